What follows belongs to an exercise in optimizing a design on an open flow for small area, a short achievable clock period and few clock cycles per item; a production flow would make more cautious choices.
At most, simulation tests tie the RTL to the original design; equivalence was not proved.
Runs are listed by start time; runs that overlapped did not see each other's results, and the first one shown may already differ from the original design.
The series may have gaps, and a smaller design here may also do less where the tests do not look.
Only the layout flow was run in runs 4 to 8, 11 to 21, 31 and 32; the RTL was not checked for function there.
No activity file was given, so power comes from the tool's default toggle rates.

--- flow/config.mk ---
export PLATFORM = sky130hd
export DESIGN_NAME = cnn_top
export DESIGN_NICKNAME = cnn_top
export VERILOG_FILES = /design/flow/design.v
export SDC_FILE = /design/flow/constraint.sdc
export NUM_CORES = 4
export LEC_CHECK = 0
export CAP_MARGIN = 20
export CORE_MARGIN = 2
export CORE_UTILIZATION = 40
export SLEW_MARGIN = 20
--- flow/design.v ---
`timescale 1ns/1ps
`default_nettype none
module conv_engine (
	input  wire        clk,
	input  wire  [7:0] k0,
	input  wire  [7:0] k1,
	input  wire  [7:0] k2,
	input  wire  [7:0] k3,
	input  wire  [7:0] k4,
	input  wire  [7:0] k5,
	input  wire  [7:0] k6,
	input  wire  [7:0] k7,
	input  wire  [7:0] k8,
	input  wire  [7:0] p0,
	input  wire  [7:0] p1,
	input  wire  [7:0] p2,
	input  wire  [7:0] p3,
	input  wire  [7:0] p4,
	input  wire  [7:0] p5,
	input  wire  [7:0] p6,
	input  wire  [7:0] p7,
	input  wire  [7:0] p8,
	output logic [18:0] sum
);
	logic pp1;
	logic pp2;
	logic pp3;
	logic pp4;
	logic pp5;
	logic pp6;
	logic pp7;
	logic pp8;
	logic pp9;
	logic pp10;
	logic pp11;
	logic pp12;
	logic pp13;
	logic pp14;
	logic pp15;
	logic pp16;
	logic pp17;
	logic pp18;
	logic pp19;
	logic pp20;
	logic pp21;
	logic pp22;
	logic pp23;
	logic pp24;
	logic pp25;
	logic pp26;
	logic pp27;
	logic pp28;
	logic pp29;
	logic pp30;
	logic pp31;
	logic pp32;
	logic pp33;
	logic pp34;
	logic pp35;
	logic pp36;
	logic pp37;
	logic pp38;
	logic pp39;
	logic pp40;
	logic pp41;
	logic pp42;
	logic pp43;
	logic pp44;
	logic pp45;
	logic pp46;
	logic pp47;
	logic pp48;
	logic pp49;
	logic pp50;
	logic pp51;
	logic pp52;
	logic pp53;
	logic pp54;
	logic pp55;
	logic pp56;
	logic pp57;
	logic pp58;
	logic pp59;
	logic pp60;
	logic pp61;
	logic pp62;
	logic pp63;
	logic pp64;
	logic pp65;
	logic pp66;
	logic pp67;
	logic pp68;
	logic pp69;
	logic pp70;
	logic pp71;
	logic pp72;
	logic pp73;
	logic pp74;
	logic pp75;
	logic pp76;
	logic pp77;
	logic pp78;
	logic pp79;
	logic pp80;
	logic pp81;
	logic pp82;
	logic pp83;
	logic pp84;
	logic pp85;
	logic pp86;
	logic pp87;
	logic pp88;
	logic pp89;
	logic pp90;
	logic pp91;
	logic pp92;
	logic pp93;
	logic pp94;
	logic pp95;
	logic pp96;
	logic pp97;
	logic pp98;
	logic pp99;
	logic pp100;
	logic pp101;
	logic pp102;
	logic pp103;
	logic pp104;
	logic pp105;
	logic pp106;
	logic pp107;
	logic pp108;
	logic pp109;
	logic pp110;
	logic pp111;
	logic pp112;
	logic pp113;
	logic pp114;
	logic pp115;
	logic pp116;
	logic pp117;
	logic pp118;
	logic pp119;
	logic pp120;
	logic pp121;
	logic pp122;
	logic pp123;
	logic pp124;
	logic pp125;
	logic pp126;
	logic pp127;
	logic pp128;
	logic pp129;
	logic pp130;
	logic pp131;
	logic pp132;
	logic pp133;
	logic pp134;
	logic pp135;
	logic pp136;
	logic pp137;
	logic pp138;
	logic pp139;
	logic pp140;
	logic pp141;
	logic pp142;
	logic pp143;
	logic pp144;
	logic pp145;
	logic pp146;
	logic pp147;
	logic pp148;
	logic pp149;
	logic pp150;
	logic pp151;
	logic pp152;
	logic pp153;
	logic pp154;
	logic pp155;
	logic pp156;
	logic pp157;
	logic pp158;
	logic pp159;
	logic pp160;
	logic pp161;
	logic pp162;
	logic pp163;
	logic pp164;
	logic pp165;
	logic pp166;
	logic pp167;
	logic pp168;
	logic pp169;
	logic pp170;
	logic pp171;
	logic pp172;
	logic pp173;
	logic pp174;
	logic pp175;
	logic pp176;
	logic pp177;
	logic pp178;
	logic pp179;
	logic pp180;
	logic pp181;
	logic pp182;
	logic pp183;
	logic pp184;
	logic pp185;
	logic pp186;
	logic pp187;
	logic pp188;
	logic pp189;
	logic pp190;
	logic pp191;
	logic pp192;
	logic pp193;
	logic pp194;
	logic pp195;
	logic pp196;
	logic pp197;
	logic pp198;
	logic pp199;
	logic pp200;
	logic pp201;
	logic pp202;
	logic pp203;
	logic pp204;
	logic pp205;
	logic pp206;
	logic pp207;
	logic pp208;
	logic pp209;
	logic pp210;
	logic pp211;
	logic pp212;
	logic pp213;
	logic pp214;
	logic pp215;
	logic pp216;
	logic pp217;
	logic pp218;
	logic pp219;
	logic pp220;
	logic pp221;
	logic pp222;
	logic pp223;
	logic pp224;
	logic pp225;
	logic pp226;
	logic pp227;
	logic pp228;
	logic pp229;
	logic pp230;
	logic pp231;
	logic pp232;
	logic pp233;
	logic pp234;
	logic pp235;
	logic pp236;
	logic pp237;
	logic pp238;
	logic pp239;
	logic pp240;
	logic pp241;
	logic pp242;
	logic pp243;
	logic pp244;
	logic pp245;
	logic pp246;
	logic pp247;
	logic pp248;
	logic pp249;
	logic pp250;
	logic pp251;
	logic pp252;
	logic pp253;
	logic pp254;
	logic pp255;
	logic pp256;
	logic pp257;
	logic pp258;
	logic pp259;
	logic pp260;
	logic pp261;
	logic pp262;
	logic pp263;
	logic pp264;
	logic pp265;
	logic pp266;
	logic pp267;
	logic pp268;
	logic pp269;
	logic pp270;
	logic pp271;
	logic pp272;
	logic pp273;
	logic pp274;
	logic pp275;
	logic pp276;
	logic pp277;
	logic pp278;
	logic pp279;
	logic pp280;
	logic pp281;
	logic pp282;
	logic pp283;
	logic pp284;
	logic pp285;
	logic pp286;
	logic pp287;
	logic pp288;
	logic pp289;
	logic pp290;
	logic pp291;
	logic pp292;
	logic pp293;
	logic pp294;
	logic pp295;
	logic pp296;
	logic pp297;
	logic pp298;
	logic pp299;
	logic pp300;
	logic pp301;
	logic pp302;
	logic pp303;
	logic pp304;
	logic pp305;
	logic pp306;
	logic pp307;
	logic pp308;
	logic pp309;
	logic pp310;
	logic pp311;
	logic pp312;
	logic pp313;
	logic pp314;
	logic pp315;
	logic pp316;
	logic pp317;
	logic pp318;
	logic pp319;
	logic pp320;
	logic pp321;
	logic pp322;
	logic pp323;
	logic pp324;
	logic pp325;
	logic pp326;
	logic pp327;
	logic pp328;
	logic pp329;
	logic pp330;
	logic pp331;
	logic pp332;
	logic pp333;
	logic pp334;
	logic pp335;
	logic pp336;
	logic pp337;
	logic pp338;
	logic pp339;
	logic pp340;
	logic pp341;
	logic pp342;
	logic pp343;
	logic pp344;
	logic pp345;
	logic pp346;
	logic pp347;
	logic pp348;
	logic pp349;
	logic pp350;
	logic pp351;
	logic pp352;
	logic pp353;
	logic pp354;
	logic pp355;
	logic pp356;
	logic pp357;
	logic pp358;
	logic pp359;
	logic pp360;
	logic pp361;
	logic pp362;
	logic pp363;
	logic pp364;
	logic pp365;
	logic pp366;
	logic pp367;
	logic pp368;
	logic pp369;
	logic pp370;
	logic pp371;
	logic pp372;
	logic pp373;
	logic pp374;
	logic pp375;
	logic pp376;
	logic pp377;
	logic pp378;
	logic pp379;
	logic pp380;
	logic pp381;
	logic pp382;
	logic pp383;
	logic pp384;
	logic pp385;
	logic pp386;
	logic pp387;
	logic pp388;
	logic pp389;
	logic pp390;
	logic pp391;
	logic pp392;
	logic pp393;
	logic pp394;
	logic pp395;
	logic pp396;
	logic pp397;
	logic pp398;
	logic pp399;
	logic pp400;
	logic pp401;
	logic pp402;
	logic pp403;
	logic pp404;
	logic pp405;
	logic pp406;
	logic pp407;
	logic pp408;
	logic pp409;
	logic pp410;
	logic pp411;
	logic pp412;
	logic pp413;
	logic pp414;
	logic pp415;
	logic pp416;
	logic pp417;
	logic pp418;
	logic pp419;
	logic pp420;
	logic pp421;
	logic pp422;
	logic pp423;
	logic pp424;
	logic pp425;
	logic pp426;
	logic pp427;
	logic pp428;
	logic pp429;
	logic pp430;
	logic pp431;
	logic pp432;
	logic pp433;
	logic pp434;
	logic pp435;
	logic pp436;
	logic pp437;
	logic pp438;
	logic pp439;
	logic pp440;
	logic pp441;
	logic pp442;
	logic pp443;
	logic pp444;
	logic pp445;
	logic pp446;
	logic pp447;
	logic pp448;
	logic pp449;
	logic pp450;
	logic pp451;
	logic pp452;
	logic pp453;
	logic pp454;
	logic pp455;
	logic pp456;
	logic pp457;
	logic pp458;
	logic pp459;
	logic pp460;
	logic pp461;
	logic pp462;
	logic pp463;
	logic pp464;
	logic pp465;
	logic pp466;
	logic pp467;
	logic pp468;
	logic pp469;
	logic pp470;
	logic pp471;
	logic pp472;
	logic pp473;
	logic pp474;
	logic pp475;
	logic pp476;
	logic pp477;
	logic pp478;
	logic pp479;
	logic pp480;
	logic pp481;
	logic pp482;
	logic pp483;
	logic pp484;
	logic pp485;
	logic pp486;
	logic pp487;
	logic pp488;
	logic pp489;
	logic pp490;
	logic pp491;
	logic pp492;
	logic pp493;
	logic pp494;
	logic pp495;
	logic pp496;
	logic pp497;
	logic pp498;
	logic pp499;
	logic pp500;
	logic pp501;
	logic pp502;
	logic pp503;
	logic pp504;
	logic pp505;
	logic pp506;
	logic pp507;
	logic pp508;
	logic pp509;
	logic pp510;
	logic pp511;
	logic pp512;
	logic pp513;
	logic pp514;
	logic pp515;
	logic pp516;
	logic pp517;
	logic pp518;
	logic pp519;
	logic pp520;
	logic pp521;
	logic pp522;
	logic pp523;
	logic pp524;
	logic pp525;
	logic pp526;
	logic pp527;
	logic pp528;
	logic pp529;
	logic pp530;
	logic pp531;
	logic pp532;
	logic pp533;
	logic pp534;
	logic pp535;
	logic pp536;
	logic pp537;
	logic pp538;
	logic pp539;
	logic pp540;
	logic pp541;
	logic pp542;
	logic pp543;
	logic pp544;
	logic pp545;
	logic pp546;
	logic pp547;
	logic pp548;
	logic pp549;
	logic pp550;
	logic pp551;
	logic pp552;
	logic pp553;
	logic pp554;
	logic pp555;
	logic pp556;
	logic pp557;
	logic pp558;
	logic pp559;
	logic pp560;
	logic pp561;
	logic pp562;
	logic pp563;
	logic pp564;
	logic pp565;
	logic pp566;
	logic pp567;
	logic pp568;
	logic pp569;
	logic pp570;
	logic pp571;
	logic pp572;
	logic pp573;
	logic pp574;
	logic pp575;
	logic pp576;
	logic s577;
	logic c578;
	logic s579;
	logic c580;
	logic s581;
	logic c582;
	logic s583;
	logic c584;
	logic s585;
	logic c586;
	logic s587;
	logic c588;
	logic s589;
	logic c590;
	logic s591;
	logic c592;
	logic s593;
	logic c594;
	logic s595;
	logic c596;
	logic s597;
	logic c598;
	logic s599;
	logic c600;
	logic s601;
	logic c602;
	logic s603;
	logic c604;
	logic s605;
	logic c606;
	logic s607;
	logic c608;
	logic s609;
	logic c610;
	logic s611;
	logic c612;
	logic s613;
	logic c614;
	logic s615;
	logic c616;
	logic s617;
	logic c618;
	logic s619;
	logic c620;
	logic s621;
	logic c622;
	logic s623;
	logic c624;
	logic s625;
	logic c626;
	logic s627;
	logic c628;
	logic s629;
	logic c630;
	logic s631;
	logic c632;
	logic s633;
	logic c634;
	logic s635;
	logic c636;
	logic s637;
	logic c638;
	logic s639;
	logic c640;
	logic s641;
	logic c642;
	logic s643;
	logic c644;
	logic s645;
	logic c646;
	logic s647;
	logic c648;
	logic s649;
	logic c650;
	logic s651;
	logic c652;
	logic s653;
	logic c654;
	logic s655;
	logic c656;
	logic s657;
	logic c658;
	logic s659;
	logic c660;
	logic s661;
	logic c662;
	logic s663;
	logic c664;
	logic s665;
	logic c666;
	logic s667;
	logic c668;
	logic s669;
	logic c670;
	logic s671;
	logic c672;
	logic s673;
	logic c674;
	logic s675;
	logic c676;
	logic s677;
	logic c678;
	logic s679;
	logic c680;
	logic s681;
	logic c682;
	logic s683;
	logic c684;
	logic s685;
	logic c686;
	logic s687;
	logic c688;
	logic s689;
	logic c690;
	logic s691;
	logic c692;
	logic s693;
	logic c694;
	logic s695;
	logic c696;
	logic s697;
	logic c698;
	logic s699;
	logic c700;
	logic s701;
	logic c702;
	logic s703;
	logic c704;
	logic s705;
	logic c706;
	logic s707;
	logic c708;
	logic s709;
	logic c710;
	logic s711;
	logic c712;
	logic s713;
	logic c714;
	logic s715;
	logic c716;
	logic s717;
	logic c718;
	logic s719;
	logic c720;
	logic s721;
	logic c722;
	logic s723;
	logic c724;
	logic s725;
	logic c726;
	logic s727;
	logic c728;
	logic s729;
	logic c730;
	logic s731;
	logic c732;
	logic s733;
	logic c734;
	logic s735;
	logic c736;
	logic s737;
	logic c738;
	logic s739;
	logic c740;
	logic s741;
	logic c742;
	logic s743;
	logic c744;
	logic s745;
	logic c746;
	logic s747;
	logic c748;
	logic s749;
	logic c750;
	logic s751;
	logic c752;
	logic s753;
	logic c754;
	logic s755;
	logic c756;
	logic s757;
	logic c758;
	logic s759;
	logic c760;
	logic s761;
	logic c762;
	logic s763;
	logic c764;
	logic s765;
	logic c766;
	logic s767;
	logic c768;
	logic s769;
	logic c770;
	logic s771;
	logic c772;
	logic s773;
	logic c774;
	logic s775;
	logic c776;
	logic s777;
	logic c778;
	logic s779;
	logic c780;
	logic s781;
	logic c782;
	logic s783;
	logic c784;
	logic s785;
	logic c786;
	logic s787;
	logic c788;
	logic s789;
	logic c790;
	logic s791;
	logic c792;
	logic s793;
	logic c794;
	logic s795;
	logic c796;
	logic s797;
	logic c798;
	logic s799;
	logic c800;
	logic s801;
	logic c802;
	logic s803;
	logic c804;
	logic s805;
	logic c806;
	logic s807;
	logic c808;
	logic s809;
	logic c810;
	logic s811;
	logic c812;
	logic s813;
	logic c814;
	logic s815;
	logic c816;
	logic s817;
	logic c818;
	logic s819;
	logic c820;
	logic s821;
	logic c822;
	logic s823;
	logic c824;
	logic s825;
	logic c826;
	logic s827;
	logic c828;
	logic s829;
	logic c830;
	logic s831;
	logic c832;
	logic s833;
	logic c834;
	logic s835;
	logic c836;
	logic s837;
	logic c838;
	logic s839;
	logic c840;
	logic s841;
	logic c842;
	logic s843;
	logic c844;
	logic s845;
	logic c846;
	logic s847;
	logic c848;
	logic s849;
	logic c850;
	logic s851;
	logic c852;
	logic s853;
	logic c854;
	logic s855;
	logic c856;
	logic s857;
	logic c858;
	logic s859;
	logic c860;
	logic s861;
	logic c862;
	logic s863;
	logic c864;
	logic s865;
	logic c866;
	logic s867;
	logic c868;
	logic s869;
	logic c870;
	logic s871;
	logic c872;
	logic s873;
	logic c874;
	logic s875;
	logic c876;
	logic s877;
	logic c878;
	logic s879;
	logic c880;
	logic s881;
	logic c882;
	logic s883;
	logic c884;
	logic s885;
	logic c886;
	logic s887;
	logic c888;
	logic s889;
	logic c890;
	logic s891;
	logic c892;
	logic s893;
	logic c894;
	logic s895;
	logic c896;
	logic s897;
	logic c898;
	logic s899;
	logic c900;
	logic s901;
	logic c902;
	logic s903;
	logic c904;
	logic s905;
	logic c906;
	logic s907;
	logic c908;
	logic s909;
	logic c910;
	logic s911;
	logic c912;
	logic s913;
	logic c914;
	logic s915;
	logic c916;
	logic s917;
	logic c918;
	logic s919;
	logic c920;
	logic s921;
	logic c922;
	logic s923;
	logic c924;
	logic s925;
	logic c926;
	logic s927;
	logic c928;
	logic s929;
	logic c930;
	logic s931;
	logic c932;
	logic s933;
	logic c934;
	logic s935;
	logic c936;
	logic s937;
	logic c938;
	logic s939;
	logic c940;
	logic s941;
	logic c942;
	logic s943;
	logic c944;
	logic s945;
	logic c946;
	logic s947;
	logic c948;
	logic s949;
	logic c950;
	logic s951;
	logic c952;
	logic s953;
	logic c954;
	logic s955;
	logic c956;
	logic s957;
	logic c958;
	logic s959;
	logic c960;
	logic s961;
	logic c962;
	logic s963;
	logic c964;
	logic s965;
	logic c966;
	logic s967;
	logic c968;
	logic s969;
	logic c970;
	logic s971;
	logic c972;
	logic s973;
	logic c974;
	logic s975;
	logic c976;
	logic s977;
	logic c978;
	logic s979;
	logic c980;
	logic s981;
	logic c982;
	logic s983;
	logic c984;
	logic s985;
	logic c986;
	logic s987;
	logic c988;
	logic s989;
	logic c990;
	logic s991;
	logic c992;
	logic s993;
	logic c994;
	logic s995;
	logic c996;
	logic s997;
	logic c998;
	logic s999;
	logic c1000;
	logic s1001;
	logic c1002;
	logic s1003;
	logic c1004;
	logic s1005;
	logic c1006;
	logic s1007;
	logic c1008;
	logic s1009;
	logic c1010;
	logic s1011;
	logic c1012;
	logic s1013;
	logic c1014;
	logic s1015;
	logic c1016;
	logic s1017;
	logic c1018;
	logic s1019;
	logic c1020;
	logic s1021;
	logic c1022;
	logic s1023;
	logic c1024;
	logic s1025;
	logic c1026;
	logic s1027;
	logic c1028;
	logic s1029;
	logic c1030;
	logic s1031;
	logic c1032;
	logic s1033;
	logic c1034;
	logic s1035;
	logic c1036;
	logic s1037;
	logic c1038;
	logic s1039;
	logic c1040;
	logic s1041;
	logic c1042;
	logic s1043;
	logic c1044;
	logic s1045;
	logic c1046;
	logic s1047;
	logic c1048;
	logic s1049;
	logic c1050;
	logic s1051;
	logic c1052;
	logic s1053;
	logic c1054;
	logic s1055;
	logic c1056;
	logic s1057;
	logic c1058;
	logic s1059;
	logic c1060;
	logic s1061;
	logic c1062;
	logic s1063;
	logic c1064;
	logic s1065;
	logic c1066;
	logic s1067;
	logic c1068;
	logic s1069;
	logic c1070;
	logic s1071;
	logic c1072;
	logic s1073;
	logic c1074;
	logic s1075;
	logic c1076;
	logic s1077;
	logic c1078;
	logic s1079;
	logic c1080;
	logic s1081;
	logic c1082;
	logic s1083;
	logic c1084;
	logic s1085;
	logic c1086;
	logic s1087;
	logic c1088;
	logic s1089;
	logic c1090;
	logic s1091;
	logic c1092;
	logic s1093;
	logic c1094;
	logic s1095;
	logic c1096;
	logic s1097;
	logic c1098;
	logic s1099;
	logic c1100;
	logic s1101;
	logic c1102;
	logic s1103;
	logic c1104;
	logic s1105;
	logic c1106;
	logic s1107;
	logic c1108;
	logic s1109;
	logic c1110;
	logic s1111;
	logic c1112;
	logic s1113;
	logic c1114;
	logic s1115;
	logic c1116;
	logic s1117;
	logic c1118;
	logic s1119;
	logic c1120;
	logic s1121;
	logic c1122;
	logic s1123;
	logic c1124;
	logic s1125;
	logic c1126;
	logic s1127;
	logic c1128;
	logic s1129;
	logic c1130;
	logic s1131;
	logic c1132;
	logic s1133;
	logic c1134;
	logic s1135;
	logic c1136;
	logic s1137;
	logic c1138;
	logic s1139;
	logic c1140;
	logic s1141;
	logic c1142;
	logic s1143;
	logic c1144;
	logic s1145;
	logic c1146;
	logic s1147;
	logic c1148;
	logic s1149;
	logic c1150;
	logic s1151;
	logic c1152;
	logic s1153;
	logic c1154;
	logic s1155;
	logic c1156;
	logic s1157;
	logic c1158;
	logic s1159;
	logic c1160;
	logic s1161;
	logic c1162;
	logic s1163;
	logic c1164;
	logic s1165;
	logic c1166;
	logic s1167;
	logic c1168;
	logic s1169;
	logic c1170;
	logic s1171;
	logic c1172;
	logic s1173;
	logic c1174;
	logic s1175;
	logic c1176;
	logic s1177;
	logic c1178;
	logic s1179;
	logic c1180;
	logic s1181;
	logic c1182;
	logic s1183;
	logic c1184;
	logic s1185;
	logic c1186;
	logic s1187;
	logic c1188;
	logic s1189;
	logic c1190;
	logic s1191;
	logic c1192;
	logic s1193;
	logic c1194;
	logic s1195;
	logic c1196;
	logic s1197;
	logic c1198;
	logic s1199;
	logic c1200;
	logic s1201;
	logic c1202;
	logic s1203;
	logic c1204;
	logic s1205;
	logic c1206;
	logic s1207;
	logic c1208;
	logic s1209;
	logic c1210;
	logic s1211;
	logic c1212;
	logic s1213;
	logic c1214;
	logic s1215;
	logic c1216;
	logic s1217;
	logic c1218;
	logic s1219;
	logic c1220;
	logic s1221;
	logic c1222;
	logic s1223;
	logic c1224;
	logic s1225;
	logic c1226;
	logic s1227;
	logic c1228;
	logic s1229;
	logic c1230;
	logic s1231;
	logic c1232;
	logic s1233;
	logic c1234;
	logic s1235;
	logic c1236;
	logic s1237;
	logic c1238;
	logic s1239;
	logic c1240;
	logic s1241;
	logic c1242;
	logic s1243;
	logic c1244;
	logic s1245;
	logic c1246;
	logic s1247;
	logic c1248;
	logic s1249;
	logic c1250;
	logic s1251;
	logic c1252;
	logic s1253;
	logic c1254;
	logic s1255;
	logic c1256;
	logic s1257;
	logic c1258;
	logic s1259;
	logic c1260;
	logic s1261;
	logic c1262;
	logic s1263;
	logic c1264;
	logic s1265;
	logic c1266;
	logic s1267;
	logic c1268;
	logic s1269;
	logic c1270;
	logic s1271;
	logic c1272;
	logic s1273;
	logic c1274;
	logic s1275;
	logic c1276;
	logic s1277;
	logic c1278;
	logic s1279;
	logic c1280;
	logic s1281;
	logic c1282;
	logic s1283;
	logic c1284;
	logic s1285;
	logic c1286;
	logic s1287;
	logic c1288;
	logic s1289;
	logic c1290;
	logic s1291;
	logic c1292;
	logic s1293;
	logic c1294;
	logic s1295;
	logic c1296;
	logic s1297;
	logic c1298;
	logic s1299;
	logic c1300;
	logic s1301;
	logic c1302;
	logic s1303;
	logic c1304;
	logic s1305;
	logic c1306;
	logic s1307;
	logic c1308;
	logic s1309;
	logic c1310;
	logic s1311;
	logic c1312;
	logic s1313;
	logic c1314;
	logic s1315;
	logic c1316;
	logic s1317;
	logic c1318;
	logic s1319;
	logic c1320;
	logic s1321;
	logic c1322;
	logic s1323;
	logic c1324;
	logic s1325;
	logic c1326;
	logic s1327;
	logic c1328;
	logic s1329;
	logic c1330;
	logic s1331;
	logic c1332;
	logic s1333;
	logic c1334;
	logic s1335;
	logic c1336;
	logic s1337;
	logic c1338;
	logic s1339;
	logic c1340;
	logic s1341;
	logic c1342;
	logic s1343;
	logic c1344;
	logic s1345;
	logic c1346;
	logic s1347;
	logic c1348;
	logic s1349;
	logic c1350;
	logic s1351;
	logic c1352;
	logic s1353;
	logic c1354;
	logic s1355;
	logic c1356;
	logic s1357;
	logic c1358;
	logic s1359;
	logic c1360;
	logic s1361;
	logic c1362;
	logic s1363;
	logic c1364;
	logic s1365;
	logic c1366;
	logic s1367;
	logic c1368;
	logic s1369;
	logic c1370;
	logic s1371;
	logic c1372;
	logic s1373;
	logic c1374;
	logic s1375;
	logic c1376;
	logic s1377;
	logic c1378;
	logic s1379;
	logic c1380;
	logic s1381;
	logic c1382;
	logic s1383;
	logic c1384;
	logic s1385;
	logic c1386;
	logic s1387;
	logic c1388;
	logic s1389;
	logic c1390;
	logic s1391;
	logic c1392;
	logic s1393;
	logic c1394;
	logic s1395;
	logic c1396;
	logic s1397;
	logic c1398;
	logic s1399;
	logic c1400;
	logic s1401;
	logic c1402;
	logic s1403;
	logic c1404;
	logic s1405;
	logic c1406;
	logic s1407;
	logic c1408;
	logic s1409;
	logic c1410;
	logic s1411;
	logic c1412;
	logic s1413;
	logic c1414;
	logic s1415;
	logic c1416;
	logic s1417;
	logic c1418;
	logic s1419;
	logic c1420;
	logic s1421;
	logic c1422;
	logic s1423;
	logic c1424;
	logic s1425;
	logic c1426;
	logic s1427;
	logic c1428;
	logic s1429;
	logic c1430;
	logic s1431;
	logic c1432;
	logic s1433;
	logic c1434;
	logic s1435;
	logic c1436;
	logic s1437;
	logic c1438;
	logic s1439;
	logic c1440;
	logic s1441;
	logic c1442;
	logic s1443;
	logic c1444;
	logic s1445;
	logic c1446;
	logic s1447;
	logic c1448;
	logic s1449;
	logic c1450;
	logic s1451;
	logic c1452;
	logic s1453;
	logic c1454;
	logic s1455;
	logic c1456;
	logic s1457;
	logic c1458;
	logic s1459;
	logic c1460;
	logic s1461;
	logic c1462;
	logic s1463;
	logic c1464;
	logic s1465;
	logic c1466;
	logic s1467;
	logic c1468;
	logic s1469;
	logic c1470;
	logic s1471;
	logic c1472;
	logic s1473;
	logic c1474;
	logic s1475;
	logic c1476;
	logic s1477;
	logic c1478;
	logic s1479;
	logic c1480;
	logic s1481;
	logic c1482;
	logic s1483;
	logic c1484;
	logic s1485;
	logic c1486;
	logic s1487;
	logic c1488;
	logic s1489;
	logic c1490;
	logic s1491;
	logic c1492;
	logic s1493;
	logic c1494;
	logic s1495;
	logic c1496;
	logic s1497;
	logic c1498;
	logic s1499;
	logic c1500;
	logic s1501;
	logic c1502;
	logic s1503;
	logic c1504;
	logic s1505;
	logic c1506;
	logic s1507;
	logic c1508;
	logic s1509;
	logic c1510;
	logic s1511;
	logic c1512;
	logic s1513;
	logic c1514;
	logic s1515;
	logic c1516;
	logic s1517;
	logic c1518;
	logic s1519;
	logic c1520;
	logic s1521;
	logic c1522;
	logic s1523;
	logic c1524;
	logic s1525;
	logic c1526;
	logic s1527;
	logic c1528;
	logic s1529;
	logic c1530;
	logic s1531;
	logic c1532;
	logic s1533;
	logic c1534;
	logic s1535;
	logic c1536;
	logic s1537;
	logic c1538;
	logic s1539;
	logic c1540;
	logic s1541;
	logic c1542;
	logic s1543;
	logic c1544;
	logic s1545;
	logic c1546;
	logic s1547;
	logic c1548;
	logic s1549;
	logic c1550;
	logic s1551;
	logic c1552;
	logic s1553;
	logic c1554;
	logic s1555;
	logic c1556;
	logic s1557;
	logic c1558;
	logic s1559;
	logic c1560;
	logic s1561;
	logic c1562;
	logic s1563;
	logic c1564;
	logic s1565;
	logic c1566;
	logic s1567;
	logic c1568;
	logic s1569;
	logic c1570;
	logic s1571;
	logic c1572;
	logic s1573;
	logic c1574;
	logic s1575;
	logic c1576;
	logic s1577;
	logic c1578;
	logic s1579;
	logic c1580;
	logic s1581;
	logic c1582;
	logic s1583;
	logic c1584;
	logic s1585;
	logic c1586;
	logic s1587;
	logic c1588;
	logic s1589;
	logic c1590;
	logic s1591;
	logic c1592;
	logic s1593;
	logic c1594;
	logic s1595;
	logic c1596;
	logic s1597;
	logic c1598;
	logic s1599;
	logic c1600;
	logic s1601;
	logic c1602;
	logic s1603;
	logic c1604;
	logic s1605;
	logic c1606;
	logic s1607;
	logic c1608;
	logic s1609;
	logic c1610;
	logic s1611;
	logic c1612;
	logic s1613;
	logic c1614;
	logic s1615;
	logic c1616;
	logic s1617;
	logic c1618;
	logic s1619;
	logic c1620;
	logic s1621;
	logic c1622;
	logic s1623;
	logic c1624;
	logic s1625;
	logic c1626;
	logic s1627;
	logic c1628;
	logic s1629;
	logic c1630;
	logic s1631;
	logic c1632;
	logic s1633;
	logic c1634;
	logic s1635;
	logic c1636;
	logic s1637;
	logic c1638;
	logic s1639;
	logic c1640;
	logic s1641;
	logic c1642;
	logic s1643;
	logic c1644;
	logic s1645;
	logic c1646;
	logic s1647;
	logic c1648;
	logic s1649;
	logic c1650;
	logic s1651;
	logic c1652;
	logic s1653;
	logic c1654;
	logic s1655;
	logic c1656;
	logic s1657;
	logic c1658;
	logic s1659;
	logic c1660;
	logic s1661;
	logic c1662;
	logic s1663;
	logic c1664;
	logic s1665;
	logic c1666;
	logic s1667;
	logic c1668;
	logic s1669;
	logic c1670;
	logic s1671;
	logic c1672;
	logic s1673;
	logic c1674;
	logic s1675;
	logic c1676;
	logic s1677;
	logic c1678;
	logic s1679;
	logic c1680;
	logic s1681;
	logic c1682;
	logic s1683;
	logic c1684;
	logic s1685;
	logic c1686;
	logic s1687;
	logic c1688;
	logic s1689;
	logic c1690;
	logic s1691;
	logic c1692;
	logic s1693;
	logic c1694;
	logic s1695;
	logic c1696;
	logic s1697;
	logic c1698;
	logic s1699;
	logic c1700;
	logic s1701;
	logic c1702;
	logic s1703;
	logic c1704;
	logic s1705;
	logic c1706;
	logic q0;
	logic q1;
	logic q2;
	logic q3;
	logic q4;
	logic q5;
	logic q6;
	logic q7;
	logic q8;
	logic q9;
	logic q10;
	logic q11;
	logic q12;
	logic q13;
	logic q14;
	logic q15;
	logic q16;
	logic q17;
	logic q18;
	logic q19;
	logic q20;
	logic q21;
	logic q22;
	logic q23;
	logic q24;
	logic q25;
	logic q26;
	logic q27;
	logic q28;
	logic q29;
	logic q30;
	logic q31;
	logic q32;
	logic q33;
	logic q34;
	logic q35;
	logic q36;
	logic q37;
	logic q38;
	logic q39;
	logic q40;
	logic q41;
	logic q42;
	logic q43;
	logic q44;
	logic q45;
	logic q46;
	logic q47;
	logic q48;
	logic q49;
	logic q50;
	logic q51;
	logic q52;
	logic q53;
	logic q54;
	logic q55;
	logic q56;
	logic q57;
	logic q58;
	logic q59;
	logic q60;
	logic q61;
	logic q62;
	logic q63;
	logic q64;
	logic q65;
	logic q66;
	logic q67;
	logic q68;
	logic q69;
	logic q70;
	logic q71;
	logic q72;
	logic q73;
	logic q74;
	logic q75;
	logic q76;
	logic q77;
	logic q78;
	logic q79;
	logic q80;
	logic q81;
	logic q82;
	logic q83;
	logic q84;
	logic q85;
	logic q86;
	logic q87;
	logic q88;
	logic q89;
	logic q90;
	logic q91;
	logic q92;
	logic q93;
	logic q94;
	logic q95;
	logic q96;
	logic q97;
	logic q98;
	logic q99;
	logic q100;
	logic q101;
	logic q102;
	logic q103;
	logic q104;
	logic q105;
	logic q106;
	logic q107;
	logic q108;
	logic q109;
	logic q110;
	logic q111;
	logic q112;
	logic q113;
	logic q114;
	logic q115;
	logic q116;
	logic q117;
	logic q118;
	logic q119;
	logic q120;
	logic q121;
	logic q122;
	logic q123;
	logic q124;
	logic q125;
	logic q126;
	logic q127;
	logic q128;
	logic q129;
	logic q130;
	logic q131;
	logic q132;
	logic q133;
	logic q134;
	logic q135;
	logic q136;
	logic q137;
	logic q138;
	logic q139;
	logic q140;
	logic q141;
	logic q142;
	logic q143;
	logic q144;
	assign pp1 = k0[0] & p0[0];
	assign pp2 = k0[0] & p0[1];
	assign pp3 = k0[0] & p0[2];
	assign pp4 = k0[0] & p0[3];
	assign pp5 = k0[0] & p0[4];
	assign pp6 = k0[0] & p0[5];
	assign pp7 = k0[0] & p0[6];
	assign pp8 = ~(k0[0] & p0[7]);
	assign pp9 = k0[1] & p0[0];
	assign pp10 = k0[1] & p0[1];
	assign pp11 = k0[1] & p0[2];
	assign pp12 = k0[1] & p0[3];
	assign pp13 = k0[1] & p0[4];
	assign pp14 = k0[1] & p0[5];
	assign pp15 = k0[1] & p0[6];
	assign pp16 = ~(k0[1] & p0[7]);
	assign pp17 = k0[2] & p0[0];
	assign pp18 = k0[2] & p0[1];
	assign pp19 = k0[2] & p0[2];
	assign pp20 = k0[2] & p0[3];
	assign pp21 = k0[2] & p0[4];
	assign pp22 = k0[2] & p0[5];
	assign pp23 = k0[2] & p0[6];
	assign pp24 = ~(k0[2] & p0[7]);
	assign pp25 = k0[3] & p0[0];
	assign pp26 = k0[3] & p0[1];
	assign pp27 = k0[3] & p0[2];
	assign pp28 = k0[3] & p0[3];
	assign pp29 = k0[3] & p0[4];
	assign pp30 = k0[3] & p0[5];
	assign pp31 = k0[3] & p0[6];
	assign pp32 = ~(k0[3] & p0[7]);
	assign pp33 = k0[4] & p0[0];
	assign pp34 = k0[4] & p0[1];
	assign pp35 = k0[4] & p0[2];
	assign pp36 = k0[4] & p0[3];
	assign pp37 = k0[4] & p0[4];
	assign pp38 = k0[4] & p0[5];
	assign pp39 = k0[4] & p0[6];
	assign pp40 = ~(k0[4] & p0[7]);
	assign pp41 = k0[5] & p0[0];
	assign pp42 = k0[5] & p0[1];
	assign pp43 = k0[5] & p0[2];
	assign pp44 = k0[5] & p0[3];
	assign pp45 = k0[5] & p0[4];
	assign pp46 = k0[5] & p0[5];
	assign pp47 = k0[5] & p0[6];
	assign pp48 = ~(k0[5] & p0[7]);
	assign pp49 = k0[6] & p0[0];
	assign pp50 = k0[6] & p0[1];
	assign pp51 = k0[6] & p0[2];
	assign pp52 = k0[6] & p0[3];
	assign pp53 = k0[6] & p0[4];
	assign pp54 = k0[6] & p0[5];
	assign pp55 = k0[6] & p0[6];
	assign pp56 = ~(k0[6] & p0[7]);
	assign pp57 = ~(k0[7] & p0[0]);
	assign pp58 = ~(k0[7] & p0[1]);
	assign pp59 = ~(k0[7] & p0[2]);
	assign pp60 = ~(k0[7] & p0[3]);
	assign pp61 = ~(k0[7] & p0[4]);
	assign pp62 = ~(k0[7] & p0[5]);
	assign pp63 = ~(k0[7] & p0[6]);
	assign pp64 = k0[7] & p0[7];
	assign pp65 = k1[0] & p1[0];
	assign pp66 = k1[0] & p1[1];
	assign pp67 = k1[0] & p1[2];
	assign pp68 = k1[0] & p1[3];
	assign pp69 = k1[0] & p1[4];
	assign pp70 = k1[0] & p1[5];
	assign pp71 = k1[0] & p1[6];
	assign pp72 = ~(k1[0] & p1[7]);
	assign pp73 = k1[1] & p1[0];
	assign pp74 = k1[1] & p1[1];
	assign pp75 = k1[1] & p1[2];
	assign pp76 = k1[1] & p1[3];
	assign pp77 = k1[1] & p1[4];
	assign pp78 = k1[1] & p1[5];
	assign pp79 = k1[1] & p1[6];
	assign pp80 = ~(k1[1] & p1[7]);
	assign pp81 = k1[2] & p1[0];
	assign pp82 = k1[2] & p1[1];
	assign pp83 = k1[2] & p1[2];
	assign pp84 = k1[2] & p1[3];
	assign pp85 = k1[2] & p1[4];
	assign pp86 = k1[2] & p1[5];
	assign pp87 = k1[2] & p1[6];
	assign pp88 = ~(k1[2] & p1[7]);
	assign pp89 = k1[3] & p1[0];
	assign pp90 = k1[3] & p1[1];
	assign pp91 = k1[3] & p1[2];
	assign pp92 = k1[3] & p1[3];
	assign pp93 = k1[3] & p1[4];
	assign pp94 = k1[3] & p1[5];
	assign pp95 = k1[3] & p1[6];
	assign pp96 = ~(k1[3] & p1[7]);
	assign pp97 = k1[4] & p1[0];
	assign pp98 = k1[4] & p1[1];
	assign pp99 = k1[4] & p1[2];
	assign pp100 = k1[4] & p1[3];
	assign pp101 = k1[4] & p1[4];
	assign pp102 = k1[4] & p1[5];
	assign pp103 = k1[4] & p1[6];
	assign pp104 = ~(k1[4] & p1[7]);
	assign pp105 = k1[5] & p1[0];
	assign pp106 = k1[5] & p1[1];
	assign pp107 = k1[5] & p1[2];
	assign pp108 = k1[5] & p1[3];
	assign pp109 = k1[5] & p1[4];
	assign pp110 = k1[5] & p1[5];
	assign pp111 = k1[5] & p1[6];
	assign pp112 = ~(k1[5] & p1[7]);
	assign pp113 = k1[6] & p1[0];
	assign pp114 = k1[6] & p1[1];
	assign pp115 = k1[6] & p1[2];
	assign pp116 = k1[6] & p1[3];
	assign pp117 = k1[6] & p1[4];
	assign pp118 = k1[6] & p1[5];
	assign pp119 = k1[6] & p1[6];
	assign pp120 = ~(k1[6] & p1[7]);
	assign pp121 = ~(k1[7] & p1[0]);
	assign pp122 = ~(k1[7] & p1[1]);
	assign pp123 = ~(k1[7] & p1[2]);
	assign pp124 = ~(k1[7] & p1[3]);
	assign pp125 = ~(k1[7] & p1[4]);
	assign pp126 = ~(k1[7] & p1[5]);
	assign pp127 = ~(k1[7] & p1[6]);
	assign pp128 = k1[7] & p1[7];
	assign pp129 = k2[0] & p2[0];
	assign pp130 = k2[0] & p2[1];
	assign pp131 = k2[0] & p2[2];
	assign pp132 = k2[0] & p2[3];
	assign pp133 = k2[0] & p2[4];
	assign pp134 = k2[0] & p2[5];
	assign pp135 = k2[0] & p2[6];
	assign pp136 = ~(k2[0] & p2[7]);
	assign pp137 = k2[1] & p2[0];
	assign pp138 = k2[1] & p2[1];
	assign pp139 = k2[1] & p2[2];
	assign pp140 = k2[1] & p2[3];
	assign pp141 = k2[1] & p2[4];
	assign pp142 = k2[1] & p2[5];
	assign pp143 = k2[1] & p2[6];
	assign pp144 = ~(k2[1] & p2[7]);
	assign pp145 = k2[2] & p2[0];
	assign pp146 = k2[2] & p2[1];
	assign pp147 = k2[2] & p2[2];
	assign pp148 = k2[2] & p2[3];
	assign pp149 = k2[2] & p2[4];
	assign pp150 = k2[2] & p2[5];
	assign pp151 = k2[2] & p2[6];
	assign pp152 = ~(k2[2] & p2[7]);
	assign pp153 = k2[3] & p2[0];
	assign pp154 = k2[3] & p2[1];
	assign pp155 = k2[3] & p2[2];
	assign pp156 = k2[3] & p2[3];
	assign pp157 = k2[3] & p2[4];
	assign pp158 = k2[3] & p2[5];
	assign pp159 = k2[3] & p2[6];
	assign pp160 = ~(k2[3] & p2[7]);
	assign pp161 = k2[4] & p2[0];
	assign pp162 = k2[4] & p2[1];
	assign pp163 = k2[4] & p2[2];
	assign pp164 = k2[4] & p2[3];
	assign pp165 = k2[4] & p2[4];
	assign pp166 = k2[4] & p2[5];
	assign pp167 = k2[4] & p2[6];
	assign pp168 = ~(k2[4] & p2[7]);
	assign pp169 = k2[5] & p2[0];
	assign pp170 = k2[5] & p2[1];
	assign pp171 = k2[5] & p2[2];
	assign pp172 = k2[5] & p2[3];
	assign pp173 = k2[5] & p2[4];
	assign pp174 = k2[5] & p2[5];
	assign pp175 = k2[5] & p2[6];
	assign pp176 = ~(k2[5] & p2[7]);
	assign pp177 = k2[6] & p2[0];
	assign pp178 = k2[6] & p2[1];
	assign pp179 = k2[6] & p2[2];
	assign pp180 = k2[6] & p2[3];
	assign pp181 = k2[6] & p2[4];
	assign pp182 = k2[6] & p2[5];
	assign pp183 = k2[6] & p2[6];
	assign pp184 = ~(k2[6] & p2[7]);
	assign pp185 = ~(k2[7] & p2[0]);
	assign pp186 = ~(k2[7] & p2[1]);
	assign pp187 = ~(k2[7] & p2[2]);
	assign pp188 = ~(k2[7] & p2[3]);
	assign pp189 = ~(k2[7] & p2[4]);
	assign pp190 = ~(k2[7] & p2[5]);
	assign pp191 = ~(k2[7] & p2[6]);
	assign pp192 = k2[7] & p2[7];
	assign pp193 = k3[0] & p3[0];
	assign pp194 = k3[0] & p3[1];
	assign pp195 = k3[0] & p3[2];
	assign pp196 = k3[0] & p3[3];
	assign pp197 = k3[0] & p3[4];
	assign pp198 = k3[0] & p3[5];
	assign pp199 = k3[0] & p3[6];
	assign pp200 = ~(k3[0] & p3[7]);
	assign pp201 = k3[1] & p3[0];
	assign pp202 = k3[1] & p3[1];
	assign pp203 = k3[1] & p3[2];
	assign pp204 = k3[1] & p3[3];
	assign pp205 = k3[1] & p3[4];
	assign pp206 = k3[1] & p3[5];
	assign pp207 = k3[1] & p3[6];
	assign pp208 = ~(k3[1] & p3[7]);
	assign pp209 = k3[2] & p3[0];
	assign pp210 = k3[2] & p3[1];
	assign pp211 = k3[2] & p3[2];
	assign pp212 = k3[2] & p3[3];
	assign pp213 = k3[2] & p3[4];
	assign pp214 = k3[2] & p3[5];
	assign pp215 = k3[2] & p3[6];
	assign pp216 = ~(k3[2] & p3[7]);
	assign pp217 = k3[3] & p3[0];
	assign pp218 = k3[3] & p3[1];
	assign pp219 = k3[3] & p3[2];
	assign pp220 = k3[3] & p3[3];
	assign pp221 = k3[3] & p3[4];
	assign pp222 = k3[3] & p3[5];
	assign pp223 = k3[3] & p3[6];
	assign pp224 = ~(k3[3] & p3[7]);
	assign pp225 = k3[4] & p3[0];
	assign pp226 = k3[4] & p3[1];
	assign pp227 = k3[4] & p3[2];
	assign pp228 = k3[4] & p3[3];
	assign pp229 = k3[4] & p3[4];
	assign pp230 = k3[4] & p3[5];
	assign pp231 = k3[4] & p3[6];
	assign pp232 = ~(k3[4] & p3[7]);
	assign pp233 = k3[5] & p3[0];
	assign pp234 = k3[5] & p3[1];
	assign pp235 = k3[5] & p3[2];
	assign pp236 = k3[5] & p3[3];
	assign pp237 = k3[5] & p3[4];
	assign pp238 = k3[5] & p3[5];
	assign pp239 = k3[5] & p3[6];
	assign pp240 = ~(k3[5] & p3[7]);
	assign pp241 = k3[6] & p3[0];
	assign pp242 = k3[6] & p3[1];
	assign pp243 = k3[6] & p3[2];
	assign pp244 = k3[6] & p3[3];
	assign pp245 = k3[6] & p3[4];
	assign pp246 = k3[6] & p3[5];
	assign pp247 = k3[6] & p3[6];
	assign pp248 = ~(k3[6] & p3[7]);
	assign pp249 = ~(k3[7] & p3[0]);
	assign pp250 = ~(k3[7] & p3[1]);
	assign pp251 = ~(k3[7] & p3[2]);
	assign pp252 = ~(k3[7] & p3[3]);
	assign pp253 = ~(k3[7] & p3[4]);
	assign pp254 = ~(k3[7] & p3[5]);
	assign pp255 = ~(k3[7] & p3[6]);
	assign pp256 = k3[7] & p3[7];
	assign pp257 = k4[0] & p4[0];
	assign pp258 = k4[0] & p4[1];
	assign pp259 = k4[0] & p4[2];
	assign pp260 = k4[0] & p4[3];
	assign pp261 = k4[0] & p4[4];
	assign pp262 = k4[0] & p4[5];
	assign pp263 = k4[0] & p4[6];
	assign pp264 = ~(k4[0] & p4[7]);
	assign pp265 = k4[1] & p4[0];
	assign pp266 = k4[1] & p4[1];
	assign pp267 = k4[1] & p4[2];
	assign pp268 = k4[1] & p4[3];
	assign pp269 = k4[1] & p4[4];
	assign pp270 = k4[1] & p4[5];
	assign pp271 = k4[1] & p4[6];
	assign pp272 = ~(k4[1] & p4[7]);
	assign pp273 = k4[2] & p4[0];
	assign pp274 = k4[2] & p4[1];
	assign pp275 = k4[2] & p4[2];
	assign pp276 = k4[2] & p4[3];
	assign pp277 = k4[2] & p4[4];
	assign pp278 = k4[2] & p4[5];
	assign pp279 = k4[2] & p4[6];
	assign pp280 = ~(k4[2] & p4[7]);
	assign pp281 = k4[3] & p4[0];
	assign pp282 = k4[3] & p4[1];
	assign pp283 = k4[3] & p4[2];
	assign pp284 = k4[3] & p4[3];
	assign pp285 = k4[3] & p4[4];
	assign pp286 = k4[3] & p4[5];
	assign pp287 = k4[3] & p4[6];
	assign pp288 = ~(k4[3] & p4[7]);
	assign pp289 = k4[4] & p4[0];
	assign pp290 = k4[4] & p4[1];
	assign pp291 = k4[4] & p4[2];
	assign pp292 = k4[4] & p4[3];
	assign pp293 = k4[4] & p4[4];
	assign pp294 = k4[4] & p4[5];
	assign pp295 = k4[4] & p4[6];
	assign pp296 = ~(k4[4] & p4[7]);
	assign pp297 = k4[5] & p4[0];
	assign pp298 = k4[5] & p4[1];
	assign pp299 = k4[5] & p4[2];
	assign pp300 = k4[5] & p4[3];
	assign pp301 = k4[5] & p4[4];
	assign pp302 = k4[5] & p4[5];
	assign pp303 = k4[5] & p4[6];
	assign pp304 = ~(k4[5] & p4[7]);
	assign pp305 = k4[6] & p4[0];
	assign pp306 = k4[6] & p4[1];
	assign pp307 = k4[6] & p4[2];
	assign pp308 = k4[6] & p4[3];
	assign pp309 = k4[6] & p4[4];
	assign pp310 = k4[6] & p4[5];
	assign pp311 = k4[6] & p4[6];
	assign pp312 = ~(k4[6] & p4[7]);
	assign pp313 = ~(k4[7] & p4[0]);
	assign pp314 = ~(k4[7] & p4[1]);
	assign pp315 = ~(k4[7] & p4[2]);
	assign pp316 = ~(k4[7] & p4[3]);
	assign pp317 = ~(k4[7] & p4[4]);
	assign pp318 = ~(k4[7] & p4[5]);
	assign pp319 = ~(k4[7] & p4[6]);
	assign pp320 = k4[7] & p4[7];
	assign pp321 = k5[0] & p5[0];
	assign pp322 = k5[0] & p5[1];
	assign pp323 = k5[0] & p5[2];
	assign pp324 = k5[0] & p5[3];
	assign pp325 = k5[0] & p5[4];
	assign pp326 = k5[0] & p5[5];
	assign pp327 = k5[0] & p5[6];
	assign pp328 = ~(k5[0] & p5[7]);
	assign pp329 = k5[1] & p5[0];
	assign pp330 = k5[1] & p5[1];
	assign pp331 = k5[1] & p5[2];
	assign pp332 = k5[1] & p5[3];
	assign pp333 = k5[1] & p5[4];
	assign pp334 = k5[1] & p5[5];
	assign pp335 = k5[1] & p5[6];
	assign pp336 = ~(k5[1] & p5[7]);
	assign pp337 = k5[2] & p5[0];
	assign pp338 = k5[2] & p5[1];
	assign pp339 = k5[2] & p5[2];
	assign pp340 = k5[2] & p5[3];
	assign pp341 = k5[2] & p5[4];
	assign pp342 = k5[2] & p5[5];
	assign pp343 = k5[2] & p5[6];
	assign pp344 = ~(k5[2] & p5[7]);
	assign pp345 = k5[3] & p5[0];
	assign pp346 = k5[3] & p5[1];
	assign pp347 = k5[3] & p5[2];
	assign pp348 = k5[3] & p5[3];
	assign pp349 = k5[3] & p5[4];
	assign pp350 = k5[3] & p5[5];
	assign pp351 = k5[3] & p5[6];
	assign pp352 = ~(k5[3] & p5[7]);
	assign pp353 = k5[4] & p5[0];
	assign pp354 = k5[4] & p5[1];
	assign pp355 = k5[4] & p5[2];
	assign pp356 = k5[4] & p5[3];
	assign pp357 = k5[4] & p5[4];
	assign pp358 = k5[4] & p5[5];
	assign pp359 = k5[4] & p5[6];
	assign pp360 = ~(k5[4] & p5[7]);
	assign pp361 = k5[5] & p5[0];
	assign pp362 = k5[5] & p5[1];
	assign pp363 = k5[5] & p5[2];
	assign pp364 = k5[5] & p5[3];
	assign pp365 = k5[5] & p5[4];
	assign pp366 = k5[5] & p5[5];
	assign pp367 = k5[5] & p5[6];
	assign pp368 = ~(k5[5] & p5[7]);
	assign pp369 = k5[6] & p5[0];
	assign pp370 = k5[6] & p5[1];
	assign pp371 = k5[6] & p5[2];
	assign pp372 = k5[6] & p5[3];
	assign pp373 = k5[6] & p5[4];
	assign pp374 = k5[6] & p5[5];
	assign pp375 = k5[6] & p5[6];
	assign pp376 = ~(k5[6] & p5[7]);
	assign pp377 = ~(k5[7] & p5[0]);
	assign pp378 = ~(k5[7] & p5[1]);
	assign pp379 = ~(k5[7] & p5[2]);
	assign pp380 = ~(k5[7] & p5[3]);
	assign pp381 = ~(k5[7] & p5[4]);
	assign pp382 = ~(k5[7] & p5[5]);
	assign pp383 = ~(k5[7] & p5[6]);
	assign pp384 = k5[7] & p5[7];
	assign pp385 = k6[0] & p6[0];
	assign pp386 = k6[0] & p6[1];
	assign pp387 = k6[0] & p6[2];
	assign pp388 = k6[0] & p6[3];
	assign pp389 = k6[0] & p6[4];
	assign pp390 = k6[0] & p6[5];
	assign pp391 = k6[0] & p6[6];
	assign pp392 = ~(k6[0] & p6[7]);
	assign pp393 = k6[1] & p6[0];
	assign pp394 = k6[1] & p6[1];
	assign pp395 = k6[1] & p6[2];
	assign pp396 = k6[1] & p6[3];
	assign pp397 = k6[1] & p6[4];
	assign pp398 = k6[1] & p6[5];
	assign pp399 = k6[1] & p6[6];
	assign pp400 = ~(k6[1] & p6[7]);
	assign pp401 = k6[2] & p6[0];
	assign pp402 = k6[2] & p6[1];
	assign pp403 = k6[2] & p6[2];
	assign pp404 = k6[2] & p6[3];
	assign pp405 = k6[2] & p6[4];
	assign pp406 = k6[2] & p6[5];
	assign pp407 = k6[2] & p6[6];
	assign pp408 = ~(k6[2] & p6[7]);
	assign pp409 = k6[3] & p6[0];
	assign pp410 = k6[3] & p6[1];
	assign pp411 = k6[3] & p6[2];
	assign pp412 = k6[3] & p6[3];
	assign pp413 = k6[3] & p6[4];
	assign pp414 = k6[3] & p6[5];
	assign pp415 = k6[3] & p6[6];
	assign pp416 = ~(k6[3] & p6[7]);
	assign pp417 = k6[4] & p6[0];
	assign pp418 = k6[4] & p6[1];
	assign pp419 = k6[4] & p6[2];
	assign pp420 = k6[4] & p6[3];
	assign pp421 = k6[4] & p6[4];
	assign pp422 = k6[4] & p6[5];
	assign pp423 = k6[4] & p6[6];
	assign pp424 = ~(k6[4] & p6[7]);
	assign pp425 = k6[5] & p6[0];
	assign pp426 = k6[5] & p6[1];
	assign pp427 = k6[5] & p6[2];
	assign pp428 = k6[5] & p6[3];
	assign pp429 = k6[5] & p6[4];
	assign pp430 = k6[5] & p6[5];
	assign pp431 = k6[5] & p6[6];
	assign pp432 = ~(k6[5] & p6[7]);
	assign pp433 = k6[6] & p6[0];
	assign pp434 = k6[6] & p6[1];
	assign pp435 = k6[6] & p6[2];
	assign pp436 = k6[6] & p6[3];
	assign pp437 = k6[6] & p6[4];
	assign pp438 = k6[6] & p6[5];
	assign pp439 = k6[6] & p6[6];
	assign pp440 = ~(k6[6] & p6[7]);
	assign pp441 = ~(k6[7] & p6[0]);
	assign pp442 = ~(k6[7] & p6[1]);
	assign pp443 = ~(k6[7] & p6[2]);
	assign pp444 = ~(k6[7] & p6[3]);
	assign pp445 = ~(k6[7] & p6[4]);
	assign pp446 = ~(k6[7] & p6[5]);
	assign pp447 = ~(k6[7] & p6[6]);
	assign pp448 = k6[7] & p6[7];
	assign pp449 = k7[0] & p7[0];
	assign pp450 = k7[0] & p7[1];
	assign pp451 = k7[0] & p7[2];
	assign pp452 = k7[0] & p7[3];
	assign pp453 = k7[0] & p7[4];
	assign pp454 = k7[0] & p7[5];
	assign pp455 = k7[0] & p7[6];
	assign pp456 = ~(k7[0] & p7[7]);
	assign pp457 = k7[1] & p7[0];
	assign pp458 = k7[1] & p7[1];
	assign pp459 = k7[1] & p7[2];
	assign pp460 = k7[1] & p7[3];
	assign pp461 = k7[1] & p7[4];
	assign pp462 = k7[1] & p7[5];
	assign pp463 = k7[1] & p7[6];
	assign pp464 = ~(k7[1] & p7[7]);
	assign pp465 = k7[2] & p7[0];
	assign pp466 = k7[2] & p7[1];
	assign pp467 = k7[2] & p7[2];
	assign pp468 = k7[2] & p7[3];
	assign pp469 = k7[2] & p7[4];
	assign pp470 = k7[2] & p7[5];
	assign pp471 = k7[2] & p7[6];
	assign pp472 = ~(k7[2] & p7[7]);
	assign pp473 = k7[3] & p7[0];
	assign pp474 = k7[3] & p7[1];
	assign pp475 = k7[3] & p7[2];
	assign pp476 = k7[3] & p7[3];
	assign pp477 = k7[3] & p7[4];
	assign pp478 = k7[3] & p7[5];
	assign pp479 = k7[3] & p7[6];
	assign pp480 = ~(k7[3] & p7[7]);
	assign pp481 = k7[4] & p7[0];
	assign pp482 = k7[4] & p7[1];
	assign pp483 = k7[4] & p7[2];
	assign pp484 = k7[4] & p7[3];
	assign pp485 = k7[4] & p7[4];
	assign pp486 = k7[4] & p7[5];
	assign pp487 = k7[4] & p7[6];
	assign pp488 = ~(k7[4] & p7[7]);
	assign pp489 = k7[5] & p7[0];
	assign pp490 = k7[5] & p7[1];
	assign pp491 = k7[5] & p7[2];
	assign pp492 = k7[5] & p7[3];
	assign pp493 = k7[5] & p7[4];
	assign pp494 = k7[5] & p7[5];
	assign pp495 = k7[5] & p7[6];
	assign pp496 = ~(k7[5] & p7[7]);
	assign pp497 = k7[6] & p7[0];
	assign pp498 = k7[6] & p7[1];
	assign pp499 = k7[6] & p7[2];
	assign pp500 = k7[6] & p7[3];
	assign pp501 = k7[6] & p7[4];
	assign pp502 = k7[6] & p7[5];
	assign pp503 = k7[6] & p7[6];
	assign pp504 = ~(k7[6] & p7[7]);
	assign pp505 = ~(k7[7] & p7[0]);
	assign pp506 = ~(k7[7] & p7[1]);
	assign pp507 = ~(k7[7] & p7[2]);
	assign pp508 = ~(k7[7] & p7[3]);
	assign pp509 = ~(k7[7] & p7[4]);
	assign pp510 = ~(k7[7] & p7[5]);
	assign pp511 = ~(k7[7] & p7[6]);
	assign pp512 = k7[7] & p7[7];
	assign pp513 = k8[0] & p8[0];
	assign pp514 = k8[0] & p8[1];
	assign pp515 = k8[0] & p8[2];
	assign pp516 = k8[0] & p8[3];
	assign pp517 = k8[0] & p8[4];
	assign pp518 = k8[0] & p8[5];
	assign pp519 = k8[0] & p8[6];
	assign pp520 = ~(k8[0] & p8[7]);
	assign pp521 = k8[1] & p8[0];
	assign pp522 = k8[1] & p8[1];
	assign pp523 = k8[1] & p8[2];
	assign pp524 = k8[1] & p8[3];
	assign pp525 = k8[1] & p8[4];
	assign pp526 = k8[1] & p8[5];
	assign pp527 = k8[1] & p8[6];
	assign pp528 = ~(k8[1] & p8[7]);
	assign pp529 = k8[2] & p8[0];
	assign pp530 = k8[2] & p8[1];
	assign pp531 = k8[2] & p8[2];
	assign pp532 = k8[2] & p8[3];
	assign pp533 = k8[2] & p8[4];
	assign pp534 = k8[2] & p8[5];
	assign pp535 = k8[2] & p8[6];
	assign pp536 = ~(k8[2] & p8[7]);
	assign pp537 = k8[3] & p8[0];
	assign pp538 = k8[3] & p8[1];
	assign pp539 = k8[3] & p8[2];
	assign pp540 = k8[3] & p8[3];
	assign pp541 = k8[3] & p8[4];
	assign pp542 = k8[3] & p8[5];
	assign pp543 = k8[3] & p8[6];
	assign pp544 = ~(k8[3] & p8[7]);
	assign pp545 = k8[4] & p8[0];
	assign pp546 = k8[4] & p8[1];
	assign pp547 = k8[4] & p8[2];
	assign pp548 = k8[4] & p8[3];
	assign pp549 = k8[4] & p8[4];
	assign pp550 = k8[4] & p8[5];
	assign pp551 = k8[4] & p8[6];
	assign pp552 = ~(k8[4] & p8[7]);
	assign pp553 = k8[5] & p8[0];
	assign pp554 = k8[5] & p8[1];
	assign pp555 = k8[5] & p8[2];
	assign pp556 = k8[5] & p8[3];
	assign pp557 = k8[5] & p8[4];
	assign pp558 = k8[5] & p8[5];
	assign pp559 = k8[5] & p8[6];
	assign pp560 = ~(k8[5] & p8[7]);
	assign pp561 = k8[6] & p8[0];
	assign pp562 = k8[6] & p8[1];
	assign pp563 = k8[6] & p8[2];
	assign pp564 = k8[6] & p8[3];
	assign pp565 = k8[6] & p8[4];
	assign pp566 = k8[6] & p8[5];
	assign pp567 = k8[6] & p8[6];
	assign pp568 = ~(k8[6] & p8[7]);
	assign pp569 = ~(k8[7] & p8[0]);
	assign pp570 = ~(k8[7] & p8[1]);
	assign pp571 = ~(k8[7] & p8[2]);
	assign pp572 = ~(k8[7] & p8[3]);
	assign pp573 = ~(k8[7] & p8[4]);
	assign pp574 = ~(k8[7] & p8[5]);
	assign pp575 = ~(k8[7] & p8[6]);
	assign pp576 = k8[7] & p8[7];
	assign s577 = pp8 ^ pp15 ^ pp22;
	assign c578 = (pp8 & pp15) | (pp8 & pp22) | (pp15 & pp22);
	assign s579 = pp29 ^ pp36 ^ pp43;
	assign c580 = (pp29 & pp36) | (pp29 & pp43) | (pp36 & pp43);
	assign s581 = pp50 ^ pp57 ^ pp72;
	assign c582 = (pp50 & pp57) | (pp50 & pp72) | (pp57 & pp72);
	assign s583 = pp79 ^ pp86 ^ pp93;
	assign c584 = (pp79 & pp86) | (pp79 & pp93) | (pp86 & pp93);
	assign s585 = pp100 ^ pp107;
	assign c586 = pp100 & pp107;
	assign s587 = 1'b1 ^ pp16 ^ pp23;
	assign c588 = (1'b1 & pp16) | (1'b1 & pp23) | (pp16 & pp23);
	assign s589 = pp30 ^ pp37 ^ pp44;
	assign c590 = (pp30 & pp37) | (pp30 & pp44) | (pp37 & pp44);
	assign s591 = pp51 ^ pp58 ^ pp80;
	assign c592 = (pp51 & pp58) | (pp51 & pp80) | (pp58 & pp80);
	assign s593 = pp5 ^ pp12 ^ pp19;
	assign c594 = (pp5 & pp12) | (pp5 & pp19) | (pp12 & pp19);
	assign s595 = pp26 ^ pp33;
	assign c596 = pp26 & pp33;
	assign s597 = pp6 ^ pp13 ^ pp20;
	assign c598 = (pp6 & pp13) | (pp6 & pp20) | (pp13 & pp20);
	assign s599 = pp27 ^ pp34 ^ pp41;
	assign c600 = (pp27 & pp34) | (pp27 & pp41) | (pp34 & pp41);
	assign s601 = pp70 ^ pp77 ^ pp84;
	assign c602 = (pp70 & pp77) | (pp70 & pp84) | (pp77 & pp84);
	assign s603 = pp91 ^ pp98 ^ pp105;
	assign c604 = (pp91 & pp98) | (pp91 & pp105) | (pp98 & pp105);
	assign s605 = pp134 ^ pp141 ^ pp148;
	assign c606 = (pp134 & pp141) | (pp134 & pp148) | (pp141 & pp148);
	assign s607 = pp155 ^ pp162 ^ pp169;
	assign c608 = (pp155 & pp162) | (pp155 & pp169) | (pp162 & pp169);
	assign s609 = pp198 ^ pp205 ^ pp212;
	assign c610 = (pp198 & pp205) | (pp198 & pp212) | (pp205 & pp212);
	assign s611 = pp7 ^ pp14 ^ pp21;
	assign c612 = (pp7 & pp14) | (pp7 & pp21) | (pp14 & pp21);
	assign s613 = pp28 ^ pp35 ^ pp42;
	assign c614 = (pp28 & pp35) | (pp28 & pp42) | (pp35 & pp42);
	assign s615 = pp49 ^ pp71 ^ pp78;
	assign c616 = (pp49 & pp71) | (pp49 & pp78) | (pp71 & pp78);
	assign s617 = pp85 ^ pp92 ^ pp99;
	assign c618 = (pp85 & pp92) | (pp85 & pp99) | (pp92 & pp99);
	assign s619 = pp106 ^ pp113 ^ pp135;
	assign c620 = (pp106 & pp113) | (pp106 & pp135) | (pp113 & pp135);
	assign s621 = pp142 ^ pp149 ^ pp156;
	assign c622 = (pp142 & pp149) | (pp142 & pp156) | (pp149 & pp156);
	assign s623 = pp163 ^ pp170 ^ pp177;
	assign c624 = (pp163 & pp170) | (pp163 & pp177) | (pp170 & pp177);
	assign s625 = pp199 ^ pp206 ^ pp213;
	assign c626 = (pp199 & pp206) | (pp199 & pp213) | (pp206 & pp213);
	assign s627 = pp220 ^ pp227 ^ pp234;
	assign c628 = (pp220 & pp227) | (pp220 & pp234) | (pp227 & pp234);
	assign s629 = pp241 ^ pp263 ^ pp270;
	assign c630 = (pp241 & pp263) | (pp241 & pp270) | (pp263 & pp270);
	assign s631 = pp277 ^ pp284 ^ pp291;
	assign c632 = (pp277 & pp284) | (pp277 & pp291) | (pp284 & pp291);
	assign s633 = pp298 ^ pp305 ^ pp327;
	assign c634 = (pp298 & pp305) | (pp298 & pp327) | (pp305 & pp327);
	assign s635 = pp334 ^ pp341 ^ pp348;
	assign c636 = (pp334 & pp341) | (pp334 & pp348) | (pp341 & pp348);
	assign s637 = pp355 ^ pp362 ^ pp369;
	assign c638 = (pp355 & pp362) | (pp355 & pp369) | (pp362 & pp369);
	assign s639 = pp114 ^ pp121 ^ pp136;
	assign c640 = (pp114 & pp121) | (pp114 & pp136) | (pp121 & pp136);
	assign s641 = pp143 ^ pp150 ^ pp157;
	assign c642 = (pp143 & pp150) | (pp143 & pp157) | (pp150 & pp157);
	assign s643 = pp164 ^ pp171 ^ pp178;
	assign c644 = (pp164 & pp171) | (pp164 & pp178) | (pp171 & pp178);
	assign s645 = pp185 ^ pp200 ^ pp207;
	assign c646 = (pp185 & pp200) | (pp185 & pp207) | (pp200 & pp207);
	assign s647 = pp214 ^ pp221 ^ pp228;
	assign c648 = (pp214 & pp221) | (pp214 & pp228) | (pp221 & pp228);
	assign s649 = pp235 ^ pp242 ^ pp249;
	assign c650 = (pp235 & pp242) | (pp235 & pp249) | (pp242 & pp249);
	assign s651 = pp264 ^ pp271 ^ pp278;
	assign c652 = (pp264 & pp271) | (pp264 & pp278) | (pp271 & pp278);
	assign s653 = pp285 ^ pp292 ^ pp299;
	assign c654 = (pp285 & pp292) | (pp285 & pp299) | (pp292 & pp299);
	assign s655 = pp306 ^ pp313 ^ pp328;
	assign c656 = (pp306 & pp313) | (pp306 & pp328) | (pp313 & pp328);
	assign s657 = pp335 ^ pp342 ^ pp349;
	assign c658 = (pp335 & pp342) | (pp335 & pp349) | (pp342 & pp349);
	assign s659 = pp356 ^ pp363 ^ pp370;
	assign c660 = (pp356 & pp363) | (pp356 & pp370) | (pp363 & pp370);
	assign s661 = pp377 ^ pp392 ^ pp399;
	assign c662 = (pp377 & pp392) | (pp377 & pp399) | (pp392 & pp399);
	assign s663 = pp406 ^ pp413 ^ pp420;
	assign c664 = (pp406 & pp413) | (pp406 & pp420) | (pp413 & pp420);
	assign s665 = pp427 ^ pp434 ^ pp441;
	assign c666 = (pp427 & pp434) | (pp427 & pp441) | (pp434 & pp441);
	assign s667 = pp456 ^ pp463 ^ pp470;
	assign c668 = (pp456 & pp463) | (pp456 & pp470) | (pp463 & pp470);
	assign s669 = pp477 ^ pp484 ^ pp491;
	assign c670 = (pp477 & pp484) | (pp477 & pp491) | (pp484 & pp491);
	assign s671 = pp498 ^ pp505 ^ pp520;
	assign c672 = (pp498 & pp505) | (pp498 & pp520) | (pp505 & pp520);
	assign s673 = pp527 ^ pp534;
	assign c674 = pp527 & pp534;
	assign s675 = pp87 ^ pp94 ^ pp101;
	assign c676 = (pp87 & pp94) | (pp87 & pp101) | (pp94 & pp101);
	assign s677 = pp108 ^ pp115 ^ pp122;
	assign c678 = (pp108 & pp115) | (pp108 & pp122) | (pp115 & pp122);
	assign s679 = pp144 ^ pp151 ^ pp158;
	assign c680 = (pp144 & pp151) | (pp144 & pp158) | (pp151 & pp158);
	assign s681 = pp165 ^ pp172 ^ pp179;
	assign c682 = (pp165 & pp172) | (pp165 & pp179) | (pp172 & pp179);
	assign s683 = pp186 ^ pp208 ^ pp215;
	assign c684 = (pp186 & pp208) | (pp186 & pp215) | (pp208 & pp215);
	assign s685 = pp222 ^ pp229 ^ pp236;
	assign c686 = (pp222 & pp229) | (pp222 & pp236) | (pp229 & pp236);
	assign s687 = pp243 ^ pp250 ^ pp272;
	assign c688 = (pp243 & pp250) | (pp243 & pp272) | (pp250 & pp272);
	assign s689 = pp279 ^ pp286 ^ pp293;
	assign c690 = (pp279 & pp286) | (pp279 & pp293) | (pp286 & pp293);
	assign s691 = pp300 ^ pp307 ^ pp314;
	assign c692 = (pp300 & pp307) | (pp300 & pp314) | (pp307 & pp314);
	assign s693 = pp336 ^ pp343 ^ pp350;
	assign c694 = (pp336 & pp343) | (pp336 & pp350) | (pp343 & pp350);
	assign s695 = pp357 ^ pp364 ^ pp371;
	assign c696 = (pp357 & pp364) | (pp357 & pp371) | (pp364 & pp371);
	assign s697 = pp378 ^ pp400 ^ pp407;
	assign c698 = (pp378 & pp400) | (pp378 & pp407) | (pp400 & pp407);
	assign s699 = pp414 ^ pp421 ^ pp428;
	assign c700 = (pp414 & pp421) | (pp414 & pp428) | (pp421 & pp428);
	assign s701 = pp435 ^ pp442 ^ pp464;
	assign c702 = (pp435 & pp442) | (pp435 & pp464) | (pp442 & pp464);
	assign s703 = pp471 ^ pp478 ^ pp485;
	assign c704 = (pp471 & pp478) | (pp471 & pp485) | (pp478 & pp485);
	assign s705 = pp492 ^ pp499 ^ pp506;
	assign c706 = (pp492 & pp499) | (pp492 & pp506) | (pp499 & pp506);
	assign s707 = pp528 ^ pp535 ^ pp542;
	assign c708 = (pp528 & pp535) | (pp528 & pp542) | (pp535 & pp542);
	assign s709 = pp549 ^ pp556 ^ pp563;
	assign c710 = (pp549 & pp556) | (pp549 & pp563) | (pp556 & pp563);
	assign s711 = pp570 ^ c586 ^ c578;
	assign c712 = (pp570 & c586) | (pp570 & c578) | (c586 & c578);
	assign s713 = c580 ^ c582;
	assign c714 = c580 & c582;
	assign s715 = pp24 ^ pp31 ^ pp38;
	assign c716 = (pp24 & pp31) | (pp24 & pp38) | (pp31 & pp38);
	assign s717 = pp45 ^ pp52 ^ pp59;
	assign c718 = (pp45 & pp52) | (pp45 & pp59) | (pp52 & pp59);
	assign s719 = pp88 ^ pp95 ^ pp102;
	assign c720 = (pp88 & pp95) | (pp88 & pp102) | (pp95 & pp102);
	assign s721 = pp109 ^ pp116 ^ pp123;
	assign c722 = (pp109 & pp116) | (pp109 & pp123) | (pp116 & pp123);
	assign s723 = pp152 ^ pp159 ^ pp166;
	assign c724 = (pp152 & pp159) | (pp152 & pp166) | (pp159 & pp166);
	assign s725 = pp173 ^ pp180 ^ pp187;
	assign c726 = (pp173 & pp180) | (pp173 & pp187) | (pp180 & pp187);
	assign s727 = pp216 ^ pp223 ^ pp230;
	assign c728 = (pp216 & pp223) | (pp216 & pp230) | (pp223 & pp230);
	assign s729 = pp237 ^ pp244 ^ pp251;
	assign c730 = (pp237 & pp244) | (pp237 & pp251) | (pp244 & pp251);
	assign s731 = pp280 ^ pp287 ^ pp294;
	assign c732 = (pp280 & pp287) | (pp280 & pp294) | (pp287 & pp294);
	assign s733 = pp301 ^ pp308 ^ pp315;
	assign c734 = (pp301 & pp308) | (pp301 & pp315) | (pp308 & pp315);
	assign s735 = pp344 ^ pp351 ^ pp358;
	assign c736 = (pp344 & pp351) | (pp344 & pp358) | (pp351 & pp358);
	assign s737 = pp365 ^ pp372 ^ pp379;
	assign c738 = (pp365 & pp372) | (pp365 & pp379) | (pp372 & pp379);
	assign s739 = pp408 ^ pp415 ^ pp422;
	assign c740 = (pp408 & pp415) | (pp408 & pp422) | (pp415 & pp422);
	assign s741 = pp429 ^ pp436 ^ pp443;
	assign c742 = (pp429 & pp436) | (pp429 & pp443) | (pp436 & pp443);
	assign s743 = pp472 ^ pp479 ^ pp486;
	assign c744 = (pp472 & pp479) | (pp472 & pp486) | (pp479 & pp486);
	assign s745 = pp493 ^ pp500 ^ pp507;
	assign c746 = (pp493 & pp500) | (pp493 & pp507) | (pp500 & pp507);
	assign s747 = pp536 ^ pp543 ^ pp550;
	assign c748 = (pp536 & pp543) | (pp536 & pp550) | (pp543 & pp550);
	assign s749 = pp557 ^ pp564;
	assign c750 = pp557 & pp564;
	assign s751 = pp32 ^ pp39 ^ pp46;
	assign c752 = (pp32 & pp39) | (pp32 & pp46) | (pp39 & pp46);
	assign s753 = pp53 ^ pp60 ^ pp96;
	assign c754 = (pp53 & pp60) | (pp53 & pp96) | (pp60 & pp96);
	assign s755 = pp103 ^ pp110 ^ pp117;
	assign c756 = (pp103 & pp110) | (pp103 & pp117) | (pp110 & pp117);
	assign s757 = pp124 ^ pp160 ^ pp167;
	assign c758 = (pp124 & pp160) | (pp124 & pp167) | (pp160 & pp167);
	assign s759 = pp174 ^ pp181 ^ pp188;
	assign c760 = (pp174 & pp181) | (pp174 & pp188) | (pp181 & pp188);
	assign s761 = pp224 ^ pp231 ^ pp238;
	assign c762 = (pp224 & pp231) | (pp224 & pp238) | (pp231 & pp238);
	assign s763 = pp245 ^ pp252 ^ pp288;
	assign c764 = (pp245 & pp252) | (pp245 & pp288) | (pp252 & pp288);
	assign s765 = pp295 ^ pp302 ^ pp309;
	assign c766 = (pp295 & pp302) | (pp295 & pp309) | (pp302 & pp309);
	assign s767 = pp316 ^ pp352 ^ pp359;
	assign c768 = (pp316 & pp352) | (pp316 & pp359) | (pp352 & pp359);
	assign s769 = pp366 ^ pp373 ^ pp380;
	assign c770 = (pp366 & pp373) | (pp366 & pp380) | (pp373 & pp380);
	assign s771 = pp416 ^ pp423;
	assign c772 = pp416 & pp423;
	assign s773 = 1'b1 ^ pp40 ^ pp47;
	assign c774 = (1'b1 & pp40) | (1'b1 & pp47) | (pp40 & pp47);
	assign s775 = pp54 ^ pp61 ^ pp104;
	assign c776 = (pp54 & pp61) | (pp54 & pp104) | (pp61 & pp104);
	assign s777 = pp111 ^ pp118 ^ pp125;
	assign c778 = (pp111 & pp118) | (pp111 & pp125) | (pp118 & pp125);
	assign s779 = pp4 ^ pp11 ^ pp18;
	assign c780 = (pp4 & pp11) | (pp4 & pp18) | (pp11 & pp18);
	assign s781 = pp25 ^ pp68 ^ pp75;
	assign c782 = (pp25 & pp68) | (pp25 & pp75) | (pp68 & pp75);
	assign s783 = pp82 ^ pp89 ^ pp132;
	assign c784 = (pp82 & pp89) | (pp82 & pp132) | (pp89 & pp132);
	assign s785 = pp139 ^ pp146 ^ pp153;
	assign c786 = (pp139 & pp146) | (pp139 & pp153) | (pp146 & pp153);
	assign s787 = pp69 ^ pp76 ^ pp83;
	assign c788 = (pp69 & pp76) | (pp69 & pp83) | (pp76 & pp83);
	assign s789 = pp90 ^ pp97 ^ pp133;
	assign c790 = (pp90 & pp97) | (pp90 & pp133) | (pp97 & pp133);
	assign s791 = pp140 ^ pp147 ^ pp154;
	assign c792 = (pp140 & pp147) | (pp140 & pp154) | (pp147 & pp154);
	assign s793 = pp161 ^ pp197 ^ pp204;
	assign c794 = (pp161 & pp197) | (pp161 & pp204) | (pp197 & pp204);
	assign s795 = pp211 ^ pp218 ^ pp225;
	assign c796 = (pp211 & pp218) | (pp211 & pp225) | (pp218 & pp225);
	assign s797 = pp261 ^ pp268 ^ pp275;
	assign c798 = (pp261 & pp268) | (pp261 & pp275) | (pp268 & pp275);
	assign s799 = pp282 ^ pp289 ^ pp325;
	assign c800 = (pp282 & pp289) | (pp282 & pp325) | (pp289 & pp325);
	assign s801 = pp332 ^ pp339 ^ pp346;
	assign c802 = (pp332 & pp339) | (pp332 & pp346) | (pp339 & pp346);
	assign s803 = pp353 ^ pp389 ^ pp396;
	assign c804 = (pp353 & pp389) | (pp353 & pp396) | (pp389 & pp396);
	assign s805 = pp219 ^ pp226 ^ pp233;
	assign c806 = (pp219 & pp226) | (pp219 & pp233) | (pp226 & pp233);
	assign s807 = pp262 ^ pp269 ^ pp276;
	assign c808 = (pp262 & pp269) | (pp262 & pp276) | (pp269 & pp276);
	assign s809 = pp283 ^ pp290 ^ pp297;
	assign c810 = (pp283 & pp290) | (pp283 & pp297) | (pp290 & pp297);
	assign s811 = pp326 ^ pp333 ^ pp340;
	assign c812 = (pp326 & pp333) | (pp326 & pp340) | (pp333 & pp340);
	assign s813 = pp347 ^ pp354 ^ pp361;
	assign c814 = (pp347 & pp354) | (pp347 & pp361) | (pp354 & pp361);
	assign s815 = pp390 ^ pp397 ^ pp404;
	assign c816 = (pp390 & pp397) | (pp390 & pp404) | (pp397 & pp404);
	assign s817 = pp411 ^ pp418 ^ pp425;
	assign c818 = (pp411 & pp418) | (pp411 & pp425) | (pp418 & pp425);
	assign s819 = pp454 ^ pp461 ^ pp468;
	assign c820 = (pp454 & pp461) | (pp454 & pp468) | (pp461 & pp468);
	assign s821 = pp475 ^ pp482 ^ pp489;
	assign c822 = (pp475 & pp482) | (pp475 & pp489) | (pp482 & pp489);
	assign s823 = pp518 ^ pp525 ^ pp532;
	assign c824 = (pp518 & pp525) | (pp518 & pp532) | (pp525 & pp532);
	assign s825 = pp539 ^ pp546 ^ pp553;
	assign c826 = (pp539 & pp546) | (pp539 & pp553) | (pp546 & pp553);
	assign s827 = c596 ^ c594;
	assign c828 = c596 & c594;
	assign s829 = pp391 ^ pp398 ^ pp405;
	assign c830 = (pp391 & pp398) | (pp391 & pp405) | (pp398 & pp405);
	assign s831 = pp412 ^ pp419 ^ pp426;
	assign c832 = (pp412 & pp419) | (pp412 & pp426) | (pp419 & pp426);
	assign s833 = pp433 ^ pp455 ^ pp462;
	assign c834 = (pp433 & pp455) | (pp433 & pp462) | (pp455 & pp462);
	assign s835 = pp469 ^ pp476 ^ pp483;
	assign c836 = (pp469 & pp476) | (pp469 & pp483) | (pp476 & pp483);
	assign s837 = pp490 ^ pp497 ^ pp519;
	assign c838 = (pp490 & pp497) | (pp490 & pp519) | (pp497 & pp519);
	assign s839 = pp526 ^ pp533 ^ pp540;
	assign c840 = (pp526 & pp533) | (pp526 & pp540) | (pp533 & pp540);
	assign s841 = pp547 ^ pp554 ^ pp561;
	assign c842 = (pp547 & pp554) | (pp547 & pp561) | (pp554 & pp561);
	assign s843 = c598 ^ c600 ^ c602;
	assign c844 = (c598 & c600) | (c598 & c602) | (c600 & c602);
	assign s845 = c604 ^ c606 ^ c608;
	assign c846 = (c604 & c606) | (c604 & c608) | (c606 & c608);
	assign s847 = c610 ^ s611 ^ s613;
	assign c848 = (c610 & s611) | (c610 & s613) | (s611 & s613);
	assign s849 = s615 ^ s617 ^ s619;
	assign c850 = (s615 & s617) | (s615 & s619) | (s617 & s619);
	assign s851 = s621 ^ s623 ^ s625;
	assign c852 = (s621 & s623) | (s621 & s625) | (s623 & s625);
	assign s853 = s627 ^ s629 ^ s631;
	assign c854 = (s627 & s629) | (s627 & s631) | (s629 & s631);
	assign s855 = pp541 ^ pp548 ^ pp555;
	assign c856 = (pp541 & pp548) | (pp541 & pp555) | (pp548 & pp555);
	assign s857 = pp562 ^ pp569 ^ s585;
	assign c858 = (pp562 & pp569) | (pp562 & s585) | (pp569 & s585);
	assign s859 = s673 ^ c612 ^ c614;
	assign c860 = (s673 & c612) | (s673 & c614) | (c612 & c614);
	assign s861 = c616 ^ c618 ^ c620;
	assign c862 = (c616 & c618) | (c616 & c620) | (c618 & c620);
	assign s863 = c622 ^ c624 ^ c626;
	assign c864 = (c622 & c624) | (c622 & c626) | (c624 & c626);
	assign s865 = c628 ^ c630 ^ c632;
	assign c866 = (c628 & c630) | (c628 & c632) | (c630 & c632);
	assign s867 = c634 ^ c636 ^ c638;
	assign c868 = (c634 & c636) | (c634 & c638) | (c636 & c638);
	assign s869 = s577 ^ s579 ^ s581;
	assign c870 = (s577 & s579) | (s577 & s581) | (s579 & s581);
	assign s871 = s583 ^ s639 ^ s641;
	assign c872 = (s583 & s639) | (s583 & s641) | (s639 & s641);
	assign s873 = s643 ^ s645 ^ s647;
	assign c874 = (s643 & s645) | (s643 & s647) | (s645 & s647);
	assign s875 = s649 ^ s651 ^ s653;
	assign c876 = (s649 & s651) | (s649 & s653) | (s651 & s653);
	assign s877 = s655 ^ s657 ^ s659;
	assign c878 = (s655 & s657) | (s655 & s659) | (s657 & s659);
	assign s879 = s661 ^ s663 ^ s665;
	assign c880 = (s661 & s663) | (s661 & s665) | (s663 & s665);
	assign s881 = s667 ^ s669;
	assign c882 = s667 & s669;
	assign s883 = c674 ^ c584 ^ c640;
	assign c884 = (c674 & c584) | (c674 & c640) | (c584 & c640);
	assign s885 = c642 ^ c644 ^ c646;
	assign c886 = (c642 & c644) | (c642 & c646) | (c644 & c646);
	assign s887 = c648 ^ c650 ^ c652;
	assign c888 = (c648 & c650) | (c648 & c652) | (c650 & c652);
	assign s889 = c654 ^ c656 ^ c658;
	assign c890 = (c654 & c656) | (c654 & c658) | (c656 & c658);
	assign s891 = c660 ^ c662 ^ c664;
	assign c892 = (c660 & c662) | (c660 & c664) | (c662 & c664);
	assign s893 = c666 ^ c668 ^ c670;
	assign c894 = (c666 & c668) | (c666 & c670) | (c668 & c670);
	assign s895 = c672 ^ s587 ^ s589;
	assign c896 = (c672 & s587) | (c672 & s589) | (s587 & s589);
	assign s897 = s591 ^ s675 ^ s677;
	assign c898 = (s591 & s675) | (s591 & s677) | (s675 & s677);
	assign s899 = s679 ^ s681 ^ s683;
	assign c900 = (s679 & s681) | (s679 & s683) | (s681 & s683);
	assign s901 = s685 ^ s687 ^ s689;
	assign c902 = (s685 & s687) | (s685 & s689) | (s687 & s689);
	assign s903 = s691 ^ s693 ^ s695;
	assign c904 = (s691 & s693) | (s691 & s695) | (s693 & s695);
	assign s905 = s697 ^ s699 ^ s701;
	assign c906 = (s697 & s699) | (s697 & s701) | (s699 & s701);
	assign s907 = s703 ^ s705 ^ s707;
	assign c908 = (s703 & s705) | (s703 & s707) | (s705 & s707);
	assign s909 = s709 ^ s713 ^ s711;
	assign c910 = (s709 & s713) | (s709 & s711) | (s713 & s711);
	assign s911 = pp571 ^ s749 ^ c588;
	assign c912 = (pp571 & s749) | (pp571 & c588) | (s749 & c588);
	assign s913 = c590 ^ c592 ^ c676;
	assign c914 = (c590 & c592) | (c590 & c676) | (c592 & c676);
	assign s915 = c678 ^ c680 ^ c682;
	assign c916 = (c678 & c680) | (c678 & c682) | (c680 & c682);
	assign s917 = c684 ^ c686 ^ c688;
	assign c918 = (c684 & c686) | (c684 & c688) | (c686 & c688);
	assign s919 = c690 ^ c692 ^ c694;
	assign c920 = (c690 & c692) | (c690 & c694) | (c692 & c694);
	assign s921 = c696 ^ c698 ^ c700;
	assign c922 = (c696 & c698) | (c696 & c700) | (c698 & c700);
	assign s923 = c702 ^ c704 ^ c706;
	assign c924 = (c702 & c704) | (c702 & c706) | (c704 & c706);
	assign s925 = c708 ^ c710 ^ s715;
	assign c926 = (c708 & c710) | (c708 & s715) | (c710 & s715);
	assign s927 = s717 ^ s719 ^ s721;
	assign c928 = (s717 & s719) | (s717 & s721) | (s719 & s721);
	assign s929 = s723 ^ s725 ^ s727;
	assign c930 = (s723 & s725) | (s723 & s727) | (s725 & s727);
	assign s931 = s729 ^ s731 ^ s733;
	assign c932 = (s729 & s731) | (s729 & s733) | (s731 & s733);
	assign s933 = s735 ^ s737 ^ s739;
	assign c934 = (s735 & s737) | (s735 & s739) | (s737 & s739);
	assign s935 = s741 ^ s743 ^ s745;
	assign c936 = (s741 & s743) | (s741 & s745) | (s743 & s745);
	assign s937 = s747 ^ c714 ^ c712;
	assign c938 = (s747 & c714) | (s747 & c712) | (c714 & c712);
	assign s939 = pp430 ^ pp437 ^ pp444;
	assign c940 = (pp430 & pp437) | (pp430 & pp444) | (pp437 & pp444);
	assign s941 = pp480 ^ pp487 ^ pp494;
	assign c942 = (pp480 & pp487) | (pp480 & pp494) | (pp487 & pp494);
	assign s943 = pp501 ^ pp508 ^ pp544;
	assign c944 = (pp501 & pp508) | (pp501 & pp544) | (pp508 & pp544);
	assign s945 = pp551 ^ pp558 ^ pp565;
	assign c946 = (pp551 & pp558) | (pp551 & pp565) | (pp558 & pp565);
	assign s947 = pp572 ^ c750 ^ s771;
	assign c948 = (pp572 & c750) | (pp572 & s771) | (c750 & s771);
	assign s949 = c716 ^ c718 ^ c720;
	assign c950 = (c716 & c718) | (c716 & c720) | (c718 & c720);
	assign s951 = c722 ^ c724 ^ c726;
	assign c952 = (c722 & c724) | (c722 & c726) | (c724 & c726);
	assign s953 = c728 ^ c730 ^ c732;
	assign c954 = (c728 & c730) | (c728 & c732) | (c730 & c732);
	assign s955 = c734 ^ c736 ^ c738;
	assign c956 = (c734 & c736) | (c734 & c738) | (c736 & c738);
	assign s957 = c740 ^ c742 ^ c744;
	assign c958 = (c740 & c742) | (c740 & c744) | (c742 & c744);
	assign s959 = c746 ^ c748 ^ s751;
	assign c960 = (c746 & c748) | (c746 & s751) | (c748 & s751);
	assign s961 = s753 ^ s755 ^ s757;
	assign c962 = (s753 & s755) | (s753 & s757) | (s755 & s757);
	assign s963 = s759 ^ s761 ^ s763;
	assign c964 = (s759 & s761) | (s759 & s763) | (s761 & s763);
	assign s965 = s765 ^ s767 ^ s769;
	assign c966 = (s765 & s767) | (s765 & s769) | (s767 & s769);
	assign s967 = pp168 ^ pp175 ^ pp182;
	assign c968 = (pp168 & pp175) | (pp168 & pp182) | (pp175 & pp182);
	assign s969 = pp189 ^ pp232 ^ pp239;
	assign c970 = (pp189 & pp232) | (pp189 & pp239) | (pp232 & pp239);
	assign s971 = pp246 ^ pp253 ^ pp296;
	assign c972 = (pp246 & pp253) | (pp246 & pp296) | (pp253 & pp296);
	assign s973 = pp303 ^ pp310 ^ pp317;
	assign c974 = (pp303 & pp310) | (pp303 & pp317) | (pp310 & pp317);
	assign s975 = pp360 ^ pp367 ^ pp374;
	assign c976 = (pp360 & pp367) | (pp360 & pp374) | (pp367 & pp374);
	assign s977 = pp381 ^ pp424 ^ pp431;
	assign c978 = (pp381 & pp424) | (pp381 & pp431) | (pp424 & pp431);
	assign s979 = pp438 ^ pp445 ^ pp488;
	assign c980 = (pp438 & pp445) | (pp438 & pp488) | (pp445 & pp488);
	assign s981 = pp495 ^ pp502 ^ pp509;
	assign c982 = (pp495 & pp502) | (pp495 & pp509) | (pp502 & pp509);
	assign s983 = pp552 ^ pp559 ^ pp566;
	assign c984 = (pp552 & pp559) | (pp552 & pp566) | (pp559 & pp566);
	assign s985 = pp573 ^ c772 ^ c752;
	assign c986 = (pp573 & c772) | (pp573 & c752) | (c772 & c752);
	assign s987 = c754 ^ c756 ^ c758;
	assign c988 = (c754 & c756) | (c754 & c758) | (c756 & c758);
	assign s989 = c760 ^ c762 ^ c764;
	assign c990 = (c760 & c762) | (c760 & c764) | (c762 & c764);
	assign s991 = c766 ^ c768 ^ c770;
	assign c992 = (c766 & c768) | (c766 & c770) | (c768 & c770);
	assign s993 = s773 ^ s775 ^ s777;
	assign c994 = (s773 & s775) | (s773 & s777) | (s775 & s777);
	assign s995 = pp48 ^ pp55 ^ pp62;
	assign c996 = (pp48 & pp55) | (pp48 & pp62) | (pp55 & pp62);
	assign s997 = pp112 ^ pp119 ^ pp126;
	assign c998 = (pp112 & pp119) | (pp112 & pp126) | (pp119 & pp126);
	assign s999 = pp176 ^ pp183 ^ pp190;
	assign c1000 = (pp176 & pp183) | (pp176 & pp190) | (pp183 & pp190);
	assign s1001 = pp240 ^ pp247 ^ pp254;
	assign c1002 = (pp240 & pp247) | (pp240 & pp254) | (pp247 & pp254);
	assign s1003 = pp304 ^ pp311 ^ pp318;
	assign c1004 = (pp304 & pp311) | (pp304 & pp318) | (pp311 & pp318);
	assign s1005 = pp368 ^ pp375 ^ pp382;
	assign c1006 = (pp368 & pp375) | (pp368 & pp382) | (pp375 & pp382);
	assign s1007 = pp432 ^ pp439 ^ pp446;
	assign c1008 = (pp432 & pp439) | (pp432 & pp446) | (pp439 & pp446);
	assign s1009 = pp496 ^ pp503 ^ pp510;
	assign c1010 = (pp496 & pp503) | (pp496 & pp510) | (pp503 & pp510);
	assign s1011 = pp3 ^ pp10 ^ pp17;
	assign c1012 = (pp3 & pp10) | (pp3 & pp17) | (pp10 & pp17);
	assign s1013 = pp67 ^ pp74 ^ pp81;
	assign c1014 = (pp67 & pp74) | (pp67 & pp81) | (pp74 & pp81);
	assign s1015 = pp131 ^ pp138 ^ pp145;
	assign c1016 = (pp131 & pp138) | (pp131 & pp145) | (pp138 & pp145);
	assign s1017 = pp195 ^ pp202 ^ pp209;
	assign c1018 = (pp195 & pp202) | (pp195 & pp209) | (pp202 & pp209);
	assign s1019 = pp196 ^ pp203 ^ pp210;
	assign c1020 = (pp196 & pp203) | (pp196 & pp210) | (pp203 & pp210);
	assign s1021 = pp217 ^ pp260 ^ pp267;
	assign c1022 = (pp217 & pp260) | (pp217 & pp267) | (pp260 & pp267);
	assign s1023 = pp274 ^ pp281 ^ pp324;
	assign c1024 = (pp274 & pp281) | (pp274 & pp324) | (pp281 & pp324);
	assign s1025 = pp331 ^ pp338 ^ pp345;
	assign c1026 = (pp331 & pp338) | (pp331 & pp345) | (pp338 & pp345);
	assign s1027 = pp388 ^ pp395 ^ pp402;
	assign c1028 = (pp388 & pp395) | (pp388 & pp402) | (pp395 & pp402);
	assign s1029 = pp409 ^ pp452 ^ pp459;
	assign c1030 = (pp409 & pp452) | (pp409 & pp459) | (pp452 & pp459);
	assign s1031 = pp466 ^ pp473;
	assign c1032 = pp466 & pp473;
	assign s1033 = pp403 ^ pp410 ^ pp417;
	assign c1034 = (pp403 & pp410) | (pp403 & pp417) | (pp410 & pp417);
	assign s1035 = pp453 ^ pp460 ^ pp467;
	assign c1036 = (pp453 & pp460) | (pp453 & pp467) | (pp460 & pp467);
	assign s1037 = pp474 ^ pp481 ^ pp517;
	assign c1038 = (pp474 & pp481) | (pp474 & pp517) | (pp481 & pp517);
	assign s1039 = pp524 ^ pp531 ^ pp538;
	assign c1040 = (pp524 & pp531) | (pp524 & pp538) | (pp531 & pp538);
	assign s1041 = pp545 ^ s595 ^ c780;
	assign c1042 = (pp545 & s595) | (pp545 & c780) | (s595 & c780);
	assign s1043 = c782 ^ c784 ^ c786;
	assign c1044 = (c782 & c784) | (c782 & c786) | (c784 & c786);
	assign s1045 = s593 ^ s787 ^ s789;
	assign c1046 = (s593 & s787) | (s593 & s789) | (s787 & s789);
	assign s1047 = s791 ^ s793 ^ s795;
	assign c1048 = (s791 & s793) | (s791 & s795) | (s793 & s795);
	assign s1049 = c788 ^ c790 ^ c792;
	assign c1050 = (c788 & c790) | (c788 & c792) | (c790 & c792);
	assign s1051 = c794 ^ c796 ^ c798;
	assign c1052 = (c794 & c796) | (c794 & c798) | (c796 & c798);
	assign s1053 = c800 ^ c802 ^ c804;
	assign c1054 = (c800 & c802) | (c800 & c804) | (c802 & c804);
	assign s1055 = s597 ^ s599 ^ s601;
	assign c1056 = (s597 & s599) | (s597 & s601) | (s599 & s601);
	assign s1057 = s603 ^ s605 ^ s607;
	assign c1058 = (s603 & s605) | (s603 & s607) | (s605 & s607);
	assign s1059 = s609 ^ s805 ^ s807;
	assign c1060 = (s609 & s805) | (s609 & s807) | (s805 & s807);
	assign s1061 = s809 ^ s811 ^ s813;
	assign c1062 = (s809 & s811) | (s809 & s813) | (s811 & s813);
	assign s1063 = s815 ^ s817 ^ s819;
	assign c1064 = (s815 & s817) | (s815 & s819) | (s817 & s819);
	assign s1065 = s821 ^ s823;
	assign c1066 = s821 & s823;
	assign s1067 = c806 ^ c808 ^ c810;
	assign c1068 = (c806 & c808) | (c806 & c810) | (c808 & c810);
	assign s1069 = c812 ^ c814 ^ c816;
	assign c1070 = (c812 & c814) | (c812 & c816) | (c814 & c816);
	assign s1071 = c818 ^ c820 ^ c822;
	assign c1072 = (c818 & c820) | (c818 & c822) | (c820 & c822);
	assign s1073 = c824 ^ c826 ^ s633;
	assign c1074 = (c824 & c826) | (c824 & s633) | (c826 & s633);
	assign s1075 = s635 ^ s637 ^ s829;
	assign c1076 = (s635 & s637) | (s635 & s829) | (s637 & s829);
	assign s1077 = s831 ^ s833 ^ s835;
	assign c1078 = (s831 & s833) | (s831 & s835) | (s833 & s835);
	assign s1079 = s837 ^ s839 ^ s841;
	assign c1080 = (s837 & s839) | (s837 & s841) | (s839 & s841);
	assign s1081 = c828 ^ s843 ^ s845;
	assign c1082 = (c828 & s843) | (c828 & s845) | (s843 & s845);
	assign s1083 = s847 ^ s849 ^ s851;
	assign c1084 = (s847 & s849) | (s847 & s851) | (s849 & s851);
	assign s1085 = c830 ^ c832 ^ c834;
	assign c1086 = (c830 & c832) | (c830 & c834) | (c832 & c834);
	assign s1087 = c836 ^ c838 ^ c840;
	assign c1088 = (c836 & c838) | (c836 & c840) | (c838 & c840);
	assign s1089 = c842 ^ s671 ^ s855;
	assign c1090 = (c842 & s671) | (c842 & s855) | (s671 & s855);
	assign s1091 = s857 ^ s881 ^ c844;
	assign c1092 = (s857 & s881) | (s857 & c844) | (s881 & c844);
	assign s1093 = c846 ^ c848 ^ c850;
	assign c1094 = (c846 & c848) | (c846 & c850) | (c848 & c850);
	assign s1095 = c852 ^ c854 ^ s859;
	assign c1096 = (c852 & c854) | (c852 & s859) | (c854 & s859);
	assign s1097 = s861 ^ s863 ^ s865;
	assign c1098 = (s861 & s863) | (s861 & s865) | (s863 & s865);
	assign s1099 = s867 ^ s869 ^ s871;
	assign c1100 = (s867 & s869) | (s867 & s871) | (s869 & s871);
	assign s1101 = s873 ^ s875 ^ s877;
	assign c1102 = (s873 & s875) | (s873 & s877) | (s875 & s877);
	assign s1103 = c856 ^ c882 ^ c858;
	assign c1104 = (c856 & c882) | (c856 & c858) | (c882 & c858);
	assign s1105 = c860 ^ c862 ^ c864;
	assign c1106 = (c860 & c862) | (c860 & c864) | (c862 & c864);
	assign s1107 = c866 ^ c868 ^ c870;
	assign c1108 = (c866 & c868) | (c866 & c870) | (c868 & c870);
	assign s1109 = c872 ^ c874 ^ c876;
	assign c1110 = (c872 & c874) | (c872 & c876) | (c874 & c876);
	assign s1111 = c878 ^ c880 ^ s883;
	assign c1112 = (c878 & c880) | (c878 & s883) | (c880 & s883);
	assign s1113 = s885 ^ s887 ^ s889;
	assign c1114 = (s885 & s887) | (s885 & s889) | (s887 & s889);
	assign s1115 = s891 ^ s893 ^ s895;
	assign c1116 = (s891 & s893) | (s891 & s895) | (s893 & s895);
	assign s1117 = s897 ^ s899 ^ s901;
	assign c1118 = (s897 & s899) | (s897 & s901) | (s899 & s901);
	assign s1119 = s903 ^ s905 ^ s907;
	assign c1120 = (s903 & s905) | (s903 & s907) | (s905 & s907);
	assign s1121 = c884 ^ c886 ^ c888;
	assign c1122 = (c884 & c886) | (c884 & c888) | (c886 & c888);
	assign s1123 = c890 ^ c892 ^ c894;
	assign c1124 = (c890 & c892) | (c890 & c894) | (c892 & c894);
	assign s1125 = s911 ^ c896 ^ c898;
	assign c1126 = (s911 & c896) | (s911 & c898) | (c896 & c898);
	assign s1127 = c900 ^ c902 ^ c904;
	assign c1128 = (c900 & c902) | (c900 & c904) | (c902 & c904);
	assign s1129 = c906 ^ c908 ^ s913;
	assign c1130 = (c906 & c908) | (c906 & s913) | (c908 & s913);
	assign s1131 = s915 ^ s917 ^ s919;
	assign c1132 = (s915 & s917) | (s915 & s919) | (s917 & s919);
	assign s1133 = s921 ^ s923 ^ s925;
	assign c1134 = (s921 & s923) | (s921 & s925) | (s923 & s925);
	assign s1135 = s927 ^ s929 ^ s931;
	assign c1136 = (s927 & s929) | (s927 & s931) | (s929 & s931);
	assign s1137 = s933 ^ s935 ^ c910;
	assign c1138 = (s933 & s935) | (s933 & c910) | (s935 & c910);
	assign s1139 = s939 ^ s941 ^ s943;
	assign c1140 = (s939 & s941) | (s939 & s943) | (s941 & s943);
	assign s1141 = s945 ^ s947 ^ c912;
	assign c1142 = (s945 & s947) | (s945 & c912) | (s947 & c912);
	assign s1143 = c914 ^ c916 ^ c918;
	assign c1144 = (c914 & c916) | (c914 & c918) | (c916 & c918);
	assign s1145 = c920 ^ c922 ^ c924;
	assign c1146 = (c920 & c922) | (c920 & c924) | (c922 & c924);
	assign s1147 = c926 ^ c928 ^ c930;
	assign c1148 = (c926 & c928) | (c926 & c930) | (c928 & c930);
	assign s1149 = c932 ^ c934 ^ c936;
	assign c1150 = (c932 & c934) | (c932 & c936) | (c934 & c936);
	assign s1151 = s949 ^ s951 ^ s953;
	assign c1152 = (s949 & s951) | (s949 & s953) | (s951 & s953);
	assign s1153 = s955 ^ s957 ^ s959;
	assign c1154 = (s955 & s957) | (s955 & s959) | (s957 & s959);
	assign s1155 = s961 ^ s963 ^ s965;
	assign c1156 = (s961 & s963) | (s961 & s965) | (s963 & s965);
	assign s1157 = c940 ^ c942 ^ c944;
	assign c1158 = (c940 & c942) | (c940 & c944) | (c942 & c944);
	assign s1159 = c946 ^ s967 ^ s969;
	assign c1160 = (c946 & s967) | (c946 & s969) | (s967 & s969);
	assign s1161 = s971 ^ s973 ^ s975;
	assign c1162 = (s971 & s973) | (s971 & s975) | (s973 & s975);
	assign s1163 = s977 ^ s979 ^ s981;
	assign c1164 = (s977 & s979) | (s977 & s981) | (s979 & s981);
	assign s1165 = s983 ^ c948 ^ c950;
	assign c1166 = (s983 & c948) | (s983 & c950) | (c948 & c950);
	assign s1167 = c952 ^ c954 ^ c956;
	assign c1168 = (c952 & c954) | (c952 & c956) | (c954 & c956);
	assign s1169 = c958 ^ s985 ^ c960;
	assign c1170 = (c958 & s985) | (c958 & c960) | (s985 & c960);
	assign s1171 = c962 ^ c964 ^ c966;
	assign c1172 = (c962 & c964) | (c962 & c966) | (c964 & c966);
	assign s1173 = s987 ^ s989 ^ s991;
	assign c1174 = (s987 & s989) | (s987 & s991) | (s989 & s991);
	assign s1175 = pp560 ^ pp567 ^ pp574;
	assign c1176 = (pp560 & pp567) | (pp560 & pp574) | (pp567 & pp574);
	assign s1177 = c774 ^ c776 ^ c778;
	assign c1178 = (c774 & c776) | (c774 & c778) | (c776 & c778);
	assign s1179 = c968 ^ c970 ^ c972;
	assign c1180 = (c968 & c970) | (c968 & c972) | (c970 & c972);
	assign s1181 = c974 ^ c976 ^ c978;
	assign c1182 = (c974 & c976) | (c974 & c978) | (c976 & c978);
	assign s1183 = c980 ^ c982 ^ c984;
	assign c1184 = (c980 & c982) | (c980 & c984) | (c982 & c984);
	assign s1185 = s995 ^ s997 ^ s999;
	assign c1186 = (s995 & s997) | (s995 & s999) | (s997 & s999);
	assign s1187 = s1001 ^ s1003 ^ s1005;
	assign c1188 = (s1001 & s1003) | (s1001 & s1005) | (s1003 & s1005);
	assign s1189 = s1007 ^ s1009 ^ c986;
	assign c1190 = (s1007 & s1009) | (s1007 & c986) | (s1009 & c986);
	assign s1191 = c988 ^ c990 ^ c992;
	assign c1192 = (c988 & c990) | (c988 & c992) | (c990 & c992);
	assign s1193 = pp56 ^ pp63 ^ pp120;
	assign c1194 = (pp56 & pp63) | (pp56 & pp120) | (pp63 & pp120);
	assign s1195 = pp127 ^ pp184 ^ pp191;
	assign c1196 = (pp127 & pp184) | (pp127 & pp191) | (pp184 & pp191);
	assign s1197 = pp248 ^ pp255 ^ pp312;
	assign c1198 = (pp248 & pp255) | (pp248 & pp312) | (pp255 & pp312);
	assign s1199 = pp319 ^ pp376 ^ pp383;
	assign c1200 = (pp319 & pp376) | (pp319 & pp383) | (pp376 & pp383);
	assign s1201 = pp440 ^ pp447 ^ pp504;
	assign c1202 = (pp440 & pp447) | (pp440 & pp504) | (pp447 & pp504);
	assign s1203 = pp511 ^ pp568 ^ pp575;
	assign c1204 = (pp511 & pp568) | (pp511 & pp575) | (pp568 & pp575);
	assign s1205 = c996 ^ c998 ^ c1000;
	assign c1206 = (c996 & c998) | (c996 & c1000) | (c998 & c1000);
	assign s1207 = c1002 ^ c1004 ^ c1006;
	assign c1208 = (c1002 & c1004) | (c1002 & c1006) | (c1004 & c1006);
	assign s1209 = pp2 ^ pp9 ^ pp66;
	assign c1210 = (pp2 & pp9) | (pp2 & pp66) | (pp9 & pp66);
	assign s1211 = pp73 ^ pp130 ^ pp137;
	assign c1212 = (pp73 & pp130) | (pp73 & pp137) | (pp130 & pp137);
	assign s1213 = pp194 ^ pp201;
	assign c1214 = pp194 & pp201;
	assign s1215 = pp259 ^ pp266 ^ pp273;
	assign c1216 = (pp259 & pp266) | (pp259 & pp273) | (pp266 & pp273);
	assign s1217 = pp323 ^ pp330 ^ pp337;
	assign c1218 = (pp323 & pp330) | (pp323 & pp337) | (pp330 & pp337);
	assign s1219 = pp387 ^ pp394 ^ pp401;
	assign c1220 = (pp387 & pp394) | (pp387 & pp401) | (pp394 & pp401);
	assign s1221 = pp451 ^ pp458 ^ pp465;
	assign c1222 = (pp451 & pp458) | (pp451 & pp465) | (pp458 & pp465);
	assign s1223 = pp515 ^ pp522;
	assign c1224 = pp515 & pp522;
	assign s1225 = pp516 ^ pp523 ^ pp530;
	assign c1226 = (pp516 & pp523) | (pp516 & pp530) | (pp523 & pp530);
	assign s1227 = pp537 ^ s1031 ^ c1012;
	assign c1228 = (pp537 & s1031) | (pp537 & c1012) | (s1031 & c1012);
	assign s1229 = c1014 ^ c1016 ^ c1018;
	assign c1230 = (c1014 & c1016) | (c1014 & c1018) | (c1016 & c1018);
	assign s1231 = s779 ^ s781 ^ s783;
	assign c1232 = (s779 & s781) | (s779 & s783) | (s781 & s783);
	assign s1233 = s785 ^ s1019 ^ s1021;
	assign c1234 = (s785 & s1019) | (s785 & s1021) | (s1019 & s1021);
	assign s1235 = s1023 ^ s1025;
	assign c1236 = s1023 & s1025;
	assign s1237 = c1032 ^ c1020 ^ c1022;
	assign c1238 = (c1032 & c1020) | (c1032 & c1022) | (c1020 & c1022);
	assign s1239 = c1024 ^ c1026 ^ c1028;
	assign c1240 = (c1024 & c1026) | (c1024 & c1028) | (c1026 & c1028);
	assign s1241 = c1030 ^ s797 ^ s799;
	assign c1242 = (c1030 & s797) | (c1030 & s799) | (s797 & s799);
	assign s1243 = s801 ^ s803 ^ s1033;
	assign c1244 = (s801 & s803) | (s801 & s1033) | (s803 & s1033);
	assign s1245 = s1035 ^ s1037 ^ s1039;
	assign c1246 = (s1035 & s1037) | (s1035 & s1039) | (s1037 & s1039);
	assign s1247 = s1041 ^ s1043 ^ s1045;
	assign c1248 = (s1041 & s1043) | (s1041 & s1045) | (s1043 & s1045);
	assign s1249 = c1034 ^ c1036 ^ c1038;
	assign c1250 = (c1034 & c1036) | (c1034 & c1038) | (c1036 & c1038);
	assign s1251 = c1040 ^ s825 ^ s827;
	assign c1252 = (c1040 & s825) | (c1040 & s827) | (s825 & s827);
	assign s1253 = s1065 ^ c1042 ^ c1044;
	assign c1254 = (s1065 & c1042) | (s1065 & c1044) | (c1042 & c1044);
	assign s1255 = c1046 ^ c1048 ^ s1049;
	assign c1256 = (c1046 & c1048) | (c1046 & s1049) | (c1048 & s1049);
	assign s1257 = s1051 ^ s1053 ^ s1055;
	assign c1258 = (s1051 & s1053) | (s1051 & s1055) | (s1053 & s1055);
	assign s1259 = s1057 ^ s1059 ^ s1061;
	assign c1260 = (s1057 & s1059) | (s1057 & s1061) | (s1059 & s1061);
	assign s1261 = c1066 ^ c1050 ^ c1052;
	assign c1262 = (c1066 & c1050) | (c1066 & c1052) | (c1050 & c1052);
	assign s1263 = c1054 ^ c1056 ^ c1058;
	assign c1264 = (c1054 & c1056) | (c1054 & c1058) | (c1056 & c1058);
	assign s1265 = c1060 ^ c1062 ^ c1064;
	assign c1266 = (c1060 & c1062) | (c1060 & c1064) | (c1062 & c1064);
	assign s1267 = s1067 ^ s1069 ^ s1071;
	assign c1268 = (s1067 & s1069) | (s1067 & s1071) | (s1069 & s1071);
	assign s1269 = s1073 ^ s853 ^ s1075;
	assign c1270 = (s1073 & s853) | (s1073 & s1075) | (s853 & s1075);
	assign s1271 = s1077 ^ s1079 ^ s1081;
	assign c1272 = (s1077 & s1079) | (s1077 & s1081) | (s1079 & s1081);
	assign s1273 = c1068 ^ c1070 ^ c1072;
	assign c1274 = (c1068 & c1070) | (c1068 & c1072) | (c1070 & c1072);
	assign s1275 = c1074 ^ c1076 ^ c1078;
	assign c1276 = (c1074 & c1076) | (c1074 & c1078) | (c1076 & c1078);
	assign s1277 = c1080 ^ s1085 ^ s1087;
	assign c1278 = (c1080 & s1085) | (c1080 & s1087) | (s1085 & s1087);
	assign s1279 = s879 ^ s1089 ^ s1091;
	assign c1280 = (s879 & s1089) | (s879 & s1091) | (s1089 & s1091);
	assign s1281 = c1082 ^ s1093 ^ s1095;
	assign c1282 = (c1082 & s1093) | (c1082 & s1095) | (s1093 & s1095);
	assign s1283 = s1097 ^ c1084 ^ s1099;
	assign c1284 = (s1097 & c1084) | (s1097 & s1099) | (c1084 & s1099);
	assign s1285 = c1086 ^ c1088 ^ c1090;
	assign c1286 = (c1086 & c1088) | (c1086 & c1090) | (c1088 & c1090);
	assign s1287 = s1103 ^ c1092 ^ s909;
	assign c1288 = (s1103 & c1092) | (s1103 & s909) | (c1092 & s909);
	assign s1289 = c1094 ^ c1096 ^ c1098;
	assign c1290 = (c1094 & c1096) | (c1094 & c1098) | (c1096 & c1098);
	assign s1291 = s1105 ^ s1107 ^ s1109;
	assign c1292 = (s1105 & s1107) | (s1105 & s1109) | (s1107 & s1109);
	assign s1293 = s1111 ^ s1113 ^ c1100;
	assign c1294 = (s1111 & s1113) | (s1111 & c1100) | (s1113 & c1100);
	assign s1295 = c1102 ^ s1115 ^ s1117;
	assign c1296 = (c1102 & s1115) | (c1102 & s1117) | (s1115 & s1117);
	assign s1297 = c1104 ^ c1106 ^ s937;
	assign c1298 = (c1104 & c1106) | (c1104 & s937) | (c1106 & s937);
	assign s1299 = c1108 ^ c1110 ^ c1112;
	assign c1300 = (c1108 & c1110) | (c1108 & c1112) | (c1110 & c1112);
	assign s1301 = c1114 ^ s1121 ^ s1123;
	assign c1302 = (c1114 & s1121) | (c1114 & s1123) | (s1121 & s1123);
	assign s1303 = s1125 ^ s1127 ^ s1129;
	assign c1304 = (s1125 & s1127) | (s1125 & s1129) | (s1127 & s1129);
	assign s1305 = s1131 ^ s1133 ^ c1116;
	assign c1306 = (s1131 & s1133) | (s1131 & c1116) | (s1133 & c1116);
	assign s1307 = c1118 ^ c1120 ^ s1135;
	assign c1308 = (c1118 & c1120) | (c1118 & s1135) | (c1120 & s1135);
	assign s1309 = s1139 ^ c938 ^ c1122;
	assign c1310 = (s1139 & c938) | (s1139 & c1122) | (c938 & c1122);
	assign s1311 = c1124 ^ s1141 ^ c1126;
	assign c1312 = (c1124 & s1141) | (c1124 & c1126) | (s1141 & c1126);
	assign s1313 = c1128 ^ c1130 ^ c1132;
	assign c1314 = (c1128 & c1130) | (c1128 & c1132) | (c1130 & c1132);
	assign s1315 = s1143 ^ s1145 ^ c1134;
	assign c1316 = (s1143 & s1145) | (s1143 & c1134) | (s1145 & c1134);
	assign s1317 = s1147 ^ s1149 ^ s1151;
	assign c1318 = (s1147 & s1149) | (s1147 & s1151) | (s1149 & s1151);
	assign s1319 = s1153 ^ c1136 ^ s1155;
	assign c1320 = (s1153 & c1136) | (s1153 & s1155) | (c1136 & s1155);
	assign s1321 = c1140 ^ s1157 ^ s993;
	assign c1322 = (c1140 & s1157) | (c1140 & s993) | (s1157 & s993);
	assign s1323 = s1159 ^ s1161 ^ s1163;
	assign c1324 = (s1159 & s1161) | (s1159 & s1163) | (s1161 & s1163);
	assign s1325 = c1142 ^ c1144 ^ c1146;
	assign c1326 = (c1142 & c1144) | (c1142 & c1146) | (c1144 & c1146);
	assign s1327 = s1165 ^ c1148 ^ c1150;
	assign c1328 = (s1165 & c1148) | (s1165 & c1150) | (c1148 & c1150);
	assign s1329 = c1152 ^ s1167 ^ c1154;
	assign c1330 = (c1152 & s1167) | (c1152 & c1154) | (s1167 & c1154);
	assign s1331 = s1169 ^ s1171 ^ s1173;
	assign c1332 = (s1169 & s1171) | (s1169 & s1173) | (s1171 & s1173);
	assign s1333 = s1175 ^ c1158 ^ c994;
	assign c1334 = (s1175 & c1158) | (s1175 & c994) | (c1158 & c994);
	assign s1335 = c1160 ^ c1162 ^ c1164;
	assign c1336 = (c1160 & c1162) | (c1160 & c1164) | (c1162 & c1164);
	assign s1337 = s1177 ^ s1179 ^ s1181;
	assign c1338 = (s1177 & s1179) | (s1177 & s1181) | (s1179 & s1181);
	assign s1339 = s1183 ^ s1185 ^ s1187;
	assign c1340 = (s1183 & s1185) | (s1183 & s1187) | (s1185 & s1187);
	assign s1341 = c1166 ^ c1168 ^ s1189;
	assign c1342 = (c1166 & c1168) | (c1166 & s1189) | (c1168 & s1189);
	assign s1343 = c1170 ^ c1172 ^ c1174;
	assign c1344 = (c1170 & c1172) | (c1170 & c1174) | (c1172 & c1174);
	assign s1345 = c1008 ^ c1010 ^ c1176;
	assign c1346 = (c1008 & c1010) | (c1008 & c1176) | (c1010 & c1176);
	assign s1347 = s1193 ^ s1195 ^ s1197;
	assign c1348 = (s1193 & s1195) | (s1193 & s1197) | (s1195 & s1197);
	assign s1349 = s1199 ^ s1201 ^ s1203;
	assign c1350 = (s1199 & s1201) | (s1199 & s1203) | (s1201 & s1203);
	assign s1351 = c1178 ^ c1180 ^ c1182;
	assign c1352 = (c1178 & c1180) | (c1178 & c1182) | (c1180 & c1182);
	assign s1353 = c1184 ^ c1186 ^ c1188;
	assign c1354 = (c1184 & c1186) | (c1184 & c1188) | (c1186 & c1188);
	assign s1355 = s1205 ^ s1207 ^ c1190;
	assign c1356 = (s1205 & s1207) | (s1205 & c1190) | (s1207 & c1190);
	assign s1357 = pp64 ^ pp128 ^ pp192;
	assign c1358 = (pp64 & pp128) | (pp64 & pp192) | (pp128 & pp192);
	assign s1359 = pp256 ^ pp320 ^ pp384;
	assign c1360 = (pp256 & pp320) | (pp256 & pp384) | (pp320 & pp384);
	assign s1361 = pp448 ^ pp512 ^ pp576;
	assign c1362 = (pp448 & pp512) | (pp448 & pp576) | (pp512 & pp576);
	assign s1363 = c1194 ^ c1196 ^ c1198;
	assign c1364 = (c1194 & c1196) | (c1194 & c1198) | (c1196 & c1198);
	assign s1365 = c1200 ^ c1202 ^ c1204;
	assign c1366 = (c1200 & c1202) | (c1200 & c1204) | (c1202 & c1204);
	assign s1367 = pp258 ^ pp265 ^ pp322;
	assign c1368 = (pp258 & pp265) | (pp258 & pp322) | (pp265 & pp322);
	assign s1369 = pp329 ^ pp386 ^ pp393;
	assign c1370 = (pp329 & pp386) | (pp329 & pp393) | (pp386 & pp393);
	assign s1371 = pp529 ^ c1214 ^ s1223;
	assign c1372 = (pp529 & c1214) | (pp529 & s1223) | (c1214 & s1223);
	assign s1373 = c1210 ^ c1212 ^ s1011;
	assign c1374 = (c1210 & c1212) | (c1210 & s1011) | (c1212 & s1011);
	assign s1375 = s1013 ^ s1015 ^ s1017;
	assign c1376 = (s1013 & s1015) | (s1013 & s1017) | (s1015 & s1017);
	assign s1377 = c1224 ^ c1216 ^ c1218;
	assign c1378 = (c1224 & c1216) | (c1224 & c1218) | (c1216 & c1218);
	assign s1379 = c1220 ^ c1222 ^ s1027;
	assign c1380 = (c1220 & c1222) | (c1220 & s1027) | (c1222 & s1027);
	assign s1381 = s1029 ^ s1225 ^ s1235;
	assign c1382 = (s1029 & s1225) | (s1029 & s1235) | (s1225 & s1235);
	assign s1383 = s1227 ^ s1229;
	assign c1384 = s1227 & s1229;
	assign s1385 = c1226 ^ c1236 ^ c1228;
	assign c1386 = (c1226 & c1236) | (c1226 & c1228) | (c1236 & c1228);
	assign s1387 = c1230 ^ c1232 ^ c1234;
	assign c1388 = (c1230 & c1232) | (c1230 & c1234) | (c1232 & c1234);
	assign s1389 = s1237 ^ s1239 ^ s1047;
	assign c1390 = (s1237 & s1239) | (s1237 & s1047) | (s1239 & s1047);
	assign s1391 = s1241 ^ s1243 ^ s1245;
	assign c1392 = (s1241 & s1243) | (s1241 & s1245) | (s1243 & s1245);
	assign s1393 = c1238 ^ c1240 ^ c1242;
	assign c1394 = (c1238 & c1240) | (c1238 & c1242) | (c1240 & c1242);
	assign s1395 = c1244 ^ c1246 ^ s1249;
	assign c1396 = (c1244 & c1246) | (c1244 & s1249) | (c1246 & s1249);
	assign s1397 = s1063 ^ s1251 ^ s1253;
	assign c1398 = (s1063 & s1251) | (s1063 & s1253) | (s1251 & s1253);
	assign s1399 = s1255 ^ c1248 ^ s1257;
	assign c1400 = (s1255 & c1248) | (s1255 & s1257) | (c1248 & s1257);
	assign s1401 = c1250 ^ c1252 ^ c1254;
	assign c1402 = (c1250 & c1252) | (c1250 & c1254) | (c1252 & c1254);
	assign s1403 = c1256 ^ s1261 ^ s1263;
	assign c1404 = (c1256 & s1261) | (c1256 & s1263) | (s1261 & s1263);
	assign s1405 = s1265 ^ s1267 ^ c1258;
	assign c1406 = (s1265 & s1267) | (s1265 & c1258) | (s1267 & c1258);
	assign s1407 = c1260 ^ s1083 ^ s1269;
	assign c1408 = (c1260 & s1083) | (c1260 & s1269) | (s1083 & s1269);
	assign s1409 = c1262 ^ c1264 ^ c1266;
	assign c1410 = (c1262 & c1264) | (c1262 & c1266) | (c1264 & c1266);
	assign s1411 = c1268 ^ s1273 ^ s1275;
	assign c1412 = (c1268 & s1273) | (c1268 & s1275) | (s1273 & s1275);
	assign s1413 = s1277 ^ c1270 ^ s1101;
	assign c1414 = (s1277 & c1270) | (s1277 & s1101) | (c1270 & s1101);
	assign s1415 = s1279 ^ c1272 ^ s1281;
	assign c1416 = (s1279 & c1272) | (s1279 & s1281) | (c1272 & s1281);
	assign s1417 = c1274 ^ c1276 ^ c1278;
	assign c1418 = (c1274 & c1276) | (c1274 & c1278) | (c1276 & c1278);
	assign s1419 = s1285 ^ s1119 ^ c1280;
	assign c1420 = (s1285 & s1119) | (s1285 & c1280) | (s1119 & c1280);
	assign s1421 = s1287 ^ s1289 ^ c1282;
	assign c1422 = (s1287 & s1289) | (s1287 & c1282) | (s1289 & c1282);
	assign s1423 = s1291 ^ c1284 ^ s1293;
	assign c1424 = (s1291 & c1284) | (s1291 & s1293) | (c1284 & s1293);
	assign s1425 = c1286 ^ s1137 ^ c1288;
	assign c1426 = (c1286 & s1137) | (c1286 & c1288) | (s1137 & c1288);
	assign s1427 = c1290 ^ s1297 ^ s1299;
	assign c1428 = (c1290 & s1297) | (c1290 & s1299) | (s1297 & s1299);
	assign s1429 = c1292 ^ c1294 ^ s1301;
	assign c1430 = (c1292 & c1294) | (c1292 & s1301) | (c1294 & s1301);
	assign s1431 = c1296 ^ s1303 ^ s1305;
	assign c1432 = (c1296 & s1303) | (c1296 & s1305) | (s1303 & s1305);
	assign s1433 = c1138 ^ c1298 ^ c1300;
	assign c1434 = (c1138 & c1298) | (c1138 & c1300) | (c1298 & c1300);
	assign s1435 = c1302 ^ s1309 ^ s1311;
	assign c1436 = (c1302 & s1309) | (c1302 & s1311) | (s1309 & s1311);
	assign s1437 = s1313 ^ c1304 ^ c1306;
	assign c1438 = (s1313 & c1304) | (s1313 & c1306) | (c1304 & c1306);
	assign s1439 = s1315 ^ c1308 ^ s1317;
	assign c1440 = (s1315 & c1308) | (s1315 & s1317) | (c1308 & s1317);
	assign s1441 = c1156 ^ s1321 ^ s1323;
	assign c1442 = (c1156 & s1321) | (c1156 & s1323) | (s1321 & s1323);
	assign s1443 = c1310 ^ c1312 ^ c1314;
	assign c1444 = (c1310 & c1312) | (c1310 & c1314) | (c1312 & c1314);
	assign s1445 = s1325 ^ c1316 ^ s1327;
	assign c1446 = (s1325 & c1316) | (s1325 & s1327) | (c1316 & s1327);
	assign s1447 = c1318 ^ s1329 ^ c1320;
	assign c1448 = (c1318 & s1329) | (c1318 & c1320) | (s1329 & c1320);
	assign s1449 = s1191 ^ s1333 ^ s1335;
	assign c1450 = (s1191 & s1333) | (s1191 & s1335) | (s1333 & s1335);
	assign s1451 = s1337 ^ c1322 ^ c1324;
	assign c1452 = (s1337 & c1322) | (s1337 & c1324) | (c1322 & c1324);
	assign s1453 = s1339 ^ c1326 ^ c1328;
	assign c1454 = (s1339 & c1326) | (s1339 & c1328) | (c1326 & c1328);
	assign s1455 = s1341 ^ c1330 ^ s1343;
	assign c1456 = (s1341 & c1330) | (s1341 & s1343) | (c1330 & s1343);
	assign s1457 = s1345 ^ s1347 ^ s1349;
	assign c1458 = (s1345 & s1347) | (s1345 & s1349) | (s1347 & s1349);
	assign s1459 = c1192 ^ c1334 ^ c1336;
	assign c1460 = (c1192 & c1334) | (c1192 & c1336) | (c1334 & c1336);
	assign s1461 = c1338 ^ s1351 ^ s1353;
	assign c1462 = (c1338 & s1351) | (c1338 & s1353) | (s1351 & s1353);
	assign s1463 = c1340 ^ c1342 ^ s1355;
	assign c1464 = (c1340 & c1342) | (c1340 & s1355) | (c1342 & s1355);
	assign s1465 = s1357 ^ s1359 ^ s1361;
	assign c1466 = (s1357 & s1359) | (s1357 & s1361) | (s1359 & s1361);
	assign s1467 = c1206 ^ c1208 ^ c1346;
	assign c1468 = (c1206 & c1208) | (c1206 & c1346) | (c1208 & c1346);
	assign s1469 = c1348 ^ c1350 ^ s1363;
	assign c1470 = (c1348 & c1350) | (c1348 & s1363) | (c1350 & s1363);
	assign s1471 = s1365 ^ c1352 ^ c1354;
	assign c1472 = (s1365 & c1352) | (s1365 & c1354) | (c1352 & c1354);
	assign s1473 = 1'b1 ^ c1358;
	assign c1474 = 1'b1 & c1358;
	assign s1475 = q0 ^ q1 ^ q2;
	assign c1476 = (q0 & q1) | (q0 & q2) | (q1 & q2);
	assign s1477 = q3 ^ q4;
	assign c1478 = q3 & q4;
	assign s1479 = q9 ^ q10 ^ q11;
	assign c1480 = (q9 & q10) | (q9 & q11) | (q10 & q11);
	assign s1481 = q12 ^ q13 ^ q14;
	assign c1482 = (q12 & q13) | (q12 & q14) | (q13 & q14);
	assign s1483 = q15 ^ q16;
	assign c1484 = q15 & q16;
	assign s1485 = q18 ^ q19 ^ q20;
	assign c1486 = (q18 & q19) | (q18 & q20) | (q19 & q20);
	assign s1487 = q21 ^ q22 ^ q23;
	assign c1488 = (q21 & q22) | (q21 & q23) | (q22 & q23);
	assign s1489 = q24 ^ q25 ^ q26;
	assign c1490 = (q24 & q25) | (q24 & q26) | (q25 & q26);
	assign s1491 = q27 ^ q28 ^ q29;
	assign c1492 = (q27 & q28) | (q27 & q29) | (q28 & q29);
	assign s1493 = q30 ^ q31 ^ q32;
	assign c1494 = (q30 & q31) | (q30 & q32) | (q31 & q32);
	assign s1495 = q33 ^ q34 ^ q35;
	assign c1496 = (q33 & q34) | (q33 & q35) | (q34 & q35);
	assign s1497 = q36 ^ q37 ^ q38;
	assign c1498 = (q36 & q37) | (q36 & q38) | (q37 & q38);
	assign s1499 = q39 ^ q40 ^ q41;
	assign c1500 = (q39 & q40) | (q39 & q41) | (q40 & q41);
	assign s1501 = q42 ^ q43 ^ q44;
	assign c1502 = (q42 & q43) | (q42 & q44) | (q43 & q44);
	assign s1503 = q45 ^ q46 ^ q47;
	assign c1504 = (q45 & q46) | (q45 & q47) | (q46 & q47);
	assign s1505 = q48 ^ q49 ^ q50;
	assign c1506 = (q48 & q49) | (q48 & q50) | (q49 & q50);
	assign s1507 = q51 ^ q52 ^ q53;
	assign c1508 = (q51 & q52) | (q51 & q53) | (q52 & q53);
	assign s1509 = q54 ^ q55 ^ q56;
	assign c1510 = (q54 & q55) | (q54 & q56) | (q55 & q56);
	assign s1511 = q57 ^ q58 ^ q59;
	assign c1512 = (q57 & q58) | (q57 & q59) | (q58 & q59);
	assign s1513 = q60 ^ q61 ^ q62;
	assign c1514 = (q60 & q61) | (q60 & q62) | (q61 & q62);
	assign s1515 = q63 ^ q64 ^ q65;
	assign c1516 = (q63 & q64) | (q63 & q65) | (q64 & q65);
	assign s1517 = q66 ^ q67 ^ q68;
	assign c1518 = (q66 & q67) | (q66 & q68) | (q67 & q68);
	assign s1519 = q69 ^ q70 ^ q71;
	assign c1520 = (q69 & q70) | (q69 & q71) | (q70 & q71);
	assign s1521 = q72 ^ q73 ^ q74;
	assign c1522 = (q72 & q73) | (q72 & q74) | (q73 & q74);
	assign s1523 = q75 ^ q76 ^ q77;
	assign c1524 = (q75 & q76) | (q75 & q77) | (q76 & q77);
	assign s1525 = q78 ^ q79 ^ q80;
	assign c1526 = (q78 & q79) | (q78 & q80) | (q79 & q80);
	assign s1527 = q81 ^ q82 ^ q83;
	assign c1528 = (q81 & q82) | (q81 & q83) | (q82 & q83);
	assign s1529 = q84 ^ q85 ^ q86;
	assign c1530 = (q84 & q85) | (q84 & q86) | (q85 & q86);
	assign s1531 = q87 ^ q88 ^ q89;
	assign c1532 = (q87 & q88) | (q87 & q89) | (q88 & q89);
	assign s1533 = q90 ^ q91 ^ q92;
	assign c1534 = (q90 & q91) | (q90 & q92) | (q91 & q92);
	assign s1535 = q93 ^ q94 ^ q95;
	assign c1536 = (q93 & q94) | (q93 & q95) | (q94 & q95);
	assign s1537 = q96 ^ q97 ^ q98;
	assign c1538 = (q96 & q97) | (q96 & q98) | (q97 & q98);
	assign s1539 = q99 ^ q100 ^ q101;
	assign c1540 = (q99 & q100) | (q99 & q101) | (q100 & q101);
	assign s1541 = q102 ^ q103 ^ q104;
	assign c1542 = (q102 & q103) | (q102 & q104) | (q103 & q104);
	assign s1543 = q105 ^ q106 ^ q107;
	assign c1544 = (q105 & q106) | (q105 & q107) | (q106 & q107);
	assign s1545 = q108 ^ q109 ^ q110;
	assign c1546 = (q108 & q109) | (q108 & q110) | (q109 & q110);
	assign s1547 = q111 ^ q112 ^ q113;
	assign c1548 = (q111 & q112) | (q111 & q113) | (q112 & q113);
	assign s1549 = q114 ^ q115 ^ q116;
	assign c1550 = (q114 & q115) | (q114 & q116) | (q115 & q116);
	assign s1551 = q117 ^ q118 ^ q119;
	assign c1552 = (q117 & q118) | (q117 & q119) | (q118 & q119);
	assign s1553 = q120 ^ q121 ^ q122;
	assign c1554 = (q120 & q121) | (q120 & q122) | (q121 & q122);
	assign s1555 = q123 ^ q124 ^ q125;
	assign c1556 = (q123 & q124) | (q123 & q125) | (q124 & q125);
	assign s1557 = q126 ^ q127 ^ q128;
	assign c1558 = (q126 & q127) | (q126 & q128) | (q127 & q128);
	assign s1559 = q129 ^ q130 ^ q131;
	assign c1560 = (q129 & q130) | (q129 & q131) | (q130 & q131);
	assign s1561 = q132 ^ q133 ^ q134;
	assign c1562 = (q132 & q133) | (q132 & q134) | (q133 & q134);
	assign s1563 = q135 ^ q136 ^ q137;
	assign c1564 = (q135 & q136) | (q135 & q137) | (q136 & q137);
	assign s1565 = q138 ^ q139 ^ q140;
	assign c1566 = (q138 & q139) | (q138 & q140) | (q139 & q140);
	assign s1567 = q141 ^ q142 ^ q143;
	assign c1568 = (q141 & q142) | (q141 & q143) | (q142 & q143);
	assign s1569 = q5 ^ q6 ^ q7;
	assign c1570 = (q5 & q6) | (q5 & q7) | (q6 & q7);
	assign s1571 = q17 ^ c1478 ^ s1483;
	assign c1572 = (q17 & c1478) | (q17 & s1483) | (c1478 & s1483);
	assign s1573 = c1476 ^ s1479;
	assign c1574 = c1476 & s1479;
	assign s1575 = c1484 ^ c1480 ^ c1482;
	assign c1576 = (c1484 & c1480) | (c1484 & c1482) | (c1480 & c1482);
	assign s1577 = s1485 ^ s1487 ^ s1489;
	assign c1578 = (s1485 & s1487) | (s1485 & s1489) | (s1487 & s1489);
	assign s1579 = c1486 ^ c1488 ^ c1490;
	assign c1580 = (c1486 & c1488) | (c1486 & c1490) | (c1488 & c1490);
	assign s1581 = s1491 ^ s1493 ^ s1495;
	assign c1582 = (s1491 & s1493) | (s1491 & s1495) | (s1493 & s1495);
	assign s1583 = c1492 ^ c1494 ^ c1496;
	assign c1584 = (c1492 & c1494) | (c1492 & c1496) | (c1494 & c1496);
	assign s1585 = s1497 ^ s1499 ^ s1501;
	assign c1586 = (s1497 & s1499) | (s1497 & s1501) | (s1499 & s1501);
	assign s1587 = c1498 ^ c1500 ^ c1502;
	assign c1588 = (c1498 & c1500) | (c1498 & c1502) | (c1500 & c1502);
	assign s1589 = s1503 ^ s1505 ^ s1507;
	assign c1590 = (s1503 & s1505) | (s1503 & s1507) | (s1505 & s1507);
	assign s1591 = c1504 ^ c1506 ^ c1508;
	assign c1592 = (c1504 & c1506) | (c1504 & c1508) | (c1506 & c1508);
	assign s1593 = s1509 ^ s1511 ^ s1513;
	assign c1594 = (s1509 & s1511) | (s1509 & s1513) | (s1511 & s1513);
	assign s1595 = c1510 ^ c1512 ^ c1514;
	assign c1596 = (c1510 & c1512) | (c1510 & c1514) | (c1512 & c1514);
	assign s1597 = s1515 ^ s1517 ^ s1519;
	assign c1598 = (s1515 & s1517) | (s1515 & s1519) | (s1517 & s1519);
	assign s1599 = c1516 ^ c1518 ^ c1520;
	assign c1600 = (c1516 & c1518) | (c1516 & c1520) | (c1518 & c1520);
	assign s1601 = s1521 ^ s1523 ^ s1525;
	assign c1602 = (s1521 & s1523) | (s1521 & s1525) | (s1523 & s1525);
	assign s1603 = c1522 ^ c1524 ^ c1526;
	assign c1604 = (c1522 & c1524) | (c1522 & c1526) | (c1524 & c1526);
	assign s1605 = s1527 ^ s1529 ^ s1531;
	assign c1606 = (s1527 & s1529) | (s1527 & s1531) | (s1529 & s1531);
	assign s1607 = c1528 ^ c1530 ^ c1532;
	assign c1608 = (c1528 & c1530) | (c1528 & c1532) | (c1530 & c1532);
	assign s1609 = s1533 ^ s1535 ^ s1537;
	assign c1610 = (s1533 & s1535) | (s1533 & s1537) | (s1535 & s1537);
	assign s1611 = c1534 ^ c1536 ^ c1538;
	assign c1612 = (c1534 & c1536) | (c1534 & c1538) | (c1536 & c1538);
	assign s1613 = s1539 ^ s1541 ^ s1543;
	assign c1614 = (s1539 & s1541) | (s1539 & s1543) | (s1541 & s1543);
	assign s1615 = c1540 ^ c1542 ^ c1544;
	assign c1616 = (c1540 & c1542) | (c1540 & c1544) | (c1542 & c1544);
	assign s1617 = s1545 ^ s1547 ^ s1549;
	assign c1618 = (s1545 & s1547) | (s1545 & s1549) | (s1547 & s1549);
	assign s1619 = c1546 ^ c1548 ^ c1550;
	assign c1620 = (c1546 & c1548) | (c1546 & c1550) | (c1548 & c1550);
	assign s1621 = s1551 ^ s1553 ^ s1555;
	assign c1622 = (s1551 & s1553) | (s1551 & s1555) | (s1553 & s1555);
	assign s1623 = c1552 ^ c1554 ^ c1556;
	assign c1624 = (c1552 & c1554) | (c1552 & c1556) | (c1554 & c1556);
	assign s1625 = s1557 ^ s1559 ^ s1561;
	assign c1626 = (s1557 & s1559) | (s1557 & s1561) | (s1559 & s1561);
	assign s1627 = c1558 ^ c1560 ^ c1562;
	assign c1628 = (c1558 & c1560) | (c1558 & c1562) | (c1560 & c1562);
	assign s1629 = s1563 ^ s1565 ^ s1567;
	assign c1630 = (s1563 & s1565) | (s1563 & s1567) | (s1565 & s1567);
	assign s1631 = 1'b1 ^ q144 ^ c1564;
	assign c1632 = (1'b1 & q144) | (1'b1 & c1564) | (q144 & c1564);
	assign s1633 = c1566 ^ c1568;
	assign c1634 = c1566 & c1568;
	assign s1635 = q8 ^ s1477;
	assign c1636 = q8 & s1477;
	assign s1637 = c1570 ^ s1481 ^ s1571;
	assign c1638 = (c1570 & s1481) | (c1570 & s1571) | (s1481 & s1571);
	assign s1639 = c1574 ^ c1572 ^ s1575;
	assign c1640 = (c1574 & c1572) | (c1574 & s1575) | (c1572 & s1575);
	assign s1641 = c1576 ^ c1578 ^ s1579;
	assign c1642 = (c1576 & c1578) | (c1576 & s1579) | (c1578 & s1579);
	assign s1643 = c1580 ^ c1582 ^ s1583;
	assign c1644 = (c1580 & c1582) | (c1580 & s1583) | (c1582 & s1583);
	assign s1645 = c1584 ^ c1586 ^ s1587;
	assign c1646 = (c1584 & c1586) | (c1584 & s1587) | (c1586 & s1587);
	assign s1647 = c1588 ^ c1590 ^ s1591;
	assign c1648 = (c1588 & c1590) | (c1588 & s1591) | (c1590 & s1591);
	assign s1649 = c1592 ^ c1594 ^ s1595;
	assign c1650 = (c1592 & c1594) | (c1592 & s1595) | (c1594 & s1595);
	assign s1651 = c1596 ^ c1598 ^ s1599;
	assign c1652 = (c1596 & c1598) | (c1596 & s1599) | (c1598 & s1599);
	assign s1653 = c1600 ^ c1602 ^ s1603;
	assign c1654 = (c1600 & c1602) | (c1600 & s1603) | (c1602 & s1603);
	assign s1655 = c1604 ^ c1606 ^ s1607;
	assign c1656 = (c1604 & c1606) | (c1604 & s1607) | (c1606 & s1607);
	assign s1657 = c1608 ^ c1610 ^ s1611;
	assign c1658 = (c1608 & c1610) | (c1608 & s1611) | (c1610 & s1611);
	assign s1659 = c1612 ^ c1614 ^ s1615;
	assign c1660 = (c1612 & c1614) | (c1612 & s1615) | (c1614 & s1615);
	assign s1661 = c1616 ^ c1618 ^ s1619;
	assign c1662 = (c1616 & c1618) | (c1616 & s1619) | (c1618 & s1619);
	assign s1663 = c1620 ^ c1622 ^ s1623;
	assign c1664 = (c1620 & c1622) | (c1620 & s1623) | (c1622 & s1623);
	assign s1665 = c1624 ^ c1626 ^ s1627;
	assign c1666 = (c1624 & c1626) | (c1624 & s1627) | (c1626 & s1627);
	assign s1667 = s1633 ^ c1628 ^ s1631;
	assign c1668 = (s1633 & c1628) | (s1633 & s1631) | (c1628 & s1631);
	assign s1669 = 1'b1 ^ c1634;
	assign c1670 = 1'b1 & c1634;
	assign s1671 = s1475 ^ s1569;
	assign c1672 = s1475 & s1569;
	assign s1673 = c1636 ^ s1573 ^ s1637;
	assign c1674 = (c1636 & s1573) | (c1636 & s1637) | (s1573 & s1637);
	assign s1675 = s1577 ^ c1638 ^ s1639;
	assign c1676 = (s1577 & c1638) | (s1577 & s1639) | (c1638 & s1639);
	assign s1677 = s1581 ^ c1640 ^ s1641;
	assign c1678 = (s1581 & c1640) | (s1581 & s1641) | (c1640 & s1641);
	assign s1679 = s1585 ^ c1642 ^ s1643;
	assign c1680 = (s1585 & c1642) | (s1585 & s1643) | (c1642 & s1643);
	assign s1681 = s1589 ^ c1644 ^ s1645;
	assign c1682 = (s1589 & c1644) | (s1589 & s1645) | (c1644 & s1645);
	assign s1683 = s1593 ^ c1646 ^ s1647;
	assign c1684 = (s1593 & c1646) | (s1593 & s1647) | (c1646 & s1647);
	assign s1685 = s1597 ^ c1648 ^ s1649;
	assign c1686 = (s1597 & c1648) | (s1597 & s1649) | (c1648 & s1649);
	assign s1687 = s1601 ^ c1650 ^ s1651;
	assign c1688 = (s1601 & c1650) | (s1601 & s1651) | (c1650 & s1651);
	assign s1689 = s1605 ^ c1652 ^ s1653;
	assign c1690 = (s1605 & c1652) | (s1605 & s1653) | (c1652 & s1653);
	assign s1691 = s1609 ^ c1654 ^ s1655;
	assign c1692 = (s1609 & c1654) | (s1609 & s1655) | (c1654 & s1655);
	assign s1693 = s1613 ^ c1656 ^ s1657;
	assign c1694 = (s1613 & c1656) | (s1613 & s1657) | (c1656 & s1657);
	assign s1695 = s1617 ^ c1658 ^ s1659;
	assign c1696 = (s1617 & c1658) | (s1617 & s1659) | (c1658 & s1659);
	assign s1697 = s1621 ^ c1660 ^ s1661;
	assign c1698 = (s1621 & c1660) | (s1621 & s1661) | (c1660 & s1661);
	assign s1699 = s1625 ^ c1662 ^ s1663;
	assign c1700 = (s1625 & c1662) | (s1625 & s1663) | (c1662 & s1663);
	assign s1701 = s1629 ^ c1664 ^ s1665;
	assign c1702 = (s1629 & c1664) | (s1629 & s1665) | (c1664 & s1665);
	assign s1703 = c1630 ^ c1666 ^ s1667;
	assign c1704 = (c1630 & c1666) | (c1630 & s1667) | (c1666 & s1667);
	assign s1705 = c1632 ^ s1669 ^ c1668;
	assign c1706 = (c1632 & s1669) | (c1632 & c1668) | (s1669 & c1668);
	always_ff @(posedge clk) begin
		q0 <= pp1;
		q1 <= pp65;
		q2 <= pp129;
		q3 <= pp193;
		q4 <= pp257;
		q5 <= pp321;
		q6 <= pp385;
		q7 <= pp449;
		q8 <= pp513;
		q9 <= pp450;
		q10 <= pp457;
		q11 <= pp514;
		q12 <= pp521;
		q13 <= s1213;
		q14 <= s1209;
		q15 <= s1211;
		q16 <= s1367;
		q17 <= s1369;
		q18 <= s1215;
		q19 <= s1217;
		q20 <= s1219;
		q21 <= s1221;
		q22 <= c1368;
		q23 <= c1370;
		q24 <= s1371;
		q25 <= s1373;
		q26 <= s1375;
		q27 <= s1231;
		q28 <= s1233;
		q29 <= c1372;
		q30 <= c1374;
		q31 <= c1376;
		q32 <= s1377;
		q33 <= s1379;
		q34 <= s1381;
		q35 <= s1383;
		q36 <= s1247;
		q37 <= c1378;
		q38 <= c1380;
		q39 <= c1382;
		q40 <= c1384;
		q41 <= s1385;
		q42 <= s1387;
		q43 <= s1389;
		q44 <= s1391;
		q45 <= s1259;
		q46 <= c1386;
		q47 <= c1388;
		q48 <= c1390;
		q49 <= c1392;
		q50 <= s1393;
		q51 <= s1395;
		q52 <= s1397;
		q53 <= s1399;
		q54 <= s1271;
		q55 <= c1394;
		q56 <= c1396;
		q57 <= c1398;
		q58 <= c1400;
		q59 <= s1401;
		q60 <= s1403;
		q61 <= s1405;
		q62 <= s1407;
		q63 <= s1283;
		q64 <= c1402;
		q65 <= c1404;
		q66 <= c1406;
		q67 <= c1408;
		q68 <= s1409;
		q69 <= s1411;
		q70 <= s1413;
		q71 <= s1415;
		q72 <= s1295;
		q73 <= c1410;
		q74 <= c1412;
		q75 <= c1414;
		q76 <= c1416;
		q77 <= s1417;
		q78 <= s1419;
		q79 <= s1421;
		q80 <= s1423;
		q81 <= s1307;
		q82 <= c1418;
		q83 <= c1420;
		q84 <= c1422;
		q85 <= c1424;
		q86 <= s1425;
		q87 <= s1427;
		q88 <= s1429;
		q89 <= s1431;
		q90 <= s1319;
		q91 <= c1426;
		q92 <= c1428;
		q93 <= c1430;
		q94 <= c1432;
		q95 <= s1433;
		q96 <= s1435;
		q97 <= s1437;
		q98 <= s1439;
		q99 <= s1331;
		q100 <= c1434;
		q101 <= c1436;
		q102 <= c1438;
		q103 <= c1440;
		q104 <= s1441;
		q105 <= s1443;
		q106 <= s1445;
		q107 <= s1447;
		q108 <= c1332;
		q109 <= c1442;
		q110 <= c1444;
		q111 <= c1446;
		q112 <= c1448;
		q113 <= s1449;
		q114 <= s1451;
		q115 <= s1453;
		q116 <= s1455;
		q117 <= c1344;
		q118 <= c1450;
		q119 <= c1452;
		q120 <= c1454;
		q121 <= c1456;
		q122 <= s1457;
		q123 <= s1459;
		q124 <= s1461;
		q125 <= s1463;
		q126 <= c1356;
		q127 <= c1458;
		q128 <= c1460;
		q129 <= c1462;
		q130 <= c1464;
		q131 <= s1465;
		q132 <= s1467;
		q133 <= s1469;
		q134 <= s1471;
		q135 <= c1360;
		q136 <= c1362;
		q137 <= c1364;
		q138 <= c1366;
		q139 <= c1466;
		q140 <= c1468;
		q141 <= c1470;
		q142 <= c1472;
		q143 <= s1473;
		q144 <= c1474;
		sum <= {c1670, c1704, c1702, c1700, c1698, c1696, c1694, c1692, c1690, c1688, c1686, c1684, c1682, c1680, c1678, c1676, c1674, c1672, s1635} + {c1706, s1705, s1703, s1701, s1699, s1697, s1695, s1693, s1691, s1689, s1687, s1685, s1683, s1681, s1679, s1677, s1675, s1673, s1671};
	end
endmodule
`default_nettype wire
`timescale 1ns/1ps
`default_nettype none
module cnn_top (
	input  wire         clk,
	input  wire         reset_b,
	input  wire         run,
	output logic        busy,
	output logic [11:0] in_rd_addr,
	input  wire  [15:0] in_rd_data,
	output logic [11:0] weights_rd_addr,
	input  wire  [15:0] weights_rd_data,
	output logic [28:0] out_wr
);
	localparam logic [2:0] F_IDLE  = 3'd0;
	localparam logic [2:0] F_SZ0   = 3'd1;  
	localparam logic [2:0] F_SZ1   = 3'd2;  
	localparam logic [2:0] F_FIRST = 3'd3;  
	localparam logic [2:0] F_FETCH = 3'd4;
	localparam logic [2:0] F_DRAIN = 3'd5;
	localparam int DRAIN_CYC = 4;
	logic [2:0]  fstate;
	logic [11:0] colptr;    
	logic [5:0]  hw;        
	logic [1:0]  r;         
	logic [5:0]  mcnt;      
	logic [5:0]  pcnt;      
	logic        mfirst;    
	logic [2:0]  dcnt;
	logic [15:0] rdata_q;   
	logic        is_end;
	logic [5:0]  hw_now;
	logic [11:0] addr_step;
	logic [11:0] col_next;
	logic        trig_a, trig_b, trig_c;
	logic        last_a, last_b, last_c;
	assign is_end    = (rdata_q == 16'hFFFF);
	assign hw_now    = (fstate == F_FIRST) ? rdata_q[6:1] : hw;
	assign addr_step = in_rd_addr + {6'd0, hw_now};
	assign col_next  = colptr + 12'd1 + ((mcnt == 6'd0) ? {6'd0, hw} : 12'd0);
	always_ff @(posedge clk) begin
		if (!reset_b) begin
			fstate     <= F_IDLE;
			busy       <= 1'b0;
			in_rd_addr <= '0;
			trig_a     <= 1'b0;
			last_a     <= 1'b0;
			dcnt       <= '0;
		end else begin
			trig_a <= 1'b0;
			last_a <= 1'b0;
			case (fstate)
				F_IDLE: begin
					in_rd_addr <= '0;
					if (run) begin
						busy       <= 1'b1;
						fstate     <= F_SZ1;
						in_rd_addr <= 12'd1;
						colptr     <= 12'd1;
					end
				end
				F_SZ0: begin
					fstate     <= F_SZ1;
					in_rd_addr <= in_rd_addr + 12'd1;
					colptr     <= in_rd_addr + 12'd1;
				end
				F_SZ1: begin
					fstate <= F_FIRST;
				end
				F_FIRST: begin
					if (is_end) begin
						fstate <= F_DRAIN;
						dcnt   <= 3'(DRAIN_CYC);
					end else begin
						fstate     <= F_FETCH;
						hw         <= rdata_q[6:1];
						mcnt       <= rdata_q[6:1] - 6'd1;
						pcnt       <= rdata_q[6:1] - 6'd2;
						mfirst     <= 1'b1;
						r          <= 2'd1;
						in_rd_addr <= addr_step;
					end
				end
				F_FETCH: begin
					r <= r + 2'd1;
					if (r == 2'd1) begin
						trig_a <= !mfirst;
						last_a <= (mcnt == 6'd0) && (pcnt == 6'd0);
					end
					if (r != 2'd3) begin
						in_rd_addr <= addr_step;
					end else begin
						mfirst     <= (mcnt == 6'd0);
						colptr     <= col_next;
						in_rd_addr <= (mcnt == 6'd0 && pcnt == 6'd0) ? in_rd_addr + 12'd1 : col_next;
						if (mcnt != 6'd0) begin
							mcnt <= mcnt - 6'd1;
						end else begin
							mcnt <= hw - 6'd1;
							pcnt <= pcnt - 6'd1;
							if (pcnt == 6'd0)
								fstate <= F_SZ0;
						end
					end
				end
				F_DRAIN: begin
					in_rd_addr <= '0;
					dcnt       <= dcnt - 3'd1;
					if (dcnt == 3'd0) begin
						fstate <= F_IDLE;
						busy   <= 1'b0;
					end
				end
				default: fstate <= F_IDLE;
			endcase
		end
	end
	logic [2:0]  wa;
	logic [4:0]  ldph;
	logic [15:0] kw [5];
	assign weights_rd_addr = {9'd0, wa};
	always_ff @(posedge clk) begin
		if (!reset_b) begin
			wa   <= '0;
			ldph <= '0;
		end else begin
			ldph <= {ldph[3:0], run};
			if (run)
				wa <= 3'd1;
			else if (wa != 3'd0)
				wa <= (wa == 3'd4) ? 3'd0 : wa + 3'd1;
		end
	end
	always_ff @(posedge clk) begin
		for (int w = 0; w < 5; w++)
			if (ldph[w])
				kw[w] <= weights_rd_data;
	end
	logic [15:0] d1, d2, d3, d4, d5, d6;
	logic [7:0]  d7h, d8h;
	always_ff @(posedge clk) begin
		rdata_q <= in_rd_data;
		d1  <= rdata_q;
		d2  <= d1;
		d3  <= d2;
		d4  <= d3;
		d5  <= d4;
		d6  <= d5;
		d7h <= d6[15:8];
		d8h <= d7h;
	end
	logic [3:1] ex;
	logic [3:1] exl;
	logic       grp;
	always_ff @(posedge clk) begin
		if (!reset_b) begin
			trig_b <= 1'b0;
			trig_c <= 1'b0;
			ex     <= '0;
		end else begin
			trig_b <= trig_a;
			trig_c <= trig_b;
			ex     <= {ex[2:1], trig_c};
		end
	end
	always_ff @(posedge clk) begin
		last_b <= last_a;
		last_c <= last_b;
		exl    <= {exl[2:1], last_c};
	end
	assign grp = ex[2] | ex[3];
	logic signed [7:0] px [3][3];
	logic signed [7:0] kt [3][3];
	always_comb begin
		px[0][0] = grp ? d8h        : d6[7:0];
		px[0][1] = grp ? d4[7:0]    : d6[15:8];
		px[0][2] = grp ? d4[15:8]   : d2[7:0];
		px[1][0] = grp ? d7h        : d5[7:0];
		px[1][1] = grp ? d3[7:0]    : d5[15:8];
		px[1][2] = grp ? d3[15:8]   : d1[7:0];
		px[2][0] = grp ? d6[15:8]   : d4[7:0];
		px[2][1] = grp ? d2[7:0]    : d4[15:8];
		px[2][2] = grp ? d2[15:8]   : rdata_q[7:0];
		for (int i = 0; i < 3; i++)
			for (int j = 0; j < 3; j++)
				kt[i][j] = ((3 * i + j) % 2 == 0) ? kw[(3 * i + j) / 2][15:8]
				                                  : kw[(3 * i + j) / 2][7:0];
	end
	logic [18:0] sum_q;
	logic [1:0]  s_first, s_done, s_last;
	conv_engine u_eng (
		.clk (clk),
		.k0 (kt[0][0]), .k1 (kt[0][1]), .k2 (kt[0][2]),
		.k3 (kt[1][0]), .k4 (kt[1][1]), .k5 (kt[1][2]),
		.k6 (kt[2][0]), .k7 (kt[2][1]), .k8 (kt[2][2]),
		.p0 (px[0][0]), .p1 (px[0][1]), .p2 (px[0][2]),
		.p3 (px[1][0]), .p4 (px[1][1]), .p5 (px[1][2]),
		.p6 (px[2][0]), .p7 (px[2][1]), .p8 (px[2][2]),
		.sum (sum_q)
	);
	always_ff @(posedge clk) begin
		if (!reset_b) begin
			s_first <= '0;
			s_done  <= '0;
		end else begin
			s_first <= {s_first[0], trig_c};
			s_done  <= {s_done[0], ex[3]};
		end
		s_last <= {s_last[0], exl[3]};
	end
	logic [6:0] clipped;
	logic [6:0] pool;
	logic       res_valid, res_last;
	always_comb begin
		if (sum_q[18])
			clipped = 7'd0;
		else if (|sum_q[17:7])
			clipped = 7'd127;
		else
			clipped = sum_q[6:0];
	end
	always_ff @(posedge clk) begin
		if (!reset_b)
			res_valid <= 1'b0;
		else
			res_valid <= s_done[1];
		res_last <= s_last[1];
		if (s_first[1] || clipped > pool)
			pool <= clipped;
	end
	logic        have_hi;
	logic [11:0] oaddr;
	logic        wr_en;
	logic [6:0]  hi_q, lo_q;
	assign out_wr = {wr_en, oaddr, 1'b0, hi_q, 1'b0, lo_q};
	always_ff @(posedge clk) begin
		if (!reset_b) begin
			have_hi <= 1'b0;
			wr_en   <= 1'b0;
			oaddr   <= '0;
		end else begin
			wr_en <= res_valid && (have_hi || res_last);
			if (run)
				oaddr <= '0;
			else if (wr_en)
				oaddr <= oaddr + 12'd1;
			if (res_valid)
				have_hi <= !have_hi && !res_last;
		end
	end
	always_ff @(posedge clk) begin
		if (res_valid && !have_hi)
			hi_q <= pool;
		if (res_valid)
			lo_q <= have_hi ? pool : 7'd0;
	end
endmodule
`default_nettype wire
--- flow/run.sh ---
#!/bin/bash
# synth_recipe.tcl (not shown) runs the flow's synth.tcl, then flattens the netlist and writes it again
# the make line also repeats each setting of config.mk as NAME=value (left out here)
make -C /OpenROAD-flow-scripts/flow DESIGN_CONFIG=/design/flow/config.mk WORK_HOME=/design/flow/orfs CLKGATE_MAP_FILE= SYNTH_SCRIPT=/design/flow/synth_recipe.tcl finish
--- flow/constraint.sdc ---
create_clock -name core_clock -period 10.0 [get_ports {clk}]
set_input_delay 2.0000 -clock core_clock [delete_from_list [all_inputs] [get_ports {clk}]]
set_output_delay 2.0000 -clock core_clock [all_outputs]
set_load 0.01 [all_outputs]
==> summary.txt, run 1 <==
Outcome - complete, no violations
Routed WL - 96.0 mm
CP dominant cell by count - fa_1
Wire per inst - 23.0 um
Area grow syn2layout - 12.3%
Relative slew margins - 0.242
CTS Root Buffer Type - clkbuf_16
Most used DFF post-synth - dfxtp_1
Post-DP HPWL - 75.8 mm
Area contributors post-synth - fa_1 34%, dfxtp_1 22%, edfxtp_1 12%, inv_1 7.4%, and2_1 4.1%
Clk slew on worst S/H paths - 0.06 ns
Area share of the largest cell type after synthesis - 0.336
Max Cap Viol - 0
Final Cycle Share - 0.557
Final ANT Viol Nets - 0
Crit start category - flop
Post-synthesis sequential area ratio - 0.334
Unrepaired setup endpoints after global routing - no
Fmax - 0.180 GHz
Syn Area/Cell - 11.0 sq um
Slew Viols, Final - 0
Largest net degree at the start of global routing - 57
Final WS setup - 4.43 ns
Clock Sinks - 477
All-Layer GR Usage - 0.240
Drt drc - 0
TNS Setup - 0 ns
Final Util - 0.452
H-tree levels - 2
HP Class - flop to flop
DR vias - 20700
TritonCTS Buffers - 53
Unique masters post-synth - 71
Global-route wire length before repair - 143 mm
Asr flop ratio synth - 0
CTS Hold Bufs - 0
GRT overflow - 0
Die area - 83100 sq um
Die Y-Extent - 288 um
Data arrival, critical path - 6.03 ns
Final cell count without fillers - 4173
Die W - 288 um
Drt pass-1 iters - 5
Kind of critical path - flop to flop
Row count - 104
Post-placement cell count - 4070
Initial DRC count - 1512
CP peak stage delay - 0.94 ns
Fraction of layout cells with a size suffix above 1 - 0.0585
IO Count - 89
Reg2reg setup slack - 4.43 ns
Worst path required time - 10.46 ns
Min cycle time layout - 5.57 ns
Post-CTS resize count - 0
Setup WS pre-CTS - 4.41 ns
Setup repair bufs after CTS - 0
CP Max Fanout - 56
# port buffers - 77
Mapped Cells - 2949
Critical-path top delay cell - mux2i_1
Fillers - 7462
Routability Congestion - 0.972
Initial antenna violation count - 4
Vias per std cell - 4.96
EDFF count, synth - 126
Longest Clk Path Bufs - 3
Cells along the critical path - nor2_4, buf_4, mux2i_1, nor2b_1, fa_1, inv_1, fa_1, fa_1, inv_1, fa_1, fa_1
Worst Tran Pin Value - 1.11 ns
Final net count - 3716
Initial Utilization - 0.403
CTS tree - built
# setup viols final - 0
Clock skew - 0.0545 ns
Vias in the first global route - 22000
Clk latency of the worst-skew pair - 0.64 ns
Crit. End Element - flop
Top-count cell post-synth - inv_1
Final hold vios - 0
Yosys warning count - 8
Post-synth top cells - 641 x inv_1, 543 x fa_1, 351 x dfxtp_1
Synthesized area - 32300 sq um
Area leader, netlist - fa_1
Seq cells post-synth - 477
Core Area - 80300 sq um
-- final timing paths --
check,end,cells past startpoint,startpoint
worst min register to register,exl[2]$_DFF_P_,0,exl[1]$_DFF_P_
worst max register to register,u_eng.q98$_DFF_P_,11,ex[3]$_SDFF_PN0_
worst min-delay path,exl[2]$_DFF_P_,0,exl[1]$_DFF_P_
worst max-delay path,u_eng.q98$_DFF_P_,11,ex[3]$_SDFF_PN0_
-- metal layers --
metal	up-vias	wire [um]	GRT usage
li1	9166	-	-
met1	10500	41000	0.327
met2	811	43100	0.376
met3	183	7550	0.0477
met4	0	4400	0.0995
met5	-	0	0
-- kinds of logic (layout without fill, tap and decap cells) --
| family | after synthesis | count (layout) | share of synthesized area |
|---|---|---|---|
| muxes | 83 | 83 | 0.0277 |
| adders and majority gates | 615 | 615 | 0.364 |
| xor gates and xnor gates | 59 | 59 | 0.0160 |
| AOI/OAI and AO/OA | 174 | 174 | 0.0348 |
| other | 1 | 13 | 0.000116 |
| buffers and inverters | 690 | 842 | 0.0821 |
| and+or+nand+nor | 850 | 850 | 0.141 |
| DFF | 477 | 477 | 0.334 |
-- critical path: cells and delay by family (launching register included) --
kind          cells  cell delay, ns
buf+inv           3            0.90
simple gates      2            0.71
mux               1            0.94
flops             1            0.33
fa+ha+maj         5            2.49
-- sequential cells by signal, summed over array words and instances, names as in the netlist, 5 cells and up --
register	cells
hw	6
d8h	8
pcnt	6
kw	72
d6	16
in_rd_addr	12
pool	7
d4	16
rdata_q	16
d5	16
mcnt	6
d7h	8
hi_q	7
ldph	5
lo_q	7
d1	16
d2	16
u_eng.sum	19
colptr	12
d3	16
oaddr	12
-- placed cells by master (no fill, tap or decap), types with 6 or more instances in the layout --
cell type and n:
mux2i_2 8, clkinv_1 6, dfxtp_1 351, nor2b_1 170
fa_1 543, and2_1 212, o22ai_1 9, nand3_1 29
a211oi_1 7, xnor2_1 25, xor2_1 34, o21a_1 6
o21ai_0 40, clkinv_2 9, clkbuf_16 55, nor2_1 66
mux2i_1 23, mux2_2 52, inv_1 641, nor3_1 16
and3_1 12, ha_1 72, nand2b_1 58, nand4_1 13
bufinv_16 7, clkbuf_1 9, conb_1 11, a31oi_1 9
buf_4 23, clkdlybuf4s50_1 77, a21o_1 7, edfxtp_1 126
nand2_1 242, a21oi_1 47
-- area by class of cell --
| cell class | count | area (sq um) | share of cell area |
|---|---|---|---|
| Clock inverter | 33 | 409 | 0.0113 |
| Sequential cell | 477 | 10800 | 0.298 |
| Clock buffer | 67 | 1450 | 0.0400 |
| Timing Repair Buffer | 101 | 948 | 0.0261 |
| Tap cell | 1060 | 1330 | 0.0365 |
| Multi-Input combinational cell | 1792 | 18900 | 0.522 |
| Inverter | 641 | 2410 | 0.0663 |
| Antenna cell | 2 | 5.00 | 0.000138 |
-- metrics by stage --
stage / instance area (sq um) / hold slack [ns]
2_1_floorplan: 32400 / 0.310
3_3_place_gp: 34400 / 0.311
3_5_place_dp: 34400 / 0.312
4_1_cts: 36300 / 0.323
5_1_grt: 36300 / 0.332
6_report: 36300 / 0.324
Testbench counts, summed over its fixed seeds: cycles 144,822, items 32,549.
Power of run 1 is not shown: the default activity estimate is doubtful for this run.
==> inputs of run 2 (changes only) <==
--- a/flow/config.mk
+++ b/flow/config.mk
@@ -5,7 +5,9 @@
 export SDC_FILE = /design/flow/constraint.sdc
 export NUM_CORES = 4
 export LEC_CHECK = 0
+export ABC_CLOCK_PERIOD_IN_PS = 4000
 export CAP_MARGIN = 20
 export CORE_MARGIN = 2
-export CORE_UTILIZATION = 40
+export CORE_UTILIZATION = 60
+export SETUP_SLACK_MARGIN = 5
 export SLEW_MARGIN = 20
==> summary.txt, run 2 <==
TritonCTS Buffers - 49 (-7.5%)
Cells along the critical path - nor2_4, buf_12, buf_8, mux2i_2, nor2b_1, fa_1, inv_1, fa_1, fa_1, fa_1, inv_1, fa_1
Initial antenna violation count - 7 (+3)
Post-synthesis sequential area ratio - 0.334 (unchanged)
EDFF count, synth - 126 (unchanged)
Asr flop ratio synth - 0 (unchanged)
Met2 GRT Util - 0.558 (+0.182)
TNS Setup - 0 ns (unchanged)
CTS Root Buffer Type - clkbuf_16
# setup viols final - 0 (unchanged)
Fraction of layout cells with a size suffix above 1 - 0.0599 (+0.00144)
Area contributors post-synth - fa_1 34%, dfxtp_1 22%, edfxtp_1 12%, inv_1 7.4%, and2_1 4.1%
Die W - 236 um (-18%)
CTS Hold Bufs - 0 (unchanged)
Die area - 55700 sq um (-33%)
Commonest non-fill, non-tap cell in the layout - inv_1
Critical-path top delay cell - mux2i_2
CP dominant cell by count - fa_1
DR vias - 21100 (+2.1%)
Final ANT Viol Nets - 0 (unchanged)
All-Layer GR Usage - 0.363 (+0.123)
IO Count - 89 (unchanged)
Most used DFF post-synth - dfxtp_1
Routability Congestion - 0.984 (+1.2%)
Clock Sinks - 477 (unchanged)
Seq cells post-synth - 477 (unchanged)
CP Max Fanout - 56 (unchanged)
Vias per std cell - 5.56 (+12%)
H-tree levels - 2 (unchanged)
Drt pass-1 iters - 7 (+2)
Fmax - 0.212 GHz (+18%)
Crit start category - flop
Max reg flops - 72 (unchanged)
Global-route wire length before repair - 145 mm (+0.99%)
Largest registers - kw x72, u_eng.sum x19
Row count - 85 (-18%)
Syn Area/Cell - 11.0 sq um (unchanged)
Largest net degree at the start of global routing - 57 (unchanged)
Drt drc - 0 (unchanged)
Area grow syn2layout - 10.4%
CP peak stage delay - 0.69 ns (-0.25 ns)
Synthesized area - 32300 sq um (unchanged)
Post-synth top cells - 641 x inv_1, 543 x fa_1, 351 x dfxtp_1
HP Class - flop to flop
Bufs and invs on worst path - 4 (+1)
# port buffers - 77 (unchanged)
Min cycle time layout - 4.72 ns (-0.842 ns)
Relative slew margins - 0.247 (+0.00492)
Initial DRC count - 1954 (+29%)
Routed WL - 96.7 mm (+0.72%)
Met3 Use GR - 0.0921 (+0.0444)
Kind of critical path - flop to flop
Data arrival, critical path - 5.20 ns (-0.83 ns)
Vias in the first global route - 22900 (+4.3%)
Initial Utilization - 0.604 (+0.202)
Worst Tran Pin Value - 1.13 ns (+0.0131 ns)
Yosys warning count - 8 (unchanged)
Area leader, netlist - fa_1
Unique masters post-synth - 71 (unchanged)
Post-DP HPWL - 75.8 mm (about the same)
Final hold vios - 0 (unchanged)
Die Y-Extent - 236 um (-18%)
Max Cap Viol - 0 (unchanged)
Most Crowded Layer GR - met2
CTS tree - built
Slew Viols, Final - 0 (unchanged)
Crit. End Element - flop
Clock skew - 0.0234 ns (-0.0312 ns)
Most flop-heavy register - kw
Cell family with most CP delay - adder cells
Top-count cell post-synth - inv_1
Commonest non-fill, non-tap cells in the layout - 641 x inv_1, 543 x fa_1, 351 x dfxtp_1
Core Area - 53500 sq um (-33%)
Worst path required time - 10.48 ns (+0.02 ns)
Mapped Cells - 2949 (unchanged)
Outcome - complete, no violations
Final net count - 3713 (-0.081%)
Wire per inst - 25.4 um (+11%)
Longest Clk Path Bufs - 3 (unchanged)
GRT overflow - 0 (unchanged)
Area share of the largest cell type after synthesis - 0.336 (unchanged)
Final Cycle Share - 0.472 (-0.0842)
GRT met1 Usage - 0.476 (+0.149)
Clk slew on worst S/H paths - 0.06 ns (about the same)
Clk latency of the worst-skew pair - 0.61 ns (-0.03 ns)
Unrepaired setup endpoints after global routing - no
==> run 2: cell counts after synthesis <==
Identical to the previous run, type by type.
==> run 2: worst register-to-register path, cell delays in order (launching register included) <==
cell     delay, ns
dfxtp_1       0.34
nor2_4        0.14
buf_12        0.15
buf_8         0.42
mux2i_2       0.77
nor2b_1       0.16
fa_1          0.57
inv_1         0.05
fa_1          0.44
fa_1          0.53
fa_1          0.55
inv_1         0.05
fa_1          0.44
==> run 2: cell families (layout without fill, tap and decap cells) <==
| logic type | Yosys count | after routing | synth area share |
|---|---|---|---|
| compound gates | 174 | 174 | 0.0348 |
| other cells | 1 | 15 | 0.000116 |
| mux | 83 | 83 | 0.0277 |
| buf+inv | 690 | 834 | 0.0821 |
| flops | 477 | 477 | 0.334 |
| simple gates | 850 | 850 | 0.141 |
| fa+ha+maj | 615 | 615 | 0.364 |
| xor+xnor | 59 | 59 | 0.0160 |
==> run 2: worst paths after layout <==
| kind | from | end | slack [ns] | cells after the start |
|---|---|---|---|---|
| worst max register to register | ex[2]$_SDFF_PN0_ | u_eng.q80$_DFF_P_ | 5.28 | 12 |
| worst min register to register | d1[12]$_DFF_P_ | d2[12]$_DFF_P_ | 0.32 | 0 |
| worst min-delay path | d1[12]$_DFF_P_ | d2[12]$_DFF_P_ | 0.32 | 0 |
| worst max-delay path | ex[2]$_SDFF_PN0_ | u_eng.q80$_DFF_P_ | 5.28 | 12 |
==> run 2: what timing repair did <==
action,CTS,global route
gates resized for setup,14,0
endpoints found under the setup margin,53,0
setup buffers,2,0
==> run 2: routing by layer <==
layer / vias up / wire (um)
met5: - / 12
met4: 2 / 6320
met3: 257 / 9160
met2: 976 / 43300
met1: 10800 / 37900
li1: 9144 / -
==> run 2: layout make-up <==
class | count | area (sq um)
repair buffers | 102 | 978
inverters | 641 | 2410
diodes | 4 | 10.0
fillers | 4154 | 17800
clock buffers | 66 | 1410
well taps | 696 | 871
multi-input cells | 1792 | 19000
clock inverters | 25 | 223
flip-flops and latches | 477 | 10800
==> run 2: metrics by stage <==
step | utilization | cells | cell area, sq um | hold WS, ns | setup WS [ns]
after floorplan | - | 2959 | 32400 | 0.310 | 5.82
after global placement | 0.635 | 3705 | 33900 | 0.313 | 4.49
after detailed placement | 0.635 | 3706 | 34000 | 0.312 | 4.41
after CTS | 0.667 | 3799 | 35700 | 0.324 | 5.33
after global routing | 0.667 | 3799 | 35700 | 0.326 | 5.11
final | 0.667 | 3803 | 35700 | 0.325 | 5.28
Power of run 2 is not shown: the default activity estimate is doubtful for this run.
==> inputs of run 3 (changes only) <==
--- a/flow/config.mk
+++ b/flow/config.mk
@@ -5,7 +5,6 @@
 export SDC_FILE = /design/flow/constraint.sdc
 export NUM_CORES = 4
 export LEC_CHECK = 0
-export ABC_CLOCK_PERIOD_IN_PS = 4000
 export CAP_MARGIN = 20
 export CORE_MARGIN = 2
 export CORE_UTILIZATION = 60
==> summary.txt, run 3 <==
Outcome - complete, no violations
HP Class - flop to flop
Area leader, netlist - fa_1
CTS tree - built
Commonest non-fill, non-tap cell in the layout - inv_1
Largest registers - kw x72, u_eng.sum x19
Clock skew - 0.0234 ns (unchanged)
Worst path required time - 10.48 ns (about the same)
Crit. End Element - flop
Most flop-heavy register - kw
Final net count - 3713 (unchanged)
Area share of the largest cell type after synthesis - 0.336 (unchanged)
Global-route wire length before repair - 145 mm (unchanged)
Worst Tran Pin Value - 1.13 ns (unchanged)
Final Cycle Share - 0.472 (unchanged)
Area contributors post-synth - fa_1 34%, dfxtp_1 22%, edfxtp_1 12%, inv_1 7.4%, and2_1 4.1%
CP peak stage delay - 0.69 ns (about the same)
EDFF count, synth - 126 (unchanged)
Vias in the first global route - 22900 (unchanged)
# port buffers - 77 (unchanged)
Post-synthesis sequential area ratio - 0.334 (unchanged)
Most used DFF post-synth - dfxtp_1
Row count - 85 (unchanged)
Data arrival, critical path - 5.20 ns (about the same)
Final hold slack - 0.325 ns (unchanged)
Routability Congestion - 0.984 (unchanged)
Vias per std cell - 5.56 (unchanged)
DR vias - 21100 (unchanged)
Clk latency of the worst-skew pair - 0.61 ns (about the same)
Most Crowded Layer GR - met2
Drt drc - 0 (unchanged)
Max Cap Viol - 0 (unchanged)
Seq cells post-synth - 477 (unchanged)
Mapped Cells - 2949 (unchanged)
Unique masters post-synth - 71 (unchanged)
Critical-path top delay cell - mux2i_2
Met3 Use GR - 0.0921 (unchanged)
# setup viols final - 0 (unchanged)
Post-synth top cells - 641 x inv_1, 543 x fa_1, 351 x dfxtp_1
Clock Sinks - 477 (unchanged)
Bufs and invs on worst path - 4 (unchanged)
Crit start category - flop
Cell family with most CP delay - adder cells
Max reg flops - 72 (unchanged)
Top-count cell post-synth - inv_1
Min cycle time layout - 4.72 ns (unchanged)
CP Max Fanout - 56 (unchanged)
Slew Viols, Final - 0 (unchanged)
Routed WL - 96.7 mm (unchanged)
Fillers - 4154 (unchanged)
Initial DRC count - 1954 (unchanged)
Longest Clk Path Bufs - 3 (unchanged)
IO Count - 89 (unchanged)
Asr flop ratio synth - 0 (unchanged)
Largest net degree at the start of global routing - 57 (unchanged)
Fraction of layout cells with a size suffix above 1 - 0.0599 (unchanged)
CTS Root Buffer Type - clkbuf_16
Cells along the critical path - nor2_4, buf_12, buf_8, mux2i_2, nor2b_1, fa_1, inv_1, fa_1, fa_1, fa_1, inv_1, fa_1
Kind of critical path - flop to flop
TNS Setup - 0 ns (unchanged)
Syn Area/Cell - 11.0 sq um (unchanged)
Synthesized area - 32300 sq um (unchanged)
Relative slew margins - 0.247 (unchanged)
Reg2reg path depth - 12 (unchanged)
Initial antenna violation count - 7 (unchanged)
Final ANT Viol Nets - 0 (unchanged)
GRT overflow - 0 (unchanged)
H-tree levels - 2 (unchanged)
Yosys warning count - 8 (unchanged)
Die Y-Extent - 236 um (unchanged)
Met2 GRT Util - 0.558 (unchanged)
Post-DP HPWL - 75.8 mm (unchanged)
Core Area - 53500 sq um (unchanged)
Drt pass-1 iters - 7 (unchanged)
Unrepaired setup endpoints after global routing - no
Area grow syn2layout - 10.4% (unchanged)
Fmax - 0.212 GHz (unchanged)
All-Layer GR Usage - 0.363 (unchanged)
Final hold vios - 0 (unchanged)
TritonCTS Buffers - 49 (unchanged)
GRT met1 Usage - 0.476 (unchanged)
Commonest non-fill, non-tap cells in the layout - 641 x inv_1, 543 x fa_1, 351 x dfxtp_1
Critical path depth - 12 (unchanged)
Wire per inst - 25.4 um (unchanged)
Worst Hold Depth - 0 (unchanged)
Die area - 55700 sq um (unchanged)
CP dominant cell by count - fa_1
Clk slew on worst S/H paths - 0.06 ns (about the same)
Die W - 236 um (unchanged)
Initial Utilization - 0.604 (unchanged)
==> run 3: path summary, 6_finish.rpt <==
path,startpoint,endpoint,slack (ns)
setup reg to reg,ex[2]$_SDFF_PN0_,u_eng.q80$_DFF_P_,5.28
hold / removal,d1[12]$_DFF_P_,d2[12]$_DFF_P_,0.32
hold reg to reg,d1[12]$_DFF_P_,d2[12]$_DFF_P_,0.32
setup / recovery,ex[2]$_SDFF_PN0_,u_eng.q80$_DFF_P_,5.28
==> run 3: cells by family (layout without fill, tap and decap cells) <==
| family | Yosys count | in the layout | synth area share |
|---|---|---|---|
| fa+ha+maj | 615 | 615 | 0.364 |
| flops | 477 | 477 | 0.334 |
| xor+xnor | 59 | 59 | 0.0160 |
| compound gates | 174 | 174 | 0.0348 |
| buf+inv | 690 | 834 | 0.0821 |
| mux | 83 | 83 | 0.0277 |
| simple gates | 850 | 850 | 0.141 |
| other cells | 1 | 15 | 0.000116 |
==> run 3: metal layers <==
layer,wire (um),vias to the layer above,part of all wire
met5,12,-,0.00012
met4,6320,2,0.065
met3,9160,257,0.095
met2,43300,976,0.45
met1,37900,10800,0.39
li1,-,9144,-
==> run 3: cell type report <==
type,instances,area (sq um),share of cell area
Multi-Input combinational cell,1792,19000,0.532
Sequential cell,477,10800,0.303
Inverter,641,2410,0.0674
Clock buffer,66,1410,0.0394
Timing Repair Buffer,102,978,0.0274
Tap cell,696,871,0.0244
Clock inverter,25,223,0.00624
Antenna cell,4,10.0,0.000281
==> run 3: per-stage QoR <==
stage	setup WS, ns	util	instance area [sq um]	std cells
final	5.28	0.667	35700	3803
after global placement	4.49	0.635	33900	3705
after CTS	5.33	0.667	35700	3799
after detailed placement	4.41	0.635	34000	3706
after global routing	5.11	0.667	35700	3799
after floorplan	5.82	-	32400	2959
==> run 3: repair_timing <==
item                                    4_1_cts  5_1_grt
gates resized for setup                      14        0
hold endpoints to repair                      0        0
setup buffers                                 2        0
endpoints found under the setup margin       53        0
hold buffers                                  0        0
Power of run 3 is not shown: the default activity estimate is doubtful for this run.
## Run 4: large edit since run 3, in outline
flow/design.v: 3988 -> 3452 lines; modules unchanged: 0
  conv_engine: edited, 3728 -> 3165 lines, shown in part
  cnn_fa: new, 7 lines, not shown
  cnn_hai: new, 7 lines
  cnn_ha: new, 7 lines
  cnn_top: edited, 254 -> 260 lines, not shown
==> module conv_engine as of run 4, first 19 of 3165 lines <==
module conv_engine (
	input  wire        clk,
	input  wire  [7:0] k0,
	input  wire  [7:0] k1,
	input  wire  [7:0] k2,
	input  wire  [7:0] k3,
	input  wire  [7:0] k4,
	input  wire  [7:0] k5,
	input  wire  [7:0] k6,
	input  wire  [7:0] k7,
	input  wire  [7:0] k8,
	input  wire  [7:0] p0,
	input  wire  [7:0] p1,
	input  wire  [7:0] p2,
	input  wire  [7:0] p3,
	input  wire  [7:0] p4,
	input  wire  [7:0] p5,
	input  wire  [7:0] p6,
	input  wire  [7:0] p7,
==> module cnn_hai as of run 4 <==
module cnn_hai (
	input  wire  a, b,
	output logic s, co
);
	assign s  = ~(a ^ b);
	assign co = a | b;
endmodule
==> module cnn_ha as of run 4 <==
module cnn_ha (
	input  wire  a, b,
	output logic s, co
);
	assign s  = a ^ b;
	assign co = a & b;
endmodule
--- a/flow/config.mk
+++ b/flow/config.mk
@@ -7,6 +7,7 @@
 export LEC_CHECK = 0
 export CAP_MARGIN = 20
 export CORE_MARGIN = 2
-export CORE_UTILIZATION = 60
+export CORE_UTILIZATION = 50
 export SETUP_SLACK_MARGIN = 5
 export SLEW_MARGIN = 20
+export SYNTH_HIERARCHICAL = 1
==> summary.txt, run 4 <==
Outcome - complete, no violations
Initial DRC count - 1837 (-6.0%)
Largest registers - kw x72, op x72, u_eng.sum x19
CTS Hold Bufs - 0 (unchanged)
Wire per inst - 26.0 um (+2.1%)
Mapped Cells - 2669 (-9.5%)
Most Crowded Layer GR - met2
Worst Tran Pin Value - 1.01 ns (-0.121 ns)
Crit start category - flop
IO Count - 89 (unchanged)
Most used DFF post-synth - dfxtp_1
Slew Viols, Final - 0 (unchanged)
Global-route wire length before repair - 141 mm (-2.8%)
FF-to-FF Start - fstate[0]$_SDFFE_PN0P_
Unrepaired setup endpoints after global routing - no
HP Class - flop to flop
Fmax - 0.227 GHz (+7.4%)
Final instance area - 34800 sq um (-2.5%)
Routability Congestion - 0.977 (-0.68%)
Yosys warning count - 14 (+6)
CP Launch Point - fstate[0]$_SDFFE_PN0P_
Die area - 64900 sq um (+16%)
Area share of the largest cell type after synthesis - 0.346 (+0.00961)
Largest net degree at the start of global routing - 69 (+21%)
Post-CTS resize count - 0 (-14)
Reg2reg setup slack - 5.60 ns (+0.33 ns)
Final hold slack - 0.324 ns (-0.000414 ns)
H-tree levels - 2 (unchanged)
Area contributors post-synth - fa_1 35%, dfxtp_1 28%, edfxtp_1 9.1%, nand2_1 6.4%, and2_1 2.9%
Area occupied by registers - 11600 sq um (+7.5%)
Fraction of layout cells with a size suffix above 1 - 0.0760 (+0.0161)
EDFF count, synth - 95 (-25%)
CP peak stage delay - 0.73 ns (+0.04 ns)
Worst flop-to-flop path endpoint - in_rd_addr[8]$_SDFFE_PN0P_
Final Cycle Share - 0.440 (-0.0325)
CP dominant cell by count - nand2_1
Clk slew on worst S/H paths - 0.06 ns (about the same)
Met3 Use GR - 0.0579 (-0.0342)
Area leader, netlist - fa_1
Fillers - 5229 (+26%)
All-Layer GR Usage - 0.303 (-0.0597)
Post-DP HPWL - 75.0 mm (-0.94%)
Placement Cell Area - 32900 sq um (-3.0%)
Final cell count without fillers - 3601 (-5.3%)
Cells along the critical path - nor2b_1, nand2_1, nand2_1, nand2_1, ha_1, fa_1, a211oi_1, o21bai_1, a21oi_1, nor2_1, xnor2_1, o21ai_0, o211a_1
Clock skew - 0.0338 ns (+0.0104 ns)
# port buffers - 77 (unchanged)
CTS tree - built
Row count - 91 (+7.1%)
GRT met1 Usage - 0.408 (-0.0678)
Vias in the first global route - 21700 (-5.2%)
TritonCTS Buffers - 54 (+10%)
Unique masters post-synth - 83 (+17%)
Final ANT Viol Nets - 0 (unchanged)
Data arrival, critical path - 4.91 ns (-0.29 ns)
Die W - 255 um (+7.9%)
Die Y-Extent - 255 um (+7.9%)
Critical-path top delay cell - dfxtp_1
Clock Sinks - 533 (+12%)
CP Max Fanout - 19 (-66%)
Hold Crit Start - s_last[0]$_DFF_P_
Post-synthesis sequential area ratio - 0.370 (+0.0354)
Met2 GRT Util - 0.471 (-0.0866)
Post-placement cell count - 3499 (-5.6%)
Top-count cell post-synth - fa_1
Relative slew margins - 0.328 (+0.0808)
GRT overflow - 0 (unchanged)
Reg2reg path depth - 13 (+1)
Final net count - 3370 (-9.2%)
Commonest non-fill, non-tap cells in the layout - 543 x fa_1, 538 x nand2_1, 438 x dfxtp_1
Worst path required time - 10.51 ns (+0.03 ns)
Seq cells post-synth - 533 (+12%)
Synthesized area - 31400 sq um (-2.8%)
Min cycle time layout - 4.40 ns (-0.325 ns)
Vias per std cell - 5.55 (-0.17%)
Syn Area/Cell - 11.8 sq um (+7.4%)
Worst Hold Depth - 0 (unchanged)
Max Cap Viol - 0 (unchanged)
Drt drc - 0 (unchanged)
Initial antenna violation count - 1 (-6)
DR vias - 20000 (-5.5%)
CTS Root Buffer Type - clkbuf_16
Final hold vios - 0 (unchanged)
Asr flop ratio synth - 0 (unchanged)
Initial Utilization - 0.507 (-0.0969)
Setup repair bufs after CTS - 0 (-2)
Crit. End Element - flop
Hold path endpoint - s_last[1]$_DFF_P_
Post-synth top cells - 543 x fa_1, 538 x nand2_1, 438 x dfxtp_1
Commonest non-fill, non-tap cell in the layout - fa_1
Clk latency of the worst-skew pair - 0.64 ns (+0.03 ns)
Area grow syn2layout - 10.7%
TNS Setup - 0 ns (unchanged)
Longest Clk Path Bufs - 3 (unchanged)
Kind of critical path - flop to flop
Routed WL - 93.5 mm (-3.3%)
Multi-input logic area - 18800 sq um (-1.1%)
Core Area - 61900 sq um (+16%)
# setup viols final - 0 (unchanged)
Drt pass-1 iters - 5 (-2)
## run 4: worst max-delay path: cells and delay by family (launching register included)
| kind | cells | cell delay, ns |
|---|---|---|
| compound gates | 5 | 1.23 |
| simple gates | 5 | 1.51 |
| flops | 1 | 0.73 |
| fa+ha+maj | 2 | 0.67 |
| xor+xnor | 1 | 0.15 |
## run 4: through the flow
stage          utilization  setup slack, ns
2_1_floorplan            -             6.34
3_3_place_gp         0.532             5.83
3_5_place_dp         0.532             5.68
4_1_cts              0.561             5.66
5_1_grt              0.561             5.28
6_report             0.561             5.60
## run 4: Yosys stat by module, one instance, submodules excluded
module	flip-flops and latches	copies in the design	area, sq um	cells inside
cnn_fa	0	540	20.0	1
conv_engine	164	1	6990	949
cnn_top	369	1	13000	1077
cnn_hai	0	20	27.5	5
cnn_ha	0	3	12.5	1
## run 4: layout make-up
cell class | instances | area share
Timing Repair Buffer | 96 | 0.0263
Antenna cell | 2 | 0.000144
Inverter | 156 | 0.0168
Multi-Input combinational cell | 1877 | 0.540
Clock buffer | 80 | 0.0458
Sequential cell | 533 | 0.334
Clock inverter | 20 | 0.00669
Tap cell | 837 | 0.0301
## run 4: routing by layer
metal  wire [um]  vias to the layer above  part of all wire
met3        6830                      206             0.073
met4        5680                        0             0.061
met2       42500                      933              0.45
met5           0                        -                 0
met1       38600                    10200              0.41
li1            -                     8617                 -
## run 4: cell families (layout without fill, tap and decap cells)
group	Yosys count	count (layout)	synth area share
and+or+nand+nor	890	890	0.128
xor gates and xnor gates	57	57	0.0159
other	1	13	0.000119
DFF	533	533	0.370
buffers and inverters	269	352	0.0346
AOI/OAI and AO/OA	220	220	0.0473
adders and majority gates	617	617	0.375
muxes	82	82	0.0291
## run 4: how the worst max path moves through the flow
stage | endpoint | slack (ns) | cells after the start
detailed placement | in_rd_addr[8]$_SDFFE_PN0P_ | 5.68 | 13
floorplan | u_eng.sum[18]$_DFF_P_ | 6.34 | 12
CTS | in_rd_addr[8]$_SDFFE_PN0P_ | 5.66 | 13
global placement | in_rd_addr[8]$_SDFFE_PN0P_ | 5.83 | 13
finish | in_rd_addr[8]$_SDFFE_PN0P_ | 5.60 | 13
global route | in_rd_addr[8]$_SDFFE_PN0P_ | 5.28 | 13
Power of run 4 is not shown: the default activity estimate is doubtful for this run.
==> inputs of run 5 (changes only) <==
--- a/flow/design.v
+++ b/flow/design.v
@@ -1830,51 +1830,6 @@
 	logic q97;
 	logic q98;
 	logic q99;
-	logic q100;
-	logic q101;
-	logic q102;
-	logic q103;
-	logic q104;
-	logic q105;
-	logic q106;
-	logic q107;
-	logic q108;
-	logic q109;
-	logic q110;
-	logic q111;
-	logic q112;
-	logic q113;
-	logic q114;
-	logic q115;
-	logic q116;
-	logic q117;
-	logic q118;
-	logic q119;
-	logic q120;
-	logic q121;
-	logic q122;
-	logic q123;
-	logic q124;
-	logic q125;
-	logic q126;
-	logic q127;
-	logic q128;
-	logic q129;
-	logic q130;
-	logic q131;
-	logic q132;
-	logic q133;
-	logic q134;
-	logic q135;
-	logic q136;
-	logic q137;
-	logic q138;
-	logic q139;
-	logic q140;
-	logic q141;
-	logic q142;
-	logic q143;
-	logic q144;
 	assign pp1 = ~(k0[0] & p0[0]);
 	assign pp2 = ~(k0[0] & p0[1]);
 	assign pp3 = ~(k0[0] & p0[2]);
@@ -2900,88 +2855,88 @@
 	cnn_fa u_s1469 (.a(c1348), .b(c1350), .c(s1363), .s(s1469), .co(c1470));
 	cnn_fa u_s1471 (.a(s1365), .b(c1352), .c(c1354), .s(s1471), .co(c1472));
 	assign s1475 = ~c1358;
-	cnn_fa u_s1476 (.a(q0), .b(q1), .c(q2), .s(s1476), .co(c1477));
-	cnn_hai u_s1478 (.a(q3), .b(q4), .s(s1478), .co(c1479));
-	cnn_fa u_s1480 (.a(q9), .b(q10), .c(q11), .s(s1480), .co(c1481));
-	cnn_fa u_s1482 (.a(q12), .b(q13), .c(q14), .s(s1482), .co(c1483));
-	cnn_hai u_s1484 (.a(q15), .b(q16), .s(s1484), .co(c1485));
-	cnn_fa u_s1486 (.a(q18), .b(q19), .c(q20), .s(s1486), .co(c1487));
-	cnn_fa u_s1488 (.a(q21), .b(q22), .c(q23), .s(s1488), .co(c1489));
-	cnn_fa u_s1490 (.a(q24), .b(q25), .c(q26), .s(s1490), .co(c1491));
-	cnn_fa u_s1492 (.a(q27), .b(q28), .c(q29), .s(s1492), .co(c1493));
-	cnn_fa u_s1494 (.a(q30), .b(q31), .c(q32), .s(s1494), .co(c1495));
-	cnn_fa u_s1496 (.a(q33), .b(q34), .c(q35), .s(s1496), .co(c1497));
-	cnn_fa u_s1498 (.a(q36), .b(q37), .c(q38), .s(s1498), .co(c1499));
-	cnn_fa u_s1500 (.a(q39), .b(q40), .c(q41), .s(s1500), .co(c1501));
-	cnn_fa u_s1502 (.a(q42), .b(q43), .c(q44), .s(s1502), .co(c1503));
-	cnn_fa u_s1504 (.a(q45), .b(q46), .c(q47), .s(s1504), .co(c1505));
-	cnn_fa u_s1506 (.a(q48), .b(q49), .c(q50), .s(s1506), .co(c1507));
-	cnn_fa u_s1508 (.a(q51), .b(q52), .c(q53), .s(s1508), .co(c1509));
-	cnn_fa u_s1510 (.a(q54), .b(q55), .c(q56), .s(s1510), .co(c1511));
-	cnn_fa u_s1512 (.a(q57), .b(q58), .c(q59), .s(s1512), .co(c1513));
-	cnn_fa u_s1514 (.a(q60), .b(q61), .c(q62), .s(s1514), .co(c1515));
-	cnn_fa u_s1516 (.a(q63), .b(q64), .c(q65), .s(s1516), .co(c1517));
-	cnn_fa u_s1518 (.a(q66), .b(q67), .c(q68), .s(s1518), .co(c1519));
-	cnn_fa u_s1520 (.a(q69), .b(q70), .c(q71), .s(s1520), .co(c1521));
-	cnn_fa u_s1522 (.a(q72), .b(q73), .c(q74), .s(s1522), .co(c1523));
-	cnn_fa u_s1524 (.a(q75), .b(q76), .c(q77), .s(s1524), .co(c1525));
-	cnn_fa u_s1526 (.a(q78), .b(q79), .c(q80), .s(s1526), .co(c1527));
-	cnn_fa u_s1528 (.a(q81), .b(q82), .c(q83), .s(s1528), .co(c1529));
-	cnn_fa u_s1530 (.a(q84), .b(q85), .c(q86), .s(s1530), .co(c1531));
-	cnn_fa u_s1532 (.a(q87), .b(q88), .c(q89), .s(s1532), .co(c1533));
-	cnn_fa u_s1534 (.a(q90), .b(q91), .c(q92), .s(s1534), .co(c1535));
-	cnn_fa u_s1536 (.a(q93), .b(q94), .c(q95), .s(s1536), .co(c1537));
-	cnn_fa u_s1538 (.a(q96), .b(q97), .c(q98), .s(s1538), .co(c1539));
-	cnn_fa u_s1540 (.a(q99), .b(q100), .c(q101), .s(s1540), .co(c1541));
-	cnn_fa u_s1542 (.a(q102), .b(q103), .c(q104), .s(s1542), .co(c1543));
-	cnn_fa u_s1544 (.a(q105), .b(q106), .c(q107), .s(s1544), .co(c1545));
-	cnn_fa u_s1546 (.a(q108), .b(q109), .c(q110), .s(s1546), .co(c1547));
-	cnn_fa u_s1548 (.a(q111), .b(q112), .c(q113), .s(s1548), .co(c1549));
-	cnn_fa u_s1550 (.a(q114), .b(q115), .c(q116), .s(s1550), .co(c1551));
-	cnn_fa u_s1552 (.a(q117), .b(q118), .c(q119), .s(s1552), .co(c1553));
-	cnn_fa u_s1554 (.a(q120), .b(q121), .c(q122), .s(s1554), .co(c1555));
-	cnn_fa u_s1556 (.a(q123), .b(q124), .c(q125), .s(s1556), .co(c1557));
-	cnn_fa u_s1558 (.a(q126), .b(q127), .c(q128), .s(s1558), .co(c1559));
-	cnn_fa u_s1560 (.a(q129), .b(q130), .c(q131), .s(s1560), .co(c1561));
-	cnn_fa u_s1562 (.a(q132), .b(q133), .c(q134), .s(s1562), .co(c1563));
-	cnn_fa u_s1564 (.a(q135), .b(q136), .c(q137), .s(s1564), .co(c1565));
-	cnn_fa u_s1566 (.a(q138), .b(q139), .c(q140), .s(s1566), .co(c1567));
-	cnn_fa u_s1568 (.a(q141), .b(q142), .c(q143), .s(s1568), .co(c1569));
-	cnn_fa u_s1570 (.a(q5), .b(q6), .c(q7), .s(s1570), .co(c1571));
-	cnn_fa u_s1572 (.a(q17), .b(c1479), .c(s1484), .s(s1572), .co(c1573));
-	cnn_hai u_s1574 (.a(c1477), .b(s1480), .s(s1574), .co(c1575));
-	cnn_fa u_s1576 (.a(c1485), .b(c1481), .c(c1483), .s(s1576), .co(c1577));
-	cnn_fa u_s1578 (.a(s1486), .b(s1488), .c(s1490), .s(s1578), .co(c1579));
-	cnn_fa u_s1580 (.a(c1487), .b(c1489), .c(c1491), .s(s1580), .co(c1581));
-	cnn_fa u_s1582 (.a(s1492), .b(s1494), .c(s1496), .s(s1582), .co(c1583));
-	cnn_fa u_s1584 (.a(c1493), .b(c1495), .c(c1497), .s(s1584), .co(c1585));
-	cnn_fa u_s1586 (.a(s1498), .b(s1500), .c(s1502), .s(s1586), .co(c1587));
-	cnn_fa u_s1588 (.a(c1499), .b(c1501), .c(c1503), .s(s1588), .co(c1589));
-	cnn_fa u_s1590 (.a(s1504), .b(s1506), .c(s1508), .s(s1590), .co(c1591));
-	cnn_fa u_s1592 (.a(c1505), .b(c1507), .c(c1509), .s(s1592), .co(c1593));
-	cnn_fa u_s1594 (.a(s1510), .b(s1512), .c(s1514), .s(s1594), .co(c1595));
-	cnn_fa u_s1596 (.a(c1511), .b(c1513), .c(c1515), .s(s1596), .co(c1597));
-	cnn_fa u_s1598 (.a(s1516), .b(s1518), .c(s1520), .s(s1598), .co(c1599));
-	cnn_fa u_s1600 (.a(c1517), .b(c1519), .c(c1521), .s(s1600), .co(c1601));
-	cnn_fa u_s1602 (.a(s1522), .b(s1524), .c(s1526), .s(s1602), .co(c1603));
-	cnn_fa u_s1604 (.a(c1523), .b(c1525), .c(c1527), .s(s1604), .co(c1605));
-	cnn_fa u_s1606 (.a(s1528), .b(s1530), .c(s1532), .s(s1606), .co(c1607));
-	cnn_fa u_s1608 (.a(c1529), .b(c1531), .c(c1533), .s(s1608), .co(c1609));
-	cnn_fa u_s1610 (.a(s1534), .b(s1536), .c(s1538), .s(s1610), .co(c1611));
-	cnn_fa u_s1612 (.a(c1535), .b(c1537), .c(c1539), .s(s1612), .co(c1613));
-	cnn_fa u_s1614 (.a(s1540), .b(s1542), .c(s1544), .s(s1614), .co(c1615));
-	cnn_fa u_s1616 (.a(c1541), .b(c1543), .c(c1545), .s(s1616), .co(c1617));
-	cnn_fa u_s1618 (.a(s1546), .b(s1548), .c(s1550), .s(s1618), .co(c1619));
-	cnn_fa u_s1620 (.a(c1547), .b(c1549), .c(c1551), .s(s1620), .co(c1621));
-	cnn_fa u_s1622 (.a(s1552), .b(s1554), .c(s1556), .s(s1622), .co(c1623));
-	cnn_fa u_s1624 (.a(c1553), .b(c1555), .c(c1557), .s(s1624), .co(c1625));
-	cnn_fa u_s1626 (.a(s1558), .b(s1560), .c(s1562), .s(s1626), .co(c1627));
-	cnn_fa u_s1628 (.a(c1559), .b(c1561), .c(c1563), .s(s1628), .co(c1629));
-	cnn_fa u_s1630 (.a(s1564), .b(s1566), .c(s1568), .s(s1630), .co(c1631));
-	cnn_ha u_s1632 (.a(q144), .b(c1565), .s(s1632), .co(c1633));
-	cnn_hai u_s1634 (.a(c1567), .b(c1569), .s(s1634), .co(c1635));
-	cnn_hai u_s1636 (.a(q8), .b(s1478), .s(s1636), .co(c1637));
-	cnn_fa u_s1638 (.a(c1571), .b(s1482), .c(s1572), .s(s1638), .co(c1639));
+	cnn_fa u_s1476 (.a(pp1), .b(pp65), .c(pp129), .s(s1476), .co(c1477));
+	cnn_hai u_s1478 (.a(pp193), .b(pp257), .s(s1478), .co(c1479));
+	cnn_fa u_s1480 (.a(pp450), .b(pp457), .c(pp514), .s(s1480), .co(c1481));
+	cnn_fa u_s1482 (.a(pp521), .b(s1213), .c(s1209), .s(s1482), .co(c1483));
+	cnn_hai u_s1484 (.a(s1211), .b(s1367), .s(s1484), .co(c1485));
+	cnn_fa u_s1486 (.a(c1368), .b(c1370), .c(s1215), .s(s1486), .co(c1487));
+	cnn_fa u_s1488 (.a(s1217), .b(s1219), .c(s1221), .s(s1488), .co(c1489));
+	cnn_fa u_s1490 (.a(s1371), .b(s1373), .c(s1375), .s(s1490), .co(c1491));
+	cnn_fa u_s1492 (.a(c1372), .b(c1374), .c(c1376), .s(s1492), .co(c1493));
+	cnn_fa u_s1494 (.a(s1377), .b(s1379), .c(s1231), .s(s1494), .co(c1495));
+	cnn_fa u_s1496 (.a(s1233), .b(s1383), .c(s1381), .s(s1496), .co(c1497));
+	cnn_fa u_s1498 (.a(c1378), .b(c1380), .c(c1384), .s(s1498), .co(c1499));
+	cnn_fa u_s1500 (.a(c1382), .b(s1385), .c(s1387), .s(s1500), .co(c1501));
+	cnn_fa u_s1502 (.a(s1247), .b(s1389), .c(s1391), .s(s1502), .co(c1503));
+	cnn_fa u_s1504 (.a(c1386), .b(c1388), .c(s1393), .s(s1504), .co(c1505));
+	cnn_fa u_s1506 (.a(c1390), .b(c1392), .c(s1395), .s(s1506), .co(c1507));
+	cnn_fa u_s1508 (.a(s1259), .b(s1397), .c(s1399), .s(s1508), .co(c1509));
+	cnn_fa u_s1510 (.a(c1394), .b(c1396), .c(s1401), .s(s1510), .co(c1511));
+	cnn_fa u_s1512 (.a(c1398), .b(s1271), .c(c1400), .s(s1512), .co(c1513));
+	cnn_fa u_s1514 (.a(s1403), .b(s1405), .c(s1407), .s(s1514), .co(c1515));
+	cnn_fa u_s1516 (.a(c1402), .b(c1404), .c(c1406), .s(s1516), .co(c1517));
+	cnn_fa u_s1518 (.a(s1409), .b(s1411), .c(c1408), .s(s1518), .co(c1519));
+	cnn_fa u_s1520 (.a(s1283), .b(s1413), .c(s1415), .s(s1520), .co(c1521));
+	cnn_fa u_s1522 (.a(c1410), .b(c1412), .c(s1417), .s(s1522), .co(c1523));
+	cnn_fa u_s1524 (.a(c1414), .b(s1295), .c(s1419), .s(s1524), .co(c1525));
+	cnn_fa u_s1526 (.a(c1416), .b(s1421), .c(s1423), .s(s1526), .co(c1527));
+	cnn_fa u_s1528 (.a(c1418), .b(s1307), .c(c1420), .s(s1528), .co(c1529));
+	cnn_fa u_s1530 (.a(s1425), .b(c1422), .c(s1427), .s(s1530), .co(c1531));
+	cnn_fa u_s1532 (.a(c1424), .b(s1429), .c(s1431), .s(s1532), .co(c1533));
+	cnn_fa u_s1534 (.a(s1319), .b(c1426), .c(s1433), .s(s1534), .co(c1535));
+	cnn_fa u_s1536 (.a(c1428), .b(c1430), .c(s1435), .s(s1536), .co(c1537));
+	cnn_fa u_s1538 (.a(c1432), .b(s1437), .c(s1439), .s(s1538), .co(c1539));
+	cnn_fa u_s1540 (.a(s1331), .b(s1441), .c(c1434), .s(s1540), .co(c1541));
+	cnn_fa u_s1542 (.a(c1436), .b(c1438), .c(s1443), .s(s1542), .co(c1543));
+	cnn_fa u_s1544 (.a(s1445), .b(c1440), .c(s1447), .s(s1544), .co(c1545));
+	cnn_fa u_s1546 (.a(s1343), .b(s1449), .c(c1442), .s(s1546), .co(c1547));
+	cnn_fa u_s1548 (.a(s1451), .b(c1444), .c(s1453), .s(s1548), .co(c1549));
+	cnn_fa u_s1550 (.a(c1446), .b(s1455), .c(c1448), .s(s1550), .co(c1551));
+	cnn_fa u_s1552 (.a(s1457), .b(c1344), .c(c1450), .s(s1552), .co(c1553));
+	cnn_fa u_s1554 (.a(c1452), .b(s1459), .c(s1461), .s(s1554), .co(c1555));
+	cnn_fa u_s1556 (.a(c1454), .b(s1463), .c(c1456), .s(s1556), .co(c1557));
+	cnn_fa u_s1558 (.a(s1465), .b(s1467), .c(c1458), .s(s1558), .co(c1559));
+	cnn_fa u_s1560 (.a(s1469), .b(c1356), .c(c1460), .s(s1560), .co(c1561));
+	cnn_fa u_s1562 (.a(s1471), .b(c1462), .c(c1464), .s(s1562), .co(c1563));
+	cnn_fa u_s1564 (.a(c1360), .b(c1362), .c(s1475), .s(s1564), .co(c1565));
+	cnn_fa u_s1566 (.a(c1364), .b(c1366), .c(c1466), .s(s1566), .co(c1567));
+	cnn_fa u_s1568 (.a(c1468), .b(c1470), .c(c1472), .s(s1568), .co(c1569));
+	cnn_fa u_s1570 (.a(q0), .b(q1), .c(q2), .s(s1570), .co(c1571));
+	cnn_fa u_s1572 (.a(q6), .b(q7), .c(q8), .s(s1572), .co(c1573));
+	cnn_hai u_s1574 (.a(q9), .b(q10), .s(s1574), .co(c1575));
+	cnn_fa u_s1576 (.a(q12), .b(q13), .c(q14), .s(s1576), .co(c1577));
+	cnn_fa u_s1578 (.a(q15), .b(q16), .c(q17), .s(s1578), .co(c1579));
+	cnn_fa u_s1580 (.a(q18), .b(q19), .c(q20), .s(s1580), .co(c1581));
+	cnn_fa u_s1582 (.a(q21), .b(q22), .c(q23), .s(s1582), .co(c1583));
+	cnn_fa u_s1584 (.a(q24), .b(q25), .c(q26), .s(s1584), .co(c1585));
+	cnn_fa u_s1586 (.a(q27), .b(q28), .c(q29), .s(s1586), .co(c1587));
+	cnn_fa u_s1588 (.a(q30), .b(q31), .c(q32), .s(s1588), .co(c1589));
+	cnn_fa u_s1590 (.a(q33), .b(q34), .c(q35), .s(s1590), .co(c1591));
+	cnn_fa u_s1592 (.a(q36), .b(q37), .c(q38), .s(s1592), .co(c1593));
+	cnn_fa u_s1594 (.a(q39), .b(q40), .c(q41), .s(s1594), .co(c1595));
+	cnn_fa u_s1596 (.a(q42), .b(q43), .c(q44), .s(s1596), .co(c1597));
+	cnn_fa u_s1598 (.a(q45), .b(q46), .c(q47), .s(s1598), .co(c1599));
+	cnn_fa u_s1600 (.a(q48), .b(q49), .c(q50), .s(s1600), .co(c1601));
+	cnn_fa u_s1602 (.a(q51), .b(q52), .c(q53), .s(s1602), .co(c1603));
+	cnn_fa u_s1604 (.a(q54), .b(q55), .c(q56), .s(s1604), .co(c1605));
+	cnn_fa u_s1606 (.a(q57), .b(q58), .c(q59), .s(s1606), .co(c1607));
+	cnn_fa u_s1608 (.a(q60), .b(q61), .c(q62), .s(s1608), .co(c1609));
+	cnn_fa u_s1610 (.a(q63), .b(q64), .c(q65), .s(s1610), .co(c1611));
+	cnn_fa u_s1612 (.a(q66), .b(q67), .c(q68), .s(s1612), .co(c1613));
+	cnn_fa u_s1614 (.a(q69), .b(q70), .c(q71), .s(s1614), .co(c1615));
+	cnn_fa u_s1616 (.a(q72), .b(q73), .c(q74), .s(s1616), .co(c1617));
+	cnn_fa u_s1618 (.a(q75), .b(q76), .c(q77), .s(s1618), .co(c1619));
+	cnn_fa u_s1620 (.a(q78), .b(q79), .c(q80), .s(s1620), .co(c1621));
+	cnn_fa u_s1622 (.a(q81), .b(q82), .c(q83), .s(s1622), .co(c1623));
+	cnn_fa u_s1624 (.a(q84), .b(q85), .c(q86), .s(s1624), .co(c1625));
+	cnn_fa u_s1626 (.a(q87), .b(q88), .c(q89), .s(s1626), .co(c1627));
+	cnn_fa u_s1628 (.a(q90), .b(q91), .c(q92), .s(s1628), .co(c1629));
+	cnn_fa u_s1630 (.a(q93), .b(q94), .c(q95), .s(s1630), .co(c1631));
+	cnn_ha u_s1632 (.a(q96), .b(q97), .s(s1632), .co(c1633));
+	cnn_hai u_s1634 (.a(q98), .b(q99), .s(s1634), .co(c1635));
+	cnn_hai u_s1636 (.a(q3), .b(q4), .s(s1636), .co(c1637));
+	cnn_fa u_s1638 (.a(q11), .b(s1574), .c(c1571), .s(s1638), .co(c1639));
 	cnn_fa u_s1640 (.a(c1575), .b(c1573), .c(s1576), .s(s1640), .co(c1641));
 	cnn_fa u_s1642 (.a(c1577), .b(c1579), .c(s1580), .s(s1642), .co(c1643));
 	cnn_fa u_s1644 (.a(c1581), .b(c1583), .c(s1584), .s(s1644), .co(c1645));
@@ -2996,10 +2951,10 @@
 	cnn_fa u_s1662 (.a(c1617), .b(c1619), .c(s1620), .s(s1662), .co(c1663));
 	cnn_fa u_s1664 (.a(c1621), .b(c1623), .c(s1624), .s(s1664), .co(c1665));
 	cnn_fa u_s1666 (.a(c1625), .b(c1627), .c(s1628), .s(s1666), .co(c1667));
-	cnn_fa u_s1668 (.a(s1634), .b(c1629), .c(s1632), .s(s1668), .co(c1669));
+	cnn_fa u_s1668 (.a(s1634), .b(c1629), .c(c1631), .s(s1668), .co(c1669));
 	assign s1672 = ~c1635;
-	cnn_hai u_s1673 (.a(s1476), .b(s1570), .s(s1673), .co(c1674));
-	cnn_fa u_s1675 (.a(c1637), .b(s1574), .c(s1638), .s(s1675), .co(c1676));
+	cnn_hai u_s1673 (.a(q5), .b(s1636), .s(s1673), .co(c1674));
+	cnn_fa u_s1675 (.a(c1637), .b(s1572), .c(s1638), .s(s1675), .co(c1676));
 	cnn_fa u_s1677 (.a(s1578), .b(c1639), .c(s1640), .s(s1677), .co(c1678));
 	cnn_fa u_s1679 (.a(s1582), .b(c1641), .c(s1642), .s(s1679), .co(c1680));
 	cnn_fa u_s1681 (.a(s1586), .b(c1643), .c(s1644), .s(s1681), .co(c1682));
@@ -3014,155 +2969,110 @@
 	cnn_fa u_s1699 (.a(s1622), .b(c1661), .c(s1662), .s(s1699), .co(c1700));
 	cnn_fa u_s1701 (.a(s1626), .b(c1663), .c(s1664), .s(s1701), .co(c1702));
 	cnn_fa u_s1703 (.a(s1630), .b(c1665), .c(s1666), .s(s1703), .co(c1704));
-	cnn_fa u_s1705 (.a(c1631), .b(c1667), .c(s1668), .s(s1705), .co(c1706));
+	cnn_fa u_s1705 (.a(s1632), .b(c1667), .c(s1668), .s(s1705), .co(c1706));
 	cnn_fa u_s1707 (.a(s1672), .b(c1633), .c(c1669), .s(s1707), .co(c1708));
 	always_ff @(posedge clk) begin
-		q0 <= pp1;
-		q1 <= pp65;
-		q2 <= pp129;
-		q3 <= pp193;
-		q4 <= pp257;
-		q5 <= pp321;
-		q6 <= pp385;
-		q7 <= pp449;
-		q8 <= pp513;
-		q9 <= pp450;
-		q10 <= pp457;
-		q11 <= pp514;
-		q12 <= pp521;
-		q13 <= s1213;
-		q14 <= s1209;
-		q15 <= s1211;
-		q16 <= s1367;
-		q17 <= s1369;
-		q18 <= s1215;
-		q19 <= s1217;
-		q20 <= s1219;
-		q21 <= s1221;
-		q22 <= c1368;
-		q23 <= c1370;
-		q24 <= s1371;
-		q25 <= s1373;
-		q26 <= s1375;
-		q27 <= s1231;
-		q28 <= s1233;
-		q29 <= c1372;
-		q30 <= c1374;
-		q31 <= c1376;
-		q32 <= s1377;
-		q33 <= s1379;
-		q34 <= s1381;
-		q35 <= s1383;
-		q36 <= s1247;
-		q37 <= c1378;
-		q38 <= c1380;
-		q39 <= c1382;
-		q40 <= c1384;
-		q41 <= s1385;
-		q42 <= s1387;
-		q43 <= s1389;
-		q44 <= s1391;
-		q45 <= s1259;
-		q46 <= c1386;
-		q47 <= c1388;
-		q48 <= c1390;
-		q49 <= c1392;
-		q50 <= s1393;
-		q51 <= s1395;
-		q52 <= s1397;
-		q53 <= s1399;
-		q54 <= s1271;
-		q55 <= c1394;
-		q56 <= c1396;
-		q57 <= c1398;
-		q58 <= c1400;
-		q59 <= s1401;
-		q60 <= s1403;
-		q61 <= s1405;
-		q62 <= s1407;
-		q63 <= s1283;
-		q64 <= c1402;
-		q65 <= c1404;
-		q66 <= c1406;
-		q67 <= c1408;
-		q68 <= s1409;
-		q69 <= s1411;
-		q70 <= s1413;
-		q71 <= s1415;
-		q72 <= s1295;
-		q73 <= c1410;
-		q74 <= c1412;
-		q75 <= c1414;
-		q76 <= c1416;
-		q77 <= s1417;
-		q78 <= s1419;
-		q79 <= s1421;
-		q80 <= s1423;
-		q81 <= s1307;
-		q82 <= c1418;
-		q83 <= c1420;
-		q84 <= c1422;
-		q85 <= c1424;
-		q86 <= s1425;
-		q87 <= s1427;
-		q88 <= s1429;
-		q89 <= s1431;
-		q90 <= s1319;
-		q91 <= c1426;
-		q92 <= c1428;
-		q93 <= c1430;
-		q94 <= c1432;
-		q95 <= s1433;
-		q96 <= s1435;
-		q97 <= s1437;
-		q98 <= s1439;
-		q99 <= s1331;
-		q100 <= c1434;
-		q101 <= c1436;
-		q102 <= c1438;
-		q103 <= c1440;
-		q104 <= s1441;
-		q105 <= s1443;
-		q106 <= s1445;
-		q107 <= s1447;
-		q108 <= s1343;
-		q109 <= c1442;
-		q110 <= c1444;
-		q111 <= c1446;
-		q112 <= c1448;
-		q113 <= s1449;
-		q114 <= s1451;
-		q115 <= s1453;
-		q116 <= s1455;
-		q117 <= c1344;
-		q118 <= c1450;
-		q119 <= c1452;
-		q120 <= c1454;
-		q121 <= c1456;
-		q122 <= s1457;
-		q123 <= s1459;
-		q124 <= s1461;
-		q125 <= s1463;
-		q126 <= c1356;
-		q127 <= c1458;
-		q128 <= c1460;
-		q129 <= c1462;
-		q130 <= c1464;
-		q131 <= s1465;
-		q132 <= s1467;
-		q133 <= s1469;
-		q134 <= s1471;
-		q135 <= c1360;
-		q136 <= c1362;
-		q137 <= c1364;
-		q138 <= c1366;
-		q139 <= c1466;
-		q140 <= c1468;
-		q141 <= c1470;
-		q142 <= c1472;
-		q143 <= s1475;
-		q144 <= c1358;
-		sum <= {~c1635, ~c1706, ~c1704, ~c1702, ~c1700, ~c1698, ~c1696, ~c1694, ~c1692, ~c1690, ~c1688, ~c1686, ~c1684, ~c1682, ~c1680, ~c1678, ~c1676, ~c1674, ~s1636} + {~c1708, ~s1707, ~s1705, ~s1703, ~s1701, ~s1699, ~s1697, ~s1695, ~s1693, ~s1691, ~s1689, ~s1687, ~s1685, ~s1683, ~s1681, ~s1679, ~s1677, ~s1675, ~s1673};
+		q0 <= pp321;
+		q1 <= pp385;
+		q2 <= pp449;
+		q3 <= pp513;
+		q4 <= s1476;
+		q5 <= s1478;
+		q6 <= s1369;
+		q7 <= c1477;
+		q8 <= c1479;
+		q9 <= s1480;
+		q10 <= s1482;
+		q11 <= s1484;
+		q12 <= c1481;
+		q13 <= c1483;
+		q14 <= c1485;
+		q15 <= s1486;
+		q16 <= s1488;
+		q17 <= s1490;
+		q18 <= c1487;
+		q19 <= c1489;
+		q20 <= c1491;
+		q21 <= s1492;
+		q22 <= s1494;
+		q23 <= s1496;
+		q24 <= c1493;
+		q25 <= c1495;
+		q26 <= c1497;
+		q27 <= s1498;
+		q28 <= s1500;
+		q29 <= s1502;
+		q30 <= c1499;
+		q31 <= c1501;
+		q32 <= c1503;
+		q33 <= s1504;
+		q34 <= s1506;
+		q35 <= s1508;
+		q36 <= c1505;
+		q37 <= c1507;
+		q38 <= c1509;
+		q39 <= s1510;
+		q40 <= s1512;
+		q41 <= s1514;
+		q42 <= c1511;
+		q43 <= c1513;
+		q44 <= c1515;
+		q45 <= s1516;
+		q46 <= s1518;
+		q47 <= s1520;
+		q48 <= c1517;
+		q49 <= c1519;
+		q50 <= c1521;
+		q51 <= s1522;
+		q52 <= s1524;
+		q53 <= s1526;
+		q54 <= c1523;
+		q55 <= c1525;
+		q56 <= c1527;
+		q57 <= s1528;
+		q58 <= s1530;
+		q59 <= s1532;
+		q60 <= c1529;
+		q61 <= c1531;
+		q62 <= c1533;
+		q63 <= s1534;
+		q64 <= s1536;
+		q65 <= s1538;
+		q66 <= c1535;
+		q67 <= c1537;
+		q68 <= c1539;
+		q69 <= s1540;
+		q70 <= s1542;
+		q71 <= s1544;
+		q72 <= c1541;
+		q73 <= c1543;
+		q74 <= c1545;
+		q75 <= s1546;
+		q76 <= s1548;
+		q77 <= s1550;
+		q78 <= c1547;
+		q79 <= c1549;
+		q80 <= c1551;
+		q81 <= s1552;
+		q82 <= s1554;
+		q83 <= s1556;
+		q84 <= c1553;
+		q85 <= c1555;
+		q86 <= c1557;
+		q87 <= s1558;
+		q88 <= s1560;
+		q89 <= s1562;
+		q90 <= c1559;
+		q91 <= c1561;
+		q92 <= c1563;
+		q93 <= s1564;
+		q94 <= s1566;
+		q95 <= s1568;
+		q96 <= c1358;
+		q97 <= c1565;
+		q98 <= c1567;
+		q99 <= c1569;
+		sum <= {~c1635, ~c1706, ~c1704, ~c1702, ~c1700, ~c1698, ~c1696, ~c1694, ~c1692, ~c1690, ~c1688, ~c1686, ~c1684, ~c1682, ~c1680, ~c1678, ~c1676, ~c1674, ~s1570} + {~c1708, ~s1707, ~s1705, ~s1703, ~s1701, ~s1699, ~s1697, ~s1695, ~s1693, ~s1691, ~s1689, ~s1687, ~s1685, ~s1683, ~s1681, ~s1679, ~s1677, ~s1675, ~s1673};
 	end
 endmodule
 module cnn_fa (
==> summary.txt, run 5 <==
Yosys warning count - 14 (unchanged)
Kind of critical path - flop to flop
CTS tree - built
Hold Crit Start - last_c$_DFF_P_
Max Cap Viol - 0 (unchanged)
Unrepaired setup endpoints after global routing - no
Largest family of logic cells by synthesized area - adder cells
Reg2reg setup slack - 5.65 ns (+0.05 ns)
Compound-cell area share of the yosys netlist - 0.0477 (+0.000376)
HP Class - flop to flop
Slew Viols, Final - 0 (unchanged)
Drt drc - 0 (unchanged)
Wire per inst - 28.7 um (+11%)
Final Util - 0.557 (-0.00411)
Initial DRC count - 2161 (+18%)
Leakage - 13.2 nW
Peak supply drop - 582 uV
Fmax - 0.230 GHz (+1.2%)
Synthesized area - 30500 sq um (-2.8%)
Post-synth top cells - 543 x fa_1, 542 x nand2_1, 393 x dfxtp_1
Setup repair bufs after CTS - 0 (unchanged)
Die Y-Extent - 251 um (-1.4%)
Hold path endpoint - exl[1]$_DFF_P_
TritonCTS Buffers - 52 (-3.7%)
Final net count - 3317 (-1.6%)
Final instance area - 33600 sq um (-3.3%)
Area leader, netlist - fa_1
H-tree levels - 2 (unchanged)
Final ANT Viol Nets - 0 (unchanged)
Crit. End Element - flop
Outcome - complete, no violations
Simple-gate share of the synthesized area - 0.132 (+0.00383)
Routed WL - 100 mm (+7.3%)
Min cycle time layout - 4.35 ns (-0.0505 ns)
Most used DFF post-synth - dfxtp_1
Crit start category - flop
Area occupied by registers - 10700 sq um (-7.8%)
Mapped Cells - 2629 (-1.5%)
Largest registers - kw x72, op x72, u_eng.sum x19
Unique masters post-synth - 74 (-11%)
Initial Utilization - 0.506 (-0.00124)
All-Layer GR Usage - 0.328 (+0.0246)
Worst Tran Pin Value - 1.16 ns (+0.148 ns)
Drt pass-1 iters - 5 (unchanged)
Multi-input logic area - 18800 sq um (about the same)
Area grow syn2layout - 10.1%
Vias in the first global route - 21500 (-1.0%)
Core Area - 60400 sq um (-2.6%)
Largest net degree at the start of global routing - 65 (-5.8%)
CP Max Fanout - 8 (-11)
Global-route wire length before repair - 147 mm (+4.2%)
Commonest non-fill, non-tap cells in the layout - 543 x fa_1, 542 x nand2_1, 393 x dfxtp_1
Clk latency of the worst-skew pair - 0.66 ns (+0.02 ns)
DR vias - 20200 (+1.2%)
CP Launch Point - op[1][2]$_DFF_P_
CTS Root Buffer Type - clkbuf_16
Relative slew margins - 0.229 (-0.0991)
Xor-xnor portion of the synthesized cell area - 0.0163 (+0.000456)
Die W - 251 um (-1.4%)
FF-to-FF Start - op[1][2]$_DFF_P_
Post-DP HPWL - 79.0 mm (+5.2%)
Clock skew - 0.0580 ns (+0.0242 ns)
Vias per std cell - 5.79 (+4.3%)
IO Count - 89 (unchanged)
Top-count cell post-synth - fa_1
Cells along the critical path - nand2_1, fa_1, fa_1, fa_1, fa_1, fa_1, fa_1
TNS Setup - 0 ns (unchanged)
PwrDens - 346 nW/um^2
Final hold vios - 0 (unchanged)
CP peak stage delay - 0.93 ns (+0.20 ns)
Row count - 90 (-1.1%)
Clk slew on worst S/H paths - 0.06 ns (about the same)
Critical-path top delay cell - dfxtp_1
Fillers - 5185 (-0.84%)
Worst path required time - 10.47 ns (-0.04 ns)
Die area - 63100 sq um (-2.7%)
# port buffers - 77 (unchanged)
CTS Hold Bufs - 0 (unchanged)
EDFF count, synth - 95 (unchanged)
CP dominant cell by count - fa_1
Syn Area/Cell - 11.6 sq um (-1.3%)
Adder-cell share of the synthesized area - 0.386 (+0.0108)
Routability Congestion - 1.02 (+3.9%)
Clock Sinks - 488 (-8.4%)
Area share of the largest cell type after synthesis - 0.356 (+0.00993)
Multiplexer share of the synthesized area - 0.0308 (+0.00178)
GRT overflow - 0 (unchanged)
Worst Hold Depth - 0 (unchanged)
Reg2reg path depth - 7 (-6)
Commonest non-fill, non-tap cell in the layout - fa_1
# setup viols final - 0 (unchanged)
Fraction of layout cells with a size suffix above 1 - 0.0709 (-0.00516)
Longest Clk Path Bufs - 3 (unchanged)
Worst flop-to-flop path endpoint - u_eng.q53$_DFF_P_
Asr flop ratio synth - 0 (unchanged)
Data arrival, critical path - 4.82 ns (-0.09 ns)
Seq cells post-synth - 488 (-8.4%)
Final Cycle Share - 0.435 (-0.00505)
Initial antenna violation count - 1 (unchanged)
Post-synthesis sequential area ratio - 0.351 (-0.0189)
Post-CTS resize count - 0 (unchanged)
Area contributors post-synth - fa_1 36%, dfxtp_1 26%, edfxtp_1 9.3%, nand2_1 6.7%, and2_1 3.0%
Placement Cell Area - 31900 sq um (-3.1%)
run 5: cells by family (layout without fill, tap and decap cells):
group / Yosys count / in the layout
AOI/OAI and AO/OA: 220 / 220
xor gates and xnor gates: 57 / 57
adders and majority gates: 617 / 617
buffers and inverters: 277 / 347
DFF: 488 / 488
muxes: 85 / 85
other: 1 / 12
and+or+nand+nor: 884 / 884
run 5: area by class of cell:
| cell class | count | share of cell area |
|---|---|---|
| Antenna cell | 1 | 0.0000744 |
| Sequential cell | 488 | 0.319 |
| Multi-Input combinational cell | 1874 | 0.558 |
| Clock buffer | 67 | 0.0425 |
| Clock inverter | 31 | 0.00841 |
| Tap cell | 782 | 0.0291 |
| Timing Repair Buffer | 88 | 0.0254 |
| Inverter | 161 | 0.0180 |
run 5: how the worst max path moves through the flow:
stage                                 end
3_3_place_gp   in_rd_addr[8]$_SDFFE_PN0P_
5_1_grt        in_rd_addr[9]$_SDFFE_PN0P_
4_1_cts                 u_eng.q53$_DFF_P_
2_1_floorplan           u_eng.q65$_DFF_P_
3_5_place_dp   in_rd_addr[9]$_SDFFE_PN0P_
6_report                u_eng.q53$_DFF_P_
run 5: power breakdown:
group	total, mW	switching, mW	internal, mW
clock	1.91	0.860	1.05
sequential	2.80	0.301	2.50
combinational	6.94	3.99	2.95
run 5: routing by layer:
| metal | up-vias | part of all wire | track usage |
|---|---|---|---|
| li1 | 8480 | - | - |
| met1 | 10400 | 0.40 | 0.437 |
| met2 | 1062 | 0.45 | 0.502 |
| met3 | 271 | 0.089 | 0.0721 |
| met4 | 0 | 0.067 | 0.181 |
| met5 | - | 0 | 0 |
run 5: critical path: cells and delay by family (launching register included):
family	cells	cell delay (ns)
adder cells (fa/ha/maj)	6	3.04
flip-flops	1	0.93
AND/OR/NAND/NOR	1	0.19
run 5: stage by stage:
stage / power, mW / cells / worst slack (ns) / hold WS (ns)
after CTS: 11.7 / 3491 / 5.71 / 0.326
after global placement: 9.65 / 3393 / 5.76 / 0.312
after detailed placement: 9.77 / 3393 / 5.74 / 0.312
final: 11.6 / 3492 / 5.65 / 0.322
after global routing: 12.7 / 3491 / 5.20 / 0.332
after floorplan: 7.74 / 2639 / 6.38 / 0.310
run 5: per-module statistics from Yosys, one instance, submodules excluded:
module / cell area (sq um) / times used / flops+latches
cnn_ha: 12.5 / 3 / 0
conv_engine: 6090 / 1 / 119
cnn_top: 13100 / 1 / 369
cnn_hai: 27.5 / 20 / 0
cnn_fa: 20.0 / 540 / 0
--- run 6: outline of the changes from run 5 ---
flow/design.v: 3362 -> 3333 lines; modules unchanged: 3
  conv_engine: edited, 3075 -> 3048 lines, shown in part
  cnn_top: edited, 260 -> 258 lines, not shown
==> module conv_engine as of run 6, first 65 of 3048 lines <==
module conv_engine (
	input  wire        clk,
	input  wire  [7:0] k0,
	input  wire  [7:0] k1,
	input  wire  [7:0] k2,
	input  wire  [7:0] k3,
	input  wire  [7:0] k4,
	input  wire  [7:0] k5,
	input  wire  [7:0] k6,
	input  wire  [7:0] k7,
	input  wire  [7:0] k8,
	input  wire  [7:0] p0,
	input  wire  [7:0] p1,
	input  wire  [7:0] p2,
	input  wire  [7:0] p3,
	input  wire  [7:0] p4,
	input  wire  [7:0] p5,
	input  wire  [7:0] p6,
	input  wire  [7:0] p7,
	input  wire  [7:0] p8,
	output logic [18:0] ra,
	output logic [18:0] rb
);
	logic pp1;
	logic pp2;
	logic pp3;
	logic pp4;
	logic pp5;
	logic pp6;
	logic pp7;
	logic pp8;
	logic pp9;
	logic pp10;
	logic pp11;
	logic pp12;
	logic pp13;
	logic pp14;
	logic pp15;
	logic pp16;
	logic pp17;
	logic pp18;
	logic pp19;
	logic pp20;
	logic pp21;
	logic pp22;
	logic pp23;
	logic pp24;
	logic pp25;
	logic pp26;
	logic pp27;
	logic pp28;
	logic pp29;
	logic pp30;
	logic pp31;
	logic pp32;
	logic pp33;
	logic pp34;
	logic pp35;
	logic pp36;
	logic pp37;
	logic pp38;
	logic pp39;
	logic pp40;
	logic pp41;
	logic pp42;
==> summary.txt, run 6 <==
Area share of the largest cell type after synthesis - 0.354 (-0.00201)
Initial antenna violation count - 0 (-1)
Clock skew - 0.0366 ns (-0.0214 ns)
# port buffers - 77 (unchanged)
Fmax - 0.218 GHz (-5.3%)
Worst Tran Pin Value - 1.02 ns (-0.132 ns)
Diodes inserted - 0 (-1)
Final WS setup - 5.41 ns (-0.242 ns)
Cell family with most CP delay - compound AO/OA/AOI/OAI gates
Initial Utilization - 0.502 (-0.00368)
Longest Clk Path Bufs - 3 (unchanged)
Most used DFF post-synth - dfxtp_1
Worst path required time - 10.32 ns (-0.15 ns)
Seq cells post-synth - 512 (+4.9%)
Clock Sinks - 512 (+4.9%)
CP Max Fanout - 8 (unchanged)
IO Count - 89 (unchanged)
Hold Crit Start - exl[2]$_DFF_P_
Top-count cell post-synth - fa_1
Clk slew on worst S/H paths - 0.06 ns (about the same)
Leakage - 12.9 nW (-2.7%)
HP Class - flop to flop
Die Y-Extent - 252 um (+0.46%)
Internal power - 5.45 mW (-16%)
Adder-cell share of the synthesized area - 0.381 (-0.00554)
CP Launch Point - u_eng.ra_q1$_DFF_P_
Net Sw Frac - 0.372 (-0.0702)
Reg2reg setup slack - 5.41 ns (-0.24 ns)
Fraction of layout cells with a size suffix above 1 - 0.0666 (-0.00431)
Fillers - 5133 (-1.0%)
PwrDens - 257 nW/um^2 (-26%)
All-Layer GR Usage - 0.289 (-0.0391)
Yosys warning count - 14 (unchanged)
DR vias - 19400 (-3.9%)
Mapped Cells - 2579 (-1.9%)
CTS tree - built
Post-DP HPWL - 70.0 mm (-11%)
FF-to-FF Start - u_eng.ra_q1$_DFF_P_
Crit start category - flop
Reg2reg path depth - 18 (+11)
Vias per std cell - 5.64 (-2.7%)
Synthesized area - 30800 sq um (+0.94%)
Drt drc - 0 (unchanged)
Commonest non-fill, non-tap cell in the layout - fa_1
Initial DRC count - 1649 (-24%)
Final ANT Viol Nets - 0 (unchanged)
Die area - 63700 sq um (+0.92%)
Post-placement cell count - 3351 (-1.2%)
Final cell count without fillers - 3449 (-1.2%)
Final Cycle Share - 0.459 (+0.0242)
Data arrival, critical path - 4.91 ns (+0.09 ns)
CP dominant cell by count - o21a_1
Xor-xnor portion of the synthesized cell area - 0.0148 (-0.00157)
Min cycle time layout - 4.59 ns (+0.242 ns)
Clock power frac - 0.235 (+0.071)
Slew Viols, Final - 0 (unchanged)
Compound-cell area share of the yosys netlist - 0.0430 (-0.00474)
Combinational share of power - 0.442 (-0.154)
Critical-path top delay cell - a41oi_1
CP peak stage delay - 0.72 ns (-0.21 ns)
Post-synthesis sequential area ratio - 0.366 (+0.0146)
Area grow syn2layout - 9.69%
Core Area - 61400 sq um (+1.7%)
Wire per inst - 26.1 um (-9.2%)
Peak supply drop - 153 uV (-74%)
Clk latency of the worst-skew pair - 0.61 ns (-0.05 ns)
Area leader, netlist - fa_1
TritonCTS Buffers - 52 (unchanged)
Vias in the first global route - 20900 (-2.7%)
Post-synth top cells - 545 x fa_1, 538 x nand2_1, 410 x dfxtp_1
Seq pwr share - 0.323 (+0.083)
Worst Hold Depth - 0 (unchanged)
GRT overflow - 0 (unchanged)
Drt pass-1 iters - 5 (unchanged)
Asr flop ratio synth - 0 (unchanged)
Largest family of logic cells by synthesized area - adder cells
Die W - 252 um (+0.46%)
Total Power - 8.68 mW (-26%)
Routed WL - 90.0 mm (-10%)
Final net count - 3261 (-1.7%)
Largest registers - kw x72, op x72
EDFF count, synth - 102 (+7.4%)
Multiplexer share of the synthesized area - 0.0291 (-0.00175)
Max Cap Viol - 0 (unchanged)
Unique masters post-synth - 63 (-15%)
TNS Setup - 0 ns (unchanged)
Simple-gate share of the synthesized area - 0.130 (-0.00130)
Outcome - complete, no violations
Routability Congestion - 1.02 (+0.11%)
Crit. End Element - flop
Cells along the critical path - inv_1, fa_1, a211oi_1, o21ai_2, a21boi_1, o21a_1, o21ai_0, a41oi_1, a31oi_1, ha_1, nor2b_1, o21a_1, o21a_1, o21a_1, o21ai_0, nand2b_1, a21oi_1, o21bai_2
Largest net degree at the start of global routing - 73 (+12%)
H-tree levels - 2 (unchanged)
# setup viols final - 0 (unchanged)
Psw - 3.23 mW (-37%)
Setup WS pre-CTS - 5.29 ns (-0.445 ns)
CTS Root Buffer Type - clkbuf_16
Kind of critical path - flop to flop
Area contributors post-synth - fa_1 35%, dfxtp_1 27%, edfxtp_1 9.9%, nand2_1 6.5%, and2_1 3.4%
Commonest non-fill, non-tap cells in the layout - 545 x fa_1, 538 x nand2_1, 410 x dfxtp_1
Row count - 91 (+1.1%)
Hold path endpoint - exl[3]$_DFF_P_
Worst flop-to-flop path endpoint - pool[0]$_DFFE_PP_
Global-route wire length before repair - 133 mm (-9.6%)
Final hold vios - 0 (unchanged)
Relative slew margins - 0.316 (+0.0879)
Syn Area/Cell - 12.0 sq um (+2.9%)
Unrepaired setup endpoints after global routing - no
Bufs and invs on worst path - 1 (+1)
## run 6: cell types whose count changed after synthesis, moves of 6 or more
cell	delta
edfxtp_1	+7
a21o_1	-8
a311oi_1	+7
inv_1	-52
ha_1	-8
clkbuf_1	-60
mux2i_1	-6
and2_1	+20
xnor2_1	+7
buf_4	+59
a211oi_1	+7
xor2_1	-12
dfxtp_1	+17
## run 6: power by group through the flow
| stage | clock (mW) | sequential (mW) | combinational (mW) |
|---|---|---|---|
| final | 2.03 | 2.81 | 3.84 |
| after global routing | 2.16 | 2.84 | 4.31 |
| after CTS | 2.08 | 2.81 | 3.88 |
| after detailed placement | 0 | 2.85 | 3.86 |
| after global placement | 0 | 2.84 | 3.80 |
| after floorplan | 0 | 2.71 | 2.53 |
## run 6: logic make-up (layout without fill, tap and decap cells)
kind of cell | count (synthesis) | after routing
mux | 80 | 80
xor+xnor | 52 | 52
fa+ha+maj | 611 | 611
buf+inv | 223 | 291
compound gates | 210 | 210
other cells | 2 | 14
flops | 512 | 512
simple gates | 889 | 889
## run 6: worst max path at each step
| stage | to | cells after the start |
|---|---|---|
| finish | pool[0]$_DFFE_PP_ | 18 |
| global route | pool[0]$_DFFE_PP_ | 19 |
| CTS | pool[0]$_DFFE_PP_ | 19 |
| detailed placement | pool[0]$_DFFE_PP_ | 19 |
| global placement | pool[0]$_DFFE_PP_ | 19 |
| floorplan | pool[0]$_DFFE_PP_ | 20 |
## run 6: modules after synthesis, one instance, submodules excluded
module	copies in the design	cells	flip-flops and latches	area, sq um
conv_engine	1	775	101	5100
cnn_top	1	1218	411	14600
cnn_ha	4	1	0	12.5
cnn_fa	542	1	0	20.0
cnn_hai	8	5	0	27.5
## run 6: per-layer routing
| layer | global-route usage | up-vias | routed length [um] |
|---|---|---|---|
| met2 | 0.452 | 926 | 40800 |
| met3 | 0.0957 | 209 | 9350 |
| li1 | - | 8339 | - |
| met4 | 0.108 | 0 | 3590 |
| met1 | 0.376 | 9964 | 36200 |
| met5 | 0 | - | 0 |
## run 6: layout make-up
type                    instances  area (sq um)  share of cell area
inverters                     110           413              0.0122
clock buffers                  80          1600              0.0474
multi-input cells            1856         18500               0.547
clock inverters                18           235             0.00695
flip-flops and latches        512         11300               0.333
repair buffers                 83           816              0.0241
well taps                     790           988              0.0292
## run 6: repair_timing
item | CTS | global route
hold buffers | 0 | 0
endpoints found under the setup margin | 0 | 7
gates resized for setup | 0 | 1
setup buffers | 0 | 0
## run 6: stage by stage
step | cell area (sq um) | hold WS (ns) | util
6_report | 33800 | 0.323 | 0.551
5_1_grt | 33800 | 0.323 | 0.551
4_1_cts | 33800 | 0.325 | 0.551
3_5_place_dp | 32000 | 0.314 | 0.521
2_1_floorplan | 30900 | 0.310 | -
3_3_place_gp | 32000 | 0.311 | 0.521
==> inputs of run 7 (changes only) <==
--- a/flow/design.v
+++ b/flow/design.v
@@ -3083,7 +3083,7 @@
 	input  wire  [15:0] weights_rd_data,
 	output logic [28:0] out_wr
 );
-	localparam int DRAIN_CYC = 4;
+	localparam int DRAIN_CYC = 5;
 	logic        st_sz0, st_sz1, st_first, st_fetch, st_drain;
 	logic [11:0] colptr;    
 	logic [11:0] cn;        
@@ -3275,7 +3275,8 @@
 		s_last <= {s_last[0], exl[3]};
 	end
 	logic [18:0] sum;
-	logic [6:0]  clipped;
+	logic [6:0]  clipped, clip_q;
+	logic        c_first, c_done, c_last;
 	logic [6:0]  pool;
 	logic        res_valid, res_last;
 	assign sum = ra + rb;
@@ -3288,13 +3289,19 @@
 			clipped = sum[6:0];
 	end
 	always_ff @(posedge clk) begin
-		if (!reset_b)
+		if (!reset_b) begin
+			c_first   <= 1'b0;
+			c_done    <= 1'b0;
 			res_valid <= 1'b0;
-		else
-			res_valid <= s_done[1];
-		res_last <= s_last[1];
-		if (s_first[1] || clipped > pool)
-			pool <= clipped;
+		end else begin
+			c_first   <= s_first[1];
+			c_done    <= s_done[1];
+			res_valid <= c_done;
+		end
+		c_last   <= s_last[1];
+		res_last <= c_last;
+		clip_q   <= clipped;
+		pool     <= (c_first || clip_q > pool) ? clip_q : pool;
 	end
 	logic        have_hi;
 	logic [11:0] oaddr, oa_int;
--- a/flow/config.mk
+++ b/flow/config.mk
@@ -5,9 +5,9 @@
 export SDC_FILE = /design/flow/constraint.sdc
 export NUM_CORES = 4
 export LEC_CHECK = 0
-export CAP_MARGIN = 20
+export CAP_MARGIN = 50
 export CORE_MARGIN = 2
 export CORE_UTILIZATION = 50
 export SETUP_SLACK_MARGIN = 5
-export SLEW_MARGIN = 20
+export SLEW_MARGIN = 80
 export SYNTH_HIERARCHICAL = 1
==> summary.txt, run 7 <==
Outcome - complete, no violations
TritonCTS Buffers - 52 (unchanged)
Worst path required time - 10.48 ns (+0.16 ns)
Yosys warning count - 14 (unchanged)
Area contributors post-synth - fa_1 35%, dfxtp_1 27%, edfxtp_1 9.9%, nand2_1 6.4%, and2_1 3.4%
CP Max Fanout - 4 (-4)
Initial Utilization - 0.504 (+0.00198)
Wl on met1 - 36.3 mm (+0.21%)
Setup repair bufs after CTS - 0 (unchanged)
TNS Setup - 0 ns (unchanged)
Clock Sinks - 521 (+1.8%)
Post-DP HPWL - 73.9 mm (+5.5%)
Met2 wire length - 41.7 mm (+2.2%)
CTS Root Buffer Type - clkbuf_16
PwrDens - 245 nW/um^2 (-4.4%)
Min cycle time layout - 4.38 ns (-0.208 ns)
Post-synthesis sequential area ratio - 0.369 (+0.00302)
Clk slew on worst S/H paths - 0.06 ns (about the same)
All-Layer GR Usage - 0.290 (+0.00136)
Crit start category - flop
Slew Viols, Final - 0 (unchanged)
CTS Hold Bufs - 0 (unchanged)
GRT overflow - 0 (unchanged)
Routability Congestion - 1.00 (-1.1%)
Drt drc - 0 (unchanged)
Commonest non-fill, non-tap cells in the layout - 539 x fa_1, 524 x nand2_1, 334 x dfxtp_1
DR vias - 20100 (+3.4%)
Crit. End Element - flop
Die Y-Extent - 253 um (+0.38%)
Metal3 WL - 8.28 mm (-11%)
Row count - 91 (unchanged)
Max Cap Viol - 0 (unchanged)
Top Metal Used - met5
Routed WL - 90.2 mm (+0.30%)
Global-route wire length before repair - 134 mm (+1.4%)
Die area - 64200 sq um (+0.76%)
Largest registers - kw x72, op x72
Clock skew - 0.0287 ns (-0.00787 ns)
Drt pass-1 iters - 5 (unchanged)
Core Area - 61600 sq um (+0.37%)
Fmax - 0.228 GHz (+4.8%)
HP Class - flop to flop
Unrepaired setup endpoints after global routing - no
Vias in the first global route - 21800 (+4.2%)
Final ANT Viol Nets - 0 (unchanged)
Placement Cell Area - 34000 sq um (+6.2%)
Peak supply drop - 141 uV (-8.1%)
Initial DRC count - 1780 (+7.9%)
Final WS setup - 5.62 ns (+0.208 ns)
Final cell count without fillers - 3658 (+6.1%)
Area share of the largest cell type after synthesis - 0.351 (-0.00269)
Asr flop ratio synth - 0 (unchanged)
Die W - 253 um (+0.38%)
Vias per std cell - 5.49 (-2.5%)
Mapped Cells - 2587 (+0.31%)
Leakage - 13.7 nW (+6.8%)
Commonest non-fill, non-tap cell in the layout - fa_1
IO Count - 89 (unchanged)
# port buffers - 77 (unchanged)
Clk latency of the worst-skew pair - 0.61 ns (about the same)
Final net count - 3423 (+5.0%)
CTS tree - built
Wire per inst - 24.7 um (-5.4%)
Top-count cell post-synth - fa_1
EDFF count, synth - 102 (unchanged)
# setup viols final - 0 (unchanged)
Longest Clk Path Bufs - 3 (unchanged)
Data arrival, critical path - 4.86 ns (-0.05 ns)
Area grow syn2layout - 15.4%
Seq cells post-synth - 521 (+1.8%)
Initial antenna violation count - 6 (+6)
Synthesized area - 31100 sq um (+0.77%)
Kind of critical path - flop to flop
Most used DFF post-synth - dfxtp_1
Final instance area - 35800 sq um (+6.0%)
Final Cycle Share - 0.438 (-0.0208)
Unique masters post-synth - 68 (+7.9%)
Post-placement cell count - 3554 (+6.1%)
Fraction of layout cells with a size suffix above 1 - 0.164 (+0.0973)
Largest net degree at the start of global routing - 38 (-48%)
H-tree levels - 2 (unchanged)
Setup WS pre-CTS - 5.64 ns (+0.346 ns)
Final hold vios - 0 (unchanged)
Post-synth top cells - 545 x fa_1, 526 x nand2_1, 419 x dfxtp_1
Syn Area/Cell - 12.0 sq um (+0.46%)
Post-CTS resize count - 0 (unchanged)
Area leader, netlist - fa_1
==> run 7: cell count changes after synthesis, moves of 3 or more <==
cell	delta
a21boi_0	+4
a31oi_1	-6
buf_2	-3
clkbuf_1	+4
dfxtp_1	+9
nand2_1	-12
nand3_1	+3
nor2_1	-3
nor3_1	+5
o211ai_1	-6
o21ai_0	+5
==> run 7: power by group <==
| group | total, mW | internal, mW | switching (mW) |
|---|---|---|---|
| Combinational | 3.95 | 1.74 | 2.21 |
| Sequential | 2.84 | 2.59 | 0.247 |
| Clock | 1.99 | 1.17 | 0.823 |
| Total | 8.79 | 5.51 | 3.28 |
==> run 7: worst max-delay path, cell delays in order (launching register included) <==
cell and delay, ns:
edfxtp_1 0.36, clkdlybuf4s18_2 0.27, clkdlybuf4s18_2 0.28, clkdlybuf4s15_2 0.27, and2_1 0.21, fa_1 0.53
fa_1 0.44, fa_1 0.46, fa_1 0.47, fa_1 0.57, fa_1 0.40
==> run 7: cells by family (layout without fill, tap and decap cells) <==
family | Yosys count | after routing | synth area share
flip-flops | 521 | 521 | 0.369
buffers and inverters | 225 | 446 | 0.0364
AND/OR/NAND/NOR | 889 | 889 | 0.131
XOR/XNOR | 54 | 54 | 0.0152
AO/OA/AOI/OAI | 207 | 207 | 0.0426
other | 2 | 15 | 0.000242
multiplexers | 78 | 78 | 0.0281
adder cells (fa/ha/maj) | 611 | 611 | 0.378
==> run 7: worst paths after layout <==
check                                         from                   to  slack (ns)  depth (start not counted)
worst min-delay path              u_eng.q6$_DFF_P_  u_eng.ra_q4$_DFF_P_        0.32                          0
worst max-delay path            kw[1][4]$_DFFE_PP_    u_eng.q52$_DFF_P_        5.62                         10
worst max register to register  kw[1][4]$_DFFE_PP_    u_eng.q52$_DFF_P_        5.62                         10
worst min register to register    u_eng.q6$_DFF_P_  u_eng.ra_q4$_DFF_P_        0.32                          0
==> run 7: Yosys stat by module, one instance, submodules excluded <==
module / times used / flip-flops and latches / cell area, sq um
cnn_hai: 8 / 0 / 27.5
conv_engine: 1 / 101 / 5100
cnn_fa: 542 / 0 / 20.0
cnn_ha: 4 / 0 / 12.5
cnn_top: 1 / 420 / 14900
==> run 7: final cells by class <==
type                    count  area [sq um]
diodes                      1          2.50
clock buffers              73          1520
clock inverters            24           254
fillers                  5091         25800
inverters                 111           417
multi-input cells        1853         18800
flip-flops and latches    521         11600
well taps                 837          1050
repair buffers            238          2120
==> run 7: per-stage QoR <==
stage | utilization | hold WS [ns] | power (mW)
3_3_place_gp | 0.524 | 0.312 | 6.55
6_report | 0.582 | 0.322 | 8.79
5_1_grt | 0.582 | 0.323 | 9.45
3_5_place_dp | 0.551 | 0.313 | 6.85
4_1_cts | 0.580 | 0.325 | 8.86
2_1_floorplan | - | 0.310 | 5.31
==> run 7: layer usage <==
layer | track usage | vias to the layer above
met3 | 0.0776 | 233
met1 | 0.376 | 10300
li1 | - | 8674
met4 | 0.119 | 2
met2 | 0.465 | 925
met5 | 0 | -
==> inputs of run 8 (changes only) <==
--- a/flow/config.mk
+++ b/flow/config.mk
@@ -5,9 +5,9 @@
 export SDC_FILE = /design/flow/constraint.sdc
 export NUM_CORES = 4
 export LEC_CHECK = 0
-export CAP_MARGIN = 50
+export CAP_MARGIN = 20
 export CORE_MARGIN = 2
 export CORE_UTILIZATION = 50
 export SETUP_SLACK_MARGIN = 5
-export SLEW_MARGIN = 80
+export SLEW_MARGIN = 70
 export SYNTH_HIERARCHICAL = 1
==> summary.txt, run 8 <==
Crit. End Element - flop
Area share of the largest cell type after synthesis - 0.351 (unchanged)
Vias in the first global route - 21200 (-2.8%)
Vias per std cell - 5.50 (+0.22%)
Worst Hold Depth - 0 (unchanged)
Leakage - 13.2 nW (-4.0%)
Most Crowded Layer GR - met2
Worst path required time - 10.49 ns (about the same)
CTS Root Buffer Type - clkbuf_16
Min cycle time layout - 4.10 ns (-0.282 ns)
Peak supply drop - 122 uV (-13%)
Setup repair bufs after CTS - 0 (unchanged)
Clock Sinks - 521 (unchanged)
Net Sw Frac - 0.375 (+0.00185)
Crit start category - flop
GRT overflow - 0 (unchanged)
Reg2reg setup slack - 5.90 ns (+0.28 ns)
Fmax - 0.244 GHz (+6.9%)
Largest net degree at the start of global routing - 38 (unchanged)
Seq pwr share - 0.328 (+0.005)
Synthesized area - 31100 sq um (unchanged)
Clock power frac - 0.234 (+0.007)
Die W - 253 um (unchanged)
Core Area - 61600 sq um (unchanged)
Clk slew on worst S/H paths - 0.06 ns (about the same)
Hold Crit Start - u_eng.q6$_DFF_P_
Cell family with most CP delay - adder cells
Top-count cell post-synth - fa_1
Area leader, netlist - fa_1
# setup viols final - 0 (unchanged)
Unique masters post-synth - 68 (unchanged)
CP peak stage delay - 0.62 ns (+0.05 ns)
Clk latency of the worst-skew pair - 0.62 ns (about the same)
CTS Hold Bufs - 0 (unchanged)
Routed WL - 88.9 mm (-1.5%)
Area contributors post-synth - fa_1 35%, dfxtp_1 27%, edfxtp_1 9.9%, nand2_1 6.4%, and2_1 3.4%
DR vias - 19500 (-2.8%)
FF-to-FF Start - kw[1][12]$_DFFE_PP_
Drt pass-1 iters - 6 (+1)
Bufs and invs on worst path - 2 (-1)
Hold path endpoint - u_eng.ra_q4$_DFF_P_
Met3 Use GR - 0.0774 (-0.000206)
Post-DP HPWL - 72.2 mm (-2.3%)
Fillers - 5199 (+2.1%)
Drt drc - 0 (unchanged)
Final Cycle Share - 0.410 (-0.0282)
H-tree levels - 2 (unchanged)
Die Y-Extent - 253 um (unchanged)
Post-synth top cells - 545 x fa_1, 526 x nand2_1, 419 x dfxtp_1
Slew Viols, Final - 0 (unchanged)
Combinational share of power - 0.438 (-0.012)
GRT met1 Usage - 0.372 (-0.00366)
Final WS setup - 5.90 ns (+0.282 ns)
Die area - 64200 sq um (unchanged)
Worst flop-to-flop path endpoint - u_eng.q23$_DFF_P_
Initial DRC count - 1530 (-14%)
Syn Area/Cell - 12.0 sq um (unchanged)
Asr flop ratio synth - 0 (unchanged)
Routability Congestion - 1.00 (unchanged)
Global-route wire length before repair - 132 mm (-1.5%)
IO Count - 89 (unchanged)
Final ANT Viol Nets - 0 (unchanged)
Outcome - complete, no violations
Data arrival, critical path - 4.59 ns (-0.27 ns)
CP dominant cell by count - fa_1
Longest Clk Path Bufs - 3 (unchanged)
Kind of critical path - flop to flop
Seq cells post-synth - 521 (unchanged)
All-Layer GR Usage - 0.286 (-0.00450)
PwrDens - 252 nW/um^2 (+2.7%)
HP Class - flop to flop
Psw - 3.27 mW (-0.36%)
Met2 GRT Util - 0.459 (-0.00518)
Setup WS pre-CTS - 5.92 ns (+0.284 ns)
Max Cap Viol - 0 (unchanged)
Fraction of layout cells with a size suffix above 1 - 0.114 (-0.0502)
Commonest non-fill, non-tap cell in the layout - fa_1
Area occupied by registers - 11500 sq um (-0.76%)
TritonCTS Buffers - 53 (+1.9%)
Initial antenna violation count - 5 (-1)
Clock skew - 0.0305 ns (+0.00183 ns)
CTS tree - built
Post-synthesis sequential area ratio - 0.369 (unchanged)
Post-CTS resize count - 0 (unchanged)
Critical-path top delay cell - fa_1
Cells along the critical path - buf_4, buf_4, nand2_1, fa_1, fa_1, fa_1, fa_1, fa_1, fa_1
TNS Setup - 0 ns (unchanged)
Yosys warning count - 14 (unchanged)
Final hold slack - 0.326 ns (+0.00342 ns)
EDFF count, synth - 102 (unchanged)
Largest registers - kw x72, op x72
Unrepaired setup endpoints after global routing - no
Reg2reg path depth - 9 (-1)
Final hold vios - 0 (unchanged)
Final net count - 3314 (-3.2%)
# port buffers - 77 (unchanged)
Initial Utilization - 0.504 (unchanged)
Row count - 91 (unchanged)
Internal power - 5.45 mW (-1.1%)
Most used DFF post-synth - dfxtp_1
Wire per inst - 25.0 um (+1.5%)
Mapped Cells - 2587 (unchanged)
Commonest non-fill, non-tap cells in the layout - 545 x fa_1, 525 x nand2_1, 355 x dfxtp_1
Multi-input logic area - 18700 sq um (-0.92%)
Area grow syn2layout - 11.4%
CP Max Fanout - 4 (unchanged)
-- run 8: cell count changes in the layout (fill, tap and decap cells not counted), sizes merged, moves of 4 or more --
cell	change
clkdlybuf4s18	-61
buf	-29
clkdlybuf4s15	-24
clkbuf	-7
clkinvlp	+6
clkdlybuf4s50	+4
-- run 8: power groups by stage --
stage	clock [mW]	combinational (mW)	sequential, mW
finish	2.04	3.82	2.85
detailed placement	0	3.85	2.90
floorplan	0	2.54	2.77
global placement	0	3.64	2.90
global route	2.16	4.32	2.89
CTS	2.08	3.86	2.86
-- run 8: worst max-delay path by stage --
stage               slack [ns]           startpoint  cells after the start                end
floorplan                 6.36   kw[0][8]$_DFFE_PP_                      8  u_eng.q23$_DFF_P_
global placement          5.84     op[2][5]$_DFF_P_                      7  u_eng.q23$_DFF_P_
detailed placement        5.92  kw[1][12]$_DFFE_PP_                      9  u_eng.q23$_DFF_P_
CTS                       5.91  kw[1][12]$_DFFE_PP_                      9  u_eng.q23$_DFF_P_
global route              5.84  kw[1][12]$_DFFE_PP_                      9  u_eng.q23$_DFF_P_
finish                    5.90  kw[1][12]$_DFFE_PP_                      9  u_eng.q23$_DFF_P_
-- run 8: layer usage --
metal  vias up  routed length (um)  part of all wire
met4         2                3640             0.041
met1      9961               35900              0.40
met2       897               41100              0.46
met5         -                  16           0.00018
li1       8450                   -                 -
met3       227                8140             0.092
-- run 8: cell families after synthesis --
group	synth area share
AO/OA/AOI/OAI	0.0426
XOR/XNOR	0.0152
buffers and inverters	0.0364
flip-flops	0.369
adder cells (fa/ha/maj)	0.378
multiplexers	0.0281
AND/OR/NAND/NOR	0.131
other	0.000242
-- run 8: stage by stage --
stage | area [sq um] | power (mW) | std cells | util
2_1_floorplan | 31100 | 5.31 | 2599 | -
3_3_place_gp | 32300 | 6.55 | 3405 | 0.524
3_5_place_dp | 32700 | 6.75 | 3443 | 0.531
4_1_cts | 34500 | 8.80 | 3541 | 0.561
5_1_grt | 34600 | 9.37 | 3549 | 0.562
6_report | 34600 | 8.71 | 3549 | 0.562
-- run 8: modules after synthesis (local to each module, per instance) --
module / cells / copies in the design
cnn_hai: 5 / 8
cnn_fa: 1 / 542
conv_engine: 775 / 1
cnn_ha: 1 / 4
cnn_top: 1226 / 1
-- run 8: area by class of cell --
type / count / area share
well taps: 837 / 0.0303
inverters: 111 / 0.0120
repair buffers: 128 / 0.0323
multi-input cells: 1853 / 0.539
diodes: 1 / 0.0000723
clock buffers: 66 / 0.0430
clock inverters: 32 / 0.00969
flip-flops and latches: 521 / 0.333
==> inputs of run 9 (changes only) <==
--- a/flow/design.v
+++ b/flow/design.v
@@ -1682,8 +1682,8 @@
 	logic s1657;
 	logic c1658;
 	logic s1659;
-	logic c1660;
-	logic s1661;
+	logic s1660;
+	logic c1661;
 	logic s1662;
 	logic c1663;
 	logic s1664;
@@ -1776,6 +1776,31 @@
 	logic q63;
 	logic q64;
 	logic q65;
+	logic q66;
+	logic q67;
+	logic q68;
+	logic q69;
+	logic q70;
+	logic q71;
+	logic q72;
+	logic q73;
+	logic q74;
+	logic q75;
+	logic q76;
+	logic q77;
+	logic q78;
+	logic q79;
+	logic q80;
+	logic q81;
+	logic q82;
+	logic q83;
+	logic q84;
+	logic q85;
+	logic q86;
+	logic q87;
+	logic q88;
+	logic q89;
+	logic q90;
 	logic ra_q0;
 	logic ra_q1;
 	logic rb_q1;
@@ -1783,6 +1808,7 @@
 	logic ra_q3;
 	logic rb_q3;
 	logic ra_q4;
+	logic rb_q4;
 	logic ra_q5;
 	logic rb_q5;
 	logic ra_q6;
@@ -2876,72 +2902,72 @@
 	cnn_fa u_s1549 (.a(c1372), .b(s1375), .c(s1477), .s(s1549), .co(c1550));
 	cnn_fa u_s1551 (.a(c1472), .b(c1474), .c(s1479), .s(s1551), .co(c1552));
 	cnn_fa u_s1553 (.a(c1376), .b(s1377), .c(c1478), .s(s1553), .co(c1554));
-	cnn_fa u_s1555 (.a(s1489), .b(c1488), .c(s1491), .s(s1555), .co(c1556));
-	cnn_fa u_s1557 (.a(s1395), .b(s1397), .c(s1493), .s(s1557), .co(c1558));
-	cnn_fa u_s1559 (.a(c1490), .b(c1492), .c(s1495), .s(s1559), .co(c1560));
-	cnn_fa u_s1561 (.a(s1405), .b(s1497), .c(c1494), .s(s1561), .co(c1562));
-	cnn_fa u_s1563 (.a(c1496), .b(s1499), .c(s1501), .s(s1563), .co(c1564));
-	cnn_fa u_s1565 (.a(s1417), .b(c1498), .c(c1500), .s(s1565), .co(c1566));
-	cnn_fa u_s1567 (.a(s1503), .b(c1502), .c(s1505), .s(s1567), .co(c1568));
-	cnn_fa u_s1569 (.a(s1427), .b(s1429), .c(c1504), .s(s1569), .co(c1570));
-	cnn_fa u_s1571 (.a(s1509), .b(c1506), .c(s1511), .s(s1571), .co(c1572));
-	cnn_fa u_s1573 (.a(c1508), .b(s1513), .c(s1515), .s(s1573), .co(c1574));
-	cnn_fa u_s1575 (.a(s1439), .b(s1441), .c(s1517), .s(s1575), .co(c1576));
-	cnn_fa u_s1577 (.a(c1510), .b(c1512), .c(c1514), .s(s1577), .co(c1578));
-	cnn_fa u_s1579 (.a(s1519), .b(c1516), .c(s1521), .s(s1579), .co(c1580));
-	cnn_fa u_s1581 (.a(s1451), .b(c1518), .c(s1525), .s(s1581), .co(c1582));
-	cnn_fa u_s1583 (.a(c1520), .b(c1522), .c(c1524), .s(s1583), .co(c1584));
-	cnn_fa u_s1585 (.a(s1527), .b(s1529), .c(s1531), .s(s1585), .co(c1586));
-	cnn_fa u_s1587 (.a(s1461), .b(c1526), .c(c1528), .s(s1587), .co(c1588));
-	cnn_fa u_s1589 (.a(c1530), .b(s1533), .c(c1532), .s(s1589), .co(c1590));
-	cnn_fa u_s1591 (.a(s1469), .b(c1534), .c(c1536), .s(s1591), .co(c1592));
-	cnn_fa u_s1593 (.a(s1539), .b(c1538), .c(s1541), .s(s1593), .co(c1594));
-	cnn_fa u_s1595 (.a(s1475), .b(c1540), .c(c1542), .s(s1595), .co(c1596));
-	cnn_fa u_s1597 (.a(s1545), .b(c1544), .c(s1547), .s(s1597), .co(c1598));
-	cnn_fa u_s1599 (.a(c1476), .b(s1549), .c(c1546), .s(s1599), .co(c1600));
-	cnn_fa u_s1601 (.a(s1481), .b(c1480), .c(c1550), .s(s1601), .co(c1602));
-	cnn_fa u_s1603 (.a(c1482), .b(s1483), .c(c1554), .s(s1603), .co(c1604));
-	cnn_hai u_s1605 (.a(q24), .b(q25), .s(s1605), .co(c1606));
-	cnn_hai u_s1607 (.a(q31), .b(q32), .s(s1607), .co(c1608));
-	cnn_fa u_s1609 (.a(q37), .b(q38), .c(q39), .s(s1609), .co(c1610));
-	cnn_hai u_s1611 (.a(q14), .b(q15), .s(s1611), .co(c1612));
-	cnn_fa u_s1613 (.a(q19), .b(q20), .c(q21), .s(s1613), .co(c1614));
-	cnn_fa u_s1615 (.a(q26), .b(q27), .c(q28), .s(s1615), .co(c1616));
-	cnn_hai u_s1617 (.a(q29), .b(q30), .s(s1617), .co(c1618));
-	cnn_fa u_s1619 (.a(q33), .b(q34), .c(q35), .s(s1619), .co(c1620));
-	cnn_fa u_s1621 (.a(q36), .b(c1606), .c(s1607), .s(s1621), .co(c1622));
-	cnn_fa u_s1623 (.a(q40), .b(q41), .c(q42), .s(s1623), .co(c1624));
-	cnn_fa u_s1625 (.a(q43), .b(c1608), .c(s1609), .s(s1625), .co(c1626));
-	cnn_fa u_s1627 (.a(q44), .b(q45), .c(q46), .s(s1627), .co(c1628));
-	cnn_fa u_s1629 (.a(q47), .b(q48), .c(c1610), .s(s1629), .co(c1630));
-	cnn_fa u_s1631 (.a(q49), .b(q50), .c(q51), .s(s1631), .co(c1632));
-	cnn_fa u_s1633 (.a(q53), .b(q54), .c(q55), .s(s1633), .co(c1634));
-	cnn_hai u_s1635 (.a(q58), .b(q59), .s(s1635), .co(c1636));
-	cnn_hai u_s1637 (.a(q10), .b(q11), .s(s1637), .co(c1638));
-	cnn_fa u_s1639 (.a(q16), .b(q17), .c(q18), .s(s1639), .co(c1640));
-	cnn_fa u_s1641 (.a(q22), .b(q23), .c(c1612), .s(s1641), .co(c1642));
-	cnn_fa u_s1643 (.a(s1605), .b(s1617), .c(c1614), .s(s1643), .co(c1644));
-	cnn_fa u_s1645 (.a(c1618), .b(c1616), .c(s1619), .s(s1645), .co(c1646));
-	cnn_fa u_s1647 (.a(c1620), .b(s1623), .c(c1622), .s(s1647), .co(c1648));
-	cnn_fa u_s1649 (.a(c1624), .b(s1627), .c(s1629), .s(s1649), .co(c1650));
-	cnn_fa u_s1651 (.a(q52), .b(c1628), .c(s1631), .s(s1651), .co(c1652));
-	cnn_fa u_s1653 (.a(q56), .b(q57), .c(c1632), .s(s1653), .co(c1654));
-	cnn_fa u_s1655 (.a(q60), .b(q61), .c(s1635), .s(s1655), .co(c1656));
-	cnn_hai u_s1657 (.a(q62), .b(q63), .s(s1657), .co(c1658));
-	assign s1661 = ~q64;
-	cnn_hai u_s1662 (.a(q7), .b(q8), .s(s1662), .co(c1663));
-	cnn_fa u_s1664 (.a(q12), .b(q13), .c(s1637), .s(s1664), .co(c1665));
-	cnn_fa u_s1666 (.a(c1638), .b(s1611), .c(s1639), .s(s1666), .co(c1667));
-	cnn_fa u_s1668 (.a(c1640), .b(s1613), .c(s1641), .s(s1668), .co(c1669));
-	cnn_fa u_s1670 (.a(s1615), .b(c1642), .c(s1643), .s(s1670), .co(c1671));
-	cnn_fa u_s1672 (.a(s1621), .b(c1644), .c(s1645), .s(s1672), .co(c1673));
-	cnn_fa u_s1674 (.a(c1646), .b(s1625), .c(s1647), .s(s1674), .co(c1675));
-	cnn_fa u_s1676 (.a(c1626), .b(c1648), .c(s1649), .s(s1676), .co(c1677));
-	cnn_fa u_s1678 (.a(c1630), .b(s1651), .c(c1650), .s(s1678), .co(c1679));
-	cnn_fa u_s1680 (.a(s1633), .b(s1653), .c(c1652), .s(s1680), .co(c1681));
-	cnn_fa u_s1682 (.a(c1634), .b(s1655), .c(c1654), .s(s1682), .co(c1683));
-	cnn_fa u_s1684 (.a(c1636), .b(s1657), .c(c1656), .s(s1684), .co(c1685));
-	cnn_fa u_s1686 (.a(q65), .b(s1661), .c(c1658), .s(s1686), .co(c1687));
+	cnn_hai u_s1555 (.a(q37), .b(q38), .s(s1555), .co(c1556));
+	cnn_hai u_s1557 (.a(q47), .b(q48), .s(s1557), .co(c1558));
+	cnn_hai u_s1559 (.a(q21), .b(q22), .s(s1559), .co(c1560));
+	cnn_fa u_s1561 (.a(q28), .b(q29), .c(q30), .s(s1561), .co(c1562));
+	cnn_fa u_s1563 (.a(q31), .b(q32), .c(q33), .s(s1563), .co(c1564));
+	cnn_fa u_s1565 (.a(q39), .b(q40), .c(q41), .s(s1565), .co(c1566));
+	cnn_fa u_s1567 (.a(q42), .b(q43), .c(q44), .s(s1567), .co(c1568));
+	cnn_hai u_s1569 (.a(q45), .b(q46), .s(s1569), .co(c1570));
+	cnn_fa u_s1571 (.a(q49), .b(q50), .c(q51), .s(s1571), .co(c1572));
+	cnn_fa u_s1573 (.a(q52), .b(q53), .c(q54), .s(s1573), .co(c1574));
+	cnn_fa u_s1575 (.a(q55), .b(c1556), .c(s1557), .s(s1575), .co(c1576));
+	cnn_fa u_s1577 (.a(q56), .b(q57), .c(q58), .s(s1577), .co(c1578));
+	cnn_fa u_s1579 (.a(q59), .b(q60), .c(q61), .s(s1579), .co(c1580));
+	cnn_fa u_s1581 (.a(q62), .b(q63), .c(c1558), .s(s1581), .co(c1582));
+	cnn_fa u_s1583 (.a(q64), .b(q65), .c(q66), .s(s1583), .co(c1584));
+	cnn_fa u_s1585 (.a(q67), .b(q68), .c(q69), .s(s1585), .co(c1586));
+	cnn_fa u_s1587 (.a(q71), .b(q72), .c(q73), .s(s1587), .co(c1588));
+	cnn_fa u_s1589 (.a(q9), .b(q10), .c(q11), .s(s1589), .co(c1590));
+	cnn_fa u_s1591 (.a(q15), .b(q16), .c(q17), .s(s1591), .co(c1592));
+	cnn_hai u_s1593 (.a(q18), .b(q19), .s(s1593), .co(c1594));
+	cnn_fa u_s1595 (.a(q23), .b(q24), .c(q25), .s(s1595), .co(c1596));
+	cnn_fa u_s1597 (.a(q26), .b(q27), .c(s1559), .s(s1597), .co(c1598));
+	cnn_fa u_s1599 (.a(q34), .b(q35), .c(q36), .s(s1599), .co(c1600));
+	cnn_fa u_s1601 (.a(c1560), .b(s1561), .c(s1563), .s(s1601), .co(c1602));
+	cnn_fa u_s1603 (.a(s1555), .b(s1569), .c(c1562), .s(s1603), .co(c1604));
+	cnn_fa u_s1605 (.a(c1564), .b(s1565), .c(s1567), .s(s1605), .co(c1606));
+	cnn_fa u_s1607 (.a(c1570), .b(c1566), .c(c1568), .s(s1607), .co(c1608));
+	cnn_fa u_s1609 (.a(s1571), .b(s1573), .c(s1575), .s(s1609), .co(c1610));
+	cnn_fa u_s1611 (.a(c1572), .b(c1574), .c(s1577), .s(s1611), .co(c1612));
+	cnn_fa u_s1613 (.a(s1579), .b(s1581), .c(c1576), .s(s1613), .co(c1614));
+	cnn_fa u_s1615 (.a(q70), .b(c1578), .c(c1580), .s(s1615), .co(c1616));
+	cnn_fa u_s1617 (.a(s1583), .b(s1585), .c(c1582), .s(s1617), .co(c1618));
+	cnn_fa u_s1619 (.a(q74), .b(q75), .c(q76), .s(s1619), .co(c1620));
+	cnn_fa u_s1621 (.a(c1584), .b(c1586), .c(s1587), .s(s1621), .co(c1622));
+	cnn_fa u_s1623 (.a(q77), .b(q78), .c(q79), .s(s1623), .co(c1624));
+	cnn_fa u_s1625 (.a(q80), .b(q81), .c(c1588), .s(s1625), .co(c1626));
+	cnn_fa u_s1627 (.a(q82), .b(q83), .c(q84), .s(s1627), .co(c1628));
+	cnn_hai u_s1629 (.a(q85), .b(q86), .s(s1629), .co(c1630));
+	cnn_hai u_s1631 (.a(q87), .b(q88), .s(s1631), .co(c1632));
+	cnn_hai u_s1633 (.a(q12), .b(q13), .s(s1633), .co(c1634));
+	cnn_fa u_s1635 (.a(q20), .b(s1593), .c(c1590), .s(s1635), .co(c1636));
+	cnn_fa u_s1637 (.a(c1594), .b(c1592), .c(s1595), .s(s1637), .co(c1638));
+	cnn_fa u_s1639 (.a(c1596), .b(s1599), .c(c1598), .s(s1639), .co(c1640));
+	cnn_fa u_s1641 (.a(c1600), .b(s1603), .c(c1602), .s(s1641), .co(c1642));
+	cnn_fa u_s1643 (.a(c1604), .b(c1606), .c(s1607), .s(s1643), .co(c1644));
+	cnn_fa u_s1645 (.a(c1608), .b(s1611), .c(c1610), .s(s1645), .co(c1646));
+	cnn_fa u_s1647 (.a(c1612), .b(s1615), .c(s1617), .s(s1647), .co(c1648));
+	cnn_fa u_s1649 (.a(s1619), .b(c1616), .c(s1621), .s(s1649), .co(c1650));
+	cnn_fa u_s1651 (.a(c1620), .b(s1623), .c(s1625), .s(s1651), .co(c1652));
+	cnn_fa u_s1653 (.a(s1629), .b(c1624), .c(s1627), .s(s1653), .co(c1654));
+	cnn_fa u_s1655 (.a(q89), .b(c1630), .c(s1631), .s(s1655), .co(c1656));
+	assign s1659 = ~q90;
+	cnn_hai u_s1660 (.a(q6), .b(q7), .s(s1660), .co(c1661));
+	cnn_fa u_s1662 (.a(q14), .b(s1633), .c(s1589), .s(s1662), .co(c1663));
+	cnn_fa u_s1664 (.a(c1634), .b(s1591), .c(s1635), .s(s1664), .co(c1665));
+	cnn_fa u_s1666 (.a(s1597), .b(c1636), .c(s1637), .s(s1666), .co(c1667));
+	cnn_fa u_s1668 (.a(c1638), .b(s1601), .c(s1639), .s(s1668), .co(c1669));
+	cnn_fa u_s1670 (.a(s1605), .b(c1640), .c(s1641), .s(s1670), .co(c1671));
+	cnn_fa u_s1672 (.a(s1609), .b(c1642), .c(s1643), .s(s1672), .co(c1673));
+	cnn_fa u_s1674 (.a(s1613), .b(c1644), .c(s1645), .s(s1674), .co(c1675));
+	cnn_fa u_s1676 (.a(c1614), .b(s1647), .c(c1646), .s(s1676), .co(c1677));
+	cnn_fa u_s1678 (.a(c1618), .b(s1649), .c(c1648), .s(s1678), .co(c1679));
+	cnn_fa u_s1680 (.a(c1622), .b(s1651), .c(c1650), .s(s1680), .co(c1681));
+	cnn_fa u_s1682 (.a(c1626), .b(s1653), .c(c1652), .s(s1682), .co(c1683));
+	cnn_fa u_s1684 (.a(c1628), .b(s1655), .c(c1654), .s(s1684), .co(c1685));
+	cnn_fa u_s1686 (.a(s1659), .b(c1632), .c(c1656), .s(s1686), .co(c1687));
 	always_ff @(posedge clk) begin
 		q0 <= s961;
 		q1 <= s967;
@@ -2949,74 +2975,100 @@
 		q3 <= s1485;
 		q4 <= c1486;
 		q5 <= s1487;
-		q6 <= s1555;
-		q7 <= c1556;
-		q8 <= s1557;
-		q9 <= s1559;
-		q10 <= c1558;
-		q11 <= c1560;
-		q12 <= s1561;
-		q13 <= s1563;
-		q14 <= s1507;
-		q15 <= c1562;
-		q16 <= c1564;
-		q17 <= s1565;
-		q18 <= s1567;
-		q19 <= c1566;
-		q20 <= c1568;
-		q21 <= s1569;
-		q22 <= s1571;
-		q23 <= s1573;
-		q24 <= s1523;
-		q25 <= c1570;
-		q26 <= c1572;
-		q27 <= c1574;
-		q28 <= s1575;
-		q29 <= s1577;
-		q30 <= s1579;
-		q31 <= c1576;
-		q32 <= c1578;
-		q33 <= c1580;
-		q34 <= s1581;
-		q35 <= s1583;
-		q36 <= s1585;
-		q37 <= s1535;
-		q38 <= s1537;
-		q39 <= c1582;
-		q40 <= c1584;
-		q41 <= c1586;
-		q42 <= s1587;
-		q43 <= s1589;
-		q44 <= s1543;
-		q45 <= c1588;
-		q46 <= c1590;
-		q47 <= s1591;
-		q48 <= s1593;
-		q49 <= c1592;
-		q50 <= c1594;
-		q51 <= s1595;
-		q52 <= s1597;
-		q53 <= c1548;
-		q54 <= s1551;
-		q55 <= c1596;
-		q56 <= c1598;
-		q57 <= s1599;
-		q58 <= s1553;
-		q59 <= c1552;
-		q60 <= c1600;
-		q61 <= s1601;
-		q62 <= c1602;
-		q63 <= s1603;
-		q64 <= c1484;
-		q65 <= c1604;
+		q6 <= c1488;
+		q7 <= s1489;
+		q8 <= s1491;
+		q9 <= s1395;
+		q10 <= s1397;
+		q11 <= c1490;
+		q12 <= c1492;
+		q13 <= s1493;
+		q14 <= s1495;
+		q15 <= s1405;
+		q16 <= c1494;
+		q17 <= c1496;
+		q18 <= s1497;
+		q19 <= s1499;
+		q20 <= s1501;
+		q21 <= s1417;
+		q22 <= c1498;
+		q23 <= c1500;
+		q24 <= c1502;
+		q25 <= s1503;
+		q26 <= s1505;
+		q27 <= s1507;
+		q28 <= s1427;
+		q29 <= s1429;
+		q30 <= c1504;
+		q31 <= c1506;
+		q32 <= c1508;
+		q33 <= s1509;
+		q34 <= s1511;
+		q35 <= s1513;
+		q36 <= s1515;
+		q37 <= s1439;
+		q38 <= s1441;
+		q39 <= c1510;
+		q40 <= c1512;
+		q41 <= c1514;
+		q42 <= c1516;
+		q43 <= s1517;
+		q44 <= s1519;
+		q45 <= s1521;
+		q46 <= s1523;
+		q47 <= s1451;
+		q48 <= c1518;
+		q49 <= c1520;
+		q50 <= c1522;
+		q51 <= c1524;
+		q52 <= s1525;
+		q53 <= s1527;
+		q54 <= s1529;
+		q55 <= s1531;
+		q56 <= s1461;
+		q57 <= c1526;
+		q58 <= c1528;
+		q59 <= c1530;
+		q60 <= c1532;
+		q61 <= s1533;
+		q62 <= s1535;
+		q63 <= s1537;
+		q64 <= s1469;
+		q65 <= c1534;
+		q66 <= c1536;
+		q67 <= c1538;
+		q68 <= s1539;
+		q69 <= s1541;
+		q70 <= s1543;
+		q71 <= s1475;
+		q72 <= c1540;
+		q73 <= c1542;
+		q74 <= c1544;
+		q75 <= s1545;
+		q76 <= s1547;
+		q77 <= c1476;
+		q78 <= c1546;
+		q79 <= c1548;
+		q80 <= s1549;
+		q81 <= s1551;
+		q82 <= s1481;
+		q83 <= c1480;
+		q84 <= c1550;
+		q85 <= c1552;
+		q86 <= s1553;
+		q87 <= c1482;
+		q88 <= s1483;
+		q89 <= c1554;
+		q90 <= c1484;
 		ra_q0 <= q0;
 		ra_q1 <= q1;
 		rb_q1 <= q2;
 		ra_q2 <= q3;
 		ra_q3 <= q4;
 		rb_q3 <= q5;
-		ra_q4 <= q6;
-		ra_q5 <= q9;
+		ra_q4 <= q8;
+		rb_q4 <= s1660;
+		ra_q5 <= c1661;
 		rb_q5 <= s1662;
 		ra_q6 <= c1663;
 		rb_q6 <= s1664;
@@ -3042,11 +3094,11 @@
 		rb_q16 <= s1684;
 		ra_q17 <= c1685;
 		rb_q17 <= s1686;
-		ra_q18 <= q64;
+		ra_q18 <= q90;
 		rb_q18 <= c1687;
 	end
 	assign ra = {~ra_q18, ~ra_q17, ~ra_q16, ~ra_q15, ~ra_q14, ~ra_q13, ~ra_q12, ~ra_q11, ~ra_q10, ~ra_q9, ~ra_q8, ~ra_q7, ~ra_q6, ~ra_q5, ~ra_q4, ~ra_q3, ~ra_q2, ~ra_q1, ~ra_q0};
-	assign rb = {~rb_q18, ~rb_q17, ~rb_q16, ~rb_q15, ~rb_q14, ~rb_q13, ~rb_q12, ~rb_q11, ~rb_q10, ~rb_q9, ~rb_q8, ~rb_q7, ~rb_q6, ~rb_q5, 1'b0, ~rb_q3, 1'b0, ~rb_q1, 1'b0};
+	assign rb = {~rb_q18, ~rb_q17, ~rb_q16, ~rb_q15, ~rb_q14, ~rb_q13, ~rb_q12, ~rb_q11, ~rb_q10, ~rb_q9, ~rb_q8, ~rb_q7, ~rb_q6, ~rb_q5, ~rb_q4, ~rb_q3, 1'b0, ~rb_q1, 1'b0};
 endmodule
 module cnn_fa (
 	input  wire  a, b, c,
--- a/flow/config.mk
+++ b/flow/config.mk
@@ -8,6 +8,7 @@
 export CAP_MARGIN = 20
 export CORE_MARGIN = 2
 export CORE_UTILIZATION = 50
+export CTS_BUF_LIST = sky130_fd_sc_hd__clkbuf_8
 export SETUP_SLACK_MARGIN = 5
 export SLEW_MARGIN = 70
 export SYNTH_HIERARCHICAL = 1
==> summary.txt, run 9 <==
TritonCTS Buffers - 91 (+72%)
Min cycle time layout - 3.65 ns (-0.451 ns)
CTS tree - built
CTS Hold Bufs - 0 (unchanged)
Synthesized area - 31500 sq um (+1.4%)
Peak supply drop - 216 uV (+77%)
Longest Clk Path Bufs - 3 (unchanged)
Critical-path top delay cell - clkdlybuf4s50_1
Clock Sinks - 547 (+5.0%)
GRT overflow - 0 (unchanged)
Global-route wire length before repair - 136 mm (+2.5%)
Final Cycle Share - 0.365 (-0.0451)
Largest net degree at the start of global routing - 38 (unchanged)
Fraction of layout cells with a size suffix above 1 - 0.120 (+0.00632)
Area contributors post-synth - fa_1 35%, dfxtp_1 28%, edfxtp_1 9.7%, nand2_1 6.2%, and2_1 3.4%
Mapped Cells - 2599 (+0.46%)
H-tree levels - 3 (+1)
EDFF count, synth - 102 (unchanged)
Clock skew - 0.0337 ns (+0.00317 ns)
Most used DFF post-synth - dfxtp_1
Yosys warning count - 14 (unchanged)
Core Area - 62600 sq um (+1.7%)
FF-to-FF Start - kw[1][6]$_DFFE_PP_
Crit. End Element - output port
Kind of critical path - flop to output port
Reg2reg setup slack - 6.46 ns (+0.56 ns)
CP peak stage delay - 0.57 ns (-0.05 ns)
Commonest non-fill, non-tap cell in the layout - fa_1
PwrDens - 253 nW/um^2 (+0.66%)
Slew Viols, Final - 0 (unchanged)
Vias per std cell - 5.47 (-0.62%)
Crit start category - flop
Die area - 65000 sq um (+1.3%)
Final hold vios - 0 (unchanged)
Final net count - 3360 (+1.4%)
Fillers - 5324 (+2.4%)
Initial Utilization - 0.503 (-0.00152)
Leakage - 13.5 nW (+2.6%)
Die Y-Extent - 255 um (+0.66%)
Seq cells post-synth - 547 (+5.0%)
Outcome - complete, no violations
Data arrival, critical path - 1.65 ns (-2.94 ns)
Wire per inst - 24.9 um (-0.61%)
# setup viols final - 0 (unchanged)
Unrepaired setup endpoints after global routing - no
Cell family with most CP delay - buffers and inverters
Vias in the first global route - 21700 (+2.1%)
Post-DP HPWL - 72.9 mm (+1.0%)
Clk slew on worst S/H paths - 0.06 ns (about the same)
Row count - 92 (+1.1%)
Max Cap Viol - 0 (unchanged)
Post-CTS resize count - 0 (unchanged)
Commonest non-fill, non-tap cells in the layout - 544 x fa_1, 519 x nand2_1, 388 x dfxtp_1
CTS Root Buffer Type - clkbuf_8
Final hold slack - 0.321 ns (-0.00497 ns)
Hold Crit Start - u_eng.q8$_DFF_P_
Top-count cell post-synth - fa_1
TNS Setup - 0 ns (unchanged)
Worst path required time - 8.00 ns (-2.49 ns)
Initial antenna violation count - 3 (-2)
Drt drc - 0 (unchanged)
Die W - 255 um (+0.66%)
DR vias - 19900 (+1.8%)
Post-synth top cells - 544 x fa_1, 520 x nand2_1, 445 x dfxtp_1
HP Class - flop to flop
Cells along the critical path - clkdlybuf4s50_1
# port buffers - 77 (unchanged)
Asr flop ratio synth - 0 (unchanged)
Bufs and invs on worst path - 1 (-1)
Largest registers - kw x72, op x72
IO Count - 89 (unchanged)
All-Layer GR Usage - 0.290 (+0.00376)
Routed WL - 90.4 mm (+1.8%)
Clk latency of the worst-skew pair - 0.69 ns (+0.07 ns)
Final ANT Viol Nets - 0 (unchanged)
Area share of the largest cell type after synthesis - 0.346 (-0.00532)
Syn Area/Cell - 12.1 sq um (+0.89%)
Unique masters post-synth - 66 (-2.9%)
Post-synthesis sequential area ratio - 0.380 (+0.0116)
Fmax - 0.274 GHz (+12%)
Area leader, netlist - fa_1
Setup repair bufs after CTS - 0 (unchanged)
Area grow syn2layout - 11.2%
Routability Congestion - 1.01 (+0.13%)
CP Max Fanout - 5 (+1)
Initial DRC count - 1484 (-3.0%)
Drt pass-1 iters - 6 (unchanged)
CP Launch Point - wa[0]$_SDFFE_PN0P_
run 9: cell types whose count changed in the layout (fill, tap and decap cells not counted), sizes merged, moves of 5 or more:
cell    delta
a211oi     +6
nand3      -5
xnor2      -5
nor2       +5
buf        -7
nand2      -6
dfxtp     +26
o211ai     +5
clkbuf    +39
a21oi      -8
nor3       -5
inv       +35
run 9: per-stage QoR:
stage / cells / total power [mW] / setup WS [ns] / area [sq um] / util
after floorplan: 2610 / 5.46 / 6.83 / 31500 / -
after global placement: 3432 / 6.76 / 6.34 / 32800 / 0.523
after detailed placement: 3464 / 6.97 / 6.46 / 33100 / 0.529
after CTS: 3628 / 8.96 / 6.28 / 35000 / 0.558
after global routing: 3633 / 9.61 / 6.27 / 35000 / 0.559
final: 3634 / 8.87 / 6.35 / 35000 / 0.559
run 9: cell type report:
type                    instances  area (sq um)  area share
well taps                     846          1060      0.0302
clock buffers                 108          1490      0.0424
inverters                     119           447      0.0128
repair buffers                120          1070      0.0306
multi-input cells            1835         18500       0.529
flip-flops and latches        547         12100       0.344
diodes                          3          7.51    0.000214
clock inverters                56           359      0.0103
run 9: path summary, 6_finish.rpt:
path,end,depth (start not counted)
worst max-delay path,weights_rd_addr[0],1
worst max register to register,u_eng.q27$_DFF_P_,7
worst min-delay path,u_eng.ra_q4$_DFF_P_,0
worst min register to register,u_eng.ra_q4$_DFF_P_,0
run 9: kinds of logic (layout without fill, tap and decap cells):
family,after synthesis,after routing,share of synthesized area
AOI/OAI and AO/OA,201,201,0.0410
xor gates and xnor gates,51,51,0.0142
adders and majority gates,611,611,0.372
buffers and inverters,228,403,0.0358
DFF,547,547,0.380
muxes,80,80,0.0283
other,2,16,0.000238
and+or+nand+nor,879,879,0.128
run 9: power by group:
group | total [mW] | internal, mW | switching (mW)
sequential | 3.03 | 2.75 | 0.279
combinational | 3.87 | 1.70 | 2.17
clock | 1.97 | 1.07 | 0.908
total | 8.87 | 5.52 | 3.36
run 9: layer usage:
metal / share of wire / track usage / vias to the layer above
met5: 0 / 0 / -
met4: 0.037 / 0.115 / 0
met3: 0.094 / 0.0939 / 208
met2: 0.45 / 0.450 / 848
met1: 0.42 / 0.378 / 10200
li1: - / - / 8581
run 9: Yosys stat by module (local to each module, per instance):
module	times used	area [sq um]	flip-flops and latches
cnn_top	1	14800	420
cnn_fa	541	20.0	0
cnn_ha	4	12.5	0
cnn_hai	9	27.5	0
conv_engine	1	5610	127
Testbench counts for the RTL of run 9, summed over its fixed seeds: cycles 144,886, items 32,549.
==> inputs of run 10 (changes only) <==
--- a/flow/config.mk
+++ b/flow/config.mk
@@ -8,7 +8,6 @@
 export CAP_MARGIN = 20
 export CORE_MARGIN = 2
 export CORE_UTILIZATION = 50
-export CTS_BUF_LIST = sky130_fd_sc_hd__clkbuf_8
 export SETUP_SLACK_MARGIN = 5
 export SLEW_MARGIN = 70
 export SYNTH_HIERARCHICAL = 1
==> summary.txt, run 10 <==
Outcome - complete, no violations
Clk latency of the worst-skew pair - 0.65 ns (-0.04 ns)
All-Layer GR Usage - 0.289 (-0.000791)
Seq cells post-synth - 547 (unchanged)
Vias per std cell - 5.49 (+0.44%)
Die area - 65000 sq um (unchanged)
# setup viols final - 0 (unchanged)
Commonest non-fill, non-tap cells in the layout - 544 x fa_1, 519 x nand2_1, 387 x dfxtp_1
Asr flop ratio synth - 0 (unchanged)
Area contributors post-synth - fa_1 35%, dfxtp_1 28%, edfxtp_1 9.7%, nand2_1 6.2%, and2_1 3.4%
H-tree levels - 2 (-1)
Crit. End Element - output port
Drt pass-1 iters - 8 (+2)
Slew Viols, Final - 0 (unchanged)
Area grow syn2layout - 11.4%
Max Cap Viol - 0 (unchanged)
Worst path required time - 8.00 ns (about the same)
Global-route wire length before repair - 135 mm (-0.14%)
Cells along the critical path - clkdlybuf4s50_1
Final instance area - 35100 sq um (+0.19%)
Post-synthesis sequential area ratio - 0.380 (unchanged)
Hold Crit Start - u_eng.q8$_DFF_P_
Final hold slack - 0.319 ns (-0.00190 ns)
Final net count - 3327 (-0.98%)
Critical-path top delay cell - clkdlybuf4s50_1
Largest net degree at the start of global routing - 38 (unchanged)
Routability Congestion - 1.01 (unchanged)
Peak supply drop - 210 uV (-2.8%)
Combinational share of power - 0.428 (-0.008)
Unrepaired setup endpoints after global routing - no
EDFF count, synth - 102 (unchanged)
Final ANT Viol Nets - 0 (unchanged)
Wire per inst - 25.2 um (+1.3%)
Initial DRC count - 1443 (-2.8%)
Final hold vios - 0 (unchanged)
Leakage - 13.4 nW (-0.90%)
Fmax - 0.277 GHz (+1.3%)
Kind of critical path - flop to output port
Area leader, netlist - fa_1
Crit start category - flop
Min cycle time layout - 3.60 ns (-0.0457 ns)
Unique masters post-synth - 66 (unchanged)
Hold path endpoint - u_eng.ra_q4$_DFF_P_
Post-CTS resize count - 0 (unchanged)
Synthesized area - 31500 sq um (unchanged)
Final WS setup - 6.40 ns (+0.0457 ns)
Placement Cell Area - 33100 sq um (unchanged)
Largest registers - kw x72, op x72
FF-to-FF Start - kw[1][6]$_DFFE_PP_
# port buffers - 77 (unchanged)
Internal power - 5.68 mW (+2.9%)
Top-count cell post-synth - fa_1
Cell family with most CP delay - buffers and inverters
Setup repair bufs after CTS - 0 (unchanged)
Yosys warning count - 14 (unchanged)
Final cell count without fillers - 3576 (-1.6%)
Data arrival, critical path - 1.60 ns (-0.05 ns)
DR vias - 19700 (-1.2%)
TritonCTS Buffers - 57 (-37%)
CTS Hold Bufs - 0 (unchanged)
Core Area - 62600 sq um (unchanged)
Fraction of layout cells with a size suffix above 1 - 0.109 (-0.0107)
Vias in the first global route - 21300 (-1.7%)
Post-DP HPWL - 72.9 mm (unchanged)
Die W - 255 um (unchanged)
Setup WS pre-CTS - 6.46 ns (unchanged)
PwrDens - 257 nW/um^2 (+1.6%)
Drt drc - 0 (unchanged)
Mapped Cells - 2599 (unchanged)
Area share of the largest cell type after synthesis - 0.346 (unchanged)
IO Count - 89 (unchanged)
Post-placement cell count - 3464 (unchanged)
Longest Clk Path Bufs - 3 (unchanged)
CTS Root Buffer Type - clkbuf_16
Reg2reg path depth - 7 (unchanged)
Reg2reg setup slack - 6.45 ns (about the same)
Clk slew on worst S/H paths - 0.06 ns (about the same)
Syn Area/Cell - 12.1 sq um (unchanged)
Clock power frac - 0.237 (+0.015)
CP peak stage delay - 0.58 ns (about the same)
CP Max Fanout - 5 (unchanged)
Seq pwr share - 0.335 (-0.006)
Fillers - 5302 (-0.41%)
HP Class - flop to flop
Routed WL - 90.2 mm (-0.31%)
CTS tree - built
Die Y-Extent - 255 um (unchanged)
Most used DFF post-synth - dfxtp_1
Commonest non-fill, non-tap cell in the layout - fa_1
Bufs and invs on worst path - 1 (unchanged)
Psw - 3.36 mW (about the same)
Worst Hold Depth - 0 (unchanged)
Clock Sinks - 547 (unchanged)
Post-synth top cells - 544 x fa_1, 520 x nand2_1, 445 x dfxtp_1
Row count - 92 (unchanged)
Clock skew - 0.0425 ns (+0.00875 ns)
Worst flop-to-flop path endpoint - u_eng.q27$_DFF_P_
Initial antenna violation count - 1 (-2)
Critical path depth - 1 (unchanged)
GRT overflow - 0 (unchanged)
Final Cycle Share - 0.360 (-0.00457)
Initial Utilization - 0.503 (unchanged)
TNS Setup - 0 ns (unchanged)
Net Sw Frac - 0.372 (-0.00690)
==> run 10: cell type report <==
cell class / instances / area [sq um] / area share
clock buffer: 78 / 1600 / 0.0455
inverter: 119 / 447 / 0.0127
antenna: 1 / 2.50 / 0.0000713
tap: 846 / 1060 / 0.0302
timing repair buffer: 121 / 1080 / 0.0307
clock inverter: 29 / 310 / 0.00884
multi-input combinational: 1835 / 18500 / 0.528
sequential: 547 / 12100 / 0.344
==> run 10: cells by family (layout without fill, tap and decap cells) <==
logic type | count (synthesis) | after routing | synth area share
buffers and inverters | 228 | 347 | 0.0358
adder cells (fa/ha/maj) | 611 | 611 | 0.372
XOR/XNOR | 51 | 51 | 0.0142
other | 2 | 14 | 0.000238
AND/OR/NAND/NOR | 879 | 879 | 0.128
AO/OA/AOI/OAI | 201 | 201 | 0.0410
flip-flops | 547 | 547 | 0.380
multiplexers | 80 | 80 | 0.0283
==> run 10: Yosys stat by module (local to each module, per instance) <==
module       cells inside  flip-flops and latches
cnn_hai                 5                       0
cnn_ha                  1                       0
cnn_top              1208                     420
conv_engine           801                     127
cnn_fa                  1                       0
==> run 10: power by group through the flow <==
stage | Clock (mW) | Sequential (mW) | Combinational, mW
final | 2.14 | 3.03 | 3.87
after global routing | 2.27 | 3.07 | 4.41
after CTS | 2.19 | 3.03 | 3.89
after detailed placement | 0 | 3.08 | 3.88
after global placement | 0 | 3.08 | 3.69
after floorplan | 0 | 2.94 | 2.52
==> run 10: routing by layer <==
metal,vias up,track usage,share of wire
li1,8482,-,-
met1,10100,0.385,0.42
met2,812,0.454,0.45
met3,208,0.0860,0.093
met4,0,0.0974,0.037
met5,-,0,0
==> run 10: worst max-delay path by stage <==
stage                         end               start
5_1_grt        weights_rd_addr[0]  wa[0]$_SDFFE_PN0P_
6_report       weights_rd_addr[0]  wa[0]$_SDFFE_PN0P_
2_1_floorplan   u_eng.q36$_DFF_P_  kw[0][8]$_DFFE_PP_
4_1_cts        weights_rd_addr[0]  wa[0]$_SDFFE_PN0P_
3_3_place_gp    u_eng.q27$_DFF_P_    op[2][5]$_DFF_P_
3_5_place_dp    u_eng.q27$_DFF_P_  kw[0][5]$_DFFE_PP_
==> run 10: metrics by stage <==
stage,utilization,power (mW)
6_report,0.560,9.03
5_1_grt,0.560,9.75
4_1_cts,0.559,9.12
3_5_place_dp,0.529,6.97
3_3_place_gp,0.523,6.76
2_1_floorplan,-,5.46
==> inputs of run 11 (changes only) <==
--- a/flow/design.v
+++ b/flow/design.v
@@ -3240,11 +3240,10 @@
 			wa   <= '0;
 			ldph <= '0;
 		end else begin
-			ldph <= {ldph[3:0], run};
-			if (run)
-				wa <= 3'd1;
-			else if (wa != 3'd0)
-				wa <= (wa == 3'd4) ? 3'd0 : wa + 3'd1;
+			ldph  <= {ldph[3:0], run};
+			wa[0] <= run | ldph[1];
+			wa[1] <= ldph[0] | ldph[1];
+			wa[2] <= ldph[2];
 		end
 	end
 	always_ff @(posedge clk) begin
==> flow/flow/run.sh (new file) <==
#!/bin/bash
set -euo pipefail
cd "$(dirname "$0")/.."
export SETUP_SLACK_MARGIN=6.5
bash standard.sh > flow_make.log 2>&1
==> flow/standard.sh (new file) <==
#!/bin/bash
# synth_recipe.tcl (not shown) runs the flow's synth.tcl, then flattens the netlist and writes it again
# the make line also repeats each setting of config.mk as NAME=value (left out here)
make -C /OpenROAD-flow-scripts/flow DESIGN_CONFIG=/design/flow/config.mk WORK_HOME=/design/flow/orfs CLKGATE_MAP_FILE= SYNTH_SCRIPT=/design/flow/synth_recipe.tcl "${@:-finish}"
--- a/flow/config.mk
+++ b/flow/config.mk
@@ -8,6 +8,5 @@
 export CAP_MARGIN = 20
 export CORE_MARGIN = 2
 export CORE_UTILIZATION = 50
-export SETUP_SLACK_MARGIN = 5
 export SLEW_MARGIN = 70
 export SYNTH_HIERARCHICAL = 1
removed: flow/run.sh
==> summary.txt, run 11 <==
CP dominant cell by count - fa_1
Peak supply drop - 193 uV (-7.9%)
Critical path depth - 6 (+5)
Total Power - 9.00 mW (-0.34%)
Worst path required time - 10.47 ns (+2.47 ns)
Compound-cell area share of the yosys netlist - 0.0416 (+0.000594)
Initial antenna violation count - 2 (+1)
Core Area - 62600 sq um (unchanged)
Wire per inst - 24.4 um (-3.1%)
Max Cap Viol - 0 (unchanged)
IO Count - 89 (unchanged)
Outcome - complete, no violations
Area occupied by registers - 12100 sq um (about the same)
Reg2reg path depth - 6 (-1)
Largest family of logic cells by synthesized area - adder cells
FF-to-FF Start - kw[4][12]$_DFFE_PP_
Vias per std cell - 5.55 (+1.0%)
Adder-cell share of the synthesized area - 0.372 (-0.000809)
Synthesized area - 31500 sq um (about the same)
Clk slew on worst S/H paths - 0.07 ns (about the same)
GRT overflow - 0 (unchanged)
Internal power - 5.70 mW (+0.43%)
Die Y-Extent - 255 um (about the same)
Initial DRC count - 1344 (-6.9%)
CP peak stage delay - 0.72 ns (+0.14 ns)
Post-synthesis sequential area ratio - 0.379 (-0.000651)
CTS tree - built
Psw - 3.30 mW (-1.7%)
Seq pwr share - 0.336 (about the same)
Asr flop ratio synth - 0 (unchanged)
Net Sw Frac - 0.367 (-0.00488)
Mapped Cells - 2601 (+0.077%)
Commonest non-fill, non-tap cell in the layout - fa_1
Clock power frac - 0.243 (+0.006)
CTS Root Buffer Type - clkbuf_16
Simple-gate share of the synthesized area - 0.128 (about the same)
Longest Clk Path Bufs - 3 (unchanged)
Unrepaired setup endpoints after global routing - yes
Post-DP HPWL - 69.5 mm (-4.7%)
Final hold vios - 0 (unchanged)
Routability Congestion - 1.03 (+2.1%)
Initial Utilization - 0.503 (about the same)
Leakage - 13.9 nW (+3.5%)
TritonCTS Buffers - 55 (-3.5%)
Die area - 65000 sq um (about the same)
Drt pass-1 iters - 7 (-1)
Bufs and invs on worst path - 0 (-1)
Met2 wire length - 40.0 mm (-2.3%)
Most used DFF post-synth - dfxtp_1
Clock skew - 0.0456 ns (+0.00311 ns)
Final WS setup - 6.53 ns (+0.139 ns)
Worst flop-to-flop path endpoint - u_eng.q36$_DFF_P_
Top-count cell post-synth - fa_1
Routed WL - 88.2 mm (-2.2%)
Cell family with most CP delay - adder cells
Multi-input logic area - 18600 sq um (about the same)
Post-placement cell count - 3460 (-0.12%)
Metal3 WL - 9.79 mm (+17%)
H-tree levels - 2 (unchanged)
Die W - 255 um (about the same)
Cells along the critical path - nand2_1, fa_1, fa_1, fa_1, fa_1, fa_1
Worst setup path end - u_eng.q36$_DFF_P_
Area contributors post-synth - fa_1 35%, dfxtp_1 28%, edfxtp_1 9.7%, nand2_1 6.3%, and2_1 3.3%
Commonest non-fill, non-tap cells in the layout - 521 x fa_1, 520 x nand2_1, 376 x dfxtp_1
EDFF count, synth - 102 (unchanged)
DR vias - 20000 (+2.0%)
Top Metal Used - met4
Setup WS pre-CTS - 6.49 ns (+0.0239 ns)
# setup viols final - 0 (unchanged)
TNS Setup - 0 ns (unchanged)
Area leader, netlist - fa_1
Largest net degree at the start of global routing - 39 (+2.6%)
Area share of the largest cell type after synthesis - 0.346 (about the same)
Final Cycle Share - 0.347 (-0.0139)
Wl on met1 - 34.4 mm (-8.4%)
Seq cells post-synth - 546 (-0.18%)
Final ANT Viol Nets - 0 (unchanged)
Xor-xnor portion of the synthesized cell area - 0.0145 (+0.000278)
Min cycle time layout - 3.47 ns (-0.139 ns)
Clk latency of the worst-skew pair - 0.63 ns (-0.02 ns)
Slew Viols, Final - 0 (unchanged)
Vias in the first global route - 21900 (+2.8%)
Kind of critical path - flop to flop
Data arrival, critical path - 3.94 ns (+2.34 ns)
Combinational share of power - 0.422 (-0.006)
# port buffers - 77 (unchanged)
Area grow syn2layout - 12.8%
HP Class - flop to flop
Fmax - 0.289 GHz (+4.0%)
CP Launch Point - kw[4][12]$_DFFE_PP_
Multiplexer share of the synthesized area - 0.0277 (-0.000597)
CTS Hold Bufs - 0 (unchanged)
PwrDens - 253 nW/um^2 (-1.6%)
Drt drc - 0 (unchanged)
All-Layer GR Usage - 0.283 (-0.00562)
Reg2reg setup slack - 6.53 ns (+0.08 ns)
Syn Area/Cell - 12.1 sq um (about the same)
Final net count - 3359 (+0.96%)
Critical-path top delay cell - fa_1
Row count - 92 (unchanged)
Global-route wire length before repair - 134 mm (-1.4%)
Crit. End Element - flop
Post-synth top cells - 544 x fa_1, 525 x nand2_1, 444 x dfxtp_1
Clock Sinks - 546 (-0.18%)
Unique masters post-synth - 64 (-3.0%)
Crit start category - flop
Largest registers - kw x72, op x72
Fraction of layout cells with a size suffix above 1 - 0.136 (+0.0269)
Yosys warning count - 14 (unchanged)
CP Max Fanout - 8 (+3)
Final cell count without fillers - 3611 (+0.98%)
Fillers - 5248 (-1.0%)
[run 11: cell count changes after synthesis, moves of 5 or more]
cell      delta
a21oi_1     +10
and4_1       +5
and3_1       +6
a211oi_1     -6
nor2_1      -11
nand3_1      -6
o21a_1       -5
and2_1       -5
nand2_1      +5
[run 11: logic make-up after synthesis]
logic type,Yosys count
AO/OA/AOI/OAI,206
XOR/XNOR,52
adder cells (fa/ha/maj),609
buffers and inverters,234
flip-flops,546
multiplexers,78
other,2
AND/OR/NAND/NOR,874
[run 11: Yosys stat by module, one instance, submodules excluded]
| module | copies in the design | cells | flops+latches | area, sq um |
|---|---|---|---|---|
| cnn_ha | 4 | 1 | 0 | 12.5 |
| conv_engine | 1 | 801 | 127 | 5610 |
| cnn_hai | 9 | 5 | 0 | 27.5 |
| cnn_fa | 541 | 1 | 0 | 20.0 |
| cnn_top | 1 | 1210 | 419 | 14800 |
[run 11: repair_timing]
item,CTS,global route
setup buffers,10,31
pin swaps,0,6
gates resized for setup,34,74
setup endpoints to repair,41,38
gates cloned,0,0
[run 11: power by group through the flow]
stage                     logic [mW]  clock network (mW)  registers (mW)
after floorplan                 2.54                   0            2.93
after global placement          3.60                   0            3.07
after detailed placement        3.78                   0            3.07
after CTS                       3.80                2.24            3.03
after global routing            4.34                2.32            3.07
final                           3.80                2.18            3.02
[run 11: worst min path at each step]
stage / start / endpoint / slack [ns] / cells after the start
floorplan: s_last[1]$_DFF_P_ / c_last$_DFF_P_ / 0.31 / 0
detailed placement: exl[1]$_DFF_P_ / exl[2]$_DFF_P_ / 0.31 / 0
global route: s_last[0]$_DFF_P_ / s_last[1]$_DFF_P_ / 0.33 / 0
finish: s_last[0]$_DFF_P_ / s_last[1]$_DFF_P_ / 0.32 / 0
CTS: last_b$_DFF_P_ / last_c$_DFF_P_ / 0.32 / 0
global placement: u_eng.q5$_DFF_P_ / u_eng.rb_q3$_DFF_P_ / 0.31 / 0
[run 11: per-layer routing]
layer | vias up | global-route usage
li1 | 8562 | -
met1 | 10200 | 0.361
met2 | 990 | 0.440
met3 | 262 | 0.0959
met4 | 0 | 0.126
met5 | - | 0
[run 11: layout make-up]
type | count | share of cell area
Clock inverter | 29 | 0.00972
Inverter | 117 | 0.0124
Tap cell | 846 | 0.0298
Clock buffer | 75 | 0.0458
Sequential cell | 546 | 0.339
Timing Repair Buffer | 163 | 0.0403
Multi-Input combinational cell | 1832 | 0.523
Antenna cell | 3 | 0.000211
[run 11: through the flow]
step                      cell area (sq um)  utilization  hold slack (ns)
final                                 35500        0.567            0.320
after global routing                  35500        0.567            0.325
after CTS                             35100        0.560            0.325
after detailed placement              33000        0.528            0.312
after global placement                32700        0.522            0.310
after floorplan                       31500            -            0.310
==> inputs of run 12 (changes only) <==
==> flow/flow/run.sh (replaced) <==
#!/bin/bash
set -euo pipefail
cd "$(dirname "$0")/.."
export SETUP_SLACK_MARGIN=7.5
bash standard.sh > flow_make.log 2>&1
==> summary.txt, run 12 <==
Vias per std cell - 5.49 (-1.2%)
Area share of the largest cell type after synthesis - 0.346 (unchanged)
CP dominant cell by count - fa_2
Clk latency of the worst-skew pair - 0.64 ns (about the same)
TNS Setup - 0 ns (unchanged)
Asr flop ratio synth - 0 (unchanged)
Crit start category - flop
GRT overflow - 0 (unchanged)
CTS Hold Bufs - 0 (unchanged)
Die Y-Extent - 255 um (unchanged)
# setup viols final - 0 (unchanged)
Initial antenna violation count - 1 (-1)
Post-DP HPWL - 72.7 mm (+4.6%)
Commonest non-fill, non-tap cells in the layout - 485 x nand2_1, 389 x fa_2, 341 x dfxtp_1
Crit. End Element - flop
Longest Clk Path Bufs - 3 (unchanged)
CTS tree - built
Fraction of layout cells with a size suffix above 1 - 0.371 (+0.235)
Max Cap Viol - 0 (unchanged)
Final WS setup - 6.60 ns (+0.0608 ns)
Core Area - 62600 sq um (unchanged)
PwrDens - 250 nW/um^2 (-1.2%)
Bufs and invs on worst path - 2 (+2)
Most used DFF post-synth - dfxtp_1
Setup WS pre-CTS - 6.44 ns (-0.0517 ns)
Unique masters post-synth - 64 (unchanged)
HP Class - flop to flop
All-Layer GR Usage - 0.294 (+0.0111)
Die W - 255 um (unchanged)
EDFF count, synth - 102 (unchanged)
CP peak stage delay - 0.54 ns (-0.18 ns)
Unrepaired setup endpoints after global routing - yes
Commonest non-fill, non-tap cell in the layout - nand2_1
Seq cells post-synth - 546 (unchanged)
Post-synth top cells - 544 x fa_1, 525 x nand2_1, 444 x dfxtp_1
Final Cycle Share - 0.340 (-0.00608)
Vias in the first global route - 21800 (-0.62%)
Psw - 3.54 mW (+7.1%)
DR vias - 20200 (+0.85%)
Die area - 65000 sq um (unchanged)
Syn Area/Cell - 12.1 sq um (unchanged)
Worst path required time - 10.46 ns (about the same)
Largest registers - kw x72, op x72
Mapped Cells - 2601 (unchanged)
Slew Viols, Final - 0 (unchanged)
Clock skew - 0.0684 ns (+0.0229 ns)
Peak supply drop - 232 uV (+20%)
Diodes inserted - 0 (-3)
Post-synthesis sequential area ratio - 0.379 (unchanged)
Global-route wire length before repair - 137 mm (+2.5%)
IO Count - 89 (unchanged)
# port buffers - 77 (unchanged)
Final Util - 0.603 (+0.0353)
Placement Cell Area - 33800 sq um (+2.4%)
Combinational share of power - 0.465 (+0.043)
Area leader, netlist - fa_1
Initial DRC count - 1597 (+19%)
Routability Congestion - 0.984 (-4.3%)
Seq pwr share - 0.320 (-0.016)
Final ANT Viol Nets - 0 (unchanged)
Data arrival, critical path - 3.86 ns (-0.08 ns)
Internal power - 5.92 mW (+3.8%)
Clock power frac - 0.215 (-0.028)
Drt pass-1 iters - 5 (-2)
Final hold slack - 0.325 ns (+0.00501 ns)
Leakage - 14.2 nW (+2.6%)
Kind of critical path - flop to flop
Cell family with most CP delay - adder cells
Wire per inst - 25.3 um (+3.6%)
Top-count cell post-synth - fa_1
Clk slew on worst S/H paths - 0.06 ns (about the same)
Area grow syn2layout - 19.8%
Yosys warning count - 14 (unchanged)
Synthesized area - 31500 sq um (unchanged)
Cells along the critical path - buf_6, buf_6, and2_4, fa_2, fa_2, fa_2, fa_2, fa_1
Final net count - 3437 (+2.3%)
Clock Sinks - 546 (unchanged)
H-tree levels - 2 (unchanged)
Min cycle time layout - 3.40 ns (-0.0608 ns)
Initial Utilization - 0.503 (unchanged)
Net Sw Frac - 0.374 (+0.00742)
Row count - 92 (unchanged)
Routed WL - 93.3 mm (+5.8%)
Final instance area - 37700 sq um (+6.2%)
TritonCTS Buffers - 54 (-1.8%)
Area contributors post-synth - fa_1 35%, dfxtp_1 28%, edfxtp_1 9.7%, nand2_1 6.3%, and2_1 3.3%
Fmax - 0.294 GHz (+1.8%)
Final hold vios - 0 (unchanged)
Fillers - 5035 (-4.1%)
CTS Root Buffer Type - clkbuf_16
Critical-path top delay cell - fa_2
Outcome - complete, no violations
Largest net degree at the start of global routing - 39 (unchanged)
Drt drc - 0 (unchanged)
CP Max Fanout - 3 (-5)
## run 12: cell count changes in the layout (fill, tap and decap cells not counted), moves of 25 or more
| cell | before | now |
|---|---|---|
| buf_6 | 6 | 83 |
| and2_4 | 1 | 80 |
| and2_1 | 166 | 87 |
| dlygate4sd2_1 | 32 | 1 |
| nand2_2 | 5 | 30 |
| nand2_1 | 520 | 485 |
| fa_1 | 521 | 155 |
| dfxtp_1 | 376 | 341 |
| fa_2 | 23 | 389 |
| buf_4 | 59 | 95 |
## run 12: routing by layer
layer | up-vias | global-route usage | part of all wire
li1 | 8697 | - | -
met1 | 10500 | 0.391 | 0.41
met2 | 835 | 0.464 | 0.46
met3 | 209 | 0.0828 | 0.091
met4 | 0 | 0.106 | 0.040
met5 | - | 0 | 0
## run 12: area by class of cell
type	count	area (sq um)	area share
clock buffers	77	1540	0.0407
well taps	846	1060	0.0280
inverters	117	439	0.0116
multi-input cells	1832	20100	0.532
clock inverters	25	258	0.00683
flip-flops and latches	546	12100	0.322
repair buffers	242	2240	0.0593
## run 12: worst paths after layout
check | start | end | slack (ns) | depth (start not counted)
min | last_b$_DFF_P_ | last_c$_DFF_P_ | 0.33 | 0
min reg2reg | last_b$_DFF_P_ | last_c$_DFF_P_ | 0.33 | 0
max | kw[1][3]$_DFFE_PP_ | u_eng.q63$_DFF_P_ | 6.60 | 8
max reg2reg | kw[1][3]$_DFFE_PP_ | u_eng.q63$_DFF_P_ | 6.60 | 8
## run 12: repair_timing
item                       in CTS  in global routing
setup endpoints to repair     169                158
resized for setup             516                129
cloned                          1                  0
pin swaps                     198                138
setup buffers                  89                 23
## run 12: cells by family (layout without fill, tap and decap cells)
| kind of cell | count (synthesis) | in the layout | share of synthesized area |
|---|---|---|---|
| DFF | 546 | 546 | 0.379 |
| buffers and inverters | 234 | 461 | 0.0371 |
| adders and majority gates | 609 | 609 | 0.372 |
| muxes | 78 | 78 | 0.0277 |
| AOI/OAI and AO/OA | 206 | 206 | 0.0416 |
| and+or+nand+nor | 874 | 874 | 0.128 |
| other | 2 | 13 | 0.000238 |
| xor gates and xnor gates | 52 | 52 | 0.0145 |
## run 12: worst register-to-register path: stages (launching register included)
cell      delay (ns)
edfxtp_1        0.51
buf_6           0.19
buf_6           0.13
and2_4          0.14
fa_2            0.54
fa_2            0.44
fa_2            0.35
fa_2            0.54
fa_1            0.41
## run 12: per-module statistics from Yosys (local to each module, per instance)
module	copies in the design	cell area (sq um)	flip-flops and latches
cnn_ha	4	12.5	0
cnn_fa	541	20.0	0
cnn_top	1	14800	419
conv_engine	1	5610	127
cnn_hai	9	27.5	0
## run 12: through the flow
step	total power [mW]	instances
CTS	9.39	3662
global placement	6.97	3423
global route	10.1	3685
detailed placement	7.14	3470
floorplan	5.58	2612
finish	9.45	3685
## run 12: power by group through the flow
stage               sequential (mW)  combinational, mW  clock (mW)
CTS                            3.03               4.29        2.07
global placement               3.08               3.89           0
finish                         3.03               4.39        2.03
global route                   3.07               4.89        2.17
detailed placement             3.08               4.06           0
floorplan                      2.93               2.64           0
==> inputs of run 13 (changes only) <==
==> flow/flow/run.sh (replaced) <==
#!/bin/bash
set -euo pipefail
cd "$(dirname "$0")/.."
export SETUP_SLACK_MARGIN=7.0
bash standard.sh > flow_make.log 2>&1
==> summary.txt, run 13 <==
TritonCTS Buffers - 58 (+7.4%)
Commonest non-fill, non-tap cells in the layout - 467 x nand2_1, 358 x fa_2, 344 x dfxtp_1
Slew Viols, Final - 0 (unchanged)
Crit. End Element - flop
Fraction of layout cells with a size suffix above 1 - 0.341 (-0.0304)
Unrepaired setup endpoints after global routing - yes
Die area - 65000 sq um (unchanged)
Internal power - 5.94 mW (+0.47%)
Core Area - 62600 sq um (unchanged)
Initial antenna violation count - 4 (+3)
H-tree levels - 2 (unchanged)
Worst path required time - 10.50 ns (+0.04 ns)
Kind of critical path - flop to flop
CP peak stage delay - 0.58 ns (+0.04 ns)
IO Count - 89 (unchanged)
Worst Hold Depth - 0 (unchanged)
Outcome - complete, no violations
Peak supply drop - 153 uV (-34%)
Hold path endpoint - exl[1]$_DFF_P_
Mapped Cells - 2601 (unchanged)
Multiplexer share of the synthesized area - 0.0277 (unchanged)
Global-route wire length before repair - 132 mm (-3.5%)
Longest Clk Path Bufs - 3 (unchanged)
Yosys warning count - 14 (unchanged)
Cells along the critical path - and2_4, fa_2, fa_2, fa_2, fa_2, fa_2
CTS Hold Bufs - 0 (unchanged)
Combinational share of power - 0.430 (-0.035)
# setup viols final - 0 (unchanged)
Clk slew on worst S/H paths - 0.06 ns (about the same)
Final WS setup - 6.62 ns (+0.0223 ns)
Setup WS pre-CTS - 6.49 ns (+0.0521 ns)
EDFF count, synth - 102 (unchanged)
Cell family with most CP delay - adder cells
Post-placement cell count - 3432 (-1.1%)
Critical path depth - 6 (-2)
Syn Area/Cell - 12.1 sq um (unchanged)
Die W - 255 um (unchanged)
Final net count - 3430 (-0.20%)
Area contributors post-synth - fa_1 35%, dfxtp_1 28%, edfxtp_1 9.7%, nand2_1 6.3%, and2_1 3.3%
Clock power frac - 0.247 (+0.032)
Top-count cell post-synth - fa_1
Synthesized area - 31500 sq um (unchanged)
Worst flop-to-flop path endpoint - u_eng.q55$_DFF_P_
Final hold vios - 0 (unchanged)
Post-DP HPWL - 70.3 mm (-3.3%)
Data arrival, critical path - 3.89 ns (+0.03 ns)
Drt drc - 0 (unchanged)
Vias in the first global route - 21400 (-1.4%)
Final cell count without fillers - 3681 (-0.11%)
TNS Setup - 0 ns (unchanged)
Compound-cell area share of the yosys netlist - 0.0416 (unchanged)
Vias per std cell - 5.43 (-0.99%)
Area grow syn2layout - 19.6%
Row count - 92 (unchanged)
Clock Sinks - 546 (unchanged)
Routability Congestion - 1.02 (+4.1%)
Seq cells post-synth - 546 (unchanged)
Reg2reg path depth - 6 (-2)
Final Cycle Share - 0.338 (-0.00223)
# port buffers - 77 (unchanged)
CP Max Fanout - 8 (+5)
Min cycle time layout - 3.38 ns (-0.0223 ns)
Net Sw Frac - 0.360 (-0.0143)
Post-synth top cells - 544 x fa_1, 525 x nand2_1, 444 x dfxtp_1
DR vias - 20000 (-1.1%)
CP dominant cell by count - fa_2
Clk latency of the worst-skew pair - 0.65 ns (about the same)
Routed WL - 87.9 mm (-5.7%)
Unique masters post-synth - 64 (unchanged)
Largest registers - kw x72, op x72
Simple-gate share of the synthesized area - 0.128 (unchanged)
GRT overflow - 0 (unchanged)
PwrDens - 247 nW/um^2 (-1.6%)
Leakage - 14.3 nW (+0.37%)
Most used DFF post-synth - dfxtp_1
Final ANT Viol Nets - 0 (unchanged)
Die Y-Extent - 255 um (unchanged)
CTS Root Buffer Type - clkbuf_16
Largest net degree at the start of global routing - 38 (-2.6%)
Xor-xnor portion of the synthesized cell area - 0.0145 (unchanged)
Hold Crit Start - last_c$_DFF_P_
Post-synthesis sequential area ratio - 0.379 (unchanged)
Fillers - 5041 (+0.12%)
Clock skew - 0.0335 ns (-0.0350 ns)
Seq pwr share - 0.323 (+0.003)
Area leader, netlist - fa_1
Final hold slack - 0.325 ns (-0.000405 ns)
Asr flop ratio synth - 0 (unchanged)
Final Util - 0.601 (-0.00128)
FF-to-FF Start - kw[3][2]$_DFFE_PP_
Max Cap Viol - 0 (unchanged)
Area share of the largest cell type after synthesis - 0.346 (unchanged)
Commonest non-fill, non-tap cell in the layout - nand2_1
Crit start category - flop
Fmax - 0.296 GHz (+0.66%)
All-Layer GR Usage - 0.278 (-0.0158)
Initial DRC count - 1546 (-3.2%)
CTS tree - built
Reg2reg setup slack - 6.62 ns (+0.02 ns)
Drt pass-1 iters - 6 (+1)
Largest family of logic cells by synthesized area - adder cells
Adder-cell share of the synthesized area - 0.372 (unchanged)
Placement Cell Area - 33100 sq um (-2.1%)
Bufs and invs on worst path - 0 (-2)
HP Class - flop to flop
Final instance area - 37700 sq um (-0.21%)
Critical-path top delay cell - fa_2
Total Power - 9.28 mW (-1.8%)
Initial Utilization - 0.503 (unchanged)
Psw - 3.34 mW (-5.5%)
Wire per inst - 23.9 um (-5.6%)
-- run 13: cell counts after synthesis --
No cell type changed its count.
-- run 13: power groups by stage --
stage	Sequential (mW)	Combinational [mW]	Clock, mW
6_report	3.00	3.99	2.29
4_1_cts	3.00	3.99	2.33
3_3_place_gp	3.05	3.64	0
5_1_grt	3.04	4.52	2.42
2_1_floorplan	2.93	2.58	0
3_5_place_dp	3.06	3.80	0
-- run 13: how the worst max path moves through the flow --
stage	startpoint	endpoint	slack [ns]
after CTS	ldph[3]$_SDFF_PN0_	weights_rd_addr[2]	6.64
after floorplan	kw[0][9]$_DFFE_PP_	u_eng.q8$_DFF_P_	6.94
final	kw[3][2]$_DFFE_PP_	u_eng.q55$_DFF_P_	6.62
after global routing	kw[3][9]$_DFFE_PP_	u_eng.q27$_DFF_P_	6.58
after global placement	ldph[3]$_SDFF_PN0_	weights_rd_addr[2]	6.30
after detailed placement	run	in_rd_addr[0]$_SDFF_PN0_	6.49
-- run 13: modules after synthesis, one instance, submodules excluded --
module	cells	flip-flops and latches	cell area (sq um)
cnn_fa	1	0	20.0
cnn_top	1210	419	14800
cnn_ha	1	0	12.5
cnn_hai	5	0	27.5
conv_engine	801	127	5610
-- run 13: cells by family after synthesis --
kind of cell / Yosys count
other: 2
DFF: 546
muxes: 78
buffers and inverters: 234
adders and majority gates: 609
xor gates and xnor gates: 52
and+or+nand+nor: 874
AOI/OAI and AO/OA: 206
-- run 13: layout make-up --
| type | instances | area, sq um | share of cell area |
|---|---|---|---|
| Timing Repair Buffer | 231 | 2200 | 0.0585 |
| Inverter | 117 | 439 | 0.0117 |
| Multi-Input combinational cell | 1832 | 19700 | 0.524 |
| Clock inverter | 22 | 259 | 0.00688 |
| Antenna cell | 1 | 2.50 | 0.0000664 |
| Sequential cell | 546 | 12100 | 0.322 |
| Tap cell | 846 | 1060 | 0.0281 |
| Clock buffer | 86 | 1830 | 0.0486 |
-- run 13: repair_timing --
item | in CTS | in global routing
pin swaps | 221 | 138
resized for setup | 584 | 149
endpoints found under the setup margin | 127 | 121
setup buffers | 119 | 20
-- run 13: per-layer routing --
metal  global-route usage  wire, um  vias to the layer above
met4               0.0769      2310                        0
met2                0.435     39900                      780
met5                    0         0                        -
met1                0.389     37500                    10300
li1                     -         -                     8689
met3               0.0705      8300                      178
-- run 13: worst register-to-register path, cell delays in order (launching register included) --
cell and delay [ns]:
edfxtp_1 0.56, and2_4 0.23, fa_2 0.58, fa_2 0.48, fa_2 0.42, fa_2 0.56, fa_2 0.42
==> inputs of run 14 (changes only) <==
==> flow/run.sh (new file) <==
#!/bin/bash
# synth_recipe.tcl (not shown) runs the flow's synth.tcl, then flattens the netlist and writes it again
# the make line also repeats each setting of config.mk as NAME=value (left out here)
make -C /OpenROAD-flow-scripts/flow DESIGN_CONFIG=/design/flow/config.mk WORK_HOME=/design/flow/orfs CLKGATE_MAP_FILE= SYNTH_SCRIPT=/design/flow/synth_recipe.tcl finish
--- a/flow/config.mk
+++ b/flow/config.mk
@@ -7,6 +7,7 @@
 export LEC_CHECK = 0
 export CAP_MARGIN = 20
 export CORE_MARGIN = 2
-export CORE_UTILIZATION = 50
+export CORE_UTILIZATION = 65
+export SETUP_SLACK_MARGIN = 5
 export SLEW_MARGIN = 70
 export SYNTH_HIERARCHICAL = 1
removed: flow/flow/run.sh
removed: flow/standard.sh
==> summary.txt, run 14 <==
Data arrival, critical path - 1.78 ns (-2.11 ns)
Clock Sinks - 546 (unchanged)
Clk latency of the worst-skew pair - 0.63 ns (-0.02 ns)
Clk slew on worst S/H paths - 0.06 ns (about the same)
Row count - 80 (-13%)
TNS Setup - 0 ns (unchanged)
FF-to-FF Start - kw[3][4]$_DFFE_PP_
Fmax - 0.264 GHz (-11%)
Setup repair bufs after CTS - 0 (-100%)
Crit. End Element - output port
Final cell count without fillers - 3308 (-10%)
CTS Hold Bufs - 0 (unchanged)
Hold Crit Start - exl[3]$_DFF_P_
H-tree levels - 2 (unchanged)
Bufs and invs on worst path - 1 (+1)
Clock skew - 0.0425 ns (+0.00909 ns)
Commonest non-fill, non-tap cells in the layout - 544 x fa_1, 524 x nand2_1, 403 x dfxtp_1
CP Max Fanout - 18 (+10)
PwrDens - 258 nW/um^2 (+4.8%)
Area grow syn2layout - 9.76%
Fraction of layout cells with a size suffix above 1 - 0.0948 (-0.246)
Kind of critical path - flop to output port
CTS tree - built
Area contributors post-synth - fa_1 35%, dfxtp_1 28%, edfxtp_1 9.7%, nand2_1 6.3%, and2_1 3.3%
# port buffers - 77 (unchanged)
Commonest non-fill, non-tap cell in the layout - fa_1
Global-route wire length before repair - 133 mm (+0.58%)
Final net count - 3289 (-4.1%)
Crit start category - flop
Core Area - 47700 sq um (-24%)
Post-synthesis sequential area ratio - 0.379 (unchanged)
Worst path required time - 8.00 ns (-2.50 ns)
All-Layer GR Usage - 0.366 (+0.0876)
Top-count cell post-synth - fa_1
Post-placement cell count - 3198 (-6.8%)
Area share of the largest cell type after synthesis - 0.346 (unchanged)
Setup WS pre-CTS - 6.44 ns (-0.0429 ns)
Mapped Cells - 2601 (unchanged)
Longest Clk Path Bufs - 3 (unchanged)
Cell family with most CP delay - buffers and inverters
Drt pass-1 iters - 5 (-1)
Unrepaired setup endpoints after global routing - no
Final WS setup - 6.22 ns (-0.401 ns)
Yosys warning count - 14 (unchanged)
Die W - 224 um (-12%)
Initial antenna violation count - 2 (-2)
Largest net degree at the start of global routing - 42 (+11%)
Die area - 50200 sq um (-23%)
Vias in the first global route - 21200 (-1.0%)
Outcome - complete, no violations
Leakage - 13.3 nW (-6.6%)
Reg2reg setup slack - 6.36 ns (-0.26 ns)
Most used DFF post-synth - dfxtp_1
GRT overflow - 0 (unchanged)
Syn Area/Cell - 12.1 sq um (unchanged)
CP peak stage delay - 0.64 ns (+0.06 ns)
Max Cap Viol - 0 (unchanged)
Die Y-Extent - 224 um (-12%)
Area leader, netlist - fa_1
Largest registers - kw x72, op x72
Drt drc - 0 (unchanged)
# setup viols final - 0 (unchanged)
Initial Utilization - 0.660 (+0.157)
Final ANT Viol Nets - 0 (unchanged)
Post-DP HPWL - 71.7 mm (+2.0%)
CP Launch Point - ldph[3]$_SDFF_PN0_
Final hold vios - 0 (unchanged)
Cells along the critical path - clkdlybuf4s50_1
Synthesized area - 31500 sq um (unchanged)
DR vias - 20000 (-0.19%)
TritonCTS Buffers - 55 (-5.2%)
Asr flop ratio synth - 0 (unchanged)
Post-CTS resize count - 0 (-100%)
Seq cells post-synth - 546 (unchanged)
Slew Viols, Final - 0 (unchanged)
HP Class - flop to flop
CTS Root Buffer Type - clkbuf_16
Critical-path top delay cell - clkdlybuf4s50_1
Vias per std cell - 6.03 (+11%)
Post-synth top cells - 544 x fa_1, 525 x nand2_1, 444 x dfxtp_1
Wire per inst - 26.7 um (+12%)
EDFF count, synth - 102 (unchanged)
Initial DRC count - 1855 (+20%)
Final Cycle Share - 0.378 (+0.0401)
Unique masters post-synth - 64 (unchanged)
Min cycle time layout - 3.78 ns (+0.401 ns)
Routability Congestion - 1.05 (+2.8%)
IO Count - 89 (unchanged)
Peak supply drop - 160 uV (+4.6%)
Routed WL - 88.2 mm (+0.29%)
==> run 14: changes by cell type in the layout (fill, tap and decap cells not counted), sizes merged <==
cell and delta:
inv -3, clkdlybuf4s50 +43, clkbuf -10, bufinv +1, clkinv +5, clkinvlp +3, buf -183, clkdlybuf4s18 +1
diode +1
==> run 14: layout make-up <==
class / count / area [sq um]
Inverter: 117 / 439
Multi-Input combinational cell: 1832 / 18500
Fill cell: 3251 / 13200
Antenna cell: 2 / 5.00
Sequential cell: 546 / 12000
Clock buffer: 75 / 1660
Tap cell: 615 / 769
Clock inverter: 28 / 302
Timing Repair Buffer: 93 / 895
==> run 14: per-layer routing <==
layer | global-route usage | vias up | part of all wire
met5 | 0 | - | 0
met4 | 0.0740 | 0 | 0.019
met3 | 0.140 | 145 | 0.13
met2 | 0.562 | 1142 | 0.45
met1 | 0.504 | 10300 | 0.40
li1 | - | 8412 | -
==> run 14: final timing paths <==
path,end,depth (start not counted)
worst min-delay path,s_last[0]$_DFF_P_,0
worst max register to register,u_eng.q76$_DFF_P_,7
worst max-delay path,weights_rd_addr[2],1
worst min register to register,s_last[0]$_DFF_P_,0
==> run 14: kinds of logic after synthesis <==
kind of cell,Yosys count,share of synthesized area
adder cells (fa/ha/maj),609,0.372
multiplexers,78,0.0277
other,2,0.000238
AO/OA/AOI/OAI,206,0.0416
AND/OR/NAND/NOR,874,0.128
flip-flops,546,0.379
buffers and inverters,234,0.0371
XOR/XNOR,52,0.0145
==> run 14: stage by stage <==
stage	hold WS (ns)	power (mW)	cell area, sq um	utilization
final	0.326	8.93	34600	0.724
after global routing	0.332	9.55	34600	0.724
after detailed placement	0.312	6.73	32500	0.682
after CTS	0.326	8.93	34500	0.723
after floorplan	0.310	5.47	31500	-
after global placement	0.310	6.49	32400	0.678
==> run 14: per-module statistics from Yosys, one instance, submodules excluded <==
| module | cell area, sq um | cells |
|---|---|---|
| cnn_fa | 20.0 | 1 |
| cnn_ha | 12.5 | 1 |
| cnn_hai | 27.5 | 5 |
| cnn_top | 14800 | 1210 |
| conv_engine | 5610 | 801 |
==> run 14: power by group <==
| part | switching [mW] | total (mW) | internal [mW] | leakage (nW) |
|---|---|---|---|---|
| clock network | 0.904 | 2.18 | 1.28 | 0.961 |
| registers | 0.289 | 3.03 | 2.74 | 4.64 |
| logic | 2.06 | 3.72 | 1.66 | 7.74 |
| total | 3.26 | 8.93 | 5.68 | 13.3 |
==> inputs of run 15 (changes only) <==
--- a/flow/config.mk
+++ b/flow/config.mk
@@ -5,9 +5,10 @@
 export SDC_FILE = /design/flow/constraint.sdc
 export NUM_CORES = 4
 export LEC_CHECK = 0
+export ABC_AREA = 1
 export CAP_MARGIN = 20
 export CORE_MARGIN = 2
-export CORE_UTILIZATION = 65
+export CORE_UTILIZATION = 50
 export SETUP_SLACK_MARGIN = 5
 export SLEW_MARGIN = 70
 export SYNTH_HIERARCHICAL = 1
==> summary.txt, run 15 <==
Clk latency of the worst-skew pair - 0.65 ns (+0.02 ns)
Kind of critical path - flop to output port
DR vias - 21000 (+5.2%)
EDFF count, synth - 102 (unchanged)
Post-DP HPWL - 78.6 mm (+9.6%)
Area grow syn2layout - 9.09%
Drt drc - 0 (unchanged)
Total Power - 9.46 mW (+6.0%)
Syn Area/Cell - 10.6 sq um (-12%)
Global-route wire length before repair - 141 mm (+5.9%)
Vias per std cell - 5.28 (-13%)
Leakage - 15.5 nW (+16%)
Area share of the largest cell type after synthesis - 0.332 (-0.0140)
HP Class - flop to flop
CTS tree - built
Crit start category - flop
Unique masters post-synth - 47 (-27%)
# port buffers - 77 (unchanged)
Reg2reg path depth - 6 (-1)
Initial Utilization - 0.507 (-0.152)
Most used DFF post-synth - dfxtp_1
Min cycle time layout - 3.84 ns (+0.0513 ns)
Largest net degree at the start of global routing - 51 (+21%)
Peak supply drop - 204 uV (+27%)
Crit. End Element - output port
Routability Congestion - 1.01 (-4.4%)
Fillers - 5667 (+74%)
CTS Root Buffer Type - clkbuf_16
Post-synthesis sequential area ratio - 0.364 (-0.0154)
# setup viols final - 0 (unchanged)
Core Area - 64700 sq um (+36%)
Unrepaired setup endpoints after global routing - no
Final Cycle Share - 0.384 (+0.00513)
CP Max Fanout - 18 (unchanged)
Synthesized area - 32800 sq um (+4.2%)
Commonest non-fill, non-tap cell in the layout - nand2_1
Area contributors post-synth - fa_1 33%, dfxtp_1 27%, nand2_1 10%, edfxtp_1 9.3%, inv_1 4.3%
All-Layer GR Usage - 0.289 (-0.0773)
PwrDens - 264 nW/um^2 (+2.3%)
Area leader, netlist - fa_1
Post-CTS resize count - 0 (unchanged)
Drt pass-1 iters - 6 (+1)
Clock Sinks - 546 (unchanged)
Commonest non-fill, non-tap cells in the layout - 875 x nand2_1, 544 x fa_1, 386 x dfxtp_1
TNS Setup - 0 ns (unchanged)
Row count - 93 (+16%)
IO Count - 89 (unchanged)
Max Cap Viol - 0 (unchanged)
Routed WL - 94.8 mm (+7.5%)
Mapped Cells - 3083 (+19%)
Die W - 260 um (+16%)
FF-to-FF Start - kw[2][12]$_DFFE_PP_
TritonCTS Buffers - 59 (+7.3%)
GRT overflow - 0 (unchanged)
Worst path required time - 8.00 ns (about the same)
Final hold vios - 0 (unchanged)
Post-synth top cells - 876 x nand2_1, 544 x fa_1, 444 x dfxtp_1
Setup WS pre-CTS - 6.43 ns (-0.0124 ns)
CP Launch Point - ldph[3]$_SDFF_PN0_
Clk slew on worst S/H paths - 0.06 ns (about the same)
Initial antenna violation count - 3 (+1)
Yosys warning count - 14 (unchanged)
CTS Hold Bufs - 0 (unchanged)
Clock skew - 0.0291 ns (-0.0134 ns)
Fraction of layout cells with a size suffix above 1 - 0.0966 (+0.00188)
Longest Clk Path Bufs - 3 (unchanged)
Final WS setup - 6.16 ns (-0.0513 ns)
Setup repair bufs after CTS - 0 (unchanged)
Reg2reg setup slack - 6.36 ns (about the same)
Final ANT Viol Nets - 0 (unchanged)
Final hold slack - 0.324 ns (-0.00226 ns)
Worst flop-to-flop path endpoint - u_eng.q36$_DFF_P_
Die area - 67700 sq um (+35%)
Die Y-Extent - 260 um (+16%)
Wire per inst - 23.8 um (-11%)
Seq cells post-synth - 546 (unchanged)
Diodes inserted - 0 (-2)
Slew Viols, Final - 0 (unchanged)
Initial DRC count - 1975 (+6.5%)
Worst setup path end - weights_rd_addr[2]
Largest registers - kw x72, op x72
Vias in the first global route - 22000 (+3.8%)
Data arrival, critical path - 1.84 ns (+0.06 ns)
Asr flop ratio synth - 0 (unchanged)
Top-count cell post-synth - nand2_1
Outcome - complete, no violations
Fmax - 0.261 GHz (-1.3%)
Final net count - 3719 (+13%)
H-tree levels - 2 (unchanged)
[run 15: final cells by class]
type | count | area [sq um] | share of cell area
multi-input cells | 1957 | 18000 | 0.502
flip-flops and latches | 546 | 12000 | 0.336
clock buffers | 77 | 1700 | 0.0475
inverters | 398 | 1500 | 0.0419
well taps | 855 | 1070 | 0.0299
repair buffers | 113 | 1010 | 0.0282
clock inverters | 34 | 531 | 0.0148
[run 15: routing by layer]
layer | wire length (um) | share of wire | global-route usage
met5 | 0 | 0 | 0
met3 | 10300 | 0.11 | 0.0885
met1 | 41500 | 0.44 | 0.415
met2 | 41100 | 0.43 | 0.431
met4 | 2000 | 0.021 | 0.0663
[run 15: kinds of logic (layout without fill, tap and decap cells)]
family / count (synthesis) / after routing / synth area share
fa+ha+maj: 609 / 609 / 0.357
buf+inv: 591 / 622 / 0.0916
other cells: 2 / 13 / 0.000229
mux: 40 / 40 / 0.0137
compound gates: 170 / 170 / 0.0287
simple gates: 1083 / 1083 / 0.133
xor+xnor: 42 / 42 / 0.0118
flops: 546 / 546 / 0.364
[run 15: worst min-delay path by stage]
| stage | from | endpoint | depth (start not counted) |
|---|---|---|---|
| after floorplan | s_last[1]$_DFF_P_ | c_last$_DFF_P_ | 0 |
| after global placement | exl[3]$_DFF_P_ | s_last[0]$_DFF_P_ | 0 |
| after detailed placement | exl[2]$_DFF_P_ | exl[3]$_DFF_P_ | 0 |
| after CTS | exl[2]$_DFF_P_ | exl[3]$_DFF_P_ | 0 |
| after global routing | u_eng.q4$_DFF_P_ | u_eng.ra_q3$_DFF_P_ | 0 |
| final | exl[2]$_DFF_P_ | exl[3]$_DFF_P_ | 0 |
[run 15: per-stage QoR]
stage               utilization  cell area, sq um  std cells
detailed placement        0.518             33500       3864
finish                    0.553             35800       3980
global route              0.553             35800       3980
CTS                       0.552             35700       3975
floorplan                     -             32900       3094
global placement          0.514             33200       3837
[run 15: critical path: stages (launching register included)]
cell and delay, ns:
dfxtp_1 0.31, buf_4 0.27, clkdlybuf4s50_1 0.60
[run 15: report_power, final]
group	switching, mW	internal (mW)	leakage, nW
registers	0.260	2.75	4.64
clock network	0.957	1.50	1.10
logic	2.31	1.69	9.79
[run 15: Yosys stat by module, one instance, submodules excluded]
module	times used	area (sq um)	cells	flops+latches
conv_engine	1	6590	1013	127
cnn_hai	9	27.5	5	0
cnn_fa	541	20.0	1	0
cnn_ha	4	12.5	1	0
cnn_top	1	15100	1480	419
==> inputs of run 16 (changes only) <==
--- a/flow/config.mk
+++ b/flow/config.mk
@@ -5,10 +5,11 @@
 export SDC_FILE = /design/flow/constraint.sdc
 export NUM_CORES = 4
 export LEC_CHECK = 0
-export ABC_AREA = 1
 export CAP_MARGIN = 20
 export CORE_MARGIN = 2
 export CORE_UTILIZATION = 50
+export CTS_CLUSTER_DIAMETER = 80
+export CTS_CLUSTER_SIZE = 24
 export SETUP_SLACK_MARGIN = 5
 export SLEW_MARGIN = 70
 export SYNTH_HIERARCHICAL = 1
==> summary.txt, run 16 <==
Clk latency of the worst-skew pair - 0.65 ns (about the same)
Core Area - 62600 sq um (-3.2%)
Global-route wire length before repair - 131 mm (-6.8%)
Max Cap Viol - 0 (unchanged)
Routability Congestion - 1.03 (+2.0%)
Initial DRC count - 1409 (-29%)
Routed WL - 86.2 mm (-9.0%)
Bufs and invs on worst path - 1 (-1)
Total Power - 8.11 mW (-14%)
Area contributors post-synth - fa_1 35%, dfxtp_1 28%, edfxtp_1 9.7%, nand2_1 6.3%, and2_1 3.3%
Slew Viols, Final - 0 (unchanged)
Post-synth top cells - 544 x fa_1, 525 x nand2_1, 444 x dfxtp_1
CTS Hold Bufs - 0 (unchanged)
Synthesized area - 31500 sq um (-4.0%)
Drt drc - 0 (unchanged)
Vias per std cell - 5.57 (+5.6%)
Unrepaired setup endpoints after global routing - no
Largest registers - kw x72, op x72
Seq pwr share - 0.372 (+0.054)
Final instance area - 34100 sq um (-4.8%)
Net Sw Frac - 0.385 (+0.0118)
CP peak stage delay - 0.65 ns (+0.05 ns)
Final WS setup - 6.17 ns (+0.00515 ns)
Placement Cell Area - 33000 sq um (-1.4%)
Seq cells post-synth - 546 (unchanged)
Kind of critical path - flop to output port
Combinational share of power - 0.460 (+0.037)
Die W - 255 um (-2.0%)
All-Layer GR Usage - 0.276 (-0.0124)
Min cycle time layout - 3.83 ns (-0.00515 ns)
PwrDens - 238 nW/um^2 (-10%)
Setup repair bufs after CTS - 0 (unchanged)
DR vias - 19600 (-6.6%)
Cell family with most CP delay - buffers and inverters
Commonest non-fill, non-tap cell in the layout - fa_1
Initial Utilization - 0.503 (-0.00437)
Yosys warning count - 14 (unchanged)
Final hold vios - 0 (unchanged)
Commonest non-fill, non-tap cells in the layout - 544 x fa_1, 524 x nand2_1, 381 x dfxtp_1
Critical-path top delay cell - clkdlybuf4s50_1
Setup WS pre-CTS - 6.49 ns (+0.0549 ns)
Post-synthesis sequential area ratio - 0.379 (+0.0154)
Die Y-Extent - 255 um (-2.0%)
Unique masters post-synth - 64 (+36%)
Wire per inst - 24.5 um (+2.9%)
TNS Setup - 0 ns (unchanged)
Reg2reg setup slack - 6.42 ns (+0.06 ns)
Clk slew on worst S/H paths - 0.09 ns (+0.03 ns)
Outcome - complete, no violations
Psw - 3.12 mW (-12%)
Fraction of layout cells with a size suffix above 1 - 0.0943 (-0.00233)
Longest Clk Path Bufs - 3 (unchanged)
CTS Root Buffer Type - clkbuf_16
Final hold slack - 0.332 ns (+0.00831 ns)
Clock Sinks - 546 (unchanged)
Final Cycle Share - 0.383 (-0.000515)
Internal power - 4.99 mW (-16%)
Fmax - 0.261 GHz (+0.13%)
EDFF count, synth - 102 (unchanged)
Area grow syn2layout - 8.26%
H-tree levels - 1 (-1)
CTS tree - built
Asr flop ratio synth - 0 (unchanged)
Post-CTS resize count - 0 (unchanged)
Data arrival, critical path - 1.83 ns (about the same)
Mapped Cells - 2601 (-16%)
Crit. End Element - output port
Post-DP HPWL - 69.5 mm (-12%)
Peak supply drop - 167 uV (-18%)
Crit start category - flop
Top-count cell post-synth - fa_1
Clock skew - 0.0382 ns (+0.00908 ns)
Largest net degree at the start of global routing - 39 (-24%)
Drt pass-1 iters - 5 (-1)
Worst path required time - 8.00 ns (about the same)
# setup viols final - 0 (unchanged)
Most used DFF post-synth - dfxtp_1
Initial antenna violation count - 2 (-1)
Die area - 65000 sq um (-4.0%)
TritonCTS Buffers - 30 (-49%)
CP Max Fanout - 18 (unchanged)
Syn Area/Cell - 12.1 sq um (+14%)
IO Count - 89 (unchanged)
Row count - 92 (-1.1%)
Final net count - 3294 (-11%)
Vias in the first global route - 21400 (-2.7%)
Fillers - 5394 (-4.8%)
GRT overflow - 0 (unchanged)
Area leader, netlist - fa_1
Cells along the critical path - clkdlybuf4s50_1
Area share of the largest cell type after synthesis - 0.346 (+0.0140)
HP Class - flop to flop
Clock power frac - 0.167 (-0.092)
Leakage - 13.0 nW (-16%)
# port buffers - 77 (unchanged)
Final ANT Viol Nets - 0 (unchanged)
## run 16: changes by cell type after synthesis, moves of 14 or more
cell,before,now
buf_4,116,76
inv_1,380,117
buf_6,46,0
and3_1,0,19
a211oi_1,1,15
a21oi_1,86,64
or3_1,0,17
nand3_1,67,16
and2_1,0,167
mux2_2,40,74
nand2_1,876,525
xnor2_1,11,30
## run 16: per-module statistics from Yosys, one instance, submodules excluded
module       times used  area [sq um]  cells inside  flip-flops and latches
conv_engine           1          5610           801                     127
cnn_hai               9          27.5             5                       0
cnn_top               1         14800          1210                     419
cnn_fa              541          20.0             1                       0
cnn_ha                4          12.5             1                       0
## run 16: per-layer routing
layer / global-route usage / vias up / wire length (um)
li1: - / 8401 / -
met3: 0.0875 / 249 / 8590
met5: 0 / - / 0
met4: 0.125 / 0 / 4350
met1: 0.360 / 10000 / 34500
met2: 0.425 / 922 / 38700
## run 16: worst reg2reg max path, stage by stage, from the launching register on
cell and delay [ns]:
edfxtp_1 0.56, buf_4 0.26, nand2_1 0.10, fa_1 0.52, fa_1 0.56, fa_1 0.46, fa_1 0.57, fa_1 0.41
## run 16: logic make-up after synthesis
family	share of synthesized area
and+or+nand+nor	0.128
muxes	0.0277
adders and majority gates	0.372
xor gates and xnor gates	0.0145
buffers and inverters	0.0371
DFF	0.379
other	0.000238
AOI/OAI and AO/OA	0.0416
## run 16: cell type report
| type | instances | area (sq um) | area share |
|---|---|---|---|
| multi-input cells | 1832 | 18500 | 0.543 |
| flip-flops and latches | 546 | 12000 | 0.353 |
| repair buffers | 123 | 1070 | 0.0314 |
| well taps | 846 | 1060 | 0.0310 |
| clock buffers | 42 | 817 | 0.0240 |
| inverters | 117 | 439 | 0.0129 |
| clock inverters | 12 | 155 | 0.00455 |
| diodes | 2 | 5.00 | 0.000147 |
## run 16: final timing paths
check,to,depth (start not counted),from
max,weights_rd_addr[2],1,ldph[3]$_SDFF_PN0_
min,last_c$_DFF_P_,0,last_b$_DFF_P_
max reg2reg,u_eng.q27$_DFF_P_,7,kw[1][12]$_DFFE_PP_
min reg2reg,last_c$_DFF_P_,0,last_b$_DFF_P_
## run 16: metrics by stage
stage / util / instances
floorplan: - / 2612
detailed placement: 0.528 / 3460
CTS: 0.543 / 3514
finish: 0.544 / 3520
global route: 0.544 / 3520
global placement: 0.522 / 3424
## run 16: power by group through the flow
stage | clock (mW) | combinational [mW] | sequential (mW)
2_1_floorplan | 0 | 2.54 | 2.93
3_3_place_gp | 0 | 3.60 | 3.07
3_5_place_dp | 0 | 3.78 | 3.07
4_1_cts | 1.40 | 3.79 | 3.02
5_1_grt | 1.48 | 4.28 | 3.06
6_report | 1.36 | 3.73 | 3.02
==> inputs of run 17 (changes only) <==
--- a/flow/config.mk
+++ b/flow/config.mk
@@ -8,8 +8,8 @@
 export CAP_MARGIN = 20
 export CORE_MARGIN = 2
 export CORE_UTILIZATION = 50
-export CTS_CLUSTER_DIAMETER = 80
-export CTS_CLUSTER_SIZE = 24
+export CTS_CLUSTER_DIAMETER = 100
+export CTS_CLUSTER_SIZE = 20
 export SETUP_SLACK_MARGIN = 5
 export SLEW_MARGIN = 70
 export SYNTH_HIERARCHICAL = 1
==> summary.txt, run 17 <==
Cells along the critical path - clkdlybuf4s50_1
Post-placement cell count - 3460 (unchanged)
Core Area - 62600 sq um (unchanged)
# setup viols final - 0 (unchanged)
Outcome - complete, no violations
Routability Congestion - 1.03 (unchanged)
TritonCTS Buffers - 35 (+17%)
# port buffers - 77 (unchanged)
Area leader, netlist - fa_1
Setup WS pre-CTS - 6.49 ns (unchanged)
Global-route wire length before repair - 132 mm (+0.55%)
Placement Cell Area - 33000 sq um (unchanged)
Largest net degree at the start of global routing - 39 (unchanged)
Worst path required time - 8.00 ns (about the same)
Final net count - 3299 (+0.15%)
Commonest non-fill, non-tap cells in the layout - 544 x fa_1, 524 x nand2_1, 381 x dfxtp_1
Max Cap Viol - 0 (unchanged)
Longest Clk Path Bufs - 3 (unchanged)
Critical-path top delay cell - clkdlybuf4s50_1
TNS Setup - 0 ns (unchanged)
Die area - 65000 sq um (unchanged)
GRT overflow - 0 (unchanged)
Area share of the largest cell type after synthesis - 0.346 (unchanged)
Asr flop ratio synth - 0 (unchanged)
Initial antenna violation count - 2 (unchanged)
Bufs and invs on worst path - 1 (unchanged)
Multi-input logic area - 18500 sq um (about the same)
Die W - 255 um (unchanged)
Initial DRC count - 1425 (+1.1%)
Most used DFF post-synth - dfxtp_1
Clk slew on worst S/H paths - 0.08 ns (about the same)
Die Y-Extent - 255 um (unchanged)
Unrepaired setup endpoints after global routing - no
Row count - 92 (unchanged)
Crit. End Element - output port
Combinational share of power - 0.454 (-0.006)
CP Max Fanout - 18 (unchanged)
CTS tree - built
Post-DP HPWL - 69.5 mm (unchanged)
Post-synth top cells - 544 x fa_1, 525 x nand2_1, 444 x dfxtp_1
CTS Root Buffer Type - clkbuf_16
Data arrival, critical path - 1.74 ns (-0.09 ns)
Clk latency of the worst-skew pair - 0.59 ns (-0.06 ns)
Unique masters post-synth - 64 (unchanged)
Synthesized area - 31500 sq um (unchanged)
Final WS setup - 6.26 ns (+0.0854 ns)
Kind of critical path - flop to output port
Final Cycle Share - 0.374 (-0.00853)
Commonest non-fill, non-tap cell in the layout - fa_1
Vias in the first global route - 21500 (+0.48%)
Initial Utilization - 0.503 (unchanged)
Peak supply drop - 164 uV (-1.7%)
Min cycle time layout - 3.74 ns (-0.0854 ns)
Routed WL - 86.3 mm (about the same)
Clock skew - 0.0305 ns (-0.00776 ns)
Seq pwr share - 0.368 (-0.004)
Area occupied by registers - 12100 sq um (about the same)
Clock Sinks - 546 (unchanged)
All-Layer GR Usage - 0.279 (+0.00268)
Final hold vios - 0 (unchanged)
Clock power frac - 0.178 (+0.011)
Crit start category - flop
Yosys warning count - 14 (unchanged)
IO Count - 89 (unchanged)
Fmax - 0.267 GHz (+2.3%)
Final cell count without fillers - 3528 (+0.23%)
Setup repair bufs after CTS - 0 (unchanged)
Seq cells post-synth - 546 (unchanged)
Psw - 3.12 mW (about the same)
Mapped Cells - 2601 (unchanged)
Net Sw Frac - 0.380 (-0.00470)
Post-synthesis sequential area ratio - 0.379 (unchanged)
Drt drc - 0 (unchanged)
Internal power - 5.09 mW (+2.0%)
Post-CTS resize count - 0 (unchanged)
EDFF count, synth - 102 (unchanged)
Cell family with most CP delay - buffers and inverters
Final ANT Viol Nets - 0 (unchanged)
CTS Hold Bufs - 0 (unchanged)
PwrDens - 240 nW/um^2 (+0.92%)
CP peak stage delay - 0.64 ns (about the same)
Wire per inst - 24.4 um (-0.20%)
Fraction of layout cells with a size suffix above 1 - 0.0941 (-0.000211)
Fillers - 5395 (+0.019%)
DR vias - 19700 (+0.59%)
HP Class - flop to flop
H-tree levels - 2 (+1)
Final instance area - 34200 sq um (+0.32%)
Area contributors post-synth - fa_1 35%, dfxtp_1 28%, edfxtp_1 9.7%, nand2_1 6.3%, and2_1 3.3%
Vias per std cell - 5.59 (+0.36%)
Top-count cell post-synth - fa_1
Leakage - 13.0 nW (+0.35%)
Final Util - 0.546 (+0.00174)
Drt pass-1 iters - 5 (unchanged)
Area grow syn2layout - 8.61%
Largest registers - kw x72, op x72
Slew Viols, Final - 0 (unchanged)
Syn Area/Cell - 12.1 sq um (unchanged)
[run 17: changes by cell type in the layout (fill, tap and decap cells not counted), sizes merged]
cell / delta
bufinv: +1
clkinvlp: -1
diode: +2
clkinv: -1
inv: -4
clkbuf: +11
[run 17: final cells by class]
| class | count | area share |
|---|---|---|
| multi-input combinational | 1832 | 0.541 |
| sequential | 546 | 0.352 |
| timing repair buffer | 123 | 0.0313 |
| tap | 846 | 0.0309 |
| clock buffer | 53 | 0.0276 |
| inverter | 117 | 0.0128 |
| clock inverter | 7 | 0.00362 |
| antenna | 4 | 0.000293 |
[run 17: final timing paths]
check             depth (start not counted)                from            endpoint  slack [ns]
setup reg to reg                          7  kw[2][4]$_DFFE_PP_   u_eng.q27$_DFF_P_        6.45
hold / removal                            0      exl[3]$_DFF_P_   s_last[0]$_DFF_P_        0.33
hold reg to reg                           0      exl[3]$_DFF_P_   s_last[0]$_DFF_P_        0.33
setup / recovery                          1  ldph[3]$_SDFF_PN0_  weights_rd_addr[2]        6.26
[run 17: per-module statistics from Yosys, one instance, submodules excluded]
module       copies in the design  cells inside  flops+latches  cell area, sq um
cnn_top                         1          1210            419             14800
cnn_fa                        541             1              0              20.0
cnn_ha                          4             1              0              12.5
cnn_hai                         9             5              0              27.5
conv_engine                     1           801            127              5610
[run 17: metal layers]
layer	routed length (um)	vias to the layer above	global-route usage
met2	38900	947	0.429
met5	55	-	0.00602
met1	34200	10100	0.363
li1	-	8415	-
met3	8840	275	0.0889
met4	4250	2	0.125
[run 17: metrics by stage]
step | hold WS [ns] | power (mW)
floorplan | 0.310 | 5.47
global placement | 0.310 | 6.67
detailed placement | 0.312 | 6.85
CTS | 0.332 | 8.31
global route | 0.335 | 8.94
finish | 0.330 | 8.21
[run 17: cell families (layout without fill, tap and decap cells)]
group | after synthesis | in the layout | share of synthesized area
xor+xnor | 52 | 52 | 0.0145
other cells | 2 | 17 | 0.000238
compound gates | 206 | 206 | 0.0416
simple gates | 874 | 874 | 0.128
flops | 546 | 546 | 0.379
fa+ha+maj | 609 | 609 | 0.372
buf+inv | 234 | 300 | 0.0371
mux | 78 | 78 | 0.0277
[run 17: power by group through the flow]
stage	Sequential, mW	Clock (mW)	Combinational, mW
2_1_floorplan	2.93	0	2.54
3_3_place_gp	3.07	0	3.60
3_5_place_dp	3.07	0	3.78
4_1_cts	3.02	1.51	3.78
5_1_grt	3.06	1.59	4.29
6_report	3.02	1.46	3.73
==> inputs of run 18 (changes only) <==
--- a/flow/design.v
+++ b/flow/design.v
@@ -3243,7 +3243,7 @@
 			ldph  <= {ldph[3:0], run};
 			wa[0] <= run | ldph[1];
 			wa[1] <= ldph[0] | ldph[1];
-			wa[2] <= ldph[2];
+			wa[2] <= ldph[2] & ~ldph[3];
 		end
 	end
 	always_ff @(posedge clk) begin
==> summary.txt, run 18 <==
DR vias - 19400 (-1.7%)
Seq pwr share - 0.362 (-0.006)
Wire per inst - 25.6 um (+4.7%)
Unique masters post-synth - 73 (+14%)
Top-count cell post-synth - fa_1
Setup repair bufs after CTS - 0 (unchanged)
HP Class - flop to flop
PwrDens - 244 nW/um^2 (+1.7%)
Vias in the first global route - 20300 (-5.8%)
Outcome - complete, no violations
Area occupied by registers - 12100 sq um (about the same)
Longest Clk Path Bufs - 3 (unchanged)
Largest net degree at the start of global routing - 41 (+5.1%)
Combinational share of power - 0.459 (+0.005)
Crit. End Element - flop
Final hold vios - 0 (unchanged)
TritonCTS Buffers - 35 (unchanged)
Leakage - 12.9 nW (-0.79%)
Slew Viols, Final - 0 (unchanged)
Area grow syn2layout - 8.26%
CP Max Fanout - 5 (-13)
CTS Hold Bufs - 0 (unchanged)
Drt pass-1 iters - 5 (unchanged)
Kind of critical path - flop to flop
Internal power - 5.17 mW (+1.6%)
Final ANT Viol Nets - 0 (unchanged)
Clk latency of the worst-skew pair - 0.61 ns (+0.02 ns)
All-Layer GR Usage - 0.283 (+0.00378)
H-tree levels - 2 (unchanged)
Initial DRC count - 1551 (+8.8%)
Largest registers - kw x72, op x72
Clock power frac - 0.178 (about the same)
Met2 GRT Util - 0.423 (-0.00582)
Vias per std cell - 5.52 (-1.2%)
Final Cycle Share - 0.368 (-0.00691)
Most Crowded Layer GR - met2
Post-CTS resize count - 0 (unchanged)
Routed WL - 89.8 mm (+4.2%)
Unrepaired setup endpoints after global routing - no
Fmax - 0.272 GHz (+1.9%)
Fraction of layout cells with a size suffix above 1 - 0.0928 (-0.00128)
Final net count - 3283 (-0.48%)
Die Y-Extent - 255 um (+0.11%)
Crit start category - flop
TNS Setup - 0 ns (unchanged)
# setup viols final - 0 (unchanged)
Post-synth top cells - 544 x fa_1, 519 x nand2_1, 445 x dfxtp_1
Max Cap Viol - 0 (unchanged)
Die area - 65200 sq um (+0.22%)
GRT met1 Usage - 0.411 (+0.0477)
Psw - 3.17 mW (+1.7%)
# port buffers - 77 (unchanged)
CTS tree - built
Synthesized area - 31600 sq um (+0.23%)
Syn Area/Cell - 12.2 sq um (+0.46%)
Mapped Cells - 2595 (-0.23%)
Drt drc - 0 (unchanged)
Post-synthesis sequential area ratio - 0.379 (about the same)
Commonest non-fill, non-tap cell in the layout - fa_1
Die W - 255 um (+0.11%)
Final instance area - 34200 sq um (about the same)
GRT overflow - 0 (unchanged)
Initial antenna violation count - 4 (+2)
Clk slew on worst S/H paths - 0.08 ns (about the same)
Min cycle time layout - 3.68 ns (-0.0691 ns)
Area leader, netlist - fa_1
Peak supply drop - 128 uV (-22%)
Row count - 92 (unchanged)
Asr flop ratio synth - 0 (unchanged)
Clock skew - 0.0476 ns (+0.0171 ns)
IO Count - 89 (unchanged)
Initial Utilization - 0.503 (about the same)
Post-DP HPWL - 73.9 mm (+6.3%)
Multi-input logic area - 18600 sq um (+0.24%)
EDFF count, synth - 102 (unchanged)
Routability Congestion - 0.986 (-4.0%)
Met3 Use GR - 0.0721 (-0.0168)
Fillers - 5381 (-0.26%)
Yosys warning count - 14 (unchanged)
Worst path required time - 10.41 ns (+2.41 ns)
Clock Sinks - 547 (+0.18%)
Seq cells post-synth - 547 (+0.18%)
CTS Root Buffer Type - clkbuf_16
Area share of the largest cell type after synthesis - 0.345 (-0.000781)
Global-route wire length before repair - 132 mm (+0.11%)
Commonest non-fill, non-tap cells in the layout - 544 x fa_1, 518 x nand2_1, 385 x dfxtp_1
Placement Cell Area - 33000 sq um (about the same)
Area contributors post-synth - fa_1 35%, dfxtp_1 28%, edfxtp_1 9.7%, nand2_1 6.2%, and2_1 3.4%
Net Sw Frac - 0.380 (about the same)
Data arrival, critical path - 4.09 ns (+2.35 ns)
Core Area - 62700 sq um (+0.18%)
Most used DFF post-synth - dfxtp_1
[run 18: cell types whose count changed after synthesis, moves of 6 or more]
cell	delta
nor2_1	+9
a21oi_1	-9
a31oi_1	+6
and4_1	-6
clkbuf_1	-9
nand2_1	-6
[run 18: path summary, 6_finish.rpt]
| check | slack (ns) | endpoint | from | cells after the start |
|---|---|---|---|---|
| worst max register to register | 6.32 | u_eng.q63$_DFF_P_ | kw[3][11]$_DFFE_PP_ | 7 |
| worst max-delay path | 6.32 | u_eng.q63$_DFF_P_ | kw[3][11]$_DFFE_PP_ | 7 |
| worst min register to register | 0.33 | exl[1]$_DFF_P_ | last_c$_DFF_P_ | 0 |
| worst min-delay path | 0.33 | exl[1]$_DFF_P_ | last_c$_DFF_P_ | 0 |
[run 18: modules after synthesis, one instance, submodules excluded]
module       times used  flops+latches  cells inside
cnn_top               1            420          1204
conv_engine           1            127           801
cnn_hai               9              0             5
cnn_fa              541              0             1
cnn_ha                4              0             1
[run 18: kinds of logic (layout without fill, tap and decap cells)]
family          Yosys count  in the layout  synth area share
other cells               2             16          0.000238
simple gates            873            873             0.127
flops                   547            547             0.379
buf+inv                 229            284            0.0363
compound gates          205            205            0.0448
fa+ha+maj               609            609             0.371
mux                      78             78            0.0276
xor+xnor                 52             52            0.0144
[run 18: metal layers]
layer  share of wire  routed length [um]  vias to the layer above
li1                -                   -                     8367
met1            0.44               39900                     9965
met2            0.44               39200                      886
met3           0.095                8510                      172
met4           0.025                2230                        2
met5         0.00013                  12                        -
[run 18: worst max-delay path, cell delays in order (launching register included)]
cell      delay [ns]
edfxtp_1        0.51
buf_2           0.23
and2_1          0.19
fa_1            0.56
fa_1            0.47
fa_1            0.46
fa_1            0.57
fa_1            0.50
[run 18: per-stage QoR]
step	utilization	instances	power [mW]	worst slack [ns]	hold slack [ns]
after floorplan	-	2606	5.56	6.83	0.310
after global placement	0.522	3421	6.80	6.01	0.311
after detailed placement	0.526	3441	6.93	6.38	0.312
after CTS	0.544	3500	8.42	6.35	0.330
after global routing	0.545	3509	9.03	6.25	0.340
final	0.545	3510	8.34	6.32	0.329
[run 18: power by group through the flow]
stage	Clock, mW	Combinational [mW]	Sequential (mW)
floorplan	0	2.62	2.94
global placement	0	3.73	3.07
detailed placement	0	3.85	3.08
CTS	1.53	3.86	3.03
global route	1.61	4.36	3.07
finish	1.49	3.83	3.02
[run 18: final cells by class]
| cell class | instances | share of cell area |
|---|---|---|
| multi-input combinational | 1830 | 0.543 |
| timing repair buffer | 108 | 0.0283 |
| clock buffer | 53 | 0.0294 |
| sequential | 547 | 0.353 |
| tap | 846 | 0.0310 |
| clock inverter | 6 | 0.00231 |
| inverter | 117 | 0.0129 |
| antenna | 3 | 0.000220 |
==> inputs of run 19 (changes only) <==
--- a/flow/config.mk
+++ b/flow/config.mk
@@ -8,8 +8,8 @@
 export CAP_MARGIN = 20
 export CORE_MARGIN = 2
 export CORE_UTILIZATION = 50
-export CTS_CLUSTER_DIAMETER = 100
-export CTS_CLUSTER_SIZE = 20
+export CTS_CLUSTER_DIAMETER = 80
+export CTS_CLUSTER_SIZE = 24
 export SETUP_SLACK_MARGIN = 5
 export SLEW_MARGIN = 70
 export SYNTH_HIERARCHICAL = 1
==> summary.txt, run 19 <==
Outcome - complete, no violations
EDFF count, synth - 102 (unchanged)
Core Area - 62700 sq um (unchanged)
H-tree levels - 1 (-1)
Initial antenna violation count - 7 (+3)
Final hold vios - 0 (unchanged)
Post-synth top cells - 544 x fa_1, 519 x nand2_1, 445 x dfxtp_1
Synthesized area - 31600 sq um (unchanged)
Final Util - 0.544 (-0.000559)
Drt pass-1 iters - 6 (+1)
Area contributors post-synth - fa_1 35%, dfxtp_1 28%, edfxtp_1 9.7%, nand2_1 6.2%, and2_1 3.4%
Die Y-Extent - 255 um (unchanged)
Final net count - 3280 (-0.091%)
Data arrival, critical path - 4.14 ns (+0.05 ns)
Clk latency of the worst-skew pair - 0.66 ns (+0.05 ns)
Top-count cell post-synth - fa_1
Largest net degree at the start of global routing - 41 (unchanged)
Worst path required time - 10.51 ns (+0.10 ns)
TritonCTS Buffers - 31 (-11%)
Kind of critical path - flop to flop
Seq cells post-synth - 547 (unchanged)
Internal power - 5.10 mW (-1.4%)
CTS tree - built
Wire per inst - 25.5 um (-0.24%)
Initial Utilization - 0.503 (unchanged)
Post-placement cell count - 3441 (unchanged)
Psw - 3.18 mW (+0.13%)
Drt drc - 0 (unchanged)
Total Power - 8.28 mW (-0.83%)
TNS Setup - 0 ns (unchanged)
Routed WL - 89.5 mm (-0.35%)
Min cycle time layout - 3.64 ns (-0.0395 ns)
Area leader, netlist - fa_1
HP Class - flop to flop
Combinational share of power - 0.462 (+0.003)
Post-DP HPWL - 73.9 mm (unchanged)
Area share of the largest cell type after synthesis - 0.345 (unchanged)
Routability Congestion - 0.986 (unchanged)
Largest registers - kw x72, op x72
Global-route wire length before repair - 132 mm (-0.29%)
Commonest non-fill, non-tap cell in the layout - fa_1
# setup viols final - 0 (unchanged)
Post-synthesis sequential area ratio - 0.379 (unchanged)
Asr flop ratio synth - 0 (unchanged)
Crit start category - flop
Area grow syn2layout - 8.15%
Post-CTS resize count - 0 (unchanged)
CP Max Fanout - 5 (unchanged)
Vias in the first global route - 20200 (-0.19%)
Final ANT Viol Nets - 0 (unchanged)
Clock Sinks - 547 (unchanged)
GRT overflow - 0 (unchanged)
Net Sw Frac - 0.384 (+0.00368)
Unique masters post-synth - 73 (unchanged)
Vias per std cell - 5.50 (-0.36%)
Syn Area/Cell - 12.2 sq um (unchanged)
Initial DRC count - 1492 (-3.8%)
Peak supply drop - 162 uV (+26%)
Mapped Cells - 2595 (unchanged)
All-Layer GR Usage - 0.281 (-0.00211)
Die area - 65200 sq um (unchanged)
Setup repair bufs after CTS - 0 (unchanged)
CTS Hold Bufs - 0 (unchanged)
Clk slew on worst S/H paths - 0.09 ns (about the same)
Commonest non-fill, non-tap cells in the layout - 544 x fa_1, 518 x nand2_1, 385 x dfxtp_1
CTS Root Buffer Type - clkbuf_16
Leakage - 12.9 nW (-0.19%)
# port buffers - 77 (unchanged)
Fraction of layout cells with a size suffix above 1 - 0.0926 (-0.000237)
Fmax - 0.275 GHz (+1.1%)
Clock power frac - 0.172 (-0.006)
Seq pwr share - 0.365 (+0.003)
Max Cap Viol - 0 (unchanged)
Row count - 92 (unchanged)
Most used DFF post-synth - dfxtp_1
Die W - 255 um (unchanged)
Final Cycle Share - 0.364 (-0.00395)
IO Count - 89 (unchanged)
Longest Clk Path Bufs - 3 (unchanged)
Crit. End Element - flop
Unrepaired setup endpoints after global routing - no
DR vias - 19300 (-0.47%)
Final cell count without fillers - 3506 (-0.11%)
PwrDens - 242 nW/um^2 (-0.73%)
Clock skew - 0.0327 ns (-0.0149 ns)
Slew Viols, Final - 0 (unchanged)
Yosys warning count - 14 (unchanged)
[run 19: changes by cell type in the layout (fill, tap and decap cells not counted), moves of 2 or more]
cell,previous run,this run
inv_8,2,0
clkinv_8,0,2
clkbuf_8,2,0
clkinv_16,0,2
clkbuf_1,14,11
clkbuf_16,37,32
[run 19: metal layers]
layer | GRT usage | wire length [um] | part of all wire
met1 | 0.407 | 39000 | 0.44
met2 | 0.423 | 39600 | 0.44
met3 | 0.0722 | 9060 | 0.10
met4 | 0.0700 | 1830 | 0.020
met5 | 0 | 13 | 0.00015
[run 19: metrics by stage]
step	hold WS [ns]	area [sq um]	setup WS, ns
4_1_cts	0.333	34100	6.38
5_1_grt	0.341	34100	6.27
2_1_floorplan	0.310	31600	6.83
3_3_place_gp	0.311	32800	6.01
3_5_place_dp	0.312	33000	6.38
6_report	0.328	34100	6.36
[run 19: worst paths after layout]
check                      startpoint  slack (ns)  depth (start not counted)           endpoint
setup reg to reg  kw[2][13]$_DFFE_PP_        6.36                          7  u_eng.q27$_DFF_P_
setup / recovery  kw[2][13]$_DFFE_PP_        6.36                          7  u_eng.q27$_DFF_P_
hold reg to reg     s_last[0]$_DFF_P_        0.33                          0  s_last[1]$_DFF_P_
hold / removal      s_last[0]$_DFF_P_        0.33                          0  s_last[1]$_DFF_P_
[run 19: kinds of logic (layout without fill, tap and decap cells)]
family / Yosys count / after routing / share of synthesized area
adders and majority gates: 609 / 609 / 0.371
xor gates and xnor gates: 52 / 52 / 0.0144
and+or+nand+nor: 873 / 873 / 0.127
buffers and inverters: 229 / 280 / 0.0363
DFF: 547 / 547 / 0.379
muxes: 78 / 78 / 0.0276
AOI/OAI and AO/OA: 205 / 205 / 0.0448
other: 2 / 16 / 0.000238
[run 19: cell type report]
class	instances	area [sq um]
timing repair buffer	109	976
tap	846	1060
clock inverter	11	200
inverter	117	439
antenna	3	7.51
sequential	547	12100
multi-input combinational	1830	18600
clock buffer	43	842
fill	5358	28600
[run 19: power groups by stage]
| stage | logic [mW] | clock network (mW) | registers [mW] |
|---|---|---|---|
| 2_1_floorplan | 2.62 | 0 | 2.94 |
| 3_5_place_dp | 3.85 | 0 | 3.08 |
| 4_1_cts | 3.86 | 1.46 | 3.03 |
| 3_3_place_gp | 3.73 | 0 | 3.07 |
| 5_1_grt | 4.37 | 1.55 | 3.07 |
| 6_report | 3.83 | 1.43 | 3.02 |
[run 19: Yosys stat by module, one instance, submodules excluded]
module	times used	cells inside	cell area (sq um)
conv_engine	1	801	5610
cnn_hai	9	5	27.5
cnn_top	1	1204	14800
cnn_fa	541	1	20.0
cnn_ha	4	1	12.5
[run 19: critical path, stage by stage (launching register included)]
cell      delay [ns]
edfxtp_1        0.51
buf_2           0.25
nand2_1         0.11
fa_1            0.43
fa_1            0.50
fa_1            0.71
fa_1            0.48
fa_1            0.49
==> inputs of run 20 (changes only) <==
==> flow/flow/run.sh (new file) <==
#!/bin/bash
set -euo pipefail
cd "$(dirname "$0")/.."
export SETUP_SLACK_MARGIN=6.3
export BUFFER_PORTS_ARGS="-buffer_cell sky130_fd_sc_hd__buf_2"
bash standard.sh > flow_make.log 2>&1
==> flow/standard.sh (new file) <==
#!/bin/bash
# synth_recipe.tcl (not shown) runs the flow's synth.tcl, then flattens the netlist and writes it again
# the make line also repeats each setting of config.mk as NAME=value (left out here)
make -C /OpenROAD-flow-scripts/flow DESIGN_CONFIG=/design/flow/config.mk WORK_HOME=/design/flow/orfs CLKGATE_MAP_FILE= SYNTH_SCRIPT=/design/flow/synth_recipe.tcl "${@:-finish}"
--- a/flow/config.mk
+++ b/flow/config.mk
@@ -10,6 +10,5 @@
 export CORE_UTILIZATION = 50
 export CTS_CLUSTER_DIAMETER = 80
 export CTS_CLUSTER_SIZE = 24
-export SETUP_SLACK_MARGIN = 5
 export SLEW_MARGIN = 70
 export SYNTH_HIERARCHICAL = 1
removed: flow/run.sh
==> summary.txt, run 20 <==
Post-placement cell count - 3447 (+0.17%)
Area grow syn2layout - 7.43%
Area contributors post-synth - fa_1 35%, dfxtp_1 28%, edfxtp_1 9.7%, nand2_1 6.2%, and2_1 3.4%
Post-synth top cells - 544 x fa_1, 519 x nand2_1, 445 x dfxtp_1
Fillers - 5351 (-0.13%)
H-tree levels - 2 (+1)
Worst Hold Depth - 0 (unchanged)
CP peak stage delay - 0.60 ns (-0.11 ns)
Post-synthesis sequential area ratio - 0.379 (unchanged)
IO Count - 89 (unchanged)
Clock Sinks - 547 (unchanged)
Post-DP HPWL - 77.4 mm (+4.8%)
Total Power - 8.50 mW (+2.8%)
Vias in the first global route - 20400 (+0.99%)
Asr flop ratio synth - 0 (unchanged)
Initial Utilization - 0.503 (unchanged)
Mapped Cells - 2595 (unchanged)
Peak supply drop - 163 uV (+0.78%)
Max Cap Viol - 0 (unchanged)
Kind of critical path - flop to flop
CP dominant cell by count - fa_1
Global-route wire length before repair - 137 mm (+4.4%)
Area share of the largest cell type after synthesis - 0.345 (unchanged)
Syn Area/Cell - 12.2 sq um (unchanged)
CP Max Fanout - 5 (unchanged)
# setup viols final - 0 (unchanged)
Row count - 92 (unchanged)
Initial antenna violation count - 3 (-4)
CTS tree - built
Largest registers - kw x72, op x72
Worst flop-to-flop path endpoint - u_eng.q67$_DFF_P_
Min cycle time layout - 3.63 ns (-0.00877 ns)
Slew Viols, Final - 0 (unchanged)
DR vias - 19500 (+0.96%)
Cells along the critical path - buf_2, and2_1, fa_1, fa_1, fa_1, fa_1, fa_1
TNS Setup - 0 ns (unchanged)
Placement Cell Area - 32700 sq um (-1.1%)
Initial DRC count - 1594 (+6.8%)
Seq cells post-synth - 547 (unchanged)
Commonest non-fill, non-tap cell in the layout - fa_1
CTS Root Buffer Type - clkbuf_16
Drt drc - 0 (unchanged)
Core Area - 62700 sq um (unchanged)
Hold Crit Start - u_eng.q5$_DFF_P_
Data arrival, critical path - 4.06 ns (-0.08 ns)
Fmax - 0.276 GHz (+0.24%)
Final Cycle Share - 0.363 (-0.000877)
Area leader, netlist - fa_1
Final hold slack - 0.326 ns (-0.00214 ns)
PwrDens - 251 nW/um^2 (+3.5%)
Reg2reg setup slack - 6.37 ns (about the same)
Post-CTS resize count - 0 (unchanged)
Outcome - complete, no violations
Setup repair bufs after CTS - 1 (+1)
Final instance area - 33900 sq um (-0.66%)
Critical-path top delay cell - fa_1
Clock skew - 0.0364 ns (+0.00368 ns)
Drt pass-1 iters - 5 (-1)
Crit start category - flop
Hold path endpoint - u_eng.rb_q3$_DFF_P_
Die Y-Extent - 255 um (unchanged)
Synthesized area - 31600 sq um (unchanged)
Unique masters post-synth - 73 (unchanged)
# port buffers - 77 (unchanged)
Worst path required time - 10.43 ns (-0.08 ns)
Final net count - 3287 (+0.21%)
Die area - 65200 sq um (unchanged)
Routability Congestion - 0.998 (+1.2%)
CTS Hold Bufs - 0 (unchanged)
EDFF count, synth - 102 (unchanged)
Clk latency of the worst-skew pair - 0.60 ns (-0.06 ns)
Clk slew on worst S/H paths - 0.10 ns (about the same)
Final ANT Viol Nets - 0 (unchanged)
CP Launch Point - kw[0][3]$_DFFE_PP_
Most used DFF post-synth - dfxtp_1
Setup WS pre-CTS - 6.31 ns (-0.0698 ns)
All-Layer GR Usage - 0.296 (+0.0157)
Unrepaired setup endpoints after global routing - no
Final Util - 0.541 (-0.00361)
Crit. End Element - flop
TritonCTS Buffers - 35 (+13%)
Yosys warning count - 14 (unchanged)
Longest Clk Path Bufs - 3 (unchanged)
Commonest non-fill, non-tap cells in the layout - 544 x fa_1, 518 x nand2_1, 388 x dfxtp_1
FF-to-FF Start - kw[0][3]$_DFFE_PP_
Final cell count without fillers - 3518 (+0.34%)
Largest net degree at the start of global routing - 41 (unchanged)
Routed WL - 93.9 mm (+4.9%)
Wire per inst - 26.7 um (+4.5%)
Final WS setup - 6.37 ns (+0.00877 ns)
Leakage - 13.0 nW (+1.1%)
Top-count cell post-synth - fa_1
Fraction of layout cells with a size suffix above 1 - 0.125 (+0.0326)
GRT overflow - 0 (unchanged)
Die W - 255 um (unchanged)
HP Class - flop to flop
Vias per std cell - 5.54 (+0.62%)
Reg2reg path depth - 7 (unchanged)
Final hold vios - 0 (unchanged)
-- run 20: cell counts after synthesis --
No cell type changed its count.
-- run 20: area by class of cell --
class                   count  area, sq um  area share
clock buffers              47          962      0.0284
diodes                      3         7.51    0.000221
multi-input cells        1830        18600       0.547
repair buffers            112          621      0.0183
inverters                 117          439      0.0130
well taps                 846         1060      0.0312
clock inverters            16          201     0.00594
flip-flops and latches    547        12100       0.356
-- run 20: cell families (layout without fill, tap and decap cells) --
family          Yosys count  after routing  share of synthesized area
simple gates            873            873                      0.127
fa+ha+maj               609            609                      0.371
flops                   547            547                      0.379
buf+inv                 229            292                     0.0363
compound gates          205            205                     0.0448
mux                      78             78                     0.0276
xor+xnor                 52             52                     0.0144
other cells               2             16                   0.000238
-- run 20: Yosys stat by module, one instance, submodules excluded --
| module | cells | times used |
|---|---|---|
| cnn_fa | 1 | 541 |
| cnn_hai | 5 | 9 |
| conv_engine | 801 | 1 |
| cnn_ha | 1 | 4 |
| cnn_top | 1204 | 1 |
-- run 20: worst max path at each step --
stage,endpoint,slack (ns)
final,u_eng.q67$_DFF_P_,6.37
after global routing,u_eng.q67$_DFF_P_,6.30
after CTS,u_eng.q70$_DFF_P_,6.38
after detailed placement,u_eng.q55$_DFF_P_,6.31
after global placement,u_eng.q55$_DFF_P_,6.29
after floorplan,u_eng.q36$_DFF_P_,6.83
-- run 20: report_power, final --
| group | internal (mW) | leakage, nW | switching [mW] |
|---|---|---|---|
| Sequential | 2.75 | 4.67 | 0.287 |
| Combinational | 1.72 | 7.81 | 2.18 |
| Clock | 0.723 | 0.563 | 0.841 |
| Total | 5.19 | 13.0 | 3.31 |
-- run 20: routing by layer --
layer | track usage | share of wire | routed length (um)
met1 | 0.424 | 0.44 | 41000
met2 | 0.450 | 0.45 | 41800
met3 | 0.0853 | 0.097 | 9130
met4 | 0.0655 | 0.020 | 1900
met5 | 0 | 0 | 0
-- run 20: worst max-delay path, delay by kind of cell (launching register included) --
kind / cells / cell delay (ns)
fa+ha+maj: 5 / 2.46
buf+inv: 1 / 0.25
flops: 1 / 0.55
simple gates: 1 / 0.18
==> inputs of run 21 (changes only) <==
==> flow/flow/run.sh (replaced) <==
#!/bin/bash
set -euo pipefail
cd "$(dirname "$0")/.."
export SETUP_SLACK_MARGIN=6.6
export BUFFER_PORTS_ARGS="-buffer_cell sky130_fd_sc_hd__buf_2"
bash standard.sh > flow_make.log 2>&1
==> summary.txt, run 21 <==
Combinational share of power - 0.466 (+0.007)
Clk slew on worst S/H paths - 0.10 ns (about the same)
Synthesized area - 31600 sq um (unchanged)
Yosys warning count - 14 (unchanged)
Leakage - 13.4 nW (+3.1%)
CTS tree - built
Die W - 255 um (unchanged)
Fmax - 0.288 GHz (+4.6%)
Seq cells post-synth - 547 (unchanged)
Clk latency of the worst-skew pair - 0.61 ns (about the same)
Psw - 3.34 mW (+0.82%)
Net Sw Frac - 0.388 (-0.00140)
Drt pass-1 iters - 5 (unchanged)
FF-to-FF Start - kw[4][10]$_DFFE_PP_
TNS Setup - 0 ns (unchanged)
Largest net degree at the start of global routing - 41 (unchanged)
Post-DP HPWL - 77.4 mm (unchanged)
Clock Sinks - 547 (unchanged)
Data arrival, critical path - 3.93 ns (-0.13 ns)
IO Count - 89 (unchanged)
All-Layer GR Usage - 0.300 (+0.00394)
Vias per std cell - 5.54 (about the same)
Total Power - 8.61 mW (+1.2%)
Reg2reg setup slack - 6.53 ns (+0.16 ns)
Final ANT Viol Nets - 0 (unchanged)
Asr flop ratio synth - 0 (unchanged)
TritonCTS Buffers - 35 (unchanged)
Unrepaired setup endpoints after global routing - yes
CP dominant cell by count - fa_1
Slew Viols, Final - 0 (unchanged)
Final net count - 3365 (+2.4%)
HP Class - flop to flop
Worst flop-to-flop path endpoint - u_eng.q5$_DFF_P_
Core Area - 62700 sq um (unchanged)
Bufs and invs on worst path - 1 (unchanged)
Most used DFF post-synth - dfxtp_1
Peak supply drop - 161 uV (-1.0%)
# setup viols final - 0 (unchanged)
Cells along the critical path - buf_6, nand2_4, fa_1, fa_2, fa_1, fa_1, fa_1
Routability Congestion - 0.998 (unchanged)
Area share of the largest cell type after synthesis - 0.345 (unchanged)
Final cell count without fillers - 3595 (+2.2%)
Cell family with most CP delay - adder cells
CTS Root Buffer Type - clkbuf_16
GRT overflow - 0 (unchanged)
Wire per inst - 26.5 um (-0.55%)
Final hold vios - 0 (unchanged)
Kind of critical path - flop to flop
Max Cap Viol - 0 (unchanged)
Reg2reg path depth - 7 (unchanged)
Crit start category - flop
Area grow syn2layout - 11.0%
Critical path depth - 7 (unchanged)
Syn Area/Cell - 12.2 sq um (unchanged)
Commonest non-fill, non-tap cell in the layout - nand2_1
Clock power frac - 0.182 (-0.002)
DR vias - 19900 (+2.3%)
Drt drc - 0 (unchanged)
EDFF count, synth - 102 (unchanged)
Initial DRC count - 1572 (-1.4%)
Post-synthesis sequential area ratio - 0.379 (unchanged)
Post-placement cell count - 3447 (unchanged)
# port buffers - 77 (unchanged)
Commonest non-fill, non-tap cells in the layout - 505 x nand2_1, 430 x fa_1, 371 x dfxtp_1
Die area - 65200 sq um (unchanged)
PwrDens - 246 nW/um^2 (-2.0%)
Internal power - 5.27 mW (+1.4%)
Critical-path top delay cell - fa_2
Longest Clk Path Bufs - 3 (unchanged)
Mapped Cells - 2595 (unchanged)
Final Cycle Share - 0.347 (-0.0161)
Seq pwr share - 0.352 (-0.005)
Post-synth top cells - 544 x fa_1, 519 x nand2_1, 445 x dfxtp_1
Largest registers - kw x72, op x72
Area leader, netlist - fa_1
Worst path required time - 10.46 ns (+0.03 ns)
Area contributors post-synth - fa_1 35%, dfxtp_1 28%, edfxtp_1 9.7%, nand2_1 6.2%, and2_1 3.4%
Unique masters post-synth - 73 (unchanged)
H-tree levels - 2 (unchanged)
Worst setup path end - u_eng.q5$_DFF_P_
Initial antenna violation count - 4 (+1)
Fraction of layout cells with a size suffix above 1 - 0.207 (+0.0816)
Min cycle time layout - 3.47 ns (-0.161 ns)
Clock skew - 0.0405 ns (+0.00410 ns)
Die Y-Extent - 255 um (unchanged)
CP peak stage delay - 0.61 ns (about the same)
CTS Hold Bufs - 0 (unchanged)
Initial Utilization - 0.503 (unchanged)
Top-count cell post-synth - fa_1
Routed WL - 95.4 mm (+1.6%)
Row count - 92 (unchanged)
CP Max Fanout - 4 (-1)
Final hold slack - 0.326 ns (-0.000531 ns)
CP Launch Point - kw[4][10]$_DFFE_PP_
Vias in the first global route - 20900 (+2.3%)
Crit. End Element - flop
Global-route wire length before repair - 139 mm (+1.4%)
Outcome - complete, no violations
==> run 21: cell count changes in the layout (fill, tap and decap cells not counted), moves of 13 or more <==
cell     delta
fa_2      +114
buf_2      -16
dfxtp_1    -17
fa_1      -114
dfxtp_2    +14
buf_4      +76
buf_6      +15
nand2_1    -13
==> run 21: repair_timing <==
action                                  CTS  global route
endpoints found under the setup margin   50            44
resized for setup                        84           110
pin swaps                                26            54
setup buffers                            65            18
==> run 21: cell families (layout without fill, tap and decap cells) <==
family | after synthesis | in the layout | share of synthesized area
AOI/OAI and AO/OA | 205 | 205 | 0.0448
muxes | 78 | 78 | 0.0276
buffers and inverters | 229 | 370 | 0.0363
xor gates and xnor gates | 52 | 52 | 0.0144
adders and majority gates | 609 | 609 | 0.371
other | 2 | 15 | 0.000238
DFF | 547 | 547 | 0.379
and+or+nand+nor | 873 | 873 | 0.127
==> run 21: per-module statistics from Yosys, one instance, submodules excluded <==
module	area, sq um	flip-flops and latches
cnn_hai	27.5	0
conv_engine	5610	127
cnn_fa	20.0	0
cnn_top	14800	420
cnn_ha	12.5	0
==> run 21: layout make-up <==
cell class / count / area, sq um
Fill cell: 5257 / 27700
Multi-Input combinational cell: 1830 / 18900
Sequential cell: 547 / 12100
Timing Repair Buffer: 190 / 1360
Tap cell: 846 / 1060
Clock buffer: 47 / 962
Inverter: 117 / 439
Clock inverter: 16 / 201
Antenna cell: 2 / 5.00
==> run 21: worst min path at each step <==
| stage | start | end | slack, ns | cells after the start |
|---|---|---|---|---|
| final | u_eng.q5$_DFF_P_ | u_eng.rb_q3$_DFF_P_ | 0.33 | 0 |
| after global routing | u_eng.q5$_DFF_P_ | u_eng.rb_q3$_DFF_P_ | 0.34 | 0 |
| after global placement | last_c$_DFF_P_ | exl[1]$_DFF_P_ | 0.31 | 0 |
| after detailed placement | c_last$_DFF_P_ | res_last$_DFF_P_ | 0.31 | 0 |
| after CTS | u_eng.q5$_DFF_P_ | u_eng.rb_q3$_DFF_P_ | 0.33 | 0 |
| after floorplan | s_last[1]$_DFF_P_ | c_last$_DFF_P_ | 0.31 | 0 |
==> run 21: power groups by stage <==
stage / clock network [mW] / registers, mW / logic (mW)
floorplan: 0 / 2.94 / 2.62
global placement: 0 / 3.09 / 3.72
detailed placement: 0 / 3.09 / 3.90
CTS: 1.60 / 3.03 / 3.98
global route: 1.68 / 3.07 / 4.50
finish: 1.57 / 3.03 / 4.01
==> run 21: routing by layer <==
metal  track usage  vias up  part of all wire
met5             0        -                 0
met4        0.0708        0             0.024
met3        0.0893      157              0.10
met2         0.460      897              0.45
met1         0.423    10300              0.43
li1              -     8538                 -
==> run 21: per-stage QoR <==
step	worst slack, ns	util	area (sq um)
CTS	6.56	0.551	34600
finish	6.53	0.558	35000
floorplan	6.83	-	31600
detailed placement	6.31	0.521	32700
global route	6.50	0.558	35000
global placement	6.29	0.516	32400
==> run 21: worst reg2reg max path, stage by stage (launching register included) <==
cell and delay, ns:
edfxtp_1 0.50, buf_6 0.16, nand2_4 0.04, fa_1 0.51
fa_2 0.61, fa_1 0.46, fa_1 0.60, fa_1 0.43
==> inputs of run 22 (changes only) <==
--- a/flow/design.v
+++ b/flow/design.v
@@ -1680,8 +1680,8 @@
 	logic s1655;
 	logic c1656;
 	logic s1657;
-	logic c1658;
-	logic s1659;
+	logic s1658;
+	logic c1659;
 	logic s1660;
 	logic c1661;
 	logic s1662;
@@ -1710,6 +1710,8 @@
 	logic c1685;
 	logic s1686;
 	logic c1687;
+	logic s1688;
+	logic c1689;
 	logic q0;
 	logic q1;
 	logic q2;
@@ -1801,10 +1803,46 @@
 	logic q88;
 	logic q89;
 	logic q90;
+	logic q91;
+	logic q92;
+	logic q93;
+	logic q94;
+	logic q95;
+	logic q96;
+	logic q97;
+	logic q98;
+	logic q99;
+	logic q100;
+	logic q101;
+	logic q102;
+	logic q103;
+	logic q104;
+	logic q105;
+	logic q106;
+	logic q107;
+	logic q108;
+	logic q109;
+	logic q110;
+	logic q111;
+	logic q112;
+	logic q113;
+	logic q114;
+	logic q115;
+	logic q116;
+	logic q117;
+	logic q118;
+	logic q119;
+	logic q120;
+	logic q121;
+	logic q122;
+	logic q123;
+	logic q124;
+	logic q125;
 	logic ra_q0;
 	logic ra_q1;
 	logic rb_q1;
 	logic ra_q2;
+	logic rb_q2;
 	logic ra_q3;
 	logic rb_q3;
 	logic ra_q4;
@@ -2867,238 +2905,275 @@
 	cnn_fa u_s1479 (.a(c1368), .b(c1370), .c(s1373), .s(s1479), .co(c1480));
 	cnn_fa u_s1481 (.a(c1214), .b(s1215), .c(c1374), .s(s1481), .co(c1482));
 	cnn_ha u_s1483 (.a(c1216), .b(c1378), .s(s1483), .co(c1484));
-	cnn_fa u_s1485 (.a(s1219), .b(s1221), .c(s1379), .s(s1485), .co(c1486));
-	cnn_fa u_s1487 (.a(c1380), .b(s1381), .c(s1383), .s(s1487), .co(c1488));
-	cnn_fa u_s1489 (.a(s1239), .b(c1382), .c(s1385), .s(s1489), .co(c1490));
-	cnn_fa u_s1491 (.a(c1384), .b(s1387), .c(s1389), .s(s1491), .co(c1492));
-	cnn_fa u_s1493 (.a(s1251), .b(s1391), .c(c1386), .s(s1493), .co(c1494));
-	cnn_fa u_s1495 (.a(c1388), .b(s1393), .c(c1390), .s(s1495), .co(c1496));
-	cnn_fa u_s1497 (.a(s1265), .b(s1267), .c(c1392), .s(s1497), .co(c1498));
-	cnn_fa u_s1499 (.a(c1394), .b(c1396), .c(s1399), .s(s1499), .co(c1500));
-	cnn_fa u_s1501 (.a(s1401), .b(c1398), .c(s1403), .s(s1501), .co(c1502));
-	cnn_fa u_s1503 (.a(c1400), .b(c1402), .c(s1407), .s(s1503), .co(c1504));
-	cnn_fa u_s1505 (.a(c1404), .b(s1409), .c(c1406), .s(s1505), .co(c1506));
-	cnn_fa u_s1507 (.a(s1411), .b(s1413), .c(s1415), .s(s1507), .co(c1508));
-	cnn_fa u_s1509 (.a(s1303), .b(s1305), .c(c1408), .s(s1509), .co(c1510));
-	cnn_fa u_s1511 (.a(c1410), .b(s1419), .c(c1412), .s(s1511), .co(c1512));
-	cnn_fa u_s1513 (.a(c1414), .b(c1416), .c(s1421), .s(s1513), .co(c1514));
-	cnn_fa u_s1515 (.a(s1423), .b(c1418), .c(s1425), .s(s1515), .co(c1516));
-	cnn_fa u_s1517 (.a(s1321), .b(s1323), .c(c1420), .s(s1517), .co(c1518));
-	cnn_fa u_s1519 (.a(c1422), .b(c1424), .c(s1431), .s(s1519), .co(c1520));
-	cnn_fa u_s1521 (.a(c1426), .b(c1428), .c(c1430), .s(s1521), .co(c1522));
-	cnn_fa u_s1523 (.a(s1433), .b(s1435), .c(s1437), .s(s1523), .co(c1524));
-	cnn_fa u_s1525 (.a(s1337), .b(s1339), .c(c1432), .s(s1525), .co(c1526));
-	cnn_fa u_s1527 (.a(c1434), .b(c1436), .c(c1438), .s(s1527), .co(c1528));
-	cnn_fa u_s1529 (.a(s1443), .b(c1440), .c(c1442), .s(s1529), .co(c1530));
-	cnn_fa u_s1531 (.a(s1445), .b(s1447), .c(s1449), .s(s1531), .co(c1532));
-	cnn_fa u_s1533 (.a(c1444), .b(c1446), .c(c1448), .s(s1533), .co(c1534));
-	cnn_fa u_s1535 (.a(s1453), .b(c1450), .c(c1452), .s(s1535), .co(c1536));
-	cnn_fa u_s1537 (.a(s1455), .b(s1457), .c(s1459), .s(s1537), .co(c1538));
-	cnn_fa u_s1539 (.a(s1363), .b(c1454), .c(c1456), .s(s1539), .co(c1540));
-	cnn_fa u_s1541 (.a(s1463), .b(c1458), .c(c1460), .s(s1541), .co(c1542));
-	cnn_fa u_s1543 (.a(s1465), .b(s1467), .c(c1462), .s(s1543), .co(c1544));
-	cnn_fa u_s1545 (.a(c1464), .b(c1466), .c(c1468), .s(s1545), .co(c1546));
-	cnn_fa u_s1547 (.a(c1470), .b(s1471), .c(s1473), .s(s1547), .co(c1548));
-	cnn_fa u_s1549 (.a(c1372), .b(s1375), .c(s1477), .s(s1549), .co(c1550));
-	cnn_fa u_s1551 (.a(c1472), .b(c1474), .c(s1479), .s(s1551), .co(c1552));
-	cnn_fa u_s1553 (.a(c1376), .b(s1377), .c(c1478), .s(s1553), .co(c1554));
-	cnn_hai u_s1555 (.a(q37), .b(q38), .s(s1555), .co(c1556));
-	cnn_hai u_s1557 (.a(q47), .b(q48), .s(s1557), .co(c1558));
-	cnn_hai u_s1559 (.a(q21), .b(q22), .s(s1559), .co(c1560));
-	cnn_fa u_s1561 (.a(q28), .b(q29), .c(q30), .s(s1561), .co(c1562));
-	cnn_fa u_s1563 (.a(q31), .b(q32), .c(q33), .s(s1563), .co(c1564));
-	cnn_fa u_s1565 (.a(q39), .b(q40), .c(q41), .s(s1565), .co(c1566));
-	cnn_fa u_s1567 (.a(q42), .b(q43), .c(q44), .s(s1567), .co(c1568));
-	cnn_hai u_s1569 (.a(q45), .b(q46), .s(s1569), .co(c1570));
-	cnn_fa u_s1571 (.a(q49), .b(q50), .c(q51), .s(s1571), .co(c1572));
-	cnn_fa u_s1573 (.a(q52), .b(q53), .c(q54), .s(s1573), .co(c1574));
-	cnn_fa u_s1575 (.a(q55), .b(c1556), .c(s1557), .s(s1575), .co(c1576));
-	cnn_fa u_s1577 (.a(q56), .b(q57), .c(q58), .s(s1577), .co(c1578));
-	cnn_fa u_s1579 (.a(q59), .b(q60), .c(q61), .s(s1579), .co(c1580));
-	cnn_fa u_s1581 (.a(q62), .b(q63), .c(c1558), .s(s1581), .co(c1582));
-	cnn_fa u_s1583 (.a(q64), .b(q65), .c(q66), .s(s1583), .co(c1584));
-	cnn_fa u_s1585 (.a(q67), .b(q68), .c(q69), .s(s1585), .co(c1586));
-	cnn_fa u_s1587 (.a(q71), .b(q72), .c(q73), .s(s1587), .co(c1588));
-	cnn_fa u_s1589 (.a(q9), .b(q10), .c(q11), .s(s1589), .co(c1590));
-	cnn_fa u_s1591 (.a(q15), .b(q16), .c(q17), .s(s1591), .co(c1592));
-	cnn_hai u_s1593 (.a(q18), .b(q19), .s(s1593), .co(c1594));
-	cnn_fa u_s1595 (.a(q23), .b(q24), .c(q25), .s(s1595), .co(c1596));
-	cnn_fa u_s1597 (.a(q26), .b(q27), .c(s1559), .s(s1597), .co(c1598));
-	cnn_fa u_s1599 (.a(q34), .b(q35), .c(q36), .s(s1599), .co(c1600));
-	cnn_fa u_s1601 (.a(c1560), .b(s1561), .c(s1563), .s(s1601), .co(c1602));
-	cnn_fa u_s1603 (.a(s1555), .b(s1569), .c(c1562), .s(s1603), .co(c1604));
-	cnn_fa u_s1605 (.a(c1564), .b(s1565), .c(s1567), .s(s1605), .co(c1606));
-	cnn_fa u_s1607 (.a(c1570), .b(c1566), .c(c1568), .s(s1607), .co(c1608));
-	cnn_fa u_s1609 (.a(s1571), .b(s1573), .c(s1575), .s(s1609), .co(c1610));
-	cnn_fa u_s1611 (.a(c1572), .b(c1574), .c(s1577), .s(s1611), .co(c1612));
-	cnn_fa u_s1613 (.a(s1579), .b(s1581), .c(c1576), .s(s1613), .co(c1614));
-	cnn_fa u_s1615 (.a(q70), .b(c1578), .c(c1580), .s(s1615), .co(c1616));
-	cnn_fa u_s1617 (.a(s1583), .b(s1585), .c(c1582), .s(s1617), .co(c1618));
-	cnn_fa u_s1619 (.a(q74), .b(q75), .c(q76), .s(s1619), .co(c1620));
-	cnn_fa u_s1621 (.a(c1584), .b(c1586), .c(s1587), .s(s1621), .co(c1622));
-	cnn_fa u_s1623 (.a(q77), .b(q78), .c(q79), .s(s1623), .co(c1624));
-	cnn_fa u_s1625 (.a(q80), .b(q81), .c(c1588), .s(s1625), .co(c1626));
-	cnn_fa u_s1627 (.a(q82), .b(q83), .c(q84), .s(s1627), .co(c1628));
-	cnn_hai u_s1629 (.a(q85), .b(q86), .s(s1629), .co(c1630));
-	cnn_hai u_s1631 (.a(q87), .b(q88), .s(s1631), .co(c1632));
-	cnn_hai u_s1633 (.a(q12), .b(q13), .s(s1633), .co(c1634));
-	cnn_fa u_s1635 (.a(q20), .b(s1593), .c(c1590), .s(s1635), .co(c1636));
-	cnn_fa u_s1637 (.a(c1594), .b(c1592), .c(s1595), .s(s1637), .co(c1638));
+	cnn_hai u_s1485 (.a(q43), .b(q44), .s(s1485), .co(c1486));
+	cnn_fa u_s1487 (.a(q57), .b(q58), .c(q59), .s(s1487), .co(c1488));
+	cnn_hai u_s1489 (.a(q71), .b(q72), .s(s1489), .co(c1490));
+	cnn_hai u_s1491 (.a(q23), .b(q24), .s(s1491), .co(c1492));
+	cnn_fa u_s1493 (.a(q33), .b(q34), .c(q35), .s(s1493), .co(c1494));
+	cnn_fa u_s1495 (.a(q45), .b(q46), .c(q47), .s(s1495), .co(c1496));
+	cnn_fa u_s1497 (.a(q48), .b(q49), .c(q50), .s(s1497), .co(c1498));
+	cnn_hai u_s1499 (.a(q51), .b(q52), .s(s1499), .co(c1500));
+	cnn_fa u_s1501 (.a(q60), .b(q61), .c(q62), .s(s1501), .co(c1502));
+	cnn_fa u_s1503 (.a(q63), .b(q64), .c(q65), .s(s1503), .co(c1504));
+	cnn_fa u_s1505 (.a(q66), .b(q67), .c(q68), .s(s1505), .co(c1506));
+	cnn_hai u_s1507 (.a(q69), .b(q70), .s(s1507), .co(c1508));
+	cnn_fa u_s1509 (.a(q73), .b(q74), .c(q75), .s(s1509), .co(c1510));
+	cnn_fa u_s1511 (.a(q76), .b(q77), .c(q78), .s(s1511), .co(c1512));
+	cnn_fa u_s1513 (.a(q79), .b(q80), .c(q81), .s(s1513), .co(c1514));
+	cnn_fa u_s1515 (.a(q82), .b(q83), .c(s1489), .s(s1515), .co(c1516));
+	cnn_fa u_s1517 (.a(q84), .b(q85), .c(q86), .s(s1517), .co(c1518));
+	cnn_fa u_s1519 (.a(q87), .b(q88), .c(q89), .s(s1519), .co(c1520));
+	cnn_fa u_s1521 (.a(q90), .b(q91), .c(q92), .s(s1521), .co(c1522));
+	cnn_fa u_s1523 (.a(q94), .b(q95), .c(q96), .s(s1523), .co(c1524));
+	cnn_fa u_s1525 (.a(q97), .b(q98), .c(q99), .s(s1525), .co(c1526));
+	cnn_fa u_s1527 (.a(q15), .b(q16), .c(q17), .s(s1527), .co(c1528));
+	cnn_fa u_s1529 (.a(q25), .b(q26), .c(q27), .s(s1529), .co(c1530));
+	cnn_fa u_s1531 (.a(q28), .b(q29), .c(q30), .s(s1531), .co(c1532));
+	cnn_fa u_s1533 (.a(q36), .b(q37), .c(q38), .s(s1533), .co(c1534));
+	cnn_fa u_s1535 (.a(q39), .b(q40), .c(q41), .s(s1535), .co(c1536));
+	cnn_hai u_s1537 (.a(q42), .b(c1492), .s(s1537), .co(c1538));
+	cnn_fa u_s1539 (.a(q53), .b(q54), .c(q55), .s(s1539), .co(c1540));
+	cnn_fa u_s1541 (.a(q56), .b(s1485), .c(s1499), .s(s1541), .co(c1542));
+	cnn_fa u_s1543 (.a(c1494), .b(s1495), .c(s1497), .s(s1543), .co(c1544));
+	cnn_fa u_s1545 (.a(c1486), .b(c1500), .c(s1507), .s(s1545), .co(c1546));
+	cnn_fa u_s1547 (.a(c1496), .b(c1498), .c(s1487), .s(s1547), .co(c1548));
+	cnn_fa u_s1549 (.a(s1501), .b(s1503), .c(s1505), .s(s1549), .co(c1550));
+	cnn_fa u_s1551 (.a(c1508), .b(c1488), .c(c1502), .s(s1551), .co(c1552));
+	cnn_fa u_s1553 (.a(c1504), .b(c1506), .c(s1509), .s(s1553), .co(c1554));
+	cnn_fa u_s1555 (.a(s1511), .b(s1513), .c(s1515), .s(s1555), .co(c1556));
+	cnn_fa u_s1557 (.a(q93), .b(c1490), .c(c1510), .s(s1557), .co(c1558));
+	cnn_fa u_s1559 (.a(c1512), .b(c1514), .c(s1517), .s(s1559), .co(c1560));
+	cnn_fa u_s1561 (.a(s1519), .b(s1521), .c(c1516), .s(s1561), .co(c1562));
+	cnn_fa u_s1563 (.a(q100), .b(q101), .c(q102), .s(s1563), .co(c1564));
+	cnn_fa u_s1565 (.a(q103), .b(c1518), .c(c1520), .s(s1565), .co(c1566));
+	cnn_fa u_s1567 (.a(c1522), .b(s1523), .c(s1525), .s(s1567), .co(c1568));
+	cnn_fa u_s1569 (.a(q104), .b(q105), .c(q106), .s(s1569), .co(c1570));
+	cnn_fa u_s1571 (.a(q107), .b(q108), .c(q109), .s(s1571), .co(c1572));
+	cnn_fa u_s1573 (.a(q110), .b(c1524), .c(c1526), .s(s1573), .co(c1574));
+	cnn_fa u_s1575 (.a(q111), .b(q112), .c(q113), .s(s1575), .co(c1576));
+	cnn_fa u_s1577 (.a(q114), .b(q115), .c(q116), .s(s1577), .co(c1578));
+	cnn_hai u_s1579 (.a(q118), .b(q119), .s(s1579), .co(c1580));
+	cnn_fa u_s1581 (.a(q9), .b(q10), .c(q11), .s(s1581), .co(c1582));
+	cnn_fa u_s1583 (.a(q18), .b(q19), .c(q20), .s(s1583), .co(c1584));
+	cnn_hai u_s1585 (.a(q21), .b(q22), .s(s1585), .co(c1586));
+	cnn_fa u_s1587 (.a(q31), .b(q32), .c(s1491), .s(s1587), .co(c1588));
+	cnn_fa u_s1589 (.a(c1528), .b(s1529), .c(s1531), .s(s1589), .co(c1590));
+	cnn_fa u_s1591 (.a(c1530), .b(c1532), .c(s1537), .s(s1591), .co(c1592));
+	cnn_fa u_s1593 (.a(s1493), .b(s1533), .c(s1535), .s(s1593), .co(c1594));
+	cnn_fa u_s1595 (.a(c1538), .b(c1534), .c(c1536), .s(s1595), .co(c1596));
+	cnn_fa u_s1597 (.a(s1539), .b(s1541), .c(s1543), .s(s1597), .co(c1598));
+	cnn_fa u_s1599 (.a(c1540), .b(c1542), .c(s1545), .s(s1599), .co(c1600));
+	cnn_fa u_s1601 (.a(c1544), .b(s1547), .c(s1549), .s(s1601), .co(c1602));
+	cnn_fa u_s1603 (.a(c1546), .b(c1548), .c(c1550), .s(s1603), .co(c1604));
+	cnn_fa u_s1605 (.a(s1551), .b(s1553), .c(s1555), .s(s1605), .co(c1606));
+	cnn_fa u_s1607 (.a(c1552), .b(s1557), .c(c1554), .s(s1607), .co(c1608));
+	cnn_fa u_s1609 (.a(s1559), .b(c1556), .c(s1561), .s(s1609), .co(c1610));
+	cnn_fa u_s1611 (.a(s1563), .b(c1558), .c(c1560), .s(s1611), .co(c1612));
+	cnn_fa u_s1613 (.a(s1565), .b(s1567), .c(c1562), .s(s1613), .co(c1614));
+	cnn_fa u_s1615 (.a(c1564), .b(s1569), .c(s1571), .s(s1615), .co(c1616));
+	cnn_fa u_s1617 (.a(c1566), .b(c1568), .c(s1573), .s(s1617), .co(c1618));
+	cnn_fa u_s1619 (.a(q117), .b(c1570), .c(c1572), .s(s1619), .co(c1620));
+	cnn_fa u_s1621 (.a(s1575), .b(s1577), .c(c1574), .s(s1621), .co(c1622));
+	cnn_fa u_s1623 (.a(q120), .b(q121), .c(q122), .s(s1623), .co(c1624));
+	cnn_fa u_s1625 (.a(s1579), .b(c1576), .c(c1578), .s(s1625), .co(c1626));
+	cnn_hai u_s1627 (.a(q123), .b(q124), .s(s1627), .co(c1628));
+	cnn_hai u_s1629 (.a(q12), .b(q13), .s(s1629), .co(c1630));
+	cnn_fa u_s1631 (.a(s1585), .b(c1582), .c(s1527), .s(s1631), .co(c1632));
+	cnn_fa u_s1633 (.a(c1586), .b(c1584), .c(s1587), .s(s1633), .co(c1634));
+	cnn_fa u_s1635 (.a(c1588), .b(c1590), .c(s1591), .s(s1635), .co(c1636));
+	cnn_fa u_s1637 (.a(c1592), .b(c1594), .c(s1595), .s(s1637), .co(c1638));
 	cnn_fa u_s1639 (.a(c1596), .b(s1599), .c(c1598), .s(s1639), .co(c1640));
-	cnn_fa u_s1641 (.a(c1600), .b(s1603), .c(c1602), .s(s1641), .co(c1642));
-	cnn_fa u_s1643 (.a(c1604), .b(c1606), .c(s1607), .s(s1643), .co(c1644));
+	cnn_fa u_s1641 (.a(c1600), .b(c1602), .c(s1603), .s(s1641), .co(c1642));
+	cnn_fa u_s1643 (.a(c1604), .b(s1607), .c(c1606), .s(s1643), .co(c1644));
 	cnn_fa u_s1645 (.a(c1608), .b(s1611), .c(c1610), .s(s1645), .co(c1646));
-	cnn_fa u_s1647 (.a(c1612), .b(s1615), .c(s1617), .s(s1647), .co(c1648));
-	cnn_fa u_s1649 (.a(s1619), .b(c1616), .c(s1621), .s(s1649), .co(c1650));
-	cnn_fa u_s1651 (.a(c1620), .b(s1623), .c(s1625), .s(s1651), .co(c1652));
-	cnn_fa u_s1653 (.a(s1629), .b(c1624), .c(s1627), .s(s1653), .co(c1654));
-	cnn_fa u_s1655 (.a(q89), .b(c1630), .c(s1631), .s(s1655), .co(c1656));
-	assign s1659 = ~q90;
-	cnn_hai u_s1660 (.a(q6), .b(q7), .s(s1660), .co(c1661));
-	cnn_fa u_s1662 (.a(q14), .b(s1633), .c(s1589), .s(s1662), .co(c1663));
-	cnn_fa u_s1664 (.a(c1634), .b(s1591), .c(s1635), .s(s1664), .co(c1665));
-	cnn_fa u_s1666 (.a(s1597), .b(c1636), .c(s1637), .s(s1666), .co(c1667));
-	cnn_fa u_s1668 (.a(c1638), .b(s1601), .c(s1639), .s(s1668), .co(c1669));
-	cnn_fa u_s1670 (.a(s1605), .b(c1640), .c(s1641), .s(s1670), .co(c1671));
-	cnn_fa u_s1672 (.a(s1609), .b(c1642), .c(s1643), .s(s1672), .co(c1673));
-	cnn_fa u_s1674 (.a(s1613), .b(c1644), .c(s1645), .s(s1674), .co(c1675));
-	cnn_fa u_s1676 (.a(c1614), .b(s1647), .c(c1646), .s(s1676), .co(c1677));
-	cnn_fa u_s1678 (.a(c1618), .b(s1649), .c(c1648), .s(s1678), .co(c1679));
-	cnn_fa u_s1680 (.a(c1622), .b(s1651), .c(c1650), .s(s1680), .co(c1681));
-	cnn_fa u_s1682 (.a(c1626), .b(s1653), .c(c1652), .s(s1682), .co(c1683));
-	cnn_fa u_s1684 (.a(c1628), .b(s1655), .c(c1654), .s(s1684), .co(c1685));
-	cnn_fa u_s1686 (.a(s1659), .b(c1632), .c(c1656), .s(s1686), .co(c1687));
+	cnn_fa u_s1647 (.a(s1615), .b(c1612), .c(s1617), .s(s1647), .co(c1648));
+	cnn_fa u_s1649 (.a(c1616), .b(s1619), .c(s1621), .s(s1649), .co(c1650));
+	cnn_fa u_s1651 (.a(s1623), .b(c1620), .c(s1625), .s(s1651), .co(c1652));
+	cnn_fa u_s1653 (.a(c1580), .b(s1627), .c(c1624), .s(s1653), .co(c1654));
+	assign s1657 = ~q125;
+	cnn_hai u_s1658 (.a(q3), .b(q4), .s(s1658), .co(c1659));
+	cnn_fa u_s1660 (.a(q6), .b(q7), .c(q8), .s(s1660), .co(c1661));
+	cnn_fa u_s1662 (.a(q14), .b(s1629), .c(s1581), .s(s1662), .co(c1663));
+	cnn_fa u_s1664 (.a(c1630), .b(s1583), .c(s1631), .s(s1664), .co(c1665));
+	cnn_fa u_s1666 (.a(c1632), .b(s1589), .c(s1633), .s(s1666), .co(c1667));
+	cnn_fa u_s1668 (.a(s1593), .b(c1634), .c(s1635), .s(s1668), .co(c1669));
+	cnn_fa u_s1670 (.a(c1636), .b(s1637), .c(s1597), .s(s1670), .co(c1671));
+	cnn_fa u_s1672 (.a(c1638), .b(s1601), .c(s1639), .s(s1672), .co(c1673));
+	cnn_fa u_s1674 (.a(s1605), .b(c1640), .c(s1641), .s(s1674), .co(c1675));
+	cnn_fa u_s1676 (.a(s1609), .b(c1642), .c(s1643), .s(s1676), .co(c1677));
+	cnn_fa u_s1678 (.a(s1613), .b(c1644), .c(s1645), .s(s1678), .co(c1679));
+	cnn_fa u_s1680 (.a(c1614), .b(s1647), .c(c1646), .s(s1680), .co(c1681));
+	cnn_fa u_s1682 (.a(c1618), .b(s1649), .c(c1648), .s(s1682), .co(c1683));
+	cnn_fa u_s1684 (.a(c1622), .b(s1651), .c(c1650), .s(s1684), .co(c1685));
+	cnn_fa u_s1686 (.a(c1626), .b(s1653), .c(c1652), .s(s1686), .co(c1687));
+	cnn_fa u_s1688 (.a(s1657), .b(c1628), .c(c1654), .s(s1688), .co(c1689));
 	always_ff @(posedge clk) begin
 		q0 <= s961;
 		q1 <= s967;
 		q2 <= s1217;
-		q3 <= s1485;
-		q4 <= c1486;
-		q5 <= s1487;
-		q6 <= c1488;
-		q7 <= s1489;
-		q8 <= s1491;
-		q9 <= s1395;
-		q10 <= s1397;
-		q11 <= c1490;
-		q12 <= c1492;
-		q13 <= s1493;
-		q14 <= s1495;
-		q15 <= s1405;
-		q16 <= c1494;
-		q17 <= c1496;
-		q18 <= s1497;
-		q19 <= s1499;
-		q20 <= s1501;
-		q21 <= s1417;
-		q22 <= c1498;
-		q23 <= c1500;
-		q24 <= c1502;
-		q25 <= s1503;
-		q26 <= s1505;
-		q27 <= s1507;
-		q28 <= s1427;
-		q29 <= s1429;
-		q30 <= c1504;
-		q31 <= c1506;
-		q32 <= c1508;
-		q33 <= s1509;
-		q34 <= s1511;
-		q35 <= s1513;
-		q36 <= s1515;
-		q37 <= s1439;
-		q38 <= s1441;
-		q39 <= c1510;
-		q40 <= c1512;
-		q41 <= c1514;
-		q42 <= c1516;
-		q43 <= s1517;
-		q44 <= s1519;
-		q45 <= s1521;
-		q46 <= s1523;
-		q47 <= s1451;
-		q48 <= c1518;
-		q49 <= c1520;
-		q50 <= c1522;
-		q51 <= c1524;
-		q52 <= s1525;
-		q53 <= s1527;
-		q54 <= s1529;
-		q55 <= s1531;
-		q56 <= s1461;
-		q57 <= c1526;
-		q58 <= c1528;
-		q59 <= c1530;
-		q60 <= c1532;
-		q61 <= s1533;
-		q62 <= s1535;
-		q63 <= s1537;
-		q64 <= s1469;
-		q65 <= c1534;
-		q66 <= c1536;
-		q67 <= c1538;
-		q68 <= s1539;
-		q69 <= s1541;
-		q70 <= s1543;
-		q71 <= s1475;
-		q72 <= c1540;
-		q73 <= c1542;
-		q74 <= c1544;
-		q75 <= s1545;
-		q76 <= s1547;
-		q77 <= c1476;
-		q78 <= c1546;
-		q79 <= c1548;
-		q80 <= s1549;
-		q81 <= s1551;
-		q82 <= s1481;
-		q83 <= c1480;
-		q84 <= c1550;
-		q85 <= c1552;
-		q86 <= s1553;
-		q87 <= c1482;
-		q88 <= s1483;
-		q89 <= c1554;
-		q90 <= c1484;
+		q3 <= s1219;
+		q4 <= s1221;
+		q5 <= s1379;
+		q6 <= c1380;
+		q7 <= s1381;
+		q8 <= s1383;
+		q9 <= s1239;
+		q10 <= c1382;
+		q11 <= c1384;
+		q12 <= s1385;
+		q13 <= s1387;
+		q14 <= s1389;
+		q15 <= s1251;
+		q16 <= c1386;
+		q17 <= c1388;
+		q18 <= c1390;
+		q19 <= s1391;
+		q20 <= s1393;
+		q21 <= s1395;
+		q22 <= s1397;
+		q23 <= s1265;
+		q24 <= s1267;
+		q25 <= c1392;
+		q26 <= c1394;
+		q27 <= c1396;
+		q28 <= c1398;
+		q29 <= s1399;
+		q30 <= s1401;
+		q31 <= s1403;
+		q32 <= s1405;
+		q33 <= c1400;
+		q34 <= c1402;
+		q35 <= c1404;
+		q36 <= c1406;
+		q37 <= s1407;
+		q38 <= s1409;
+		q39 <= s1411;
+		q40 <= s1413;
+		q41 <= s1415;
+		q42 <= s1417;
+		q43 <= s1303;
+		q44 <= s1305;
+		q45 <= c1408;
+		q46 <= c1410;
+		q47 <= c1412;
+		q48 <= c1414;
+		q49 <= c1416;
+		q50 <= c1418;
+		q51 <= s1419;
+		q52 <= s1421;
+		q53 <= s1423;
+		q54 <= s1425;
+		q55 <= s1427;
+		q56 <= s1429;
+		q57 <= s1321;
+		q58 <= s1323;
+		q59 <= c1420;
+		q60 <= c1422;
+		q61 <= c1424;
+		q62 <= c1426;
+		q63 <= c1428;
+		q64 <= c1430;
+		q65 <= s1431;
+		q66 <= s1433;
+		q67 <= s1435;
+		q68 <= s1437;
+		q69 <= s1439;
+		q70 <= s1441;
+		q71 <= s1337;
+		q72 <= s1339;
+		q73 <= c1432;
+		q74 <= c1434;
+		q75 <= c1436;
+		q76 <= c1438;
+		q77 <= c1440;
+		q78 <= c1442;
+		q79 <= s1443;
+		q80 <= s1445;
+		q81 <= s1447;
+		q82 <= s1449;
+		q83 <= s1451;
+		q84 <= c1444;
+		q85 <= c1446;
+		q86 <= c1448;
+		q87 <= c1450;
+		q88 <= c1452;
+		q89 <= s1453;
+		q90 <= s1455;
+		q91 <= s1457;
+		q92 <= s1459;
+		q93 <= s1461;
+		q94 <= s1363;
+		q95 <= c1454;
+		q96 <= c1456;
+		q97 <= c1458;
+		q98 <= c1460;
+		q99 <= c1462;
+		q100 <= s1463;
+		q101 <= s1465;
+		q102 <= s1467;
+		q103 <= s1469;
+		q104 <= c1464;
+		q105 <= c1466;
+		q106 <= c1468;
+		q107 <= c1470;
+		q108 <= s1471;
+		q109 <= s1473;
+		q110 <= s1475;
+		q111 <= c1372;
+		q112 <= s1375;
+		q113 <= c1472;
+		q114 <= c1474;
+		q115 <= c1476;
+		q116 <= s1477;
+		q117 <= s1479;
+		q118 <= c1376;
+		q119 <= s1377;
+		q120 <= c1478;
+		q121 <= c1480;
+		q122 <= s1481;
+		q123 <= c1482;
+		q124 <= s1483;
+		q125 <= c1484;
 		ra_q0 <= q0;
 		ra_q1 <= q1;
 		rb_q1 <= q2;
-		ra_q2 <= q3;
-		ra_q3 <= q4;
-		rb_q3 <= q5;
-		ra_q4 <= q8;
-		rb_q4 <= s1660;
-		ra_q5 <= c1661;
-		rb_q5 <= s1662;
-		ra_q6 <= c1663;
-		rb_q6 <= s1664;
-		ra_q7 <= c1665;
-		rb_q7 <= s1666;
-		ra_q8 <= c1667;
-		rb_q8 <= s1668;
-		ra_q9 <= c1669;
-		rb_q9 <= s1670;
-		ra_q10 <= c1671;
-		rb_q10 <= s1672;
-		ra_q11 <= c1673;
-		rb_q11 <= s1674;
-		ra_q12 <= c1675;
-		rb_q12 <= s1676;
-		ra_q13 <= c1677;
-		rb_q13 <= s1678;
-		ra_q14 <= c1679;
-		rb_q14 <= s1680;
-		ra_q15 <= c1681;
-		rb_q15 <= s1682;
-		ra_q16 <= c1683;
-		rb_q16 <= s1684;
-		ra_q17 <= c1685;
-		rb_q17 <= s1686;
-		ra_q18 <= q90;
-		rb_q18 <= c1687;
+		ra_q2 <= q5;
+		rb_q2 <= s1658;
+		ra_q3 <= c1659;
+		rb_q3 <= s1660;
+		ra_q4 <= c1661;
+		rb_q4 <= s1662;
+		ra_q5 <= c1663;
+		rb_q5 <= s1664;
+		ra_q6 <= c1665;
+		rb_q6 <= s1666;
+		ra_q7 <= c1667;
+		rb_q7 <= s1668;
+		ra_q8 <= c1669;
+		rb_q8 <= s1670;
+		ra_q9 <= c1671;
+		rb_q9 <= s1672;
+		ra_q10 <= c1673;
+		rb_q10 <= s1674;
+		ra_q11 <= c1675;
+		rb_q11 <= s1676;
+		ra_q12 <= c1677;
+		rb_q12 <= s1678;
+		ra_q13 <= c1679;
+		rb_q13 <= s1680;
+		ra_q14 <= c1681;
+		rb_q14 <= s1682;
+		ra_q15 <= c1683;
+		rb_q15 <= s1684;
+		ra_q16 <= c1685;
+		rb_q16 <= s1686;
+		ra_q17 <= c1687;
+		rb_q17 <= s1688;
+		ra_q18 <= q125;
+		rb_q18 <= c1689;
 	end
 	assign ra = {~ra_q18, ~ra_q17, ~ra_q16, ~ra_q15, ~ra_q14, ~ra_q13, ~ra_q12, ~ra_q11, ~ra_q10, ~ra_q9, ~ra_q8, ~ra_q7, ~ra_q6, ~ra_q5, ~ra_q4, ~ra_q3, ~ra_q2, ~ra_q1, ~ra_q0};
-	assign rb = {~rb_q18, ~rb_q17, ~rb_q16, ~rb_q15, ~rb_q14, ~rb_q13, ~rb_q12, ~rb_q11, ~rb_q10, ~rb_q9, ~rb_q8, ~rb_q7, ~rb_q6, ~rb_q5, ~rb_q4, ~rb_q3, 1'b0, ~rb_q1, 1'b0};
+	assign rb = {~rb_q18, ~rb_q17, ~rb_q16, ~rb_q15, ~rb_q14, ~rb_q13, ~rb_q12, ~rb_q11, ~rb_q10, ~rb_q9, ~rb_q8, ~rb_q7, ~rb_q6, ~rb_q5, ~rb_q4, ~rb_q3, ~rb_q2, ~rb_q1, 1'b0};
 endmodule
 module cnn_fa (
 	input  wire  a, b, c,
==> flow/flow/run.sh (replaced) <==
#!/bin/bash
set -euo pipefail
cd "$(dirname "$0")/.."
export SETUP_SLACK_MARGIN=6.5
export BUFFER_PORTS_ARGS="-buffer_cell sky130_fd_sc_hd__buf_2"
bash standard.sh > flow_make.log 2>&1
==> summary.txt, run 22 <==
TritonCTS Buffers - 35 (unchanged)
Seq cells post-synth - 583 (+6.6%)
Crit start category - flop
Worst path required time - 10.45 ns (about the same)
Yosys warning count - 14 (unchanged)
Initial Utilization - 0.504 (+0.000606)
CTS tree - built
Placement Cell Area - 33500 sq um (+2.5%)
Syn Area/Cell - 12.2 sq um (about the same)
Final ANT Viol Nets - 0 (unchanged)
Final hold vios - 0 (unchanged)
Hold Crit Start - u_eng.q5$_DFF_P_
Post-synthesis sequential area ratio - 0.393 (+0.0137)
Global-route wire length before repair - 137 mm (-1.4%)
Fmax - 0.314 GHz (+8.9%)
Outcome - complete, no violations
Asr flop ratio synth - 0 (unchanged)
CP dominant cell by count - fa_1
Area grow syn2layout - 7.68%
Core Area - 64100 sq um (+2.2%)
Crit. End Element - flop
Unique masters post-synth - 66 (-9.6%)
Drt pass-1 iters - 7 (+2)
Cell family with most CP delay - adder cells
Leakage - 13.5 nW (+0.13%)
Commonest non-fill, non-tap cell in the layout - fa_1
Final net count - 3360 (-0.15%)
CP peak stage delay - 0.53 ns (-0.08 ns)
Mapped Cells - 2654 (+2.3%)
Longest Clk Path Bufs - 3 (unchanged)
Final Cycle Share - 0.318 (-0.0284)
# setup viols final - 0 (unchanged)
Cells along the critical path - inv_1, ha_1, inv_1, fa_1, fa_1, fa_1, fa_1, fa_1
H-tree levels - 2 (unchanged)
Die area - 66600 sq um (+2.3%)
Initial DRC count - 1398 (-11%)
Largest registers - kw x72, op x72
CP Max Fanout - 1 (-3)
Largest net degree at the start of global routing - 38 (-7.3%)
Synthesized area - 32300 sq um (+2.3%)
# port buffers - 77 (unchanged)
Commonest non-fill, non-tap cells in the layout - 543 x fa_1, 533 x nand2_1, 420 x dfxtp_1
Unrepaired setup endpoints after global routing - no
DR vias - 19600 (-1.6%)
HP Class - flop to flop
Die Y-Extent - 258 um (+1.1%)
PwrDens - 276 nW/um^2 (+13%)
Final instance area - 34800 sq um (-0.71%)
Most used DFF post-synth - dfxtp_1
Setup repair bufs after CTS - 0 (-100%)
Data arrival, critical path - 3.63 ns (-0.30 ns)
Routed WL - 91.0 mm (-4.6%)
Critical path depth - 8 (+1)
EDFF count, synth - 102 (unchanged)
Clock Sinks - 583 (+6.6%)
FF-to-FF Start - u_eng.q71$_DFF_P_
Drt drc - 0 (unchanged)
Peak supply drop - 364 uV (+130%)
Routability Congestion - 0.961 (-3.7%)
CP Launch Point - u_eng.q71$_DFF_P_
All-Layer GR Usage - 0.282 (-0.0181)
Area leader, netlist - fa_1
Wire per inst - 25.3 um (-4.8%)
Post-DP HPWL - 74.4 mm (-3.8%)
Bufs and invs on worst path - 2 (+1)
CTS Hold Bufs - 0 (unchanged)
Worst Tran Pin Value - 0.527 ns
CTS Root Buffer Type - clkbuf_16
IO Count - 89 (unchanged)
TNS Setup - 0 ns (unchanged)
Die W - 258 um (+1.1%)
Post-synth top cells - 543 x fa_1, 534 x nand2_1, 481 x dfxtp_1
Clk slew on worst S/H paths - 0.09 ns (about the same)
Worst Hold Depth - 0 (unchanged)
Post-CTS resize count - 0 (-100%)
Reg2reg path depth - 8 (+1)
Clock skew - 0.0540 ns (+0.0135 ns)
Min cycle time layout - 3.18 ns (-0.284 ns)
Area contributors post-synth - fa_1 34%, dfxtp_1 30%, edfxtp_1 9.5%, nand2_1 6.2%, and2_1 3.3%
Kind of critical path - flop to flop
Max Cap Viol - 0 (unchanged)
Initial antenna violation count - 1 (-3)
Total Power - 9.61 mW (+12%)
GRT overflow - 0 (unchanged)
Row count - 93 (+1.1%)
Slew Viols, Final - 0 (unchanged)
Vias per std cell - 5.45 (-1.7%)
Vias in the first global route - 21400 (+2.2%)
Fraction of layout cells with a size suffix above 1 - 0.126 (-0.0810)
Clk latency of the worst-skew pair - 0.60 ns (about the same)
Final Util - 0.542 (-0.0159)
Critical-path top delay cell - fa_1
Top-count cell post-synth - fa_1
Area share of the largest cell type after synthesis - 0.337 (-0.00845)
Relative slew margins - 0.648
[run 22: power breakdown]
part	switching (mW)	internal, mW	leakage [nW]
registers	0.301	2.96	4.95
logic	2.70	2.06	7.94
clock network	0.864	0.729	0.563
total	3.87	5.75	13.5
[run 22: kinds of logic (layout without fill, tap and decap cells)]
kind of cell    Yosys count  after routing  share of synthesized area
simple gates            881            881                      0.125
other cells               2             15                   0.000233
buf+inv                 240            318                     0.0367
compound gates          209            209                     0.0418
flops                   583            583                      0.393
fa+ha+maj               610            610                      0.363
xor+xnor                 50             50                     0.0136
mux                      79             79                     0.0273
[run 22: final timing paths]
path / slack (ns) / endpoint
hold reg to reg: 0.33 / u_eng.ra_q2$_DFF_P_
setup / recovery: 6.82 / u_eng.rb_q11$_DFF_P_
hold / removal: 0.33 / u_eng.ra_q2$_DFF_P_
setup reg to reg: 6.82 / u_eng.rb_q11$_DFF_P_
[run 22: worst reg2reg max path: stages, from the launching register on]
cell and delay (ns):
dfxtp_1 0.32, inv_1 0.04, ha_1 0.26, inv_1 0.05, fa_1 0.54, fa_1 0.49
fa_1 0.41, fa_1 0.52, fa_1 0.41
[run 22: final cells by class]
class | instances | area (sq um)
Fill cell | 5520 | 29300
Multi-Input combinational cell | 1841 | 18500
Sequential cell | 583 | 12800
Tap cell | 855 | 1070
Clock buffer | 49 | 971
Timing Repair Buffer | 127 | 686
Inverter | 127 | 477
Clock inverter | 15 | 244
Antenna cell | 3 | 7.51
[run 22: metal layers]
| metal | track usage | up-vias | wire, um |
|---|---|---|---|
| met5 | 0 | - | 0 |
| met4 | 0.0894 | 0 | 3000 |
| met3 | 0.0790 | 174 | 7720 |
| met2 | 0.449 | 746 | 42000 |
| met1 | 0.377 | 10100 | 38300 |
| li1 | - | 8558 | - |
[run 22: per-module statistics from Yosys, one instance, submodules excluded]
module       cells inside  copies in the design  area, sq um
cnn_top              1218                     1        14800
conv_engine           837                     1         6330
cnn_hai                 5                    11         27.5
cnn_fa                  1                   540         20.0
cnn_ha                  1                     4         12.5
[run 22: stage by stage]
step           std cells  hold WS, ns  setup slack [ns]
5_1_grt             3597        0.336              6.75
2_1_floorplan       2664        0.310              7.08
3_5_place_dp        3529        0.312              6.83
6_report            3600        0.331              6.82
4_1_cts             3593        0.332              6.81
3_3_place_gp        3486        0.311              6.79
Testbench counts for the RTL of run 22, summed over its fixed seeds: cycles 144,886, items 32,549.
==> inputs of run 23 (changes only) <==
==> flow/flow/run.sh (replaced) <==
#!/bin/bash
set -euo pipefail
cd "$(dirname "$0")/.."
export SETUP_SLACK_MARGIN=6.8
export BUFFER_PORTS_ARGS="-buffer_cell sky130_fd_sc_hd__buf_2"
bash standard.sh > flow_make.log 2>&1
==> summary.txt, run 23 <==
Outcome - complete, no violations
Drt drc - 0 (unchanged)
Relative slew margins - 0.664 (+0.0153)
Post-DP HPWL - 74.4 mm (unchanged)
Commonest non-fill, non-tap cell in the layout - fa_1
Reg2reg setup slack - 6.80 ns (about the same)
Kind of critical path - flop to flop
Data arrival, critical path - 3.65 ns (+0.02 ns)
CTS Root Buffer Type - clkbuf_16
Most Crowded Layer GR - met2
Largest registers - kw x72, op x72
Cells along the critical path - inv_1, ha_4, inv_2, fa_2, fa_2, fa_2, fa_1, fa_1
CTS tree - built
Mapped Cells - 2654 (unchanged)
HP Class - flop to flop
Area grow syn2layout - 7.77% (about the same)
Vias per std cell - 5.46 (+0.20%)
Asr flop ratio synth - 0 (unchanged)
Xor-xnor portion of the synthesized cell area - 0.0136 (unchanged)
Drt pass-1 iters - 7 (unchanged)
Synthesized area - 32300 sq um (unchanged)
Slew Viols, Final - 0 (unchanged)
Simple-gate share of the synthesized area - 0.125 (unchanged)
Clock skew - 0.0547 ns (+0.000728 ns)
Cell family with most CP delay - adder cells
Crit. End Element - flop
GRT overflow - 0 (unchanged)
Wire per inst - 25.3 um (+0.12%)
Seq cells post-synth - 583 (unchanged)
Final Cycle Share - 0.320 (+0.00142)
Core Area - 64100 sq um (unchanged)
Peak supply drop - 372 uV (+2.3%)
Commonest non-fill, non-tap cells in the layout - 540 x fa_1, 533 x nand2_1, 419 x dfxtp_1
Final Util - 0.543 (about the same)
Final ANT Viol Nets - 0 (unchanged)
Fraction of layout cells with a size suffix above 1 - 0.129 (+0.00282)
CP dominant cell by count - fa_2
Vias in the first global route - 21400 (unchanged)
Most used DFF post-synth - dfxtp_1
Top-count cell post-synth - fa_1
Routed WL - 91.1 mm (about the same)
TNS Setup - 0 ns (unchanged)
Multiplexer share of the synthesized area - 0.0273 (unchanged)
Unrepaired setup endpoints after global routing - yes
Largest net degree at the start of global routing - 38 (unchanged)
Routability Congestion - 0.961 (unchanged)
Leakage - 13.5 nW (about the same)
Compound-cell area share of the yosys netlist - 0.0418 (unchanged)
Final hold vios - 0 (unchanged)
Area share of the largest cell type after synthesis - 0.337 (unchanged)
Met3 Use GR - 0.0790 (unchanged)
TritonCTS Buffers - 35 (unchanged)
Initial Utilization - 0.504 (unchanged)
Bufs and invs on worst path - 2 (unchanged)
Worst path required time - 10.45 ns (about the same)
Fmax - 0.313 GHz (-0.44%)
Clk slew on worst S/H paths - 0.09 ns (about the same)
Clock Sinks - 583 (unchanged)
EDFF count, synth - 102 (unchanged)
Syn Area/Cell - 12.2 sq um (unchanged)
Area leader, netlist - fa_1
Row count - 93 (unchanged)
Final net count - 3362 (+0.060%)
CP Max Fanout - 1 (unchanged)
Die W - 258 um (unchanged)
Die area - 66600 sq um (unchanged)
Worst Tran Pin Value - 0.504 ns (-0.0229 ns)
Critical-path top delay cell - fa_2
Yosys warning count - 14 (unchanged)
Initial antenna violation count - 1 (unchanged)
Area contributors post-synth - fa_1 34%, dfxtp_1 30%, edfxtp_1 9.5%, nand2_1 6.2%, and2_1 3.3%
All-Layer GR Usage - 0.282 (unchanged)
H-tree levels - 2 (unchanged)
# setup viols final - 0 (unchanged)
# port buffers - 77 (unchanged)
Max Cap Viol - 0 (unchanged)
Unique masters post-synth - 66 (unchanged)
Post-synthesis sequential area ratio - 0.393 (unchanged)
IO Count - 89 (unchanged)
Final WS setup - 6.80 ns (-0.0142 ns)
Largest family of logic cells by synthesized area - adder cells
GRT met1 Usage - 0.377 (unchanged)
Met2 GRT Util - 0.449 (unchanged)
Post-synth top cells - 543 x fa_1, 534 x nand2_1, 481 x dfxtp_1
Die Y-Extent - 258 um (unchanged)
Crit start category - flop
Global-route wire length before repair - 137 mm (unchanged)
Initial DRC count - 1469 (+5.1%)
Adder-cell share of the synthesized area - 0.363 (unchanged)
CP peak stage delay - 0.56 ns (+0.03 ns)
Min cycle time layout - 3.20 ns (+0.0142 ns)
Clk latency of the worst-skew pair - 0.60 ns (about the same)
Diodes inserted - 0 (-3)
PwrDens - 277 nW/um^2 (+0.17%)
DR vias - 19600 (+0.17%)
Setup WS pre-CTS - 6.83 ns (unchanged)
Longest Clk Path Bufs - 3 (unchanged)
-- run 23: cell count changes in the layout (fill, tap and decap cells not counted), sizes merged --
cell / previous run / this run
buf: 124 / 126
diode: 3 / 0
-- run 23: final cells by class --
cell class	instances	area [sq um]
inverter	127	477
fill	5515	29300
tap	855	1070
clock buffer	49	971
timing repair buffer	129	701
multi-input combinational	1841	18600
clock inverter	15	244
sequential	583	12800
-- run 23: logic make-up (layout without fill, tap and decap cells) --
| group | count (synthesis) | after routing |
|---|---|---|
| multiplexers | 79 | 79 |
| adder cells (fa/ha/maj) | 610 | 610 |
| buffers and inverters | 240 | 320 |
| XOR/XNOR | 50 | 50 |
| flip-flops | 583 | 583 |
| AO/OA/AOI/OAI | 209 | 209 |
| AND/OR/NAND/NOR | 881 | 881 |
| other | 2 | 12 |
-- run 23: power by group --
| group | total [mW] | internal [mW] | switching (mW) |
|---|---|---|---|
| Combinational | 4.79 | 2.08 | 2.71 |
| Clock | 1.59 | 0.729 | 0.864 |
| Sequential | 3.26 | 2.96 | 0.301 |
| Total | 9.64 | 5.77 | 3.87 |
-- run 23: path summary, 6_finish.rpt --
path | start | endpoint | cells after the start
hold reg to reg | u_eng.q5$_DFF_P_ | u_eng.ra_q2$_DFF_P_ | 0
setup / recovery | u_eng.q71$_DFF_P_ | u_eng.rb_q11$_DFF_P_ | 8
hold / removal | u_eng.q5$_DFF_P_ | u_eng.ra_q2$_DFF_P_ | 0
setup reg to reg | u_eng.q71$_DFF_P_ | u_eng.rb_q11$_DFF_P_ | 8
-- run 23: layer usage --
| metal | up-vias | share of wire |
|---|---|---|
| li1 | 8559 | - |
| met1 | 10100 | 0.42 |
| met2 | 755 | 0.46 |
| met3 | 181 | 0.085 |
| met4 | 0 | 0.033 |
| met5 | - | 0 |
-- run 23: modules after synthesis, one instance, submodules excluded --
module,copies in the design,area [sq um],cells,flip-flops and latches
cnn_fa,540,20.0,1,0
conv_engine,1,6330,837,163
cnn_hai,11,27.5,5,0
cnn_top,1,14800,1218,420
cnn_ha,4,12.5,1,0
-- run 23: metrics by stage --
step / hold WS (ns) / instance area, sq um / instances / total power, mW
after floorplan: 0.310 / 32300 / 2664 / 6.21
after global placement: 0.311 / 33100 / 3486 / 7.92
after detailed placement: 0.312 / 33500 / 3529 / 8.09
after CTS: 0.332 / 34700 / 3593 / 9.69
after global routing: 0.336 / 34800 / 3599 / 10.5
final: 0.331 / 34800 / 3599 / 9.64
-- run 23: worst reg2reg max path, cell delays in order (launching register included) --
cell,delay [ns]
dfxtp_1,0.32
inv_1,0.06
ha_4,0.26
inv_2,0.04
fa_2,0.57
fa_2,0.48
fa_2,0.38
fa_1,0.54
fa_1,0.41
-- run 23: repair_timing --
action,in CTS,in global routing
resized for setup,0,7
setup buffers,0,2
setup endpoints to repair,0,7
hold buffers,0,0
==> inputs of run 24 (changes only) <==
--- a/flow/design.v
+++ b/flow/design.v
@@ -3172,8 +3172,8 @@
 		ra_q18 <= q125;
 		rb_q18 <= c1689;
 	end
-	assign ra = {~ra_q18, ~ra_q17, ~ra_q16, ~ra_q15, ~ra_q14, ~ra_q13, ~ra_q12, ~ra_q11, ~ra_q10, ~ra_q9, ~ra_q8, ~ra_q7, ~ra_q6, ~ra_q5, ~ra_q4, ~ra_q3, ~ra_q2, ~ra_q1, ~ra_q0};
-	assign rb = {~rb_q18, ~rb_q17, ~rb_q16, ~rb_q15, ~rb_q14, ~rb_q13, ~rb_q12, ~rb_q11, ~rb_q10, ~rb_q9, ~rb_q8, ~rb_q7, ~rb_q6, ~rb_q5, ~rb_q4, ~rb_q3, ~rb_q2, ~rb_q1, 1'b0};
+	assign ra = {ra_q18, ra_q17, ra_q16, ra_q15, ra_q14, ra_q13, ra_q12, ra_q11, ra_q10, ra_q9, ra_q8, ra_q7, ra_q6, ra_q5, ra_q4, ra_q3, ra_q2, ra_q1, ra_q0};
+	assign rb = {rb_q18, rb_q17, rb_q16, rb_q15, rb_q14, rb_q13, rb_q12, rb_q11, rb_q10, rb_q9, rb_q8, rb_q7, rb_q6, rb_q5, rb_q4, rb_q3, rb_q2, rb_q1, 1'b1};
 endmodule
 module cnn_fa (
 	input  wire  a, b, c,
@@ -3405,7 +3405,7 @@
 	logic        c_first, c_done, c_last;
 	logic [6:0]  pool;
 	logic        res_valid, res_last;
-	assign sum = ra + rb;
+	assign sum = ~(ra + rb + 19'd1);
 	always_comb begin
 		if (sum[18])
 			clipped = 7'd0;
==> summary.txt, run 24 <==
Final Util - 0.540 (-0.00331)
Crit. End Element - flop
Synthesized area - 32500 sq um (+0.51%)
Yosys warning count - 14 (unchanged)
Most used DFF post-synth - dfxtp_1
Area share of the largest cell type after synthesis - 0.335 (-0.00171)
Final hold vios - 0 (unchanged)
Total Power - 9.66 mW (+0.25%)
Post-synthesis sequential area ratio - 0.391 (-0.00200)
Fillers - 5398 (-2.1%)
Die W - 259 um (+0.25%)
Clk slew on worst S/H paths - 0.09 ns (about the same)
Unique masters post-synth - 72 (+9.1%)
# port buffers - 77 (unchanged)
HP Class - flop to flop
Unrepaired setup endpoints after global routing - no
Routed WL - 91.6 mm (+0.59%)
CP Max Fanout - 5 (+4)
EDFF count, synth - 102 (unchanged)
Largest registers - kw x72, op x72
Commonest non-fill, non-tap cell in the layout - fa_1
Data arrival, critical path - 3.60 ns (-0.05 ns)
Clock Sinks - 583 (unchanged)
Die Y-Extent - 259 um (+0.25%)
Fmax - 0.320 GHz (+2.3%)
Final Cycle Share - 0.313 (-0.00705)
GRT met1 Usage - 0.383 (+0.00571)
Peak supply drop - 379 uV (+1.8%)
Largest net degree at the start of global routing - 39 (+2.6%)
Reg2reg setup slack - 6.87 ns (+0.07 ns)
Post-synth top cells - 543 x fa_1, 535 x nand2_1, 481 x dfxtp_1
Met3 Use GR - 0.0783 (-0.000669)
H-tree levels - 2 (unchanged)
CTS Root Buffer Type - clkbuf_16
# setup viols final - 0 (unchanged)
Area contributors post-synth - fa_1 33%, dfxtp_1 30%, edfxtp_1 9.4%, nand2_1 6.2%, and2_1 3.2%
Kind of critical path - flop to flop
Worst path required time - 10.47 ns (+0.02 ns)
Leakage - 13.3 nW (-1.0%)
Clock skew - 0.0252 ns (-0.0295 ns)
Final ANT Viol Nets - 0 (unchanged)
Initial Utilization - 0.504 (+0.000745)
IO Count - 89 (unchanged)
Top-count cell post-synth - fa_1
Outcome - complete, no violations
Final net count - 3326 (-1.1%)
Vias in the first global route - 21300 (-0.47%)
Post-DP HPWL - 74.1 mm (-0.46%)
Vias per std cell - 5.55 (+1.6%)
Fraction of layout cells with a size suffix above 1 - 0.130 (+0.000972)
Die area - 67000 sq um (+0.50%)
Commonest non-fill, non-tap cells in the layout - 540 x fa_1, 534 x nand2_1, 416 x dfxtp_1
PwrDens - 278 nW/um^2 (+0.50%)
Global-route wire length before repair - 137 mm (-0.29%)
TritonCTS Buffers - 36 (+2.9%)
Asr flop ratio synth - 0 (unchanged)
Initial antenna violation count - 3 (+2)
Most Crowded Layer GR - met2
Seq cells post-synth - 583 (unchanged)
Min cycle time layout - 3.13 ns (-0.0705 ns)
Routability Congestion - 0.990 (+3.0%)
Drt drc - 0 (unchanged)
Area grow syn2layout - 6.95%
GRT overflow - 0 (unchanged)
Syn Area/Cell - 12.2 sq um (+0.21%)
TNS Setup - 0 ns (unchanged)
Row count - 93 (unchanged)
Wire per inst - 25.7 um (+1.6%)
Drt pass-1 iters - 5 (-2)
Longest Clk Path Bufs - 3 (unchanged)
Max Cap Viol - 0 (unchanged)
Mapped Cells - 2662 (+0.30%)
Crit start category - flop
CTS tree - built
Core Area - 64300 sq um (+0.36%)
DR vias - 19800 (+0.66%)
Initial DRC count - 1613 (+9.8%)
Slew Viols, Final - 0 (unchanged)
Area leader, netlist - fa_1
All-Layer GR Usage - 0.282 (about the same)
Met2 GRT Util - 0.442 (-0.00686)
Clk latency of the worst-skew pair - 0.60 ns (about the same)
-- run 24: changes by cell type after synthesis, moves of 5 or more --
| cell | change |
|---|---|
| buf_4 | +38 |
| o21ai_1 | +11 |
| nor2_1 | +9 |
| nand3_1 | +5 |
| o22ai_1 | -5 |
| o21a_1 | -8 |
| inv_1 | -40 |
| o21ai_0 | -6 |
| a211oi_1 | +5 |
-- run 24: critical path, cell delays in order, from the launching register on --
cell      delay [ns]
edfxtp_1        0.51
buf_4           0.26
nand2_1         0.11
fa_1            0.75
fa_1            0.51
fa_1            0.42
fa_1            0.43
-- run 24: repair_timing --
item,CTS,global route
endpoints found under the setup margin,0,8
hold endpoints to repair,0,0
gates resized for setup,0,5
hold buffers,0,0
setup buffers,0,0
-- run 24: final cells by class --
type                    count  area [sq um]  area share
multi-input cells        1851         18600       0.536
clock inverters            16           285     0.00822
well taps                 855          1070      0.0308
flip-flops and latches    583         12800       0.368
diodes                      2          5.00    0.000144
repair buffers            122           659      0.0190
inverters                  87           327     0.00941
clock buffers              49           981      0.0283
-- run 24: logic make-up (layout without fill, tap and decap cells) --
| logic type | count (synthesis) | count (layout) | share of synthesized area |
|---|---|---|---|
| XOR/XNOR | 50 | 50 | 0.0135 |
| buffers and inverters | 238 | 274 | 0.0409 |
| other | 2 | 14 | 0.000231 |
| AO/OA/AOI/OAI | 207 | 207 | 0.0409 |
| flip-flops | 583 | 583 | 0.391 |
| multiplexers | 78 | 78 | 0.0269 |
| adder cells (fa/ha/maj) | 610 | 610 | 0.361 |
| AND/OR/NAND/NOR | 894 | 894 | 0.126 |
-- run 24: per-stage QoR --
step | cell area, sq um | std cells | hold slack [ns] | worst slack (ns)
after floorplan | 32500 | 2672 | 0.310 | 7.08
after global placement | 33000 | 3456 | 0.311 | 6.74
after detailed placement | 33400 | 3493 | 0.312 | 6.85
after CTS | 34600 | 3558 | 0.333 | 6.83
after global routing | 34700 | 3564 | 0.336 | 6.80
final | 34700 | 3565 | 0.330 | 6.87
-- run 24: power by group --
part | leakage, nW | switching [mW] | internal, mW | total, mW
logic | 7.77 | 2.66 | 2.08 | 4.74
clock network | 0.603 | 0.877 | 0.771 | 1.65
registers | 4.95 | 0.316 | 2.96 | 3.28
-- run 24: Yosys stat by module (local to each module, per instance) --
module / cells inside / times used
cnn_top: 1226 / 1
conv_engine: 837 / 1
cnn_hai: 5 / 11
cnn_ha: 1 / 4
cnn_fa: 1 / 540
-- run 24: worst paths after layout --
kind	startpoint	endpoint	depth (start not counted)
max	kw[0][14]$_DFFE_PP_	u_eng.q91$_DFF_P_	6
min	u_eng.q0$_DFF_P_	u_eng.ra_q0$_DFF_P_	0
max reg2reg	kw[0][14]$_DFFE_PP_	u_eng.q91$_DFF_P_	6
min reg2reg	u_eng.q0$_DFF_P_	u_eng.ra_q0$_DFF_P_	0
-- run 24: layer usage --
layer  wire length (um)  up-vias
met3               8010      196
met5                 14        -
met4               2920        2
met1              38500    10200
met2              42200      878
li1                   -     8490
Testbench counts for the RTL of run 24, summed over its fixed seeds: cycles 144,886, items 32,549.
==> inputs of run 25 (changes only) <==
--- a/flow/config.mk
+++ b/flow/config.mk
@@ -10,5 +10,5 @@
 export CORE_UTILIZATION = 50
 export CTS_CLUSTER_DIAMETER = 80
 export CTS_CLUSTER_SIZE = 24
-export SLEW_MARGIN = 70
+export SLEW_MARGIN = 20
 export SYNTH_HIERARCHICAL = 1
==> summary.txt, run 25 <==
Syn Area/Cell - 12.2 sq um (unchanged)
Die Y-Extent - 259 um (unchanged)
Top-count cell post-synth - fa_1
Area grow syn2layout - 5.43%
Clk slew on worst S/H paths - 0.09 ns (about the same)
DR vias - 19600 (-1.0%)
# setup viols final - 0 (unchanged)
Clock Sinks - 583 (unchanged)
Routability Congestion - 0.990 (unchanged)
GRT overflow - 0 (unchanged)
Reg2reg path depth - 5 (-1)
HP Class - flop to flop
Most used DFF post-synth - dfxtp_1
Final ANT Viol Nets - 0 (unchanged)
Seq pwr share - 0.344 (+0.005)
Worst path required time - 10.46 ns (about the same)
Hold Crit Start - s_last[1]$_DFF_P_
Crit. End Element - flop
Unique masters post-synth - 72 (unchanged)
Drt pass-1 iters - 5 (unchanged)
CTS tree - built
Vias in the first global route - 21100 (-0.81%)
IO Count - 89 (unchanged)
TNS Setup - 0 ns (unchanged)
Reg2reg setup slack - 6.80 ns (-0.08 ns)
Net Sw Frac - 0.398 (-0.00105)
Final instance area - 34200 sq um (-1.4%)
PwrDens - 279 nW/um^2 (+0.19%)
Slew Viols, Final - 0 (unchanged)
Final net count - 3286 (-1.2%)
Asr flop ratio synth - 0 (unchanged)
Post-synth top cells - 543 x fa_1, 535 x nand2_1, 481 x dfxtp_1
Area share of the largest cell type after synthesis - 0.335 (unchanged)
Area occupied by registers - 12700 sq um (-0.70%)
CTS Root Buffer Type - clkbuf_16
Area contributors post-synth - fa_1 33%, dfxtp_1 30%, edfxtp_1 9.4%, nand2_1 6.2%, and2_1 3.2%
Fillers - 5513 (+2.1%)
Initial DRC count - 1664 (+3.2%)
Fmax - 0.312 GHz (-2.4%)
Seq cells post-synth - 583 (unchanged)
Commonest non-fill, non-tap cells in the layout - 540 x fa_1, 535 x nand2_1, 474 x dfxtp_1
Largest registers - kw x72, op x72
Drt drc - 0 (unchanged)
CTS Hold Bufs - 0 (unchanged)
Global-route wire length before repair - 137 mm (-0.35%)
Unrepaired setup endpoints after global routing - yes
Combinational share of power - 0.491 (about the same)
Mapped Cells - 2662 (unchanged)
Final Util - 0.532 (-0.00768)
H-tree levels - 2 (unchanged)
Clock skew - 0.0244 ns (-0.000752 ns)
Relative slew margins - 0.244
Crit start category - flop
Routed WL - 91.4 mm (-0.27%)
Peak supply drop - 378 uV (-0.23%)
Worst flop-to-flop path endpoint - u_eng.q42$_DFF_P_
Die W - 259 um (unchanged)
Outcome - complete, no violations
Synthesized area - 32500 sq um (unchanged)
Kind of critical path - flop to flop
FF-to-FF Start - op[2][5]$_DFF_P_
CP Max Fanout - 8 (+3)
Core Area - 64300 sq um (unchanged)
Psw - 3.79 mW (-1.5%)
Leakage - 13.1 nW (-1.6%)
Longest Clk Path Bufs - 3 (unchanged)
Clock power frac - 0.165 (-0.006)
Row count - 93 (unchanged)
Fraction of layout cells with a size suffix above 1 - 0.0896 (-0.0400)
Final Cycle Share - 0.320 (+0.00777)
Post-DP HPWL - 72.4 mm (-2.2%)
Commonest non-fill, non-tap cell in the layout - fa_1
Initial antenna violation count - 4 (+1)
Vias per std cell - 5.56 (+0.18%)
Yosys warning count - 14 (unchanged)
Placement Cell Area - 33000 sq um (-1.1%)
EDFF count, synth - 102 (unchanged)
Internal power - 5.75 mW (-1.1%)
Max Cap Viol - 0 (unchanged)
Final hold vios - 0 (unchanged)
Worst Tran Pin Value - 1.13 ns
Wire per inst - 25.9 um (+0.94%)
# port buffers - 77 (unchanged)
Initial Utilization - 0.504 (unchanged)
Post-synthesis sequential area ratio - 0.391 (unchanged)
Data arrival, critical path - 3.67 ns (+0.07 ns)
Worst Hold Depth - 0 (unchanged)
All-Layer GR Usage - 0.281 (-0.000483)
Area leader, netlist - fa_1
Die area - 67000 sq um (unchanged)
Multi-input logic area - 18500 sq um (-0.53%)
Min cycle time layout - 3.20 ns (+0.0777 ns)
TritonCTS Buffers - 35 (-2.8%)
Largest net degree at the start of global routing - 73 (+87%)
Clk latency of the worst-skew pair - 0.60 ns (about the same)
Hold path endpoint - c_last$_DFF_P_
-- run 25: cell count changes in the layout (fill, tap and decap cells not counted), sizes merged --
cell / before / now
clkinvlp: 0 / 1
buf: 119 / 83
diode: 2 / 1
clkbuf: 52 / 47
bufinv: 1 / 0
clkinv: 7 / 8
inv: 95 / 93
-- run 25: through the flow --
step           setup slack [ns]  power (mW)  std cells  hold slack (ns)
6_report                   6.80        9.54       3522            0.332
5_1_grt                    6.75        10.3       3522            0.341
4_1_cts                    6.83        9.62       3518            0.335
3_5_place_dp               6.65        8.04       3456            0.313
3_3_place_gp               6.74        7.89       3456            0.311
2_1_floorplan              7.08        6.32       2672            0.310
-- run 25: layout make-up --
class	count	share of cell area
clock inverter	15	0.00636
tap	855	0.0313
clock buffer	47	0.0281
inverter	87	0.00954
timing repair buffer	83	0.0129
sequential	583	0.371
antenna	1	0.0000731
multi-input combinational	1851	0.541
-- run 25: what timing repair did --
item / in CTS / in global routing
setup endpoints to repair: 0 / 29
gates resized for setup: 0 / 10
setup buffers: 0 / 3
-- run 25: power groups by stage --
| stage | sequential, mW | combinational [mW] | clock (mW) |
|---|---|---|---|
| after floorplan | 3.18 | 3.14 | 0 |
| after global placement | 3.33 | 4.55 | 0 |
| after detailed placement | 3.34 | 4.70 | 0 |
| after CTS | 3.29 | 4.71 | 1.63 |
| after global routing | 3.34 | 5.30 | 1.70 |
| final | 3.28 | 4.68 | 1.58 |
-- run 25: cells by family after synthesis --
family / share of synthesized area
AO/OA/AOI/OAI: 0.0409
XOR/XNOR: 0.0135
adder cells (fa/ha/maj): 0.361
buffers and inverters: 0.0409
flip-flops: 0.391
multiplexers: 0.0269
other: 0.000231
AND/OR/NAND/NOR: 0.126
-- run 25: worst max-delay path: stages (launching register included) --
cell and delay, ns:
dfxtp_1 0.83, nand2_1 0.19, fa_1 0.54, fa_1 0.59, fa_1 0.45, fa_1 0.46
-- run 25: worst max path at each step --
stage	depth (start not counted)	end	from
finish	5	u_eng.q42$_DFF_P_	op[2][5]$_DFF_P_
CTS	1	out_wr[14]	hi_q[6]$_DFFE_PP_
global route	5	u_eng.q42$_DFF_P_	op[7][1]$_DFF_P_
detailed placement	3	oaddr[6]$_SDFFE_PP0P_	reset_b
floorplan	8	u_eng.rb_q11$_DFF_P_	u_eng.q71$_DFF_P_
global placement	3	oaddr[0]$_SDFFE_PP0P_	reset_b
-- run 25: per-layer routing --
metal,up-vias,share of wire,GRT usage
met1,10100,0.43,0.389
met4,0,0.036,0.0968
li1,8425,-,-
met3,189,0.084,0.0688
met2,844,0.45,0.437
met5,-,0,0
-- run 25: Yosys stat by module (local to each module, per instance) --
module       flip-flops and latches  times used  area (sq um)  cells
conv_engine                     163           1          6470    837
cnn_top                         420           1         14800   1226
cnn_ha                            0           4          12.5      1
cnn_hai                           0          11          27.5      5
cnn_fa                            0         540          20.0      1
==> inputs of run 26 (changes only) <==
--- a/flow/config.mk
+++ b/flow/config.mk
@@ -10,5 +10,6 @@
 export CORE_UTILIZATION = 50
 export CTS_CLUSTER_DIAMETER = 80
 export CTS_CLUSTER_SIZE = 24
-export SLEW_MARGIN = 20
+export SLEW_MARGIN = 70
 export SYNTH_HIERARCHICAL = 1
+export TNS_END_PERCENT = 20
==> summary.txt, run 26 <==
Yosys warning count - 14 (unchanged)
CP peak stage delay - 0.55 ns (-0.28 ns)
Final ANT Viol Nets - 0 (unchanged)
Final net count - 3326 (+1.2%)
Post-synthesis sequential area ratio - 0.391 (unchanged)
CP Max Fanout - 1 (-7)
Clock power frac - 0.171 (+0.006)
Max Cap Viol - 0 (unchanged)
Syn Area/Cell - 12.2 sq um (unchanged)
# port buffers - 77 (unchanged)
Reg2reg path depth - 8 (+3)
Vias in the first global route - 21300 (+0.82%)
Drt pass-1 iters - 5 (unchanged)
Clk latency of the worst-skew pair - 0.60 ns (about the same)
Total Power - 9.63 mW (+0.94%)
Worst setup path end - u_eng.rb_q11$_DFF_P_
Area contributors post-synth - fa_1 33%, dfxtp_1 30%, edfxtp_1 9.4%, nand2_1 6.2%, and2_1 3.2%
Worst flop-to-flop path endpoint - u_eng.rb_q11$_DFF_P_
Psw - 3.84 mW (+1.1%)
Wire per inst - 25.7 um (-0.76%)
Longest Clk Path Bufs - 3 (unchanged)
Commonest non-fill, non-tap cell in the layout - fa_1
H-tree levels - 2 (unchanged)
DR vias - 19800 (+1.3%)
Fillers - 5397 (-2.1%)
CP Launch Point - u_eng.q72$_DFF_P_
Cell family with most CP delay - adder cells
Critical path depth - 8 (+3)
Routability Congestion - 0.990 (unchanged)
Setup WS pre-CTS - 6.85 ns (+0.197 ns)
CTS tree - built
TNS Setup - 0 ns (unchanged)
Seq cells post-synth - 583 (unchanged)
Final hold vios - 0 (unchanged)
Peak supply drop - 373 uV (-1.3%)
Most used DFF post-synth - dfxtp_1
Area grow syn2layout - 6.93%
CTS Root Buffer Type - clkbuf_16
Commonest non-fill, non-tap cells in the layout - 543 x fa_1, 534 x nand2_1, 417 x dfxtp_1
Critical-path top delay cell - fa_1
Area leader, netlist - fa_1
Synthesized area - 32500 sq um (unchanged)
HP Class - flop to flop
Bufs and invs on worst path - 2 (+2)
Unique masters post-synth - 72 (unchanged)
Vias per std cell - 5.56 (about the same)
Global-route wire length before repair - 137 mm (+0.35%)
Crit. End Element - flop
Initial Utilization - 0.504 (unchanged)
Seq pwr share - 0.340 (-0.004)
Largest net degree at the start of global routing - 39 (-47%)
Die area - 67000 sq um (unchanged)
Initial antenna violation count - 3 (-1)
Post-DP HPWL - 74.1 mm (+2.3%)
CP dominant cell by count - fa_1
Net Sw Frac - 0.398 (+0.000782)
Leakage - 13.3 nW (+1.7%)
# setup viols final - 0 (unchanged)
GRT overflow - 0 (unchanged)
Die W - 259 um (unchanged)
Final WS setup - 6.83 ns (+0.0330 ns)
Slew Viols, Final - 0 (unchanged)
IO Count - 89 (unchanged)
Combinational share of power - 0.489 (-0.002)
Unrepaired setup endpoints after global routing - yes
Kind of critical path - flop to flop
Reg2reg setup slack - 6.83 ns (+0.03 ns)
Die Y-Extent - 259 um (unchanged)
Mapped Cells - 2662 (unchanged)
Internal power - 5.80 mW (+0.81%)
Fraction of layout cells with a size suffix above 1 - 0.128 (+0.0385)
All-Layer GR Usage - 0.282 (+0.000483)
Outcome - complete, no violations
Final Cycle Share - 0.317 (-0.00330)
Crit start category - flop
Area share of the largest cell type after synthesis - 0.335 (unchanged)
Initial DRC count - 1618 (-2.8%)
Fmax - 0.315 GHz (+1.0%)
Clock Sinks - 583 (unchanged)
Top-count cell post-synth - fa_1
EDFF count, synth - 102 (unchanged)
Min cycle time layout - 3.17 ns (-0.0330 ns)
Post-synth top cells - 543 x fa_1, 535 x nand2_1, 481 x dfxtp_1
Routed WL - 91.8 mm (+0.45%)
TritonCTS Buffers - 36 (+2.9%)
Row count - 93 (unchanged)
Drt drc - 0 (unchanged)
Largest registers - kw x72, op x72
Clk slew on worst S/H paths - 0.09 ns (about the same)
Clock skew - 0.0255 ns (+0.00108 ns)
PwrDens - 278 nW/um^2 (-0.48%)
Core Area - 64300 sq um (unchanged)
Cells along the critical path - inv_1, ha_1, inv_1, fa_1, fa_1, fa_1, fa_1, fa_1
FF-to-FF Start - u_eng.q72$_DFF_P_
Asr flop ratio synth - 0 (unchanged)
CTS Hold Bufs - 0 (unchanged)
Data arrival, critical path - 3.65 ns (-0.02 ns)
Worst Hold Depth - 0 (unchanged)
Worst path required time - 10.48 ns (+0.02 ns)
[run 26: cell counts after synthesis]
No cell type changed its count.
[run 26: area by class of cell]
| class | count | area, sq um | share of cell area |
|---|---|---|---|
| Multi-Input combinational cell | 1851 | 18600 | 0.536 |
| Sequential cell | 583 | 12800 | 0.368 |
| Tap cell | 855 | 1070 | 0.0308 |
| Clock buffer | 49 | 981 | 0.0283 |
| Timing Repair Buffer | 122 | 659 | 0.0190 |
| Inverter | 87 | 327 | 0.00941 |
| Clock inverter | 16 | 285 | 0.00822 |
| Antenna cell | 2 | 5.00 | 0.000144 |
[run 26: how the worst min path moves through the flow]
stage,from,end,slack [ns]
3_5_place_dp,u_eng.q1$_DFF_P_,u_eng.ra_q1$_DFF_P_,0.31
6_report,u_eng.q0$_DFF_P_,u_eng.ra_q0$_DFF_P_,0.33
3_3_place_gp,last_b$_DFF_P_,last_c$_DFF_P_,0.31
4_1_cts,u_eng.q0$_DFF_P_,u_eng.ra_q0$_DFF_P_,0.33
5_1_grt,u_eng.q0$_DFF_P_,u_eng.ra_q0$_DFF_P_,0.34
2_1_floorplan,s_last[1]$_DFF_P_,c_last$_DFF_P_,0.31
[run 26: power groups by stage]
stage | registers (mW) | logic [mW] | clock network, mW
final | 3.28 | 4.71 | 1.65
after global routing | 3.33 | 5.31 | 1.78
after CTS | 3.28 | 4.73 | 1.70
after detailed placement | 3.34 | 4.72 | 0
after global placement | 3.33 | 4.55 | 0
after floorplan | 3.18 | 3.14 | 0
[run 26: Yosys stat by module (local to each module, per instance)]
module	area (sq um)	flip-flops and latches	cells inside	copies in the design
cnn_fa	20.0	0	1	540
cnn_ha	12.5	0	1	4
cnn_hai	27.5	0	5	11
conv_engine	6470	163	837	1
cnn_top	14800	420	1226	1
[run 26: cells by family (layout without fill, tap and decap cells)]
| family | after synthesis | in the layout | synth area share |
|---|---|---|---|
| fa+ha+maj | 610 | 610 | 0.361 |
| buf+inv | 238 | 274 | 0.0409 |
| flops | 583 | 583 | 0.391 |
| mux | 78 | 78 | 0.0269 |
| other cells | 2 | 14 | 0.000231 |
| compound gates | 207 | 207 | 0.0409 |
| simple gates | 894 | 894 | 0.126 |
| xor+xnor | 50 | 50 | 0.0135 |
[run 26: per-stage QoR]
stage	std cells	util	hold WS (ns)	cell area, sq um
finish	3565	0.539	0.330	34700
CTS	3558	0.538	0.333	34600
global route	3564	0.539	0.336	34700
global placement	3456	0.513	0.311	33000
detailed placement	3493	0.519	0.312	33400
floorplan	2672	-	0.310	32500
[run 26: routing by layer]
layer | track usage | wire length (um) | vias to the layer above
met2 | 0.442 | 42400 | 894
li1 | - | - | 8488
met5 | 0 | 14 | -
met4 | 0.0888 | 2890 | 2
met3 | 0.0783 | 8170 | 185
met1 | 0.383 | 38300 | 10200
[run 26: repair_timing]
action	4_1_cts	5_1_grt
resized for setup	0	1
setup buffers	0	0
setup endpoints to repair	0	8
==> inputs of run 27 (changes only) <==
--- a/flow/config.mk
+++ b/flow/config.mk
@@ -7,9 +7,8 @@
 export LEC_CHECK = 0
 export CAP_MARGIN = 20
 export CORE_MARGIN = 2
-export CORE_UTILIZATION = 50
+export CORE_UTILIZATION = 70
 export CTS_CLUSTER_DIAMETER = 80
 export CTS_CLUSTER_SIZE = 24
 export SLEW_MARGIN = 70
 export SYNTH_HIERARCHICAL = 1
-export TNS_END_PERCENT = 20
==> summary.txt, run 27 <==
Commonest non-fill, non-tap cell in the layout - fa_1
Final Cycle Share - 0.312 (-0.00489)
Post-DP HPWL - 70.1 mm (-5.4%)
Leakage - 13.1 nW (-1.5%)
Clk slew on worst S/H paths - 0.09 ns (about the same)
CTS Root Buffer Type - clkbuf_16
Clock skew - 0.0292 ns (+0.00371 ns)
Die area - 48100 sq um (-28%)
Vias per std cell - 6.18 (+11%)
Synthesized area - 32500 sq um (unchanged)
CTS Hold Bufs - 0 (unchanged)
Mapped Cells - 2662 (unchanged)
Top-count cell post-synth - fa_1
Placement Cell Area - 32800 sq um (-1.6%)
Most used DFF post-synth - dfxtp_1
Min cycle time layout - 3.12 ns (-0.0489 ns)
Peak supply drop - 541 uV (+45%)
Longest Clk Path Bufs - 3 (unchanged)
All-Layer GR Usage - 0.370 (+0.0880)
Die W - 219 um (-15%)
Final hold slack - 0.325 ns (-0.00464 ns)
EDFF count, synth - 102 (unchanged)
Crit. End Element - output port
Initial DRC count - 2069 (+28%)
Final hold vios - 0 (unchanged)
Max Cap Viol - 0 (unchanged)
Area leader, netlist - fa_1
Initial antenna violation count - 5 (+2)
Fraction of layout cells with a size suffix above 1 - 0.108 (-0.0202)
Multiplexer share of the synthesized area - 0.0269 (unchanged)
CP Max Fanout - 1 (unchanged)
Core Area - 45600 sq um (-29%)
Post-synthesis sequential area ratio - 0.391 (unchanged)
Kind of critical path - flop to output port
Simple-gate share of the synthesized area - 0.126 (unchanged)
Area share of the largest cell type after synthesis - 0.335 (unchanged)
Largest net degree at the start of global routing - 43 (+10%)
Critical-path top delay cell - edfxtp_1
Clock Sinks - 583 (unchanged)
Setup repair bufs after CTS - 0 (unchanged)
Post-placement cell count - 3207 (-8.2%)
PwrDens - 274 nW/um^2 (-1.1%)
Adder-cell share of the synthesized area - 0.361 (unchanged)
Initial Utilization - 0.712 (+0.208)
Fmax - 0.320 GHz (+1.6%)
GRT overflow - 0 (unchanged)
Unique masters post-synth - 72 (unchanged)
Area contributors post-synth - fa_1 33%, dfxtp_1 30%, edfxtp_1 9.4%, nand2_1 6.2%, and2_1 3.2%
Final cell count without fillers - 3270 (-8.3%)
Post-synth top cells - 543 x fa_1, 535 x nand2_1, 481 x dfxtp_1
Die Y-Extent - 219 um (-15%)
CTS tree - built
Largest registers - kw x72, op x72
Data arrival, critical path - 1.12 ns (-2.53 ns)
Commonest non-fill, non-tap cells in the layout - 543 x fa_1, 534 x nand2_1, 433 x dfxtp_1
Routed WL - 85.9 mm (-6.4%)
Vias in the first global route - 21400 (+0.76%)
TNS Setup - 0 ns (unchanged)
Final instance area - 34000 sq um (-2.0%)
Wire per inst - 26.3 um (+2.0%)
HP Class - flop to flop
Post-CTS resize count - 0 (unchanged)
Syn Area/Cell - 12.2 sq um (unchanged)
IO Count - 89 (unchanged)
Drt pass-1 iters - 6 (+1)
DR vias - 20200 (+2.0%)
Worst path required time - 8.00 ns (-2.48 ns)
CP peak stage delay - 0.39 ns (-0.16 ns)
Drt drc - 0 (unchanged)
Cells along the critical path - buf_2
H-tree levels - 2 (unchanged)
Final Util - 0.747 (+0.207)
Met2 wire length - 39.9 mm (-5.8%)
Yosys warning count - 14 (unchanged)
Bufs and invs on worst path - 1 (-1)
Top Metal Used - met5
Final ANT Viol Nets - 0 (unchanged)
Global-route wire length before repair - 128 mm (-6.5%)
Slew Viols, Final - 0 (unchanged)
Wl on met1 - 31.5 mm (-18%)
Final net count - 3293 (-0.99%)
Metal3 WL - 11.2 mm (+37%)
Unrepaired setup endpoints after global routing - no
Cell family with most CP delay - flip-flops
# port buffers - 77 (unchanged)
Seq cells post-synth - 583 (unchanged)
Row count - 78 (-16%)
Xor-xnor portion of the synthesized cell area - 0.0135 (unchanged)
Clk latency of the worst-skew pair - 0.59 ns (about the same)
TritonCTS Buffers - 34 (-5.6%)
Outcome - complete, no violations
Routability Congestion - 1.09 (+10%)
Area grow syn2layout - 4.82%
# setup viols final - 0 (unchanged)
Largest family of logic cells by synthesized area - adder cells
Crit start category - flop
Asr flop ratio synth - 0 (unchanged)
Compound-cell area share of the yosys netlist - 0.0409 (unchanged)
Fillers - 3027 (-44%)
-- run 27: cell count changes in the layout (fill, tap and decap cells not counted), moves of 2 or more --
cell / previous run / this run
clkinv_16: 3 / 0
dfxtp_1: 417 / 433
dfxtp_2: 57 / 42
buf_2: 109 / 78
buf_4: 7 / 5
-- run 27: kinds of logic after synthesis --
kind of cell | after synthesis
other cells | 2
simple gates | 894
buf+inv | 238
fa+ha+maj | 610
compound gates | 207
flops | 583
mux | 78
xor+xnor | 50
-- run 27: worst paths after layout --
| path | cells after the start | slack, ns | to | from |
|---|---|---|---|---|
| max | 1 | 6.88 | out_wr[8] | hi_q[0]$_DFFE_PP_ |
| min | 0 | 0.33 | c_last$_DFF_P_ | s_last[1]$_DFF_P_ |
| max reg2reg | 5 | 6.88 | u_eng.q42$_DFF_P_ | kw[3][11]$_DFFE_PP_ |
| min reg2reg | 0 | 0.33 | c_last$_DFF_P_ | s_last[1]$_DFF_P_ |
-- run 27: per-stage QoR --
| stage | setup WS (ns) | total power [mW] |
|---|---|---|
| 2_1_floorplan | 7.08 | 6.32 |
| 3_3_place_gp | 6.83 | 7.45 |
| 3_5_place_dp | 6.90 | 7.76 |
| 4_1_cts | 6.86 | 9.32 |
| 5_1_grt | 6.85 | 9.97 |
| 6_report | 6.88 | 9.34 |
-- run 27: report_power, final --
group	internal, mW	total, mW	switching [mW]
registers	2.96	3.29	0.326
logic	2.04	4.51	2.48
clock network	0.719	1.54	0.819
-- run 27: final cells by class --
type                            count  area, sq um  share of cell area
Timing Repair Buffer               91          505              0.0149
Clock buffer                       46          938              0.0276
Inverter                           87          327             0.00960
Tap cell                          600          751              0.0221
Clock inverter                     11          166             0.00489
Antenna cell                        1         2.50           0.0000735
Sequential cell                   583        12800               0.375
Multi-Input combinational cell   1851        18600               0.546
-- run 27: per-module statistics from Yosys, one instance, submodules excluded --
module,flip-flops and latches,copies in the design
cnn_fa,0,540
cnn_ha,0,4
cnn_hai,0,11
cnn_top,420,1
conv_engine,163,1
-- run 27: routing by layer --
metal,vias up,track usage
met5,-,0
li1,8432,-
met3,289,0.135
met1,10200,0.474
met2,1280,0.585
met4,8,0.132
==> inputs of run 28 (changes only) <==
--- a/flow/config.mk
+++ b/flow/config.mk
@@ -5,9 +5,10 @@
 export SDC_FILE = /design/flow/constraint.sdc
 export NUM_CORES = 4
 export LEC_CHECK = 0
+export ABC_CLOCK_PERIOD_IN_PS = 3000
 export CAP_MARGIN = 20
 export CORE_MARGIN = 2
-export CORE_UTILIZATION = 70
+export CORE_UTILIZATION = 60
 export CTS_CLUSTER_DIAMETER = 80
 export CTS_CLUSTER_SIZE = 24
 export SLEW_MARGIN = 70
==> summary.txt, run 28 <==
Drt drc - 0 (unchanged)
Worst flop-to-flop path endpoint - u_eng.q42$_DFF_P_
Area leader, netlist - fa_1
Syn Area/Cell - 12.2 sq um (unchanged)
Core Area - 53700 sq um (+18%)
PwrDens - 266 nW/um^2 (-3.0%)
CTS Root Buffer Type - clkbuf_16
HP Class - flop to flop
Final WS setup - 6.91 ns (+0.0312 ns)
Final hold vios - 0 (unchanged)
Drt pass-1 iters - 5 (-1)
Worst path required time - 8.00 ns (about the same)
GRT overflow - 0 (unchanged)
FF-to-FF Start - kw[0][8]$_DFFE_PP_
Clock skew - 0.0240 ns (-0.00528 ns)
Max Cap Viol - 0 (unchanged)
Area contributors post-synth - fa_1 33%, dfxtp_1 30%, edfxtp_1 9.4%, nand2_1 6.2%, and2_1 3.2%
Most used DFF post-synth - dfxtp_1
Post-synth top cells - 543 x fa_1, 535 x nand2_1, 481 x dfxtp_1
Unique masters post-synth - 72 (unchanged)
Final Cycle Share - 0.309 (-0.00312)
Total Power - 9.08 mW (-2.7%)
Fmax - 0.324 GHz (+1.0%)
Top-count cell post-synth - fa_1
Setup WS pre-CTS - 6.89 ns (-0.00397 ns)
CP Launch Point - hi_q[1]$_DFFE_PP_
Commonest non-fill, non-tap cells in the layout - 543 x fa_1, 534 x nand2_1, 442 x dfxtp_1
Clk latency of the worst-skew pair - 0.58 ns (about the same)
Placement Cell Area - 33000 sq um (+0.43%)
Die W - 237 um (+7.9%)
Longest Clk Path Bufs - 3 (unchanged)
Die Y-Extent - 237 um (+7.9%)
Cell family with most CP delay - flip-flops
Largest registers - kw x72, op x72
Final Util - 0.635 (-0.112)
# port buffers - 77 (unchanged)
TNS Setup - 0 ns (unchanged)
Outcome - complete, no violations
Initial Utilization - 0.604 (-0.108)
Yosys warning count - 14 (unchanged)
Cells along the critical path - buf_2
Mapped Cells - 2662 (unchanged)
Asr flop ratio synth - 0 (unchanged)
Fraction of layout cells with a size suffix above 1 - 0.106 (-0.00213)
Post-DP HPWL - 69.8 mm (-0.38%)
Row count - 85 (+9.0%)
CP Max Fanout - 1 (unchanged)
Critical path depth - 1 (unchanged)
Final instance area - 34100 sq um (+0.22%)
Routed WL - 83.7 mm (-2.6%)
Vias per std cell - 5.74 (-7.1%)
Post-synthesis sequential area ratio - 0.391 (unchanged)
Unrepaired setup endpoints after global routing - no
Crit start category - flop
Critical-path top delay cell - edfxtp_1
Largest net degree at the start of global routing - 39 (-9.3%)
Min cycle time layout - 3.09 ns (-0.0312 ns)
Vias in the first global route - 20900 (-2.5%)
Wire per inst - 24.8 um (-5.4%)
Reg2reg path depth - 5 (unchanged)
Final net count - 3292 (-0.030%)
Commonest non-fill, non-tap cell in the layout - fa_1
Final ANT Viol Nets - 0 (unchanged)
Area share of the largest cell type after synthesis - 0.335 (unchanged)
Slew Viols, Final - 0 (unchanged)
Kind of critical path - flop to output port
Setup repair bufs after CTS - 0 (unchanged)
CP peak stage delay - 0.38 ns (about the same)
Post-CTS resize count - 0 (unchanged)
IO Count - 89 (unchanged)
Clk slew on worst S/H paths - 0.09 ns (about the same)
Clock Sinks - 583 (unchanged)
Data arrival, critical path - 1.09 ns (-0.03 ns)
Leakage - 13.1 nW (about the same)
Crit. End Element - output port
Routability Congestion - 1.04 (-4.5%)
Synthesized area - 32500 sq um (unchanged)
H-tree levels - 2 (unchanged)
Worst setup path end - out_wr[9]
CTS tree - built
EDFF count, synth - 102 (unchanged)
DR vias - 19300 (-4.3%)
Bufs and invs on worst path - 1 (unchanged)
TritonCTS Buffers - 34 (unchanged)
Reg2reg setup slack - 6.94 ns (+0.06 ns)
# setup viols final - 0 (unchanged)
Initial DRC count - 1565 (-24%)
Global-route wire length before repair - 126 mm (-1.4%)
All-Layer GR Usage - 0.308 (-0.0623)
CTS Hold Bufs - 0 (unchanged)
Seq cells post-synth - 583 (unchanged)
Area grow syn2layout - 5.05%
Die area - 56000 sq um (+16%)
Peak supply drop - 348 uV (-36%)
Initial antenna violation count - 6 (+1)
==> run 28: changes by cell type in the layout (fill, tap and decap cells not counted), moves of 5 or more <==
cell	previous run	this run
diode_2	1	6
dfxtp_2	42	34
clkbuf_1	10	5
dfxtp_1	433	442
==> run 28: how the worst min path moves through the flow <==
stage          cells after the start                end  slack [ns]              start
2_1_floorplan                      0     c_last$_DFF_P_        0.31  s_last[1]$_DFF_P_
3_3_place_gp                       0  s_last[1]$_DFF_P_        0.31  s_last[0]$_DFF_P_
3_5_place_dp                       0  s_last[1]$_DFF_P_        0.31  s_last[0]$_DFF_P_
4_1_cts                            0  s_last[1]$_DFF_P_        0.33  s_last[0]$_DFF_P_
5_1_grt                            0     exl[3]$_DFF_P_        0.34     exl[2]$_DFF_P_
6_report                           0  s_last[1]$_DFF_P_        0.33  s_last[0]$_DFF_P_
==> run 28: layout make-up <==
cell class	count	area, sq um
Fill cell	4184	19600
Multi-Input combinational cell	1851	18600
Sequential cell	583	12800
Clock buffer	42	945
Tap cell	696	871
Timing Repair Buffer	90	494
Inverter	87	327
Clock inverter	13	139
Antenna cell	6	15.0
==> run 28: per-layer routing <==
layer,global-route usage,part of all wire
met1,0.412,0.40
met2,0.478,0.46
met3,0.104,0.11
met5,0,0
met4,0.0984,0.026
==> run 28: where the power goes <==
part / switching (mW) / leakage [nW] / internal, mW
Clock: 0.803 / 0.531 / 0.701
Sequential: 0.310 / 4.95 / 2.96
Combinational: 2.34 / 7.64 / 1.96
Total: 3.46 / 13.1 / 5.63
==> run 28: modules after synthesis, one instance, submodules excluded <==
| module | flops+latches | cells inside | area [sq um] |
|---|---|---|---|
| cnn_fa | 0 | 1 | 20.0 |
| cnn_ha | 0 | 1 | 12.5 |
| conv_engine | 163 | 837 | 6470 |
| cnn_hai | 0 | 5 | 27.5 |
| cnn_top | 420 | 1226 | 14800 |
==> run 28: logic make-up (layout without fill, tap and decap cells) <==
logic type	Yosys count	count (layout)	synth area share
other	2	18	0.000231
AO/OA/AOI/OAI	207	207	0.0409
XOR/XNOR	50	50	0.0135
adder cells (fa/ha/maj)	610	610	0.361
buffers and inverters	238	232	0.0409
AND/OR/NAND/NOR	894	894	0.126
multiplexers	78	78	0.0269
flip-flops	583	583	0.391
==> run 28: stage by stage <==
step	std cells	hold WS (ns)
floorplan	2672	0.310
global placement	3298	0.312
detailed placement	3306	0.312
CTS	3361	0.333
global route	3366	0.342
finish	3368	0.333
==> inputs of run 29 (changes only) <==
--- a/flow/config.mk
+++ b/flow/config.mk
@@ -5,7 +5,6 @@
 export SDC_FILE = /design/flow/constraint.sdc
 export NUM_CORES = 4
 export LEC_CHECK = 0
-export ABC_CLOCK_PERIOD_IN_PS = 3000
 export CAP_MARGIN = 20
 export CORE_MARGIN = 2
 export CORE_UTILIZATION = 60
==> summary.txt, run 29 <==
Outcome - complete, no violations
Clock Sinks - 583 (unchanged)
Post-CTS resize count - 0 (unchanged)
Bufs and invs on worst path - 1 (unchanged)
Area share of the largest cell type after synthesis - 0.335 (unchanged)
Clk latency of the worst-skew pair - 0.58 ns (about the same)
Cells along the critical path - buf_2
Final cell count without fillers - 3368 (unchanged)
Asr flop ratio synth - 0 (unchanged)
Worst flop-to-flop path endpoint - u_eng.q42$_DFF_P_
Reg2reg path depth - 5 (unchanged)
Global-route wire length before repair - 126 mm (unchanged)
Fmax - 0.324 GHz (unchanged)
Unrepaired setup endpoints after global routing - no
Largest family of logic cells by synthesized area - adder cells
Crit. End Element - output port
# setup viols final - 0 (unchanged)
Drt pass-1 iters - 5 (unchanged)
DR vias - 19300 (unchanged)
Synthesized area - 32500 sq um (unchanged)
Reg2reg setup slack - 6.94 ns (about the same)
Core Area - 53700 sq um (unchanged)
Die W - 237 um (unchanged)
Compound-cell area share of the yosys netlist - 0.0409 (unchanged)
Fraction of layout cells with a size suffix above 1 - 0.106 (unchanged)
Hold Crit Start - s_last[0]$_DFF_P_
Initial Utilization - 0.604 (unchanged)
Clk slew on worst S/H paths - 0.09 ns (about the same)
Top-count cell post-synth - fa_1
Data arrival, critical path - 1.09 ns (about the same)
Largest registers - kw x72, op x72
PwrDens - 266 nW/um^2 (unchanged)
Fillers - 4184 (unchanged)
Post-DP HPWL - 69.8 mm (unchanged)
Mapped Cells - 2662 (unchanged)
Final ANT Viol Nets - 0 (unchanged)
Final net count - 3292 (unchanged)
Max Cap Viol - 0 (unchanged)
Unique masters post-synth - 72 (unchanged)
Crit start category - flop
Area leader, netlist - fa_1
Post-synth top cells - 543 x fa_1, 535 x nand2_1, 481 x dfxtp_1
CP Max Fanout - 1 (unchanged)
Largest net degree at the start of global routing - 39 (unchanged)
Die Y-Extent - 237 um (unchanged)
Wire per inst - 24.8 um (unchanged)
Peak supply drop - 348 uV (unchanged)
Initial antenna violation count - 6 (unchanged)
Multiplexer share of the synthesized area - 0.0269 (unchanged)
IO Count - 89 (unchanged)
Cell family with most CP delay - flip-flops
Multi-input logic area - 18600 sq um (unchanged)
Yosys warning count - 14 (unchanged)
Most used DFF post-synth - dfxtp_1
Placement Cell Area - 33000 sq um (unchanged)
Worst path required time - 8.00 ns (about the same)
CTS Root Buffer Type - clkbuf_16
EDFF count, synth - 102 (unchanged)
Post-synthesis sequential area ratio - 0.391 (unchanged)
Area grow syn2layout - 5.05% (unchanged)
H-tree levels - 2 (unchanged)
Final instance area - 34100 sq um (unchanged)
Simple-gate share of the synthesized area - 0.126 (unchanged)
Longest Clk Path Bufs - 3 (unchanged)
Final hold slack - 0.333 ns (unchanged)
Row count - 85 (unchanged)
Critical-path top delay cell - edfxtp_1
CTS Hold Bufs - 0 (unchanged)
Drt drc - 0 (unchanged)
Routability Congestion - 1.04 (unchanged)
Leakage - 13.1 nW (unchanged)
CTS tree - built
Final Cycle Share - 0.309 (unchanged)
Seq cells post-synth - 583 (unchanged)
Vias per std cell - 5.74 (unchanged)
Routed WL - 83.7 mm (unchanged)
Post-placement cell count - 3306 (unchanged)
Die area - 56000 sq um (unchanged)
Kind of critical path - flop to output port
All-Layer GR Usage - 0.308 (unchanged)
FF-to-FF Start - kw[0][8]$_DFFE_PP_
# port buffers - 77 (unchanged)
Hold path endpoint - s_last[1]$_DFF_P_
Slew Viols, Final - 0 (unchanged)
Final hold vios - 0 (unchanged)
Xor-xnor portion of the synthesized cell area - 0.0135 (unchanged)
Syn Area/Cell - 12.2 sq um (unchanged)
Commonest non-fill, non-tap cell in the layout - fa_1
CP peak stage delay - 0.38 ns (about the same)
GRT overflow - 0 (unchanged)
Area occupied by registers - 12800 sq um (unchanged)
Adder-cell share of the synthesized area - 0.361 (unchanged)
Worst Hold Depth - 0 (unchanged)
TritonCTS Buffers - 34 (unchanged)
Area contributors post-synth - fa_1 33%, dfxtp_1 30%, edfxtp_1 9.4%, nand2_1 6.2%, and2_1 3.2%
HP Class - flop to flop
Vias in the first global route - 20900 (unchanged)
Clock skew - 0.0240 ns (unchanged)
Setup repair bufs after CTS - 0 (unchanged)
TNS Setup - 0 ns (unchanged)
Final Util - 0.635 (unchanged)
Initial DRC count - 1565 (unchanged)
Commonest non-fill, non-tap cells in the layout - 543 x fa_1, 534 x nand2_1, 442 x dfxtp_1
Min cycle time layout - 3.09 ns (unchanged)
==> run 29: cell counts in the layout (fill, tap and decap cells not counted) <==
Identical to the previous run, type by type.
==> run 29: worst max-delay path by stage <==
stage                          start                        to  slack, ns  depth (start not counted)
5_1_grt        lo_q[5]$_SDFFCE_PN0P_                 out_wr[5]       6.86                          1
2_1_floorplan      u_eng.q71$_DFF_P_      u_eng.rb_q11$_DFF_P_       7.08                          8
3_3_place_gp                 reset_b     oaddr[0]$_SDFFE_PP0P_       6.81                          3
4_1_cts        lo_q[3]$_SDFFCE_PN0P_                 out_wr[3]       6.87                          1
6_report           hi_q[1]$_DFFE_PP_                 out_wr[9]       6.91                          1
3_5_place_dp                     run  in_rd_addr[0]$_SDFF_PN0_       6.89                          6
==> run 29: where the power goes <==
part           switching [mW]  internal (mW)  total, mW
clock                   0.803          0.701       1.50
sequential              0.310           2.96       3.27
combinational            2.34           1.96       4.31
==> run 29: per-module statistics from Yosys, one instance, submodules excluded <==
module       flip-flops and latches  times used  cell area [sq um]  cells inside
cnn_hai                           0          11               27.5             5
cnn_fa                            0         540               20.0             1
conv_engine                     163           1               6470           837
cnn_top                         420           1              14800          1226
cnn_ha                            0           4               12.5             1
==> run 29: cell type report <==
| class | count | area share |
|---|---|---|
| Antenna cell | 6 | 0.000440 |
| Clock buffer | 42 | 0.0277 |
| Clock inverter | 13 | 0.00407 |
| Inverter | 87 | 0.00958 |
| Multi-Input combinational cell | 1851 | 0.544 |
| Sequential cell | 583 | 0.374 |
| Tap cell | 696 | 0.0255 |
| Timing Repair Buffer | 90 | 0.0145 |
==> run 29: metal layers <==
metal,wire (um),GRT usage,vias to the layer above
li1,-,-,8422
met4,2210,0.0984,0
met1,33700,0.412,9895
met5,0,0,-
met3,9430,0.104,173
met2,38400,0.478,858
==> run 29: kinds of logic after synthesis <==
kind of cell,Yosys count
compound gates,207
fa+ha+maj,610
buf+inv,238
mux,78
simple gates,894
flops,583
other cells,2
xor+xnor,50
==> run 29: per-stage QoR <==
stage | setup slack [ns] | total power [mW]
6_report | 6.91 | 9.08
5_1_grt | 6.86 | 9.88
4_1_cts | 6.87 | 9.18
3_5_place_dp | 6.89 | 7.65
3_3_place_gp | 6.81 | 7.48
2_1_floorplan | 7.08 | 6.32
==> inputs of run 30 (changes only) <==
==> flow/flow/run.sh (replaced) <==
#!/bin/bash
set -euo pipefail
cd "$(dirname "$0")/.."
export SETUP_SLACK_MARGIN=7.0
export BUFFER_PORTS_ARGS="-buffer_cell sky130_fd_sc_hd__buf_2"
bash standard.sh > flow_make.log 2>&1
==> summary.txt, run 30 <==
Global-route wire length before repair - 127 mm (+0.35%)
GRT overflow - 0 (unchanged)
Die Y-Extent - 237 um (unchanged)
Data arrival, critical path - 1.10 ns (about the same)
Outcome - complete, no violations
Final Cycle Share - 0.310 (+0.000940)
Asr flop ratio synth - 0 (unchanged)
Clock skew - 0.0224 ns (-0.00158 ns)
Area contributors post-synth - fa_1 33%, dfxtp_1 30%, edfxtp_1 9.4%, nand2_1 6.2%, and2_1 3.2%
Syn Area/Cell - 12.2 sq um (unchanged)
CTS tree - built
Vias in the first global route - 21000 (+0.50%)
Largest registers - kw x72, op x72
Hold Crit Start - s_last[0]$_DFF_P_
Leakage - 13.3 nW (+1.4%)
Critical path depth - 1 (unchanged)
Core Area - 53700 sq um (unchanged)
TNS Setup - 0 ns (unchanged)
Worst flop-to-flop path endpoint - u_eng.rb_q11$_DFF_P_
Routed WL - 84.5 mm (+0.96%)
Vias per std cell - 5.74 (-0.10%)
Final ANT Viol Nets - 0 (unchanged)
Setup WS pre-CTS - 6.89 ns (unchanged)
Cell family with most CP delay - flip-flops
Initial antenna violation count - 7 (+1)
Reg2reg setup slack - 6.98 ns (+0.04 ns)
Peak supply drop - 382 uV (+9.6%)
Crit. End Element - output port
Mapped Cells - 2662 (unchanged)
Final WS setup - 6.90 ns (-0.00940 ns)
# setup viols final - 0 (unchanged)
Post-DP HPWL - 69.8 mm (unchanged)
Drt drc - 0 (unchanged)
Fmax - 0.323 GHz (-0.30%)
Final net count - 3320 (+0.85%)
FF-to-FF Start - u_eng.q72$_DFF_P_
Area grow syn2layout - 6.81%
CP Max Fanout - 1 (unchanged)
Drt pass-1 iters - 7 (+2)
Longest Clk Path Bufs - 3 (unchanged)
Initial DRC count - 1603 (+2.4%)
CP Launch Point - hi_q[1]$_DFFE_PP_
Post-synth top cells - 543 x fa_1, 535 x nand2_1, 481 x dfxtp_1
Min cycle time layout - 3.10 ns (+0.00940 ns)
EDFF count, synth - 102 (unchanged)
Seq cells post-synth - 583 (unchanged)
Worst Hold Depth - 0 (unchanged)
Top-count cell post-synth - fa_1
Yosys warning count - 14 (unchanged)
Die area - 56000 sq um (unchanged)
IO Count - 89 (unchanged)
# port buffers - 77 (unchanged)
Critical-path top delay cell - edfxtp_1
HP Class - flop to flop
Commonest non-fill, non-tap cell in the layout - nand2_1
Slew Viols, Final - 0 (unchanged)
Worst path required time - 8.00 ns (about the same)
Unique masters post-synth - 72 (unchanged)
Synthesized area - 32500 sq um (unchanged)
Crit start category - flop
Wire per inst - 24.9 um (+0.15%)
Area leader, netlist - fa_1
Reg2reg path depth - 8 (+3)
Final hold vios - 0 (unchanged)
Kind of critical path - flop to output port
Initial Utilization - 0.604 (unchanged)
Unrepaired setup endpoints after global routing - yes
H-tree levels - 2 (unchanged)
Most used DFF post-synth - dfxtp_1
CTS Hold Bufs - 0 (unchanged)
Commonest non-fill, non-tap cells in the layout - 530 x nand2_1, 508 x fa_1, 410 x dfxtp_1
Largest net degree at the start of global routing - 39 (unchanged)
Clk latency of the worst-skew pair - 0.58 ns (about the same)
TritonCTS Buffers - 34 (unchanged)
Row count - 85 (unchanged)
Routability Congestion - 1.04 (unchanged)
Die W - 237 um (unchanged)
DR vias - 19500 (+0.70%)
All-Layer GR Usage - 0.308 (+0.000849)
Hold path endpoint - s_last[1]$_DFF_P_
Clock Sinks - 583 (unchanged)
Cells along the critical path - buf_2
Post-synthesis sequential area ratio - 0.391 (unchanged)
Bufs and invs on worst path - 1 (unchanged)
CP peak stage delay - 0.39 ns (about the same)
Clk slew on worst S/H paths - 0.09 ns (about the same)
Fraction of layout cells with a size suffix above 1 - 0.147 (+0.0412)
Max Cap Viol - 0 (unchanged)
Area share of the largest cell type after synthesis - 0.335 (unchanged)
PwrDens - 264 nW/um^2 (-0.80%)
CTS Root Buffer Type - clkbuf_16
## run 30: where the power goes
part / total, mW / internal [mW] / switching (mW)
logic: 4.38 / 2.02 / 2.36
clock network: 1.51 / 0.702 / 0.805
registers: 3.27 / 2.96 / 0.308
## run 30: how the worst max path moves through the flow
stage	to	slack, ns
after CTS	out_wr[3]	6.87
final	out_wr[9]	6.90
after global routing	out_wr[5]	6.86
after floorplan	u_eng.rb_q11$_DFF_P_	7.08
after global placement	oaddr[0]$_SDFFE_PP0P_	6.81
after detailed placement	in_rd_addr[0]$_SDFF_PN0_	6.89
## run 30: repair_timing
item                                   4_1_cts  5_1_grt
setup endpoints to repair                   48       83
endpoints found under the hold margin        0        0
gates cloned                                 0        0
setup buffers                                6       21
resized for setup                           41       70
pin swaps                                    0       22
## run 30: logic make-up after synthesis
kind of cell,Yosys count,synth area share
flip-flops,583,0.391
XOR/XNOR,50,0.0135
AO/OA/AOI/OAI,207,0.0409
adder cells (fa/ha/maj),610,0.361
buffers and inverters,238,0.0409
multiplexers,78,0.0269
AND/OR/NAND/NOR,894,0.126
other,2,0.000231
## run 30: per-stage QoR
step	total power, mW	instances	cell area [sq um]	util	hold slack [ns]
2_1_floorplan	6.32	2672	32500	-	0.310
3_3_place_gp	7.48	3298	32800	0.611	0.312
3_5_place_dp	7.65	3306	33000	0.614	0.312
4_1_cts	9.20	3367	34300	0.638	0.333
5_1_grt	9.95	3394	34700	0.646	0.342
6_report	9.16	3395	34700	0.646	0.333
## run 30: layout make-up
type / instances / area, sq um
antenna: 5 / 12.5
clock buffer: 42 / 945
clock inverter: 13 / 139
fill: 4117 / 19000
inverter: 87 / 327
multi-input combinational: 1851 / 18700
sequential: 583 / 12800
tap: 696 / 871
timing repair buffer: 118 / 892
## run 30: modules after synthesis, one instance, submodules excluded
module	area [sq um]	cells
cnn_hai	27.5	5
cnn_fa	20.0	1
conv_engine	6470	837
cnn_ha	12.5	1
cnn_top	14800	1226
## run 30: metal layers
| metal | global-route usage | vias to the layer above | share of wire |
|---|---|---|---|
| li1 | - | 8480 | - |
| met1 | 0.412 | 9973 | 0.40 |
| met5 | 0 | - | 0.00015 |
| met4 | 0.100 | 2 | 0.026 |
| met3 | 0.104 | 162 | 0.12 |
| met2 | 0.480 | 866 | 0.46 |
==> inputs of run 31 (changes only) <==
--- a/flow/design.v
+++ b/flow/design.v
@@ -3456,11 +3456,12 @@
 		else if (wr_int)
 			oa_int <= oa_int + 12'd1;
 	end
+	logic [6:0] hold;
 	always_ff @(posedge clk) begin
 		if (res_valid && !have_hi)
-			hi_q <= pool;
-		if (res_valid)
-			lo_q <= have_hi ? pool : 7'd0;
+			hold <= pool;
+		hi_q <= have_hi ? hold : pool;
+		lo_q <= have_hi ? pool : 7'd0;
 	end
 endmodule
 `default_nettype wire
==> flow/flow/run.sh (replaced) <==
#!/bin/bash
set -euo pipefail
cd "$(dirname "$0")/.."
export SETUP_SLACK_MARGIN=6.8
export BUFFER_PORTS_ARGS="-buffer_cell sky130_fd_sc_hd__buf_2"
bash standard.sh > flow_make.log 2>&1
==> summary.txt, run 31 <==
Clk slew on worst S/H paths - 0.10 ns (about the same)
Min cycle time layout - 3.08 ns (-0.0216 ns)
Synthesized area - 32600 sq um (+0.42%)
Largest registers - kw x72, op x72
Asr flop ratio synth - 0 (unchanged)
Area contributors post-synth - fa_1 33%, dfxtp_1 30%, edfxtp_1 8.8%, nand2_1 6.2%, and2_1 3.2%
Core Area - 53800 sq um (+0.20%)
Longest Clk Path Bufs - 3 (unchanged)
Simple-gate share of the synthesized area - 0.125 (-0.000493)
EDFF count, synth - 95 (-6.9%)
Largest net degree at the start of global routing - 40 (+2.6%)
GRT overflow - 0 (unchanged)
Fmax - 0.325 GHz (+0.70%)
CP peak stage delay - 0.36 ns (-0.03 ns)
Routability Congestion - 1.02 (-2.4%)
HP Class - flop to flop
Adder-cell share of the synthesized area - 0.359 (-0.00152)
TritonCTS Buffers - 36 (+5.9%)
Leakage - 13.3 nW (-0.39%)
Kind of critical path - flop to output port
Drt drc - 0 (unchanged)
Final hold vios - 0 (unchanged)
Compound-cell area share of the yosys netlist - 0.0441 (+0.00328)
Commonest non-fill, non-tap cells in the layout - 543 x fa_1, 533 x nand2_1, 458 x dfxtp_1
Cells along the critical path - buf_2
Final Cycle Share - 0.308 (-0.00216)
Post-DP HPWL - 70.9 mm (+1.5%)
Peak supply drop - 319 uV (-16%)
Row count - 85 (unchanged)
IO Count - 89 (unchanged)
CTS Hold Bufs - 0 (unchanged)
Post-synthesis sequential area ratio - 0.391 (+0.000499)
# setup viols final - 0 (unchanged)
Area leader, netlist - fa_1
Initial antenna violation count - 1 (-6)
Area share of the largest cell type after synthesis - 0.333 (-0.00141)
Cell family with most CP delay - flip-flops
Initial Utilization - 0.606 (+0.00136)
Yosys warning count - 14 (unchanged)
Fillers - 4251 (+3.3%)
Global-route wire length before repair - 129 mm (+1.8%)
Wire per inst - 25.1 um (+0.72%)
Largest family of logic cells by synthesized area - adder cells
Initial DRC count - 1531 (-4.5%)
Crit start category - flop
DR vias - 19500 (+0.072%)
Post-CTS resize count - 0 (-100%)
Seq cells post-synth - 590 (+1.2%)
Vias in the first global route - 20600 (-1.8%)
Xor-xnor portion of the synthesized cell area - 0.0126 (-0.000863)
TNS Setup - 0 ns (unchanged)
Final net count - 3304 (-0.48%)
Diodes inserted - 0 (-5)
PwrDens - 274 nW/um^2 (+3.6%)
Post-placement cell count - 3313 (+0.21%)
Multiplexer share of the synthesized area - 0.0268 (-0.000113)
Bufs and invs on worst path - 1 (unchanged)
H-tree levels - 2 (unchanged)
Final ANT Viol Nets - 0 (unchanged)
# port buffers - 77 (unchanged)
Fraction of layout cells with a size suffix above 1 - 0.105 (-0.0423)
Worst path required time - 8.00 ns (about the same)
Syn Area/Cell - 12.2 sq um (-0.21%)
Unique masters post-synth - 67 (-6.9%)
Clock skew - 0.0303 ns (+0.00793 ns)
Unrepaired setup endpoints after global routing - no
Clock Sinks - 590 (+1.2%)
CTS tree - built
Vias per std cell - 5.77 (+0.49%)
Setup repair bufs after CTS - 0 (-6)
Post-synth top cells - 543 x fa_1, 535 x nand2_1, 495 x dfxtp_1
Clk latency of the worst-skew pair - 0.59 ns (about the same)
Final cell count without fillers - 3381 (-0.41%)
Slew Viols, Final - 0 (unchanged)
CTS Root Buffer Type - clkbuf_16
Max Cap Viol - 0 (unchanged)
Data arrival, critical path - 1.08 ns (-0.02 ns)
Commonest non-fill, non-tap cell in the layout - fa_1
Area grow syn2layout - 5.60%
Critical-path top delay cell - dfxtp_1
All-Layer GR Usage - 0.313 (+0.00429)
Top-count cell post-synth - fa_1
Die area - 56200 sq um (+0.42%)
Outcome - complete, no violations
Crit. End Element - output port
Final Util - 0.640 (-0.00588)
Die Y-Extent - 237 um (+0.21%)
Drt pass-1 iters - 5 (-2)
CP Max Fanout - 1 (unchanged)
Most used DFF post-synth - dfxtp_1
Routed WL - 84.7 mm (+0.30%)
Mapped Cells - 2679 (+0.64%)
Die W - 237 um (+0.21%)
run 31: cell types whose count changed after synthesis, sizes merged, moves of 5 or more:
cell	previous run	this run
edfxtp	102	95
o21ai	57	51
dfxtp	481	495
nand4	12	17
a22oi	2	8
clkbuf	33	40
run 31: worst paths after layout:
check / cells after the start / endpoint / start / slack [ns]
hold / removal: 0 / exl[2]$_DFF_P_ / exl[1]$_DFF_P_ / 0.33
hold reg to reg: 0 / exl[2]$_DFF_P_ / exl[1]$_DFF_P_ / 0.33
setup reg to reg: 5 / u_eng.q64$_DFF_P_ / kw[3][7]$_DFFE_PP_ / 6.92
setup / recovery: 1 / in_rd_addr[7] / in_rd_addr[7]$_SDFF_PN0_ / 6.92
run 31: cells by family (layout without fill, tap and decap cells):
group	after synthesis	count (layout)
AND/OR/NAND/NOR	897	897
adder cells (fa/ha/maj)	610	610
flip-flops	590	590
buffers and inverters	239	235
AO/OA/AOI/OAI	216	216
multiplexers	78	78
XOR/XNOR	47	47
other	2	12
run 31: through the flow:
stage               cell area [sq um]  setup WS [ns]  power (mW)  hold slack [ns]
floorplan                       32600           7.08        6.41            0.310
detailed placement              33100           6.78        7.82            0.312
global route                    34400           6.86        10.2            0.340
global placement                32900           6.80        7.65            0.313
finish                          34400           6.92        9.42            0.331
CTS                             34300           6.89        9.50            0.334
run 31: layer usage:
| metal | vias to the layer above | part of all wire | track usage |
|---|---|---|---|
| met1 | 10100 | 0.42 | 0.433 |
| met2 | 775 | 0.46 | 0.493 |
| li1 | 8523 | - | - |
| met5 | - | 0.00013 | 0 |
| met3 | 130 | 0.10 | 0.0966 |
| met4 | 2 | 0.020 | 0.0654 |
run 31: power breakdown:
| part | switching, mW | total [mW] | internal [mW] |
|---|---|---|---|
| sequential | 0.326 | 3.33 | 3.00 |
| combinational | 2.43 | 4.44 | 2.01 |
| clock | 0.849 | 1.65 | 0.805 |
| total | 3.60 | 9.42 | 5.82 |
run 31: layout make-up:
class | instances | area (sq um) | share of cell area
Multi-Input combinational cell | 1860 | 18700 | 0.543
Sequential cell | 590 | 12800 | 0.373
Clock buffer | 47 | 985 | 0.0286
Tap cell | 696 | 871 | 0.0253
Timing Repair Buffer | 86 | 468 | 0.0136
Inverter | 85 | 319 | 0.00927
Clock inverter | 17 | 259 | 0.00752
run 31: modules after synthesis (local to each module, per instance):
module,copies in the design,cells inside,flops+latches
cnn_ha,4,1,0
conv_engine,1,837,163
cnn_top,1,1243,427
cnn_hai,11,5,0
cnn_fa,540,1,0
==> inputs of run 32 (changes only) <==
==> flow/flow/run.sh (replaced) <==
#!/bin/bash
set -euo pipefail
cd "$(dirname "$0")/.."
export SETUP_SLACK_MARGIN=6.95
export BUFFER_PORTS_ARGS="-buffer_cell sky130_fd_sc_hd__buf_2"
bash standard.sh > flow_make.log 2>&1
==> summary.txt, run 32 <==
Clk slew on worst S/H paths - 0.09 ns (about the same)
Leakage - 13.4 nW (+0.76%)
Routed WL - 85.2 mm (+0.61%)
Cell family with most CP delay - flip-flops
Psw - 3.62 mW (+0.38%)
Worst Hold Depth - 0 (unchanged)
Clk latency of the worst-skew pair - 0.59 ns (about the same)
Area grow syn2layout - 6.71%
CTS tree - built
Routability Congestion - 1.02 (unchanged)
Die area - 56200 sq um (unchanged)
Core Area - 53800 sq um (unchanged)
PwrDens - 272 nW/um^2 (-0.58%)
Post-synthesis sequential area ratio - 0.391 (unchanged)
Row count - 85 (unchanged)
TritonCTS Buffers - 36 (unchanged)
CP peak stage delay - 0.36 ns (about the same)
HP Class - flop to flop
Post-DP HPWL - 70.9 mm (unchanged)
Area share of the largest cell type after synthesis - 0.333 (unchanged)
Asr flop ratio synth - 0 (unchanged)
Reg2reg setup slack - 6.97 ns (+0.05 ns)
Die Y-Extent - 237 um (unchanged)
Fraction of layout cells with a size suffix above 1 - 0.126 (+0.0210)
Net Sw Frac - 0.382 (about the same)
Global-route wire length before repair - 129 mm (+0.13%)
Seq pwr share - 0.352 (about the same)
Synthesized area - 32600 sq um (unchanged)
Drt pass-1 iters - 5 (unchanged)
Reg2reg path depth - 5 (unchanged)
Top-count cell post-synth - fa_1
Internal power - 5.85 mW (+0.52%)
# setup viols final - 0 (unchanged)
Min cycle time layout - 3.04 ns (-0.0393 ns)
All-Layer GR Usage - 0.313 (+0.000371)
TNS Setup - 0 ns (unchanged)
Initial DRC count - 1460 (-4.6%)
# port buffers - 77 (unchanged)
Slew Viols, Final - 0 (unchanged)
Diodes inserted - 0 (unchanged)
Data arrival, critical path - 1.04 ns (-0.04 ns)
Vias in the first global route - 20700 (+0.14%)
Combinational share of power - 0.473 (+0.002)
Critical-path top delay cell - dfxtp_2
Yosys warning count - 14 (unchanged)
Commonest non-fill, non-tap cells in the layout - 533 x nand2_1, 528 x fa_1, 428 x dfxtp_1
Fmax - 0.329 GHz (+1.3%)
Unique masters post-synth - 67 (unchanged)
Vias per std cell - 5.78 (+0.17%)
Worst flop-to-flop path endpoint - u_eng.q92$_DFF_P_
Peak supply drop - 337 uV (+5.7%)
Final hold vios - 0 (unchanged)
Final Cycle Share - 0.304 (-0.00393)
EDFF count, synth - 95 (unchanged)
Bufs and invs on worst path - 1 (unchanged)
DR vias - 19600 (+0.55%)
Largest registers - kw x72, op x72
Seq cells post-synth - 590 (unchanged)
Unrepaired setup endpoints after global routing - yes
Initial antenna violation count - 1 (unchanged)
Area contributors post-synth - fa_1 33%, dfxtp_1 30%, edfxtp_1 8.8%, nand2_1 6.2%, and2_1 3.2%
Drt drc - 0 (unchanged)
Longest Clk Path Bufs - 3 (unchanged)
Post-placement cell count - 3313 (unchanged)
Final cell count without fillers - 3394 (+0.38%)
Mapped Cells - 2679 (unchanged)
Die W - 237 um (unchanged)
Commonest non-fill, non-tap cell in the layout - nand2_1
Setup WS pre-CTS - 6.78 ns (unchanged)
H-tree levels - 2 (unchanged)
FF-to-FF Start - kw[2][11]$_DFFE_PP_
Initial Utilization - 0.606 (unchanged)
Final Util - 0.646 (+0.00674)
Area leader, netlist - fa_1
Critical path depth - 1 (unchanged)
Crit. End Element - output port
Outcome - complete, no violations
Syn Area/Cell - 12.2 sq um (unchanged)
IO Count - 89 (unchanged)
Max Cap Viol - 0 (unchanged)
Fillers - 4217 (-0.80%)
CTS Root Buffer Type - clkbuf_16
Clock Sinks - 590 (unchanged)
Crit start category - flop
Worst setup path end - in_rd_addr[7]
Cells along the critical path - buf_6
Wire per inst - 25.1 um (+0.23%)
GRT overflow - 0 (unchanged)
Kind of critical path - flop to output port
Largest net degree at the start of global routing - 40 (unchanged)
CP Launch Point - in_rd_addr[7]$_SDFF_PN0_
Clock power frac - 0.175 (about the same)
Final ANT Viol Nets - 0 (unchanged)
Clock skew - 0.0279 ns (-0.00237 ns)
Most used DFF post-synth - dfxtp_1
Post-synth top cells - 543 x fa_1, 535 x nand2_1, 495 x dfxtp_1
Final WS setup - 6.96 ns (+0.0393 ns)
Worst path required time - 8.00 ns (about the same)
CP Max Fanout - 1 (unchanged)
Final net count - 3317 (+0.39%)
-- run 32: cell counts after synthesis --
No cell type changed its count.
-- run 32: repair_timing --
| action | CTS | global route |
|---|---|---|
| endpoints found under the setup margin | 27 | 58 |
| hold buffers | 0 | 0 |
| setup buffers | 1 | 12 |
| pin swaps | 0 | 1 |
| resized for setup | 46 | 27 |
| hold endpoints to repair | 0 | 0 |
-- run 32: layer usage --
metal  global-route usage  part of all wire
met4               0.0654             0.020
met1                0.433              0.41
met2                0.494              0.46
met3               0.0968              0.11
met5                    0           0.00013
-- run 32: cell type report --
class	count	area (sq um)	area share
Sequential cell	590	12900	0.370
Multi-Input combinational cell	1860	18700	0.539
Tap cell	696	871	0.0250
Timing Repair Buffer	99	756	0.0217
Inverter	85	319	0.00917
Clock inverter	17	259	0.00745
Clock buffer	47	985	0.0283
-- run 32: cells by family after synthesis --
| family | synth area share |
|---|---|
| AO/OA/AOI/OAI | 0.0441 |
| XOR/XNOR | 0.0126 |
| adder cells (fa/ha/maj) | 0.359 |
| buffers and inverters | 0.0401 |
| flip-flops | 0.391 |
| multiplexers | 0.0268 |
| other | 0.000230 |
| AND/OR/NAND/NOR | 0.125 |
-- run 32: power groups by stage --
stage	sequential [mW]	combinational [mW]	clock, mW
finish	3.33	4.47	1.66
CTS	3.34	4.47	1.70
detailed placement	3.39	4.43	0
floorplan	3.24	3.18	0
global route	3.38	5.09	1.78
global placement	3.38	4.27	0
-- run 32: worst min-delay path by stage --
stage | start | endpoint | slack (ns)
4_1_cts | s_last[0]$_DFF_P_ | s_last[1]$_DFF_P_ | 0.33
2_1_floorplan | s_last[1]$_DFF_P_ | c_last$_DFF_P_ | 0.31
6_report | u_eng.q0$_DFF_P_ | u_eng.ra_q0$_DFF_P_ | 0.33
5_1_grt | last_a$_DFF_P_ | last_b$_DFF_P_ | 0.34
3_3_place_gp | s_last[0]$_DFF_P_ | s_last[1]$_DFF_P_ | 0.31
3_5_place_dp | s_last[0]$_DFF_P_ | s_last[1]$_DFF_P_ | 0.31
-- run 32: modules after synthesis, one instance, submodules excluded --
| module | flip-flops and latches | area (sq um) | cells inside |
|---|---|---|---|
| cnn_ha | 0 | 12.5 | 1 |
| cnn_fa | 0 | 20.0 | 1 |
| cnn_top | 427 | 15000 | 1243 |
| conv_engine | 163 | 6470 | 837 |
| cnn_hai | 0 | 27.5 | 5 |
-- run 32: through the flow --
| stage | hold WS, ns | total power [mW] | instance area (sq um) |
|---|---|---|---|
| floorplan | 0.310 | 6.41 | 32600 |
| global placement | 0.313 | 7.65 | 32900 |
| detailed placement | 0.312 | 7.82 | 33100 |
| CTS | 0.334 | 9.51 | 34500 |
| global route | 0.340 | 10.2 | 34800 |
| finish | 0.333 | 9.47 | 34800 |

-- static timing again, ports no longer ideal --
The results above use ideal ports. As a check the final layouts listed here were re-extracted and re-timed, cells and wires unchanged.
Step 1 (the two cells are an assumption about what drives the block):
set clk [get_ports {clk}]
set_driving_cell -lib_cell sky130_fd_sc_hd__clkbuf_16 $clk
set_driving_cell -lib_cell sky130_fd_sc_hd__buf_2 [delete_from_list [all_inputs] $clk]
Step 2, shift: input delay + t, output delay - t, t = (earliest + latest rising clock arrival at the registers) / 2. This alone moves slack from input paths to output paths.
Three values: ideal, step 1, step 2; two values: the first two.
| run | shift t [ns] | slack for setup (ns) | hold WS [ns] | worst register clock-pin slew, ns | worst slew at a driven data input, ns |
|---|---|---|---|---|---|
| run 1 | 0.681 | 4.434 / 4.434 / 4.434 | 0.324 / 0.324 / 0.324 | 0.07 / 0.07 | 0.07 |
| run 2 | 0.657 | 5.276 / 5.276 / 5.276 | 0.325 / 0.325 / 0.325 | 0.07 / 0.07 | 0.05 |
| run 3 | 0.657 | 5.276 / 5.276 / 5.276 | 0.325 / 0.325 / 0.325 | 0.07 / 0.07 | 0.05 |
| run 4 | 0.685 | 5.601 / 5.601 / 5.601 | 0.324 / 0.324 / 0.324 | 0.07 / 0.07 | 0.04 |
| run 5 | 0.692 | 5.652 / 5.652 / 5.652 | 0.322 / 0.322 / 0.322 | 0.07 / 0.07 | 0.06 |
| run 6 | 0.659 | 5.409 / 5.409 / 5.409 | 0.323 / 0.323 / 0.323 | 0.07 / 0.07 | 0.07 |
| run 7 | 0.661 | 5.617 / 5.617 / 5.617 | 0.322 / 0.322 / 0.322 | 0.07 / 0.07 | 0.08 |
| run 8 | 0.665 | 5.899 / 5.899 / 5.899 | 0.326 / 0.326 / 0.326 | 0.07 / 0.07 | 0.08 |
| run 9 | 0.738 | 6.350 / 6.288 / 6.462 | 0.321 / 0.321 / 0.321 | 0.07 / 0.07 | 0.08 |
| run 10 | 0.690 | 6.396 / 6.333 / 6.450 | 0.319 / 0.319 / 0.319 | 0.08 / 0.08 | 0.08 |
| run 11 | 0.669 | 6.534 / 6.492 / 6.525 | 0.320 / 0.320 / 0.320 | 0.08 / 0.08 | 0.07 |
| run 12 | 0.674 | 6.595 / 6.595 / 6.595 | 0.325 / 0.325 / 0.325 | 0.07 / 0.07 | 0.07 |
| run 13 | 0.696 | 6.617 / 6.617 / 6.483 | 0.325 / 0.325 / 0.325 | 0.07 / 0.07 | 0.09 |
| run 14 | 0.670 | 6.216 / 6.159 / 6.365 | 0.326 / 0.326 / 0.326 | 0.08 / 0.08 | 0.08 |
| run 15 | 0.704 | 6.165 / 6.100 / 6.356 | 0.324 / 0.324 / 0.324 | 0.07 / 0.07 | 0.06 |
| run 16 | 0.692 | 6.170 / 6.109 / 6.419 | 0.332 / 0.332 / 0.332 | 0.10 / 0.10 | 0.08 |
| run 17 | 0.635 | 6.255 / 6.193 / 6.449 | 0.330 / 0.330 / 0.330 | 0.09 / 0.09 | 0.08 |
| run 18 | 0.649 | 6.324 / 6.324 / 6.324 | 0.329 / 0.329 / 0.329 | 0.09 / 0.09 | 0.10 |
| run 19 | 0.703 | 6.364 / 6.364 / 6.364 | 0.328 / 0.328 / 0.328 | 0.10 / 0.10 | 0.09 |
| run 20 | 0.649 | 6.372 / 6.372 / 6.372 | 0.326 / 0.326 / 0.326 | 0.10 / 0.10 | 0.10 |
| run 21 | 0.649 | 6.533 / 6.533 / 6.533 | 0.326 / 0.326 / 0.326 | 0.10 / 0.10 | 0.10 |
| run 22 | 0.639 | 6.818 / 6.818 / 6.818 | 0.331 / 0.331 / 0.331 | 0.10 / 0.10 | 0.05 |
| run 23 | 0.638 | 6.804 / 6.804 / 6.804 | 0.331 / 0.331 / 0.331 | 0.09 / 0.09 | 0.05 |
| run 24 | 0.650 | 6.874 / 6.811 / 6.832 | 0.330 / 0.330 / 0.330 | 0.09 / 0.09 | 0.08 |
| run 25 | 0.651 | 6.796 / 6.796 / 6.709 | 0.332 / 0.332 / 0.332 | 0.10 / 0.10 | 0.07 |
| run 26 | 0.649 | 6.829 / 6.813 / 6.829 | 0.330 / 0.330 / 0.330 | 0.09 / 0.09 | 0.08 |
| run 27 | 0.635 | 6.878 / 6.818 / 6.878 | 0.325 / 0.325 / 0.325 | 0.10 / 0.10 | 0.06 |
| run 28 | 0.627 | 6.910 / 6.847 / 6.865 | 0.333 / 0.333 / 0.333 | 0.10 / 0.10 | 0.09 |
| run 29 | 0.627 | 6.910 / 6.847 / 6.865 | 0.333 / 0.333 / 0.333 | 0.10 / 0.10 | 0.09 |
| run 30 | 0.629 | 6.900 / 6.837 / 6.857 | 0.333 / 0.333 / 0.333 | 0.10 / 0.10 | 0.08 |
| run 31 | 0.636 | 6.922 / 6.859 / 6.885 | 0.331 / 0.331 / 0.331 | 0.10 / 0.10 | 0.07 |
| run 32 | 0.635 | 6.961 / 6.898 / 6.888 | 0.333 / 0.333 / 0.333 | 0.10 / 0.10 | 0.07 |
After both steps setup and hold are still met in every run listed. The setup slack of run 13, which loses most, moves by 0.000 ns with the drivers and by -0.134 ns with both steps.
